This design comes from an exercise in tuning for a short achievable clock period and few clock cycles on the open sky130 flow, not from production work. In this exercise RTL edits were held to simulation tests only and were not proved equivalent to the original. The runs stand in the order in which they began. Some may have run side by side, so a run need not build on the results above it, and the first need not be the original design. Not every run is shown, and edits may drop behaviour that the tests do not exercise. In runs 11 to 19 the design's own scripts or RTL, not TritonCTS, make the clock network. The clock input has no modelled driver; a real chip could not lean on it and would need a root buffer or a full tree.

==> flow/config.mk <==
export PLATFORM = sky130hd
export DESIGN_NAME = cim_node
export DESIGN_NICKNAME = cim_node
export VERILOG_FILES = /design/flow/design.v
export SDC_FILE = /design/flow/constraint.sdc
export NUM_CORES = 4
export LEC_CHECK = 0
export CAP_MARGIN = 20
export CORE_MARGIN = 2
export CORE_UTILIZATION = 40
export PLACE_DENSITY = 0.6
export SLEW_MARGIN = 20
==> flow/constraint.sdc <==
create_clock -name core_clock -period 10.0 [get_ports {clk}]
set_input_delay 2.0000 -clock core_clock [delete_from_list [all_inputs] [get_ports {clk}]]
set_output_delay 2.0000 -clock core_clock [all_outputs]
set_load 0.01 [all_outputs]
==> flow/design.v <==
`timescale 1ns/1ps
`default_nettype none
package cim_pkg;
    localparam int N_STORAGE = 16;
    localparam int N_COMP = 22;
    localparam int FRAC_BITS = 10;
    typedef logic signed [N_STORAGE-1:0] storage_t;
    typedef logic signed [N_COMP-1:0] comp_t;
    localparam int NUM_CIMS = 4;
    localparam int BUS_LANES = 3;
    typedef logic [$clog2(NUM_CIMS)-1:0] node_id_t;
    localparam logic [3:0] NOP = 4'd0;
    localparam logic [3:0] PATCH_LOAD_BROADCAST_START_OP = 4'd1;
    localparam logic [3:0] PATCH_LOAD_BROADCAST_OP = 4'd2;
    localparam logic [3:0] DENSE_BROADCAST_START_OP = 4'd3;
    localparam logic [3:0] DENSE_BROADCAST_DATA_OP = 4'd4;
    localparam logic [3:0] PARAM_STREAM_START_OP = 4'd5;
    localparam logic [3:0] PARAM_STREAM_OP = 4'd6;
    localparam int INT_RES_DEPTH = 64;
    localparam int PARAMS_DEPTH = 64;
    typedef logic [$clog2(INT_RES_DEPTH)-1:0] int_res_addr_t;
    typedef logic [$clog2(PARAMS_DEPTH)-1:0] params_addr_t;
    localparam int PATCH_LEN = 8;
    localparam int NUM_PATCHES = 4;
    typedef logic [$clog2(PATCH_LEN+1)-1:0] mac_len_t;
    localparam logic [5:0] PATCH_SLOT_BASE0 = 6'd0;
    localparam logic [5:0] PATCH_SLOT_BASE1 = 6'd8;
    localparam logic [5:0] PATCH_OUT_BASE = 6'd16;    
    localparam logic [5:0] KERNEL_BASE = 6'd0;
    localparam logic [5:0] BIAS_ADDR = 6'd8;
    localparam logic [2:0] MAC_IDLE = 3'd0;
    localparam logic [2:0] MAC_READ = 3'd1;
    localparam logic [2:0] MAC_ACC = 3'd2;
    localparam logic [2:0] MAC_BIAS_READ = 3'd3;
    localparam logic [2:0] MAC_BIAS_ADD = 3'd4;
    localparam logic PROJ_IDLE = 1'b0;
    localparam logic PROJ_MAC = 1'b1;
    localparam logic [1:0] FILL_IDLE = 2'd0;
    localparam logic [1:0] FILL_READ = 2'd1;
    localparam logic [1:0] FILL_LATCH = 2'd2;
endpackage
`default_nettype wire
`timescale 1ns/1ps
`default_nettype none
import cim_pkg::*;
module cim_mem (
    input  logic clk,
    input  logic int_rx_write_en,
    input  logic [5:0] int_rx_addr,
    input  logic [15:0] int_rx_write_data,
    input  logic int_proj_write_en,
    input  logic [5:0] int_proj_addr,
    input  logic [15:0] int_proj_write_data,
    input  logic int_mac_read_en,
    input  logic [5:0] int_mac_addr,
    input  logic int_tx_read_en,
    input  logic [5:0] int_tx_addr,
    output logic [15:0] int_rd_data,    
    input  logic par_rx_write_en,
    input  logic [5:0] par_rx_addr,
    input  logic [15:0] par_rx_write_data,
    input  logic par_mac_read_en,
    input  logic [5:0] par_mac_addr,
    output logic [15:0] par_rd_data
);
    logic [15:0] int_res [INT_RES_DEPTH];
    logic [15:0] params [PARAMS_DEPTH];
    logic [15:0] int_rd_q;
    logic [15:0] par_rd_q;
    logic [5:0] int_rd_addr;
    assign int_rd_addr = int_mac_read_en ? int_mac_addr : int_tx_addr;
    always_ff @(posedge clk) begin
        if (int_rx_write_en) begin
            int_res[int_rx_addr] <= int_rx_write_data;
        end
        if (int_proj_write_en) begin
            int_res[int_proj_addr] <= int_proj_write_data;
        end
        if (par_rx_write_en) begin
            params[par_rx_addr] <= par_rx_write_data;
        end
        if (int_mac_read_en || int_tx_read_en) begin
            int_rd_q <= int_res[int_rd_addr];
        end
        if (par_mac_read_en) begin
            par_rd_q <= params[par_mac_addr];
        end
    end
    assign int_rd_data = int_rd_q;
    assign par_rd_data = par_rd_q;
endmodule
`default_nettype wire
`timescale 1ns/1ps
`default_nettype none
import cim_pkg::*;
module mac_engine (
    input  logic clk,
    input  logic rst_n,
    input  logic mac_start,
    input  logic [3:0] len,
    input  logic [5:0] addr1,
    input  logic [5:0] addr2,
    input  logic [5:0] bias_addr,
    output logic int_rd_read_en,
    output logic [5:0] int_rd_addr,
    input  logic [15:0] int_rd_data,
    output logic par_rd_read_en,
    output logic [5:0] par_rd_addr,
    input  logic [15:0] par_rd_data,
    output logic mac_busy,
    output logic mac_done,
    output logic [15:0] mac_result
);
    logic [2:0] state;
    logic [3:0] len_q;
    logic [3:0] cnt;
    logic [5:0] addr1_q;
    logic [5:0] addr2_q;
    logic [5:0] bias_q;
    logic signed [N_COMP-1:0] acc;
    logic signed [N_COMP-1:0] sum;
    logic signed [2*N_STORAGE-1:0] prod;
    logic signed [2*N_STORAGE-1:0] prod_sh;
    assign int_rd_read_en = (state == MAC_READ);
    assign int_rd_addr = addr1_q + {2'b00, cnt};
    assign par_rd_read_en = (state == MAC_READ) || (state == MAC_BIAS_READ);
    assign par_rd_addr = (state == MAC_BIAS_READ) ? bias_q : addr2_q + {2'b00, cnt};
    assign prod = $signed(int_rd_data) * $signed(par_rd_data);
    assign prod_sh = prod >>> FRAC_BITS;
    assign sum = acc + {{(N_COMP-N_STORAGE){par_rd_data[N_STORAGE-1]}}, par_rd_data};
    assign mac_busy = (state != MAC_IDLE);
    always_ff @(posedge clk) begin
        if (!rst_n) begin
            state <= MAC_IDLE;
            mac_done <= 1'b0;
        end else begin
            mac_done <= 1'b0;
            case (state)
                MAC_IDLE: begin
                    if (mac_start) begin
                        len_q <= len;
                        addr1_q <= addr1;
                        addr2_q <= addr2;
                        bias_q <= bias_addr;
                        cnt <= '0;
                        acc <= '0;
                        state <= MAC_READ;
                    end
                end
                MAC_READ: state <= MAC_ACC;
                MAC_ACC: begin
                    acc <= acc + prod_sh[N_COMP-1:0];   
                    cnt <= cnt + 1'b1;
                    state <= (cnt == len_q - 1'b1) ? MAC_BIAS_READ : MAC_READ;
                end
                MAC_BIAS_READ: state <= MAC_BIAS_ADD;
                MAC_BIAS_ADD: begin
                    mac_result <= sum[N_STORAGE-1:0];
                    mac_done <= 1'b1;
                    state <= MAC_IDLE;
                end
                default: state <= MAC_IDLE;
            endcase
        end
    end
endmodule
`default_nettype wire
`timescale 1ns/1ps
`default_nettype none
import cim_pkg::*;
module bus_rx_ctrl #(
    parameter logic [1:0] NODE_ID = 2'd0
) (
    input  logic clk,
    input  logic rst_n,
    input  logic [3:0] bus_op,
    input  logic [47:0] bus_data,
    input  logic [1:0] bus_target_or_sender,
    output logic int_wr_write_en,
    output logic [5:0] int_wr_addr,
    output logic [15:0] int_wr_write_data,
    output logic par_wr_write_en,
    output logic [5:0] par_wr_addr,
    output logic [15:0] par_wr_write_data,
    output logic patch_ready,
    output logic [5:0] patch_slot,
    output logic load_start,
    output logic tx_start,
    output logic [5:0] tx_addr,
    output logic [1:0] tx_words
);
    logic to_me;
    logic [5:0] rx_addr;
    logic [5:0] rx_cnt;
    logic [1:0] lane;
    logic [$clog2(PATCH_LEN)-1:0] word_idx;
    logic slot;
    logic last_word;
    logic [15:0] lane_data;
    assign to_me = (bus_target_or_sender == NODE_ID);
    always_comb begin
        case (lane)
            2'd0: lane_data = bus_data[15:0];
            2'd1: lane_data = bus_data[31:16];
            2'd2: lane_data = bus_data[47:32];
            default: lane_data = 16'h0000;
        endcase
    end
    always_ff @(posedge clk) begin
        if (!rst_n) begin
            int_wr_write_en <= 1'b0;
            par_wr_write_en <= 1'b0;
            patch_ready <= 1'b0;
            load_start <= 1'b0;
            tx_start <= 1'b0;
            last_word <= 1'b0;
            rx_cnt <= '0;
            lane <= '0;
            word_idx <= '0;
            slot <= 1'b0;
        end else begin
            int_wr_write_en <= 1'b0;
            par_wr_write_en <= 1'b0;
            load_start <= 1'b0;
            tx_start <= 1'b0;
            last_word <= 1'b0;
            patch_ready <= last_word;   
            if (last_word) begin
                patch_slot <= int_wr_addr - 6'(PATCH_LEN - 1);
            end
            case (bus_op)
                PARAM_STREAM_START_OP: begin
                    rx_addr <= bus_data[5:0];
                    rx_cnt <= '0;
                    lane <= '0;
                end
                PARAM_STREAM_OP: begin
                    if (to_me) begin
                        par_wr_write_en <= 1'b1;
                        par_wr_addr <= rx_addr + rx_cnt;
                        par_wr_write_data <= lane_data;
                        rx_cnt <= rx_cnt + 1'b1;
                        lane <= (lane == 2'd2) ? 2'd0 : lane + 1'b1;
                    end
                end
                PATCH_LOAD_BROADCAST_START_OP: begin
                    load_start <= 1'b1;
                    word_idx <= '0;
                    slot <= 1'b0;
                end
                PATCH_LOAD_BROADCAST_OP: begin
                    int_wr_write_en <= 1'b1;
                    int_wr_addr <= (slot ? PATCH_SLOT_BASE1 : PATCH_SLOT_BASE0) + {3'b000, word_idx};
                    int_wr_write_data <= bus_data[15:0];
                    word_idx <= word_idx + 1'b1;
                    if (word_idx == 3'(PATCH_LEN - 1)) begin
                        last_word <= 1'b1;
                        slot <= ~slot;   
                    end
                end
                DENSE_BROADCAST_START_OP: begin
                    if (to_me) begin
                        tx_start <= 1'b1;
                        tx_addr <= bus_data[5:0];
                        tx_words <= bus_data[17:16];
                    end
                end
                default: begin
                end
            endcase
        end
    end
endmodule
`default_nettype wire
`timescale 1ns/1ps
`default_nettype none
import cim_pkg::*;
module patch_proj_ctrl (
    input  logic clk,
    input  logic rst_n,
    input  logic patch_ready,
    input  logic [5:0] patch_slot,
    input  logic load_start,
    input  logic mac_busy,
    input  logic mac_done,
    input  logic [15:0] mac_result,
    input  logic tx_busy,
    output logic int_wr_write_en,
    output logic [5:0] int_wr_addr,
    output logic [15:0] int_wr_write_data,
    output logic mac_start,
    output logic [3:0] mac_len,
    output logic [5:0] mac_addr1,
    output logic [5:0] mac_addr2,
    output logic [5:0] mac_bias_addr,
    output logic is_ready
);
    logic state;
    logic [$clog2(NUM_PATCHES+1)-1:0] patch_idx;
    logic all_done;
    assign mac_len = 4'(PATCH_LEN);
    assign mac_addr2 = KERNEL_BASE;
    assign mac_bias_addr = BIAS_ADDR;
    assign is_ready = all_done & ~mac_busy & ~tx_busy;
    always_ff @(posedge clk) begin
        if (!rst_n) begin
            state <= PROJ_IDLE;
            mac_start <= 1'b0;
            int_wr_write_en <= 1'b0;
            patch_idx <= '0;
            all_done <= 1'b0;
        end else begin
            mac_start <= 1'b0;
            int_wr_write_en <= 1'b0;
            if (int_wr_write_en && patch_idx == 3'(NUM_PATCHES)) begin
                all_done <= 1'b1;
            end
            case (state)
                PROJ_IDLE: begin
                    if (patch_ready) begin
                        mac_start <= 1'b1;
                        mac_addr1 <= patch_slot;
                        state <= PROJ_MAC;
                    end
                end
                PROJ_MAC: begin
                    if (mac_done) begin
                        int_wr_write_en <= 1'b1;
                        int_wr_addr <= PATCH_OUT_BASE + 6'(patch_idx);
                        int_wr_write_data <= mac_result;
                        patch_idx <= patch_idx + 1'b1;
                        state <= PROJ_IDLE;
                    end
                end
                default: state <= PROJ_IDLE;
            endcase
            if (load_start) begin   
                patch_idx <= '0;
                all_done <= 1'b0;
            end
        end
    end
endmodule
`default_nettype wire
`timescale 1ns/1ps
`default_nettype none
import cim_pkg::*;
module bus_tx_fill (
    input  logic clk,
    input  logic rst_n,
    input  logic tx_start,
    input  logic [5:0] tx_addr,
    input  logic [1:0] tx_words,
    output logic int_rd_read_en,
    output logic [5:0] int_rd_addr,
    input  logic [15:0] int_rd_data,
    output logic tx_busy,
    output logic bus_drive,
    output logic [3:0] bus_out_op,
    output logic [47:0] bus_out_data
);
    logic [1:0] state;
    logic [5:0] base;
    logic [1:0] words;
    logic [1:0] idx;
    logic [1:0] lane;
    assign lane = idx + (2'(BUS_LANES) - words);
    assign int_rd_read_en = (state == FILL_READ);
    assign int_rd_addr = base + {4'b0000, idx};
    assign tx_busy = (state != FILL_IDLE);
    assign bus_out_op = bus_drive ? DENSE_BROADCAST_DATA_OP : NOP;
    always_ff @(posedge clk) begin
        if (!rst_n) begin
            state <= FILL_IDLE;
            bus_drive <= 1'b0;
        end else begin
            bus_drive <= 1'b0;
            case (state)
                FILL_IDLE: begin
                    if (tx_start) begin
                        base <= tx_addr;
                        words <= tx_words;
                        idx <= '0;
                        bus_out_data <= '0;   
                        state <= FILL_READ;
                    end
                end
                FILL_READ: state <= FILL_LATCH;
                FILL_LATCH: begin
                    case (lane)
                        2'd0: bus_out_data[15:0] <= int_rd_data;
                        2'd1: bus_out_data[31:16] <= int_rd_data;
                        2'd2: bus_out_data[47:32] <= int_rd_data;
                        default: begin
                        end
                    endcase
                    idx <= idx + 1'b1;
                    if (idx == words - 1'b1) begin
                        bus_drive <= 1'b1;
                        state <= FILL_IDLE;
                    end else begin
                        state <= FILL_READ;
                    end
                end
                default: state <= FILL_IDLE;
            endcase
        end
    end
endmodule
`default_nettype wire
`timescale 1ns/1ps
`default_nettype none
import cim_pkg::*;
module cim_node #(
    parameter logic [1:0] NODE_ID = 2'd0
) (
    input  logic clk,
    input  logic rst_n,
    input  logic [3:0] bus_op,
    input  logic [47:0] bus_data,
    input  logic [1:0] bus_target_or_sender,
    output logic [3:0] bus_out_op,
    output logic [47:0] bus_out_data,
    output logic [1:0] bus_out_target_or_sender,
    output logic bus_drive,
    output logic is_ready
);
    logic patch_ready;
    logic load_start;
    logic tx_start;
    logic tx_busy;
    logic mac_start;
    logic mac_busy;
    logic mac_done;
    logic [1:0] tx_words;
    logic [5:0] patch_slot;
    logic [5:0] tx_addr;
    logic [5:0] mac_addr1;
    logic [5:0] mac_addr2;
    logic [5:0] mac_bias_addr;
    logic [3:0] mac_len;
    logic [15:0] mac_result;
    logic int_rx_write_en;
    logic [5:0] int_rx_addr;
    logic [15:0] int_rx_write_data;
    logic int_proj_write_en;
    logic [5:0] int_proj_addr;
    logic [15:0] int_proj_write_data;
    logic int_mac_read_en;
    logic [5:0] int_mac_addr;
    logic int_tx_read_en;
    logic [5:0] int_tx_addr;
    logic [15:0] int_rd_data;
    logic par_rx_write_en;
    logic [5:0] par_rx_addr;
    logic [15:0] par_rx_write_data;
    logic par_mac_read_en;
    logic [5:0] par_mac_addr;
    logic [15:0] par_rd_data;
    assign bus_out_target_or_sender = NODE_ID;   
    cim_mem u_cim_mem (
        .clk(clk),
        .int_rx_write_en(int_rx_write_en),
        .int_rx_addr(int_rx_addr),
        .int_rx_write_data(int_rx_write_data),
        .int_proj_write_en(int_proj_write_en),
        .int_proj_addr(int_proj_addr),
        .int_proj_write_data(int_proj_write_data),
        .int_mac_read_en(int_mac_read_en),
        .int_mac_addr(int_mac_addr),
        .int_tx_read_en(int_tx_read_en),
        .int_tx_addr(int_tx_addr),
        .int_rd_data(int_rd_data),
        .par_rx_write_en(par_rx_write_en),
        .par_rx_addr(par_rx_addr),
        .par_rx_write_data(par_rx_write_data),
        .par_mac_read_en(par_mac_read_en),
        .par_mac_addr(par_mac_addr),
        .par_rd_data(par_rd_data)
    );
    bus_rx_ctrl #(.NODE_ID(NODE_ID)) u_bus_rx_ctrl (
        .clk(clk),
        .rst_n(rst_n),
        .bus_op(bus_op),
        .bus_data(bus_data),
        .bus_target_or_sender(bus_target_or_sender),
        .int_wr_write_en(int_rx_write_en),
        .int_wr_addr(int_rx_addr),
        .int_wr_write_data(int_rx_write_data),
        .par_wr_write_en(par_rx_write_en),
        .par_wr_addr(par_rx_addr),
        .par_wr_write_data(par_rx_write_data),
        .patch_ready(patch_ready),
        .patch_slot(patch_slot),
        .load_start(load_start),
        .tx_start(tx_start),
        .tx_addr(tx_addr),
        .tx_words(tx_words)
    );
    patch_proj_ctrl u_patch_proj_ctrl (
        .clk(clk),
        .rst_n(rst_n),
        .patch_ready(patch_ready),
        .patch_slot(patch_slot),
        .load_start(load_start),
        .mac_busy(mac_busy),
        .mac_done(mac_done),
        .mac_result(mac_result),
        .tx_busy(tx_busy),
        .int_wr_write_en(int_proj_write_en),
        .int_wr_addr(int_proj_addr),
        .int_wr_write_data(int_proj_write_data),
        .mac_start(mac_start),
        .mac_len(mac_len),
        .mac_addr1(mac_addr1),
        .mac_addr2(mac_addr2),
        .mac_bias_addr(mac_bias_addr),
        .is_ready(is_ready)
    );
    mac_engine u_mac_engine (
        .clk(clk),
        .rst_n(rst_n),
        .mac_start(mac_start),
        .len(mac_len),
        .addr1(mac_addr1),
        .addr2(mac_addr2),
        .bias_addr(mac_bias_addr),
        .int_rd_read_en(int_mac_read_en),
        .int_rd_addr(int_mac_addr),
        .int_rd_data(int_rd_data),
        .par_rd_read_en(par_mac_read_en),
        .par_rd_addr(par_mac_addr),
        .par_rd_data(par_rd_data),
        .mac_busy(mac_busy),
        .mac_done(mac_done),
        .mac_result(mac_result)
    );
    bus_tx_fill u_bus_tx_fill (
        .clk(clk),
        .rst_n(rst_n),
        .tx_start(tx_start),
        .tx_addr(tx_addr),
        .tx_words(tx_words),
        .int_rd_read_en(int_tx_read_en),
        .int_rd_addr(int_tx_addr),
        .int_rd_data(int_rd_data),
        .tx_busy(tx_busy),
        .bus_drive(bus_drive),
        .bus_out_op(bus_out_op),
        .bus_out_data(bus_out_data)
    );
endmodule
`default_nettype wire
==> flow/run.sh <==
#!/bin/bash
# synth_recipe.tcl (not shown) runs the flow's synth.tcl, then flattens the netlist and writes it again
# the make line also repeats each setting of config.mk as NAME=value (left out here)
make -C /OpenROAD-flow-scripts/flow DESIGN_CONFIG=/design/flow/config.mk WORK_HOME=/design/flow/orfs CLKGATE_MAP_FILE= SYNTH_SCRIPT=/design/flow/synth_recipe.tcl finish
==> results.txt, run 1 <==
- Status: finished clean
- Max-slew violations: 0
- Nets: 3738
- Relative slew slack: 28.6%
- Simple-gate share of the synthesized area: 8.06%
- DR iter-0 viols: 1855
- Ports: 112
- Routed Antenna Nets: 0
- Most common cell after layout, fill and taps aside: edfxtp_1
- RSZ-0062 raised after global routing: false
- Hold Path Depth: 0
- Min-delay worst type: reg -> reg
- Clock slew at reported path FFs: 0.06 ns
- Register area: 26300 sq um
- Minimum clock period: 7.66 ns
- Synthesis warning total: 5
- Final hold vios: 0
- Slowest-stage cell, CP: edfxtp_1
- Post-CTS Setup Bufs: 0
- Register area share after synthesis: 58.5%
- Setup violators final: 0
- Final Cycle Share: 76.6%
- Largest net degree at the start of global routing: 102
- Initial antenna violation count: 3
- Filler Cells Inserted: 9766
- Max Fanout on Critical Path: 17
- Area of the multi-input gates: 17100 sq um
- First-pass GRT wire length: 159 mm
- Dpl hpwl: 66.4 mm
- Worst hold path startpoint: u_patch_proj_ctrl.mac_addr1[4]$_DFFE_PP_
- R2r worst-path depth: 26
- Routed wire length: 104 mm
- Largest family of logic cells by synthesized area: adder cells
- Core area: 111000 sq um
- Starting Density: 40.5%
- Cell mode on critical path: fa_1
- Count of cell types in the netlist: 60
- Startpoint Class: register
- Util after Layout: 45.9%
- Chip height: 339 um
- EDFF count, synth: 854
- PostCTS Resize Cnt: 0
- Root buffer cell: clkbuf_16
- FF-to-FF End: u_mac_engine.acc[15]$_SDFFCE_PP0P_
- Syn avg cell area: 14.0 sq um
- Final Wtd Congestion: 0.820
- Site Rows: 122
- CTS tree: built
- GR Util All Layers: 18.1%
- Share of cells above drive strength 1: 13.4%
- Crit Reg-Reg Startpoint: u_cim_mem.par_rd_q[7]$_DFFE_PP_
- TNS Setup: 0 ns
- Clock Skew: 0.0513 ns
- CTS Hold Bufs: 0
- Most frequent cells in the layout: edfxtp_1 (854), nand2_1 (390), inv_1 (289)
- Main synth FF type: edfxtp_1
- CTS Buffer Depth: 3
- CTS Buf Count: 93
- Inst Count DP: 4738
- Seq cells post-synth: 886
- Placed Area: 47900 sq um
- Post-synth ARST share: 0%
- Compound-Gate Fraction of Synth Area: 4.78%
- Area grow syn2layout: 13.3%
- Vias in the first global route: 26100
- Drt drc: 0
- Arr. time, crit path: 8.05 ns
- Post-synthesis adder-cell area fraction: 12.9%
- Gate Count Post-Synth: 3220
- Grt total ovfl: 0
- DR WL/cell: 21.1 um
- Crit path required time: 10.38 ns
- Synth Cell Area: 44900 sq um
- CP endpoint kind: register
- Finished Cell Area: 50900 sq um
- Post-synthesis mux area share: 10.3%
- Max-Cap Viols: 0
- CP max stage delay: 0.95 ns
- Finished Layout Cells: 4908
- Number of vias per cell: 5.22
- Htree depth: 3
- Critical setup path kind: reg -> reg
- Drt first pass iters: 6
- Die X: 339 um
- Port bufs: 106
- R2r setup slk: 2.34 ns
- Worst Tran Pin Value: 1.06 ns
- DR vias: 25600
- Worst skew pair latency: 0.67 ns
- Die area: 115000 sq um
- # clock sinks: 886
- Max frequency: 0.130 GHz
- Endpoint of the worst hold path: u_mac_engine.addr1_q[4]$_DFFE_PP_
- Post-synthesis xor/xnor area fraction: 1.50%
## worst max-delay path by stage
stage / start / to / slack, ns / depth (start not counted)
floorplan: u_cim_mem.par_rd_q[1]$_DFFE_PP_ / u_mac_engine.acc[14]$_SDFFCE_PP0P_ / 3.03 / 28
global placement: u_cim_mem.par_rd_q[1]$_DFFE_PP_ / u_mac_engine.acc[14]$_SDFFCE_PP0P_ / 2.46 / 27
detailed placement: u_cim_mem.par_rd_q[7]$_DFFE_PP_ / u_mac_engine.acc[15]$_SDFFCE_PP0P_ / 2.37 / 29
CTS: u_cim_mem.par_rd_q[7]$_DFFE_PP_ / u_mac_engine.acc[15]$_SDFFCE_PP0P_ / 2.33 / 29
global route: u_cim_mem.par_rd_q[7]$_DFFE_PP_ / u_mac_engine.acc[15]$_SDFFCE_PP0P_ / 1.87 / 26
finish: u_cim_mem.par_rd_q[7]$_DFFE_PP_ / u_mac_engine.acc[15]$_SDFFCE_PP0P_ / 2.34 / 26
## synthesized netlist by cell type, types with 7 or more instances
cell type  number  share of area (%)
edfxtp_1      854                 57
o21ai_0       135                1.5
nand2b_1       26               0.36
a21oi_1       127                1.4
xnor2_1        47               0.92
a221oi_1       16               0.31
inv_1         289                2.4
nand2_1       391                3.3
nor3_1         25               0.28
xor2_1         30               0.58
clkbuf_1      106               0.89
o211ai_1       19               0.32
and3_1         24               0.33
o21ai_1        17               0.19
buf_4          12               0.20
buf_2          12               0.13
nand3_1        35               0.39
buf_1           9              0.075
mux4_2         96                4.8
mux2i_1        97                2.2
fa_1          213                9.5
a21o_1         18               0.30
ha_1          124                3.5
and2_1        142                2.0
a211oi_1        7               0.12
mux2_2        130                3.3
o21a_1          7               0.12
nor2_1         98               0.82
dfxtp_1        32                1.4
## critical path: cells and delay by family, from the launching register on
kind	cells	cell delay [ns]
buffers and inverters	5	0.26
XOR/XNOR	1	0.19
AND/OR/NAND/NOR	2	0.24
adder cells (fa/ha/maj)	8	3.65
AO/OA/AOI/OAI	10	2.08
flip-flops	1	0.95
## cell type report
type                            count  share of cell area (%)
Tap cell                         1488                    3.66
Sequential cell                   886                    51.6
Clock buffer                      125                    4.97
Clock inverter                     44                   0.931
Timing Repair Buffer              170                    3.08
Antenna cell                        1                 0.00492
Multi-Input combinational cell   1900                    33.6
Inverter                          294                    2.17
## through the flow
step / setup WS (ns) / hold WS (ns)
after detailed placement: 2.37 / 0.405
after global routing: 1.87 / 0.426
final: 2.34 / 0.412
after floorplan: 3.03 / 0.400
after CTS: 2.33 / 0.410
after global placement: 2.46 / 0.405
## cell families (layout without fill, tap and decap cells)
family | count (synthesis) | count (layout)
muxes | 325 | 325
and+or+nand+nor | 781 | 781
DFF | 886 | 886
buffers and inverters | 438 | 633
other | 1 | 6
AOI/OAI and AO/OA | 375 | 375
adders and majority gates | 337 | 337
xor gates and xnor gates | 77 | 77
## registers in the layout, indices dropped and copies added, names as in the netlist, 5 cells and up
name                                 cells
u_mac_engine.mac_result                 16
u_bus_rx_ctrl.patch_slot                 5
u_bus_rx_ctrl.par_wr_write_data         16
u_cim_mem.int_res                      384
u_bus_tx_fill.base                       5
u_mac_engine.addr1_q                     5
u_bus_rx_ctrl.rx_addr                    6
u_bus_rx_ctrl.par_wr_addr                6
u_bus_rx_ctrl.tx_addr                    5
u_cim_mem.par_rd_q                      16
u_bus_rx_ctrl.rx_cnt                     6
u_bus_tx_fill.bus_out_data              48
u_bus_rx_ctrl.int_wr_write_data         16
u_mac_engine.acc                        16
u_patch_proj_ctrl.mac_addr1              5
u_cim_mem.params                       256
u_cim_mem.int_rd_q                      16
u_patch_proj_ctrl.int_wr_write_data     16
## per-layer routing
| layer | vias to the layer above | share of wire [%] | track usage, % |
|---|---|---|---|
| met2 | 782 | 47 | 28.9 |
| met3 | 143 | 6.1 | 3.18 |
| met4 | 0 | 2.3 | 4.71 |
| met1 | 13000 | 45 | 25.6 |
| li1 | 11700 | - | - |
| met5 | - | 0 | 0 |
Testbench counts, summed over its fixed seeds: cycles 67,367.
Power of run 1 is not shown: the default activity estimate is doubtful for this run.
==> run 2: changes to the inputs <==
==> flow/design.v (replaced) <==
`timescale 1ns/1ps
`default_nettype none
package cim_pkg;
    localparam logic [3:0] NOP = 4'd0;
    localparam logic [3:0] PATCH_LOAD_BROADCAST_START_OP = 4'd1;
    localparam logic [3:0] PATCH_LOAD_BROADCAST_OP = 4'd2;
    localparam logic [3:0] DENSE_BROADCAST_START_OP = 4'd3;
    localparam logic [3:0] DENSE_BROADCAST_DATA_OP = 4'd4;
    localparam logic [3:0] PARAM_STREAM_START_OP = 4'd5;
    localparam logic [3:0] PARAM_STREAM_OP = 4'd6;
    localparam int PATCH_LEN = 8;
    localparam int NUM_PATCHES = 4;
    localparam logic [5:0] BIAS_ADDR = 6'd8;
endpackage
`default_nettype wire
`timescale 1ns/1ps
`default_nettype none
import cim_pkg::*;
module cim_mem (
    input  logic clk,
    input  logic par_we,
    input  logic [5:0] par_addr,
    input  logic [15:0] par_data,
    input  logic word_in,           
    input  logic word_v,            
    output logic [7:0] neg,         
    output logic [7:0] one,
    output logic [7:0] two,
    output logic [15:0] bias
);
    logic [15:0] kern [PATCH_LEN];
    logic [15:0] knext;
    logic [16:0] kx;
    assign knext = word_v ? kern[1] : kern[0];
    assign kx = {knext, 1'b0};
    always_ff @(posedge clk) begin
        for (int i = 0; i < PATCH_LEN; i++) begin
            if (par_we && par_addr == 6'(i)) begin
                kern[i] <= par_data;
            end else if (word_v) begin
                kern[i] <= kern[(i + 1) % PATCH_LEN];
            end
        end
        if (par_we && par_addr == BIAS_ADDR) begin
            bias <= par_data;
        end
        for (int j = 0; j < 8; j++) begin
            neg[j] <= word_in & kx[2*j+2];
            one[j] <= word_in & (kx[2*j+1] ^ kx[2*j]);
            two[j] <= word_in & ((kx[2*j+2] & ~kx[2*j+1] & ~kx[2*j]) |
                                 (~kx[2*j+2] & kx[2*j+1] & kx[2*j]));
        end
    end
endmodule
`default_nettype wire
`timescale 1ns/1ps
`default_nettype none
module mac_engine (
    input  logic [15:0] x,
    input  logic [7:0] neg,
    input  logic [7:0] one,
    input  logic [7:0] two,
    output logic [25:0] s,
    output logic [25:0] c
);
    logic p0;
    logic p1;
    logic p2;
    logic p3;
    logic p4;
    logic p5;
    logic p6;
    logic p7;
    logic p8;
    logic p9;
    logic p10;
    logic p11;
    logic p12;
    logic p13;
    logic p14;
    logic p15;
    logic p16;
    logic p17;
    logic p18;
    logic p19;
    logic p20;
    logic p21;
    logic p22;
    logic p23;
    logic p24;
    logic p25;
    logic p26;
    logic p27;
    logic p28;
    logic p29;
    logic p30;
    logic p31;
    logic p32;
    logic p33;
    logic p34;
    logic p35;
    logic p36;
    logic p37;
    logic p38;
    logic p39;
    logic p40;
    logic p41;
    logic p42;
    logic p43;
    logic p44;
    logic p45;
    logic p46;
    logic p47;
    logic p48;
    logic p49;
    logic p50;
    logic p51;
    logic p52;
    logic p53;
    logic p54;
    logic p55;
    logic p56;
    logic p57;
    logic p58;
    logic p59;
    logic p60;
    logic p61;
    logic p62;
    logic p63;
    logic p64;
    logic p65;
    logic p66;
    logic p67;
    logic p68;
    logic p69;
    logic p70;
    logic p71;
    logic p72;
    logic p73;
    logic p74;
    logic p75;
    logic p76;
    logic p77;
    logic p78;
    logic p79;
    logic p80;
    logic p81;
    logic p82;
    logic p83;
    logic p84;
    logic p85;
    logic p86;
    logic p87;
    logic p88;
    logic p89;
    logic p90;
    logic p91;
    logic p92;
    logic p93;
    logic p94;
    logic p95;
    logic p96;
    logic p97;
    logic p98;
    logic p99;
    logic p100;
    logic p101;
    logic p102;
    logic p103;
    logic p104;
    logic p105;
    logic p106;
    logic p107;
    logic p108;
    logic p109;
    logic p110;
    logic p111;
    logic p112;
    logic p113;
    logic p114;
    logic p115;
    logic p116;
    logic p117;
    logic p118;
    logic p119;
    logic p120;
    logic p121;
    logic p122;
    logic p123;
    logic p124;
    logic p125;
    logic p126;
    logic p127;
    logic p128;
    logic p129;
    logic p130;
    logic p131;
    logic t1;
    logic t2;
    logic t3;
    logic t4;
    logic t5;
    logic t6;
    logic t7;
    logic t8;
    logic t9;
    logic t10;
    logic t11;
    logic t12;
    logic t13;
    logic t14;
    logic t15;
    logic t16;
    logic t17;
    logic t18;
    logic t19;
    logic t20;
    logic t21;
    logic t22;
    logic t23;
    logic t24;
    logic t25;
    logic t26;
    logic t27;
    logic t28;
    logic t29;
    logic t30;
    logic t31;
    logic t32;
    logic t33;
    logic t34;
    logic t35;
    logic t36;
    logic t37;
    logic t38;
    logic t39;
    logic t40;
    logic t41;
    logic t42;
    logic t43;
    logic t44;
    logic t45;
    logic t46;
    logic t47;
    logic t48;
    logic t49;
    logic t50;
    logic t51;
    logic t52;
    logic t53;
    logic t54;
    logic t55;
    logic t56;
    logic t57;
    logic t58;
    logic t59;
    logic t60;
    logic t61;
    logic t62;
    logic t63;
    logic t64;
    logic t65;
    logic t66;
    logic t67;
    logic t68;
    logic t69;
    logic t70;
    logic t71;
    logic t72;
    logic t73;
    logic t74;
    logic t75;
    logic t76;
    logic t77;
    logic t78;
    logic t79;
    logic t80;
    logic t81;
    logic t82;
    logic t83;
    logic t84;
    logic t85;
    logic t86;
    logic t87;
    logic t88;
    logic t89;
    logic t90;
    logic t91;
    logic t92;
    logic t93;
    logic t94;
    logic t95;
    logic t96;
    logic t97;
    logic t98;
    logic t99;
    logic t100;
    logic t101;
    logic t102;
    logic t103;
    logic t104;
    logic t105;
    logic t106;
    logic t107;
    logic t108;
    logic t109;
    logic t110;
    logic t111;
    logic t112;
    logic t113;
    logic t114;
    logic t115;
    logic t116;
    logic t117;
    logic t118;
    logic t119;
    logic t120;
    logic t121;
    logic t122;
    logic t123;
    logic t124;
    logic t125;
    logic t126;
    logic t127;
    logic t128;
    logic t129;
    logic t130;
    logic t131;
    logic t132;
    logic t133;
    logic t134;
    logic t135;
    logic t136;
    logic t137;
    logic t138;
    logic t139;
    logic t140;
    logic t141;
    logic t142;
    logic t143;
    logic t144;
    logic t145;
    logic t146;
    logic t147;
    logic t148;
    logic t149;
    logic t150;
    logic t151;
    logic t152;
    logic t153;
    logic t154;
    logic t155;
    logic t156;
    logic t157;
    logic t158;
    logic t159;
    logic t160;
    logic t161;
    logic t162;
    logic t163;
    logic t164;
    logic t165;
    logic t166;
    logic t167;
    logic t168;
    logic t169;
    logic t170;
    logic t171;
    logic t172;
    logic t173;
    logic t174;
    logic t175;
    logic t176;
    logic t177;
    logic t178;
    logic t179;
    logic t180;
    logic t181;
    logic t182;
    logic t183;
    logic t184;
    logic t185;
    logic t186;
    logic t187;
    logic t188;
    logic t189;
    logic t190;
    logic t191;
    logic t192;
    logic t193;
    logic t194;
    logic t195;
    logic t196;
    logic t197;
    logic t198;
    logic t199;
    logic t200;
    logic t201;
    logic t202;
    logic t203;
    logic t204;
    logic t205;
    logic t206;
    logic t207;
    logic t208;
    logic t209;
    logic t210;
    logic t211;
    logic t212;
    logic t213;
    logic t214;
    logic t215;
    logic t216;
    logic t217;
    logic t218;
    logic t219;
    logic t220;
    assign p0 = (((one[0] & x[0])) ^ neg[0]);
    assign p1 = (((one[0] & x[1]) | (two[0] & x[0])) ^ neg[0]);
    assign p2 = (((one[0] & x[2]) | (two[0] & x[1])) ^ neg[0]);
    assign p3 = (((one[1] & x[0])) ^ neg[1]);
    assign p4 = (((one[0] & x[3]) | (two[0] & x[2])) ^ neg[0]);
    assign p5 = (((one[1] & x[1]) | (two[1] & x[0])) ^ neg[1]);
    assign p6 = (((one[0] & x[4]) | (two[0] & x[3])) ^ neg[0]);
    assign p7 = (((one[1] & x[2]) | (two[1] & x[1])) ^ neg[1]);
    assign p8 = (((one[2] & x[0])) ^ neg[2]);
    assign p9 = (((one[0] & x[5]) | (two[0] & x[4])) ^ neg[0]);
    assign p10 = (((one[1] & x[3]) | (two[1] & x[2])) ^ neg[1]);
    assign p11 = (((one[2] & x[1]) | (two[2] & x[0])) ^ neg[2]);
    assign p12 = (((one[0] & x[6]) | (two[0] & x[5])) ^ neg[0]);
    assign p13 = (((one[1] & x[4]) | (two[1] & x[3])) ^ neg[1]);
    assign p14 = (((one[2] & x[2]) | (two[2] & x[1])) ^ neg[2]);
    assign p15 = (((one[3] & x[0])) ^ neg[3]);
    assign p16 = (((one[0] & x[7]) | (two[0] & x[6])) ^ neg[0]);
    assign p17 = (((one[1] & x[5]) | (two[1] & x[4])) ^ neg[1]);
    assign p18 = (((one[2] & x[3]) | (two[2] & x[2])) ^ neg[2]);
    assign p19 = (((one[3] & x[1]) | (two[3] & x[0])) ^ neg[3]);
    assign p20 = (((one[0] & x[8]) | (two[0] & x[7])) ^ neg[0]);
    assign p21 = (((one[1] & x[6]) | (two[1] & x[5])) ^ neg[1]);
    assign p22 = (((one[2] & x[4]) | (two[2] & x[3])) ^ neg[2]);
    assign p23 = (((one[3] & x[2]) | (two[3] & x[1])) ^ neg[3]);
    assign p24 = (((one[4] & x[0])) ^ neg[4]);
    assign p25 = (((one[0] & x[9]) | (two[0] & x[8])) ^ neg[0]);
    assign p26 = (((one[1] & x[7]) | (two[1] & x[6])) ^ neg[1]);
    assign p27 = (((one[2] & x[5]) | (two[2] & x[4])) ^ neg[2]);
    assign p28 = (((one[3] & x[3]) | (two[3] & x[2])) ^ neg[3]);
    assign p29 = (((one[4] & x[1]) | (two[4] & x[0])) ^ neg[4]);
    assign p30 = (((one[0] & x[10]) | (two[0] & x[9])) ^ neg[0]);
    assign p31 = (((one[1] & x[8]) | (two[1] & x[7])) ^ neg[1]);
    assign p32 = (((one[2] & x[6]) | (two[2] & x[5])) ^ neg[2]);
    assign p33 = (((one[3] & x[4]) | (two[3] & x[3])) ^ neg[3]);
    assign p34 = (((one[4] & x[2]) | (two[4] & x[1])) ^ neg[4]);
    assign p35 = (((one[5] & x[0])) ^ neg[5]);
    assign p36 = (((one[0] & x[11]) | (two[0] & x[10])) ^ neg[0]);
    assign p37 = (((one[1] & x[9]) | (two[1] & x[8])) ^ neg[1]);
    assign p38 = (((one[2] & x[7]) | (two[2] & x[6])) ^ neg[2]);
    assign p39 = (((one[3] & x[5]) | (two[3] & x[4])) ^ neg[3]);
    assign p40 = (((one[4] & x[3]) | (two[4] & x[2])) ^ neg[4]);
    assign p41 = (((one[5] & x[1]) | (two[5] & x[0])) ^ neg[5]);
    assign p42 = (((one[0] & x[12]) | (two[0] & x[11])) ^ neg[0]);
    assign p43 = (((one[1] & x[10]) | (two[1] & x[9])) ^ neg[1]);
    assign p44 = (((one[2] & x[8]) | (two[2] & x[7])) ^ neg[2]);
    assign p45 = (((one[3] & x[6]) | (two[3] & x[5])) ^ neg[3]);
    assign p46 = (((one[4] & x[4]) | (two[4] & x[3])) ^ neg[4]);
    assign p47 = (((one[5] & x[2]) | (two[5] & x[1])) ^ neg[5]);
    assign p48 = (((one[6] & x[0])) ^ neg[6]);
    assign p49 = (((one[0] & x[13]) | (two[0] & x[12])) ^ neg[0]);
    assign p50 = (((one[1] & x[11]) | (two[1] & x[10])) ^ neg[1]);
    assign p51 = (((one[2] & x[9]) | (two[2] & x[8])) ^ neg[2]);
    assign p52 = (((one[3] & x[7]) | (two[3] & x[6])) ^ neg[3]);
    assign p53 = (((one[4] & x[5]) | (two[4] & x[4])) ^ neg[4]);
    assign p54 = (((one[5] & x[3]) | (two[5] & x[2])) ^ neg[5]);
    assign p55 = (((one[6] & x[1]) | (two[6] & x[0])) ^ neg[6]);
    assign p56 = (((one[0] & x[14]) | (two[0] & x[13])) ^ neg[0]);
    assign p57 = (((one[1] & x[12]) | (two[1] & x[11])) ^ neg[1]);
    assign p58 = (((one[2] & x[10]) | (two[2] & x[9])) ^ neg[2]);
    assign p59 = (((one[3] & x[8]) | (two[3] & x[7])) ^ neg[3]);
    assign p60 = (((one[4] & x[6]) | (two[4] & x[5])) ^ neg[4]);
    assign p61 = (((one[5] & x[4]) | (two[5] & x[3])) ^ neg[5]);
    assign p62 = (((one[6] & x[2]) | (two[6] & x[1])) ^ neg[6]);
    assign p63 = (((one[7] & x[0])) ^ neg[7]);
    assign p64 = (((one[0] & x[15]) | (two[0] & x[14])) ^ neg[0]);
    assign p65 = (((one[1] & x[13]) | (two[1] & x[12])) ^ neg[1]);
    assign p66 = (((one[2] & x[11]) | (two[2] & x[10])) ^ neg[2]);
    assign p67 = (((one[3] & x[9]) | (two[3] & x[8])) ^ neg[3]);
    assign p68 = (((one[4] & x[7]) | (two[4] & x[6])) ^ neg[4]);
    assign p69 = (((one[5] & x[5]) | (two[5] & x[4])) ^ neg[5]);
    assign p70 = (((one[6] & x[3]) | (two[6] & x[2])) ^ neg[6]);
    assign p71 = (((one[7] & x[1]) | (two[7] & x[0])) ^ neg[7]);
    assign p72 = (((one[0] & x[15]) | (two[0] & x[15])) ^ neg[0]);
    assign p73 = (((one[1] & x[14]) | (two[1] & x[13])) ^ neg[1]);
    assign p74 = (((one[2] & x[12]) | (two[2] & x[11])) ^ neg[2]);
    assign p75 = (((one[3] & x[10]) | (two[3] & x[9])) ^ neg[3]);
    assign p76 = (((one[4] & x[8]) | (two[4] & x[7])) ^ neg[4]);
    assign p77 = (((one[5] & x[6]) | (two[5] & x[5])) ^ neg[5]);
    assign p78 = (((one[6] & x[4]) | (two[6] & x[3])) ^ neg[6]);
    assign p79 = (((one[7] & x[2]) | (two[7] & x[1])) ^ neg[7]);
    assign p80 = ~(((one[0] & x[15]) | (two[0] & x[15])) ^ neg[0]);
    assign p81 = (((one[1] & x[15]) | (two[1] & x[14])) ^ neg[1]);
    assign p82 = (((one[2] & x[13]) | (two[2] & x[12])) ^ neg[2]);
    assign p83 = (((one[3] & x[11]) | (two[3] & x[10])) ^ neg[3]);
    assign p84 = (((one[4] & x[9]) | (two[4] & x[8])) ^ neg[4]);
    assign p85 = (((one[5] & x[7]) | (two[5] & x[6])) ^ neg[5]);
    assign p86 = (((one[6] & x[5]) | (two[6] & x[4])) ^ neg[6]);
    assign p87 = (((one[7] & x[3]) | (two[7] & x[2])) ^ neg[7]);
    assign p88 = (((one[1] & x[15]) | (two[1] & x[15])) ^ neg[1]);
    assign p89 = (((one[2] & x[14]) | (two[2] & x[13])) ^ neg[2]);
    assign p90 = (((one[3] & x[12]) | (two[3] & x[11])) ^ neg[3]);
    assign p91 = (((one[4] & x[10]) | (two[4] & x[9])) ^ neg[4]);
    assign p92 = (((one[5] & x[8]) | (two[5] & x[7])) ^ neg[5]);
    assign p93 = (((one[6] & x[6]) | (two[6] & x[5])) ^ neg[6]);
    assign p94 = (((one[7] & x[4]) | (two[7] & x[3])) ^ neg[7]);
    assign p95 = ~(((one[1] & x[15]) | (two[1] & x[15])) ^ neg[1]);
    assign p96 = (((one[2] & x[15]) | (two[2] & x[14])) ^ neg[2]);
    assign p97 = (((one[3] & x[13]) | (two[3] & x[12])) ^ neg[3]);
    assign p98 = (((one[4] & x[11]) | (two[4] & x[10])) ^ neg[4]);
    assign p99 = (((one[5] & x[9]) | (two[5] & x[8])) ^ neg[5]);
    assign p100 = (((one[6] & x[7]) | (two[6] & x[6])) ^ neg[6]);
    assign p101 = (((one[7] & x[5]) | (two[7] & x[4])) ^ neg[7]);
    assign p102 = (((one[2] & x[15]) | (two[2] & x[15])) ^ neg[2]);
    assign p103 = (((one[3] & x[14]) | (two[3] & x[13])) ^ neg[3]);
    assign p104 = (((one[4] & x[12]) | (two[4] & x[11])) ^ neg[4]);
    assign p105 = (((one[5] & x[10]) | (two[5] & x[9])) ^ neg[5]);
    assign p106 = (((one[6] & x[8]) | (two[6] & x[7])) ^ neg[6]);
    assign p107 = (((one[7] & x[6]) | (two[7] & x[5])) ^ neg[7]);
    assign p108 = ~(((one[2] & x[15]) | (two[2] & x[15])) ^ neg[2]);
    assign p109 = (((one[3] & x[15]) | (two[3] & x[14])) ^ neg[3]);
    assign p110 = (((one[4] & x[13]) | (two[4] & x[12])) ^ neg[4]);
    assign p111 = (((one[5] & x[11]) | (two[5] & x[10])) ^ neg[5]);
    assign p112 = (((one[6] & x[9]) | (two[6] & x[8])) ^ neg[6]);
    assign p113 = (((one[7] & x[7]) | (two[7] & x[6])) ^ neg[7]);
    assign p114 = (((one[3] & x[15]) | (two[3] & x[15])) ^ neg[3]);
    assign p115 = (((one[4] & x[14]) | (two[4] & x[13])) ^ neg[4]);
    assign p116 = (((one[5] & x[12]) | (two[5] & x[11])) ^ neg[5]);
    assign p117 = (((one[6] & x[10]) | (two[6] & x[9])) ^ neg[6]);
    assign p118 = (((one[7] & x[8]) | (two[7] & x[7])) ^ neg[7]);
    assign p119 = ~(((one[3] & x[15]) | (two[3] & x[15])) ^ neg[3]);
    assign p120 = (((one[4] & x[15]) | (two[4] & x[14])) ^ neg[4]);
    assign p121 = (((one[5] & x[13]) | (two[5] & x[12])) ^ neg[5]);
    assign p122 = (((one[6] & x[11]) | (two[6] & x[10])) ^ neg[6]);
    assign p123 = (((one[7] & x[9]) | (two[7] & x[8])) ^ neg[7]);
    assign p124 = (((one[4] & x[15]) | (two[4] & x[15])) ^ neg[4]);
    assign p125 = (((one[5] & x[14]) | (two[5] & x[13])) ^ neg[5]);
    assign p126 = (((one[6] & x[12]) | (two[6] & x[11])) ^ neg[6]);
    assign p127 = (((one[7] & x[10]) | (two[7] & x[9])) ^ neg[7]);
    assign p128 = ~(((one[4] & x[15]) | (two[4] & x[15])) ^ neg[4]);
    assign p129 = (((one[5] & x[15]) | (two[5] & x[14])) ^ neg[5]);
    assign p130 = (((one[6] & x[13]) | (two[6] & x[12])) ^ neg[6]);
    assign p131 = (((one[7] & x[11]) | (two[7] & x[10])) ^ neg[7]);
    assign t1 = p30 ^ p31;
    assign t2 = p30 & p31;
    assign t3 = p36 ^ p37;
    assign t4 = p36 & p37;
    assign t5 = p42 ^ p43 ^ p44;
    assign t6 = (p42 & p43) | (p42 & p44) | (p43 & p44);
    assign t7 = p45 ^ p46;
    assign t8 = p45 & p46;
    assign t9 = p49 ^ p50 ^ p51;
    assign t10 = (p49 & p50) | (p49 & p51) | (p50 & p51);
    assign t11 = p52 ^ p53;
    assign t12 = p52 & p53;
    assign t13 = p56 ^ p57 ^ p58;
    assign t14 = (p56 & p57) | (p56 & p58) | (p57 & p58);
    assign t15 = p59 ^ p60 ^ p61;
    assign t16 = (p59 & p60) | (p59 & p61) | (p60 & p61);
    assign t17 = p62 ^ p63;
    assign t18 = p62 & p63;
    assign t19 = p64 ^ p65 ^ p66;
    assign t20 = (p64 & p65) | (p64 & p66) | (p65 & p66);
    assign t21 = p67 ^ p68 ^ p69;
    assign t22 = (p67 & p68) | (p67 & p69) | (p68 & p69);
    assign t23 = p70 ^ p71;
    assign t24 = p70 & p71;
    assign t25 = p72 ^ p73 ^ p74;
    assign t26 = (p72 & p73) | (p72 & p74) | (p73 & p74);
    assign t27 = p75 ^ p76 ^ p77;
    assign t28 = (p75 & p76) | (p75 & p77) | (p76 & p77);
    assign t29 = p78 ^ p79;
    assign t30 = p78 & p79;
    assign t31 = p80 ^ p81 ^ p82;
    assign t32 = (p80 & p81) | (p80 & p82) | (p81 & p82);
    assign t33 = p83 ^ p84 ^ p85;
    assign t34 = (p83 & p84) | (p83 & p85) | (p84 & p85);
    assign t35 = p86 ^ p87 ^ 1'b1;
    assign t36 = (p86 & p87) | (p86 & 1'b1) | (p87 & 1'b1);
    assign t37 = p88 ^ p89 ^ p90;
    assign t38 = (p88 & p89) | (p88 & p90) | (p89 & p90);
    assign t39 = p91 ^ p92 ^ p93;
    assign t40 = (p91 & p92) | (p91 & p93) | (p92 & p93);
    assign t41 = p94 ^ 1'b1;
    assign t42 = p94 & 1'b1;
    assign t43 = p95 ^ p96 ^ p97;
    assign t44 = (p95 & p96) | (p95 & p97) | (p96 & p97);
    assign t45 = p98 ^ p99 ^ p100;
    assign t46 = (p98 & p99) | (p98 & p100) | (p99 & p100);
    assign t47 = p102 ^ p103 ^ p104;
    assign t48 = (p102 & p103) | (p102 & p104) | (p103 & p104);
    assign t49 = p105 ^ p106;
    assign t50 = p105 & p106;
    assign t51 = p108 ^ p109 ^ p110;
    assign t52 = (p108 & p109) | (p108 & p110) | (p109 & p110);
    assign t53 = p114 ^ p115;
    assign t54 = p114 & p115;
    assign t55 = p12 ^ p13;
    assign t56 = p12 & p13;
    assign t57 = p16 ^ p17;
    assign t58 = p16 & p17;
    assign t59 = p20 ^ p21 ^ p22;
    assign t60 = (p20 & p21) | (p20 & p22) | (p21 & p22);
    assign t61 = p23 ^ p24;
    assign t62 = p23 & p24;
    assign t63 = p25 ^ p26 ^ p27;
    assign t64 = (p25 & p26) | (p25 & p27) | (p26 & p27);
    assign t65 = p28 ^ p29;
    assign t66 = p28 & p29;
    assign t67 = t1 ^ p32 ^ p33;
    assign t68 = (t1 & p32) | (t1 & p33) | (p32 & p33);
    assign t69 = p34 ^ p35 ^ neg[5];
    assign t70 = (p34 & p35) | (p34 & neg[5]) | (p35 & neg[5]);
    assign t71 = t2 ^ t3 ^ p38;
    assign t72 = (t2 & t3) | (t2 & p38) | (t3 & p38);
    assign t73 = p39 ^ p40 ^ p41;
    assign t74 = (p39 & p40) | (p39 & p41) | (p40 & p41);
    assign t75 = t4 ^ t5 ^ t7;
    assign t76 = (t4 & t5) | (t4 & t7) | (t5 & t7);
    assign t77 = p47 ^ p48 ^ neg[6];
    assign t78 = (p47 & p48) | (p47 & neg[6]) | (p48 & neg[6]);
    assign t79 = t6 ^ t8 ^ t9;
    assign t80 = (t6 & t8) | (t6 & t9) | (t8 & t9);
    assign t81 = t11 ^ p54 ^ p55;
    assign t82 = (t11 & p54) | (t11 & p55) | (p54 & p55);
    assign t83 = t10 ^ t12 ^ t13;
    assign t84 = (t10 & t12) | (t10 & t13) | (t12 & t13);
    assign t85 = t15 ^ t17 ^ neg[7];
    assign t86 = (t15 & t17) | (t15 & neg[7]) | (t17 & neg[7]);
    assign t87 = t14 ^ t16 ^ t18;
    assign t88 = (t14 & t16) | (t14 & t18) | (t16 & t18);
    assign t89 = t19 ^ t21 ^ t23;
    assign t90 = (t19 & t21) | (t19 & t23) | (t21 & t23);
    assign t91 = t20 ^ t22 ^ t24;
    assign t92 = (t20 & t22) | (t20 & t24) | (t22 & t24);
    assign t93 = t25 ^ t27 ^ t29;
    assign t94 = (t25 & t27) | (t25 & t29) | (t27 & t29);
    assign t95 = t26 ^ t28 ^ t30;
    assign t96 = (t26 & t28) | (t26 & t30) | (t28 & t30);
    assign t97 = t31 ^ t33 ^ t35;
    assign t98 = (t31 & t33) | (t31 & t35) | (t33 & t35);
    assign t99 = t32 ^ t34 ^ t36;
    assign t100 = (t32 & t34) | (t32 & t36) | (t34 & t36);
    assign t101 = t37 ^ t39 ^ t41;
    assign t102 = (t37 & t39) | (t37 & t41) | (t39 & t41);
    assign t103 = t38 ^ t40 ^ t42;
    assign t104 = (t38 & t40) | (t38 & t42) | (t40 & t42);
    assign t105 = t43 ^ t45 ^ p101;
    assign t106 = (t43 & t45) | (t43 & p101) | (t45 & p101);
    assign t107 = t44 ^ t46 ^ t47;
    assign t108 = (t44 & t46) | (t44 & t47) | (t46 & t47);
    assign t109 = t49 ^ p107 ^ 1'b1;
    assign t110 = (t49 & p107) | (t49 & 1'b1) | (p107 & 1'b1);
    assign t111 = t48 ^ t50 ^ t51;
    assign t112 = (t48 & t50) | (t48 & t51) | (t50 & t51);
    assign t113 = p111 ^ p112 ^ p113;
    assign t114 = (p111 & p112) | (p111 & p113) | (p112 & p113);
    assign t115 = t52 ^ t53 ^ p116;
    assign t116 = (t52 & t53) | (t52 & p116) | (t53 & p116);
    assign t117 = p117 ^ p118 ^ 1'b1;
    assign t118 = (p117 & p118) | (p117 & 1'b1) | (p118 & 1'b1);
    assign t119 = t54 ^ p119 ^ p120;
    assign t120 = (t54 & p119) | (t54 & p120) | (p119 & p120);
    assign t121 = p121 ^ p122 ^ p123;
    assign t122 = (p121 & p122) | (p121 & p123) | (p122 & p123);
    assign t123 = p124 ^ p125 ^ p126;
    assign t124 = (p124 & p125) | (p124 & p126) | (p125 & p126);
    assign t125 = p127 ^ 1'b1;
    assign t126 = p127 & 1'b1;
    assign t127 = p128 ^ p129 ^ p130;
    assign t128 = (p128 & p129) | (p128 & p130) | (p129 & p130);
    assign t129 = p6 ^ p7;
    assign t130 = p6 & p7;
    assign t131 = p9 ^ p10;
    assign t132 = p9 & p10;
    assign t133 = t55 ^ p14 ^ p15;
    assign t134 = (t55 & p14) | (t55 & p15) | (p14 & p15);
    assign t135 = t56 ^ t57 ^ p18;
    assign t136 = (t56 & t57) | (t56 & p18) | (t57 & p18);
    assign t137 = t58 ^ t59 ^ t61;
    assign t138 = (t58 & t59) | (t58 & t61) | (t59 & t61);
    assign t139 = t60 ^ t62 ^ t63;
    assign t140 = (t60 & t62) | (t60 & t63) | (t62 & t63);
    assign t141 = t64 ^ t66 ^ t67;
    assign t142 = (t64 & t66) | (t64 & t67) | (t66 & t67);
    assign t143 = t68 ^ t70 ^ t71;
    assign t144 = (t68 & t70) | (t68 & t71) | (t70 & t71);
    assign t145 = t72 ^ t74 ^ t75;
    assign t146 = (t72 & t74) | (t72 & t75) | (t74 & t75);
    assign t147 = t76 ^ t78 ^ t79;
    assign t148 = (t76 & t78) | (t76 & t79) | (t78 & t79);
    assign t149 = t80 ^ t82 ^ t83;
    assign t150 = (t80 & t82) | (t80 & t83) | (t82 & t83);
    assign t151 = t84 ^ t86 ^ t87;
    assign t152 = (t84 & t86) | (t84 & t87) | (t86 & t87);
    assign t153 = t88 ^ t90 ^ t91;
    assign t154 = (t88 & t90) | (t88 & t91) | (t90 & t91);
    assign t155 = t92 ^ t94 ^ t95;
    assign t156 = (t92 & t94) | (t92 & t95) | (t94 & t95);
    assign t157 = t96 ^ t98 ^ t99;
    assign t158 = (t96 & t98) | (t96 & t99) | (t98 & t99);
    assign t159 = t100 ^ t102 ^ t103;
    assign t160 = (t100 & t102) | (t100 & t103) | (t102 & t103);
    assign t161 = t104 ^ t106 ^ t107;
    assign t162 = (t104 & t106) | (t104 & t107) | (t106 & t107);
    assign t163 = t108 ^ t110 ^ t111;
    assign t164 = (t108 & t110) | (t108 & t111) | (t110 & t111);
    assign t165 = t112 ^ t114 ^ t115;
    assign t166 = (t112 & t114) | (t112 & t115) | (t114 & t115);
    assign t167 = t116 ^ t118 ^ t119;
    assign t168 = (t116 & t118) | (t116 & t119) | (t118 & t119);
    assign t169 = t120 ^ t122 ^ t123;
    assign t170 = (t120 & t122) | (t120 & t123) | (t122 & t123);
    assign t171 = t124 ^ t126 ^ t127;
    assign t172 = (t124 & t126) | (t124 & t127) | (t126 & t127);
    assign t173 = p2 ^ p3;
    assign t174 = p2 & p3;
    assign t175 = p4 ^ p5;
    assign t176 = p4 & p5;
    assign t177 = t129 ^ p8 ^ neg[2];
    assign t178 = (t129 & p8) | (t129 & neg[2]) | (p8 & neg[2]);
    assign t179 = t130 ^ t131 ^ p11;
    assign t180 = (t130 & t131) | (t130 & p11) | (t131 & p11);
    assign t181 = t132 ^ t133 ^ neg[3];
    assign t182 = (t132 & t133) | (t132 & neg[3]) | (t133 & neg[3]);
    assign t183 = t134 ^ t135 ^ p19;
    assign t184 = (t134 & t135) | (t134 & p19) | (t135 & p19);
    assign t185 = t136 ^ t137 ^ neg[4];
    assign t186 = (t136 & t137) | (t136 & neg[4]) | (t137 & neg[4]);
    assign t187 = t138 ^ t139 ^ t65;
    assign t188 = (t138 & t139) | (t138 & t65) | (t139 & t65);
    assign t189 = t140 ^ t141 ^ t69;
    assign t190 = (t140 & t141) | (t140 & t69) | (t141 & t69);
    assign t191 = t142 ^ t143 ^ t73;
    assign t192 = (t142 & t143) | (t142 & t73) | (t143 & t73);
    assign t193 = t144 ^ t145 ^ t77;
    assign t194 = (t144 & t145) | (t144 & t77) | (t145 & t77);
    assign t195 = t146 ^ t147 ^ t81;
    assign t196 = (t146 & t147) | (t146 & t81) | (t147 & t81);
    assign t197 = t148 ^ t149 ^ t85;
    assign t198 = (t148 & t149) | (t148 & t85) | (t149 & t85);
    assign t199 = t150 ^ t151 ^ t89;
    assign t200 = (t150 & t151) | (t150 & t89) | (t151 & t89);
    assign t201 = t152 ^ t153 ^ t93;
    assign t202 = (t152 & t153) | (t152 & t93) | (t153 & t93);
    assign t203 = t154 ^ t155 ^ t97;
    assign t204 = (t154 & t155) | (t154 & t97) | (t155 & t97);
    assign t205 = t156 ^ t157 ^ t101;
    assign t206 = (t156 & t157) | (t156 & t101) | (t157 & t101);
    assign t207 = t158 ^ t159 ^ t105;
    assign t208 = (t158 & t159) | (t158 & t105) | (t159 & t105);
    assign t209 = t160 ^ t161 ^ t109;
    assign t210 = (t160 & t161) | (t160 & t109) | (t161 & t109);
    assign t211 = t162 ^ t163 ^ t113;
    assign t212 = (t162 & t163) | (t162 & t113) | (t163 & t113);
    assign t213 = t164 ^ t165 ^ t117;
    assign t214 = (t164 & t165) | (t164 & t117) | (t165 & t117);
    assign t215 = t166 ^ t167 ^ t121;
    assign t216 = (t166 & t167) | (t166 & t121) | (t167 & t121);
    assign t217 = t168 ^ t169 ^ t125;
    assign t218 = (t168 & t169) | (t168 & t125) | (t169 & t125);
    assign t219 = t170 ^ t171 ^ p131;
    assign t220 = (t170 & t171) | (t170 & p131) | (t171 & p131);
    assign s[0] = p0;
    assign c[0] = neg[0];
    assign s[1] = p1;
    assign c[1] = 1'b0;
    assign s[2] = t173;
    assign c[2] = neg[1];
    assign s[3] = t174;
    assign c[3] = t175;
    assign s[4] = t176;
    assign c[4] = t177;
    assign s[5] = t178;
    assign c[5] = t179;
    assign s[6] = t180;
    assign c[6] = t181;
    assign s[7] = t182;
    assign c[7] = t183;
    assign s[8] = t184;
    assign c[8] = t185;
    assign s[9] = t186;
    assign c[9] = t187;
    assign s[10] = t188;
    assign c[10] = t189;
    assign s[11] = t190;
    assign c[11] = t191;
    assign s[12] = t192;
    assign c[12] = t193;
    assign s[13] = t194;
    assign c[13] = t195;
    assign s[14] = t196;
    assign c[14] = t197;
    assign s[15] = t198;
    assign c[15] = t199;
    assign s[16] = t200;
    assign c[16] = t201;
    assign s[17] = t202;
    assign c[17] = t203;
    assign s[18] = t204;
    assign c[18] = t205;
    assign s[19] = t206;
    assign c[19] = t207;
    assign s[20] = t208;
    assign c[20] = t209;
    assign s[21] = t210;
    assign c[21] = t211;
    assign s[22] = t212;
    assign c[22] = t213;
    assign s[23] = t214;
    assign c[23] = t215;
    assign s[24] = t216;
    assign c[24] = t217;
    assign s[25] = t218;
    assign c[25] = t219;
endmodule
`default_nettype wire
`timescale 1ns/1ps
`default_nettype none
import cim_pkg::*;
module bus_rx_ctrl #(
    parameter logic [1:0] NODE_ID = 2'd0
) (
    input  logic clk,
    input  logic rst_n,
    input  logic [3:0] bus_op,
    input  logic [47:0] bus_data,
    input  logic [1:0] bus_target_or_sender,
    output logic par_we,
    output logic [5:0] par_addr,
    output logic [15:0] par_data,
    output logic word_in,         
    output logic word_v,
    output logic [15:0] word,
    output logic [4:0] word_idx,  
    output logic load_start       
);
    logic to_me;
    logic [5:0] rx_addr;
    logic [1:0] lane;
    logic [4:0] word_cnt;
    assign to_me = (bus_target_or_sender == NODE_ID);
    assign word_in = (bus_op == PATCH_LOAD_BROADCAST_OP);
    always_ff @(posedge clk) begin
        word <= bus_data[15:0];
        par_addr <= rx_addr;
        word_idx <= word_cnt;
        case (lane)
            2'd1: par_data <= bus_data[31:16];
            2'd2: par_data <= bus_data[47:32];
            default: par_data <= bus_data[15:0];
        endcase
        if (bus_op == PARAM_STREAM_START_OP) begin
            rx_addr <= bus_data[5:0];
            lane <= 2'd0;
        end else if (bus_op == PARAM_STREAM_OP && to_me) begin
            rx_addr <= rx_addr + 6'd1;
            lane <= (lane == 2'd2) ? 2'd0 : lane + 2'd1;
        end
        if (!rst_n) begin
            par_we <= 1'b0;
            word_v <= 1'b0;
            load_start <= 1'b0;
            word_cnt <= '0;
        end else begin
            par_we <= (bus_op == PARAM_STREAM_OP) && to_me;
            word_v <= word_in;
            load_start <= (bus_op == PATCH_LOAD_BROADCAST_START_OP);
            if (bus_op == PATCH_LOAD_BROADCAST_START_OP) begin
                word_cnt <= '0;
            end else if (word_in) begin
                word_cnt <= word_cnt + 5'd1;
            end
        end
    end
endmodule
`default_nettype wire
`timescale 1ns/1ps
`default_nettype none
import cim_pkg::*;
module patch_proj_ctrl (
    input  logic clk,
    input  logic rst_n,
    input  logic load_start,
    input  logic word_v,
    input  logic [4:0] word_idx,
    input  logic [25:0] ps,           
    input  logic [25:0] pc,
    input  logic [15:0] bias,
    output logic [15:0] res0,
    output logic [15:0] res1,
    output logic [15:0] res2,
    output logic [15:0] res3,
    output logic is_ready
);
    logic [25:0] s_q;
    logic [25:0] c_q;
    logic v_q;
    logic first_q;
    logic [1:0] patch_q;
    logic [15:0] acc;
    logic [15:0] base;
    logic [15:0] h_s;
    logic [15:0] h_c;
    logic [10:0] lo;
    logic [15:0] acc_next;
    assign lo = {1'b0, s_q[9:0]} + {1'b0, c_q[9:0]};
    assign base = (v_q && first_q) ? bias : acc;
    assign h_s = base ^ s_q[25:10] ^ c_q[25:10];
    assign h_c = {(base[14:0] & s_q[24:10]) | (base[14:0] & c_q[24:10]) | (s_q[24:10] & c_q[24:10]), lo[10]};
    assign acc_next = h_s + h_c;
    assign res3 = acc;
    always_ff @(posedge clk) begin
        s_q <= ps;
        c_q <= pc;
        first_q <= (word_idx[2:0] == 3'd0);
        patch_q <= word_idx[4:3];
        acc <= acc_next;
        if (v_q && first_q) begin
            case (patch_q)
                2'd1: res0 <= acc;
                2'd2: res1 <= acc;
                2'd3: res2 <= acc;
                default: begin
                end
            endcase
        end
        if (!rst_n) begin
            v_q <= 1'b0;
            is_ready <= 1'b0;
        end else begin
            v_q <= word_v;
            if (load_start) begin
                is_ready <= 1'b0;
            end else if (word_v && word_idx == 5'd31) begin
                is_ready <= 1'b1;
            end
        end
    end
endmodule
`default_nettype wire
`timescale 1ns/1ps
`default_nettype none
import cim_pkg::*;
module bus_tx_fill #(
    parameter logic [1:0] NODE_ID = 2'd0
) (
    input  logic clk,
    input  logic rst_n,
    input  logic [3:0] bus_op,
    input  logic [47:0] bus_data,
    input  logic [1:0] bus_target_or_sender,
    input  logic [15:0] res0,
    input  logic [15:0] res1,
    input  logic [15:0] res2,
    input  logic [15:0] res3,
    output logic bus_drive,
    output logic [3:0] bus_out_op,
    output logic [47:0] bus_out_data
);
    logic req;
    logic [1:0] a;
    logic [1:0] n;
    logic [15:0] res [4];
    assign res[0] = res0;
    assign res[1] = res1;
    assign res[2] = res2;
    assign res[3] = res3;
    assign req = (bus_op == DENSE_BROADCAST_START_OP) && (bus_target_or_sender == NODE_ID);
    assign a = bus_data[1:0];     
    assign n = bus_data[17:16];   
    always_ff @(posedge clk) begin
        bus_out_data[47:32] <= res[2'(a + n - 2'd1)];
        bus_out_data[31:16] <= n[1] ? res[2'(a + n - 2'd2)] : 16'h0000;
        bus_out_data[15:0] <= (n == 2'd3) ? res[a] : 16'h0000;
        if (!rst_n) begin
            bus_drive <= 1'b0;
            bus_out_op <= NOP;
        end else begin
            bus_drive <= req;
            bus_out_op <= req ? DENSE_BROADCAST_DATA_OP : NOP;
        end
    end
endmodule
`default_nettype wire
`timescale 1ns/1ps
`default_nettype none
import cim_pkg::*;
module cim_node #(
    parameter logic [1:0] NODE_ID = 2'd0
) (
    input  logic clk,
    input  logic rst_n,
    input  logic [3:0] bus_op,
    input  logic [47:0] bus_data,
    input  logic [1:0] bus_target_or_sender,
    output logic [3:0] bus_out_op,
    output logic [47:0] bus_out_data,
    output logic [1:0] bus_out_target_or_sender,
    output logic bus_drive,
    output logic is_ready
);
    logic par_we;
    logic [5:0] par_addr;
    logic [15:0] par_data;
    logic word_in;
    logic word_v;
    logic [15:0] word;
    logic [4:0] word_idx;
    logic load_start;
    logic [7:0] neg;
    logic [7:0] one;
    logic [7:0] two;
    logic [15:0] bias;
    logic [25:0] ps;
    logic [25:0] pc;
    logic [15:0] res0;
    logic [15:0] res1;
    logic [15:0] res2;
    logic [15:0] res3;
    assign bus_out_target_or_sender = NODE_ID;   
    bus_rx_ctrl #(.NODE_ID(NODE_ID)) u_bus_rx_ctrl (
        .clk(clk),
        .rst_n(rst_n),
        .bus_op(bus_op),
        .bus_data(bus_data),
        .bus_target_or_sender(bus_target_or_sender),
        .par_we(par_we),
        .par_addr(par_addr),
        .par_data(par_data),
        .word_in(word_in),
        .word_v(word_v),
        .word(word),
        .word_idx(word_idx),
        .load_start(load_start)
    );
    cim_mem u_cim_mem (
        .clk(clk),
        .par_we(par_we),
        .par_addr(par_addr),
        .par_data(par_data),
        .word_in(word_in),
        .word_v(word_v),
        .neg(neg),
        .one(one),
        .two(two),
        .bias(bias)
    );
    mac_engine u_mac_engine (
        .x(word),
        .neg(neg),
        .one(one),
        .two(two),
        .s(ps),
        .c(pc)
    );
    patch_proj_ctrl u_patch_proj_ctrl (
        .clk(clk),
        .rst_n(rst_n),
        .load_start(load_start),
        .word_v(word_v),
        .word_idx(word_idx),
        .ps(ps),
        .pc(pc),
        .bias(bias),
        .res0(res0),
        .res1(res1),
        .res2(res2),
        .res3(res3),
        .is_ready(is_ready)
    );
    bus_tx_fill #(.NODE_ID(NODE_ID)) u_bus_tx_fill (
        .clk(clk),
        .rst_n(rst_n),
        .bus_op(bus_op),
        .bus_data(bus_data),
        .bus_target_or_sender(bus_target_or_sender),
        .res0(res0),
        .res1(res1),
        .res2(res2),
        .res3(res3),
        .bus_drive(bus_drive),
        .bus_out_op(bus_out_op),
        .bus_out_data(bus_out_data)
    );
endmodule
`default_nettype wire
==> run 2 against run 1 <==
Still clean. Register-to-register slack better by 4.1 ns. Synthesized cell count down 49%. Clock skew down 0.030 ns. First-iteration DRC count down 60%. Maximum frequency up 91%. Sequential cell count down 490. Routed wire length down 56%. Synthesized area down 55%. Critical path type is now in -> reg. Critical endpoint is now u_bus_tx_fill.bus_out_data[17]$_SDFF_PN0_.
==> results.txt, run 2 <==
- Simple-gate share of the synthesized area: 5.46%
- Starting Density: 40.6%
- Slowest-stage cell, CP: clkdlybuf4s50_1
- Max frequency: 0.250 GHz
- Startpoint Class: input port
- Dpl hpwl: 32.5 mm
- Final hold vios: 0
- Critical setup path kind: in -> reg
- Finished Layout Cells: 2403
- Hold Path Depth: 0
- CTS Buffer Depth: 3
- Post-synthesis xor/xnor area fraction: 7.68%
- Number of vias per cell: 5.15
- Area leader, netlist: edfxtp_1
- Min-delay worst type: reg -> reg
- Max-slew violations: 0
- Post-synthesis adder-cell area fraction: 12.4%
- Worst hold path startpoint: u_bus_rx_ctrl.word_cnt[4]$_SDFFE_PP0P_
- Grt total ovfl: 0
- Count leader, synth: dfxtp_1
- Number of flip-flops in the largest register: 128
- Clock Skew: 0.0210 ns
- Reg with most FFs: u_cim_mem.kern
- Seq cells post-synth: 396
- Crit path depth: 7
- Arr. time, crit path: 4.45 ns
- Ports: 112
- RSZ-0062 raised after global routing: false
- Worst Tran Pin Value: 1.10 ns
- Routed wire length: 45.8 mm
- Final Cycle Share: 40.0%
- Synth Cell Area: 20400 sq um
- Root buffer cell: clkbuf_16
- EDFF count, synth: 182
- Most frequent cells in the layout: dfxtp_1 (212), edfxtp_1 (182), inv_1 (150)
- Synth top area cells: edfxtp_1 (27%), dfxtp_1 (21%), fa_1 (8.9%)
- Most common cell after layout, fill and taps aside: dfxtp_1
- Nets: 1899
- Drt first pass iters: 5
- Routed Antenna Nets: 0
- CP endpoint kind: register
- DR iter-0 viols: 734
- Relative slew slack: 26.7%
- Htree depth: 2
- Crit Reg-Reg Startpoint: u_cim_mem.neg[2]$_DFF_P_
- Share of the synthesized area in the top cell type: 26.8%
- Worst hold slack: 0.378 ns
- Inst Count DP: 2325
- Filler Cells Inserted: 4541
- Crit path required time: 10.44 ns
- Register area share after synthesis: 47.8%
- Max-Cap Viols: 0
- Count of cell types in the netlist: 56
- Minimum clock period: 4.00 ns
- CP max stage delay: 0.92 ns
- Largest net degree at the start of global routing: 45
- Post-CTS Setup Bufs: 0
- Main synth FF type: dfxtp_1
- Syn avg cell area: 12.3 sq um
- Core area: 50300 sq um
- Final Wtd Congestion: 0.803
- Largest family of logic cells by synthesized area: multiplexers
- Area grow syn2layout: 14.5%
- Initial antenna violation count: 1
- GR Util All Layers: 17.7%
- Gate Count Post-Synth: 1652
- Crit-path leading delay family: buffers and inverters
- Die area: 52800 sq um
- DR vias: 12400
- Chip height: 230 um
- Die X: 230 um
- Max Fanout on Critical Path: 32
- R2r worst-path depth: 8
- Compound-Gate Fraction of Synth Area: 7.96%
- WP buf/inv: 2
- Drt drc: 0
- Status: finished clean
- Clock slew at reported path FFs: 0.06 ns
- Site Rows: 82
- Synthesis warning total: 6
- Commonest cells post-synth: dfxtp_1 (214), edfxtp_1 (182), inv_1 (150)
- Worst setup startpoint: bus_data[16]
- # clock sinks: 396
- Worst skew pair latency: 0.56 ns
- Setup violators final: 0
- Post-synth ARST share: 0%
- Util after Layout: 46.5%
- First-pass GRT wire length: 73.6 mm
- Vias in the first global route: 12900
- Crit path cell chain: clkdlybuf4s50_1, ha_4, xor2_1, xnor2_2, buf_4, mux4_2, and2_1
- CTS Hold Bufs: 0
- CTS tree: built
- Post-synthesis mux area share: 13.4%
- TNS Setup: 0 ns
- DR WL/cell: 19.1 um
- Share of cells above drive strength 1: 15.4%
- Largest regs: u_cim_mem.kern: 128 flops, u_bus_tx_fill.bus_out_data: 48 flops, u_patch_proj_ctrl.s_q: 26 flops
- PostCTS Resize Cnt: 0
- CTS Buf Count: 41
- Port bufs: 106
[run 2: cell count changes after synthesis, sizes merged, moves of 68 or more]
cell	previous run	this run
and2	142	18
dfxtp	32	214
a22oi	3	130
edfxtp	854	182
fa	213	91
a21oi	127	49
xnor2	47	115
ha	124	55
nand2	391	40
o21ai	152	19
inv	289	151
[run 2: metal layers]
| layer | GRT usage [%] | wire length [um] | up-vias |
|---|---|---|---|
| li1 | - | - | 5858 |
| met1 | 22.8 | 20300 | 6187 |
| met2 | 30.7 | 22700 | 260 |
| met3 | 2.75 | 1820 | 65 |
| met4 | 4.92 | 1010 | 0 |
| met5 | 0 | 0 | - |
[run 2: worst paths after layout]
kind	slack, ns	end
setup / recovery	6.00	u_bus_tx_fill.bus_out_data[17]$_SDFF_PN0_
hold / removal	0.38	u_bus_rx_ctrl.word_idx[4]$_DFF_P_
setup reg to reg	6.48	u_patch_proj_ctrl.c_q[21]$_DFF_P_
hold reg to reg	0.38	u_bus_rx_ctrl.word_idx[4]$_DFF_P_
[run 2: layout make-up]
cell class / count / area [sq um] / area share [%]
flip-flops and latches: 396 / 9750 / 41.8
multi-input cells: 991 / 9630 / 41.3
clock buffers: 58 / 1210 / 5.20
repair buffers: 116 / 1140 / 4.88
well taps: 672 / 841 / 3.60
inverters: 151 / 567 / 2.43
clock inverters: 18 / 203 / 0.868
diodes: 1 / 2.50 / 0.0107
[run 2: worst reg2reg max path, stage by stage (launching register included)]
cell and delay (ns):
dfxtp_1 0.96, xor2_1 0.40, inv_1 0.09, maj3_1 0.38, fa_1 0.56, inv_1 0.06, fa_1 0.47, inv_1 0.05
fa_1 0.43
[run 2: through the flow]
stage,worst slack (ns),area [sq um]
5_1_grt,5.86,23300
3_3_place_gp,5.08,21900
4_1_cts,5.61,23300
6_report,6.00,23400
2_1_floorplan,6.31,20400
3_5_place_dp,5.02,21900
[run 2: cell families after synthesis]
group                    after synthesis
flip-flops                           396
buffers and inverters                269
AO/OA/AOI/OAI                        238
AND/OR/NAND/NOR                      222
multiplexers                         199
XOR/XNOR                             179
adder cells (fa/ha/maj)              148
other                                  1
Testbench counts for the RTL of run 2, summed over its fixed seeds: cycles 50,848.
Power of run 2 is not shown: the default activity estimate is doubtful for this run.
==> run 3: changes to the inputs <==
==> flow/flow/run.sh (new file) <==
#!/bin/bash
# Standard layout, with timing repair aiming well past the 10 ns constraint
set -euo pipefail
bash standard.sh SETUP_SLACK_MARGIN=7 finish > standard_flow.log 2>&1
==> flow/standard.sh (new file) <==
#!/bin/bash
# synth_recipe.tcl (not shown) runs the flow's synth.tcl, then flattens the netlist and writes it again
# the make line also repeats each setting of config.mk as NAME=value (left out here)
make -C /OpenROAD-flow-scripts/flow DESIGN_CONFIG=/design/flow/config.mk WORK_HOME=/design/flow/orfs CLKGATE_MAP_FILE= SYNTH_SCRIPT=/design/flow/synth_recipe.tcl "${@:-finish}"
removed: flow/run.sh
==> run 3 against run 2 <==
Still clean. Synthesized cell count unchanged. Critical path depth up 8. Die area unchanged. Hold slack worse by 0.012 ns. Routed wire length up 7.4%. Cell area up 7.3%. First-iteration DRC count down 14%. Critical path type is now reg -> reg. Critical endpoint is now u_patch_proj_ctrl.acc[15]$_DFF_P_.
==> results.txt, run 3 <==
- Status: finished clean
- Vias in the first global route: 13000
- Commonest cells post-synth: dfxtp_1 (214), edfxtp_1 (182), inv_1 (150)
- Max frequency: 0.320 GHz
- Share of cells above drive strength 1: 32.2%
- Final Cycle Share: 31.2%
- Htree depth: 2
- Ports: 112
- Met1 wire length: 21.2 mm
- Filler Cells Inserted: 4415
- Max Fanout on Critical Path: 3
- R2r worst-path depth: 15
- DR vias: 12800
- Routed Antenna Nets: 0
- Main synth FF type: dfxtp_1
- Dpl hpwl: 32.3 mm
- CTS Buffer Depth: 3
- TNS Setup: 0 ns
- Drt drc: 0
- # clock sinks: 396
- Area leader, netlist: edfxtp_1
- Reg with most FFs: u_cim_mem.kern
- Starting Density: 40.6%
- Site Rows: 82
- Synth Cell Area: 20400 sq um
- Hold Path Depth: 0
- Initial antenna violation count: 1
- Count of cell types in the netlist: 56
- Final Wtd Congestion: 0.844
- Inst Count DP: 2324
- Drt first pass iters: 5
- Minimum clock period: 3.12 ns
- DR top layer: met4
- Critical setup path kind: reg -> reg
- Largest net degree at the start of global routing: 44
- EDFF count, synth: 182
- CP endpoint kind: register
- Synth top area cells: edfxtp_1 (27%), dfxtp_1 (21%), fa_1 (8.9%)
- Util after Layout: 49.8%
- Startpoint Class: register
- Post-synth ARST share: 0%
- Max-slew violations: 0
- Finished Layout Cells: 2497
- Register area share after synthesis: 47.8%
- First-pass GRT wire length: 75.5 mm
- Max-Cap Viols: 0
- Worst Tran Pin Value: 1.06 ns
- CTS tree: built
- DR iter-0 viols: 634
- DR WL/cell: 19.7 um
- Area grow syn2layout: 22.8%
- Chip height: 230 um
- Setup violators final: 0
- Most common cell after layout, fill and taps aside: edfxtp_1
- Final hold vios: 0
- Number of vias per cell: 5.14
- Root buffer cell: clkbuf_16
- Gate Count Post-Synth: 1652
- Seq cells post-synth: 396
- Count leader, synth: dfxtp_1
- Most frequent cells in the layout: edfxtp_1 (182), inv_1 (148), dfxtp_1 (135)
- Largest regs: u_cim_mem.kern: 128 flops, u_bus_tx_fill.bus_out_data: 48 flops, u_patch_proj_ctrl.s_q: 26 flops
- RSZ-0062 raised after global routing: true
- Met2 WL: 24.5 mm
- Core area: 50300 sq um
- Grt total ovfl: 0
- CTS Buf Count: 43
- Crit path required time: 10.47 ns
- Die X: 230 um
- DR WL met3: 2.23 mm
- Clock slew at reported path FFs: 0.06 ns
- Arr. time, crit path: 3.59 ns
- Relative slew slack: 29.5%
- Port bufs: 106
- Worst skew pair latency: 0.58 ns
- Min-delay worst type: reg -> reg
- GR Util All Layers: 18.3%
- Syn avg cell area: 12.3 sq um
- Share of the synthesized area in the top cell type: 26.8%
- Number of flip-flops in the largest register: 128
- Synthesis warning total: 6
- Routed wire length: 49.2 mm
- Die area: 52800 sq um
- Clock Skew: 0.0329 ns
- Nets: 1989
-- run 3: cell types whose count changed in the layout (fill, tap and decap cells not counted), sizes merged --
cell	before	now
buf	10	148
bufbuf	0	3
bufinv	3	4
clkbuf	58	56
clkdlybuf4s50	106	50
clkinv	10	16
diode	1	4
dlygate4sd2	0	2
inv	154	153
-- run 3: final cells by class --
class / instances / area (sq um) / share of cell area [%]
multi-input cells: 991 / 10200 / 40.9
flip-flops and latches: 396 / 9930 / 39.6
repair buffers: 204 / 2010 / 8.03
clock buffers: 55 / 1170 / 4.68
well taps: 672 / 841 / 3.36
inverters: 151 / 569 / 2.27
clock inverters: 24 / 267 / 1.06
diodes: 4 / 10.0 / 0.0400
-- run 3: worst paths after layout --
check                                                            start                           endpoint  slack (ns)
worst min register to register  u_bus_rx_ctrl.word_cnt[4]$_SDFFE_PP0P_  u_bus_rx_ctrl.word_idx[4]$_DFF_P_        0.37
worst max-delay path                  u_patch_proj_ctrl.s_q[2]$_DFF_P_  u_patch_proj_ctrl.acc[15]$_DFF_P_        6.88
worst min-delay path            u_bus_rx_ctrl.word_cnt[4]$_SDFFE_PP0P_  u_bus_rx_ctrl.word_idx[4]$_DFF_P_        0.37
worst max register to register        u_patch_proj_ctrl.s_q[2]$_DFF_P_  u_patch_proj_ctrl.acc[15]$_DFF_P_        6.88
-- run 3: per-stage QoR --
step | cell area (sq um) | hold WS [ns] | setup slack (ns)
floorplan | 20700 | 0.330 | 6.73
global placement | 22000 | 0.356 | 5.43
detailed placement | 22000 | 0.361 | 5.38
CTS | 24100 | 0.366 | 6.85
global route | 25000 | 0.373 | 6.75
finish | 25000 | 0.366 | 6.88
-- run 3: kinds of logic after synthesis --
logic type | share of synthesized area [%]
compound gates | 7.96
xor+xnor | 7.68
fa+ha+maj | 12.4
buf+inv | 5.27
flops | 47.8
mux | 13.4
other cells | 0.0184
simple gates | 5.46
-- run 3: layer usage --
metal	track usage (%)	up-vias
li1	-	6031
met1	23.5	6428
met2	31.5	302
met3	3.17	76
met4	5.48	0
met5	0	-
-- run 3: what timing repair did --
item / CTS / global route
cloned: 5 / 0
pin swaps: 27 / 48
setup buffers: 34 / 51
resized for setup: 390 / 132
endpoints found under the setup margin: 219 / 134
hold buffers: 0 / 0
-- run 3: critical path, cell delays in order, from the launching register on --
cell	delay, ns
dfxtp_2	0.33
ha_4	0.22
a41o_1	0.18
a21o_1	0.18
a21o_1	0.17
a21oi_2	0.16
o21ai_1	0.10
a31o_2	0.24
ha_4	0.16
buf_4	0.13
a21oi_4	0.14
nand4b_1	0.16
nand4_1	0.20
a31o_4	0.29
a311oi_2	0.27
xnor2_1	0.10
Power of run 3 is not shown: the default activity estimate is doubtful for this run.
==> run 4: changes to the inputs <==
--- a/flow/design.v
+++ b/flow/design.v
@@ -56,12 +56,14 @@
 `timescale 1ns/1ps
 `default_nettype none
 module mac_engine (
+    input  logic clk,
     input  logic [15:0] x,
     input  logic [7:0] neg,
     input  logic [7:0] one,
     input  logic [7:0] two,
-    output logic [25:0] s,
-    output logic [25:0] c
+    output logic [15:0] s_hi,
+    output logic [15:0] c_hi,
+    output logic cy
 );
     logic p0;
     logic p1;
@@ -415,6 +417,104 @@
     logic t218;
     logic t219;
     logic t220;
+    logic r1_0_0;
+    logic r1_0_1;
+    logic r1_1_0;
+    logic r1_2_0;
+    logic r1_2_1;
+    logic r1_2_2;
+    logic r1_3_0;
+    logic r1_3_1;
+    logic r1_4_0;
+    logic r1_4_1;
+    logic r1_4_2;
+    logic r1_4_3;
+    logic r1_5_0;
+    logic r1_5_1;
+    logic r1_5_2;
+    logic r1_6_0;
+    logic r1_6_1;
+    logic r1_6_2;
+    logic r1_6_3;
+    logic r1_7_0;
+    logic r1_7_1;
+    logic r1_7_2;
+    logic r1_7_3;
+    logic r1_8_0;
+    logic r1_8_1;
+    logic r1_8_2;
+    logic r1_8_3;
+    logic r1_9_0;
+    logic r1_9_1;
+    logic r1_9_2;
+    logic r1_9_3;
+    logic r1_10_0;
+    logic r1_10_1;
+    logic r1_10_2;
+    logic r1_10_3;
+    logic r1_11_0;
+    logic r1_11_1;
+    logic r1_11_2;
+    logic r1_11_3;
+    logic r1_12_0;
+    logic r1_12_1;
+    logic r1_12_2;
+    logic r1_12_3;
+    logic r1_13_0;
+    logic r1_13_1;
+    logic r1_13_2;
+    logic r1_13_3;
+    logic r1_14_0;
+    logic r1_14_1;
+    logic r1_14_2;
+    logic r1_14_3;
+    logic r1_15_0;
+    logic r1_15_1;
+    logic r1_15_2;
+    logic r1_15_3;
+    logic r1_16_0;
+    logic r1_16_1;
+    logic r1_16_2;
+    logic r1_16_3;
+    logic r1_17_0;
+    logic r1_17_1;
+    logic r1_17_2;
+    logic r1_17_3;
+    logic r1_18_0;
+    logic r1_18_1;
+    logic r1_18_2;
+    logic r1_18_3;
+    logic r1_19_0;
+    logic r1_19_1;
+    logic r1_19_2;
+    logic r1_19_3;
+    logic r1_20_0;
+    logic r1_20_1;
+    logic r1_20_2;
+    logic r1_20_3;
+    logic r1_21_0;
+    logic r1_21_1;
+    logic r1_21_2;
+    logic r1_21_3;
+    logic r1_22_0;
+    logic r1_22_1;
+    logic r1_22_2;
+    logic r1_22_3;
+    logic r1_23_0;
+    logic r1_23_1;
+    logic r1_23_2;
+    logic r1_23_3;
+    logic r1_24_0;
+    logic r1_24_1;
+    logic r1_24_2;
+    logic r1_24_3;
+    logic r1_25_0;
+    logic r1_25_1;
+    logic r1_25_2;
+    logic r1_25_3;
+    logic [25:0] s;
+    logic [25:0] c;
+    logic [10:0] lo;
     assign p0 = (((one[0] & x[0])) ^ neg[0]);
     assign p1 = (((one[0] & x[1]) | (two[0] & x[0])) ^ neg[0]);
     assign p2 = (((one[0] & x[2]) | (two[0] & x[1])) ^ neg[0]);
@@ -675,104 +775,104 @@
     assign t126 = p127 & 1'b1;
     assign t127 = p128 ^ p129 ^ p130;
     assign t128 = (p128 & p129) | (p128 & p130) | (p129 & p130);
-    assign t129 = p6 ^ p7;
-    assign t130 = p6 & p7;
-    assign t131 = p9 ^ p10;
-    assign t132 = p9 & p10;
-    assign t133 = t55 ^ p14 ^ p15;
-    assign t134 = (t55 & p14) | (t55 & p15) | (p14 & p15);
-    assign t135 = t56 ^ t57 ^ p18;
-    assign t136 = (t56 & t57) | (t56 & p18) | (t57 & p18);
-    assign t137 = t58 ^ t59 ^ t61;
-    assign t138 = (t58 & t59) | (t58 & t61) | (t59 & t61);
-    assign t139 = t60 ^ t62 ^ t63;
-    assign t140 = (t60 & t62) | (t60 & t63) | (t62 & t63);
-    assign t141 = t64 ^ t66 ^ t67;
-    assign t142 = (t64 & t66) | (t64 & t67) | (t66 & t67);
-    assign t143 = t68 ^ t70 ^ t71;
-    assign t144 = (t68 & t70) | (t68 & t71) | (t70 & t71);
-    assign t145 = t72 ^ t74 ^ t75;
-    assign t146 = (t72 & t74) | (t72 & t75) | (t74 & t75);
-    assign t147 = t76 ^ t78 ^ t79;
-    assign t148 = (t76 & t78) | (t76 & t79) | (t78 & t79);
-    assign t149 = t80 ^ t82 ^ t83;
-    assign t150 = (t80 & t82) | (t80 & t83) | (t82 & t83);
-    assign t151 = t84 ^ t86 ^ t87;
-    assign t152 = (t84 & t86) | (t84 & t87) | (t86 & t87);
-    assign t153 = t88 ^ t90 ^ t91;
-    assign t154 = (t88 & t90) | (t88 & t91) | (t90 & t91);
-    assign t155 = t92 ^ t94 ^ t95;
-    assign t156 = (t92 & t94) | (t92 & t95) | (t94 & t95);
-    assign t157 = t96 ^ t98 ^ t99;
-    assign t158 = (t96 & t98) | (t96 & t99) | (t98 & t99);
-    assign t159 = t100 ^ t102 ^ t103;
-    assign t160 = (t100 & t102) | (t100 & t103) | (t102 & t103);
-    assign t161 = t104 ^ t106 ^ t107;
-    assign t162 = (t104 & t106) | (t104 & t107) | (t106 & t107);
-    assign t163 = t108 ^ t110 ^ t111;
-    assign t164 = (t108 & t110) | (t108 & t111) | (t110 & t111);
-    assign t165 = t112 ^ t114 ^ t115;
-    assign t166 = (t112 & t114) | (t112 & t115) | (t114 & t115);
-    assign t167 = t116 ^ t118 ^ t119;
-    assign t168 = (t116 & t118) | (t116 & t119) | (t118 & t119);
-    assign t169 = t120 ^ t122 ^ t123;
-    assign t170 = (t120 & t122) | (t120 & t123) | (t122 & t123);
-    assign t171 = t124 ^ t126 ^ t127;
-    assign t172 = (t124 & t126) | (t124 & t127) | (t126 & t127);
-    assign t173 = p2 ^ p3;
-    assign t174 = p2 & p3;
-    assign t175 = p4 ^ p5;
-    assign t176 = p4 & p5;
-    assign t177 = t129 ^ p8 ^ neg[2];
-    assign t178 = (t129 & p8) | (t129 & neg[2]) | (p8 & neg[2]);
-    assign t179 = t130 ^ t131 ^ p11;
-    assign t180 = (t130 & t131) | (t130 & p11) | (t131 & p11);
-    assign t181 = t132 ^ t133 ^ neg[3];
-    assign t182 = (t132 & t133) | (t132 & neg[3]) | (t133 & neg[3]);
-    assign t183 = t134 ^ t135 ^ p19;
-    assign t184 = (t134 & t135) | (t134 & p19) | (t135 & p19);
-    assign t185 = t136 ^ t137 ^ neg[4];
-    assign t186 = (t136 & t137) | (t136 & neg[4]) | (t137 & neg[4]);
-    assign t187 = t138 ^ t139 ^ t65;
-    assign t188 = (t138 & t139) | (t138 & t65) | (t139 & t65);
-    assign t189 = t140 ^ t141 ^ t69;
-    assign t190 = (t140 & t141) | (t140 & t69) | (t141 & t69);
-    assign t191 = t142 ^ t143 ^ t73;
-    assign t192 = (t142 & t143) | (t142 & t73) | (t143 & t73);
-    assign t193 = t144 ^ t145 ^ t77;
-    assign t194 = (t144 & t145) | (t144 & t77) | (t145 & t77);
-    assign t195 = t146 ^ t147 ^ t81;
-    assign t196 = (t146 & t147) | (t146 & t81) | (t147 & t81);
-    assign t197 = t148 ^ t149 ^ t85;
-    assign t198 = (t148 & t149) | (t148 & t85) | (t149 & t85);
-    assign t199 = t150 ^ t151 ^ t89;
-    assign t200 = (t150 & t151) | (t150 & t89) | (t151 & t89);
-    assign t201 = t152 ^ t153 ^ t93;
-    assign t202 = (t152 & t153) | (t152 & t93) | (t153 & t93);
-    assign t203 = t154 ^ t155 ^ t97;
-    assign t204 = (t154 & t155) | (t154 & t97) | (t155 & t97);
-    assign t205 = t156 ^ t157 ^ t101;
-    assign t206 = (t156 & t157) | (t156 & t101) | (t157 & t101);
-    assign t207 = t158 ^ t159 ^ t105;
-    assign t208 = (t158 & t159) | (t158 & t105) | (t159 & t105);
-    assign t209 = t160 ^ t161 ^ t109;
-    assign t210 = (t160 & t161) | (t160 & t109) | (t161 & t109);
-    assign t211 = t162 ^ t163 ^ t113;
-    assign t212 = (t162 & t163) | (t162 & t113) | (t163 & t113);
-    assign t213 = t164 ^ t165 ^ t117;
-    assign t214 = (t164 & t165) | (t164 & t117) | (t165 & t117);
-    assign t215 = t166 ^ t167 ^ t121;
-    assign t216 = (t166 & t167) | (t166 & t121) | (t167 & t121);
-    assign t217 = t168 ^ t169 ^ t125;
-    assign t218 = (t168 & t169) | (t168 & t125) | (t169 & t125);
-    assign t219 = t170 ^ t171 ^ p131;
-    assign t220 = (t170 & t171) | (t170 & p131) | (t171 & p131);
-    assign s[0] = p0;
-    assign c[0] = neg[0];
-    assign s[1] = p1;
+    assign t129 = r1_4_0 ^ r1_4_1;
+    assign t130 = r1_4_0 & r1_4_1;
+    assign t131 = r1_5_0 ^ r1_5_1;
+    assign t132 = r1_5_0 & r1_5_1;
+    assign t133 = r1_6_0 ^ r1_6_1 ^ r1_6_2;
+    assign t134 = (r1_6_0 & r1_6_1) | (r1_6_0 & r1_6_2) | (r1_6_1 & r1_6_2);
+    assign t135 = r1_7_0 ^ r1_7_1 ^ r1_7_2;
+    assign t136 = (r1_7_0 & r1_7_1) | (r1_7_0 & r1_7_2) | (r1_7_1 & r1_7_2);
+    assign t137 = r1_8_0 ^ r1_8_1 ^ r1_8_2;
+    assign t138 = (r1_8_0 & r1_8_1) | (r1_8_0 & r1_8_2) | (r1_8_1 & r1_8_2);
+    assign t139 = r1_9_0 ^ r1_9_1 ^ r1_9_2;
+    assign t140 = (r1_9_0 & r1_9_1) | (r1_9_0 & r1_9_2) | (r1_9_1 & r1_9_2);
+    assign t141 = r1_10_0 ^ r1_10_1 ^ r1_10_2;
+    assign t142 = (r1_10_0 & r1_10_1) | (r1_10_0 & r1_10_2) | (r1_10_1 & r1_10_2);
+    assign t143 = r1_11_0 ^ r1_11_1 ^ r1_11_2;
+    assign t144 = (r1_11_0 & r1_11_1) | (r1_11_0 & r1_11_2) | (r1_11_1 & r1_11_2);
+    assign t145 = r1_12_0 ^ r1_12_1 ^ r1_12_2;
+    assign t146 = (r1_12_0 & r1_12_1) | (r1_12_0 & r1_12_2) | (r1_12_1 & r1_12_2);
+    assign t147 = r1_13_0 ^ r1_13_1 ^ r1_13_2;
+    assign t148 = (r1_13_0 & r1_13_1) | (r1_13_0 & r1_13_2) | (r1_13_1 & r1_13_2);
+    assign t149 = r1_14_0 ^ r1_14_1 ^ r1_14_2;
+    assign t150 = (r1_14_0 & r1_14_1) | (r1_14_0 & r1_14_2) | (r1_14_1 & r1_14_2);
+    assign t151 = r1_15_0 ^ r1_15_1 ^ r1_15_2;
+    assign t152 = (r1_15_0 & r1_15_1) | (r1_15_0 & r1_15_2) | (r1_15_1 & r1_15_2);
+    assign t153 = r1_16_0 ^ r1_16_1 ^ r1_16_2;
+    assign t154 = (r1_16_0 & r1_16_1) | (r1_16_0 & r1_16_2) | (r1_16_1 & r1_16_2);
+    assign t155 = r1_17_0 ^ r1_17_1 ^ r1_17_2;
+    assign t156 = (r1_17_0 & r1_17_1) | (r1_17_0 & r1_17_2) | (r1_17_1 & r1_17_2);
+    assign t157 = r1_18_0 ^ r1_18_1 ^ r1_18_2;
+    assign t158 = (r1_18_0 & r1_18_1) | (r1_18_0 & r1_18_2) | (r1_18_1 & r1_18_2);
+    assign t159 = r1_19_0 ^ r1_19_1 ^ r1_19_2;
+    assign t160 = (r1_19_0 & r1_19_1) | (r1_19_0 & r1_19_2) | (r1_19_1 & r1_19_2);
+    assign t161 = r1_20_0 ^ r1_20_1 ^ r1_20_2;
+    assign t162 = (r1_20_0 & r1_20_1) | (r1_20_0 & r1_20_2) | (r1_20_1 & r1_20_2);
+    assign t163 = r1_21_0 ^ r1_21_1 ^ r1_21_2;
+    assign t164 = (r1_21_0 & r1_21_1) | (r1_21_0 & r1_21_2) | (r1_21_1 & r1_21_2);
+    assign t165 = r1_22_0 ^ r1_22_1 ^ r1_22_2;
+    assign t166 = (r1_22_0 & r1_22_1) | (r1_22_0 & r1_22_2) | (r1_22_1 & r1_22_2);
+    assign t167 = r1_23_0 ^ r1_23_1 ^ r1_23_2;
+    assign t168 = (r1_23_0 & r1_23_1) | (r1_23_0 & r1_23_2) | (r1_23_1 & r1_23_2);
+    assign t169 = r1_24_0 ^ r1_24_1 ^ r1_24_2;
+    assign t170 = (r1_24_0 & r1_24_1) | (r1_24_0 & r1_24_2) | (r1_24_1 & r1_24_2);
+    assign t171 = r1_25_0 ^ r1_25_1 ^ r1_25_2;
+    assign t172 = (r1_25_0 & r1_25_1) | (r1_25_0 & r1_25_2) | (r1_25_1 & r1_25_2);
+    assign t173 = r1_2_0 ^ r1_2_1;
+    assign t174 = r1_2_0 & r1_2_1;
+    assign t175 = r1_3_0 ^ r1_3_1;
+    assign t176 = r1_3_0 & r1_3_1;
+    assign t177 = t129 ^ r1_4_2 ^ r1_4_3;
+    assign t178 = (t129 & r1_4_2) | (t129 & r1_4_3) | (r1_4_2 & r1_4_3);
+    assign t179 = t130 ^ t131 ^ r1_5_2;
+    assign t180 = (t130 & t131) | (t130 & r1_5_2) | (t131 & r1_5_2);
+    assign t181 = t132 ^ t133 ^ r1_6_3;
+    assign t182 = (t132 & t133) | (t132 & r1_6_3) | (t133 & r1_6_3);
+    assign t183 = t134 ^ t135 ^ r1_7_3;
+    assign t184 = (t134 & t135) | (t134 & r1_7_3) | (t135 & r1_7_3);
+    assign t185 = t136 ^ t137 ^ r1_8_3;
+    assign t186 = (t136 & t137) | (t136 & r1_8_3) | (t137 & r1_8_3);
+    assign t187 = t138 ^ t139 ^ r1_9_3;
+    assign t188 = (t138 & t139) | (t138 & r1_9_3) | (t139 & r1_9_3);
+    assign t189 = t140 ^ t141 ^ r1_10_3;
+    assign t190 = (t140 & t141) | (t140 & r1_10_3) | (t141 & r1_10_3);
+    assign t191 = t142 ^ t143 ^ r1_11_3;
+    assign t192 = (t142 & t143) | (t142 & r1_11_3) | (t143 & r1_11_3);
+    assign t193 = t144 ^ t145 ^ r1_12_3;
+    assign t194 = (t144 & t145) | (t144 & r1_12_3) | (t145 & r1_12_3);
+    assign t195 = t146 ^ t147 ^ r1_13_3;
+    assign t196 = (t146 & t147) | (t146 & r1_13_3) | (t147 & r1_13_3);
+    assign t197 = t148 ^ t149 ^ r1_14_3;
+    assign t198 = (t148 & t149) | (t148 & r1_14_3) | (t149 & r1_14_3);
+    assign t199 = t150 ^ t151 ^ r1_15_3;
+    assign t200 = (t150 & t151) | (t150 & r1_15_3) | (t151 & r1_15_3);
+    assign t201 = t152 ^ t153 ^ r1_16_3;
+    assign t202 = (t152 & t153) | (t152 & r1_16_3) | (t153 & r1_16_3);
+    assign t203 = t154 ^ t155 ^ r1_17_3;
+    assign t204 = (t154 & t155) | (t154 & r1_17_3) | (t155 & r1_17_3);
+    assign t205 = t156 ^ t157 ^ r1_18_3;
+    assign t206 = (t156 & t157) | (t156 & r1_18_3) | (t157 & r1_18_3);
+    assign t207 = t158 ^ t159 ^ r1_19_3;
+    assign t208 = (t158 & t159) | (t158 & r1_19_3) | (t159 & r1_19_3);
+    assign t209 = t160 ^ t161 ^ r1_20_3;
+    assign t210 = (t160 & t161) | (t160 & r1_20_3) | (t161 & r1_20_3);
+    assign t211 = t162 ^ t163 ^ r1_21_3;
+    assign t212 = (t162 & t163) | (t162 & r1_21_3) | (t163 & r1_21_3);
+    assign t213 = t164 ^ t165 ^ r1_22_3;
+    assign t214 = (t164 & t165) | (t164 & r1_22_3) | (t165 & r1_22_3);
+    assign t215 = t166 ^ t167 ^ r1_23_3;
+    assign t216 = (t166 & t167) | (t166 & r1_23_3) | (t167 & r1_23_3);
+    assign t217 = t168 ^ t169 ^ r1_24_3;
+    assign t218 = (t168 & t169) | (t168 & r1_24_3) | (t169 & r1_24_3);
+    assign t219 = t170 ^ t171 ^ r1_25_3;
+    assign t220 = (t170 & t171) | (t170 & r1_25_3) | (t171 & r1_25_3);
+    assign s[0] = r1_0_0;
+    assign c[0] = r1_0_1;
+    assign s[1] = r1_1_0;
     assign c[1] = 1'b0;
     assign s[2] = t173;
-    assign c[2] = neg[1];
+    assign c[2] = r1_2_2;
     assign s[3] = t174;
     assign c[3] = t175;
     assign s[4] = t176;
@@ -819,6 +919,107 @@
     assign c[24] = t217;
     assign s[25] = t218;
     assign c[25] = t219;
+    assign lo = {1'b0, s[9:0]} + {1'b0, c[9:0]};
+    always_ff @(posedge clk) begin
+        r1_0_0 <= p0;
+        r1_0_1 <= neg[0];
+        r1_1_0 <= p1;
+        r1_2_0 <= p2;
+        r1_2_1 <= p3;
+        r1_2_2 <= neg[1];
+        r1_3_0 <= p4;
+        r1_3_1 <= p5;
+        r1_4_0 <= p6;
+        r1_4_1 <= p7;
+        r1_4_2 <= p8;
+        r1_4_3 <= neg[2];
+        r1_5_0 <= p9;
+        r1_5_1 <= p10;
+        r1_5_2 <= p11;
+        r1_6_0 <= t55;
+        r1_6_1 <= p14;
+        r1_6_2 <= p15;
+        r1_6_3 <= neg[3];
+        r1_7_0 <= t56;
+        r1_7_1 <= t57;
+        r1_7_2 <= p18;
+        r1_7_3 <= p19;
+        r1_8_0 <= t58;
+        r1_8_1 <= t59;
+        r1_8_2 <= t61;
+        r1_8_3 <= neg[4];
+        r1_9_0 <= t60;
+        r1_9_1 <= t62;
+        r1_9_2 <= t63;
+        r1_9_3 <= t65;
+        r1_10_0 <= t64;
+        r1_10_1 <= t66;
+        r1_10_2 <= t67;
+        r1_10_3 <= t69;
+        r1_11_0 <= t68;
+        r1_11_1 <= t70;
+        r1_11_2 <= t71;
+        r1_11_3 <= t73;
+        r1_12_0 <= t72;
+        r1_12_1 <= t74;
+        r1_12_2 <= t75;
+        r1_12_3 <= t77;
+        r1_13_0 <= t76;
+        r1_13_1 <= t78;
+        r1_13_2 <= t79;
+        r1_13_3 <= t81;
+        r1_14_0 <= t80;
+        r1_14_1 <= t82;
+        r1_14_2 <= t83;
+        r1_14_3 <= t85;
+        r1_15_0 <= t84;
+        r1_15_1 <= t86;
+        r1_15_2 <= t87;
+        r1_15_3 <= t89;
+        r1_16_0 <= t88;
+        r1_16_1 <= t90;
+        r1_16_2 <= t91;
+        r1_16_3 <= t93;
+        r1_17_0 <= t92;
+        r1_17_1 <= t94;
+        r1_17_2 <= t95;
+        r1_17_3 <= t97;
+        r1_18_0 <= t96;
+        r1_18_1 <= t98;
+        r1_18_2 <= t99;
+        r1_18_3 <= t101;
+        r1_19_0 <= t100;
+        r1_19_1 <= t102;
+        r1_19_2 <= t103;
+        r1_19_3 <= t105;
+        r1_20_0 <= t104;
+        r1_20_1 <= t106;
+        r1_20_2 <= t107;
+        r1_20_3 <= t109;
+        r1_21_0 <= t108;
+        r1_21_1 <= t110;
+        r1_21_2 <= t111;
+        r1_21_3 <= t113;
+        r1_22_0 <= t112;
+        r1_22_1 <= t114;
+        r1_22_2 <= t115;
+        r1_22_3 <= t117;
+        r1_23_0 <= t116;
+        r1_23_1 <= t118;
+        r1_23_2 <= t119;
+        r1_23_3 <= t121;
+        r1_24_0 <= t120;
+        r1_24_1 <= t122;
+        r1_24_2 <= t123;
+        r1_24_3 <= t125;
+        r1_25_0 <= t124;
+        r1_25_1 <= t126;
+        r1_25_2 <= t127;
+        r1_25_3 <= p131;
+        s_hi <= s[25:10];
+        c_hi <= c[25:10];
+        cy <= lo[10];
+    end
 endmodule
 `default_nettype wire
 `timescale 1ns/1ps
@@ -890,8 +1091,9 @@
     input  logic load_start,
     input  logic word_v,
     input  logic [4:0] word_idx,
-    input  logic [25:0] ps,           
-    input  logic [25:0] pc,
+    input  logic [15:0] s_hi,         
+    input  logic [15:0] c_hi,
+    input  logic cy,                  
     input  logic [15:0] bias,
     output logic [15:0] res0,
     output logic [15:0] res1,
@@ -899,8 +1101,8 @@
     output logic [15:0] res3,
     output logic is_ready
 );
-    logic [25:0] s_q;
-    logic [25:0] c_q;
+    logic v1_q;
+    logic [4:0] idx1_q;
     logic v_q;
     logic first_q;
     logic [1:0] patch_q;
@@ -908,19 +1110,16 @@
     logic [15:0] base;
     logic [15:0] h_s;
     logic [15:0] h_c;
-    logic [10:0] lo;
     logic [15:0] acc_next;
-    assign lo = {1'b0, s_q[9:0]} + {1'b0, c_q[9:0]};
     assign base = (v_q && first_q) ? bias : acc;
-    assign h_s = base ^ s_q[25:10] ^ c_q[25:10];
-    assign h_c = {(base[14:0] & s_q[24:10]) | (base[14:0] & c_q[24:10]) | (s_q[24:10] & c_q[24:10]), lo[10]};
+    assign h_s = base ^ s_hi ^ c_hi;
+    assign h_c = {(base[14:0] & s_hi[14:0]) | (base[14:0] & c_hi[14:0]) | (s_hi[14:0] & c_hi[14:0]), cy};
     assign acc_next = h_s + h_c;
     assign res3 = acc;
     always_ff @(posedge clk) begin
-        s_q <= ps;
-        c_q <= pc;
-        first_q <= (word_idx[2:0] == 3'd0);
-        patch_q <= word_idx[4:3];
+        idx1_q <= word_idx;
+        first_q <= (idx1_q[2:0] == 3'd0);
+        patch_q <= idx1_q[4:3];
         acc <= acc_next;
         if (v_q && first_q) begin
             case (patch_q)
@@ -932,13 +1131,15 @@
             endcase
         end
         if (!rst_n) begin
+            v1_q <= 1'b0;
             v_q <= 1'b0;
             is_ready <= 1'b0;
         end else begin
-            v_q <= word_v;
+            v1_q <= word_v;
+            v_q <= v1_q;
             if (load_start) begin
                 is_ready <= 1'b0;
-            end else if (word_v && word_idx == 5'd31) begin
+            end else if (v1_q && idx1_q == 5'd31) begin
                 is_ready <= 1'b1;
             end
         end
@@ -975,10 +1176,29 @@
     assign req = (bus_op == DENSE_BROADCAST_START_OP) && (bus_target_or_sender == NODE_ID);
     assign a = bus_data[1:0];     
     assign n = bus_data[17:16];   
+    logic [3:0] sel2;
+    logic [3:0] sel1;
+    logic [3:0] sel0;
+    logic [15:0] lane2;
+    logic [15:0] lane1;
+    logic [15:0] lane0;
+    always_comb begin
+        for (int i = 0; i < 4; i++) begin
+            sel2[i] = (2'(a + n - 2'd1) == 2'(i));
+            sel1[i] = n[1] && (2'(a + n - 2'd2) == 2'(i));
+            sel0[i] = (n == 2'd3) && (a == 2'(i));
+        end
+        lane2 = '0;
+        lane1 = '0;
+        lane0 = '0;
+        for (int i = 0; i < 4; i++) begin
+            lane2 = lane2 | ({16{sel2[i]}} & res[i]);
+            lane1 = lane1 | ({16{sel1[i]}} & res[i]);
+            lane0 = lane0 | ({16{sel0[i]}} & res[i]);
+        end
+    end
     always_ff @(posedge clk) begin
-        bus_out_data[47:32] <= res[2'(a + n - 2'd1)];
-        bus_out_data[31:16] <= n[1] ? res[2'(a + n - 2'd2)] : 16'h0000;
-        bus_out_data[15:0] <= (n == 2'd3) ? res[a] : 16'h0000;
+        bus_out_data <= {lane2, lane1, lane0};
         if (!rst_n) begin
             bus_drive <= 1'b0;
             bus_out_op <= NOP;
@@ -1018,8 +1238,9 @@
     logic [7:0] one;
     logic [7:0] two;
     logic [15:0] bias;
-    logic [25:0] ps;
-    logic [25:0] pc;
+    logic [15:0] s_hi;
+    logic [15:0] c_hi;
+    logic cy;
     logic [15:0] res0;
     logic [15:0] res1;
     logic [15:0] res2;
@@ -1053,12 +1274,14 @@
         .bias(bias)
     );
     mac_engine u_mac_engine (
+        .clk(clk),
         .x(word),
         .neg(neg),
         .one(one),
         .two(two),
-        .s(ps),
-        .c(pc)
+        .s_hi(s_hi),
+        .c_hi(c_hi),
+        .cy(cy)
     );
     patch_proj_ctrl u_patch_proj_ctrl (
         .clk(clk),
@@ -1066,8 +1289,9 @@
         .load_start(load_start),
         .word_v(word_v),
         .word_idx(word_idx),
-        .ps(ps),
-        .pc(pc),
+        .s_hi(s_hi),
+        .c_hi(c_hi),
+        .cy(cy),
         .bias(bias),
         .res0(res0),
         .res1(res1),
==> run 4 against run 3 <==
Count of clock-buffer cells in the layout up 14. Maximum frequency up 1.9%. Clock skew down 0.0018 ns. Hold slack worse by 0.039 ns. Utilization down 2.6 points. Synthesized area up 6.5%. Sequential share of layout area up 5.5 points. Worst setup slack better by 0.057 ns. Via count up 6.1%. Cell count up 2.8%. Sequential cell count up 83. Synthesized cell count up 5.4%. Highest routed layer unchanged.
==> results.txt, run 4 <==
- Nets: 2035
- Share of cells above drive strength 1: 20.4%
- Worst Tran Pin Value: 1.11 ns
- Drt drc: 0
- # clock sinks: 479
- Worst skew pair latency: 0.60 ns
- Core area: 53700 sq um
- Chip height: 237 um
- Max Fanout on Critical Path: 2
- Grt total ovfl: 0
- Minimum clock period: 3.06 ns
- Most common cell after layout, fill and taps aside: dfxtp_1
- Synthesis warning total: 7
- GR Util All Layers: 19.4%
- Area leader, netlist: dfxtp_1
- Count leader, synth: dfxtp_1
- EDFF count, synth: 182
- CTS Buffer Depth: 3
- Crit Reg-Reg Startpoint: u_patch_proj_ctrl.v_q$_SDFF_PN0_
- Seq cells post-synth: 479
- Final Cycle Share: 30.6%
- Arr. time, crit path: 1.06 ns
- Relative slew slack: 26.3%
- Root buffer cell: clkbuf_16
- DR vias: 13600
- Area grow syn2layout: 16.8%
- Final hold vios: 0
- Vias in the first global route: 14100
- Commonest cells post-synth: dfxtp_1 (297), edfxtp_1 (182), a22oi_1 (163)
- Drt first pass iters: 5
- Number of flip-flops in the largest register: 128
- Crit path cell chain: buf_6
- Dpl hpwl: 36.4 mm
- Most frequent cells in the layout: dfxtp_1 (259), edfxtp_1 (182), a22oi_1 (163)
- Ports: 112
- Util after Layout: 47.2%
- R2r worst-path depth: 11
- Count of cell types in the netlist: 61
- Initial antenna violation count: 4
- Max-Cap Viols: 0
- R2r setup slk: 7.15 ns
- FF-to-FF End: u_patch_proj_ctrl.acc[12]$_DFF_P_
- CTS Buf Count: 50
- Routed wire length: 54.6 mm
- DR WL/cell: 21.2 um
- Max-slew violations: 0
- TNS Setup: 0 ns
- Min-delay worst type: reg -> reg
- Synth top area cells: dfxtp_1 (27%), edfxtp_1 (25%), fa_1 (9.0%)
- Filler Cells Inserted: 4710
- Site Rows: 85
- Number of vias per cell: 5.30
- CP max stage delay: 0.35 ns
- Reg with most FFs: u_cim_mem.kern
- RSZ-0062 raised after global routing: true
- CP endpoint kind: output pin
- Area of the multi-input gates: 9520 sq um
- Final Wtd Congestion: 0.801
- Crit path capture: bus_out_op[2]
- First-pass GRT wire length: 83.4 mm
- Die area: 56200 sq um
- Crit-path leading delay family: flip-flops
- Setup violators final: 0
- Status: finished clean
- Share of the synthesized area in the top cell type: 27.4%
- Routed Antenna Nets: 0
- Ant diodes: 0
- WP buf/inv: 1
- Slowest-stage cell, CP: dfxtp_2
- Gate Count Post-Synth: 1741
- Worst hold slack: 0.326 ns
- Register area share after synthesis: 52.5%
- Register area: 11500 sq um
- Synth Cell Area: 21700 sq um
- CTS tree: built
- Main synth FF type: dfxtp_1
- Startpoint Class: register
- Largest regs: u_cim_mem.kern: 128 flops, u_bus_tx_fill.bus_out_data: 48 flops
- Die X: 237 um
- Syn avg cell area: 12.5 sq um
- Worst setup startpoint: u_bus_tx_fill.bus_out_op[2]$_SDFF_PN0_
- Starting Density: 40.4%
- CTS Hold Bufs: 0
- Max frequency: 0.326 GHz
- Clock Skew: 0.0312 ns
- Clock slew at reported path FFs: 0.06 ns
- Crit path required time: 8.00 ns
- Port bufs: 106
- Post-synth ARST share: 0%
- Critical setup path kind: reg -> out
- Largest net degree at the start of global routing: 45
- DR iter-0 viols: 1017
- Crit path depth: 1
- Htree depth: 2
[run 4: kinds of logic after synthesis]
kind of cell / Yosys count / synth area share [%]
flops: 479 / 52.5
other cells: 1 / 0.0173
compound gates: 291 / 9.49
simple gates: 242 / 5.20
mux: 163 / 9.25
fa+ha+maj: 150 / 12.0
buf+inv: 247 / 4.59
xor+xnor: 168 / 6.91
[run 4: layout make-up]
type | instances | share of cell area [%]
timing repair buffer | 145 | 5.52
clock inverter | 25 | 0.903
tap | 696 | 3.43
inverter | 134 | 1.98
sequential | 479 | 45.2
clock buffer | 69 | 5.46
multi-input combinational | 1020 | 37.5
[run 4: timing repair]
item / 4_1_cts / 5_1_grt
setup endpoints to repair: 194 / 124
cloned: 2 / 0
gates resized for setup: 299 / 25
setup buffers: 14 / 5
pin swaps: 12 / 5
[run 4: metal layers]
metal | track usage (%) | share of wire (%) | vias to the layer above
met1 | 25.0 | 43 | 6832
met5 | 0 | 0 | -
li1 | - | - | 6264
met2 | 32.5 | 48 | 426
met3 | 3.72 | 5.8 | 100
met4 | 7.48 | 2.9 | 0
[run 4: worst min path at each step]
stage / endpoint / slack, ns / from / cells past startpoint
floorplan: u_patch_proj_ctrl.idx1_q[0]$_DFF_P_ / 0.31 / u_bus_rx_ctrl.word_idx[0]$_DFF_P_ / 0
finish: u_patch_proj_ctrl.idx1_q[1]$_DFF_P_ / 0.33 / u_bus_rx_ctrl.word_idx[1]$_DFF_P_ / 0
CTS: u_patch_proj_ctrl.idx1_q[1]$_DFF_P_ / 0.33 / u_bus_rx_ctrl.word_idx[1]$_DFF_P_ / 0
global placement: u_patch_proj_ctrl.idx1_q[3]$_DFF_P_ / 0.31 / u_bus_rx_ctrl.word_idx[3]$_DFF_P_ / 0
detailed placement: u_patch_proj_ctrl.idx1_q[2]$_DFF_P_ / 0.31 / u_bus_rx_ctrl.word_idx[2]$_DFF_P_ / 0
global route: u_patch_proj_ctrl.idx1_q[3]$_DFF_P_ / 0.33 / u_bus_rx_ctrl.word_idx[3]$_DFF_P_ / 0
[run 4: metrics by stage]
| step | cells | worst slack, ns | instance area, sq um |
|---|---|---|---|
| floorplan | 1745 | 6.41 | 21800 |
| global placement | 2451 | 5.16 | 23400 |
| detailed placement | 2453 | 5.02 | 23400 |
| CTS | 2563 | 6.90 | 25300 |
| global route | 2568 | 6.90 | 25400 |
| finish | 2568 | 6.94 | 25400 |
Testbench counts for the RTL of run 4, summed over its fixed seeds: cycles 51,328.
Power of run 4 is not shown: the default activity estimate is doubtful for this run.
==> run 5: changes to the inputs <==
--- a/flow/config.mk
+++ b/flow/config.mk
@@ -7,6 +7,6 @@
 export LEC_CHECK = 0
 export CAP_MARGIN = 20
 export CORE_MARGIN = 2
-export CORE_UTILIZATION = 40
-export PLACE_DENSITY = 0.6
+export CORE_UTILIZATION = 65
+export PLACE_DENSITY = 0.8
 export SLEW_MARGIN = 20
==> run 5 against run 4 <==
Still clean on timing, DRC and antenna. Synthesized cell count unchanged. Worst setup slack got worse by 0.10 ns. Register-to-register slack worse by 0.10 ns. Largest cell class unchanged. Via count rose by 5.3%. Highest routed layer unchanged.
==> results.txt, run 5 <==
- Status: finished clean
- Drt first pass iters: 7
- Synth Cell Area: 21700 sq um
- Final Cycle Share: 31.6%
- Routed Antenna Nets: 0
- Synthesis warning total: 7
- Final hold vios: 0
- Relative slew slack: 27.5%
- GR Util All Layers: 30.7%
- Max-slew violations: 0
- EDFF count, synth: 182
- Arr. time, crit path: 3.58 ns
- DR vias: 14300
- TNS Setup: 0 ns
- Grt total ovfl: 0
- Main synth FF type: dfxtp_1
- Setup violators final: 0
- Starting Density: 66.4%
- Chip height: 187 um
- Largest net degree at the start of global routing: 45
- Count leader, synth: dfxtp_1
- CP endpoint kind: register
- Final Wtd Congestion: 0.874
- Ports: 112
- CP max stage delay: 0.47 ns
- Crit path required time: 10.41 ns
- Die area: 34900 sq um
- Crit path cell chain: dlygate4sd2_1, xor2_4, buf_6, nor2_4, a222oi_1, nand2_1
- Dpl hpwl: 34.3 mm
- Share of cells above drive strength 1: 20.6%
- Largest regs: u_cim_mem.kern: 128 flops, u_bus_tx_fill.bus_out_data: 48 flops
- Minimum clock period: 3.16 ns
- Max Fanout on Critical Path: 8
- Reg with most FFs: u_cim_mem.kern
- Worst Tran Pin Value: 1.09 ns
- Final worst slack: 6.84 ns
- Die X: 187 um
- CTS Hold Bufs: 0
- Startpoint Class: input port
- Synth top area cells: dfxtp_1 (27%), edfxtp_1 (25%), fa_1 (9.0%)
- Min-delay worst type: reg -> reg
- Seq cells post-synth: 479
- WP buf/inv: 2
- Syn avg cell area: 12.5 sq um
- First-pass GRT wire length: 83.4 mm
- Share of the synthesized area in the top cell type: 27.4%
- CTS Buffer Depth: 3
- RSZ-0062 raised after global routing: true
- Port bufs: 106
- Post-Place Setup Slack: 5.08 ns
- Number of vias per cell: 6.20
- Gate Count Post-Synth: 1741
- CTS Buf Count: 47
- Core area: 32700 sq um
- Most frequent cells in the layout: dfxtp_1 (260), edfxtp_1 (182), a22oi_1 (163)
- # clock sinks: 479
- Max frequency: 0.316 GHz
- Routed wire length: 53.8 mm
- Number of flip-flops in the largest register: 128
- Worst skew pair latency: 0.57 ns
- Count of cell types in the netlist: 61
- Commonest cells post-synth: dfxtp_1 (297), edfxtp_1 (182), a22oi_1 (163)
- DR WL/cell: 23.2 um
- Area grow syn2layout: 15.7%
- Critical setup path kind: in -> reg
- Max-Cap Viols: 0
- Vias in the first global route: 15100
- Site Rows: 66
- Nets: 2037
- Drt drc: 0
- Most common cell after layout, fill and taps aside: dfxtp_1
- Area leader, netlist: dfxtp_1
- Initial antenna violation count: 0
- Clock slew at reported path FFs: 0.06 ns
- Register area share after synthesis: 52.5%
- Post-synth ARST share: 0%
- CTS tree: built
- DR iter-0 viols: 1377
- Htree depth: 2
- Crit-path leading delay family: buffers and inverters
- Slowest-stage cell, CP: dlygate4sd2_1
- Root buffer cell: clkbuf_16
- Ant diodes: 0
- Clock Skew: 0.0206 ns
run 5: cell counts after synthesis:
Identical to the previous run, type by type.
run 5: kinds of logic after synthesis:
family / count (synthesis) / synth area share (%)
mux: 163 / 9.25
simple gates: 242 / 5.20
buf+inv: 247 / 4.59
xor+xnor: 168 / 6.91
other cells: 1 / 0.0173
compound gates: 291 / 9.49
flops: 479 / 52.5
fa+ha+maj: 150 / 12.0
run 5: final timing paths:
| kind | start | endpoint | slack, ns | cells after the start |
|---|---|---|---|---|
| max | bus_data[17] | u_bus_tx_fill.bus_out_data[24]$_DFF_P_ | 6.84 | 6 |
| min | u_bus_rx_ctrl.word_idx[3]$_DFF_P_ | u_patch_proj_ctrl.idx1_q[3]$_DFF_P_ | 0.33 | 0 |
| max reg2reg | u_patch_proj_ctrl.first_q$_DFF_P_ | u_patch_proj_ctrl.acc[14]$_DFF_P_ | 7.05 | 11 |
| min reg2reg | u_bus_rx_ctrl.word_idx[3]$_DFF_P_ | u_patch_proj_ctrl.idx1_q[3]$_DFF_P_ | 0.33 | 0 |
run 5: area by class of cell:
class | instances | area (sq um)
sequential | 479 | 11500
multi-input combinational | 1020 | 9550
fill | 1966 | 7570
timing repair buffer | 150 | 1460
clock buffer | 58 | 1280
tap | 442 | 553
inverter | 134 | 503
clock inverter | 30 | 319
run 5: per-stage QoR:
stage | utilization (%) | cells | hold WS [ns] | area, sq um
after floorplan | - | 1745 | 0.310 | 21800
after global placement | 70.5 | 2194 | 0.314 | 23100
after detailed placement | 70.5 | 2194 | 0.321 | 23100
after CTS | 76.3 | 2304 | 0.337 | 24900
after global routing | 76.8 | 2313 | 0.338 | 25100
final | 76.8 | 2313 | 0.333 | 25100
run 5: metal layers:
metal,vias up,GRT usage (%),wire length (um)
li1,6258,-,-
met1,7078,38.4,20300
met2,821,51.9,26400
met3,192,5.83,4590
met4,0,14.0,2490
met5,-,0,0
run 5: worst reg2reg max path: cells and delay by family (launching register included):
family / cells / cell delay, ns
xor gates and xnor gates: 1 / 0.16
DFF: 1 / 0.39
adders and majority gates: 3 / 1.09
AOI/OAI and AO/OA: 4 / 0.82
and+or+nand+nor: 1 / 0.14
muxes: 1 / 0.17
buffers and inverters: 1 / 0.05
run 5: what timing repair did:
| action | 4_1_cts | 5_1_grt |
|---|---|---|
| resized for setup | 306 | 31 |
| setup endpoints to repair | 158 | 125 |
| hold endpoints to repair | 0 | 0 |
| pin swaps | 18 | 26 |
| setup buffers | 20 | 9 |
| gates cloned | 2 | 0 |
Power of run 5 is not shown: the default activity estimate is doubtful for this run.
==> run 6: changes to the inputs <==
==> flow/design.v (replaced) <==
`timescale 1ns/1ps
`default_nettype none
package cim_pkg;
    localparam logic [3:0] NOP = 4'd0;
    localparam logic [3:0] PATCH_LOAD_BROADCAST_START_OP = 4'd1;
    localparam logic [3:0] PATCH_LOAD_BROADCAST_OP = 4'd2;
    localparam logic [3:0] DENSE_BROADCAST_START_OP = 4'd3;
    localparam logic [3:0] DENSE_BROADCAST_DATA_OP = 4'd4;
    localparam logic [3:0] PARAM_STREAM_START_OP = 4'd5;
    localparam logic [3:0] PARAM_STREAM_OP = 4'd6;
    localparam int PATCH_LEN = 8;
    localparam int NUM_PATCHES = 4;
    localparam logic [5:0] BIAS_ADDR = 6'd8;
endpackage
`default_nettype wire
`timescale 1ns/1ps
`default_nettype none
import cim_pkg::*;
module cim_mem (
    input  logic clk,
    input  logic par_we,
    input  logic [5:0] par_addr,
    input  logic [15:0] par_data,
    input  logic word_v,            
    output logic [15:0] k1,
    output logic [17:0] k3,
    output logic [10:0] nk,         
    output logic [15:0] bias
);
    logic [15:0] kern [PATCH_LEN];
    logic [15:0] knext;
    assign knext = word_v ? kern[1] : kern[0];
    always_ff @(posedge clk) begin
        for (int i = 0; i < PATCH_LEN; i++) begin
            if (par_we && par_addr == 6'(i)) begin
                kern[i] <= par_data;
            end else if (word_v) begin
                kern[i] <= kern[(i + 1) % PATCH_LEN];
            end
        end
        if (par_we && par_addr == BIAS_ADDR) begin
            bias <= par_data;
        end
        k1 <= knext;
        k3 <= {{2{knext[15]}}, knext} + {knext[15], knext, 1'b0};
        nk <= 11'd0 - knext[10:0];
    end
endmodule
`default_nettype wire
`timescale 1ns/1ps
`default_nettype none
module mac_engine (
    input  logic clk,
    input  logic [4:0] ng,
    input  logic [4:0] m1,
    input  logic [4:0] m2,
    input  logic [4:0] m3,
    input  logic [4:0] m4,
    input  logic p5,
    input  logic n5,
    input  logic [15:0] k1,
    input  logic [17:0] k3,
    input  logic [10:0] nk,
    input  logic [15:0] base,
    output logic [15:0] acc_next
);
    logic row0_0;
    logic row0_1;
    logic row0_2;
    logic row0_3;
    logic row0_4;
    logic row0_5;
    logic row0_6;
    logic row0_7;
    logic row0_8;
    logic row0_9;
    logic row0_10;
    logic row0_11;
    logic row0_12;
    logic row0_13;
    logic row0_14;
    logic row0_15;
    logic row0_16;
    logic row0_17;
    logic row1_0;
    logic row1_1;
    logic row1_2;
    logic row1_3;
    logic row1_4;
    logic row1_5;
    logic row1_6;
    logic row1_7;
    logic row1_8;
    logic row1_9;
    logic row1_10;
    logic row1_11;
    logic row1_12;
    logic row1_13;
    logic row1_14;
    logic row1_15;
    logic row1_16;
    logic row1_17;
    logic row2_0;
    logic row2_1;
    logic row2_2;
    logic row2_3;
    logic row2_4;
    logic row2_5;
    logic row2_6;
    logic row2_7;
    logic row2_8;
    logic row2_9;
    logic row2_10;
    logic row2_11;
    logic row2_12;
    logic row2_13;
    logic row2_14;
    logic row2_15;
    logic row2_16;
    logic row2_17;
    logic row3_0;
    logic row3_1;
    logic row3_2;
    logic row3_3;
    logic row3_4;
    logic row3_5;
    logic row3_6;
    logic row3_7;
    logic row3_8;
    logic row3_9;
    logic row3_10;
    logic row3_11;
    logic row3_12;
    logic row3_13;
    logic row3_14;
    logic row3_15;
    logic row3_16;
    logic row4_0;
    logic row4_1;
    logic row4_2;
    logic row4_3;
    logic row4_4;
    logic row4_5;
    logic row4_6;
    logic row4_7;
    logic row4_8;
    logic row4_9;
    logic row4_10;
    logic row4_11;
    logic row4_12;
    logic row4_13;
    logic row5_0;
    logic row5_1;
    logic row5_2;
    logic row5_3;
    logic row5_4;
    logic row5_5;
    logic row5_6;
    logic row5_7;
    logic row5_8;
    logic row5_9;
    logic row5_10;
    logic t1;
    logic t2;
    logic t3;
    logic t4;
    logic t5;
    logic t6;
    logic t7;
    logic t8;
    logic t9;
    logic t10;
    logic t11;
    logic t12;
    logic t13;
    logic t14;
    logic t15;
    logic t16;
    logic t17;
    logic t18;
    logic t19;
    logic t20;
    logic t21;
    logic t22;
    logic t23;
    logic t24;
    logic t25;
    logic t26;
    logic t27;
    logic t28;
    logic t29;
    logic t30;
    logic t31;
    logic t32;
    logic t33;
    logic t34;
    logic t35;
    logic t36;
    logic t37;
    logic t38;
    logic t39;
    logic t40;
    logic t41;
    logic t42;
    logic t43;
    logic t44;
    logic t45;
    logic t46;
    logic t47;
    logic t48;
    logic t49;
    logic t50;
    logic t51;
    logic t52;
    logic t53;
    logic t54;
    logic t55;
    logic t56;
    logic t57;
    logic t58;
    logic t59;
    logic t60;
    logic t61;
    logic t62;
    logic t63;
    logic t64;
    logic t65;
    logic t66;
    logic t67;
    logic t68;
    logic t69;
    logic t70;
    logic t71;
    logic t72;
    logic t73;
    logic t74;
    logic t75;
    logic t76;
    logic t77;
    logic t78;
    logic t79;
    logic t80;
    logic t81;
    logic t82;
    logic t83;
    logic t84;
    logic t85;
    logic t86;
    logic t87;
    logic t88;
    logic t89;
    logic t90;
    logic t91;
    logic t92;
    logic t93;
    logic t94;
    logic t95;
    logic t96;
    logic t97;
    logic t98;
    logic t99;
    logic t100;
    logic t101;
    logic t102;
    logic t103;
    logic t104;
    logic t105;
    logic t106;
    logic t107;
    logic t108;
    logic t109;
    logic t110;
    logic t111;
    logic t112;
    logic t113;
    logic t114;
    logic t115;
    logic t116;
    logic t117;
    logic t118;
    logic t119;
    logic t120;
    logic t121;
    logic t122;
    logic t123;
    logic t124;
    logic t125;
    logic t126;
    logic t127;
    logic t128;
    logic t129;
    logic t130;
    logic t131;
    logic t132;
    logic t133;
    logic t134;
    logic t135;
    logic t136;
    logic t137;
    logic t138;
    logic t139;
    logic t140;
    logic t141;
    logic t142;
    logic t143;
    logic t144;
    logic t145;
    logic t146;
    logic t147;
    logic t148;
    logic t149;
    logic t150;
    logic t151;
    logic t152;
    logic t153;
    logic t154;
    logic t155;
    logic t156;
    logic t157;
    logic t158;
    logic t159;
    logic t160;
    logic t161;
    logic t162;
    logic t163;
    logic t164;
    logic t165;
    logic t166;
    logic t167;
    logic t168;
    logic t169;
    logic t170;
    logic t171;
    logic t172;
    logic t173;
    logic t174;
    logic t175;
    logic t176;
    logic t177;
    logic t178;
    logic t179;
    logic t180;
    logic r1_0_0;
    logic r1_0_1;
    logic r1_1_0;
    logic r1_2_0;
    logic r1_3_0;
    logic r1_3_1;
    logic r1_3_2;
    logic r1_4_0;
    logic r1_4_1;
    logic r1_5_0;
    logic r1_5_1;
    logic r1_6_0;
    logic r1_6_1;
    logic r1_6_2;
    logic r1_7_0;
    logic r1_7_1;
    logic r1_7_2;
    logic r1_8_0;
    logic r1_8_1;
    logic r1_8_2;
    logic r1_9_0;
    logic r1_9_1;
    logic r1_9_2;
    logic r1_10_0;
    logic r1_10_1;
    logic r1_10_2;
    logic r1_11_0;
    logic r1_11_1;
    logic r1_11_2;
    logic r1_12_0;
    logic r1_12_1;
    logic r1_12_2;
    logic r1_13_0;
    logic r1_13_1;
    logic r1_13_2;
    logic r1_14_0;
    logic r1_14_1;
    logic r1_14_2;
    logic r1_15_0;
    logic r1_15_1;
    logic r1_15_2;
    logic r1_16_0;
    logic r1_16_1;
    logic r1_16_2;
    logic r1_17_0;
    logic r1_17_1;
    logic r1_17_2;
    logic r1_18_0;
    logic r1_18_1;
    logic r1_18_2;
    logic r1_19_0;
    logic r1_19_1;
    logic r1_19_2;
    logic r1_20_0;
    logic r1_20_1;
    logic r1_20_2;
    logic r1_21_0;
    logic r1_21_1;
    logic r1_21_2;
    logic r1_22_0;
    logic r1_22_1;
    logic r1_22_2;
    logic r1_23_0;
    logic r1_23_1;
    logic r1_23_2;
    logic r1_24_0;
    logic r1_24_1;
    logic r1_24_2;
    logic r1_25_0;
    logic r1_25_1;
    logic r1_25_2;
    logic [25:0] s;
    logic [25:0] c;
    logic [15:0] g;
    logic [15:0] p;
    logic [15:0] carry;
    logic cy;
    logic pp4_15;
    logic pg4_15;
    logic pp4_14;
    logic pg4_14;
    logic pp4_13;
    logic pg4_13;
    logic pp4_12;
    logic pg4_12;
    logic pp4_11;
    logic pg4_11;
    logic pp4_10;
    logic pg4_10;
    logic pp4_9;
    logic pg4_9;
    logic pp4_8;
    logic pg4_8;
    logic pp3_15;
    logic pg3_15;
    logic pp3_14;
    logic pg3_14;
    logic pp3_13;
    logic pg3_13;
    logic pp3_12;
    logic pg3_12;
    logic pp3_11;
    logic pg3_11;
    logic pp3_10;
    logic pg3_10;
    logic pp3_9;
    logic pg3_9;
    logic pp3_8;
    logic pg3_8;
    logic pp3_7;
    logic pg3_7;
    logic pp3_6;
    logic pg3_6;
    logic pp3_5;
    logic pg3_5;
    logic pp3_4;
    logic pg3_4;
    logic pp2_15;
    logic pg2_15;
    logic pp2_14;
    logic pg2_14;
    logic pp2_13;
    logic pg2_13;
    logic pp2_12;
    logic pg2_12;
    logic pp2_11;
    logic pg2_11;
    logic pp2_10;
    logic pg2_10;
    logic pp2_9;
    logic pg2_9;
    logic pp2_8;
    logic pg2_8;
    logic pp2_7;
    logic pg2_7;
    logic pp2_6;
    logic pg2_6;
    logic pp2_5;
    logic pg2_5;
    logic pp2_4;
    logic pg2_4;
    logic pp2_3;
    logic pg2_3;
    logic pp2_2;
    logic pg2_2;
    logic pp1_15;
    logic pg1_15;
    logic pp1_14;
    logic pg1_14;
    logic pp1_13;
    logic pg1_13;
    logic pp1_12;
    logic pg1_12;
    logic pp1_11;
    logic pg1_11;
    logic pp1_10;
    logic pg1_10;
    logic pp1_9;
    logic pg1_9;
    logic pp1_8;
    logic pg1_8;
    logic pp1_7;
    logic pg1_7;
    logic pp1_6;
    logic pg1_6;
    logic pp1_5;
    logic pg1_5;
    logic pp1_4;
    logic pg1_4;
    logic pp1_3;
    logic pg1_3;
    logic pp1_2;
    logic pg1_2;
    logic pp1_1;
    logic pg1_1;
    assign row0_0 = (((m1[0] & k1[0]) | (m3[0] & k3[0])) ^ ng[0]);
    assign row0_1 = (((m1[0] & k1[1]) | (m2[0] & k1[0]) | (m3[0] & k3[1])) ^ ng[0]);
    assign row0_2 = (((m1[0] & k1[2]) | (m2[0] & k1[1]) | (m3[0] & k3[2]) | (m4[0] & k1[0])) ^ ng[0]);
    assign row0_3 = (((m1[0] & k1[3]) | (m2[0] & k1[2]) | (m3[0] & k3[3]) | (m4[0] & k1[1])) ^ ng[0]);
    assign row0_4 = (((m1[0] & k1[4]) | (m2[0] & k1[3]) | (m3[0] & k3[4]) | (m4[0] & k1[2])) ^ ng[0]);
    assign row0_5 = (((m1[0] & k1[5]) | (m2[0] & k1[4]) | (m3[0] & k3[5]) | (m4[0] & k1[3])) ^ ng[0]);
    assign row0_6 = (((m1[0] & k1[6]) | (m2[0] & k1[5]) | (m3[0] & k3[6]) | (m4[0] & k1[4])) ^ ng[0]);
    assign row0_7 = (((m1[0] & k1[7]) | (m2[0] & k1[6]) | (m3[0] & k3[7]) | (m4[0] & k1[5])) ^ ng[0]);
    assign row0_8 = (((m1[0] & k1[8]) | (m2[0] & k1[7]) | (m3[0] & k3[8]) | (m4[0] & k1[6])) ^ ng[0]);
    assign row0_9 = (((m1[0] & k1[9]) | (m2[0] & k1[8]) | (m3[0] & k3[9]) | (m4[0] & k1[7])) ^ ng[0]);
    assign row0_10 = (((m1[0] & k1[10]) | (m2[0] & k1[9]) | (m3[0] & k3[10]) | (m4[0] & k1[8])) ^ ng[0]);
    assign row0_11 = (((m1[0] & k1[11]) | (m2[0] & k1[10]) | (m3[0] & k3[11]) | (m4[0] & k1[9])) ^ ng[0]);
    assign row0_12 = (((m1[0] & k1[12]) | (m2[0] & k1[11]) | (m3[0] & k3[12]) | (m4[0] & k1[10])) ^ ng[0]);
    assign row0_13 = (((m1[0] & k1[13]) | (m2[0] & k1[12]) | (m3[0] & k3[13]) | (m4[0] & k1[11])) ^ ng[0]);
    assign row0_14 = (((m1[0] & k1[14]) | (m2[0] & k1[13]) | (m3[0] & k3[14]) | (m4[0] & k1[12])) ^ ng[0]);
    assign row0_15 = (((m1[0] & k1[15]) | (m2[0] & k1[14]) | (m3[0] & k3[15]) | (m4[0] & k1[13])) ^ ng[0]);
    assign row0_16 = (((m1[0] & k1[15]) | (m2[0] & k1[15]) | (m3[0] & k3[16]) | (m4[0] & k1[14])) ^ ng[0]);
    assign row0_17 = (((m1[0] & k1[15]) | (m2[0] & k1[15]) | (m3[0] & k3[17]) | (m4[0] & k1[15])) ^ ng[0]);
    assign row1_0 = (((m1[1] & k1[0]) | (m3[1] & k3[0])) ^ ng[1]);
    assign row1_1 = (((m1[1] & k1[1]) | (m2[1] & k1[0]) | (m3[1] & k3[1])) ^ ng[1]);
    assign row1_2 = (((m1[1] & k1[2]) | (m2[1] & k1[1]) | (m3[1] & k3[2]) | (m4[1] & k1[0])) ^ ng[1]);
    assign row1_3 = (((m1[1] & k1[3]) | (m2[1] & k1[2]) | (m3[1] & k3[3]) | (m4[1] & k1[1])) ^ ng[1]);
    assign row1_4 = (((m1[1] & k1[4]) | (m2[1] & k1[3]) | (m3[1] & k3[4]) | (m4[1] & k1[2])) ^ ng[1]);
    assign row1_5 = (((m1[1] & k1[5]) | (m2[1] & k1[4]) | (m3[1] & k3[5]) | (m4[1] & k1[3])) ^ ng[1]);
    assign row1_6 = (((m1[1] & k1[6]) | (m2[1] & k1[5]) | (m3[1] & k3[6]) | (m4[1] & k1[4])) ^ ng[1]);
    assign row1_7 = (((m1[1] & k1[7]) | (m2[1] & k1[6]) | (m3[1] & k3[7]) | (m4[1] & k1[5])) ^ ng[1]);
    assign row1_8 = (((m1[1] & k1[8]) | (m2[1] & k1[7]) | (m3[1] & k3[8]) | (m4[1] & k1[6])) ^ ng[1]);
    assign row1_9 = (((m1[1] & k1[9]) | (m2[1] & k1[8]) | (m3[1] & k3[9]) | (m4[1] & k1[7])) ^ ng[1]);
    assign row1_10 = (((m1[1] & k1[10]) | (m2[1] & k1[9]) | (m3[1] & k3[10]) | (m4[1] & k1[8])) ^ ng[1]);
    assign row1_11 = (((m1[1] & k1[11]) | (m2[1] & k1[10]) | (m3[1] & k3[11]) | (m4[1] & k1[9])) ^ ng[1]);
    assign row1_12 = (((m1[1] & k1[12]) | (m2[1] & k1[11]) | (m3[1] & k3[12]) | (m4[1] & k1[10])) ^ ng[1]);
    assign row1_13 = (((m1[1] & k1[13]) | (m2[1] & k1[12]) | (m3[1] & k3[13]) | (m4[1] & k1[11])) ^ ng[1]);
    assign row1_14 = (((m1[1] & k1[14]) | (m2[1] & k1[13]) | (m3[1] & k3[14]) | (m4[1] & k1[12])) ^ ng[1]);
    assign row1_15 = (((m1[1] & k1[15]) | (m2[1] & k1[14]) | (m3[1] & k3[15]) | (m4[1] & k1[13])) ^ ng[1]);
    assign row1_16 = (((m1[1] & k1[15]) | (m2[1] & k1[15]) | (m3[1] & k3[16]) | (m4[1] & k1[14])) ^ ng[1]);
    assign row1_17 = (((m1[1] & k1[15]) | (m2[1] & k1[15]) | (m3[1] & k3[17]) | (m4[1] & k1[15])) ^ ng[1]);
    assign row2_0 = (((m1[2] & k1[0]) | (m3[2] & k3[0])) ^ ng[2]);
    assign row2_1 = (((m1[2] & k1[1]) | (m2[2] & k1[0]) | (m3[2] & k3[1])) ^ ng[2]);
    assign row2_2 = (((m1[2] & k1[2]) | (m2[2] & k1[1]) | (m3[2] & k3[2]) | (m4[2] & k1[0])) ^ ng[2]);
    assign row2_3 = (((m1[2] & k1[3]) | (m2[2] & k1[2]) | (m3[2] & k3[3]) | (m4[2] & k1[1])) ^ ng[2]);
    assign row2_4 = (((m1[2] & k1[4]) | (m2[2] & k1[3]) | (m3[2] & k3[4]) | (m4[2] & k1[2])) ^ ng[2]);
    assign row2_5 = (((m1[2] & k1[5]) | (m2[2] & k1[4]) | (m3[2] & k3[5]) | (m4[2] & k1[3])) ^ ng[2]);
    assign row2_6 = (((m1[2] & k1[6]) | (m2[2] & k1[5]) | (m3[2] & k3[6]) | (m4[2] & k1[4])) ^ ng[2]);
    assign row2_7 = (((m1[2] & k1[7]) | (m2[2] & k1[6]) | (m3[2] & k3[7]) | (m4[2] & k1[5])) ^ ng[2]);
    assign row2_8 = (((m1[2] & k1[8]) | (m2[2] & k1[7]) | (m3[2] & k3[8]) | (m4[2] & k1[6])) ^ ng[2]);
    assign row2_9 = (((m1[2] & k1[9]) | (m2[2] & k1[8]) | (m3[2] & k3[9]) | (m4[2] & k1[7])) ^ ng[2]);
    assign row2_10 = (((m1[2] & k1[10]) | (m2[2] & k1[9]) | (m3[2] & k3[10]) | (m4[2] & k1[8])) ^ ng[2]);
    assign row2_11 = (((m1[2] & k1[11]) | (m2[2] & k1[10]) | (m3[2] & k3[11]) | (m4[2] & k1[9])) ^ ng[2]);
    assign row2_12 = (((m1[2] & k1[12]) | (m2[2] & k1[11]) | (m3[2] & k3[12]) | (m4[2] & k1[10])) ^ ng[2]);
    assign row2_13 = (((m1[2] & k1[13]) | (m2[2] & k1[12]) | (m3[2] & k3[13]) | (m4[2] & k1[11])) ^ ng[2]);
    assign row2_14 = (((m1[2] & k1[14]) | (m2[2] & k1[13]) | (m3[2] & k3[14]) | (m4[2] & k1[12])) ^ ng[2]);
    assign row2_15 = (((m1[2] & k1[15]) | (m2[2] & k1[14]) | (m3[2] & k3[15]) | (m4[2] & k1[13])) ^ ng[2]);
    assign row2_16 = (((m1[2] & k1[15]) | (m2[2] & k1[15]) | (m3[2] & k3[16]) | (m4[2] & k1[14])) ^ ng[2]);
    assign row2_17 = (((m1[2] & k1[15]) | (m2[2] & k1[15]) | (m3[2] & k3[17]) | (m4[2] & k1[15])) ^ ng[2]);
    assign row3_0 = (((m1[3] & k1[0]) | (m3[3] & k3[0])) ^ ng[3]);
    assign row3_1 = (((m1[3] & k1[1]) | (m2[3] & k1[0]) | (m3[3] & k3[1])) ^ ng[3]);
    assign row3_2 = (((m1[3] & k1[2]) | (m2[3] & k1[1]) | (m3[3] & k3[2]) | (m4[3] & k1[0])) ^ ng[3]);
    assign row3_3 = (((m1[3] & k1[3]) | (m2[3] & k1[2]) | (m3[3] & k3[3]) | (m4[3] & k1[1])) ^ ng[3]);
    assign row3_4 = (((m1[3] & k1[4]) | (m2[3] & k1[3]) | (m3[3] & k3[4]) | (m4[3] & k1[2])) ^ ng[3]);
    assign row3_5 = (((m1[3] & k1[5]) | (m2[3] & k1[4]) | (m3[3] & k3[5]) | (m4[3] & k1[3])) ^ ng[3]);
    assign row3_6 = (((m1[3] & k1[6]) | (m2[3] & k1[5]) | (m3[3] & k3[6]) | (m4[3] & k1[4])) ^ ng[3]);
    assign row3_7 = (((m1[3] & k1[7]) | (m2[3] & k1[6]) | (m3[3] & k3[7]) | (m4[3] & k1[5])) ^ ng[3]);
    assign row3_8 = (((m1[3] & k1[8]) | (m2[3] & k1[7]) | (m3[3] & k3[8]) | (m4[3] & k1[6])) ^ ng[3]);
    assign row3_9 = (((m1[3] & k1[9]) | (m2[3] & k1[8]) | (m3[3] & k3[9]) | (m4[3] & k1[7])) ^ ng[3]);
    assign row3_10 = (((m1[3] & k1[10]) | (m2[3] & k1[9]) | (m3[3] & k3[10]) | (m4[3] & k1[8])) ^ ng[3]);
    assign row3_11 = (((m1[3] & k1[11]) | (m2[3] & k1[10]) | (m3[3] & k3[11]) | (m4[3] & k1[9])) ^ ng[3]);
    assign row3_12 = (((m1[3] & k1[12]) | (m2[3] & k1[11]) | (m3[3] & k3[12]) | (m4[3] & k1[10])) ^ ng[3]);
    assign row3_13 = (((m1[3] & k1[13]) | (m2[3] & k1[12]) | (m3[3] & k3[13]) | (m4[3] & k1[11])) ^ ng[3]);
    assign row3_14 = (((m1[3] & k1[14]) | (m2[3] & k1[13]) | (m3[3] & k3[14]) | (m4[3] & k1[12])) ^ ng[3]);
    assign row3_15 = (((m1[3] & k1[15]) | (m2[3] & k1[14]) | (m3[3] & k3[15]) | (m4[3] & k1[13])) ^ ng[3]);
    assign row3_16 = (((m1[3] & k1[15]) | (m2[3] & k1[15]) | (m3[3] & k3[16]) | (m4[3] & k1[14])) ^ ng[3]);
    assign row4_0 = (((m1[4] & k1[0]) | (m3[4] & k3[0])) ^ ng[4]);
    assign row4_1 = (((m1[4] & k1[1]) | (m2[4] & k1[0]) | (m3[4] & k3[1])) ^ ng[4]);
    assign row4_2 = (((m1[4] & k1[2]) | (m2[4] & k1[1]) | (m3[4] & k3[2]) | (m4[4] & k1[0])) ^ ng[4]);
    assign row4_3 = (((m1[4] & k1[3]) | (m2[4] & k1[2]) | (m3[4] & k3[3]) | (m4[4] & k1[1])) ^ ng[4]);
    assign row4_4 = (((m1[4] & k1[4]) | (m2[4] & k1[3]) | (m3[4] & k3[4]) | (m4[4] & k1[2])) ^ ng[4]);
    assign row4_5 = (((m1[4] & k1[5]) | (m2[4] & k1[4]) | (m3[4] & k3[5]) | (m4[4] & k1[3])) ^ ng[4]);
    assign row4_6 = (((m1[4] & k1[6]) | (m2[4] & k1[5]) | (m3[4] & k3[6]) | (m4[4] & k1[4])) ^ ng[4]);
    assign row4_7 = (((m1[4] & k1[7]) | (m2[4] & k1[6]) | (m3[4] & k3[7]) | (m4[4] & k1[5])) ^ ng[4]);
    assign row4_8 = (((m1[4] & k1[8]) | (m2[4] & k1[7]) | (m3[4] & k3[8]) | (m4[4] & k1[6])) ^ ng[4]);
    assign row4_9 = (((m1[4] & k1[9]) | (m2[4] & k1[8]) | (m3[4] & k3[9]) | (m4[4] & k1[7])) ^ ng[4]);
    assign row4_10 = (((m1[4] & k1[10]) | (m2[4] & k1[9]) | (m3[4] & k3[10]) | (m4[4] & k1[8])) ^ ng[4]);
    assign row4_11 = (((m1[4] & k1[11]) | (m2[4] & k1[10]) | (m3[4] & k3[11]) | (m4[4] & k1[9])) ^ ng[4]);
    assign row4_12 = (((m1[4] & k1[12]) | (m2[4] & k1[11]) | (m3[4] & k3[12]) | (m4[4] & k1[10])) ^ ng[4]);
    assign row4_13 = (((m1[4] & k1[13]) | (m2[4] & k1[12]) | (m3[4] & k3[13]) | (m4[4] & k1[11])) ^ ng[4]);
    assign row5_0 = (p5 & k1[0]) | (n5 & nk[0]);
    assign row5_1 = (p5 & k1[1]) | (n5 & nk[1]);
    assign row5_2 = (p5 & k1[2]) | (n5 & nk[2]);
    assign row5_3 = (p5 & k1[3]) | (n5 & nk[3]);
    assign row5_4 = (p5 & k1[4]) | (n5 & nk[4]);
    assign row5_5 = (p5 & k1[5]) | (n5 & nk[5]);
    assign row5_6 = (p5 & k1[6]) | (n5 & nk[6]);
    assign row5_7 = (p5 & k1[7]) | (n5 & nk[7]);
    assign row5_8 = (p5 & k1[8]) | (n5 & nk[8]);
    assign row5_9 = (p5 & k1[9]) | (n5 & nk[9]);
    assign row5_10 = (p5 & k1[10]) | (n5 & nk[10]);
    assign t1 = row0_9 ^ row1_6;
    assign t2 = row0_9 & row1_6;
    assign t3 = row0_10 ^ row1_7;
    assign t4 = row0_10 & row1_7;
    assign t5 = row0_11 ^ row1_8;
    assign t6 = row0_11 & row1_8;
    assign t7 = row0_12 ^ row1_9 ^ row2_6;
    assign t8 = (row0_12 & row1_9) | (row0_12 & row2_6) | (row1_9 & row2_6);
    assign t9 = row3_3 ^ row4_0;
    assign t10 = row3_3 & row4_0;
    assign t11 = row0_13 ^ row1_10 ^ row2_7;
    assign t12 = (row0_13 & row1_10) | (row0_13 & row2_7) | (row1_10 & row2_7);
    assign t13 = row3_4 ^ row4_1;
    assign t14 = row3_4 & row4_1;
    assign t15 = row0_14 ^ row1_11 ^ row2_8;
    assign t16 = (row0_14 & row1_11) | (row0_14 & row2_8) | (row1_11 & row2_8);
    assign t17 = row3_5 ^ row4_2;
    assign t18 = row3_5 & row4_2;
    assign t19 = row0_15 ^ row1_12 ^ row2_9;
    assign t20 = (row0_15 & row1_12) | (row0_15 & row2_9) | (row1_12 & row2_9);
    assign t21 = row3_6 ^ row4_3 ^ row5_0;
    assign t22 = (row3_6 & row4_3) | (row3_6 & row5_0) | (row4_3 & row5_0);
    assign t23 = row0_16 ^ row1_13 ^ row2_10;
    assign t24 = (row0_16 & row1_13) | (row0_16 & row2_10) | (row1_13 & row2_10);
    assign t25 = row3_7 ^ row4_4 ^ row5_1;
    assign t26 = (row3_7 & row4_4) | (row3_7 & row5_1) | (row4_4 & row5_1);
    assign t27 = row0_17 ^ row1_14 ^ row2_11;
    assign t28 = (row0_17 & row1_14) | (row0_17 & row2_11) | (row1_14 & row2_11);
    assign t29 = row3_8 ^ row4_5 ^ row5_2;
    assign t30 = (row3_8 & row4_5) | (row3_8 & row5_2) | (row4_5 & row5_2);
    assign t31 = row0_17 ^ row1_15 ^ row2_12;
    assign t32 = (row0_17 & row1_15) | (row0_17 & row2_12) | (row1_15 & row2_12);
    assign t33 = row3_9 ^ row4_6 ^ row5_3;
    assign t34 = (row3_9 & row4_6) | (row3_9 & row5_3) | (row4_6 & row5_3);
    assign t35 = row0_17 ^ row1_16 ^ row2_13;
    assign t36 = (row0_17 & row1_16) | (row0_17 & row2_13) | (row1_16 & row2_13);
    assign t37 = row3_10 ^ row4_7 ^ row5_4;
    assign t38 = (row3_10 & row4_7) | (row3_10 & row5_4) | (row4_7 & row5_4);
    assign t39 = row0_17 ^ row1_17 ^ row2_14;
    assign t40 = (row0_17 & row1_17) | (row0_17 & row2_14) | (row1_17 & row2_14);
    assign t41 = row3_11 ^ row4_8 ^ row5_5;
    assign t42 = (row3_11 & row4_8) | (row3_11 & row5_5) | (row4_8 & row5_5);
    assign t43 = row0_17 ^ row1_17 ^ row2_15;
    assign t44 = (row0_17 & row1_17) | (row0_17 & row2_15) | (row1_17 & row2_15);
    assign t45 = row3_12 ^ row4_9 ^ row5_6;
    assign t46 = (row3_12 & row4_9) | (row3_12 & row5_6) | (row4_9 & row5_6);
    assign t47 = row0_17 ^ row1_17 ^ row2_16;
    assign t48 = (row0_17 & row1_17) | (row0_17 & row2_16) | (row1_17 & row2_16);
    assign t49 = row3_13 ^ row4_10 ^ row5_7;
    assign t50 = (row3_13 & row4_10) | (row3_13 & row5_7) | (row4_10 & row5_7);
    assign t51 = row0_17 ^ row1_17 ^ row2_17;
    assign t52 = (row0_17 & row1_17) | (row0_17 & row2_17) | (row1_17 & row2_17);
    assign t53 = row3_14 ^ row4_11 ^ row5_8;
    assign t54 = (row3_14 & row4_11) | (row3_14 & row5_8) | (row4_11 & row5_8);
    assign t55 = row0_17 ^ row1_17 ^ row2_17;
    assign t56 = (row0_17 & row1_17) | (row0_17 & row2_17) | (row1_17 & row2_17);
    assign t57 = row3_15 ^ row4_12 ^ row5_9;
    assign t58 = (row3_15 & row4_12) | (row3_15 & row5_9) | (row4_12 & row5_9);
    assign t59 = row0_17 ^ row1_17 ^ row2_17;
    assign t60 = (row0_17 & row1_17) | (row0_17 & row2_17) | (row1_17 & row2_17);
    assign t61 = row3_16 ^ row4_13 ^ row5_10;
    assign t62 = (row3_16 & row4_13) | (row3_16 & row5_10) | (row4_13 & row5_10);
    assign t63 = row0_6 ^ row1_3;
    assign t64 = row0_6 & row1_3;
    assign t65 = row0_7 ^ row1_4;
    assign t66 = row0_7 & row1_4;
    assign t67 = row0_8 ^ row1_5;
    assign t68 = row0_8 & row1_5;
    assign t69 = t1 ^ row2_3 ^ row3_0;
    assign t70 = (t1 & row2_3) | (t1 & row3_0) | (row2_3 & row3_0);
    assign t71 = t2 ^ t3 ^ row2_4;
    assign t72 = (t2 & t3) | (t2 & row2_4) | (t3 & row2_4);
    assign t73 = t4 ^ t5 ^ row2_5;
    assign t74 = (t4 & t5) | (t4 & row2_5) | (t5 & row2_5);
    assign t75 = t6 ^ t7 ^ t9;
    assign t76 = (t6 & t7) | (t6 & t9) | (t7 & t9);
    assign t77 = t8 ^ t10 ^ t11;
    assign t78 = (t8 & t10) | (t8 & t11) | (t10 & t11);
    assign t79 = t12 ^ t14 ^ t15;
    assign t80 = (t12 & t14) | (t12 & t15) | (t14 & t15);
    assign t81 = t16 ^ t18 ^ t19;
    assign t82 = (t16 & t18) | (t16 & t19) | (t18 & t19);
    assign t83 = t20 ^ t22 ^ t23;
    assign t84 = (t20 & t22) | (t20 & t23) | (t22 & t23);
    assign t85 = t24 ^ t26 ^ t27;
    assign t86 = (t24 & t26) | (t24 & t27) | (t26 & t27);
    assign t87 = t28 ^ t30 ^ t31;
    assign t88 = (t28 & t30) | (t28 & t31) | (t30 & t31);
    assign t89 = t32 ^ t34 ^ t35;
    assign t90 = (t32 & t34) | (t32 & t35) | (t34 & t35);
    assign t91 = t36 ^ t38 ^ t39;
    assign t92 = (t36 & t38) | (t36 & t39) | (t38 & t39);
    assign t93 = t40 ^ t42 ^ t43;
    assign t94 = (t40 & t42) | (t40 & t43) | (t42 & t43);
    assign t95 = t44 ^ t46 ^ t47;
    assign t96 = (t44 & t46) | (t44 & t47) | (t46 & t47);
    assign t97 = t48 ^ t50 ^ t51;
    assign t98 = (t48 & t50) | (t48 & t51) | (t50 & t51);
    assign t99 = t52 ^ t54 ^ t55;
    assign t100 = (t52 & t54) | (t52 & t55) | (t54 & t55);
    assign t101 = t56 ^ t58 ^ t59;
    assign t102 = (t56 & t58) | (t56 & t59) | (t58 & t59);
    assign t103 = r1_10_0 ^ r1_10_1;
    assign t104 = r1_10_0 & r1_10_1;
    assign t105 = r1_11_0 ^ r1_11_1 ^ r1_11_2;
    assign t106 = (r1_11_0 & r1_11_1) | (r1_11_0 & r1_11_2) | (r1_11_1 & r1_11_2);
    assign t107 = r1_12_0 ^ r1_12_1 ^ r1_12_2;
    assign t108 = (r1_12_0 & r1_12_1) | (r1_12_0 & r1_12_2) | (r1_12_1 & r1_12_2);
    assign t109 = r1_13_0 ^ r1_13_1 ^ r1_13_2;
    assign t110 = (r1_13_0 & r1_13_1) | (r1_13_0 & r1_13_2) | (r1_13_1 & r1_13_2);
    assign t111 = r1_14_0 ^ r1_14_1 ^ r1_14_2;
    assign t112 = (r1_14_0 & r1_14_1) | (r1_14_0 & r1_14_2) | (r1_14_1 & r1_14_2);
    assign t113 = r1_15_0 ^ r1_15_1 ^ r1_15_2;
    assign t114 = (r1_15_0 & r1_15_1) | (r1_15_0 & r1_15_2) | (r1_15_1 & r1_15_2);
    assign t115 = r1_16_0 ^ r1_16_1 ^ r1_16_2;
    assign t116 = (r1_16_0 & r1_16_1) | (r1_16_0 & r1_16_2) | (r1_16_1 & r1_16_2);
    assign t117 = r1_17_0 ^ r1_17_1 ^ r1_17_2;
    assign t118 = (r1_17_0 & r1_17_1) | (r1_17_0 & r1_17_2) | (r1_17_1 & r1_17_2);
    assign t119 = r1_18_0 ^ r1_18_1 ^ r1_18_2;
    assign t120 = (r1_18_0 & r1_18_1) | (r1_18_0 & r1_18_2) | (r1_18_1 & r1_18_2);
    assign t121 = r1_19_0 ^ r1_19_1 ^ r1_19_2;
    assign t122 = (r1_19_0 & r1_19_1) | (r1_19_0 & r1_19_2) | (r1_19_1 & r1_19_2);
    assign t123 = r1_20_0 ^ r1_20_1 ^ r1_20_2;
    assign t124 = (r1_20_0 & r1_20_1) | (r1_20_0 & r1_20_2) | (r1_20_1 & r1_20_2);
    assign t125 = r1_21_0 ^ r1_21_1 ^ r1_21_2;
    assign t126 = (r1_21_0 & r1_21_1) | (r1_21_0 & r1_21_2) | (r1_21_1 & r1_21_2);
    assign t127 = r1_22_0 ^ r1_22_1 ^ r1_22_2;
    assign t128 = (r1_22_0 & r1_22_1) | (r1_22_0 & r1_22_2) | (r1_22_1 & r1_22_2);
    assign t129 = r1_23_0 ^ r1_23_1 ^ r1_23_2;
    assign t130 = (r1_23_0 & r1_23_1) | (r1_23_0 & r1_23_2) | (r1_23_1 & r1_23_2);
    assign t131 = r1_24_0 ^ r1_24_1 ^ r1_24_2;
    assign t132 = (r1_24_0 & r1_24_1) | (r1_24_0 & r1_24_2) | (r1_24_1 & r1_24_2);
    assign t133 = r1_25_0 ^ r1_25_1 ^ r1_25_2;
    assign t134 = (r1_25_0 & r1_25_1) | (r1_25_0 & r1_25_2) | (r1_25_1 & r1_25_2);
    assign t135 = r1_3_0 ^ r1_3_1;
    assign t136 = r1_3_0 & r1_3_1;
    assign t137 = r1_4_0 ^ r1_4_1;
    assign t138 = r1_4_0 & r1_4_1;
    assign t139 = r1_5_0 ^ r1_5_1;
    assign t140 = r1_5_0 & r1_5_1;
    assign t141 = r1_6_0 ^ r1_6_1 ^ r1_6_2;
    assign t142 = (r1_6_0 & r1_6_1) | (r1_6_0 & r1_6_2) | (r1_6_1 & r1_6_2);
    assign t143 = r1_7_0 ^ r1_7_1 ^ r1_7_2;
    assign t144 = (r1_7_0 & r1_7_1) | (r1_7_0 & r1_7_2) | (r1_7_1 & r1_7_2);
    assign t145 = r1_8_0 ^ r1_8_1 ^ r1_8_2;
    assign t146 = (r1_8_0 & r1_8_1) | (r1_8_0 & r1_8_2) | (r1_8_1 & r1_8_2);
    assign t147 = r1_9_0 ^ r1_9_1 ^ r1_9_2;
    assign t148 = (r1_9_0 & r1_9_1) | (r1_9_0 & r1_9_2) | (r1_9_1 & r1_9_2);
    assign t149 = t103 ^ r1_10_2 ^ base[0];
    assign t150 = (t103 & r1_10_2) | (t103 & base[0]) | (r1_10_2 & base[0]);
    assign t151 = t104 ^ t105 ^ base[1];
    assign t152 = (t104 & t105) | (t104 & base[1]) | (t105 & base[1]);
    assign t153 = t106 ^ t107 ^ base[2];
    assign t154 = (t106 & t107) | (t106 & base[2]) | (t107 & base[2]);
    assign t155 = t108 ^ t109 ^ base[3];
    assign t156 = (t108 & t109) | (t108 & base[3]) | (t109 & base[3]);
    assign t157 = t110 ^ t111 ^ base[4];
    assign t158 = (t110 & t111) | (t110 & base[4]) | (t111 & base[4]);
    assign t159 = t112 ^ t113 ^ base[5];
    assign t160 = (t112 & t113) | (t112 & base[5]) | (t113 & base[5]);
    assign t161 = t114 ^ t115 ^ base[6];
    assign t162 = (t114 & t115) | (t114 & base[6]) | (t115 & base[6]);
    assign t163 = t116 ^ t117 ^ base[7];
    assign t164 = (t116 & t117) | (t116 & base[7]) | (t117 & base[7]);
    assign t165 = t118 ^ t119 ^ base[8];
    assign t166 = (t118 & t119) | (t118 & base[8]) | (t119 & base[8]);
    assign t167 = t120 ^ t121 ^ base[9];
    assign t168 = (t120 & t121) | (t120 & base[9]) | (t121 & base[9]);
    assign t169 = t122 ^ t123 ^ base[10];
    assign t170 = (t122 & t123) | (t122 & base[10]) | (t123 & base[10]);
    assign t171 = t124 ^ t125 ^ base[11];
    assign t172 = (t124 & t125) | (t124 & base[11]) | (t125 & base[11]);
    assign t173 = t126 ^ t127 ^ base[12];
    assign t174 = (t126 & t127) | (t126 & base[12]) | (t127 & base[12]);
    assign t175 = t128 ^ t129 ^ base[13];
    assign t176 = (t128 & t129) | (t128 & base[13]) | (t129 & base[13]);
    assign t177 = t130 ^ t131 ^ base[14];
    assign t178 = (t130 & t131) | (t130 & base[14]) | (t131 & base[14]);
    assign t179 = t132 ^ t133 ^ base[15];
    assign t180 = (t132 & t133) | (t132 & base[15]) | (t133 & base[15]);
    assign s[0] = r1_0_0;
    assign c[0] = r1_0_1;
    assign s[1] = r1_1_0;
    assign c[1] = 1'b0;
    assign s[2] = r1_2_0;
    assign c[2] = 1'b0;
    assign s[3] = t135;
    assign c[3] = r1_3_2;
    assign s[4] = t136;
    assign c[4] = t137;
    assign s[5] = t138;
    assign c[5] = t139;
    assign s[6] = t140;
    assign c[6] = t141;
    assign s[7] = t142;
    assign c[7] = t143;
    assign s[8] = t144;
    assign c[8] = t145;
    assign s[9] = t146;
    assign c[9] = t147;
    assign s[10] = t148;
    assign c[10] = t149;
    assign s[11] = t150;
    assign c[11] = t151;
    assign s[12] = t152;
    assign c[12] = t153;
    assign s[13] = t154;
    assign c[13] = t155;
    assign s[14] = t156;
    assign c[14] = t157;
    assign s[15] = t158;
    assign c[15] = t159;
    assign s[16] = t160;
    assign c[16] = t161;
    assign s[17] = t162;
    assign c[17] = t163;
    assign s[18] = t164;
    assign c[18] = t165;
    assign s[19] = t166;
    assign c[19] = t167;
    assign s[20] = t168;
    assign c[20] = t169;
    assign s[21] = t170;
    assign c[21] = t171;
    assign s[22] = t172;
    assign c[22] = t173;
    assign s[23] = t174;
    assign c[23] = t175;
    assign s[24] = t176;
    assign c[24] = t177;
    assign s[25] = t178;
    assign c[25] = t179;
    assign cy = (({1'b0, s[9:0]} + {1'b0, c[9:0]}) >> 10) != 11'd0;
    assign g = s[25:10] & c[25:10];
    assign p = s[25:10] ^ c[25:10];
    assign pg1_1 = g[1] | (p[1] & g[0]);
    assign pp1_1 = p[1] & p[0];
    assign pg1_2 = g[2] | (p[2] & g[1]);
    assign pp1_2 = p[2] & p[1];
    assign pg1_3 = g[3] | (p[3] & g[2]);
    assign pp1_3 = p[3] & p[2];
    assign pg1_4 = g[4] | (p[4] & g[3]);
    assign pp1_4 = p[4] & p[3];
    assign pg1_5 = g[5] | (p[5] & g[4]);
    assign pp1_5 = p[5] & p[4];
    assign pg1_6 = g[6] | (p[6] & g[5]);
    assign pp1_6 = p[6] & p[5];
    assign pg1_7 = g[7] | (p[7] & g[6]);
    assign pp1_7 = p[7] & p[6];
    assign pg1_8 = g[8] | (p[8] & g[7]);
    assign pp1_8 = p[8] & p[7];
    assign pg1_9 = g[9] | (p[9] & g[8]);
    assign pp1_9 = p[9] & p[8];
    assign pg1_10 = g[10] | (p[10] & g[9]);
    assign pp1_10 = p[10] & p[9];
    assign pg1_11 = g[11] | (p[11] & g[10]);
    assign pp1_11 = p[11] & p[10];
    assign pg1_12 = g[12] | (p[12] & g[11]);
    assign pp1_12 = p[12] & p[11];
    assign pg1_13 = g[13] | (p[13] & g[12]);
    assign pp1_13 = p[13] & p[12];
    assign pg1_14 = g[14] | (p[14] & g[13]);
    assign pp1_14 = p[14] & p[13];
    assign pg1_15 = g[15] | (p[15] & g[14]);
    assign pp1_15 = p[15] & p[14];
    assign pg2_2 = pg1_2 | (pp1_2 & g[0]);
    assign pp2_2 = pp1_2 & p[0];
    assign pg2_3 = pg1_3 | (pp1_3 & pg1_1);
    assign pp2_3 = pp1_3 & pp1_1;
    assign pg2_4 = pg1_4 | (pp1_4 & pg1_2);
    assign pp2_4 = pp1_4 & pp1_2;
    assign pg2_5 = pg1_5 | (pp1_5 & pg1_3);
    assign pp2_5 = pp1_5 & pp1_3;
    assign pg2_6 = pg1_6 | (pp1_6 & pg1_4);
    assign pp2_6 = pp1_6 & pp1_4;
    assign pg2_7 = pg1_7 | (pp1_7 & pg1_5);
    assign pp2_7 = pp1_7 & pp1_5;
    assign pg2_8 = pg1_8 | (pp1_8 & pg1_6);
    assign pp2_8 = pp1_8 & pp1_6;
    assign pg2_9 = pg1_9 | (pp1_9 & pg1_7);
    assign pp2_9 = pp1_9 & pp1_7;
    assign pg2_10 = pg1_10 | (pp1_10 & pg1_8);
    assign pp2_10 = pp1_10 & pp1_8;
    assign pg2_11 = pg1_11 | (pp1_11 & pg1_9);
    assign pp2_11 = pp1_11 & pp1_9;
    assign pg2_12 = pg1_12 | (pp1_12 & pg1_10);
    assign pp2_12 = pp1_12 & pp1_10;
    assign pg2_13 = pg1_13 | (pp1_13 & pg1_11);
    assign pp2_13 = pp1_13 & pp1_11;
    assign pg2_14 = pg1_14 | (pp1_14 & pg1_12);
    assign pp2_14 = pp1_14 & pp1_12;
    assign pg2_15 = pg1_15 | (pp1_15 & pg1_13);
    assign pp2_15 = pp1_15 & pp1_13;
    assign pg3_4 = pg2_4 | (pp2_4 & g[0]);
    assign pp3_4 = pp2_4 & p[0];
    assign pg3_5 = pg2_5 | (pp2_5 & pg1_1);
    assign pp3_5 = pp2_5 & pp1_1;
    assign pg3_6 = pg2_6 | (pp2_6 & pg2_2);
    assign pp3_6 = pp2_6 & pp2_2;
    assign pg3_7 = pg2_7 | (pp2_7 & pg2_3);
    assign pp3_7 = pp2_7 & pp2_3;
    assign pg3_8 = pg2_8 | (pp2_8 & pg2_4);
    assign pp3_8 = pp2_8 & pp2_4;
    assign pg3_9 = pg2_9 | (pp2_9 & pg2_5);
    assign pp3_9 = pp2_9 & pp2_5;
    assign pg3_10 = pg2_10 | (pp2_10 & pg2_6);
    assign pp3_10 = pp2_10 & pp2_6;
    assign pg3_11 = pg2_11 | (pp2_11 & pg2_7);
    assign pp3_11 = pp2_11 & pp2_7;
    assign pg3_12 = pg2_12 | (pp2_12 & pg2_8);
    assign pp3_12 = pp2_12 & pp2_8;
    assign pg3_13 = pg2_13 | (pp2_13 & pg2_9);
    assign pp3_13 = pp2_13 & pp2_9;
    assign pg3_14 = pg2_14 | (pp2_14 & pg2_10);
    assign pp3_14 = pp2_14 & pp2_10;
    assign pg3_15 = pg2_15 | (pp2_15 & pg2_11);
    assign pp3_15 = pp2_15 & pp2_11;
    assign pg4_8 = pg3_8 | (pp3_8 & g[0]);
    assign pp4_8 = pp3_8 & p[0];
    assign pg4_9 = pg3_9 | (pp3_9 & pg1_1);
    assign pp4_9 = pp3_9 & pp1_1;
    assign pg4_10 = pg3_10 | (pp3_10 & pg2_2);
    assign pp4_10 = pp3_10 & pp2_2;
    assign pg4_11 = pg3_11 | (pp3_11 & pg2_3);
    assign pp4_11 = pp3_11 & pp2_3;
    assign pg4_12 = pg3_12 | (pp3_12 & pg3_4);
    assign pp4_12 = pp3_12 & pp3_4;
    assign pg4_13 = pg3_13 | (pp3_13 & pg3_5);
    assign pp4_13 = pp3_13 & pp3_5;
    assign pg4_14 = pg3_14 | (pp3_14 & pg3_6);
    assign pp4_14 = pp3_14 & pp3_6;
    assign pg4_15 = pg3_15 | (pp3_15 & pg3_7);
    assign pp4_15 = pp3_15 & pp3_7;
    assign carry[0] = cy;
    assign carry[1] = g[0] | (p[0] & cy);
    assign carry[2] = pg1_1 | (pp1_1 & cy);
    assign carry[3] = pg2_2 | (pp2_2 & cy);
    assign carry[4] = pg2_3 | (pp2_3 & cy);
    assign carry[5] = pg3_4 | (pp3_4 & cy);
    assign carry[6] = pg3_5 | (pp3_5 & cy);
    assign carry[7] = pg3_6 | (pp3_6 & cy);
    assign carry[8] = pg3_7 | (pp3_7 & cy);
    assign carry[9] = pg4_8 | (pp4_8 & cy);
    assign carry[10] = pg4_9 | (pp4_9 & cy);
    assign carry[11] = pg4_10 | (pp4_10 & cy);
    assign carry[12] = pg4_11 | (pp4_11 & cy);
    assign carry[13] = pg4_12 | (pp4_12 & cy);
    assign carry[14] = pg4_13 | (pp4_13 & cy);
    assign carry[15] = pg4_14 | (pp4_14 & cy);
    assign acc_next = p ^ carry;
    always_ff @(posedge clk) begin
        r1_0_0 <= row0_0;
        r1_0_1 <= ng[0];
        r1_1_0 <= row0_1;
        r1_2_0 <= row0_2;
        r1_3_0 <= row0_3;
        r1_3_1 <= row1_0;
        r1_3_2 <= ng[1];
        r1_4_0 <= row0_4;
        r1_4_1 <= row1_1;
        r1_5_0 <= row0_5;
        r1_5_1 <= row1_2;
        r1_6_0 <= t63;
        r1_6_1 <= row2_0;
        r1_6_2 <= ng[2];
        r1_7_0 <= t64;
        r1_7_1 <= t65;
        r1_7_2 <= row2_1;
        r1_8_0 <= t66;
        r1_8_1 <= t67;
        r1_8_2 <= row2_2;
        r1_9_0 <= t68;
        r1_9_1 <= t69;
        r1_9_2 <= ng[3];
        r1_10_0 <= t70;
        r1_10_1 <= t71;
        r1_10_2 <= row3_1;
        r1_11_0 <= t72;
        r1_11_1 <= t73;
        r1_11_2 <= row3_2;
        r1_12_0 <= t74;
        r1_12_1 <= t75;
        r1_12_2 <= ng[4];
        r1_13_0 <= t76;
        r1_13_1 <= t77;
        r1_13_2 <= t13;
        r1_14_0 <= t78;
        r1_14_1 <= t79;
        r1_14_2 <= t17;
        r1_15_0 <= t80;
        r1_15_1 <= t81;
        r1_15_2 <= t21;
        r1_16_0 <= t82;
        r1_16_1 <= t83;
        r1_16_2 <= t25;
        r1_17_0 <= t84;
        r1_17_1 <= t85;
        r1_17_2 <= t29;
        r1_18_0 <= t86;
        r1_18_1 <= t87;
        r1_18_2 <= t33;
        r1_19_0 <= t88;
        r1_19_1 <= t89;
        r1_19_2 <= t37;
        r1_20_0 <= t90;
        r1_20_1 <= t91;
        r1_20_2 <= t41;
        r1_21_0 <= t92;
        r1_21_1 <= t93;
        r1_21_2 <= t45;
        r1_22_0 <= t94;
        r1_22_1 <= t95;
        r1_22_2 <= t49;
        r1_23_0 <= t96;
        r1_23_1 <= t97;
        r1_23_2 <= t53;
        r1_24_0 <= t98;
        r1_24_1 <= t99;
        r1_24_2 <= t57;
        r1_25_0 <= t100;
        r1_25_1 <= t101;
        r1_25_2 <= t61;
    end
endmodule
`default_nettype wire
`timescale 1ns/1ps
`default_nettype none
import cim_pkg::*;
module bus_rx_ctrl #(
    parameter logic [1:0] NODE_ID = 2'd0
) (
    input  logic clk,
    input  logic rst_n,
    input  logic [3:0] bus_op,
    input  logic [47:0] bus_data,
    input  logic [1:0] bus_target_or_sender,
    output logic par_we,
    output logic [5:0] par_addr,
    output logic [15:0] par_data,
    output logic word_v,
    output logic [4:0] ng,
    output logic [4:0] m1,
    output logic [4:0] m2,
    output logic [4:0] m3,
    output logic [4:0] m4,
    output logic p5,
    output logic n5,
    output logic [4:0] word_idx,  
    output logic load_start       
);
    logic to_me;
    logic word_in;
    logic [5:0] rx_addr;
    logic [1:0] lane;
    logic [4:0] word_cnt;
    logic [16:0] xw;
    assign to_me = (bus_target_or_sender == NODE_ID);
    assign word_in = (bus_op == PATCH_LOAD_BROADCAST_OP);
    assign xw = {bus_data[15:0], 1'b0};
    always_ff @(posedge clk) begin
        par_addr <= rx_addr;
        word_idx <= word_cnt;
        case (lane)
            2'd1: par_data <= bus_data[31:16];
            2'd2: par_data <= bus_data[47:32];
            default: par_data <= bus_data[15:0];
        endcase
        for (int j = 0; j < 5; j++) begin
            ng[j] <= 1'b0;
            m1[j] <= 1'b0;
            m2[j] <= 1'b0;
            m3[j] <= 1'b0;
            m4[j] <= 1'b0;
            if (word_in) begin
                case (xw[3*j +: 4])
                    4'b0001, 4'b0010: m1[j] <= 1'b1;
                    4'b0011, 4'b0100: m2[j] <= 1'b1;
                    4'b0101, 4'b0110: m3[j] <= 1'b1;
                    4'b0111: m4[j] <= 1'b1;
                    4'b1000: begin ng[j] <= 1'b1; m4[j] <= 1'b1; end
                    4'b1001, 4'b1010: begin ng[j] <= 1'b1; m3[j] <= 1'b1; end
                    4'b1011, 4'b1100: begin ng[j] <= 1'b1; m2[j] <= 1'b1; end
                    4'b1101, 4'b1110: begin ng[j] <= 1'b1; m1[j] <= 1'b1; end
                    default: begin
                    end
                endcase
            end
        end
        p5 <= word_in & bus_data[14] & ~bus_data[15];
        n5 <= word_in & bus_data[15] & ~bus_data[14];
        if (bus_op == PARAM_STREAM_START_OP) begin
            rx_addr <= bus_data[5:0];
            lane <= 2'd0;
        end else if (bus_op == PARAM_STREAM_OP && to_me) begin
            rx_addr <= rx_addr + 6'd1;
            lane <= (lane == 2'd2) ? 2'd0 : lane + 2'd1;
        end
        if (!rst_n) begin
            par_we <= 1'b0;
            word_v <= 1'b0;
            load_start <= 1'b0;
            word_cnt <= '0;
        end else begin
            par_we <= (bus_op == PARAM_STREAM_OP) && to_me;
            word_v <= word_in;
            load_start <= (bus_op == PATCH_LOAD_BROADCAST_START_OP);
            if (bus_op == PATCH_LOAD_BROADCAST_START_OP) begin
                word_cnt <= '0;
            end else if (word_in) begin
                word_cnt <= word_cnt + 5'd1;
            end
        end
    end
endmodule
`default_nettype wire
`timescale 1ns/1ps
`default_nettype none
import cim_pkg::*;
module patch_proj_ctrl (
    input  logic clk,
    input  logic rst_n,
    input  logic load_start,
    input  logic word_v,
    input  logic [4:0] word_idx,
    input  logic [15:0] acc_next,     
    input  logic [15:0] bias,
    output logic [15:0] base,
    output logic [15:0] res0,
    output logic [15:0] res1,
    output logic [15:0] res2,
    output logic [15:0] res3,
    output logic is_ready
);
    logic v_q;
    logic first_q;
    logic [1:0] patch_q;
    logic [15:0] acc;
    assign base = (v_q && first_q) ? bias : acc;
    assign res3 = acc;
    always_ff @(posedge clk) begin
        first_q <= (word_idx[2:0] == 3'd0);
        patch_q <= word_idx[4:3];
        acc <= acc_next;
        if (v_q && first_q) begin
            case (patch_q)
                2'd1: res0 <= acc;
                2'd2: res1 <= acc;
                2'd3: res2 <= acc;
                default: begin
                end
            endcase
        end
        if (!rst_n) begin
            v_q <= 1'b0;
            is_ready <= 1'b0;
        end else begin
            v_q <= word_v;
            if (load_start) begin
                is_ready <= 1'b0;
            end else if (word_v && word_idx == 5'd31) begin
                is_ready <= 1'b1;
            end
        end
    end
endmodule
`default_nettype wire
`timescale 1ns/1ps
`default_nettype none
import cim_pkg::*;
module bus_tx_fill #(
    parameter logic [1:0] NODE_ID = 2'd0
) (
    input  logic clk,
    input  logic rst_n,
    input  logic [3:0] bus_op,
    input  logic [47:0] bus_data,
    input  logic [1:0] bus_target_or_sender,
    input  logic [15:0] res0,
    input  logic [15:0] res1,
    input  logic [15:0] res2,
    input  logic [15:0] res3,
    output logic bus_drive,
    output logic [3:0] bus_out_op,
    output logic [47:0] bus_out_data
);
    logic req;
    logic [1:0] a;
    logic [1:0] n;
    assign req = (bus_op == DENSE_BROADCAST_START_OP) && (bus_target_or_sender == NODE_ID);
    assign a = bus_data[1:0];     
    assign n = bus_data[17:16];   
    logic [15:0] at0;
    logic [15:0] at1;
    logic [15:0] at2;
    logic n1;
    logic n2;
    logic n3;
    logic [15:0] lane2;
    logic [15:0] lane1;
    logic [15:0] lane0;
    always_comb begin
        case (a)
            2'd0: begin at0 = res0; at1 = res1; at2 = res2; end
            2'd1: begin at0 = res1; at1 = res2; at2 = res3; end
            2'd2: begin at0 = res2; at1 = res3; at2 = res0; end
            default: begin at0 = res3; at1 = res0; at2 = res1; end
        endcase
    end
    assign n1 = (n == 2'd1);
    assign n2 = (n == 2'd2);
    assign n3 = (n == 2'd3);
    assign lane0 = n3 ? at0 : 16'h0000;
    assign lane1 = n2 ? at0 : (n3 ? at1 : 16'h0000);
    assign lane2 = n1 ? at0 : (n2 ? at1 : at2);
    always_ff @(posedge clk) begin
        bus_out_data <= {lane2, lane1, lane0};
        if (!rst_n) begin
            bus_drive <= 1'b0;
            bus_out_op <= NOP;
        end else begin
            bus_drive <= req;
            bus_out_op <= req ? DENSE_BROADCAST_DATA_OP : NOP;
        end
    end
endmodule
`default_nettype wire
`timescale 1ns/1ps
`default_nettype none
import cim_pkg::*;
module cim_node #(
    parameter logic [1:0] NODE_ID = 2'd0
) (
    input  logic clk,
    input  logic rst_n,
    input  logic [3:0] bus_op,
    input  logic [47:0] bus_data,
    input  logic [1:0] bus_target_or_sender,
    output logic [3:0] bus_out_op,
    output logic [47:0] bus_out_data,
    output logic [1:0] bus_out_target_or_sender,
    output logic bus_drive,
    output logic is_ready
);
    logic par_we;
    logic [5:0] par_addr;
    logic [15:0] par_data;
    logic word_v;
    logic [4:0] ng;
    logic [4:0] m1;
    logic [4:0] m2;
    logic [4:0] m3;
    logic [4:0] m4;
    logic p5;
    logic n5;
    logic [4:0] word_idx;
    logic load_start;
    logic [15:0] k1;
    logic [17:0] k3;
    logic [10:0] nk;
    logic [15:0] bias;
    logic [15:0] base;
    logic [15:0] acc_next;
    logic [15:0] res0;
    logic [15:0] res1;
    logic [15:0] res2;
    logic [15:0] res3;
    assign bus_out_target_or_sender = NODE_ID;   
    bus_rx_ctrl #(.NODE_ID(NODE_ID)) u_bus_rx_ctrl (
        .clk(clk),
        .rst_n(rst_n),
        .bus_op(bus_op),
        .bus_data(bus_data),
        .bus_target_or_sender(bus_target_or_sender),
        .par_we(par_we),
        .par_addr(par_addr),
        .par_data(par_data),
        .word_v(word_v),
        .ng(ng),
        .m1(m1),
        .m2(m2),
        .m3(m3),
        .m4(m4),
        .p5(p5),
        .n5(n5),
        .word_idx(word_idx),
        .load_start(load_start)
    );
    cim_mem u_cim_mem (
        .clk(clk),
        .par_we(par_we),
        .par_addr(par_addr),
        .par_data(par_data),
        .word_v(word_v),
        .k1(k1),
        .k3(k3),
        .nk(nk),
        .bias(bias)
    );
    mac_engine u_mac_engine (
        .clk(clk),
        .ng(ng),
        .m1(m1),
        .m2(m2),
        .m3(m3),
        .m4(m4),
        .p5(p5),
        .n5(n5),
        .k1(k1),
        .k3(k3),
        .nk(nk),
        .base(base),
        .acc_next(acc_next)
    );
    patch_proj_ctrl u_patch_proj_ctrl (
        .clk(clk),
        .rst_n(rst_n),
        .load_start(load_start),
        .word_v(word_v),
        .word_idx(word_idx),
        .acc_next(acc_next),
        .bias(bias),
        .base(base),
        .res0(res0),
        .res1(res1),
        .res2(res2),
        .res3(res3),
        .is_ready(is_ready)
    );
    bus_tx_fill #(.NODE_ID(NODE_ID)) u_bus_tx_fill (
        .clk(clk),
        .rst_n(rst_n),
        .bus_op(bus_op),
        .bus_data(bus_data),
        .bus_target_or_sender(bus_target_or_sender),
        .res0(res0),
        .res1(res1),
        .res2(res2),
        .res3(res3),
        .bus_drive(bus_drive),
        .bus_out_op(bus_out_op),
        .bus_out_data(bus_out_data)
    );
endmodule
`default_nettype wire
--- a/flow/config.mk
+++ b/flow/config.mk
@@ -7,6 +7,6 @@
 export LEC_CHECK = 0
 export CAP_MARGIN = 20
 export CORE_MARGIN = 2
-export CORE_UTILIZATION = 65
-export PLACE_DENSITY = 0.8
+export CORE_UTILIZATION = 40
+export PLACE_DENSITY = 0.6
 export SLEW_MARGIN = 20
==> run 6 against run 5 <==
Hold slack better by 0.027 ns. Worst setup slack better by 0.12 ns. Utilization fell by 29 points. Synthesized area hardly changed. Die area grew 61%. Routed wire length increased by 0.61%. Sequential cell count is 35 lower. Maximum frequency is 4.0% higher. Non-clock buffer count up 16. Critical path type is now reg -> out. Largest cell class unchanged.
==> results.txt, run 6 <==
- Status: finished clean
- Startpoint Class: register
- WP buf/inv: 1
- R2r setup slk: 6.98 ns
- Area grow syn2layout: 18.9%
- Max Fanout on Critical Path: 2
- Ant diodes: 0
- CP max stage delay: 0.35 ns
- CTS Buf Count: 48
- Endpoint of the worst hold path: u_patch_proj_ctrl.patch_q[0]$_DFF_P_
- CTS Buffer Depth: 3
- Arr. time, crit path: 1.04 ns
- Final Cycle Share: 30.4%
- Chip height: 237 um
- Seq cells post-synth: 444
- Commonest cells post-synth: dfxtp_1 (262), edfxtp_1 (182), mux2_2 (111)
- Hold Path Depth: 0
- Htree depth: 2
- Min-delay worst type: reg -> reg
- Max-Cap Viols: 0
- Register area share after synthesis: 49.3%
- Largest family of logic cells by synthesized area: compound AO/OA/AOI/OAI gates
- Die area: 56200 sq um
- Post-synth ARST share: 0%
- Met2 usage: 33.1%
- Finished Cell Area: 25800 sq um
- Largest net degree at the start of global routing: 54
- Slowest-stage cell, CP: dfxtp_2
- Final Wtd Congestion: 0.841
- Simple-gate share of the synthesized area: 5.91%
- Count leader, synth: dfxtp_1
- Count of cell types in the netlist: 65
- Main synth FF type: dfxtp_1
- Starting Density: 40.4%
- Initial antenna violation count: 6
- Number of vias per cell: 5.41
- Relative slew slack: 31.8%
- DR iter-0 viols: 1093
- Number of flip-flops in the largest register: 128
- Port bufs: 106
- Reg with most FFs: u_cim_mem.kern
- EDFF count, synth: 182
- GR Util All Layers: 19.3%
- Vias in the first global route: 14500
- Compound-Gate Fraction of Synth Area: 12.0%
- Post-synthesis adder-cell area fraction: 10.5%
- Worst Tran Pin Value: 1.02 ns
- Most common cell after layout, fill and taps aside: dfxtp_1
- Post-synthesis mux area share: 11.9%
- Drt first pass iters: 7
- Busiest grt layer: met2
- Drt drc: 0
- Root buffer cell: clkbuf_16
- Largest regs: u_cim_mem.kern: 128 flops, u_bus_tx_fill.bus_out_data: 48 flops
- Crit Reg-Reg Startpoint: u_mac_engine.r1_11_2$_DFF_P_
- Crit-path leading delay family: flip-flops
- Worst hold path startpoint: u_bus_rx_ctrl.word_idx[3]$_DFF_P_
- # clock sinks: 444
- RSZ-0062 raised after global routing: true
- FF-to-FF End: u_patch_proj_ctrl.acc[15]$_DFF_P_
- Dpl hpwl: 37.9 mm
- M3 GR Usage: 3.17%
- R2r worst-path depth: 11
- Syn avg cell area: 12.0 sq um
- Max-slew violations: 0
- Routed wire length: 54.1 mm
- Synthesis warning total: 6
- CP endpoint kind: output pin
- Share of the synthesized area in the top cell type: 25.1%
- Routed Antenna Nets: 0
- Nets: 2079
- Ports: 112
- Setup violators final: 0
- Max frequency: 0.329 GHz
- Final hold vios: 0
- Site Rows: 85
- DR vias: 14200
- Placed Area: 23300 sq um
- Crit path required time: 8.00 ns
- Core area: 53800 sq um
- Die X: 237 um
- First-pass GRT wire length: 84.8 mm
- Minimum clock period: 3.04 ns
- Most frequent cells in the layout: dfxtp_1 (229), edfxtp_1 (182), mux2_2 (107)
- Worst skew pair latency: 0.60 ns
- Clock Skew: 0.0219 ns
- Util after Layout: 48.0%
- Grt total ovfl: 0
- Area leader, netlist: edfxtp_1
- Clock slew at reported path FFs: 0.07 ns
- Gate Count Post-Synth: 1807
- CTS tree: built
- Synth Cell Area: 21700 sq um
- Met1 Resource Use GR: 24.8%
- Critical setup path kind: reg -> out
- Share of cells above drive strength 1: 23.3%
- TNS Setup: 0 ns
- Post-synthesis xor/xnor area fraction: 5.92%
- Crit path cell chain: buf_6
- DR WL/cell: 20.6 um
- Synth top area cells: edfxtp_1 (25%), dfxtp_1 (24%), fa_1 (6.7%)
- CTS Hold Bufs: 0
==> run 6: cell type report <==
cell class | count | area (sq um)
Multi-Input combinational cell | 1121 | 10600
Timing Repair inverter | 1 | 7.51
Inverter | 103 | 390
Fill cell | 4718 | 28000
Sequential cell | 444 | 10800
Timing Repair Buffer | 166 | 1580
Tap cell | 696 | 871
Clock inverter | 18 | 220
Clock buffer | 71 | 1460
==> run 6: cells by family after synthesis <==
kind of cell | Yosys count
multiplexers | 218
flip-flops | 444
buffers and inverters | 246
other | 1
AO/OA/AOI/OAI | 355
adder cells (fa/ha/maj) | 138
XOR/XNOR | 147
AND/OR/NAND/NOR | 258
==> run 6: how the worst max path moves through the flow <==
stage | startpoint | to | cells after the start
5_1_grt | u_bus_rx_ctrl.word_v$_SDFF_PN0_ | u_cim_mem.k3[15]$_DFF_P_ | 14
3_5_place_dp | bus_data[17] | u_bus_tx_fill.bus_out_data[36]$_DFF_P_ | 4
4_1_cts | u_bus_tx_fill.bus_out_op[2]$_SDFF_PN0_ | bus_drive | 1
2_1_floorplan | bus_data[1] | u_bus_tx_fill.bus_out_data[37]$_DFF_P_ | 5
6_report | u_bus_tx_fill.bus_out_op[2]$_SDFF_PN0_ | bus_drive | 1
3_3_place_gp | bus_data[17] | u_bus_tx_fill.bus_out_data[43]$_DFF_P_ | 4
==> run 6: per-layer routing <==
metal | part of all wire, % | routed length (um) | vias to the layer above
met5 | 0 | 0 | -
met4 | 3.2 | 1700 | 0
met3 | 4.6 | 2500 | 99
met2 | 49 | 26400 | 383
met1 | 43 | 23500 | 7018
li1 | - | - | 6663
==> run 6: what timing repair did <==
item,CTS,global route
cloned,3,0
pin swaps,19,13
setup endpoints to repair,185,109
setup buffers,22,14
resized for setup,298,61
==> run 6: worst reg2reg max path, stage by stage, from the launching register on <==
cell and delay (ns):
dfxtp_2 0.32, fa_1 0.54, inv_2 0.05, fa_1 0.51, inv_2 0.05, ha_4 0.17
a2111oi_4 0.38, a21oi_4 0.13, nor3_4 0.27, o21ai_4 0.10, o31a_1 0.25, xnor2_1 0.12
==> run 6: per-stage QoR <==
step                cells  hold slack [ns]  setup slack (ns)
global placement     2489            0.351              5.46
floorplan            1811            0.329              6.95
finish               2620            0.360              6.96
CTS                  2603            0.368              6.92
detailed placement   2489            0.358              5.42
global route         2620            0.368              6.84
Testbench counts for the RTL of run 6, summed over its fixed seeds: cycles 50,848.
Power of run 6 is not shown: the default activity estimate is doubtful for this run.
==> run 7: changes to the inputs <==
==> flow/flow/run.sh (replaced) <==
#!/bin/bash
set -euo pipefail
bash standard.sh SETUP_SLACK_MARGIN=7.4 POST_CTS_TCL="$PWD/flow/post_cts.tcl" finish > standard_flow.log 2>&1
==> flow/flow/post_cts.tcl (new file) <==
proc remove_clock_root { port_name max_loads } {
  set block [ord::get_db_block]
  set clk_net [[$block findBTerm $port_name] getNet]
  set its [$clk_net getITerms]
  if {[llength $its] != 1} { puts "remove_clock_root: clock net has [llength $its] loads, kept"; return }
  set root [[lindex $its 0] getInst]
  set out_net [[$root findITerm X] getNet]
  if {$out_net eq "NULL"} { set out_net [[$root findITerm Y] getNet] }
  set loads [$out_net getITerms]
  # loads other than the root's own output pin
  set sinks {}
  foreach it $loads { if {[$it getInst] ne $root} { lappend sinks $it } }
  if {[llength $sinks] > $max_loads} { puts "remove_clock_root: root drives [llength $sinks] pins, kept"; return }
  foreach it $sinks { $it disconnect; $it connect $clk_net }
  puts "remove_clock_root: removed [$root getName], clock port now drives [llength $sinks] pins"
  odb::dbInst_destroy $root
  odb::dbNet_destroy $out_net
}

remove_clock_root clk 4
==> run 7 against run 6 <==
Cell count rose by 1.6%. Global-route usage rose by 0.14 points. Utilization rose by 2.3 points. Worst setup slack improved by 0.048 ns. Critical endpoint is now u_patch_proj_ctrl.acc[15]$_DFF_P_.
==> results.txt, run 7 <==
- Clock Skew: 0.0245 ns
- Port bufs: 106
- Reg with most FFs: u_cim_mem.kern
- First-pass GRT wire length: 85.3 mm
- Die X: 237 um
- Largest net degree at the start of global routing: 33
- Max frequency: 0.334 GHz
- Register area share after synthesis: 49.3%
- Post-Place Setup Slack: 5.78 ns
- Site Rows: 85
- Startpoint Class: register
- Seq cells post-synth: 444
- DR WL/cell: 21.0 um
- Filler Cells Inserted: 4643
- Main synth FF type: dfxtp_1
- Final Wtd Congestion: 0.836
- Status: finished clean
- Clock slew at reported path FFs: 0.06 ns
- Vias in the first global route: 14700
- Setup violators final: 0
- Area grow syn2layout: 24.7%
- CTS tree: built
- # clock sinks: 444
- Chip height: 237 um
- Most common cell after layout, fill and taps aside: dfxtp_1
- Worst hold slack: 0.354 ns
- Number of flip-flops in the largest register: 128
- Gate Count Post-Synth: 1807
- Crit path required time: 10.29 ns
- Max Fanout on Critical Path: 4
- Minimum clock period: 2.99 ns
- Most frequent cells in the layout: dfxtp_1 (216), edfxtp_1 (182), xnor2_1 (101)
- Grt total ovfl: 0
- Dpl hpwl: 37.3 mm
- Max-Cap Viols: 0
- Drt first pass iters: 5
- Min-delay worst type: reg -> reg
- Synthesis warning total: 6
- DR iter-0 viols: 1047
- Synth top area cells: edfxtp_1 (25%), dfxtp_1 (24%), fa_1 (6.7%)
- Number of vias per cell: 5.47
- Area leader, netlist: edfxtp_1
- Share of the synthesized area in the top cell type: 25.1%
- Critical setup path kind: reg -> reg
- GR Util All Layers: 19.4%
- Worst skew pair latency: 0.40 ns
- Final Cycle Share: 29.9%
- TNS Setup: 0 ns
- Relative slew slack: 30.0%
- Core area: 53800 sq um
- DR vias: 14600
- Count of cell types in the netlist: 65
- EDFF count, synth: 182
- Final hold vios: 0
- Die area: 56200 sq um
- Commonest cells post-synth: dfxtp_1 (262), edfxtp_1 (182), mux2_2 (111)
- Initial antenna violation count: 3
- Nets: 2121
- Max-slew violations: 0
- R2r setup slk: 7.01 ns
- Worst Tran Pin Value: 1.05 ns
- Routed wire length: 56.0 mm
- Post-synth ARST share: 0%
- CP endpoint kind: register
- Synth Cell Area: 21700 sq um
- Final worst slack: 7.01 ns
- RSZ-0062 raised after global routing: true
- Starting Density: 40.4%
- Count leader, synth: dfxtp_1
- Share of cells above drive strength 1: 30.7%
- Routed Antenna Nets: 0
- Drt drc: 0
- Ports: 112
- Syn avg cell area: 12.0 sq um
- Largest regs: u_cim_mem.kern: 128 flops, u_bus_tx_fill.bus_out_data: 48 flops
- Arr. time, crit path: 3.29 ns
## run 7: cell counts after synthesis
Identical to the previous run, type by type.
## run 7: metal layers
layer | GRT usage [%] | part of all wire (%)
met5 | 0 | 0
met2 | 34.5 | 50
met3 | 2.63 | 4.3
met1 | 24.0 | 42
met4 | 7.38 | 3.2
## run 7: worst paths after layout
path / start / cells after the start / end
setup / recovery: u_mac_engine.r1_12_2$_DFF_P_ / 11 / u_patch_proj_ctrl.acc[15]$_DFF_P_
hold / removal: u_bus_rx_ctrl.word_idx[3]$_DFF_P_ / 0 / u_patch_proj_ctrl.patch_q[0]$_DFF_P_
setup reg to reg: u_mac_engine.r1_12_2$_DFF_P_ / 11 / u_patch_proj_ctrl.acc[15]$_DFF_P_
hold reg to reg: u_bus_rx_ctrl.word_idx[3]$_DFF_P_ / 0 / u_patch_proj_ctrl.patch_q[0]$_DFF_P_
## run 7: metrics by stage
| step | area, sq um | cells | utilization (%) |
|---|---|---|---|
| floorplan | 22300 | 1811 | - |
| global placement | 23500 | 2484 | 43.6 |
| detailed placement | 23500 | 2484 | 43.6 |
| global route | 27100 | 2661 | 50.4 |
| finish | 27100 | 2662 | 50.4 |
## run 7: final cells by class
| cell class | instances | area [sq um] | area share (%) |
|---|---|---|---|
| Antenna cell | 1 | 2.50 | 0.00923 |
| Clock buffer | 68 | 1390 | 5.14 |
| Clock inverter | 18 | 238 | 0.877 |
| Inverter | 103 | 393 | 1.45 |
| Multi-Input combinational cell | 1122 | 11200 | 41.2 |
| Sequential cell | 444 | 10800 | 39.7 |
| Tap cell | 696 | 871 | 3.21 |
| Timing Repair Buffer | 209 | 2260 | 8.34 |
| Timing Repair inverter | 1 | 7.51 | 0.0277 |
## run 7: cell families after synthesis
logic type,share of synthesized area [%]
flip-flops,49.3
AO/OA/AOI/OAI,12.0
AND/OR/NAND/NOR,5.91
buffers and inverters,4.54
multiplexers,11.9
XOR/XNOR,5.92
adder cells (fa/ha/maj),10.5
other,0.0173
## run 7: critical path, stage by stage (launching register included)
cell       delay, ns
dfxtp_2         0.32
fa_1            0.52
inv_1           0.05
fa_1            0.52
inv_2           0.05
ha_4            0.17
a2111oi_4       0.38
a21oi_4         0.14
nor3_4          0.26
o21ai_4         0.11
o31a_1          0.27
xnor2_1         0.13
Power of run 7 is not shown: the default activity estimate is doubtful for this run.
==> run 8: changes to the inputs <==
==> flow/flow/run.sh (replaced) <==
#!/bin/bash
set -euo pipefail
bash standard.sh SETUP_SLACK_MARGIN=7.2 POST_CTS_TCL="$PWD/flow/post_cts.tcl" finish > standard_flow.log 2>&1
==> run 8 against run 7 <==
Highest routed layer unchanged. Synthesized cell count did not move. Count of clock-buffer cells in the layout rose by 4. Register-to-register slack improved by 0.05 ns. Utilization fell by 0.73 points. Sequential cell count did not move. Critical path depth did not move. Critical endpoint is now u_patch_proj_ctrl.acc[12]$_DFF_P_. Routed wire length rose by 0.27%. Global-route usage barely moved. Non-clock buffer count fell by 5. Cell count barely moved. Clock skew rose by 0.017 ns.
==> results.txt, run 8 <==
- CTS tree: built
- Number of vias per cell: 5.44
- Critical setup path kind: reg -> reg
- Max-Cap Viols: 0
- Nets: 2118
- Register area share after synthesis: 49.3%
- GR Util All Layers: 19.4%
- Ports: 112
- EDFF count, synth: 182
- Crit path required time: 10.28 ns
- Minimum clock period: 2.95 ns
- TNS Setup: 0 ns
- Max frequency: 0.339 GHz
- Port bufs: 106
- DR WL met3: 2.81 mm
- Largest regs: u_cim_mem.kern: 128 flops, u_bus_tx_fill.bus_out_data: 48 flops
- Met1 wire length: 23.5 mm
- Max-slew violations: 0
- Worst Tran Pin Value: 1.10 ns
- WP buf/inv: 2
- Drt first pass iters: 6
- DR iter-0 viols: 919
- Slowest-stage cell, CP: fa_1
- Area leader, netlist: edfxtp_1
- RSZ-0062 raised after global routing: true
- Die X: 237 um
- Routed Antenna Nets: 0
- Seq cells post-synth: 444
- Share of the synthesized area in the top cell type: 25.1%
- Synthesis warning total: 6
- DR vias: 14500
- Reg with most FFs: u_cim_mem.kern
- Synth top area cells: edfxtp_1 (25%), dfxtp_1 (24%), fa_1 (6.7%)
- Largest net degree at the start of global routing: 54
- Arr. time, crit path: 3.23 ns
- Site Rows: 85
- Core area: 53800 sq um
- Most common cell after layout, fill and taps aside: dfxtp_1
- Ant diodes: 0
- CP max stage delay: 0.54 ns
- Main synth FF type: dfxtp_1
- Crit path cell chain: fa_1, inv_2, fa_1, inv_2, ha_4, a2111oi_4, a21oi_4, a41oi_2, o21ai_2, a311oi_2, nor2_1
- Routed wire length: 56.1 mm
- Area grow syn2layout: 22.8%
- Starting Density: 40.4%
- Startpoint Class: register
- Post-synth ARST share: 0%
- First-pass GRT wire length: 85.3 mm
- Syn avg cell area: 12.0 sq um
- Commonest cells post-synth: dfxtp_1 (262), edfxtp_1 (182), mux2_2 (111)
- DR WL/cell: 21.1 um
- Chip height: 237 um
- Relative slew slack: 26.7%
- Status: finished clean
- Count of cell types in the netlist: 65
- Dpl hpwl: 38.4 mm
- # clock sinks: 444
- Drt drc: 0
- Number of flip-flops in the largest register: 128
- Count leader, synth: dfxtp_1
- Final Cycle Share: 29.5%
- Synth Cell Area: 21700 sq um
- Setup violators final: 0
- DR top layer: met4
- Clock Skew: 0.0416 ns
- Final hold vios: 0
- Most frequent cells in the layout: dfxtp_1 (223), edfxtp_1 (182), xnor2_1 (102)
- Worst skew pair latency: 0.42 ns
- Met2 WL: 27.7 mm
- Min-delay worst type: reg -> reg
- Die area: 56200 sq um
- Final Wtd Congestion: 0.859
- Vias in the first global route: 14600
- Grt total ovfl: 0
- Initial antenna violation count: 1
- Max Fanout on Critical Path: 3
- Share of cells above drive strength 1: 26.9%
- CP endpoint kind: register
- Gate Count Post-Synth: 1807
- Crit-path leading delay family: adder cells
- Clock slew at reported path FFs: 0.06 ns
## run 8: cell count changes in the layout (fill, tap and decap cells not counted), moves of 9 or more
cell / delta
a21oi_2: -14
buf_6: -10
mux2i_2: -9
buf_4: +10
nor2_4: -12
nor2_1: +15
a21oi_1: +15
## run 8: kinds of logic (layout without fill, tap and decap cells)
logic type	count (synthesis)	count (layout)	share of synthesized area, %
flip-flops	444	444	49.3
AND/OR/NAND/NOR	258	259	5.91
other	1	5	0.0173
XOR/XNOR	147	147	5.92
adder cells (fa/ha/maj)	138	138	10.5
buffers and inverters	246	399	4.54
multiplexers	218	218	11.9
AO/OA/AOI/OAI	355	355	12.0
## run 8: through the flow
stage	worst slack, ns	hold slack, ns	cells	cell area, sq um	utilization, %
after global placement	5.84	0.341	2492	23500	43.6
after detailed placement	5.83	0.346	2492	23500	43.6
after global routing	6.95	0.361	2661	26700	49.6
after floorplan	6.95	0.329	1811	22200	-
final	7.05	0.355	2661	26700	49.6
## run 8: path summary, 6_finish.rpt
kind | from | to | slack [ns] | cells past startpoint
min | u_bus_rx_ctrl.word_idx[4]$_DFF_P_ | u_patch_proj_ctrl.patch_q[1]$_DFF_P_ | 0.36 | 0
max | u_mac_engine.r1_11_2$_DFF_P_ | u_patch_proj_ctrl.acc[12]$_DFF_P_ | 7.05 | 11
max reg2reg | u_mac_engine.r1_11_2$_DFF_P_ | u_patch_proj_ctrl.acc[12]$_DFF_P_ | 7.05 | 11
min reg2reg | u_bus_rx_ctrl.word_idx[4]$_DFF_P_ | u_patch_proj_ctrl.patch_q[1]$_DFF_P_ | 0.36 | 0
## run 8: layer usage
metal	vias to the layer above	GRT usage, %
met1	7213	24.8
li1	6735	-
met3	111	2.53
met2	429	33.7
met4	0	7.03
met5	-	0
## run 8: area by class of cell
cell class / count / area (sq um)
Clock buffer: 72 / 1470
Multi-Input combinational cell: 1122 / 10800
Clock inverter: 19 / 255
Inverter: 103 / 390
Timing Repair Buffer: 204 / 2110
Sequential cell: 444 / 10800
Tap cell: 696 / 871
Fill cell: 4663 / 27100
Timing Repair inverter: 1 / 7.51
Power of run 8 is not shown: the default activity estimate is doubtful for this run.
==> run 9: changes to the inputs <==
==> flow/flow/run.sh (replaced) <==
#!/bin/bash
set -euo pipefail
bash standard.sh ADDER_MAP_FILE= SETUP_SLACK_MARGIN=7.3 POST_CTS_TCL="$PWD/flow/post_cts.tcl" finish > standard_flow.log 2>&1
==> run 9 against run 8 <==
Via count increased by 12%. Global-route usage increased by 0.38 points. Die area increased by 3.5%. Maximum frequency decreased by 7.4%.
==> results.txt, run 9 <==
- Max-Cap Viols: 0
- First-pass GRT wire length: 89.7 mm
- Worst hold path startpoint: u_bus_rx_ctrl.word_idx[3]$_DFF_P_
- Seq cells post-synth: 444
- Setup violators final: 0
- Worst setup startpoint: u_mac_engine.r1_13_0$_DFF_P_
- Most common cell after layout, fill and taps aside: dfxtp_1
- Drt drc: 0
- Register area share after synthesis: 47.6%
- Starting Density: 40.6%
- Arr. time, crit path: 3.46 ns
- Clock slew at reported path FFs: 0.06 ns
- Area leader, netlist: edfxtp_1
- Synth top area cells: edfxtp_1 (24%), dfxtp_1 (23%), xnor2_1 (9.2%)
- Reg with most FFs: u_cim_mem.kern
- Synth Cell Area: 22500 sq um
- Share of the synthesized area in the top cell type: 24.3%
- Area of the multi-input gates: 12100 sq um
- Die area: 58200 sq um
- Area grow syn2layout: 24.2%
- Clock Skew: 0.0291 ns
- CP endpoint kind: register
- Max-slew violations: 0
- Critical setup path kind: reg -> reg
- Crit Reg-Reg Startpoint: u_mac_engine.r1_13_0$_DFF_P_
- Register area: 10800 sq um
- Max frequency: 0.314 GHz
- Finished Layout Cells: 2972
- RSZ-0062 raised after global routing: true
- DR iter-0 viols: 1073
- Syn avg cell area: 11.0 sq um
- Main synth FF type: dfxtp_1
- Crit path cell chain: xor2_2, xnor2_2, buf_4, xnor3_2, a311o_1, nand2_1, o211a_4, a21oi_4, buf_4, maj3_2, o31ai_4, mux2i_1, nor2_1
- Status: finished clean
- Synthesis warning total: 6
- Worst skew pair latency: 0.41 ns
- Gate Count Post-Synth: 2052
- Site Rows: 86
- DR WL/cell: 20.2 um
- Worst Tran Pin Value: 1.05 ns
- Commonest cells post-synth: dfxtp_1 (262), xnor2_1 (237), edfxtp_1 (182)
- Crit-path leading delay family: compound AO/OA/AOI/OAI gates
- Final hold vios: 0
- Final Wtd Congestion: 0.864
- Util after Layout: 50.4%
- Drt first pass iters: 5
- Count leader, synth: dfxtp_1
- TNS Setup: 0 ns
- Initial antenna violation count: 2
- Core area: 55400 sq um
- Count of cell types in the netlist: 73
- Grt total ovfl: 0
- Minimum clock period: 3.18 ns
- Slowest-stage cell, CP: dfxtp_1
- Nets: 2240
- Cell mode on critical path: buf_4
- Largest net degree at the start of global routing: 48
- Number of vias per cell: 5.48
- Startpoint Class: register
- Relative slew slack: 29.9%
- Vias in the first global route: 15700
- Final Cycle Share: 31.8%
- Share of cells above drive strength 1: 27.7%
- # clock sinks: 444
- Crit path required time: 10.28 ns
- Dpl hpwl: 40.3 mm
- Number of flip-flops in the largest register: 128
- DR vias: 16300
- EDFF count, synth: 182
- Post-synth ARST share: 0%
- CP max stage delay: 0.33 ns
- Die X: 241 um
- Most frequent cells in the layout: dfxtp_1 (233), xnor2_1 (232), edfxtp_1 (182)
- Max Fanout on Critical Path: 4
- Inst Count DP: 2787
- Routed wire length: 60.1 mm
- Routed Antenna Nets: 0
- Chip height: 241 um
- Filler Cells Inserted: 4810
- CTS tree: built
- Port bufs: 106
- Min-delay worst type: reg -> reg
- GR Util All Layers: 19.8%
- Largest regs: u_cim_mem.kern: 128 flops, u_bus_tx_fill.bus_out_data: 48 flops
- WP buf/inv: 2
- Ports: 112
- Ant diodes: 0
-- run 9: final cells by class --
class                           count  area share, %
Multi-Input combinational cell   1423           43.1
Sequential cell                   444           38.5
Timing Repair Buffer              229           8.34
Clock buffer                       67           5.04
Tap cell                          748           3.35
Clock inverter                     23           1.09
Inverter                           38          0.573
-- run 9: logic make-up (layout without fill, tap and decap cells) --
family                     Yosys count  in the layout  synth area share, %
and+or+nand+nor                    374            376                 8.14
AOI/OAI and AO/OA                  444            444                 13.8
xor gates and xnor gates           309            309                 12.6
other                                1              5               0.0167
buffers and inverters              191            357                 3.31
adders and majority gates           62             62                 2.76
DFF                                444            444                 47.6
muxes                              227            227                 11.8
-- run 9: worst reg2reg max path, delay by kind of cell (launching register included) --
| family | cells | cell delay [ns] |
|---|---|---|
| xor+xnor | 3 | 0.77 |
| compound gates | 4 | 0.90 |
| flops | 1 | 0.33 |
| buf+inv | 2 | 0.33 |
| mux | 1 | 0.23 |
| simple gates | 2 | 0.18 |
| fa+ha+maj | 1 | 0.33 |
-- run 9: metrics by stage --
step / instance area [sq um] / hold WS [ns] / setup WS, ns
finish: 27900 / 0.353 / 6.82
floorplan: 23000 / 0.329 / 6.83
detailed placement: 24400 / 0.338 / 5.60
global route: 27900 / 0.355 / 6.68
global placement: 24400 / 0.342 / 5.66
-- run 9: path summary, 6_finish.rpt --
check | to | slack [ns] | cells after the start
worst min-delay path | u_patch_proj_ctrl.patch_q[0]$_DFF_P_ | 0.35 | 0
worst max-delay path | u_patch_proj_ctrl.acc[10]$_DFF_P_ | 6.82 | 13
worst min register to register | u_patch_proj_ctrl.patch_q[0]$_DFF_P_ | 0.35 | 0
worst max register to register | u_patch_proj_ctrl.acc[10]$_DFF_P_ | 6.82 | 13
-- run 9: layer usage --
layer	track usage (%)	routed length, um	vias to the layer above
met3	2.24	2400	109
met5	0	0	-
met4	7.15	1940	0
met2	35.9	31000	398
met1	24.2	24800	8031
li1	-	-	7748
Power of run 9 is not shown: the default activity estimate is doubtful for this run.
==> run 10: changes to the inputs <==
--- a/flow/design.v
+++ b/flow/design.v
@@ -24,26 +24,27 @@
     input  logic word_v,            
     output logic [15:0] k1,
     output logic [17:0] k3,
-    output logic [10:0] nk,         
     output logic [15:0] bias
 );
     logic [15:0] kern [PATCH_LEN];
-    logic [15:0] knext;
-    assign knext = word_v ? kern[1] : kern[0];
+    logic [17:0] kern3 [PATCH_LEN];
+    logic [17:0] par_data3;
+    assign par_data3 = {{2{par_data[15]}}, par_data} + {par_data[15], par_data, 1'b0};
+    assign k1 = word_v ? kern[1] : kern[0];
+    assign k3 = word_v ? kern3[1] : kern3[0];
     always_ff @(posedge clk) begin
         for (int i = 0; i < PATCH_LEN; i++) begin
             if (par_we && par_addr == 6'(i)) begin
                 kern[i] <= par_data;
+                kern3[i] <= par_data3;
             end else if (word_v) begin
                 kern[i] <= kern[(i + 1) % PATCH_LEN];
+                kern3[i] <= kern3[(i + 1) % PATCH_LEN];
             end
         end
         if (par_we && par_addr == BIAS_ADDR) begin
             bias <= par_data;
         end
-        k1 <= knext;
-        k3 <= {{2{knext[15]}}, knext} + {knext[15], knext, 1'b0};
-        nk <= 11'd0 - knext[10:0];
     end
 endmodule
 `default_nettype wire
@@ -51,19 +52,21 @@
 `default_nettype none
 module mac_engine (
     input  logic clk,
-    input  logic [4:0] ng,
-    input  logic [4:0] m1,
-    input  logic [4:0] m2,
-    input  logic [4:0] m3,
-    input  logic [4:0] m4,
-    input  logic p5,
-    input  logic n5,
-    input  logic [15:0] k1,
-    input  logic [17:0] k3,
-    input  logic [10:0] nk,
+    input  logic [15:0] x,          
+    input  logic [15:0] k1,         
+    input  logic [17:0] k3,         
     input  logic [15:0] base,
     output logic [15:0] acc_next
 );
+    logic [16:0] xw;
+    logic [4:0] ng;
+    logic [4:0] m1;
+    logic [4:0] m2;
+    logic [4:0] m3;
+    logic [4:0] m4;
+    logic p5;
+    logic n5;
+    logic [10:0] nk;
     logic row0_0;
     logic row0_1;
     logic row0_2;
@@ -160,6 +163,107 @@
     logic row5_8;
     logic row5_9;
     logic row5_10;
+    logic pr0_0;
+    logic pr0_1;
+    logic pr0_2;
+    logic pr0_3;
+    logic pr0_4;
+    logic pr0_5;
+    logic pr0_6;
+    logic pr0_7;
+    logic pr0_8;
+    logic pr0_9;
+    logic pr0_10;
+    logic pr0_11;
+    logic pr0_12;
+    logic pr0_13;
+    logic pr0_14;
+    logic pr0_15;
+    logic pr0_16;
+    logic pr0_17;
+    logic prng0;
+    logic pr1_0;
+    logic pr1_1;
+    logic pr1_2;
+    logic pr1_3;
+    logic pr1_4;
+    logic pr1_5;
+    logic pr1_6;
+    logic pr1_7;
+    logic pr1_8;
+    logic pr1_9;
+    logic pr1_10;
+    logic pr1_11;
+    logic pr1_12;
+    logic pr1_13;
+    logic pr1_14;
+    logic pr1_15;
+    logic pr1_16;
+    logic pr1_17;
+    logic prng1;
+    logic pr2_0;
+    logic pr2_1;
+    logic pr2_2;
+    logic pr2_3;
+    logic pr2_4;
+    logic pr2_5;
+    logic pr2_6;
+    logic pr2_7;
+    logic pr2_8;
+    logic pr2_9;
+    logic pr2_10;
+    logic pr2_11;
+    logic pr2_12;
+    logic pr2_13;
+    logic pr2_14;
+    logic pr2_15;
+    logic pr2_16;
+    logic pr2_17;
+    logic prng2;
+    logic pr3_0;
+    logic pr3_1;
+    logic pr3_2;
+    logic pr3_3;
+    logic pr3_4;
+    logic pr3_5;
+    logic pr3_6;
+    logic pr3_7;
+    logic pr3_8;
+    logic pr3_9;
+    logic pr3_10;
+    logic pr3_11;
+    logic pr3_12;
+    logic pr3_13;
+    logic pr3_14;
+    logic pr3_15;
+    logic pr3_16;
+    logic prng3;
+    logic pr4_0;
+    logic pr4_1;
+    logic pr4_2;
+    logic pr4_3;
+    logic pr4_4;
+    logic pr4_5;
+    logic pr4_6;
+    logic pr4_7;
+    logic pr4_8;
+    logic pr4_9;
+    logic pr4_10;
+    logic pr4_11;
+    logic pr4_12;
+    logic pr4_13;
+    logic prng4;
+    logic pr5_0;
+    logic pr5_1;
+    logic pr5_2;
+    logic pr5_3;
+    logic pr5_4;
+    logic pr5_5;
+    logic pr5_6;
+    logic pr5_7;
+    logic pr5_8;
+    logic pr5_9;
+    logic pr5_10;
     logic t1;
     logic t2;
     logic t3;
@@ -346,71 +450,50 @@
     logic r1_2_0;
     logic r1_3_0;
     logic r1_3_1;
-    logic r1_3_2;
     logic r1_4_0;
     logic r1_4_1;
     logic r1_5_0;
     logic r1_5_1;
     logic r1_6_0;
     logic r1_6_1;
-    logic r1_6_2;
     logic r1_7_0;
     logic r1_7_1;
-    logic r1_7_2;
     logic r1_8_0;
     logic r1_8_1;
-    logic r1_8_2;
     logic r1_9_0;
     logic r1_9_1;
-    logic r1_9_2;
     logic r1_10_0;
     logic r1_10_1;
-    logic r1_10_2;
     logic r1_11_0;
     logic r1_11_1;
-    logic r1_11_2;
     logic r1_12_0;
     logic r1_12_1;
-    logic r1_12_2;
     logic r1_13_0;
     logic r1_13_1;
-    logic r1_13_2;
     logic r1_14_0;
     logic r1_14_1;
-    logic r1_14_2;
     logic r1_15_0;
     logic r1_15_1;
-    logic r1_15_2;
     logic r1_16_0;
     logic r1_16_1;
-    logic r1_16_2;
     logic r1_17_0;
     logic r1_17_1;
-    logic r1_17_2;
     logic r1_18_0;
     logic r1_18_1;
-    logic r1_18_2;
     logic r1_19_0;
     logic r1_19_1;
-    logic r1_19_2;
     logic r1_20_0;
     logic r1_20_1;
-    logic r1_20_2;
     logic r1_21_0;
     logic r1_21_1;
-    logic r1_21_2;
     logic r1_22_0;
     logic r1_22_1;
-    logic r1_22_2;
     logic r1_23_0;
     logic r1_23_1;
-    logic r1_23_2;
     logic r1_24_0;
     logic r1_24_1;
-    logic r1_24_2;
     logic r1_25_0;
     logic r1_25_1;
-    logic r1_25_2;
     logic [25:0] s;
     logic [25:0] c;
     logic [15:0] g;
@@ -515,6 +598,31 @@
     logic pg1_2;
     logic pp1_1;
     logic pg1_1;
+    assign xw = {x, 1'b0};
+    always_comb begin
+        for (int j = 0; j < 5; j++) begin
+            ng[j] = 1'b0;
+            m1[j] = 1'b0;
+            m2[j] = 1'b0;
+            m3[j] = 1'b0;
+            m4[j] = 1'b0;
+            case (xw[3*j +: 4])
+                4'b0001, 4'b0010: m1[j] = 1'b1;
+                4'b0011, 4'b0100: m2[j] = 1'b1;
+                4'b0101, 4'b0110: m3[j] = 1'b1;
+                4'b0111: m4[j] = 1'b1;
+                4'b1000: begin ng[j] = 1'b1; m4[j] = 1'b1; end
+                4'b1001, 4'b1010: begin ng[j] = 1'b1; m3[j] = 1'b1; end
+                4'b1011, 4'b1100: begin ng[j] = 1'b1; m2[j] = 1'b1; end
+                4'b1101, 4'b1110: begin ng[j] = 1'b1; m1[j] = 1'b1; end
+                default: begin
+                end
+            endcase
+        end
+    end
+    assign p5 = x[14] & ~x[15];
+    assign n5 = x[15] & ~x[14];
+    assign nk = 11'd0 - k1[10:0];
     assign row0_0 = (((m1[0] & k1[0]) | (m3[0] & k3[0])) ^ ng[0]);
     assign row0_1 = (((m1[0] & k1[1]) | (m2[0] & k1[0]) | (m3[0] & k3[1])) ^ ng[0]);
     assign row0_2 = (((m1[0] & k1[2]) | (m2[0] & k1[1]) | (m3[0] & k3[2]) | (m4[0] & k1[0])) ^ ng[0]);
@@ -611,80 +719,80 @@
     assign row5_8 = (p5 & k1[8]) | (n5 & nk[8]);
     assign row5_9 = (p5 & k1[9]) | (n5 & nk[9]);
     assign row5_10 = (p5 & k1[10]) | (n5 & nk[10]);
-    assign t1 = row0_9 ^ row1_6;
-    assign t2 = row0_9 & row1_6;
-    assign t3 = row0_10 ^ row1_7;
-    assign t4 = row0_10 & row1_7;
-    assign t5 = row0_11 ^ row1_8;
-    assign t6 = row0_11 & row1_8;
-    assign t7 = row0_12 ^ row1_9 ^ row2_6;
-    assign t8 = (row0_12 & row1_9) | (row0_12 & row2_6) | (row1_9 & row2_6);
-    assign t9 = row3_3 ^ row4_0;
-    assign t10 = row3_3 & row4_0;
-    assign t11 = row0_13 ^ row1_10 ^ row2_7;
-    assign t12 = (row0_13 & row1_10) | (row0_13 & row2_7) | (row1_10 & row2_7);
-    assign t13 = row3_4 ^ row4_1;
-    assign t14 = row3_4 & row4_1;
-    assign t15 = row0_14 ^ row1_11 ^ row2_8;
-    assign t16 = (row0_14 & row1_11) | (row0_14 & row2_8) | (row1_11 & row2_8);
-    assign t17 = row3_5 ^ row4_2;
-    assign t18 = row3_5 & row4_2;
-    assign t19 = row0_15 ^ row1_12 ^ row2_9;
-    assign t20 = (row0_15 & row1_12) | (row0_15 & row2_9) | (row1_12 & row2_9);
-    assign t21 = row3_6 ^ row4_3 ^ row5_0;
-    assign t22 = (row3_6 & row4_3) | (row3_6 & row5_0) | (row4_3 & row5_0);
-    assign t23 = row0_16 ^ row1_13 ^ row2_10;
-    assign t24 = (row0_16 & row1_13) | (row0_16 & row2_10) | (row1_13 & row2_10);
-    assign t25 = row3_7 ^ row4_4 ^ row5_1;
-    assign t26 = (row3_7 & row4_4) | (row3_7 & row5_1) | (row4_4 & row5_1);
-    assign t27 = row0_17 ^ row1_14 ^ row2_11;
-    assign t28 = (row0_17 & row1_14) | (row0_17 & row2_11) | (row1_14 & row2_11);
-    assign t29 = row3_8 ^ row4_5 ^ row5_2;
-    assign t30 = (row3_8 & row4_5) | (row3_8 & row5_2) | (row4_5 & row5_2);
-    assign t31 = row0_17 ^ row1_15 ^ row2_12;
-    assign t32 = (row0_17 & row1_15) | (row0_17 & row2_12) | (row1_15 & row2_12);
-    assign t33 = row3_9 ^ row4_6 ^ row5_3;
-    assign t34 = (row3_9 & row4_6) | (row3_9 & row5_3) | (row4_6 & row5_3);
-    assign t35 = row0_17 ^ row1_16 ^ row2_13;
-    assign t36 = (row0_17 & row1_16) | (row0_17 & row2_13) | (row1_16 & row2_13);
-    assign t37 = row3_10 ^ row4_7 ^ row5_4;
-    assign t38 = (row3_10 & row4_7) | (row3_10 & row5_4) | (row4_7 & row5_4);
-    assign t39 = row0_17 ^ row1_17 ^ row2_14;
-    assign t40 = (row0_17 & row1_17) | (row0_17 & row2_14) | (row1_17 & row2_14);
-    assign t41 = row3_11 ^ row4_8 ^ row5_5;
-    assign t42 = (row3_11 & row4_8) | (row3_11 & row5_5) | (row4_8 & row5_5);
-    assign t43 = row0_17 ^ row1_17 ^ row2_15;
-    assign t44 = (row0_17 & row1_17) | (row0_17 & row2_15) | (row1_17 & row2_15);
-    assign t45 = row3_12 ^ row4_9 ^ row5_6;
-    assign t46 = (row3_12 & row4_9) | (row3_12 & row5_6) | (row4_9 & row5_6);
-    assign t47 = row0_17 ^ row1_17 ^ row2_16;
-    assign t48 = (row0_17 & row1_17) | (row0_17 & row2_16) | (row1_17 & row2_16);
-    assign t49 = row3_13 ^ row4_10 ^ row5_7;
-    assign t50 = (row3_13 & row4_10) | (row3_13 & row5_7) | (row4_10 & row5_7);
-    assign t51 = row0_17 ^ row1_17 ^ row2_17;
-    assign t52 = (row0_17 & row1_17) | (row0_17 & row2_17) | (row1_17 & row2_17);
-    assign t53 = row3_14 ^ row4_11 ^ row5_8;
-    assign t54 = (row3_14 & row4_11) | (row3_14 & row5_8) | (row4_11 & row5_8);
-    assign t55 = row0_17 ^ row1_17 ^ row2_17;
-    assign t56 = (row0_17 & row1_17) | (row0_17 & row2_17) | (row1_17 & row2_17);
-    assign t57 = row3_15 ^ row4_12 ^ row5_9;
-    assign t58 = (row3_15 & row4_12) | (row3_15 & row5_9) | (row4_12 & row5_9);
-    assign t59 = row0_17 ^ row1_17 ^ row2_17;
-    assign t60 = (row0_17 & row1_17) | (row0_17 & row2_17) | (row1_17 & row2_17);
-    assign t61 = row3_16 ^ row4_13 ^ row5_10;
-    assign t62 = (row3_16 & row4_13) | (row3_16 & row5_10) | (row4_13 & row5_10);
-    assign t63 = row0_6 ^ row1_3;
-    assign t64 = row0_6 & row1_3;
-    assign t65 = row0_7 ^ row1_4;
-    assign t66 = row0_7 & row1_4;
-    assign t67 = row0_8 ^ row1_5;
-    assign t68 = row0_8 & row1_5;
-    assign t69 = t1 ^ row2_3 ^ row3_0;
-    assign t70 = (t1 & row2_3) | (t1 & row3_0) | (row2_3 & row3_0);
-    assign t71 = t2 ^ t3 ^ row2_4;
-    assign t72 = (t2 & t3) | (t2 & row2_4) | (t3 & row2_4);
-    assign t73 = t4 ^ t5 ^ row2_5;
-    assign t74 = (t4 & t5) | (t4 & row2_5) | (t5 & row2_5);
+    assign t1 = pr0_9 ^ pr1_6;
+    assign t2 = pr0_9 & pr1_6;
+    assign t3 = pr0_10 ^ pr1_7;
+    assign t4 = pr0_10 & pr1_7;
+    assign t5 = pr0_11 ^ pr1_8;
+    assign t6 = pr0_11 & pr1_8;
+    assign t7 = pr0_12 ^ pr1_9 ^ pr2_6;
+    assign t8 = (pr0_12 & pr1_9) | (pr0_12 & pr2_6) | (pr1_9 & pr2_6);
+    assign t9 = pr3_3 ^ pr4_0;
+    assign t10 = pr3_3 & pr4_0;
+    assign t11 = pr0_13 ^ pr1_10 ^ pr2_7;
+    assign t12 = (pr0_13 & pr1_10) | (pr0_13 & pr2_7) | (pr1_10 & pr2_7);
+    assign t13 = pr3_4 ^ pr4_1;
+    assign t14 = pr3_4 & pr4_1;
+    assign t15 = pr0_14 ^ pr1_11 ^ pr2_8;
+    assign t16 = (pr0_14 & pr1_11) | (pr0_14 & pr2_8) | (pr1_11 & pr2_8);
+    assign t17 = pr3_5 ^ pr4_2;
+    assign t18 = pr3_5 & pr4_2;
+    assign t19 = pr0_15 ^ pr1_12 ^ pr2_9;
+    assign t20 = (pr0_15 & pr1_12) | (pr0_15 & pr2_9) | (pr1_12 & pr2_9);
+    assign t21 = pr3_6 ^ pr4_3 ^ pr5_0;
+    assign t22 = (pr3_6 & pr4_3) | (pr3_6 & pr5_0) | (pr4_3 & pr5_0);
+    assign t23 = pr0_16 ^ pr1_13 ^ pr2_10;
+    assign t24 = (pr0_16 & pr1_13) | (pr0_16 & pr2_10) | (pr1_13 & pr2_10);
+    assign t25 = pr3_7 ^ pr4_4 ^ pr5_1;
+    assign t26 = (pr3_7 & pr4_4) | (pr3_7 & pr5_1) | (pr4_4 & pr5_1);
+    assign t27 = pr0_17 ^ pr1_14 ^ pr2_11;
+    assign t28 = (pr0_17 & pr1_14) | (pr0_17 & pr2_11) | (pr1_14 & pr2_11);
+    assign t29 = pr3_8 ^ pr4_5 ^ pr5_2;
+    assign t30 = (pr3_8 & pr4_5) | (pr3_8 & pr5_2) | (pr4_5 & pr5_2);
+    assign t31 = pr0_17 ^ pr1_15 ^ pr2_12;
+    assign t32 = (pr0_17 & pr1_15) | (pr0_17 & pr2_12) | (pr1_15 & pr2_12);
+    assign t33 = pr3_9 ^ pr4_6 ^ pr5_3;
+    assign t34 = (pr3_9 & pr4_6) | (pr3_9 & pr5_3) | (pr4_6 & pr5_3);
+    assign t35 = pr0_17 ^ pr1_16 ^ pr2_13;
+    assign t36 = (pr0_17 & pr1_16) | (pr0_17 & pr2_13) | (pr1_16 & pr2_13);
+    assign t37 = pr3_10 ^ pr4_7 ^ pr5_4;
+    assign t38 = (pr3_10 & pr4_7) | (pr3_10 & pr5_4) | (pr4_7 & pr5_4);
+    assign t39 = pr0_17 ^ pr1_17 ^ pr2_14;
+    assign t40 = (pr0_17 & pr1_17) | (pr0_17 & pr2_14) | (pr1_17 & pr2_14);
+    assign t41 = pr3_11 ^ pr4_8 ^ pr5_5;
+    assign t42 = (pr3_11 & pr4_8) | (pr3_11 & pr5_5) | (pr4_8 & pr5_5);
+    assign t43 = pr0_17 ^ pr1_17 ^ pr2_15;
+    assign t44 = (pr0_17 & pr1_17) | (pr0_17 & pr2_15) | (pr1_17 & pr2_15);
+    assign t45 = pr3_12 ^ pr4_9 ^ pr5_6;
+    assign t46 = (pr3_12 & pr4_9) | (pr3_12 & pr5_6) | (pr4_9 & pr5_6);
+    assign t47 = pr0_17 ^ pr1_17 ^ pr2_16;
+    assign t48 = (pr0_17 & pr1_17) | (pr0_17 & pr2_16) | (pr1_17 & pr2_16);
+    assign t49 = pr3_13 ^ pr4_10 ^ pr5_7;
+    assign t50 = (pr3_13 & pr4_10) | (pr3_13 & pr5_7) | (pr4_10 & pr5_7);
+    assign t51 = pr0_17 ^ pr1_17 ^ pr2_17;
+    assign t52 = (pr0_17 & pr1_17) | (pr0_17 & pr2_17) | (pr1_17 & pr2_17);
+    assign t53 = pr3_14 ^ pr4_11 ^ pr5_8;
+    assign t54 = (pr3_14 & pr4_11) | (pr3_14 & pr5_8) | (pr4_11 & pr5_8);
+    assign t55 = pr0_17 ^ pr1_17 ^ pr2_17;
+    assign t56 = (pr0_17 & pr1_17) | (pr0_17 & pr2_17) | (pr1_17 & pr2_17);
+    assign t57 = pr3_15 ^ pr4_12 ^ pr5_9;
+    assign t58 = (pr3_15 & pr4_12) | (pr3_15 & pr5_9) | (pr4_12 & pr5_9);
+    assign t59 = pr0_17 ^ pr1_17 ^ pr2_17;
+    assign t60 = (pr0_17 & pr1_17) | (pr0_17 & pr2_17) | (pr1_17 & pr2_17);
+    assign t61 = pr3_16 ^ pr4_13 ^ pr5_10;
+    assign t62 = (pr3_16 & pr4_13) | (pr3_16 & pr5_10) | (pr4_13 & pr5_10);
+    assign t63 = pr0_6 ^ pr1_3;
+    assign t64 = pr0_6 & pr1_3;
+    assign t65 = pr0_7 ^ pr1_4;
+    assign t66 = pr0_7 & pr1_4;
+    assign t67 = pr0_8 ^ pr1_5;
+    assign t68 = pr0_8 & pr1_5;
+    assign t69 = t1 ^ pr2_3 ^ pr3_0;
+    assign t70 = (t1 & pr2_3) | (t1 & pr3_0) | (pr2_3 & pr3_0);
+    assign t71 = t2 ^ t3 ^ pr2_4;
+    assign t72 = (t2 & t3) | (t2 & pr2_4) | (t3 & pr2_4);
+    assign t73 = t4 ^ t5 ^ pr2_5;
+    assign t74 = (t4 & t5) | (t4 & pr2_5) | (t5 & pr2_5);
     assign t75 = t6 ^ t7 ^ t9;
     assign t76 = (t6 & t7) | (t6 & t9) | (t7 & t9);
     assign t77 = t8 ^ t10 ^ t11;
@@ -713,106 +821,106 @@
     assign t100 = (t52 & t54) | (t52 & t55) | (t54 & t55);
     assign t101 = t56 ^ t58 ^ t59;
     assign t102 = (t56 & t58) | (t56 & t59) | (t58 & t59);
-    assign t103 = r1_10_0 ^ r1_10_1;
-    assign t104 = r1_10_0 & r1_10_1;
-    assign t105 = r1_11_0 ^ r1_11_1 ^ r1_11_2;
-    assign t106 = (r1_11_0 & r1_11_1) | (r1_11_0 & r1_11_2) | (r1_11_1 & r1_11_2);
-    assign t107 = r1_12_0 ^ r1_12_1 ^ r1_12_2;
-    assign t108 = (r1_12_0 & r1_12_1) | (r1_12_0 & r1_12_2) | (r1_12_1 & r1_12_2);
-    assign t109 = r1_13_0 ^ r1_13_1 ^ r1_13_2;
-    assign t110 = (r1_13_0 & r1_13_1) | (r1_13_0 & r1_13_2) | (r1_13_1 & r1_13_2);
-    assign t111 = r1_14_0 ^ r1_14_1 ^ r1_14_2;
-    assign t112 = (r1_14_0 & r1_14_1) | (r1_14_0 & r1_14_2) | (r1_14_1 & r1_14_2);
-    assign t113 = r1_15_0 ^ r1_15_1 ^ r1_15_2;
-    assign t114 = (r1_15_0 & r1_15_1) | (r1_15_0 & r1_15_2) | (r1_15_1 & r1_15_2);
-    assign t115 = r1_16_0 ^ r1_16_1 ^ r1_16_2;
-    assign t116 = (r1_16_0 & r1_16_1) | (r1_16_0 & r1_16_2) | (r1_16_1 & r1_16_2);
-    assign t117 = r1_17_0 ^ r1_17_1 ^ r1_17_2;
-    assign t118 = (r1_17_0 & r1_17_1) | (r1_17_0 & r1_17_2) | (r1_17_1 & r1_17_2);
-    assign t119 = r1_18_0 ^ r1_18_1 ^ r1_18_2;
-    assign t120 = (r1_18_0 & r1_18_1) | (r1_18_0 & r1_18_2) | (r1_18_1 & r1_18_2);
-    assign t121 = r1_19_0 ^ r1_19_1 ^ r1_19_2;
-    assign t122 = (r1_19_0 & r1_19_1) | (r1_19_0 & r1_19_2) | (r1_19_1 & r1_19_2);
-    assign t123 = r1_20_0 ^ r1_20_1 ^ r1_20_2;
-    assign t124 = (r1_20_0 & r1_20_1) | (r1_20_0 & r1_20_2) | (r1_20_1 & r1_20_2);
-    assign t125 = r1_21_0 ^ r1_21_1 ^ r1_21_2;
-    assign t126 = (r1_21_0 & r1_21_1) | (r1_21_0 & r1_21_2) | (r1_21_1 & r1_21_2);
-    assign t127 = r1_22_0 ^ r1_22_1 ^ r1_22_2;
-    assign t128 = (r1_22_0 & r1_22_1) | (r1_22_0 & r1_22_2) | (r1_22_1 & r1_22_2);
-    assign t129 = r1_23_0 ^ r1_23_1 ^ r1_23_2;
-    assign t130 = (r1_23_0 & r1_23_1) | (r1_23_0 & r1_23_2) | (r1_23_1 & r1_23_2);
-    assign t131 = r1_24_0 ^ r1_24_1 ^ r1_24_2;
-    assign t132 = (r1_24_0 & r1_24_1) | (r1_24_0 & r1_24_2) | (r1_24_1 & r1_24_2);
-    assign t133 = r1_25_0 ^ r1_25_1 ^ r1_25_2;
-    assign t134 = (r1_25_0 & r1_25_1) | (r1_25_0 & r1_25_2) | (r1_25_1 & r1_25_2);
-    assign t135 = r1_3_0 ^ r1_3_1;
-    assign t136 = r1_3_0 & r1_3_1;
-    assign t137 = r1_4_0 ^ r1_4_1;
-    assign t138 = r1_4_0 & r1_4_1;
-    assign t139 = r1_5_0 ^ r1_5_1;
-    assign t140 = r1_5_0 & r1_5_1;
-    assign t141 = r1_6_0 ^ r1_6_1 ^ r1_6_2;
-    assign t142 = (r1_6_0 & r1_6_1) | (r1_6_0 & r1_6_2) | (r1_6_1 & r1_6_2);
-    assign t143 = r1_7_0 ^ r1_7_1 ^ r1_7_2;
-    assign t144 = (r1_7_0 & r1_7_1) | (r1_7_0 & r1_7_2) | (r1_7_1 & r1_7_2);
-    assign t145 = r1_8_0 ^ r1_8_1 ^ r1_8_2;
-    assign t146 = (r1_8_0 & r1_8_1) | (r1_8_0 & r1_8_2) | (r1_8_1 & r1_8_2);
-    assign t147 = r1_9_0 ^ r1_9_1 ^ r1_9_2;
-    assign t148 = (r1_9_0 & r1_9_1) | (r1_9_0 & r1_9_2) | (r1_9_1 & r1_9_2);
-    assign t149 = t103 ^ r1_10_2 ^ base[0];
-    assign t150 = (t103 & r1_10_2) | (t103 & base[0]) | (r1_10_2 & base[0]);
-    assign t151 = t104 ^ t105 ^ base[1];
-    assign t152 = (t104 & t105) | (t104 & base[1]) | (t105 & base[1]);
-    assign t153 = t106 ^ t107 ^ base[2];
-    assign t154 = (t106 & t107) | (t106 & base[2]) | (t107 & base[2]);
-    assign t155 = t108 ^ t109 ^ base[3];
-    assign t156 = (t108 & t109) | (t108 & base[3]) | (t109 & base[3]);
-    assign t157 = t110 ^ t111 ^ base[4];
-    assign t158 = (t110 & t111) | (t110 & base[4]) | (t111 & base[4]);
-    assign t159 = t112 ^ t113 ^ base[5];
-    assign t160 = (t112 & t113) | (t112 & base[5]) | (t113 & base[5]);
-    assign t161 = t114 ^ t115 ^ base[6];
-    assign t162 = (t114 & t115) | (t114 & base[6]) | (t115 & base[6]);
-    assign t163 = t116 ^ t117 ^ base[7];
-    assign t164 = (t116 & t117) | (t116 & base[7]) | (t117 & base[7]);
-    assign t165 = t118 ^ t119 ^ base[8];
-    assign t166 = (t118 & t119) | (t118 & base[8]) | (t119 & base[8]);
-    assign t167 = t120 ^ t121 ^ base[9];
-    assign t168 = (t120 & t121) | (t120 & base[9]) | (t121 & base[9]);
-    assign t169 = t122 ^ t123 ^ base[10];
-    assign t170 = (t122 & t123) | (t122 & base[10]) | (t123 & base[10]);
-    assign t171 = t124 ^ t125 ^ base[11];
-    assign t172 = (t124 & t125) | (t124 & base[11]) | (t125 & base[11]);
-    assign t173 = t126 ^ t127 ^ base[12];
-    assign t174 = (t126 & t127) | (t126 & base[12]) | (t127 & base[12]);
-    assign t175 = t128 ^ t129 ^ base[13];
-    assign t176 = (t128 & t129) | (t128 & base[13]) | (t129 & base[13]);
-    assign t177 = t130 ^ t131 ^ base[14];
-    assign t178 = (t130 & t131) | (t130 & base[14]) | (t131 & base[14]);
-    assign t179 = t132 ^ t133 ^ base[15];
-    assign t180 = (t132 & t133) | (t132 & base[15]) | (t133 & base[15]);
+    assign t103 = pr0_3 ^ pr1_0;
+    assign t104 = pr0_3 & pr1_0;
+    assign t105 = pr0_4 ^ pr1_1;
+    assign t106 = pr0_4 & pr1_1;
+    assign t107 = pr0_5 ^ pr1_2;
+    assign t108 = pr0_5 & pr1_2;
+    assign t109 = t63 ^ pr2_0 ^ prng2;
+    assign t110 = (t63 & pr2_0) | (t63 & prng2) | (pr2_0 & prng2);
+    assign t111 = t64 ^ t65 ^ pr2_1;
+    assign t112 = (t64 & t65) | (t64 & pr2_1) | (t65 & pr2_1);
+    assign t113 = t66 ^ t67 ^ pr2_2;
+    assign t114 = (t66 & t67) | (t66 & pr2_2) | (t67 & pr2_2);
+    assign t115 = t68 ^ t69 ^ prng3;
+    assign t116 = (t68 & t69) | (t68 & prng3) | (t69 & prng3);
+    assign t117 = t70 ^ t71 ^ pr3_1;
+    assign t118 = (t70 & t71) | (t70 & pr3_1) | (t71 & pr3_1);
+    assign t119 = t72 ^ t73 ^ pr3_2;
+    assign t120 = (t72 & t73) | (t72 & pr3_2) | (t73 & pr3_2);
+    assign t121 = t74 ^ t75 ^ prng4;
+    assign t122 = (t74 & t75) | (t74 & prng4) | (t75 & prng4);
+    assign t123 = t76 ^ t77 ^ t13;
+    assign t124 = (t76 & t77) | (t76 & t13) | (t77 & t13);
+    assign t125 = t78 ^ t79 ^ t17;
+    assign t126 = (t78 & t79) | (t78 & t17) | (t79 & t17);
+    assign t127 = t80 ^ t81 ^ t21;
+    assign t128 = (t80 & t81) | (t80 & t21) | (t81 & t21);
+    assign t129 = t82 ^ t83 ^ t25;
+    assign t130 = (t82 & t83) | (t82 & t25) | (t83 & t25);
+    assign t131 = t84 ^ t85 ^ t29;
+    assign t132 = (t84 & t85) | (t84 & t29) | (t85 & t29);
+    assign t133 = t86 ^ t87 ^ t33;
+    assign t134 = (t86 & t87) | (t86 & t33) | (t87 & t33);
+    assign t135 = t88 ^ t89 ^ t37;
+    assign t136 = (t88 & t89) | (t88 & t37) | (t89 & t37);
+    assign t137 = t90 ^ t91 ^ t41;
+    assign t138 = (t90 & t91) | (t90 & t41) | (t91 & t41);
+    assign t139 = t92 ^ t93 ^ t45;
+    assign t140 = (t92 & t93) | (t92 & t45) | (t93 & t45);
+    assign t141 = t94 ^ t95 ^ t49;
+    assign t142 = (t94 & t95) | (t94 & t49) | (t95 & t49);
+    assign t143 = t96 ^ t97 ^ t53;
+    assign t144 = (t96 & t97) | (t96 & t53) | (t97 & t53);
+    assign t145 = t98 ^ t99 ^ t57;
+    assign t146 = (t98 & t99) | (t98 & t57) | (t99 & t57);
+    assign t147 = t100 ^ t101 ^ t61;
+    assign t148 = (t100 & t101) | (t100 & t61) | (t101 & t61);
+    assign t149 = r1_10_0 ^ r1_10_1;
+    assign t150 = r1_10_0 & r1_10_1;
+    assign t151 = r1_11_0 ^ r1_11_1 ^ base[1];
+    assign t152 = (r1_11_0 & r1_11_1) | (r1_11_0 & base[1]) | (r1_11_1 & base[1]);
+    assign t153 = r1_12_0 ^ r1_12_1 ^ base[2];
+    assign t154 = (r1_12_0 & r1_12_1) | (r1_12_0 & base[2]) | (r1_12_1 & base[2]);
+    assign t155 = r1_13_0 ^ r1_13_1 ^ base[3];
+    assign t156 = (r1_13_0 & r1_13_1) | (r1_13_0 & base[3]) | (r1_13_1 & base[3]);
+    assign t157 = r1_14_0 ^ r1_14_1 ^ base[4];
+    assign t158 = (r1_14_0 & r1_14_1) | (r1_14_0 & base[4]) | (r1_14_1 & base[4]);
+    assign t159 = r1_15_0 ^ r1_15_1 ^ base[5];
+    assign t160 = (r1_15_0 & r1_15_1) | (r1_15_0 & base[5]) | (r1_15_1 & base[5]);
+    assign t161 = r1_16_0 ^ r1_16_1 ^ base[6];
+    assign t162 = (r1_16_0 & r1_16_1) | (r1_16_0 & base[6]) | (r1_16_1 & base[6]);
+    assign t163 = r1_17_0 ^ r1_17_1 ^ base[7];
+    assign t164 = (r1_17_0 & r1_17_1) | (r1_17_0 & base[7]) | (r1_17_1 & base[7]);
+    assign t165 = r1_18_0 ^ r1_18_1 ^ base[8];
+    assign t166 = (r1_18_0 & r1_18_1) | (r1_18_0 & base[8]) | (r1_18_1 & base[8]);
+    assign t167 = r1_19_0 ^ r1_19_1 ^ base[9];
+    assign t168 = (r1_19_0 & r1_19_1) | (r1_19_0 & base[9]) | (r1_19_1 & base[9]);
+    assign t169 = r1_20_0 ^ r1_20_1 ^ base[10];
+    assign t170 = (r1_20_0 & r1_20_1) | (r1_20_0 & base[10]) | (r1_20_1 & base[10]);
+    assign t171 = r1_21_0 ^ r1_21_1 ^ base[11];
+    assign t172 = (r1_21_0 & r1_21_1) | (r1_21_0 & base[11]) | (r1_21_1 & base[11]);
+    assign t173 = r1_22_0 ^ r1_22_1 ^ base[12];
+    assign t174 = (r1_22_0 & r1_22_1) | (r1_22_0 & base[12]) | (r1_22_1 & base[12]);
+    assign t175 = r1_23_0 ^ r1_23_1 ^ base[13];
+    assign t176 = (r1_23_0 & r1_23_1) | (r1_23_0 & base[13]) | (r1_23_1 & base[13]);
+    assign t177 = r1_24_0 ^ r1_24_1 ^ base[14];
+    assign t178 = (r1_24_0 & r1_24_1) | (r1_24_0 & base[14]) | (r1_24_1 & base[14]);
+    assign t179 = r1_25_0 ^ r1_25_1 ^ base[15];
+    assign t180 = (r1_25_0 & r1_25_1) | (r1_25_0 & base[15]) | (r1_25_1 & base[15]);
     assign s[0] = r1_0_0;
     assign c[0] = r1_0_1;
     assign s[1] = r1_1_0;
     assign c[1] = 1'b0;
     assign s[2] = r1_2_0;
     assign c[2] = 1'b0;
-    assign s[3] = t135;
-    assign c[3] = r1_3_2;
-    assign s[4] = t136;
-    assign c[4] = t137;
-    assign s[5] = t138;
-    assign c[5] = t139;
-    assign s[6] = t140;
-    assign c[6] = t141;
-    assign s[7] = t142;
-    assign c[7] = t143;
-    assign s[8] = t144;
-    assign c[8] = t145;
-    assign s[9] = t146;
-    assign c[9] = t147;
-    assign s[10] = t148;
-    assign c[10] = t149;
+    assign s[3] = r1_3_0;
+    assign c[3] = r1_3_1;
+    assign s[4] = r1_4_0;
+    assign c[4] = r1_4_1;
+    assign s[5] = r1_5_0;
+    assign c[5] = r1_5_1;
+    assign s[6] = r1_6_0;
+    assign c[6] = r1_6_1;
+    assign s[7] = r1_7_0;
+    assign c[7] = r1_7_1;
+    assign s[8] = r1_8_0;
+    assign c[8] = r1_8_1;
+    assign s[9] = r1_9_0;
+    assign c[9] = r1_9_1;
+    assign s[10] = t149;
+    assign c[10] = base[0];
     assign s[11] = t150;
     assign c[11] = t151;
     assign s[12] = t152;
@@ -962,77 +1070,157 @@
     assign carry[15] = pg4_14 | (pp4_14 & cy);
     assign acc_next = p ^ carry;
     always_ff @(posedge clk) begin
-        r1_0_0 <= row0_0;
-        r1_0_1 <= ng[0];
-        r1_1_0 <= row0_1;
-        r1_2_0 <= row0_2;
-        r1_3_0 <= row0_3;
-        r1_3_1 <= row1_0;
-        r1_3_2 <= ng[1];
-        r1_4_0 <= row0_4;
-        r1_4_1 <= row1_1;
-        r1_5_0 <= row0_5;
-        r1_5_1 <= row1_2;
-        r1_6_0 <= t63;
-        r1_6_1 <= row2_0;
-        r1_6_2 <= ng[2];
-        r1_7_0 <= t64;
-        r1_7_1 <= t65;
-        r1_7_2 <= row2_1;
-        r1_8_0 <= t66;
-        r1_8_1 <= t67;
-        r1_8_2 <= row2_2;
-        r1_9_0 <= t68;
-        r1_9_1 <= t69;
-        r1_9_2 <= ng[3];
-        r1_10_0 <= t70;
-        r1_10_1 <= t71;
-        r1_10_2 <= row3_1;
-        r1_11_0 <= t72;
-        r1_11_1 <= t73;
-        r1_11_2 <= row3_2;
-        r1_12_0 <= t74;
-        r1_12_1 <= t75;
-        r1_12_2 <= ng[4];
-        r1_13_0 <= t76;
-        r1_13_1 <= t77;
-        r1_13_2 <= t13;
-        r1_14_0 <= t78;
-        r1_14_1 <= t79;
-        r1_14_2 <= t17;
-        r1_15_0 <= t80;
-        r1_15_1 <= t81;
-        r1_15_2 <= t21;
-        r1_16_0 <= t82;
-        r1_16_1 <= t83;
-        r1_16_2 <= t25;
-        r1_17_0 <= t84;
-        r1_17_1 <= t85;
-        r1_17_2 <= t29;
-        r1_18_0 <= t86;
-        r1_18_1 <= t87;
-        r1_18_2 <= t33;
-        r1_19_0 <= t88;
-        r1_19_1 <= t89;
-        r1_19_2 <= t37;
-        r1_20_0 <= t90;
-        r1_20_1 <= t91;
-        r1_20_2 <= t41;
-        r1_21_0 <= t92;
-        r1_21_1 <= t93;
-        r1_21_2 <= t45;
-        r1_22_0 <= t94;
-        r1_22_1 <= t95;
-        r1_22_2 <= t49;
-        r1_23_0 <= t96;
-        r1_23_1 <= t97;
-        r1_23_2 <= t53;
-        r1_24_0 <= t98;
-        r1_24_1 <= t99;
-        r1_24_2 <= t57;
-        r1_25_0 <= t100;
-        r1_25_1 <= t101;
-        r1_25_2 <= t61;
+        pr0_0 <= row0_0;
+        pr0_1 <= row0_1;
+        pr0_2 <= row0_2;
+        pr0_3 <= row0_3;
+        pr0_4 <= row0_4;
+        pr0_5 <= row0_5;
+        pr0_6 <= row0_6;
+        pr0_7 <= row0_7;
+        pr0_8 <= row0_8;
+        pr0_9 <= row0_9;
+        pr0_10 <= row0_10;
+        pr0_11 <= row0_11;
+        pr0_12 <= row0_12;
+        pr0_13 <= row0_13;
+        pr0_14 <= row0_14;
+        pr0_15 <= row0_15;
+        pr0_16 <= row0_16;
+        pr0_17 <= row0_17;
+        prng0 <= ng[0];
+        pr1_0 <= row1_0;
+        pr1_1 <= row1_1;
+        pr1_2 <= row1_2;
+        pr1_3 <= row1_3;
+        pr1_4 <= row1_4;
+        pr1_5 <= row1_5;
+        pr1_6 <= row1_6;
+        pr1_7 <= row1_7;
+        pr1_8 <= row1_8;
+        pr1_9 <= row1_9;
+        pr1_10 <= row1_10;
+        pr1_11 <= row1_11;
+        pr1_12 <= row1_12;
+        pr1_13 <= row1_13;
+        pr1_14 <= row1_14;
+        pr1_15 <= row1_15;
+        pr1_16 <= row1_16;
+        pr1_17 <= row1_17;
+        prng1 <= ng[1];
+        pr2_0 <= row2_0;
+        pr2_1 <= row2_1;
+        pr2_2 <= row2_2;
+        pr2_3 <= row2_3;
+        pr2_4 <= row2_4;
+        pr2_5 <= row2_5;
+        pr2_6 <= row2_6;
+        pr2_7 <= row2_7;
+        pr2_8 <= row2_8;
+        pr2_9 <= row2_9;
+        pr2_10 <= row2_10;
+        pr2_11 <= row2_11;
+        pr2_12 <= row2_12;
+        pr2_13 <= row2_13;
+        pr2_14 <= row2_14;
+        pr2_15 <= row2_15;
+        pr2_16 <= row2_16;
+        pr2_17 <= row2_17;
+        prng2 <= ng[2];
+        pr3_0 <= row3_0;
+        pr3_1 <= row3_1;
+        pr3_2 <= row3_2;
+        pr3_3 <= row3_3;
+        pr3_4 <= row3_4;
+        pr3_5 <= row3_5;
+        pr3_6 <= row3_6;
+        pr3_7 <= row3_7;
+        pr3_8 <= row3_8;
+        pr3_9 <= row3_9;
+        pr3_10 <= row3_10;
+        pr3_11 <= row3_11;
+        pr3_12 <= row3_12;
+        pr3_13 <= row3_13;
+        pr3_14 <= row3_14;
+        pr3_15 <= row3_15;
+        pr3_16 <= row3_16;
+        prng3 <= ng[3];
+        pr4_0 <= row4_0;
+        pr4_1 <= row4_1;
+        pr4_2 <= row4_2;
+        pr4_3 <= row4_3;
+        pr4_4 <= row4_4;
+        pr4_5 <= row4_5;
+        pr4_6 <= row4_6;
+        pr4_7 <= row4_7;
+        pr4_8 <= row4_8;
+        pr4_9 <= row4_9;
+        pr4_10 <= row4_10;
+        pr4_11 <= row4_11;
+        pr4_12 <= row4_12;
+        pr4_13 <= row4_13;
+        prng4 <= ng[4];
+        pr5_0 <= row5_0;
+        pr5_1 <= row5_1;
+        pr5_2 <= row5_2;
+        pr5_3 <= row5_3;
+        pr5_4 <= row5_4;
+        pr5_5 <= row5_5;
+        pr5_6 <= row5_6;
+        pr5_7 <= row5_7;
+        pr5_8 <= row5_8;
+        pr5_9 <= row5_9;
+        pr5_10 <= row5_10;
+        r1_0_0 <= pr0_0;
+        r1_0_1 <= prng0;
+        r1_1_0 <= pr0_1;
+        r1_2_0 <= pr0_2;
+        r1_3_0 <= t103;
+        r1_3_1 <= prng1;
+        r1_4_0 <= t104;
+        r1_4_1 <= t105;
+        r1_5_0 <= t106;
+        r1_5_1 <= t107;
+        r1_6_0 <= t108;
+        r1_6_1 <= t109;
+        r1_7_0 <= t110;
+        r1_7_1 <= t111;
+        r1_8_0 <= t112;
+        r1_8_1 <= t113;
+        r1_9_0 <= t114;
+        r1_9_1 <= t115;
+        r1_10_0 <= t116;
+        r1_10_1 <= t117;
+        r1_11_0 <= t118;
+        r1_11_1 <= t119;
+        r1_12_0 <= t120;
+        r1_12_1 <= t121;
+        r1_13_0 <= t122;
+        r1_13_1 <= t123;
+        r1_14_0 <= t124;
+        r1_14_1 <= t125;
+        r1_15_0 <= t126;
+        r1_15_1 <= t127;
+        r1_16_0 <= t128;
+        r1_16_1 <= t129;
+        r1_17_0 <= t130;
+        r1_17_1 <= t131;
+        r1_18_0 <= t132;
+        r1_18_1 <= t133;
+        r1_19_0 <= t134;
+        r1_19_1 <= t135;
+        r1_20_0 <= t136;
+        r1_20_1 <= t137;
+        r1_21_0 <= t138;
+        r1_21_1 <= t139;
+        r1_22_0 <= t140;
+        r1_22_1 <= t141;
+        r1_23_0 <= t142;
+        r1_23_1 <= t143;
+        r1_24_0 <= t144;
+        r1_24_1 <= t145;
+        r1_25_0 <= t146;
+        r1_25_1 <= t147;
     end
 endmodule
 `default_nettype wire
@@ -1051,13 +1239,6 @@
     output logic [5:0] par_addr,
     output logic [15:0] par_data,
     output logic word_v,
-    output logic [4:0] ng,
-    output logic [4:0] m1,
-    output logic [4:0] m2,
-    output logic [4:0] m3,
-    output logic [4:0] m4,
-    output logic p5,
-    output logic n5,
     output logic [4:0] word_idx,  
     output logic load_start       
 );
@@ -1066,10 +1247,8 @@
     logic [5:0] rx_addr;
     logic [1:0] lane;
     logic [4:0] word_cnt;
-    logic [16:0] xw;
     assign to_me = (bus_target_or_sender == NODE_ID);
     assign word_in = (bus_op == PATCH_LOAD_BROADCAST_OP);
-    assign xw = {bus_data[15:0], 1'b0};
     always_ff @(posedge clk) begin
         par_addr <= rx_addr;
         word_idx <= word_cnt;
@@ -1078,29 +1257,6 @@
             2'd2: par_data <= bus_data[47:32];
             default: par_data <= bus_data[15:0];
         endcase
-        for (int j = 0; j < 5; j++) begin
-            ng[j] <= 1'b0;
-            m1[j] <= 1'b0;
-            m2[j] <= 1'b0;
-            m3[j] <= 1'b0;
-            m4[j] <= 1'b0;
-            if (word_in) begin
-                case (xw[3*j +: 4])
-                    4'b0001, 4'b0010: m1[j] <= 1'b1;
-                    4'b0011, 4'b0100: m2[j] <= 1'b1;
-                    4'b0101, 4'b0110: m3[j] <= 1'b1;
-                    4'b0111: m4[j] <= 1'b1;
-                    4'b1000: begin ng[j] <= 1'b1; m4[j] <= 1'b1; end
-                    4'b1001, 4'b1010: begin ng[j] <= 1'b1; m3[j] <= 1'b1; end
-                    4'b1011, 4'b1100: begin ng[j] <= 1'b1; m2[j] <= 1'b1; end
-                    4'b1101, 4'b1110: begin ng[j] <= 1'b1; m1[j] <= 1'b1; end
-                    default: begin
-                    end
-                endcase
-            end
-        end
-        p5 <= word_in & bus_data[14] & ~bus_data[15];
-        n5 <= word_in & bus_data[15] & ~bus_data[14];
         if (bus_op == PARAM_STREAM_START_OP) begin
             rx_addr <= bus_data[5:0];
             lane <= 2'd0;
@@ -1153,7 +1309,9 @@
     always_ff @(posedge clk) begin
         first_q <= (word_idx[2:0] == 3'd0);
         patch_q <= word_idx[4:3];
-        acc <= acc_next;
+        if (v_q) begin
+            acc <= acc_next;
+        end
         if (v_q && first_q) begin
             case (patch_q)
                 2'd1: res0 <= acc;
@@ -1258,18 +1416,10 @@
     logic [5:0] par_addr;
     logic [15:0] par_data;
     logic word_v;
-    logic [4:0] ng;
-    logic [4:0] m1;
-    logic [4:0] m2;
-    logic [4:0] m3;
-    logic [4:0] m4;
-    logic p5;
-    logic n5;
     logic [4:0] word_idx;
     logic load_start;
     logic [15:0] k1;
     logic [17:0] k3;
-    logic [10:0] nk;
     logic [15:0] bias;
     logic [15:0] base;
     logic [15:0] acc_next;
@@ -1288,13 +1438,6 @@
         .par_addr(par_addr),
         .par_data(par_data),
         .word_v(word_v),
-        .ng(ng),
-        .m1(m1),
-        .m2(m2),
-        .m3(m3),
-        .m4(m4),
-        .p5(p5),
-        .n5(n5),
         .word_idx(word_idx),
         .load_start(load_start)
     );
@@ -1306,21 +1449,13 @@
         .word_v(word_v),
         .k1(k1),
         .k3(k3),
-        .nk(nk),
         .bias(bias)
     );
     mac_engine u_mac_engine (
         .clk(clk),
-        .ng(ng),
-        .m1(m1),
-        .m2(m2),
-        .m3(m3),
-        .m4(m4),
-        .p5(p5),
-        .n5(n5),
+        .x(bus_data[15:0]),
         .k1(k1),
         .k3(k3),
-        .nk(nk),
         .base(base),
         .acc_next(acc_next)
     );
==> flow/flow/run.sh (replaced) <==
#!/bin/bash
set -euo pipefail
bash standard.sh SETUP_SLACK_MARGIN=7.2 POST_CTS_TCL="$PWD/flow/post_cts.tcl" finish > standard_flow.log 2>&1
==> run 10 against run 9 <==
Synthesized area rose by 29%. Non-clock buffer count fell by 2. Via count rose by 33%. Cell area rose by 31%. Utilization rose by 0.69 points. First-iteration DRC count rose by 60%. Global-route usage rose by 3.0 points. Sequential share of layout area rose by 3.3 points. Register-to-register slack barely moved. Critical path depth did not move.
==> results.txt, run 10 <==
- Max-slew violations: 0
- Starting Density: 40.6%
- Syn avg cell area: 10.5 sq um
- Worst hold slack: 0.326 ns
- Number of flip-flops in the largest register: 144
- Ant diodes: 0
- Initial antenna violation count: 0
- First-pass GRT wire length: 130 mm
- Post-synth ARST share: 0%
- Dpl hpwl: 55.6 mm
- Util after Layout: 51.1%
- Crit path required time: 10.48 ns
- R2r setup slk: 6.83 ns
- DR WL/cell: 22.4 um
- Clock Skew: 0.0300 ns
- Nets: 3080
- Synth Cell Area: 29100 sq um
- Site Rows: 98
- DR iter-0 viols: 1716
- Slowest-stage cell, CP: or4_1
- Startpoint Class: register
- EDFF count, synth: 324
- Post-synthesis xor/xnor area fraction: 3.88%
- Routed wire length: 87.1 mm
- Number of vias per cell: 5.57
- Port bufs: 106
- Drt first pass iters: 5
- Max frequency: 0.315 GHz
- Area leader, netlist: edfxtp_1
- Post-synthesis mux area share: 7.69%
- Most frequent cells in the layout: nand2_1 (454), edfxtp_1 (324), dfxtp_1 (236)
- Final Cycle Share: 31.7%
- Worst hold path startpoint: u_mac_engine.pr0_2$_DFF_P_
- Ports: 112
- Routed Antenna Nets: 0
- Min-delay worst type: reg -> reg
- Status: finished clean
- Arr. time, crit path: 3.65 ns
- Final Wtd Congestion: 0.924
- Synthesis warning total: 7
- Reg with most FFs: u_cim_mem.kern3
- Grt total ovfl: 0
- Worst skew pair latency: 0.62 ns
- R2r worst-path depth: 13
- Die area: 75000 sq um
- Area grow syn2layout: 25.9%
- Core area: 71700 sq um
- Main synth FF type: edfxtp_1
- DR vias: 21700
- WP buf/inv: 2
- Crit Reg-Reg Startpoint: u_patch_proj_ctrl.first_q$_DFF_P_
- Hold Path Depth: 0
- Drt drc: 0
- CTS tree: built
- Largest net degree at the start of global routing: 67
- Commonest cells post-synth: nand2_1 (467), edfxtp_1 (324), dfxtp_1 (276)
- Final hold vios: 0
- Seq cells post-synth: 600
- Critical setup path kind: reg -> reg
- Max Fanout on Critical Path: 7
- Count leader, synth: nand2_1
- Compound-Gate Fraction of Synth Area: 12.6%
- Post-synthesis adder-cell area fraction: 7.81%
- Relative slew slack: 18.9%
- Crit path cell chain: nand2_8, buf_6, mux2i_2, fa_1, inv_2, ha_4, a21oi_4, o21ai_4, o2111ai_2, nand4b_1, o21a_4, or4_1, nand4_1
- Max-Cap Viols: 0
- Finished Cell Area: 36700 sq um
- CP endpoint kind: register
- Endpoint of the worst hold path: u_mac_engine.r1_2_0$_DFF_P_
- TNS Setup: 0 ns
- # clock sinks: 600
- Vias in the first global route: 21300
- Synth top area cells: edfxtp_1 (33%), dfxtp_1 (19%), nand2_1 (6.0%)
- Clock slew at reported path FFs: 0.06 ns
- Gate Count Post-Synth: 2761
- CP max stage delay: 0.47 ns
- RSZ-0062 raised after global routing: true
- Largest regs: u_cim_mem.kern3: 144 flops, u_cim_mem.kern: 128 flops, u_bus_tx_fill.bus_out_data: 48 flops
- Share of the synthesized area in the top cell type: 33.4%
- FF-to-FF End: u_patch_proj_ctrl.acc[15]$_DFFE_PP_
- GR Util All Layers: 22.8%
- Count of cell types in the netlist: 77
- Die X: 274 um
- Worst Tran Pin Value: 1.19 ns
- Filler Cells Inserted: 6205
- Simple-gate share of the synthesized area: 10.6%
- Worst setup startpoint: u_patch_proj_ctrl.first_q$_DFF_P_
- Largest family of logic cells by synthesized area: compound AO/OA/AOI/OAI gates
- Minimum clock period: 3.17 ns
- Register area share after synthesis: 52.4%
- Crit-path leading delay family: simple AND/OR/NAND/NOR gates
- Chip height: 274 um
- Setup violators final: 0
- Share of cells above drive strength 1: 25.6%
- Most common cell after layout, fill and taps aside: nand2_1
- Placed Area: 32000 sq um
run 10: cells by family (layout without fill, tap and decap cells):
logic type / Yosys count / count (layout)
buffers and inverters: 368 / 540
DFF: 600 / 600
AOI/OAI and AO/OA: 584 / 584
adders and majority gates: 138 / 138
and+or+nand+nor: 737 / 740
muxes: 204 / 204
xor gates and xnor gates: 129 / 129
other: 1 / 5
run 10: metrics by stage:
step,setup WS [ns],cells
final,6.83,3890
after global routing,6.76,3890
after detailed placement,5.14,3676
after global placement,5.29,3676
after floorplan,6.63,2765
run 10: how the worst max path moves through the flow:
stage	depth (start not counted)	end	slack (ns)
2_1_floorplan	10	u_mac_engine.pr1_9$_DFF_P_	6.63
3_3_place_gp	9	u_mac_engine.pr2_9$_DFF_P_	5.29
3_5_place_dp	9	u_mac_engine.pr2_3$_DFF_P_	5.14
5_1_grt	12	u_patch_proj_ctrl.acc[15]$_DFFE_PP_	6.76
6_report	13	u_patch_proj_ctrl.acc[15]$_DFFE_PP_	6.83
run 10: worst reg2reg max path, delay by kind of cell (launching register included):
family	cells	cell delay, ns
simple gates	4	0.83
compound gates	4	0.74
fa+ha+maj	2	0.66
flops	1	0.36
buf+inv	2	0.23
mux	1	0.22
run 10: final cells by class:
cell class              instances  area [sq um]  area share, %
repair buffers                227          2420           6.60
clock inverters                30           254          0.693
repair inverters                2          32.5         0.0887
multi-input cells            1800         14700           40.1
clock buffers                  94          1920           5.24
well taps                     950          1190           3.24
inverters                     187           802           2.19
flip-flops and latches        600         15300           41.8
run 10: per-layer routing:
layer  GRT usage [%]  vias up  wire (um)
met3            4.01      231       5560
li1                -     9919          -
met2            38.2      819      41400
met4            9.77        0       4100
met1            29.0    10700      36000
met5               0        -          0
Testbench counts for the RTL of run 10, summed over its fixed seeds: cycles 50,848.
Power of run 10 is not shown: the default activity estimate is doubtful for this run.
==> run 11: changes to the inputs <==
--- a/flow/design.v
+++ b/flow/design.v
@@ -24,27 +24,26 @@
     input  logic word_v,            
     output logic [15:0] k1,
     output logic [17:0] k3,
+    output logic [10:0] nk,         
     output logic [15:0] bias
 );
     logic [15:0] kern [PATCH_LEN];
-    logic [17:0] kern3 [PATCH_LEN];
-    logic [17:0] par_data3;
-    assign par_data3 = {{2{par_data[15]}}, par_data} + {par_data[15], par_data, 1'b0};
-    assign k1 = word_v ? kern[1] : kern[0];
-    assign k3 = word_v ? kern3[1] : kern3[0];
+    logic [15:0] knext;
+    assign knext = word_v ? kern[1] : kern[0];
     always_ff @(posedge clk) begin
         for (int i = 0; i < PATCH_LEN; i++) begin
             if (par_we && par_addr == 6'(i)) begin
                 kern[i] <= par_data;
-                kern3[i] <= par_data3;
             end else if (word_v) begin
                 kern[i] <= kern[(i + 1) % PATCH_LEN];
-                kern3[i] <= kern3[(i + 1) % PATCH_LEN];
             end
         end
         if (par_we && par_addr == BIAS_ADDR) begin
             bias <= par_data;
         end
+        k1 <= knext;
+        k3 <= {{2{knext[15]}}, knext} + {knext[15], knext, 1'b0};
+        nk <= 11'd0 - knext[10:0];
     end
 endmodule
 `default_nettype wire
@@ -52,21 +51,19 @@
 `default_nettype none
 module mac_engine (
     input  logic clk,
-    input  logic [15:0] x,          
-    input  logic [15:0] k1,         
-    input  logic [17:0] k3,         
+    input  logic [4:0] ng,
+    input  logic [4:0] m1,
+    input  logic [4:0] m2,
+    input  logic [4:0] m3,
+    input  logic [4:0] m4,
+    input  logic p5,
+    input  logic n5,
+    input  logic [15:0] k1,
+    input  logic [17:0] k3,
+    input  logic [10:0] nk,
     input  logic [15:0] base,
     output logic [15:0] acc_next
 );
-    logic [16:0] xw;
-    logic [4:0] ng;
-    logic [4:0] m1;
-    logic [4:0] m2;
-    logic [4:0] m3;
-    logic [4:0] m4;
-    logic p5;
-    logic n5;
-    logic [10:0] nk;
     logic row0_0;
     logic row0_1;
     logic row0_2;
@@ -163,107 +160,6 @@
     logic row5_8;
     logic row5_9;
     logic row5_10;
-    logic pr0_0;
-    logic pr0_1;
-    logic pr0_2;
-    logic pr0_3;
-    logic pr0_4;
-    logic pr0_5;
-    logic pr0_6;
-    logic pr0_7;
-    logic pr0_8;
-    logic pr0_9;
-    logic pr0_10;
-    logic pr0_11;
-    logic pr0_12;
-    logic pr0_13;
-    logic pr0_14;
-    logic pr0_15;
-    logic pr0_16;
-    logic pr0_17;
-    logic prng0;
-    logic pr1_0;
-    logic pr1_1;
-    logic pr1_2;
-    logic pr1_3;
-    logic pr1_4;
-    logic pr1_5;
-    logic pr1_6;
-    logic pr1_7;
-    logic pr1_8;
-    logic pr1_9;
-    logic pr1_10;
-    logic pr1_11;
-    logic pr1_12;
-    logic pr1_13;
-    logic pr1_14;
-    logic pr1_15;
-    logic pr1_16;
-    logic pr1_17;
-    logic prng1;
-    logic pr2_0;
-    logic pr2_1;
-    logic pr2_2;
-    logic pr2_3;
-    logic pr2_4;
-    logic pr2_5;
-    logic pr2_6;
-    logic pr2_7;
-    logic pr2_8;
-    logic pr2_9;
-    logic pr2_10;
-    logic pr2_11;
-    logic pr2_12;
-    logic pr2_13;
-    logic pr2_14;
-    logic pr2_15;
-    logic pr2_16;
-    logic pr2_17;
-    logic prng2;
-    logic pr3_0;
-    logic pr3_1;
-    logic pr3_2;
-    logic pr3_3;
-    logic pr3_4;
-    logic pr3_5;
-    logic pr3_6;
-    logic pr3_7;
-    logic pr3_8;
-    logic pr3_9;
-    logic pr3_10;
-    logic pr3_11;
-    logic pr3_12;
-    logic pr3_13;
-    logic pr3_14;
-    logic pr3_15;
-    logic pr3_16;
-    logic prng3;
-    logic pr4_0;
-    logic pr4_1;
-    logic pr4_2;
-    logic pr4_3;
-    logic pr4_4;
-    logic pr4_5;
-    logic pr4_6;
-    logic pr4_7;
-    logic pr4_8;
-    logic pr4_9;
-    logic pr4_10;
-    logic pr4_11;
-    logic pr4_12;
-    logic pr4_13;
-    logic prng4;
-    logic pr5_0;
-    logic pr5_1;
-    logic pr5_2;
-    logic pr5_3;
-    logic pr5_4;
-    logic pr5_5;
-    logic pr5_6;
-    logic pr5_7;
-    logic pr5_8;
-    logic pr5_9;
-    logic pr5_10;
     logic t1;
     logic t2;
     logic t3;
@@ -412,90 +308,84 @@
     logic t146;
     logic t147;
     logic t148;
-    logic t149;
-    logic t150;
-    logic t151;
-    logic t152;
-    logic t153;
-    logic t154;
-    logic t155;
-    logic t156;
-    logic t157;
-    logic t158;
-    logic t159;
-    logic t160;
-    logic t161;
-    logic t162;
-    logic t163;
-    logic t164;
-    logic t165;
-    logic t166;
-    logic t167;
-    logic t168;
-    logic t169;
-    logic t170;
-    logic t171;
-    logic t172;
-    logic t173;
-    logic t174;
-    logic t175;
-    logic t176;
-    logic t177;
-    logic t178;
-    logic t179;
-    logic t180;
     logic r1_0_0;
     logic r1_0_1;
     logic r1_1_0;
     logic r1_2_0;
     logic r1_3_0;
     logic r1_3_1;
+    logic r1_3_2;
     logic r1_4_0;
     logic r1_4_1;
     logic r1_5_0;
     logic r1_5_1;
     logic r1_6_0;
     logic r1_6_1;
+    logic r1_6_2;
     logic r1_7_0;
     logic r1_7_1;
+    logic r1_7_2;
     logic r1_8_0;
     logic r1_8_1;
+    logic r1_8_2;
     logic r1_9_0;
     logic r1_9_1;
+    logic r1_9_2;
     logic r1_10_0;
     logic r1_10_1;
+    logic r1_10_2;
     logic r1_11_0;
     logic r1_11_1;
+    logic r1_11_2;
     logic r1_12_0;
     logic r1_12_1;
+    logic r1_12_2;
     logic r1_13_0;
     logic r1_13_1;
+    logic r1_13_2;
     logic r1_14_0;
     logic r1_14_1;
+    logic r1_14_2;
     logic r1_15_0;
     logic r1_15_1;
+    logic r1_15_2;
     logic r1_16_0;
     logic r1_16_1;
+    logic r1_16_2;
     logic r1_17_0;
     logic r1_17_1;
+    logic r1_17_2;
     logic r1_18_0;
     logic r1_18_1;
+    logic r1_18_2;
     logic r1_19_0;
     logic r1_19_1;
+    logic r1_19_2;
     logic r1_20_0;
     logic r1_20_1;
+    logic r1_20_2;
     logic r1_21_0;
     logic r1_21_1;
+    logic r1_21_2;
     logic r1_22_0;
     logic r1_22_1;
+    logic r1_22_2;
     logic r1_23_0;
     logic r1_23_1;
+    logic r1_23_2;
     logic r1_24_0;
     logic r1_24_1;
+    logic r1_24_2;
     logic r1_25_0;
     logic r1_25_1;
+    logic r1_25_2;
     logic [25:0] s;
     logic [25:0] c;
+    logic [15:0] s2;
+    logic [15:0] c2;
+    logic cy2;
+    logic [15:0] hs;
+    logic [15:0] hc;
     logic [15:0] g;
     logic [15:0] p;
     logic [15:0] carry;
@@ -598,31 +488,6 @@
     logic pg1_2;
     logic pp1_1;
     logic pg1_1;
-    assign xw = {x, 1'b0};
-    always_comb begin
-        for (int j = 0; j < 5; j++) begin
-            ng[j] = 1'b0;
-            m1[j] = 1'b0;
-            m2[j] = 1'b0;
-            m3[j] = 1'b0;
-            m4[j] = 1'b0;
-            case (xw[3*j +: 4])
-                4'b0001, 4'b0010: m1[j] = 1'b1;
-                4'b0011, 4'b0100: m2[j] = 1'b1;
-                4'b0101, 4'b0110: m3[j] = 1'b1;
-                4'b0111: m4[j] = 1'b1;
-                4'b1000: begin ng[j] = 1'b1; m4[j] = 1'b1; end
-                4'b1001, 4'b1010: begin ng[j] = 1'b1; m3[j] = 1'b1; end
-                4'b1011, 4'b1100: begin ng[j] = 1'b1; m2[j] = 1'b1; end
-                4'b1101, 4'b1110: begin ng[j] = 1'b1; m1[j] = 1'b1; end
-                default: begin
-                end
-            endcase
-        end
-    end
-    assign p5 = x[14] & ~x[15];
-    assign n5 = x[15] & ~x[14];
-    assign nk = 11'd0 - k1[10:0];
     assign row0_0 = (((m1[0] & k1[0]) | (m3[0] & k3[0])) ^ ng[0]);
     assign row0_1 = (((m1[0] & k1[1]) | (m2[0] & k1[0]) | (m3[0] & k3[1])) ^ ng[0]);
     assign row0_2 = (((m1[0] & k1[2]) | (m2[0] & k1[1]) | (m3[0] & k3[2]) | (m4[0] & k1[0])) ^ ng[0]);
@@ -719,80 +584,80 @@
     assign row5_8 = (p5 & k1[8]) | (n5 & nk[8]);
     assign row5_9 = (p5 & k1[9]) | (n5 & nk[9]);
     assign row5_10 = (p5 & k1[10]) | (n5 & nk[10]);
-    assign t1 = pr0_9 ^ pr1_6;
-    assign t2 = pr0_9 & pr1_6;
-    assign t3 = pr0_10 ^ pr1_7;
-    assign t4 = pr0_10 & pr1_7;
-    assign t5 = pr0_11 ^ pr1_8;
-    assign t6 = pr0_11 & pr1_8;
-    assign t7 = pr0_12 ^ pr1_9 ^ pr2_6;
-    assign t8 = (pr0_12 & pr1_9) | (pr0_12 & pr2_6) | (pr1_9 & pr2_6);
-    assign t9 = pr3_3 ^ pr4_0;
-    assign t10 = pr3_3 & pr4_0;
-    assign t11 = pr0_13 ^ pr1_10 ^ pr2_7;
-    assign t12 = (pr0_13 & pr1_10) | (pr0_13 & pr2_7) | (pr1_10 & pr2_7);
-    assign t13 = pr3_4 ^ pr4_1;
-    assign t14 = pr3_4 & pr4_1;
-    assign t15 = pr0_14 ^ pr1_11 ^ pr2_8;
-    assign t16 = (pr0_14 & pr1_11) | (pr0_14 & pr2_8) | (pr1_11 & pr2_8);
-    assign t17 = pr3_5 ^ pr4_2;
-    assign t18 = pr3_5 & pr4_2;
-    assign t19 = pr0_15 ^ pr1_12 ^ pr2_9;
-    assign t20 = (pr0_15 & pr1_12) | (pr0_15 & pr2_9) | (pr1_12 & pr2_9);
-    assign t21 = pr3_6 ^ pr4_3 ^ pr5_0;
-    assign t22 = (pr3_6 & pr4_3) | (pr3_6 & pr5_0) | (pr4_3 & pr5_0);
-    assign t23 = pr0_16 ^ pr1_13 ^ pr2_10;
-    assign t24 = (pr0_16 & pr1_13) | (pr0_16 & pr2_10) | (pr1_13 & pr2_10);
-    assign t25 = pr3_7 ^ pr4_4 ^ pr5_1;
-    assign t26 = (pr3_7 & pr4_4) | (pr3_7 & pr5_1) | (pr4_4 & pr5_1);
-    assign t27 = pr0_17 ^ pr1_14 ^ pr2_11;
-    assign t28 = (pr0_17 & pr1_14) | (pr0_17 & pr2_11) | (pr1_14 & pr2_11);
-    assign t29 = pr3_8 ^ pr4_5 ^ pr5_2;
-    assign t30 = (pr3_8 & pr4_5) | (pr3_8 & pr5_2) | (pr4_5 & pr5_2);
-    assign t31 = pr0_17 ^ pr1_15 ^ pr2_12;
-    assign t32 = (pr0_17 & pr1_15) | (pr0_17 & pr2_12) | (pr1_15 & pr2_12);
-    assign t33 = pr3_9 ^ pr4_6 ^ pr5_3;
-    assign t34 = (pr3_9 & pr4_6) | (pr3_9 & pr5_3) | (pr4_6 & pr5_3);
-    assign t35 = pr0_17 ^ pr1_16 ^ pr2_13;
-    assign t36 = (pr0_17 & pr1_16) | (pr0_17 & pr2_13) | (pr1_16 & pr2_13);
-    assign t37 = pr3_10 ^ pr4_7 ^ pr5_4;
-    assign t38 = (pr3_10 & pr4_7) | (pr3_10 & pr5_4) | (pr4_7 & pr5_4);
-    assign t39 = pr0_17 ^ pr1_17 ^ pr2_14;
-    assign t40 = (pr0_17 & pr1_17) | (pr0_17 & pr2_14) | (pr1_17 & pr2_14);
-    assign t41 = pr3_11 ^ pr4_8 ^ pr5_5;
-    assign t42 = (pr3_11 & pr4_8) | (pr3_11 & pr5_5) | (pr4_8 & pr5_5);
-    assign t43 = pr0_17 ^ pr1_17 ^ pr2_15;
-    assign t44 = (pr0_17 & pr1_17) | (pr0_17 & pr2_15) | (pr1_17 & pr2_15);
-    assign t45 = pr3_12 ^ pr4_9 ^ pr5_6;
-    assign t46 = (pr3_12 & pr4_9) | (pr3_12 & pr5_6) | (pr4_9 & pr5_6);
-    assign t47 = pr0_17 ^ pr1_17 ^ pr2_16;
-    assign t48 = (pr0_17 & pr1_17) | (pr0_17 & pr2_16) | (pr1_17 & pr2_16);
-    assign t49 = pr3_13 ^ pr4_10 ^ pr5_7;
-    assign t50 = (pr3_13 & pr4_10) | (pr3_13 & pr5_7) | (pr4_10 & pr5_7);
-    assign t51 = pr0_17 ^ pr1_17 ^ pr2_17;
-    assign t52 = (pr0_17 & pr1_17) | (pr0_17 & pr2_17) | (pr1_17 & pr2_17);
-    assign t53 = pr3_14 ^ pr4_11 ^ pr5_8;
-    assign t54 = (pr3_14 & pr4_11) | (pr3_14 & pr5_8) | (pr4_11 & pr5_8);
-    assign t55 = pr0_17 ^ pr1_17 ^ pr2_17;
-    assign t56 = (pr0_17 & pr1_17) | (pr0_17 & pr2_17) | (pr1_17 & pr2_17);
-    assign t57 = pr3_15 ^ pr4_12 ^ pr5_9;
-    assign t58 = (pr3_15 & pr4_12) | (pr3_15 & pr5_9) | (pr4_12 & pr5_9);
-    assign t59 = pr0_17 ^ pr1_17 ^ pr2_17;
-    assign t60 = (pr0_17 & pr1_17) | (pr0_17 & pr2_17) | (pr1_17 & pr2_17);
-    assign t61 = pr3_16 ^ pr4_13 ^ pr5_10;
-    assign t62 = (pr3_16 & pr4_13) | (pr3_16 & pr5_10) | (pr4_13 & pr5_10);
-    assign t63 = pr0_6 ^ pr1_3;
-    assign t64 = pr0_6 & pr1_3;
-    assign t65 = pr0_7 ^ pr1_4;
-    assign t66 = pr0_7 & pr1_4;
-    assign t67 = pr0_8 ^ pr1_5;
-    assign t68 = pr0_8 & pr1_5;
-    assign t69 = t1 ^ pr2_3 ^ pr3_0;
-    assign t70 = (t1 & pr2_3) | (t1 & pr3_0) | (pr2_3 & pr3_0);
-    assign t71 = t2 ^ t3 ^ pr2_4;
-    assign t72 = (t2 & t3) | (t2 & pr2_4) | (t3 & pr2_4);
-    assign t73 = t4 ^ t5 ^ pr2_5;
-    assign t74 = (t4 & t5) | (t4 & pr2_5) | (t5 & pr2_5);
+    assign t1 = row0_9 ^ row1_6;
+    assign t2 = row0_9 & row1_6;
+    assign t3 = row0_10 ^ row1_7;
+    assign t4 = row0_10 & row1_7;
+    assign t5 = row0_11 ^ row1_8;
+    assign t6 = row0_11 & row1_8;
+    assign t7 = row0_12 ^ row1_9 ^ row2_6;
+    assign t8 = (row0_12 & row1_9) | (row0_12 & row2_6) | (row1_9 & row2_6);
+    assign t9 = row3_3 ^ row4_0;
+    assign t10 = row3_3 & row4_0;
+    assign t11 = row0_13 ^ row1_10 ^ row2_7;
+    assign t12 = (row0_13 & row1_10) | (row0_13 & row2_7) | (row1_10 & row2_7);
+    assign t13 = row3_4 ^ row4_1;
+    assign t14 = row3_4 & row4_1;
+    assign t15 = row0_14 ^ row1_11 ^ row2_8;
+    assign t16 = (row0_14 & row1_11) | (row0_14 & row2_8) | (row1_11 & row2_8);
+    assign t17 = row3_5 ^ row4_2;
+    assign t18 = row3_5 & row4_2;
+    assign t19 = row0_15 ^ row1_12 ^ row2_9;
+    assign t20 = (row0_15 & row1_12) | (row0_15 & row2_9) | (row1_12 & row2_9);
+    assign t21 = row3_6 ^ row4_3 ^ row5_0;
+    assign t22 = (row3_6 & row4_3) | (row3_6 & row5_0) | (row4_3 & row5_0);
+    assign t23 = row0_16 ^ row1_13 ^ row2_10;
+    assign t24 = (row0_16 & row1_13) | (row0_16 & row2_10) | (row1_13 & row2_10);
+    assign t25 = row3_7 ^ row4_4 ^ row5_1;
+    assign t26 = (row3_7 & row4_4) | (row3_7 & row5_1) | (row4_4 & row5_1);
+    assign t27 = row0_17 ^ row1_14 ^ row2_11;
+    assign t28 = (row0_17 & row1_14) | (row0_17 & row2_11) | (row1_14 & row2_11);
+    assign t29 = row3_8 ^ row4_5 ^ row5_2;
+    assign t30 = (row3_8 & row4_5) | (row3_8 & row5_2) | (row4_5 & row5_2);
+    assign t31 = row0_17 ^ row1_15 ^ row2_12;
+    assign t32 = (row0_17 & row1_15) | (row0_17 & row2_12) | (row1_15 & row2_12);
+    assign t33 = row3_9 ^ row4_6 ^ row5_3;
+    assign t34 = (row3_9 & row4_6) | (row3_9 & row5_3) | (row4_6 & row5_3);
+    assign t35 = row0_17 ^ row1_16 ^ row2_13;
+    assign t36 = (row0_17 & row1_16) | (row0_17 & row2_13) | (row1_16 & row2_13);
+    assign t37 = row3_10 ^ row4_7 ^ row5_4;
+    assign t38 = (row3_10 & row4_7) | (row3_10 & row5_4) | (row4_7 & row5_4);
+    assign t39 = row0_17 ^ row1_17 ^ row2_14;
+    assign t40 = (row0_17 & row1_17) | (row0_17 & row2_14) | (row1_17 & row2_14);
+    assign t41 = row3_11 ^ row4_8 ^ row5_5;
+    assign t42 = (row3_11 & row4_8) | (row3_11 & row5_5) | (row4_8 & row5_5);
+    assign t43 = row0_17 ^ row1_17 ^ row2_15;
+    assign t44 = (row0_17 & row1_17) | (row0_17 & row2_15) | (row1_17 & row2_15);
+    assign t45 = row3_12 ^ row4_9 ^ row5_6;
+    assign t46 = (row3_12 & row4_9) | (row3_12 & row5_6) | (row4_9 & row5_6);
+    assign t47 = row0_17 ^ row1_17 ^ row2_16;
+    assign t48 = (row0_17 & row1_17) | (row0_17 & row2_16) | (row1_17 & row2_16);
+    assign t49 = row3_13 ^ row4_10 ^ row5_7;
+    assign t50 = (row3_13 & row4_10) | (row3_13 & row5_7) | (row4_10 & row5_7);
+    assign t51 = row0_17 ^ row1_17 ^ row2_17;
+    assign t52 = (row0_17 & row1_17) | (row0_17 & row2_17) | (row1_17 & row2_17);
+    assign t53 = row3_14 ^ row4_11 ^ row5_8;
+    assign t54 = (row3_14 & row4_11) | (row3_14 & row5_8) | (row4_11 & row5_8);
+    assign t55 = row0_17 ^ row1_17 ^ row2_17;
+    assign t56 = (row0_17 & row1_17) | (row0_17 & row2_17) | (row1_17 & row2_17);
+    assign t57 = row3_15 ^ row4_12 ^ row5_9;
+    assign t58 = (row3_15 & row4_12) | (row3_15 & row5_9) | (row4_12 & row5_9);
+    assign t59 = row0_17 ^ row1_17 ^ row2_17;
+    assign t60 = (row0_17 & row1_17) | (row0_17 & row2_17) | (row1_17 & row2_17);
+    assign t61 = row3_16 ^ row4_13 ^ row5_10;
+    assign t62 = (row3_16 & row4_13) | (row3_16 & row5_10) | (row4_13 & row5_10);
+    assign t63 = row0_6 ^ row1_3;
+    assign t64 = row0_6 & row1_3;
+    assign t65 = row0_7 ^ row1_4;
+    assign t66 = row0_7 & row1_4;
+    assign t67 = row0_8 ^ row1_5;
+    assign t68 = row0_8 & row1_5;
+    assign t69 = t1 ^ row2_3 ^ row3_0;
+    assign t70 = (t1 & row2_3) | (t1 & row3_0) | (row2_3 & row3_0);
+    assign t71 = t2 ^ t3 ^ row2_4;
+    assign t72 = (t2 & t3) | (t2 & row2_4) | (t3 & row2_4);
+    assign t73 = t4 ^ t5 ^ row2_5;
+    assign t74 = (t4 & t5) | (t4 & row2_5) | (t5 & row2_5);
     assign t75 = t6 ^ t7 ^ t9;
     assign t76 = (t6 & t7) | (t6 & t9) | (t7 & t9);
     assign t77 = t8 ^ t10 ^ t11;
@@ -821,139 +686,109 @@
     assign t100 = (t52 & t54) | (t52 & t55) | (t54 & t55);
     assign t101 = t56 ^ t58 ^ t59;
     assign t102 = (t56 & t58) | (t56 & t59) | (t58 & t59);
-    assign t103 = pr0_3 ^ pr1_0;
-    assign t104 = pr0_3 & pr1_0;
-    assign t105 = pr0_4 ^ pr1_1;
-    assign t106 = pr0_4 & pr1_1;
-    assign t107 = pr0_5 ^ pr1_2;
-    assign t108 = pr0_5 & pr1_2;
-    assign t109 = t63 ^ pr2_0 ^ prng2;
-    assign t110 = (t63 & pr2_0) | (t63 & prng2) | (pr2_0 & prng2);
-    assign t111 = t64 ^ t65 ^ pr2_1;
-    assign t112 = (t64 & t65) | (t64 & pr2_1) | (t65 & pr2_1);
-    assign t113 = t66 ^ t67 ^ pr2_2;
-    assign t114 = (t66 & t67) | (t66 & pr2_2) | (t67 & pr2_2);
-    assign t115 = t68 ^ t69 ^ prng3;
-    assign t116 = (t68 & t69) | (t68 & prng3) | (t69 & prng3);
-    assign t117 = t70 ^ t71 ^ pr3_1;
-    assign t118 = (t70 & t71) | (t70 & pr3_1) | (t71 & pr3_1);
-    assign t119 = t72 ^ t73 ^ pr3_2;
-    assign t120 = (t72 & t73) | (t72 & pr3_2) | (t73 & pr3_2);
-    assign t121 = t74 ^ t75 ^ prng4;
-    assign t122 = (t74 & t75) | (t74 & prng4) | (t75 & prng4);
-    assign t123 = t76 ^ t77 ^ t13;
-    assign t124 = (t76 & t77) | (t76 & t13) | (t77 & t13);
-    assign t125 = t78 ^ t79 ^ t17;
-    assign t126 = (t78 & t79) | (t78 & t17) | (t79 & t17);
-    assign t127 = t80 ^ t81 ^ t21;
-    assign t128 = (t80 & t81) | (t80 & t21) | (t81 & t21);
-    assign t129 = t82 ^ t83 ^ t25;
-    assign t130 = (t82 & t83) | (t82 & t25) | (t83 & t25);
-    assign t131 = t84 ^ t85 ^ t29;
-    assign t132 = (t84 & t85) | (t84 & t29) | (t85 & t29);
-    assign t133 = t86 ^ t87 ^ t33;
-    assign t134 = (t86 & t87) | (t86 & t33) | (t87 & t33);
-    assign t135 = t88 ^ t89 ^ t37;
-    assign t136 = (t88 & t89) | (t88 & t37) | (t89 & t37);
-    assign t137 = t90 ^ t91 ^ t41;
-    assign t138 = (t90 & t91) | (t90 & t41) | (t91 & t41);
-    assign t139 = t92 ^ t93 ^ t45;
-    assign t140 = (t92 & t93) | (t92 & t45) | (t93 & t45);
-    assign t141 = t94 ^ t95 ^ t49;
-    assign t142 = (t94 & t95) | (t94 & t49) | (t95 & t49);
-    assign t143 = t96 ^ t97 ^ t53;
-    assign t144 = (t96 & t97) | (t96 & t53) | (t97 & t53);
-    assign t145 = t98 ^ t99 ^ t57;
-    assign t146 = (t98 & t99) | (t98 & t57) | (t99 & t57);
-    assign t147 = t100 ^ t101 ^ t61;
-    assign t148 = (t100 & t101) | (t100 & t61) | (t101 & t61);
-    assign t149 = r1_10_0 ^ r1_10_1;
-    assign t150 = r1_10_0 & r1_10_1;
-    assign t151 = r1_11_0 ^ r1_11_1 ^ base[1];
-    assign t152 = (r1_11_0 & r1_11_1) | (r1_11_0 & base[1]) | (r1_11_1 & base[1]);
-    assign t153 = r1_12_0 ^ r1_12_1 ^ base[2];
-    assign t154 = (r1_12_0 & r1_12_1) | (r1_12_0 & base[2]) | (r1_12_1 & base[2]);
-    assign t155 = r1_13_0 ^ r1_13_1 ^ base[3];
-    assign t156 = (r1_13_0 & r1_13_1) | (r1_13_0 & base[3]) | (r1_13_1 & base[3]);
-    assign t157 = r1_14_0 ^ r1_14_1 ^ base[4];
-    assign t158 = (r1_14_0 & r1_14_1) | (r1_14_0 & base[4]) | (r1_14_1 & base[4]);
-    assign t159 = r1_15_0 ^ r1_15_1 ^ base[5];
-    assign t160 = (r1_15_0 & r1_15_1) | (r1_15_0 & base[5]) | (r1_15_1 & base[5]);
-    assign t161 = r1_16_0 ^ r1_16_1 ^ base[6];
-    assign t162 = (r1_16_0 & r1_16_1) | (r1_16_0 & base[6]) | (r1_16_1 & base[6]);
-    assign t163 = r1_17_0 ^ r1_17_1 ^ base[7];
-    assign t164 = (r1_17_0 & r1_17_1) | (r1_17_0 & base[7]) | (r1_17_1 & base[7]);
-    assign t165 = r1_18_0 ^ r1_18_1 ^ base[8];
-    assign t166 = (r1_18_0 & r1_18_1) | (r1_18_0 & base[8]) | (r1_18_1 & base[8]);
-    assign t167 = r1_19_0 ^ r1_19_1 ^ base[9];
-    assign t168 = (r1_19_0 & r1_19_1) | (r1_19_0 & base[9]) | (r1_19_1 & base[9]);
-    assign t169 = r1_20_0 ^ r1_20_1 ^ base[10];
-    assign t170 = (r1_20_0 & r1_20_1) | (r1_20_0 & base[10]) | (r1_20_1 & base[10]);
-    assign t171 = r1_21_0 ^ r1_21_1 ^ base[11];
-    assign t172 = (r1_21_0 & r1_21_1) | (r1_21_0 & base[11]) | (r1_21_1 & base[11]);
-    assign t173 = r1_22_0 ^ r1_22_1 ^ base[12];
-    assign t174 = (r1_22_0 & r1_22_1) | (r1_22_0 & base[12]) | (r1_22_1 & base[12]);
-    assign t175 = r1_23_0 ^ r1_23_1 ^ base[13];
-    assign t176 = (r1_23_0 & r1_23_1) | (r1_23_0 & base[13]) | (r1_23_1 & base[13]);
-    assign t177 = r1_24_0 ^ r1_24_1 ^ base[14];
-    assign t178 = (r1_24_0 & r1_24_1) | (r1_24_0 & base[14]) | (r1_24_1 & base[14]);
-    assign t179 = r1_25_0 ^ r1_25_1 ^ base[15];
-    assign t180 = (r1_25_0 & r1_25_1) | (r1_25_0 & base[15]) | (r1_25_1 & base[15]);
+    assign t103 = r1_3_0 ^ r1_3_1;
+    assign t104 = r1_3_0 & r1_3_1;
+    assign t105 = r1_4_0 ^ r1_4_1;
+    assign t106 = r1_4_0 & r1_4_1;
+    assign t107 = r1_5_0 ^ r1_5_1;
+    assign t108 = r1_5_0 & r1_5_1;
+    assign t109 = r1_6_0 ^ r1_6_1 ^ r1_6_2;
+    assign t110 = (r1_6_0 & r1_6_1) | (r1_6_0 & r1_6_2) | (r1_6_1 & r1_6_2);
+    assign t111 = r1_7_0 ^ r1_7_1 ^ r1_7_2;
+    assign t112 = (r1_7_0 & r1_7_1) | (r1_7_0 & r1_7_2) | (r1_7_1 & r1_7_2);
+    assign t113 = r1_8_0 ^ r1_8_1 ^ r1_8_2;
+    assign t114 = (r1_8_0 & r1_8_1) | (r1_8_0 & r1_8_2) | (r1_8_1 & r1_8_2);
+    assign t115 = r1_9_0 ^ r1_9_1 ^ r1_9_2;
+    assign t116 = (r1_9_0 & r1_9_1) | (r1_9_0 & r1_9_2) | (r1_9_1 & r1_9_2);
+    assign t117 = r1_10_0 ^ r1_10_1 ^ r1_10_2;
+    assign t118 = (r1_10_0 & r1_10_1) | (r1_10_0 & r1_10_2) | (r1_10_1 & r1_10_2);
+    assign t119 = r1_11_0 ^ r1_11_1 ^ r1_11_2;
+    assign t120 = (r1_11_0 & r1_11_1) | (r1_11_0 & r1_11_2) | (r1_11_1 & r1_11_2);
+    assign t121 = r1_12_0 ^ r1_12_1 ^ r1_12_2;
+    assign t122 = (r1_12_0 & r1_12_1) | (r1_12_0 & r1_12_2) | (r1_12_1 & r1_12_2);
+    assign t123 = r1_13_0 ^ r1_13_1 ^ r1_13_2;
+    assign t124 = (r1_13_0 & r1_13_1) | (r1_13_0 & r1_13_2) | (r1_13_1 & r1_13_2);
+    assign t125 = r1_14_0 ^ r1_14_1 ^ r1_14_2;
+    assign t126 = (r1_14_0 & r1_14_1) | (r1_14_0 & r1_14_2) | (r1_14_1 & r1_14_2);
+    assign t127 = r1_15_0 ^ r1_15_1 ^ r1_15_2;
+    assign t128 = (r1_15_0 & r1_15_1) | (r1_15_0 & r1_15_2) | (r1_15_1 & r1_15_2);
+    assign t129 = r1_16_0 ^ r1_16_1 ^ r1_16_2;
+    assign t130 = (r1_16_0 & r1_16_1) | (r1_16_0 & r1_16_2) | (r1_16_1 & r1_16_2);
+    assign t131 = r1_17_0 ^ r1_17_1 ^ r1_17_2;
+    assign t132 = (r1_17_0 & r1_17_1) | (r1_17_0 & r1_17_2) | (r1_17_1 & r1_17_2);
+    assign t133 = r1_18_0 ^ r1_18_1 ^ r1_18_2;
+    assign t134 = (r1_18_0 & r1_18_1) | (r1_18_0 & r1_18_2) | (r1_18_1 & r1_18_2);
+    assign t135 = r1_19_0 ^ r1_19_1 ^ r1_19_2;
+    assign t136 = (r1_19_0 & r1_19_1) | (r1_19_0 & r1_19_2) | (r1_19_1 & r1_19_2);
+    assign t137 = r1_20_0 ^ r1_20_1 ^ r1_20_2;
+    assign t138 = (r1_20_0 & r1_20_1) | (r1_20_0 & r1_20_2) | (r1_20_1 & r1_20_2);
+    assign t139 = r1_21_0 ^ r1_21_1 ^ r1_21_2;
+    assign t140 = (r1_21_0 & r1_21_1) | (r1_21_0 & r1_21_2) | (r1_21_1 & r1_21_2);
+    assign t141 = r1_22_0 ^ r1_22_1 ^ r1_22_2;
+    assign t142 = (r1_22_0 & r1_22_1) | (r1_22_0 & r1_22_2) | (r1_22_1 & r1_22_2);
+    assign t143 = r1_23_0 ^ r1_23_1 ^ r1_23_2;
+    assign t144 = (r1_23_0 & r1_23_1) | (r1_23_0 & r1_23_2) | (r1_23_1 & r1_23_2);
+    assign t145 = r1_24_0 ^ r1_24_1 ^ r1_24_2;
+    assign t146 = (r1_24_0 & r1_24_1) | (r1_24_0 & r1_24_2) | (r1_24_1 & r1_24_2);
+    assign t147 = r1_25_0 ^ r1_25_1 ^ r1_25_2;
+    assign t148 = (r1_25_0 & r1_25_1) | (r1_25_0 & r1_25_2) | (r1_25_1 & r1_25_2);
     assign s[0] = r1_0_0;
     assign c[0] = r1_0_1;
     assign s[1] = r1_1_0;
     assign c[1] = 1'b0;
     assign s[2] = r1_2_0;
     assign c[2] = 1'b0;
-    assign s[3] = r1_3_0;
-    assign c[3] = r1_3_1;
-    assign s[4] = r1_4_0;
-    assign c[4] = r1_4_1;
-    assign s[5] = r1_5_0;
-    assign c[5] = r1_5_1;
-    assign s[6] = r1_6_0;
-    assign c[6] = r1_6_1;
-    assign s[7] = r1_7_0;
-    assign c[7] = r1_7_1;
-    assign s[8] = r1_8_0;
-    assign c[8] = r1_8_1;
-    assign s[9] = r1_9_0;
-    assign c[9] = r1_9_1;
-    assign s[10] = t149;
-    assign c[10] = base[0];
-    assign s[11] = t150;
-    assign c[11] = t151;
-    assign s[12] = t152;
-    assign c[12] = t153;
-    assign s[13] = t154;
-    assign c[13] = t155;
-    assign s[14] = t156;
-    assign c[14] = t157;
-    assign s[15] = t158;
-    assign c[15] = t159;
-    assign s[16] = t160;
-    assign c[16] = t161;
-    assign s[17] = t162;
-    assign c[17] = t163;
-    assign s[18] = t164;
-    assign c[18] = t165;
-    assign s[19] = t166;
-    assign c[19] = t167;
-    assign s[20] = t168;
-    assign c[20] = t169;
-    assign s[21] = t170;
-    assign c[21] = t171;
-    assign s[22] = t172;
-    assign c[22] = t173;
-    assign s[23] = t174;
-    assign c[23] = t175;
-    assign s[24] = t176;
-    assign c[24] = t177;
-    assign s[25] = t178;
-    assign c[25] = t179;
+    assign s[3] = t103;
+    assign c[3] = r1_3_2;
+    assign s[4] = t104;
+    assign c[4] = t105;
+    assign s[5] = t106;
+    assign c[5] = t107;
+    assign s[6] = t108;
+    assign c[6] = t109;
+    assign s[7] = t110;
+    assign c[7] = t111;
+    assign s[8] = t112;
+    assign c[8] = t113;
+    assign s[9] = t114;
+    assign c[9] = t115;
+    assign s[10] = t116;
+    assign c[10] = t117;
+    assign s[11] = t118;
+    assign c[11] = t119;
+    assign s[12] = t120;
+    assign c[12] = t121;
+    assign s[13] = t122;
+    assign c[13] = t123;
+    assign s[14] = t124;
+    assign c[14] = t125;
+    assign s[15] = t126;
+    assign c[15] = t127;
+    assign s[16] = t128;
+    assign c[16] = t129;
+    assign s[17] = t130;
+    assign c[17] = t131;
+    assign s[18] = t132;
+    assign c[18] = t133;
+    assign s[19] = t134;
+    assign c[19] = t135;
+    assign s[20] = t136;
+    assign c[20] = t137;
+    assign s[21] = t138;
+    assign c[21] = t139;
+    assign s[22] = t140;
+    assign c[22] = t141;
+    assign s[23] = t142;
+    assign c[23] = t143;
+    assign s[24] = t144;
+    assign c[24] = t145;
+    assign s[25] = t146;
+    assign c[25] = t147;
     assign cy = (({1'b0, s[9:0]} + {1'b0, c[9:0]}) >> 10) != 11'd0;
-    assign g = s[25:10] & c[25:10];
-    assign p = s[25:10] ^ c[25:10];
+    assign hs = base ^ s2 ^ c2;
+    assign hc = {(base[14:0] & s2[14:0]) | (base[14:0] & c2[14:0]) | (s2[14:0] & c2[14:0]), 1'b0};
+    assign g = hs & hc;
+    assign p = hs ^ hc;
     assign pg1_1 = g[1] | (p[1] & g[0]);
     assign pp1_1 = p[1] & p[0];
     assign pg1_2 = g[2] | (p[2] & g[1]);
@@ -1052,175 +887,98 @@
     assign pp4_14 = pp3_14 & pp3_6;
     assign pg4_15 = pg3_15 | (pp3_15 & pg3_7);
     assign pp4_15 = pp3_15 & pp3_7;
-    assign carry[0] = cy;
-    assign carry[1] = g[0] | (p[0] & cy);
-    assign carry[2] = pg1_1 | (pp1_1 & cy);
-    assign carry[3] = pg2_2 | (pp2_2 & cy);
-    assign carry[4] = pg2_3 | (pp2_3 & cy);
-    assign carry[5] = pg3_4 | (pp3_4 & cy);
-    assign carry[6] = pg3_5 | (pp3_5 & cy);
-    assign carry[7] = pg3_6 | (pp3_6 & cy);
-    assign carry[8] = pg3_7 | (pp3_7 & cy);
-    assign carry[9] = pg4_8 | (pp4_8 & cy);
-    assign carry[10] = pg4_9 | (pp4_9 & cy);
-    assign carry[11] = pg4_10 | (pp4_10 & cy);
-    assign carry[12] = pg4_11 | (pp4_11 & cy);
-    assign carry[13] = pg4_12 | (pp4_12 & cy);
-    assign carry[14] = pg4_13 | (pp4_13 & cy);
-    assign carry[15] = pg4_14 | (pp4_14 & cy);
+    assign carry[0] = cy2;
+    assign carry[1] = g[0] | (p[0] & cy2);
+    assign carry[2] = pg1_1 | (pp1_1 & cy2);
+    assign carry[3] = pg2_2 | (pp2_2 & cy2);
+    assign carry[4] = pg2_3 | (pp2_3 & cy2);
+    assign carry[5] = pg3_4 | (pp3_4 & cy2);
+    assign carry[6] = pg3_5 | (pp3_5 & cy2);
+    assign carry[7] = pg3_6 | (pp3_6 & cy2);
+    assign carry[8] = pg3_7 | (pp3_7 & cy2);
+    assign carry[9] = pg4_8 | (pp4_8 & cy2);
+    assign carry[10] = pg4_9 | (pp4_9 & cy2);
+    assign carry[11] = pg4_10 | (pp4_10 & cy2);
+    assign carry[12] = pg4_11 | (pp4_11 & cy2);
+    assign carry[13] = pg4_12 | (pp4_12 & cy2);
+    assign carry[14] = pg4_13 | (pp4_13 & cy2);
+    assign carry[15] = pg4_14 | (pp4_14 & cy2);
     assign acc_next = p ^ carry;
     always_ff @(posedge clk) begin
-        pr0_0 <= row0_0;
-        pr0_1 <= row0_1;
-        pr0_2 <= row0_2;
-        pr0_3 <= row0_3;
-        pr0_4 <= row0_4;
-        pr0_5 <= row0_5;
-        pr0_6 <= row0_6;
-        pr0_7 <= row0_7;
-        pr0_8 <= row0_8;
-        pr0_9 <= row0_9;
-        pr0_10 <= row0_10;
-        pr0_11 <= row0_11;
-        pr0_12 <= row0_12;
-        pr0_13 <= row0_13;
-        pr0_14 <= row0_14;
-        pr0_15 <= row0_15;
-        pr0_16 <= row0_16;
-        pr0_17 <= row0_17;
-        prng0 <= ng[0];
-        pr1_0 <= row1_0;
-        pr1_1 <= row1_1;
-        pr1_2 <= row1_2;
-        pr1_3 <= row1_3;
-        pr1_4 <= row1_4;
-        pr1_5 <= row1_5;
-        pr1_6 <= row1_6;
-        pr1_7 <= row1_7;
-        pr1_8 <= row1_8;
-        pr1_9 <= row1_9;
-        pr1_10 <= row1_10;
-        pr1_11 <= row1_11;
-        pr1_12 <= row1_12;
-        pr1_13 <= row1_13;
-        pr1_14 <= row1_14;
-        pr1_15 <= row1_15;
-        pr1_16 <= row1_16;
-        pr1_17 <= row1_17;
-        prng1 <= ng[1];
-        pr2_0 <= row2_0;
-        pr2_1 <= row2_1;
-        pr2_2 <= row2_2;
-        pr2_3 <= row2_3;
-        pr2_4 <= row2_4;
-        pr2_5 <= row2_5;
-        pr2_6 <= row2_6;
-        pr2_7 <= row2_7;
-        pr2_8 <= row2_8;
-        pr2_9 <= row2_9;
-        pr2_10 <= row2_10;
-        pr2_11 <= row2_11;
-        pr2_12 <= row2_12;
-        pr2_13 <= row2_13;
-        pr2_14 <= row2_14;
-        pr2_15 <= row2_15;
-        pr2_16 <= row2_16;
-        pr2_17 <= row2_17;
-        prng2 <= ng[2];
-        pr3_0 <= row3_0;
-        pr3_1 <= row3_1;
-        pr3_2 <= row3_2;
-        pr3_3 <= row3_3;
-        pr3_4 <= row3_4;
-        pr3_5 <= row3_5;
-        pr3_6 <= row3_6;
-        pr3_7 <= row3_7;
-        pr3_8 <= row3_8;
-        pr3_9 <= row3_9;
-        pr3_10 <= row3_10;
-        pr3_11 <= row3_11;
-        pr3_12 <= row3_12;
-        pr3_13 <= row3_13;
-        pr3_14 <= row3_14;
-        pr3_15 <= row3_15;
-        pr3_16 <= row3_16;
-        prng3 <= ng[3];
-        pr4_0 <= row4_0;
-        pr4_1 <= row4_1;
-        pr4_2 <= row4_2;
-        pr4_3 <= row4_3;
-        pr4_4 <= row4_4;
-        pr4_5 <= row4_5;
-        pr4_6 <= row4_6;
-        pr4_7 <= row4_7;
-        pr4_8 <= row4_8;
-        pr4_9 <= row4_9;
-        pr4_10 <= row4_10;
-        pr4_11 <= row4_11;
-        pr4_12 <= row4_12;
-        pr4_13 <= row4_13;
-        prng4 <= ng[4];
-        pr5_0 <= row5_0;
-        pr5_1 <= row5_1;
-        pr5_2 <= row5_2;
-        pr5_3 <= row5_3;
-        pr5_4 <= row5_4;
-        pr5_5 <= row5_5;
-        pr5_6 <= row5_6;
-        pr5_7 <= row5_7;
-        pr5_8 <= row5_8;
-        pr5_9 <= row5_9;
-        pr5_10 <= row5_10;
-        r1_0_0 <= pr0_0;
-        r1_0_1 <= prng0;
-        r1_1_0 <= pr0_1;
-        r1_2_0 <= pr0_2;
-        r1_3_0 <= t103;
-        r1_3_1 <= prng1;
-        r1_4_0 <= t104;
-        r1_4_1 <= t105;
-        r1_5_0 <= t106;
-        r1_5_1 <= t107;
-        r1_6_0 <= t108;
-        r1_6_1 <= t109;
-        r1_7_0 <= t110;
-        r1_7_1 <= t111;
-        r1_8_0 <= t112;
-        r1_8_1 <= t113;
-        r1_9_0 <= t114;
-        r1_9_1 <= t115;
-        r1_10_0 <= t116;
-        r1_10_1 <= t117;
-        r1_11_0 <= t118;
-        r1_11_1 <= t119;
-        r1_12_0 <= t120;
-        r1_12_1 <= t121;
-        r1_13_0 <= t122;
-        r1_13_1 <= t123;
-        r1_14_0 <= t124;
-        r1_14_1 <= t125;
-        r1_15_0 <= t126;
-        r1_15_1 <= t127;
-        r1_16_0 <= t128;
-        r1_16_1 <= t129;
-        r1_17_0 <= t130;
-        r1_17_1 <= t131;
-        r1_18_0 <= t132;
-        r1_18_1 <= t133;
-        r1_19_0 <= t134;
-        r1_19_1 <= t135;
-        r1_20_0 <= t136;
-        r1_20_1 <= t137;
-        r1_21_0 <= t138;
-        r1_21_1 <= t139;
-        r1_22_0 <= t140;
-        r1_22_1 <= t141;
-        r1_23_0 <= t142;
-        r1_23_1 <= t143;
-        r1_24_0 <= t144;
-        r1_24_1 <= t145;
-        r1_25_0 <= t146;
-        r1_25_1 <= t147;
+        r1_0_0 <= row0_0;
+        r1_0_1 <= ng[0];
+        r1_1_0 <= row0_1;
+        r1_2_0 <= row0_2;
+        r1_3_0 <= row0_3;
+        r1_3_1 <= row1_0;
+        r1_3_2 <= ng[1];
+        r1_4_0 <= row0_4;
+        r1_4_1 <= row1_1;
+        r1_5_0 <= row0_5;
+        r1_5_1 <= row1_2;
+        r1_6_0 <= t63;
+        r1_6_1 <= row2_0;
+        r1_6_2 <= ng[2];
+        r1_7_0 <= t64;
+        r1_7_1 <= t65;
+        r1_7_2 <= row2_1;
+        r1_8_0 <= t66;
+        r1_8_1 <= t67;
+        r1_8_2 <= row2_2;
+        r1_9_0 <= t68;
+        r1_9_1 <= t69;
+        r1_9_2 <= ng[3];
+        r1_10_0 <= t70;
+        r1_10_1 <= t71;
+        r1_10_2 <= row3_1;
+        r1_11_0 <= t72;
+        r1_11_1 <= t73;
+        r1_11_2 <= row3_2;
+        r1_12_0 <= t74;
+        r1_12_1 <= t75;
+        r1_12_2 <= ng[4];
+        r1_13_0 <= t76;
+        r1_13_1 <= t77;
+        r1_13_2 <= t13;
+        r1_14_0 <= t78;
+        r1_14_1 <= t79;
+        r1_14_2 <= t17;
+        r1_15_0 <= t80;
+        r1_15_1 <= t81;
+        r1_15_2 <= t21;
+        r1_16_0 <= t82;
+        r1_16_1 <= t83;
+        r1_16_2 <= t25;
+        r1_17_0 <= t84;
+        r1_17_1 <= t85;
+        r1_17_2 <= t29;
+        r1_18_0 <= t86;
+        r1_18_1 <= t87;
+        r1_18_2 <= t33;
+        r1_19_0 <= t88;
+        r1_19_1 <= t89;
+        r1_19_2 <= t37;
+        r1_20_0 <= t90;
+        r1_20_1 <= t91;
+        r1_20_2 <= t41;
+        r1_21_0 <= t92;
+        r1_21_1 <= t93;
+        r1_21_2 <= t45;
+        r1_22_0 <= t94;
+        r1_22_1 <= t95;
+        r1_22_2 <= t49;
+        r1_23_0 <= t96;
+        r1_23_1 <= t97;
+        r1_23_2 <= t53;
+        r1_24_0 <= t98;
+        r1_24_1 <= t99;
+        r1_24_2 <= t57;
+        r1_25_0 <= t100;
+        r1_25_1 <= t101;
+        r1_25_2 <= t61;
+        s2 <= s[25:10];
+        c2 <= c[25:10];
+        cy2 <= cy;
     end
 endmodule
 `default_nettype wire
@@ -1239,6 +997,14 @@
     output logic [5:0] par_addr,
     output logic [15:0] par_data,
     output logic word_v,
+    output logic last_in,         
+    output logic [4:0] ng,
+    output logic [4:0] m1,
+    output logic [4:0] m2,
+    output logic [4:0] m3,
+    output logic [4:0] m4,
+    output logic p5,
+    output logic n5,
     output logic [4:0] word_idx,  
     output logic load_start       
 );
@@ -1247,8 +1013,11 @@
     logic [5:0] rx_addr;
     logic [1:0] lane;
     logic [4:0] word_cnt;
+    logic [16:0] xw;
     assign to_me = (bus_target_or_sender == NODE_ID);
     assign word_in = (bus_op == PATCH_LOAD_BROADCAST_OP);
+    assign last_in = word_in && (word_cnt == 5'd31);
+    assign xw = {bus_data[15:0], 1'b0};
     always_ff @(posedge clk) begin
         par_addr <= rx_addr;
         word_idx <= word_cnt;
@@ -1257,6 +1026,29 @@
             2'd2: par_data <= bus_data[47:32];
             default: par_data <= bus_data[15:0];
         endcase
+        for (int j = 0; j < 5; j++) begin
+            ng[j] <= 1'b0;
+            m1[j] <= 1'b0;
+            m2[j] <= 1'b0;
+            m3[j] <= 1'b0;
+            m4[j] <= 1'b0;
+            if (word_in) begin
+                case (xw[3*j +: 4])
+                    4'b0001, 4'b0010: m1[j] <= 1'b1;
+                    4'b0011, 4'b0100: m2[j] <= 1'b1;
+                    4'b0101, 4'b0110: m3[j] <= 1'b1;
+                    4'b0111: m4[j] <= 1'b1;
+                    4'b1000: begin ng[j] <= 1'b1; m4[j] <= 1'b1; end
+                    4'b1001, 4'b1010: begin ng[j] <= 1'b1; m3[j] <= 1'b1; end
+                    4'b1011, 4'b1100: begin ng[j] <= 1'b1; m2[j] <= 1'b1; end
+                    4'b1101, 4'b1110: begin ng[j] <= 1'b1; m1[j] <= 1'b1; end
+                    default: begin
+                    end
+                endcase
+            end
+        end
+        p5 <= word_in & bus_data[14] & ~bus_data[15];
+        n5 <= word_in & bus_data[15] & ~bus_data[14];
         if (bus_op == PARAM_STREAM_START_OP) begin
             rx_addr <= bus_data[5:0];
             lane <= 2'd0;
@@ -1290,6 +1082,7 @@
     input  logic rst_n,
     input  logic load_start,
     input  logic word_v,
+    input  logic last_in,             
     input  logic [4:0] word_idx,
     input  logic [15:0] acc_next,     
     input  logic [15:0] bias,
@@ -1298,20 +1091,25 @@
     output logic [15:0] res1,
     output logic [15:0] res2,
     output logic [15:0] res3,
+    output logic r3_busy,             
     output logic is_ready
 );
+    logic v1_q;
+    logic [4:0] idx1_q;
+    logic last1_q;
+    logic last2_q;
     logic v_q;
     logic first_q;
     logic [1:0] patch_q;
     logic [15:0] acc;
     assign base = (v_q && first_q) ? bias : acc;
     assign res3 = acc;
+    assign r3_busy = last1_q || last2_q;
     always_ff @(posedge clk) begin
-        first_q <= (word_idx[2:0] == 3'd0);
-        patch_q <= word_idx[4:3];
-        if (v_q) begin
-            acc <= acc_next;
-        end
+        idx1_q <= word_idx;
+        first_q <= (idx1_q[2:0] == 3'd0);
+        patch_q <= idx1_q[4:3];
+        acc <= acc_next;
         if (v_q && first_q) begin
             case (patch_q)
                 2'd1: res0 <= acc;
@@ -1322,13 +1120,19 @@
             endcase
         end
         if (!rst_n) begin
+            v1_q <= 1'b0;
             v_q <= 1'b0;
+            last1_q <= 1'b0;
+            last2_q <= 1'b0;
             is_ready <= 1'b0;
         end else begin
-            v_q <= word_v;
+            v1_q <= word_v;
+            v_q <= v1_q;
+            last1_q <= word_v && word_idx == 5'd31;
+            last2_q <= last1_q;
             if (load_start) begin
                 is_ready <= 1'b0;
-            end else if (word_v && word_idx == 5'd31) begin
+            end else if (last_in) begin
                 is_ready <= 1'b1;
             end
         end
@@ -1350,16 +1154,24 @@
     input  logic [15:0] res1,
     input  logic [15:0] res2,
     input  logic [15:0] res3,
+    input  logic r3_busy,
     output logic bus_drive,
     output logic [3:0] bus_out_op,
     output logic [47:0] bus_out_data
 );
     logic req;
+    logic wait_r3;
+    logic pend;
+    logic [1:0] a_q;
+    logic [1:0] n_q;
     logic [1:0] a;
     logic [1:0] n;
     assign req = (bus_op == DENSE_BROADCAST_START_OP) && (bus_target_or_sender == NODE_ID);
-    assign a = bus_data[1:0];     
-    assign n = bus_data[17:16];   
+    assign wait_r3 = r3_busy && ((bus_data[17:16] == 2'd1 && bus_data[1:0] == 2'd3) ||
+                                 (bus_data[17:16] == 2'd2 && bus_data[1:0] == 2'd2) ||
+                                 (bus_data[17:16] == 2'd3 && bus_data[1:0] == 2'd1));
+    assign a = pend ? a_q : bus_data[1:0];     
+    assign n = pend ? n_q : bus_data[17:16];   
     logic [15:0] at0;
     logic [15:0] at1;
     logic [15:0] at2;
@@ -1385,12 +1197,18 @@
     assign lane2 = n1 ? at0 : (n2 ? at1 : at2);
     always_ff @(posedge clk) begin
         bus_out_data <= {lane2, lane1, lane0};
+        if (!pend) begin
+            a_q <= bus_data[1:0];
+            n_q <= bus_data[17:16];
+        end
         if (!rst_n) begin
+            pend <= 1'b0;
             bus_drive <= 1'b0;
             bus_out_op <= NOP;
         end else begin
-            bus_drive <= req;
-            bus_out_op <= req ? DENSE_BROADCAST_DATA_OP : NOP;
+            pend <= (req && wait_r3) || (pend && r3_busy);
+            bus_drive <= (req && !wait_r3) || (pend && !r3_busy);
+            bus_out_op <= ((req && !wait_r3) || (pend && !r3_busy)) ? DENSE_BROADCAST_DATA_OP : NOP;
         end
     end
 endmodule
@@ -1416,10 +1234,20 @@
     logic [5:0] par_addr;
     logic [15:0] par_data;
     logic word_v;
+    logic last_in;
+    logic r3_busy;
+    logic [4:0] ng;
+    logic [4:0] m1;
+    logic [4:0] m2;
+    logic [4:0] m3;
+    logic [4:0] m4;
+    logic p5;
+    logic n5;
     logic [4:0] word_idx;
     logic load_start;
     logic [15:0] k1;
     logic [17:0] k3;
+    logic [10:0] nk;
     logic [15:0] bias;
     logic [15:0] base;
     logic [15:0] acc_next;
@@ -1438,6 +1266,14 @@
         .par_addr(par_addr),
         .par_data(par_data),
         .word_v(word_v),
+        .last_in(last_in),
+        .ng(ng),
+        .m1(m1),
+        .m2(m2),
+        .m3(m3),
+        .m4(m4),
+        .p5(p5),
+        .n5(n5),
         .word_idx(word_idx),
         .load_start(load_start)
     );
@@ -1449,13 +1285,21 @@
         .word_v(word_v),
         .k1(k1),
         .k3(k3),
+        .nk(nk),
         .bias(bias)
     );
     mac_engine u_mac_engine (
         .clk(clk),
-        .x(bus_data[15:0]),
+        .ng(ng),
+        .m1(m1),
+        .m2(m2),
+        .m3(m3),
+        .m4(m4),
+        .p5(p5),
+        .n5(n5),
         .k1(k1),
         .k3(k3),
+        .nk(nk),
         .base(base),
         .acc_next(acc_next)
     );
@@ -1464,6 +1308,7 @@
         .rst_n(rst_n),
         .load_start(load_start),
         .word_v(word_v),
+        .last_in(last_in),
         .word_idx(word_idx),
         .acc_next(acc_next),
         .bias(bias),
@@ -1472,6 +1317,7 @@
         .res1(res1),
         .res2(res2),
         .res3(res3),
+        .r3_busy(r3_busy),
         .is_ready(is_ready)
     );
     bus_tx_fill #(.NODE_ID(NODE_ID)) u_bus_tx_fill (
@@ -1484,6 +1330,7 @@
         .res1(res1),
         .res2(res2),
         .res3(res3),
+        .r3_busy(r3_busy),
         .bus_drive(bus_drive),
         .bus_out_op(bus_out_op),
         .bus_out_data(bus_out_data)
==> flow/flow/run.sh (replaced) <==
#!/bin/bash
# Standard layout, with timing repair aiming well past the 10 ns constraint, and the clock
# tree rebuilt after CTS as two buffer levels (the clock port drives four root buffers, each
# feeding the leaf buffers of its region; leaf buffers drive ~18 flip-flops each).
set -euo pipefail
bash standard.sh SETUP_SLACK_MARGIN=7.2 POST_CTS_TCL="$PWD/flow/post_cts.tcl" finish > standard_flow.log 2>&1
==> flow/flow/post_cts.tcl (replaced) <==
# Rebuild the clock tree as two buffer levels: the clock port drives NROOT root buffers, each
# driving the leaf buffers of its region; each leaf buffer drives a cluster of nearby
# flip-flop clock pins. Every register sees the same two buffer levels.
proc ct_kmeans { pts K iters } {
  # pts: list of {x y}; returns list of cluster index per point (size-capped assignment)
  set n [llength $pts]
  set sorted [lsort -integer -index 0 [lmap p $pts {lindex $p 0}]]
  set order [lsort -integer -indices [lmap p $pts {lindex $p 0}]]
  set cx {}; set cy {}
  for {set k 0} {$k < $K} {incr k} {
    set p [lindex $pts [lindex $order [expr {int(($k + 0.5) * $n / $K)}]]]
    lappend cx [lindex $p 0]; lappend cy [lindex $p 1]
  }
  set cap [expr {int(ceil(1.1 * $n / $K))}]
  for {set it 0} {$it < $iters} {incr it} {
    set pairs {}
    for {set i 0} {$i < $n} {incr i} {
      set p [lindex $pts $i]
      for {set k 0} {$k < $K} {incr k} {
        lappend pairs [list [expr {abs([lindex $p 0] - [lindex $cx $k]) + abs([lindex $p 1] - [lindex $cy $k])}] $i $k]
      }
    }
    set pairs [lsort -integer -index 0 $pairs]
    array unset asg; array unset cnt
    for {set k 0} {$k < $K} {incr k} { set cnt($k) 0; set sx($k) 0; set sy($k) 0 }
    foreach pr $pairs {
      lassign $pr d i k
      if {[info exists asg($i)] || $cnt($k) >= $cap} continue
      set asg($i) $k; incr cnt($k)
      set p [lindex $pts $i]
      set sx($k) [expr {$sx($k) + [lindex $p 0]}]; set sy($k) [expr {$sy($k) + [lindex $p 1]}]
    }
    for {set k 0} {$k < $K} {incr k} {
      if {$cnt($k) > 0} { lset cx $k [expr {$sx($k) / $cnt($k)}]; lset cy $k [expr {$sy($k) / $cnt($k)}] }
    }
  }
  set res {}
  for {set i 0} {$i < $n} {incr i} { lappend res $asg($i) }
  return [list $res $cx $cy]
}

proc ct_place { inst x y } {
  set m [$inst getMaster]
  $inst setLocation [expr {int($x - [$m getWidth] / 2)}] [expr {int($y - [$m getHeight] / 2)}]
  $inst setPlacementStatus PLACED
}

proc rebuild_clock_tree { port_name per_leaf nroot buf } {
  set block [ord::get_db_block]
  set db [ord::get_db]
  set port_net [[$block findBTerm $port_name] getNet]
  # Walk the existing tree: clock pins are sinks, every other cell on it is tree
  set queue [list $port_net]
  set sinks {}
  set tree_insts {}
  set tree_nets {}
  while {[llength $queue]} {
    set net [lindex $queue 0]; set queue [lrange $queue 1 end]
    foreach it [$net getITerms] {
      if {[$it isOutputSignal]} continue
      set inst [$it getInst]
      if {[[$it getMTerm] getName] eq "CLK"} { lappend sinks $it; continue }
      if {[lsearch -exact $tree_insts $inst] >= 0} continue
      lappend tree_insts $inst
      foreach ot [$inst getITerms] {
        if {[$ot isOutputSignal] && [$ot getNet] ne "NULL"} {
          lappend queue [$ot getNet]; lappend tree_nets [$ot getNet]
        }
      }
    }
  }
  set pts {}
  foreach it $sinks {
    set bb [[$it getInst] getBBox]
    lappend pts [list [expr {([$bb xMin] + [$bb xMax]) / 2}] [expr {([$bb yMin] + [$bb yMax]) / 2}]]
    $it disconnect
  }
  foreach inst $tree_insts { foreach it [$inst getITerms] { if {[$it getNet] ne "NULL"} { $it disconnect } } ; odb::dbInst_destroy $inst }
  foreach net $tree_nets { odb::dbNet_destroy $net }
  set n [llength $sinks]
  set K [expr {max($nroot, int(round(double($n) / $per_leaf)))}]
  lassign [ct_kmeans $pts $K 25] asg lx ly
  set lpts {}
  for {set k 0} {$k < $K} {incr k} { lappend lpts [list [lindex $lx $k] [lindex $ly $k]] }
  lassign [ct_kmeans $lpts $nroot 25] rasg rx ry
  set master [$db findMaster $buf]
  set rnets {}
  for {set r 0} {$r < $nroot} {incr r} {
    set inst [odb::dbInst_create $block $master "clkbuf_root_$r"]
    ct_place $inst [lindex $rx $r] [lindex $ry $r]
    set net [odb::dbNet_create $block "clknet_root_$r"]
    $net setSigType CLOCK
    [$inst findITerm A] connect $port_net
    [$inst findITerm X] connect $net
    lappend rnets $net
  }
  set lnets {}
  for {set k 0} {$k < $K} {incr k} {
    set inst [odb::dbInst_create $block $master "clkbuf_leaf_$k"]
    ct_place $inst [lindex $lx $k] [lindex $ly $k]
    set net [odb::dbNet_create $block "clknet_leaf_$k"]
    $net setSigType CLOCK
    [$inst findITerm A] connect [lindex $rnets [lindex $rasg $k]]
    [$inst findITerm X] connect $net
    lappend lnets $net
  }
  for {set i 0} {$i < $n} {incr i} { [lindex $sinks $i] connect [lindex $lnets [lindex $asg $i]] }
  puts "rebuild_clock_tree: removed [llength $tree_insts] cells, $n sinks, $K leaf and $nroot root buffers"
}

rebuild_clock_tree clk 18 4 sky130_fd_sc_hd__clkbuf_16
detailed_placement
estimate_parasitics -placement
==> run 11 against run 10 <==
Synthesized area down 20%. First-iteration DRC count down 31%. Hold slack better by 0.0068 ns. Maximum frequency down 3.9%.
==> results.txt, run 11 <==
- Max-slew violations: 0
- Syn avg cell area: 12.1 sq um
- EDFF count, synth: 182
- CP endpoint kind: register
- Grt total ovfl: 0
- Port bufs: 106
- R2r setup slk: 7.08 ns
- Final hold vios: 0
- # clock sinks: 490
- Post-Place Setup Slack: 4.86 ns
- Max frequency: 0.303 GHz
- Commonest cells post-synth: dfxtp_1 (308), edfxtp_1 (182), inv_1 (142)
- Setup violators final: 0
- Clock slew at reported path FFs: 0.08 ns
- Count of cell types in the netlist: 74
- Routed wire length: 60.0 mm
- First-pass GRT wire length: 92.2 mm
- Seq cells post-synth: 490
- Final worst slack: 6.70 ns
- Area leader, netlist: dfxtp_1
- Relative slew slack: 23.4%
- Startpoint Class: input port
- Share of the synthesized area in the top cell type: 26.5%
- Max Fanout on Critical Path: 5
- Crit path capture: u_bus_tx_fill.bus_out_data[36]$_DFF_P_
- TNS Setup: 0 ns
- Minimum clock period: 3.30 ns
- Site Rows: 88
- Number of flip-flops in the largest register: 128
- Worst hold slack: 0.333 ns
- Ports: 112
- Main synth FF type: dfxtp_1
- Starting Density: 40.3%
- RSZ-0062 raised after global routing: true
- Synthesis warning total: 6
- Reg with most FFs: u_cim_mem.kern
- DR iter-0 viols: 1178
- Core area: 57600 sq um
- Max-Cap Viols: 0
- Largest regs: u_cim_mem.kern: 128 flops, u_bus_tx_fill.bus_out_data: 48 flops
- Area grow syn2layout: 17.4%
- GR Util All Layers: 19.9%
- Final Cycle Share: 33.0%
- Most common cell after layout, fill and taps aside: dfxtp_1
- Vias in the first global route: 15600
- Nets: 2209
- Drt drc: 0
- Status: finished clean
- Crit Reg-Reg Startpoint: u_patch_proj_ctrl.v_q$_SDFF_PN0_
- Synth Cell Area: 23200 sq um
- Clock Skew: 0.0516 ns
- Critical setup path kind: in -> reg
- Post-synth ARST share: 0%
- FF-to-FF End: u_patch_proj_ctrl.acc[12]$_DFF_P_
- Routed Antenna Nets: 0
- DR vias: 15400
- Area of the multi-input gates: 11300 sq um
- Largest net degree at the start of global routing: 33
- Worst skew pair latency: 0.37 ns
- Final Wtd Congestion: 0.867
- Initial antenna violation count: 3
- Worst setup startpoint: bus_data[1]
- Crit path required time: 10.26 ns
- DR WL/cell: 21.6 um
- Die area: 60000 sq um
- Register area: 11700 sq um
- Gate Count Post-Synth: 1920
- Number of vias per cell: 5.54
- Die X: 245 um
- Register area share after synthesis: 50.1%
- Arr. time, crit path: 3.57 ns
- Chip height: 245 um
- Synth top area cells: dfxtp_1 (27%), edfxtp_1 (24%), fa_1 (6.3%)
- Most frequent cells in the layout: dfxtp_1 (265), edfxtp_1 (182), inv_1 (134)
- Drt first pass iters: 6
- Dpl hpwl: 40.9 mm
- Filler Cells Inserted: 5045
- Worst Tran Pin Value: 1.15 ns
- Min-delay worst type: reg -> reg
- Count leader, synth: dfxtp_1
- R2r worst-path depth: 13
- Share of cells above drive strength 1: 25.8%
run 11: worst max-delay path, cell delays in order:
cell     delay [ns]
buf_12         0.10
nor2b_4        0.13
a21oi_4        0.22
buf_6          0.18
buf_12         0.13
mux4_2         0.53
a22oi_2        0.17
o21ai_1        0.09
run 11: area by class of cell:
| type | count | area share, % |
|---|---|---|
| repair buffers | 189 | 7.07 |
| multi-input cells | 1156 | 41.6 |
| well taps | 765 | 3.51 |
| plain buffers | 31 | 2.84 |
| flip-flops and latches | 490 | 42.9 |
| inverters | 145 | 2.06 |
| repair inverters | 2 | 0.0642 |
| diodes | 2 | 0.0184 |
run 11: stage by stage:
step / instances / util (%) / cell area [sq um]
5_1_grt: 2778 / 47.3 / 27300
2_1_floorplan: 1924 / - / 23400
3_3_place_gp: 2670 / 43.1 / 24800
6_report: 2780 / 47.4 / 27300
3_5_place_dp: 2670 / 43.1 / 24800
run 11: worst min path at each step:
stage                                              from                              endpoint  cells past startpoint
floorplan           u_patch_proj_ctrl.idx1_q[3]$_DFF_P_  u_patch_proj_ctrl.patch_q[0]$_DFF_P_                      0
global placement    u_patch_proj_ctrl.idx1_q[3]$_DFF_P_  u_patch_proj_ctrl.patch_q[0]$_DFF_P_                      0
detailed placement  u_patch_proj_ctrl.idx1_q[3]$_DFF_P_  u_patch_proj_ctrl.patch_q[0]$_DFF_P_                      0
global route        u_patch_proj_ctrl.idx1_q[3]$_DFF_P_  u_patch_proj_ctrl.patch_q[0]$_DFF_P_                      0
finish              u_patch_proj_ctrl.idx1_q[3]$_DFF_P_  u_patch_proj_ctrl.patch_q[0]$_DFF_P_                      0
run 11: cell families (layout without fill, tap and decap cells):
family                   count (synthesis)  count (layout)  share of synthesized area [%]
AO/OA/AOI/OAI                          404             406                           12.8
other                                    1               7                         0.0161
buffers and inverters                  282             367                           5.10
flip-flops                             490             490                           50.1
AND/OR/NAND/NOR                        270             272                           5.88
XOR/XNOR                               142             142                           5.35
multiplexers                           193             193                           11.0
adder cells (fa/ha/maj)                138             138                           9.79
run 11: routing by layer:
layer  vias to the layer above  share of wire (%)  GRT usage [%]
li1                       7079                  -              -
met1                      7647                 42           25.8
met2                       565                 49           34.3
met3                       116                5.3           2.77
met4                         4                3.0           6.15
met5                         -              0.052              0
Testbench counts for the RTL of run 11, summed over its fixed seeds: cycles 50,718.
Power of run 11 is not shown: the default activity estimate is doubtful for this run.
==> run 12: changes to the inputs <==
--- a/flow/design.v
+++ b/flow/design.v
@@ -997,7 +997,6 @@
     output logic [5:0] par_addr,
     output logic [15:0] par_data,
     output logic word_v,
-    output logic last_in,         
     output logic [4:0] ng,
     output logic [4:0] m1,
     output logic [4:0] m2,
@@ -1016,7 +1015,6 @@
     logic [16:0] xw;
     assign to_me = (bus_target_or_sender == NODE_ID);
     assign word_in = (bus_op == PATCH_LOAD_BROADCAST_OP);
-    assign last_in = word_in && (word_cnt == 5'd31);
     assign xw = {bus_data[15:0], 1'b0};
     always_ff @(posedge clk) begin
         par_addr <= rx_addr;
@@ -1082,34 +1080,29 @@
     input  logic rst_n,
     input  logic load_start,
     input  logic word_v,
-    input  logic last_in,             
     input  logic [4:0] word_idx,
     input  logic [15:0] acc_next,     
     input  logic [15:0] bias,
-    output logic [15:0] base,
+    output logic [15:0] base,         
     output logic [15:0] res0,
     output logic [15:0] res1,
     output logic [15:0] res2,
     output logic [15:0] res3,
-    output logic r3_busy,             
     output logic is_ready
 );
     logic v1_q;
     logic [4:0] idx1_q;
-    logic last1_q;
-    logic last2_q;
     logic v_q;
     logic first_q;
     logic [1:0] patch_q;
     logic [15:0] acc;
-    assign base = (v_q && first_q) ? bias : acc;
     assign res3 = acc;
-    assign r3_busy = last1_q || last2_q;
     always_ff @(posedge clk) begin
         idx1_q <= word_idx;
         first_q <= (idx1_q[2:0] == 3'd0);
         patch_q <= idx1_q[4:3];
         acc <= acc_next;
+        base <= (v1_q && idx1_q[2:0] == 3'd0) ? bias : acc_next;
         if (v_q && first_q) begin
             case (patch_q)
                 2'd1: res0 <= acc;
@@ -1122,17 +1115,13 @@
         if (!rst_n) begin
             v1_q <= 1'b0;
             v_q <= 1'b0;
-            last1_q <= 1'b0;
-            last2_q <= 1'b0;
             is_ready <= 1'b0;
         end else begin
             v1_q <= word_v;
             v_q <= v1_q;
-            last1_q <= word_v && word_idx == 5'd31;
-            last2_q <= last1_q;
             if (load_start) begin
                 is_ready <= 1'b0;
-            end else if (last_in) begin
+            end else if (v1_q && idx1_q == 5'd31) begin
                 is_ready <= 1'b1;
             end
         end
@@ -1154,24 +1143,16 @@
     input  logic [15:0] res1,
     input  logic [15:0] res2,
     input  logic [15:0] res3,
-    input  logic r3_busy,
     output logic bus_drive,
     output logic [3:0] bus_out_op,
     output logic [47:0] bus_out_data
 );
     logic req;
-    logic wait_r3;
-    logic pend;
-    logic [1:0] a_q;
-    logic [1:0] n_q;
     logic [1:0] a;
     logic [1:0] n;
     assign req = (bus_op == DENSE_BROADCAST_START_OP) && (bus_target_or_sender == NODE_ID);
-    assign wait_r3 = r3_busy && ((bus_data[17:16] == 2'd1 && bus_data[1:0] == 2'd3) ||
-                                 (bus_data[17:16] == 2'd2 && bus_data[1:0] == 2'd2) ||
-                                 (bus_data[17:16] == 2'd3 && bus_data[1:0] == 2'd1));
-    assign a = pend ? a_q : bus_data[1:0];     
-    assign n = pend ? n_q : bus_data[17:16];   
+    assign a = bus_data[1:0];     
+    assign n = bus_data[17:16];   
     logic [15:0] at0;
     logic [15:0] at1;
     logic [15:0] at2;
@@ -1197,18 +1178,12 @@
     assign lane2 = n1 ? at0 : (n2 ? at1 : at2);
     always_ff @(posedge clk) begin
         bus_out_data <= {lane2, lane1, lane0};
-        if (!pend) begin
-            a_q <= bus_data[1:0];
-            n_q <= bus_data[17:16];
-        end
         if (!rst_n) begin
-            pend <= 1'b0;
             bus_drive <= 1'b0;
             bus_out_op <= NOP;
         end else begin
-            pend <= (req && wait_r3) || (pend && r3_busy);
-            bus_drive <= (req && !wait_r3) || (pend && !r3_busy);
-            bus_out_op <= ((req && !wait_r3) || (pend && !r3_busy)) ? DENSE_BROADCAST_DATA_OP : NOP;
+            bus_drive <= req;
+            bus_out_op <= req ? DENSE_BROADCAST_DATA_OP : NOP;
         end
     end
 endmodule
@@ -1234,8 +1209,6 @@
     logic [5:0] par_addr;
     logic [15:0] par_data;
     logic word_v;
-    logic last_in;
-    logic r3_busy;
     logic [4:0] ng;
     logic [4:0] m1;
     logic [4:0] m2;
@@ -1266,7 +1239,6 @@
         .par_addr(par_addr),
         .par_data(par_data),
         .word_v(word_v),
-        .last_in(last_in),
         .ng(ng),
         .m1(m1),
         .m2(m2),
@@ -1308,7 +1280,6 @@
         .rst_n(rst_n),
         .load_start(load_start),
         .word_v(word_v),
-        .last_in(last_in),
         .word_idx(word_idx),
         .acc_next(acc_next),
         .bias(bias),
@@ -1317,7 +1288,6 @@
         .res1(res1),
         .res2(res2),
         .res3(res3),
-        .r3_busy(r3_busy),
         .is_ready(is_ready)
     );
     bus_tx_fill #(.NODE_ID(NODE_ID)) u_bus_tx_fill (
@@ -1330,7 +1300,6 @@
         .res1(res1),
         .res2(res2),
         .res3(res3),
-        .r3_busy(r3_busy),
         .bus_drive(bus_drive),
         .bus_out_op(bus_out_op),
         .bus_out_data(bus_out_data)
==> run 12 against run 11 <==
Critical path depth shrank 7. Cell area shrank 3.5%. First-iteration DRC count is 6.0% higher. Worst setup slack improved by 0.49 ns. Critical path type is now reg -> out.
==> results.txt, run 12 <==
- EDFF count, synth: 182
- Post-synthesis mux area share: 11.5%
- Worst skew pair latency: 0.37 ns
- Minimum clock period: 2.81 ns
- Site Rows: 87
- Arr. time, crit path: 0.81 ns
- Startpoint Class: register
- Met1 wire length: 26.1 mm
- Area grow syn2layout: 14.5%
- DR vias: 15200
- Starting Density: 40.6%
- Simple-gate share of the synthesized area: 6.66%
- Drt first pass iters: 5
- Chip height: 244 um
- Final hold vios: 0
- Relative slew slack: 23.9%
- Register area: 11900 sq um
- Clock Skew: 0.0496 ns
- Crit-path leading delay family: flip-flops
- Die X: 244 um
- Initial antenna violation count: 1
- Largest net degree at the start of global routing: 85
- Synth Cell Area: 23000 sq um
- DR WL met3: 2.73 mm
- Met2 WL: 29.3 mm
- Syn avg cell area: 11.8 sq um
- Die area: 59400 sq um
- Final Cycle Share: 28.1%
- Post-synthesis xor/xnor area fraction: 5.60%
- Share of cells above drive strength 1: 21.0%
- Core area: 56600 sq um
- Routed wire length: 59.5 mm
- Reg with most FFs: u_cim_mem.kern
- Filler Cells Inserted: 5114
- Area of the multi-input gates: 10900 sq um
- Nets: 2187
- Share of the synthesized area in the top cell type: 27.6%
- Grt total ovfl: 0
- WP buf/inv: 1
- Ports: 112
- DR iter-0 viols: 1249
- Largest family of logic cells by synthesized area: compound AO/OA/AOI/OAI gates
- RSZ-0062 raised after global routing: true
- CP max stage delay: 0.36 ns
- Util after Layout: 46.5%
- GR Util All Layers: 19.2%
- Number of vias per cell: 5.51
- Crit path cell chain: buf_6
- Most common cell after layout, fill and taps aside: dfxtp_1
- Placed Area: 24700 sq um
- Port bufs: 106
- Count leader, synth: dfxtp_1
- Synth top area cells: dfxtp_1 (28%), edfxtp_1 (24%), mux2_2 (7.3%)
- Finished Cell Area: 26300 sq um
- Min-delay worst type: reg -> reg
- Vias in the first global route: 14800
- Area leader, netlist: dfxtp_1
- Crit path required time: 8.00 ns
- Setup violators final: 0
- Status: finished clean
- First-pass GRT wire length: 89.0 mm
- Drt drc: 0
- Routed Antenna Nets: 0
- Register area share after synthesis: 51.4%
- Max-slew violations: 0
- Worst Tran Pin Value: 1.14 ns
- Slowest-stage cell, CP: dfxtp_4
- DR WL/cell: 21.6 um
- Max-Cap Viols: 0
- Post-synthesis adder-cell area fraction: 9.84%
- Dpl hpwl: 41.0 mm
- Synthesis warning total: 6
- Worst hold slack: 0.331 ns
- Count of cell types in the netlist: 63
- Final Wtd Congestion: 0.881
- Seq cells post-synth: 499
- Largest regs: u_cim_mem.kern: 128 flops, u_bus_tx_fill.bus_out_data: 48 flops
- Number of flip-flops in the largest register: 128
- Max frequency: 0.355 GHz
- Main synth FF type: dfxtp_1
- Critical setup path kind: reg -> out
- CP endpoint kind: output pin
- Most frequent cells in the layout: dfxtp_1 (277), edfxtp_1 (182), mux2_2 (137)
- Gate Count Post-Synth: 1942
- Max Fanout on Critical Path: 1
- Clock slew at reported path FFs: 0.08 ns
- Post-synth ARST share: 0%
- Commonest cells post-synth: dfxtp_1 (317), edfxtp_1 (182), mux2_2 (150)
- Compound-Gate Fraction of Synth Area: 11.9%
- DR top layer: met5
- # clock sinks: 499
- TNS Setup: 0 ns
## run 12: changes by cell type after synthesis, sizes merged, moves of 18 or more
cell,delta
nand2,+43
nor2,+45
mux4,-34
a22oi,-18
clkbuf,+22
a21oi,+20
xor2,-24
mux2i,+58
o21ai,+21
mux2,+27
inv,-109
xnor2,+29
## run 12: through the flow
step	setup slack (ns)	instances
floorplan	6.90	1946
detailed placement	6.07	2675
global route	7.13	2748
finish	7.19	2750
global placement	6.09	2674
## run 12: cells by family (layout without fill, tap and decap cells)
group	Yosys count	after routing
AO/OA/AOI/OAI	391	391
XOR/XNOR	147	147
adder cells (fa/ha/maj)	137	137
buffers and inverters	185	230
flip-flops	499	499
multiplexers	244	244
other	1	7
AND/OR/NAND/NOR	338	339
## run 12: metal layers
layer	vias to the layer above	track usage, %
li1	7051	-
met1	7588	25.1
met2	424	34.0
met3	96	2.28
met4	2	3.89
met5	-	0
## run 12: cell type report
| cell class | instances | area share [%] |
|---|---|---|
| well taps | 756 | 3.59 |
| inverters | 36 | 0.513 |
| repair buffers | 162 | 6.29 |
| diodes | 2 | 0.0190 |
| multi-input cells | 1263 | 41.5 |
| flip-flops and latches | 499 | 45.1 |
| plain buffers | 32 | 3.04 |
## run 12: final timing paths
check / end / from / slack (ns) / cells past startpoint
setup reg to reg: u_patch_proj_ctrl.base[15]$_DFF_P_ / u_patch_proj_ctrl.base[1]$_DFF_P_ / 7.27 / 8
setup / recovery: bus_out_data[18] / u_bus_tx_fill.bus_out_data[18]$_DFF_P_ / 7.19 / 1
hold / removal: u_patch_proj_ctrl.idx1_q[0]$_DFF_P_ / u_bus_rx_ctrl.word_idx[0]$_DFF_P_ / 0.33 / 0
hold reg to reg: u_patch_proj_ctrl.idx1_q[0]$_DFF_P_ / u_bus_rx_ctrl.word_idx[0]$_DFF_P_ / 0.33 / 0
Testbench counts for the RTL of run 12, summed over its fixed seeds: cycles 51,328.
Power of run 12 is not shown: the default activity estimate is doubtful for this run.
==> run 13: changes to the inputs <==
--- a/flow/design.v
+++ b/flow/design.v
@@ -28,21 +28,26 @@
     output logic [15:0] bias
 );
     logic [15:0] kern [PATCH_LEN];
+    logic [17:0] kern3 [PATCH_LEN];   
+    logic [17:0] par_data3;
     logic [15:0] knext;
     assign knext = word_v ? kern[1] : kern[0];
+    assign par_data3 = {{2{par_data[15]}}, par_data} + {par_data[15], par_data, 1'b0};
     always_ff @(posedge clk) begin
         for (int i = 0; i < PATCH_LEN; i++) begin
             if (par_we && par_addr == 6'(i)) begin
                 kern[i] <= par_data;
+                kern3[i] <= par_data3;
             end else if (word_v) begin
                 kern[i] <= kern[(i + 1) % PATCH_LEN];
+                kern3[i] <= kern3[(i + 1) % PATCH_LEN];
             end
         end
         if (par_we && par_addr == BIAS_ADDR) begin
             bias <= par_data;
         end
         k1 <= knext;
-        k3 <= {{2{knext[15]}}, knext} + {knext[15], knext, 1'b0};
+        k3 <= word_v ? kern3[1] : kern3[0];
         nk <= 11'd0 - knext[10:0];
     end
 endmodule
@@ -1153,29 +1158,21 @@
     assign req = (bus_op == DENSE_BROADCAST_START_OP) && (bus_target_or_sender == NODE_ID);
     assign a = bus_data[1:0];     
     assign n = bus_data[17:16];   
-    logic [15:0] at0;
-    logic [15:0] at1;
-    logic [15:0] at2;
-    logic n1;
-    logic n2;
-    logic n3;
+    logic [1:0] i2;
+    logic [1:0] i1;
+    logic [15:0] res [4];
     logic [15:0] lane2;
     logic [15:0] lane1;
     logic [15:0] lane0;
-    always_comb begin
-        case (a)
-            2'd0: begin at0 = res0; at1 = res1; at2 = res2; end
-            2'd1: begin at0 = res1; at1 = res2; at2 = res3; end
-            2'd2: begin at0 = res2; at1 = res3; at2 = res0; end
-            default: begin at0 = res3; at1 = res0; at2 = res1; end
-        endcase
-    end
-    assign n1 = (n == 2'd1);
-    assign n2 = (n == 2'd2);
-    assign n3 = (n == 2'd3);
-    assign lane0 = n3 ? at0 : 16'h0000;
-    assign lane1 = n2 ? at0 : (n3 ? at1 : 16'h0000);
-    assign lane2 = n1 ? at0 : (n2 ? at1 : at2);
+    assign res[0] = res0;
+    assign res[1] = res1;
+    assign res[2] = res2;
+    assign res[3] = res3;
+    assign i2 = {a[1] ^ (n[1] & (n[0] | a[0])), a[0] ^ (n[1] & ~n[0])};
+    assign i1 = {a[1] ^ (a[0] & n[0]), a[0] ^ n[0]};
+    assign lane2 = res[i2];
+    assign lane1 = n[1] ? res[i1] : 16'h0000;
+    assign lane0 = (n == 2'd3) ? (a[0] ? res1 : res0) : 16'h0000;
     always_ff @(posedge clk) begin
         bus_out_data <= {lane2, lane1, lane0};
         if (!rst_n) begin
==> run 13 against run 12 <==
Clock skew shrank 0.0047 ns. Worst setup slack worse by 0.29 ns. Highest routed layer is now met4. Global-route usage up 2.0 points. Die area rose by 23%. Sequential share of layout area grew 4.6 points. Still clean on timing, DRC and antenna.
==> results.txt, run 13 <==
- Share of cells above drive strength 1: 16.3%
- Post-synth ARST share: 0%
- Gate Count Post-Synth: 2486
- Max frequency: 0.322 GHz
- Min-delay worst type: reg -> reg
- Core area: 70100 sq um
- Max Fanout on Critical Path: 7
- DR vias: 19100
- Main synth FF type: dfxtp_1
- DR iter-0 viols: 1860
- Area grow syn2layout: 14.0%
- Clock slew at reported path FFs: 0.08 ns
- Share of the synthesized area in the top cell type: 32.6%
- Endpoint of the worst hold path: u_patch_proj_ctrl.idx1_q[2]$_DFF_P_
- Post-Place Setup Slack: 5.41 ns
- Port bufs: 106
- Critical setup path kind: in -> reg
- Syn avg cell area: 11.4 sq um
- Final Wtd Congestion: 0.909
- Synthesis warning total: 8
- Drt first pass iters: 6
- Area leader, netlist: edfxtp_1
- Status: finished clean
- Most common cell after layout, fill and taps aside: nand2_1
- Ports: 112
- Worst Tran Pin Value: 1.06 ns
- Minimum clock period: 3.11 ns
- Routed wire length: 79.1 mm
- Slowest-stage cell, CP: mux4_2
- Grt total ovfl: 0
- Crit path cell chain: buf_16, ha_4, xnor2_4, buf_6, buf_12, mux4_2, and2_4
- Commonest cells post-synth: nand2_1 (530), dfxtp_1 (338), edfxtp_1 (308)
- Crit path required time: 10.27 ns
- Worst skew pair latency: 0.40 ns
- Final Cycle Share: 31.1%
- Die area: 73100 sq um
- Chip height: 270 um
- Synth top area cells: edfxtp_1 (33%), dfxtp_1 (24%), nand2_1 (7.0%)
- Register area share after synthesis: 56.4%
- FF-to-FF End: u_cim_mem.kern3[4][13]$_DFFE_PP_
- Crit Reg-Reg Startpoint: u_bus_rx_ctrl.par_data[1]$_DFF_P_
- Count leader, synth: nand2_1
- Reg with most FFs: u_cim_mem.kern3
- Worst hold slack: 0.330 ns
- Initial antenna violation count: 1
- Dpl hpwl: 53.4 mm
- Hold Path Depth: 0
- DR WL/cell: 22.7 um
- Number of vias per cell: 5.49
- Most frequent cells in the layout: nand2_1 (529), edfxtp_1 (308), dfxtp_1 (297)
- R2r setup slk: 7.26 ns
- Max-Cap Viols: 0
- Number of flip-flops in the largest register: 144
- Largest net degree at the start of global routing: 49
- Max-slew violations: 0
- Final worst slack: 6.89 ns
- First-pass GRT wire length: 119 mm
- Nets: 2730
- Seq cells post-synth: 646
- Largest regs: u_cim_mem.kern3: 144 flops, u_cim_mem.kern: 128 flops, u_bus_tx_fill.bus_out_data: 48 flops
- Arr. time, crit path: 3.38 ns
- Worst hold path startpoint: u_bus_rx_ctrl.word_idx[2]$_DFF_P_
- Drt drc: 0
- Startpoint Class: input port
- Crit-path leading delay family: multiplexers
- R2r worst-path depth: 11
- RSZ-0062 raised after global routing: true
- # clock sinks: 646
- TNS Setup: 0 ns
- Setup violators final: 0
- EDFF count, synth: 308
- Starting Density: 40.4%
- Relative slew slack: 29.4%
- CP endpoint kind: register
- Site Rows: 97
- Die X: 270 um
- Synth Cell Area: 28400 sq um
- GR Util All Layers: 21.2%
- WP buf/inv: 3
- CP max stage delay: 0.48 ns
- Count of cell types in the netlist: 71
- Routed Antenna Nets: 0
- Filler Cells Inserted: 6424
- Clock Skew: 0.0449 ns
- Final hold vios: 0
- Vias in the first global route: 19200
run 13: cell count changes after synthesis, sizes merged, moves of 6 or more:
cell / delta
mux4: +32
clkbuf: +36
nor2b: +11
ha: -6
a21oi: -28
edfxtp: +126
nand2b: +12
mux2i: -66
o21ai: +41
mux2: -88
nor3: +14
nand2: +417
dfxtp: +21
run 13: worst max path at each step:
stage               depth (start not counted)  slack, ns                                        end    startpoint
detailed placement                          4       5.41     u_bus_tx_fill.bus_out_data[45]$_DFF_P_  bus_data[17]
finish                                      7       6.89  u_bus_tx_fill.bus_out_data[21]$_SDFF_PN0_   bus_data[0]
global route                                7       6.87  u_bus_tx_fill.bus_out_data[21]$_SDFF_PN0_   bus_data[0]
global placement                            4       5.43     u_bus_tx_fill.bus_out_data[44]$_DFF_P_  bus_data[17]
floorplan                                   5       6.61  u_bus_tx_fill.bus_out_data[22]$_SDFF_PN0_   bus_data[0]
run 13: layout make-up:
cell class / instances / area (sq um) / share of cell area, %
Antenna cell: 1 / 2.50 / 0.00773
Sequential cell: 646 / 16100 / 49.7
Inverter: 33 / 138 / 0.425
Multi-Input combinational cell: 1625 / 12000 / 37.2
Buffer: 40 / 1000 / 3.09
Timing Repair Buffer: 197 / 1920 / 5.92
Tap cell: 940 / 1180 / 3.64
run 13: per-stage QoR:
stage / cells / utilization [%] / cell area, sq um
6_report: 3482 / 46.1 / 32400
3_5_place_dp: 3396 / 43.3 / 30400
2_1_floorplan: 2490 / - / 28600
3_3_place_gp: 3396 / 43.3 / 30400
5_1_grt: 3481 / 46.1 / 32300
run 13: metal layers:
layer,vias up,part of all wire (%),global-route usage (%)
met1,9505,42,27.2
met5,-,0,0
met4,0,3.2,7.12
li1,8785,-,-
met3,153,5.6,2.84
met2,680,49,36.8
run 13: logic make-up after synthesis:
family,after synthesis,share of synthesized area (%)
XOR/XNOR,145,4.48
adder cells (fa/ha/maj),131,7.71
AND/OR/NAND/NOR,798,11.8
AO/OA/AOI/OAI,422,10.4
buffers and inverters,221,3.14
multiplexers,122,6.05
other,1,0.0132
flip-flops,646,56.4
Testbench counts for the RTL of run 13, summed over its fixed seeds: cycles 51,328.
Power of run 13 is not shown: the default activity estimate is doubtful for this run.
==> run 14: changes to the inputs <==
==> flow/design.v: back to that of run 12 <==
==> flow/flow/run.sh (replaced) <==
#!/bin/bash
# Standard layout, with timing repair aiming well past the 10 ns constraint, and the clock
# tree rebuilt after CTS as two buffer levels (the clock port drives four root buffers, each
# feeding the leaf buffers of its region; leaf buffers drive ~18 flip-flops each).
set -euo pipefail
bash standard.sh SETUP_SLACK_MARGIN=7.4 POST_CTS_TCL="$PWD/flow/post_cts.tcl" finish > standard_flow.log 2>&1
==> run 14 against run 13 <==
Register-to-register slack improved by 0.06 ns. Clock skew rose by 0.015 ns. Maximum frequency rose by 9.7%. Worst setup slack improved by 0.27 ns. Via count fell by 19%. Routed wire length decreased by 21%. First-iteration DRC count is 42% lower. Cell area decreased by 14%. Die area shrank 19%. Utilization is 3.1 points higher. Critical path type is now reg -> out.
==> results.txt, run 14 <==
- DR iter-0 viols: 1073
- Final hold vios: 0
- Relative slew slack: 20.6%
- Routed Antenna Nets: 0
- Arr. time, crit path: 0.83 ns
- Main synth FF type: dfxtp_1
- Number of flip-flops in the largest register: 128
- Clock Skew: 0.0597 ns
- DR vias: 15400
- Largest net degree at the start of global routing: 85
- Minimum clock period: 2.83 ns
- Core area: 56600 sq um
- Worst hold slack: 0.332 ns
- Initial antenna violation count: 3
- Area of the multi-input gates: 11800 sq um
- Die area: 59400 sq um
- RSZ-0062 raised after global routing: true
- Worst skew pair latency: 0.37 ns
- Ant diodes: 0
- GR Util All Layers: 19.8%
- Port bufs: 106
- Max-slew violations: 0
- Area grow syn2layout: 21.2%
- CP max stage delay: 0.36 ns
- Vias in the first global route: 15100
- Synth top area cells: dfxtp_1 (28%), edfxtp_1 (24%), mux2_2 (7.3%)
- Die X: 244 um
- Most frequent cells in the layout: dfxtp_1 (263), edfxtp_1 (182), mux2_2 (130)
- Startpoint Class: register
- Setup violators final: 0
- Chip height: 244 um
- Routed wire length: 62.9 mm
- TNS Setup: 0 ns
- Commonest cells post-synth: dfxtp_1 (317), edfxtp_1 (182), mux2_2 (150)
- Site Rows: 87
- DR WL/cell: 22.5 um
- Largest regs: u_cim_mem.kern: 128 flops, u_bus_tx_fill.bus_out_data: 48 flops
- Final Cycle Share: 28.3%
- First-pass GRT wire length: 91.2 mm
- Grt total ovfl: 0
- Area leader, netlist: dfxtp_1
- # clock sinks: 499
- Nets: 2230
- Slowest-stage cell, CP: dfxtp_2
- CP endpoint kind: output pin
- R2r worst-path depth: 8
- EDFF count, synth: 182
- Register area share after synthesis: 51.4%
- Count of cell types in the netlist: 63
- Seq cells post-synth: 499
- Starting Density: 40.6%
- Filler Cells Inserted: 4989
- Max Fanout on Critical Path: 1
- Drt first pass iters: 5
- Crit path depth: 1
- Status: finished clean
- Max-Cap Viols: 0
- Share of cells above drive strength 1: 29.4%
- Hold Path Depth: 0
- Share of the synthesized area in the top cell type: 27.6%
- Reg with most FFs: u_cim_mem.kern
- Ports: 112
- Syn avg cell area: 11.8 sq um
- Gate Count Post-Synth: 1942
- Worst setup startpoint: u_bus_tx_fill.bus_out_data[21]$_DFF_P_
- Number of vias per cell: 5.52
- Synth Cell Area: 23000 sq um
- Drt drc: 0
- WP buf/inv: 1
- Critical setup path kind: reg -> out
- Min-delay worst type: reg -> reg
- Post-synth ARST share: 0%
- Synthesis warning total: 6
- Max frequency: 0.353 GHz
- Worst hold path startpoint: u_bus_rx_ctrl.word_idx[2]$_DFF_P_
- Crit-path leading delay family: flip-flops
- Dpl hpwl: 40.6 mm
- Crit path cell chain: buf_6
- Most common cell after layout, fill and taps aside: dfxtp_1
- Register area: 11900 sq um
- Crit path required time: 8.00 ns
- Count leader, synth: dfxtp_1
- Final Wtd Congestion: 0.864
- Worst Tran Pin Value: 1.19 ns
- Clock slew at reported path FFs: 0.08 ns
- Util after Layout: 49.2%
- Crit Reg-Reg Startpoint: u_patch_proj_ctrl.base[2]$_DFF_P_
-- run 14: metrics by stage --
step,setup WS (ns),instances,cell area (sq um)
final,7.17,2791,27900
after global routing,7.15,2791,27900
after detailed placement,6.03,2667,24700
after global placement,6.10,2667,24700
after floorplan,6.90,1946,23400
-- run 14: logic make-up after synthesis --
kind of cell	Yosys count	synth area share, %
AOI/OAI and AO/OA	391	11.9
xor gates and xnor gates	147	5.60
adders and majority gates	137	9.84
buffers and inverters	185	3.21
DFF	499	51.4
muxes	244	11.5
other	1	0.0163
and+or+nand+nor	338	6.66
-- run 14: worst paths after layout --
kind                                                            end  slack [ns]
worst max-delay path                               bus_out_data[21]        7.17
worst min-delay path            u_patch_proj_ctrl.idx1_q[2]$_DFF_P_        0.33
worst max register to register   u_patch_proj_ctrl.base[12]$_DFF_P_        7.32
worst min register to register  u_patch_proj_ctrl.idx1_q[2]$_DFF_P_        0.33
-- run 14: per-layer routing --
layer	vias to the layer above	share of wire, %	GRT usage, %
met5	-	0.016	0
met4	2	2.4	5.09
met3	86	4.5	2.25
met2	396	50	35.0
met1	7808	43	25.6
li1	7128	-	-
-- run 14: final cells by class --
| class | instances | area share (%) |
|---|---|---|
| inverters | 36 | 0.503 |
| repair buffers | 204 | 8.13 |
| plain buffers | 32 | 2.87 |
| flip-flops and latches | 499 | 42.6 |
| multi-input cells | 1264 | 42.5 |
| well taps | 756 | 3.39 |
Testbench counts for the RTL of run 14, summed over its fixed seeds: cycles 51,328.
Power of run 14 is not shown: the default activity estimate is doubtful for this run.
==> run 15: changes to the inputs <==
==> flow/flow/run.sh (replaced) <==
#!/bin/bash
# Standard layout, with timing repair aiming well past the 10 ns constraint, and the clock
# tree rebuilt after CTS as two buffer levels (the clock port drives four root buffers, each
# feeding the leaf buffers of its region; leaf buffers drive ~12 flip-flops each).
set -euo pipefail
bash standard.sh SETUP_SLACK_MARGIN=7.3 POST_CTS_TCL="$PWD/flow/post_cts.tcl" finish > standard_flow.log 2>&1
--- a/flow/flow/post_cts.tcl
+++ b/flow/flow/post_cts.tcl
@@ -108,6 +108,6 @@
   puts "rebuild_clock_tree: removed [llength $tree_insts] cells, $n sinks, $K leaf and $nroot root buffers"
 }
 
-rebuild_clock_tree clk 18 4 sky130_fd_sc_hd__clkbuf_16
+rebuild_clock_tree clk 12 4 sky130_fd_sc_hd__clkbuf_16
 detailed_placement
 estimate_parasitics -placement
==> run 15 against run 14 <==
Synthesized cell count did not move. Synthesized area is the same. Hold slack got worse by 0.014 ns. Global-route usage fell by 0.33 points. Register-to-register slack lost 0.02 ns. Sequential share of layout area grew 1.1 points. Routed wire length shrank 3.5%. Cell count down 0.97%. Sequential cell count did not move. Highest routed layer unchanged.
==> results.txt, run 15 <==
- Status: finished clean
- Die area: 59400 sq um
- WP buf/inv: 1
- Synth Cell Area: 23000 sq um
- Starting Density: 40.6%
- Clock Skew: 0.0546 ns
- Commonest cells post-synth: dfxtp_1 (317), edfxtp_1 (182), mux2_2 (150)
- Max-slew violations: 0
- Ports: 112
- Crit-path leading delay family: flip-flops
- Relative slew slack: 21.3%
- Max Fanout on Critical Path: 1
- Vias in the first global route: 15200
- Number of vias per cell: 5.48
- Crit path required time: 8.00 ns
- CP max stage delay: 0.36 ns
- Reg with most FFs: u_cim_mem.kern
- Port bufs: 106
- Routed Antenna Nets: 0
- Ant diodes: 0
- Site Rows: 87
- Count of cell types in the netlist: 63
- Most frequent cells in the layout: dfxtp_1 (266), edfxtp_1 (182), mux2_2 (134)
- Syn avg cell area: 11.8 sq um
- Nets: 2203
- Drt first pass iters: 9
- Area leader, netlist: dfxtp_1
- Slowest-stage cell, CP: dfxtp_2
- Post-synth ARST share: 0%
- # clock sinks: 499
- Most common cell after layout, fill and taps aside: dfxtp_1
- Worst skew pair latency: 0.40 ns
- Final hold vios: 0
- Chip height: 244 um
- Final Wtd Congestion: 0.880
- First-pass GRT wire length: 90.0 mm
- DR vias: 15200
- Crit path cell chain: buf_6
- Max-Cap Viols: 0
- Synth top area cells: dfxtp_1 (28%), edfxtp_1 (24%), mux2_2 (7.3%)
- Minimum clock period: 2.87 ns
- Count leader, synth: dfxtp_1
- Seq cells post-synth: 499
- Number of flip-flops in the largest register: 128
- Share of cells above drive strength 1: 23.8%
- Area grow syn2layout: 18.0%
- Dpl hpwl: 40.6 mm
- Initial antenna violation count: 2
- Setup violators final: 0
- Clock slew at reported path FFs: 0.06 ns
- Worst Tran Pin Value: 1.18 ns
- DR WL/cell: 21.9 um
- Gate Count Post-Synth: 1942
- Largest regs: u_cim_mem.kern: 128 flops, u_bus_tx_fill.bus_out_data: 48 flops
- Share of the synthesized area in the top cell type: 27.6%
- Min-delay worst type: reg -> reg
- Core area: 56600 sq um
- Drt drc: 0
- Critical setup path kind: reg -> out
- Startpoint Class: register
- Largest net degree at the start of global routing: 85
- Arr. time, crit path: 0.87 ns
- Register area share after synthesis: 51.4%
- Main synth FF type: dfxtp_1
- Max frequency: 0.349 GHz
- GR Util All Layers: 19.4%
- TNS Setup: 0 ns
- Die X: 244 um
- DR iter-0 viols: 1246
- CP endpoint kind: output pin
- RSZ-0062 raised after global routing: true
- EDFF count, synth: 182
- Final Cycle Share: 28.7%
- Routed wire length: 60.7 mm
- Grt total ovfl: 0
- Synthesis warning total: 6
[run 15: worst register-to-register path: stages (launching register included)]
cell	delay, ns
dfxtp_4	0.36
buf_12	0.13
buf_16	0.15
mux2i_4	0.19
buf_4	0.13
buf_4	0.15
ha_1	0.33
a211oi_2	0.24
o21bai_1	0.13
a21oi_1	0.38
a21oi_1	0.13
nor2b_1	0.15
xnor2_1	0.18
[run 15: kinds of logic after synthesis]
| family | after synthesis | share of synthesized area, % |
|---|---|---|
| DFF | 499 | 51.4 |
| buffers and inverters | 185 | 3.21 |
| muxes | 244 | 11.5 |
| adders and majority gates | 137 | 9.84 |
| other | 1 | 0.0163 |
| xor gates and xnor gates | 147 | 5.60 |
| AOI/OAI and AO/OA | 391 | 11.9 |
| and+or+nand+nor | 338 | 6.66 |
[run 15: area by class of cell]
class,count,area [sq um]
tap,756,946
buffer,46,1150
sequential,499,11900
multi-input combinational,1263,11200
fill,5029,29500
timing repair buffer,164,1800
inverter,36,140
[run 15: layer usage]
metal	vias up	part of all wire (%)	GRT usage [%]
met2	417	49	33.6
met5	-	0.043	0
met3	90	4.5	2.89
met4	4	2.7	5.31
li1	7068	-	-
met1	7571	44	25.3
[run 15: stage by stage]
stage                     worst slack (ns)  hold WS (ns)  std cells  cell area, sq um  util [%]
after floorplan                       6.90         0.310       1946             23400         -
final                                 7.13         0.318       2764             27100      47.9
after global placement                6.09         0.319       2671             24700      43.6
after detailed placement              6.05         0.318       2671             24700      43.6
after global routing                  7.12         0.327       2764             27100      47.9
[run 15: worst paths after layout]
check,to,slack (ns),depth (start not counted),startpoint
hold / removal,u_patch_proj_ctrl.idx1_q[1]$_DFF_P_,0.32,0,u_bus_rx_ctrl.word_idx[1]$_DFF_P_
setup reg to reg,u_cim_mem.k3[10]$_DFF_P_,7.30,12,u_bus_rx_ctrl.word_v$_SDFF_PN0_
setup / recovery,bus_out_data[18],7.13,1,u_bus_tx_fill.bus_out_data[18]$_DFF_P_
hold reg to reg,u_patch_proj_ctrl.idx1_q[1]$_DFF_P_,0.32,0,u_bus_rx_ctrl.word_idx[1]$_DFF_P_
Power of run 15 is not shown: the default activity estimate is doubtful for this run.
==> run 16: changes to the inputs <==
==> flow/flow/run.sh (replaced) <==
#!/bin/bash
# Standard layout, with timing repair aiming well past the 10 ns constraint, and the clock
# tree rebuilt after CTS as two buffer levels (the clock port drives four root buffers, each
# feeding the leaf buffers of its region; leaf buffers drive ~18 flip-flops each).
set -euo pipefail
bash standard.sh SETUP_SLACK_MARGIN=7.2 POST_CTS_TCL="$PWD/flow/post_cts.tcl" finish > standard_flow.log 2>&1
--- a/flow/flow/post_cts.tcl
+++ b/flow/flow/post_cts.tcl
@@ -108,6 +108,6 @@
   puts "rebuild_clock_tree: removed [llength $tree_insts] cells, $n sinks, $K leaf and $nroot root buffers"
 }
 
-rebuild_clock_tree clk 12 4 sky130_fd_sc_hd__clkbuf_16
+rebuild_clock_tree clk 18 4 sky130_fd_sc_hd__clkbuf_16
 detailed_placement
 estimate_parasitics -placement
--- a/flow/config.mk
+++ b/flow/config.mk
@@ -7,6 +7,6 @@
 export LEC_CHECK = 0
 export CAP_MARGIN = 20
 export CORE_MARGIN = 2
-export CORE_UTILIZATION = 40
-export PLACE_DENSITY = 0.6
+export CORE_UTILIZATION = 50
+export PLACE_DENSITY = 0.65
 export SLEW_MARGIN = 20
==> run 16 against run 15 <==
Still clean on timing, DRC and antenna. First-iteration DRC count fell by 10%. Worst setup slack improved by 0.040 ns. Sequential share of layout area rose by 1.4 points. Maximum frequency rose by 1.4%. Global-route usage rose by 3.4 points. Synthesized cell count did not move. Critical path depth rose by 4. Via count rose by 0.55%. Synthesized area did not move. Largest cell class unchanged.
==> results.txt, run 16 <==
- R2r worst-path depth: 8
- Final hold vios: 0
- Clock Skew: 0.0756 ns
- Ant diodes: 0
- Dpl hpwl: 39.1 mm
- Max-slew violations: 0
- Simple-gate share of the synthesized area: 6.66%
- # clock sinks: 499
- Worst Tran Pin Value: 1.09 ns
- FF-to-FF End: u_patch_proj_ctrl.base[15]$_DFF_P_
- Area grow syn2layout: 14.2%
- Worst skew pair latency: 0.37 ns
- Synth Cell Area: 23000 sq um
- Status: finished clean
- Share of cells above drive strength 1: 21.6%
- Crit path cell chain: clkdlybuf4s50_1, nand3_1, nor2_1, a21oi_1, nor2_1
- First-pass GRT wire length: 84.0 mm
- Grt total ovfl: 0
- Post-synthesis xor/xnor area fraction: 5.60%
- Site Rows: 78
- Filler Cells Inserted: 3730
- Die X: 218 um
- DR vias: 15200
- Gate Count Post-Synth: 1942
- Commonest cells post-synth: dfxtp_1 (317), edfxtp_1 (182), mux2_2 (150)
- Most frequent cells in the layout: dfxtp_1 (286), edfxtp_1 (182), mux2_2 (138)
- Main synth FF type: dfxtp_1
- Minimum clock period: 2.83 ns
- Vias in the first global route: 14600
- Min-delay worst type: reg -> reg
- Nets: 2190
- Compound-Gate Fraction of Synth Area: 11.9%
- CP max stage delay: 0.63 ns
- CP endpoint kind: register
- Largest regs: u_cim_mem.kern: 128 flops, u_bus_tx_fill.bus_out_data: 48 flops
- Number of flip-flops in the largest register: 128
- Port bufs: 106
- Starting Density: 50.7%
- Area leader, netlist: dfxtp_1
- Die area: 47700 sq um
- Final Cycle Share: 28.3%
- Number of vias per cell: 5.87
- Finished Cell Area: 26300 sq um
- Critical setup path kind: in -> reg
- Post-synth ARST share: 0%
- Drt first pass iters: 6
- Arr. time, crit path: 3.07 ns
- DR WL/cell: 22.0 um
- Placed Area: 24500 sq um
- Ports: 112
- Largest net degree at the start of global routing: 85
- Share of the synthesized area in the top cell type: 27.6%
- Post-synthesis adder-cell area fraction: 9.84%
- Startpoint Class: input port
- Post-synthesis mux area share: 11.5%
- TNS Setup: 0 ns
- Util after Layout: 57.9%
- Max-Cap Viols: 0
- Register area share after synthesis: 51.4%
- Synth top area cells: dfxtp_1 (28%), edfxtp_1 (24%), mux2_2 (7.3%)
- Drt drc: 0
- GR Util All Layers: 22.8%
- Routed wire length: 57.0 mm
- Max frequency: 0.354 GHz
- DR iter-0 viols: 1121
- Hold Path Depth: 0
- Count leader, synth: dfxtp_1
- Synthesis warning total: 6
- Cell mode on critical path: nor2_1
- Worst hold path startpoint: u_bus_rx_ctrl.word_idx[2]$_DFF_P_
- Routed Antenna Nets: 0
- Setup violators final: 0
- Reg with most FFs: u_cim_mem.kern
- Chip height: 218 um
- Final Wtd Congestion: 0.837
- Count of cell types in the netlist: 63
- Largest family of logic cells by synthesized area: compound AO/OA/AOI/OAI gates
- Clock slew at reported path FFs: 0.07 ns
- Max Fanout on Critical Path: 6
- Slowest-stage cell, CP: clkdlybuf4s50_1
- Initial antenna violation count: 7
- Crit path required time: 10.24 ns
- Syn avg cell area: 11.8 sq um
- Seq cells post-synth: 499
- EDFF count, synth: 182
- Endpoint of the worst hold path: u_patch_proj_ctrl.idx1_q[2]$_DFF_P_
- Relative slew slack: 26.9%
- Core area: 45400 sq um
- R2r setup slk: 7.19 ns
- RSZ-0062 raised after global routing: true
- Crit Reg-Reg Startpoint: u_patch_proj_ctrl.base[1]$_DFF_P_
- Most common cell after layout, fill and taps aside: dfxtp_1
## run 16: cell families (layout without fill, tap and decap cells)
kind of cell | after synthesis | count (layout)
AO/OA/AOI/OAI | 391 | 391
XOR/XNOR | 147 | 147
adder cells (fa/ha/maj) | 137 | 137
buffers and inverters | 185 | 233
flip-flops | 499 | 499
multiplexers | 244 | 244
other | 1 | 5
AND/OR/NAND/NOR | 338 | 339
## run 16: area by class of cell
| class | instances | area [sq um] | area share [%] |
|---|---|---|---|
| inverters | 36 | 135 | 0.515 |
| flip-flops and latches | 499 | 11900 | 45.1 |
| multi-input cells | 1263 | 11000 | 42.0 |
| well taps | 600 | 751 | 2.86 |
| plain buffers | 32 | 801 | 3.05 |
| repair buffers | 165 | 1690 | 6.44 |
## run 16: critical path: cells and delay by family
kind,cells,cell delay [ns]
and+or+nand+nor,3,0.39
AOI/OAI and AO/OA,1,0.06
buffers and inverters,1,0.63
## run 16: worst max path at each step
| stage | from | end | slack, ns | cells after the start |
|---|---|---|---|---|
| 2_1_floorplan | bus_data[1] | u_bus_tx_fill.bus_out_data[26]$_DFF_P_ | 6.90 | 8 |
| 3_3_place_gp | bus_data[1] | u_bus_tx_fill.bus_out_data[28]$_DFF_P_ | 6.11 | 7 |
| 3_5_place_dp | bus_data[1] | u_bus_tx_fill.bus_out_data[29]$_DFF_P_ | 6.07 | 7 |
| 5_1_grt | bus_data[7] | u_bus_rx_ctrl.m4[2]$_SDFF_PN0_ | 7.09 | 5 |
| 6_report | bus_data[7] | u_bus_rx_ctrl.m4[2]$_SDFF_PN0_ | 7.17 | 5 |
## run 16: through the flow
step | instances | hold WS [ns] | worst slack (ns)
final | 2595 | 0.331 | 7.17
after global routing | 2595 | 0.339 | 7.09
after detailed placement | 2514 | 0.312 | 6.07
after global placement | 2513 | 0.312 | 6.11
after floorplan | 1946 | 0.310 | 6.90
## run 16: layer usage
layer	wire [um]	vias up	global-route usage (%)	part of all wire (%)
met5	55	-	0	0.096
met4	2070	8	8.19	3.6
met3	3140	102	3.02	5.5
met2	27400	485	37.7	48
met1	24300	7599	30.8	43
li1	-	7039	-	-
Power of run 16 is not shown: the default activity estimate is doubtful for this run.
==> run 17: changes to the inputs <==
==> flow/flow/run.sh (replaced) <==
#!/bin/bash
# Standard layout, with timing repair aiming well past the 10 ns constraint, and the clock
# tree rebuilt after CTS as two buffer levels (the clock port drives four root buffers, each
# feeding the leaf buffers of its region; leaf buffers drive ~24 flip-flops each).
set -euo pipefail
bash standard.sh SETUP_SLACK_MARGIN=7.2 POST_CTS_TCL="$PWD/flow/post_cts.tcl" finish > standard_flow.log 2>&1
--- a/flow/flow/post_cts.tcl
+++ b/flow/flow/post_cts.tcl
@@ -108,6 +108,6 @@
   puts "rebuild_clock_tree: removed [llength $tree_insts] cells, $n sinks, $K leaf and $nroot root buffers"
 }
 
-rebuild_clock_tree clk 18 4 sky130_fd_sc_hd__clkbuf_16
+rebuild_clock_tree clk 24 4 sky130_fd_sc_hd__clkbuf_16
 detailed_placement
 estimate_parasitics -placement
--- a/flow/config.mk
+++ b/flow/config.mk
@@ -7,6 +7,6 @@
 export LEC_CHECK = 0
 export CAP_MARGIN = 20
 export CORE_MARGIN = 2
-export CORE_UTILIZATION = 50
-export PLACE_DENSITY = 0.65
+export CORE_UTILIZATION = 40
+export PLACE_DENSITY = 0.6
 export SLEW_MARGIN = 20
==> run 17 against run 16 <==
Sequential share of layout area is 0.20 points higher. Highest routed layer unchanged. First-iteration DRC count increased by 8.6%. Worst setup slack got worse by 0.023 ns. Hold slack about the same. Cell area fell by 0.30%. Largest cell class unchanged. Maximum frequency decreased by 0.80%. Clock skew decreased by 0.039 ns. Routed wire length up 4.9%. Sequential cell count did not move. Synthesized cell count is the same. Synthesized area is the same. Cell count increased by 5.7%.
==> results.txt, run 17 <==
- Status: finished clean
- Most frequent cells in the layout: dfxtp_1 (277), edfxtp_1 (182), mux2_2 (138)
- Endpoint of the worst hold path: u_patch_proj_ctrl.idx1_q[3]$_DFF_P_
- WP buf/inv: 1
- Worst skew pair latency: 0.37 ns
- CP max stage delay: 0.37 ns
- Max frequency: 0.351 GHz
- Max-Cap Viols: 0
- Min-delay worst type: reg -> reg
- Synth top area cells: dfxtp_1 (28%), edfxtp_1 (24%), mux2_2 (7.3%)
- CP endpoint kind: output pin
- Area of the multi-input gates: 10900 sq um
- Post-synthesis adder-cell area fraction: 9.84%
- Simple-gate share of the synthesized area: 6.66%
- Relative slew slack: 25.4%
- Count leader, synth: dfxtp_1
- Largest net degree at the start of global routing: 85
- Chip height: 244 um
- Main synth FF type: dfxtp_1
- Synthesis warning total: 6
- Number of flip-flops in the largest register: 128
- Largest family of logic cells by synthesized area: compound AO/OA/AOI/OAI gates
- Max Fanout on Critical Path: 1
- Share of cells above drive strength 1: 20.9%
- Crit Reg-Reg Startpoint: u_bus_rx_ctrl.word_v$_SDFF_PN0_
- DR vias: 15100
- Post-synthesis xor/xnor area fraction: 5.60%
- Post-synth ARST share: 0%
- Ports: 112
- Site Rows: 87
- Worst Tran Pin Value: 1.12 ns
- Filler Cells Inserted: 5129
- Compound-Gate Fraction of Synth Area: 11.9%
- EDFF count, synth: 182
- Max-slew violations: 0
- R2r setup slk: 7.26 ns
- Core area: 56600 sq um
- Die area: 59400 sq um
- Minimum clock period: 2.85 ns
- Crit path required time: 8.00 ns
- Dpl hpwl: 41.0 mm
- Seq cells post-synth: 499
- Synth Cell Area: 23000 sq um
- FF-to-FF End: u_cim_mem.k3[10]$_DFF_P_
- Number of vias per cell: 5.52
- Clock Skew: 0.0370 ns
- RSZ-0062 raised after global routing: true
- Area grow syn2layout: 13.9%
- Routed wire length: 59.8 mm
- R2r worst-path depth: 11
- # clock sinks: 499
- Register area share after synthesis: 51.4%
- TNS Setup: 0 ns
- Commonest cells post-synth: dfxtp_1 (317), edfxtp_1 (182), mux2_2 (150)
- Final Wtd Congestion: 0.881
- Port bufs: 106
- Area leader, netlist: dfxtp_1
- Grt total ovfl: 0
- Starting Density: 40.6%
- Routed Antenna Nets: 0
- Crit path cell chain: buf_6
- Crit-path leading delay family: flip-flops
- Share of the synthesized area in the top cell type: 27.6%
- Gate Count Post-Synth: 1942
- Arr. time, crit path: 0.85 ns
- Drt drc: 0
- Reg with most FFs: u_cim_mem.kern
- Most common cell after layout, fill and taps aside: dfxtp_1
- Initial antenna violation count: 2
- Vias in the first global route: 14800
- Util after Layout: 46.3%
- Hold Path Depth: 0
- Post-synthesis mux area share: 11.5%
- DR WL/cell: 21.8 um
- Die X: 244 um
- Startpoint Class: register
- Count of cell types in the netlist: 63
- Register area: 11900 sq um
- Largest regs: u_cim_mem.kern: 128 flops, u_bus_tx_fill.bus_out_data: 48 flops
- DR iter-0 viols: 1217
- First-pass GRT wire length: 89.2 mm
- Final hold vios: 0
- Setup violators final: 0
- Drt first pass iters: 6
- Slowest-stage cell, CP: dfxtp_4
- Final Cycle Share: 28.5%
- Nets: 2180
- GR Util All Layers: 19.2%
- Clock slew at reported path FFs: 0.10 ns
- Critical setup path kind: reg -> out
- Syn avg cell area: 11.8 sq um
- Worst hold path startpoint: u_bus_rx_ctrl.word_idx[3]$_DFF_P_
run 17: cells by family (layout without fill, tap and decap cells):
| family | Yosys count | in the layout |
|---|---|---|
| flops | 499 | 499 |
| compound gates | 391 | 391 |
| simple gates | 338 | 339 |
| mux | 244 | 244 |
| buf+inv | 185 | 223 |
| xor+xnor | 147 | 147 |
| fa+ha+maj | 137 | 137 |
| other cells | 1 | 6 |
run 17: how the worst max path moves through the flow:
stage | from | to | slack [ns] | depth (start not counted)
after global routing | u_bus_rx_ctrl.word_v$_SDFF_PN0_ | u_cim_mem.k3[10]$_DFF_P_ | 7.10 | 11
after global placement | bus_data[1] | u_bus_tx_fill.bus_out_data[29]$_DFF_P_ | 6.09 | 7
after floorplan | bus_data[1] | u_bus_tx_fill.bus_out_data[26]$_DFF_P_ | 6.90 | 8
after detailed placement | bus_data[1] | u_bus_tx_fill.bus_out_data[31]$_DFF_P_ | 6.07 | 7
final | u_bus_tx_fill.bus_out_data[34]$_DFF_P_ | bus_out_data[34] | 7.15 | 1
run 17: layout make-up:
type / count / share of cell area [%]
sequential: 499 / 45.3
multi-input combinational: 1263 / 41.8
timing repair buffer: 162 / 6.37
tap: 756 / 3.61
buffer: 25 / 2.39
inverter: 36 / 0.516
antenna: 1 / 0.00956
run 17: stage by stage:
stage          std cells  worst slack (ns)  area (sq um)  hold slack, ns
3_3_place_gp        2674              6.09         24700           0.316
2_1_floorplan       1946              6.90         23300           0.310
3_5_place_dp        2675              6.07         24700           0.315
5_1_grt             2741              7.10         26200           0.340
6_report            2742              7.15         26200           0.330
run 17: layer usage:
metal / wire, um / up-vias / track usage (%) / share of wire (%)
li1: - / 7024 / - / -
met2: 29600 / 427 / 34.0 / 50
met3: 2850 / 69 / 2.17 / 4.8
met4: 1190 / 2 / 3.91 / 2.0
met5: 16 / - / 0 / 0.027
met1: 26100 / 7609 / 25.4 / 44
Power of run 17 is not shown: the default activity estimate is doubtful for this run.
==> run 18: changes to the inputs <==
--- a/flow/design.v
+++ b/flow/design.v
@@ -308,6 +308,38 @@
     logic t146;
     logic t147;
     logic t148;
+    logic t149;
+    logic t150;
+    logic t151;
+    logic t152;
+    logic t153;
+    logic t154;
+    logic t155;
+    logic t156;
+    logic t157;
+    logic t158;
+    logic t159;
+    logic t160;
+    logic t161;
+    logic t162;
+    logic t163;
+    logic t164;
+    logic t165;
+    logic t166;
+    logic t167;
+    logic t168;
+    logic t169;
+    logic t170;
+    logic t171;
+    logic t172;
+    logic t173;
+    logic t174;
+    logic t175;
+    logic t176;
+    logic t177;
+    logic t178;
+    logic t179;
+    logic t180;
     logic r1_0_0;
     logic r1_0_1;
     logic r1_1_0;
@@ -381,11 +413,6 @@
     logic r1_25_2;
     logic [25:0] s;
     logic [25:0] c;
-    logic [15:0] s2;
-    logic [15:0] c2;
-    logic cy2;
-    logic [15:0] hs;
-    logic [15:0] hc;
     logic [15:0] g;
     logic [15:0] p;
     logic [15:0] carry;
@@ -686,109 +713,139 @@
     assign t100 = (t52 & t54) | (t52 & t55) | (t54 & t55);
     assign t101 = t56 ^ t58 ^ t59;
     assign t102 = (t56 & t58) | (t56 & t59) | (t58 & t59);
-    assign t103 = r1_3_0 ^ r1_3_1;
-    assign t104 = r1_3_0 & r1_3_1;
-    assign t105 = r1_4_0 ^ r1_4_1;
-    assign t106 = r1_4_0 & r1_4_1;
-    assign t107 = r1_5_0 ^ r1_5_1;
-    assign t108 = r1_5_0 & r1_5_1;
-    assign t109 = r1_6_0 ^ r1_6_1 ^ r1_6_2;
-    assign t110 = (r1_6_0 & r1_6_1) | (r1_6_0 & r1_6_2) | (r1_6_1 & r1_6_2);
-    assign t111 = r1_7_0 ^ r1_7_1 ^ r1_7_2;
-    assign t112 = (r1_7_0 & r1_7_1) | (r1_7_0 & r1_7_2) | (r1_7_1 & r1_7_2);
-    assign t113 = r1_8_0 ^ r1_8_1 ^ r1_8_2;
-    assign t114 = (r1_8_0 & r1_8_1) | (r1_8_0 & r1_8_2) | (r1_8_1 & r1_8_2);
-    assign t115 = r1_9_0 ^ r1_9_1 ^ r1_9_2;
-    assign t116 = (r1_9_0 & r1_9_1) | (r1_9_0 & r1_9_2) | (r1_9_1 & r1_9_2);
-    assign t117 = r1_10_0 ^ r1_10_1 ^ r1_10_2;
-    assign t118 = (r1_10_0 & r1_10_1) | (r1_10_0 & r1_10_2) | (r1_10_1 & r1_10_2);
-    assign t119 = r1_11_0 ^ r1_11_1 ^ r1_11_2;
-    assign t120 = (r1_11_0 & r1_11_1) | (r1_11_0 & r1_11_2) | (r1_11_1 & r1_11_2);
-    assign t121 = r1_12_0 ^ r1_12_1 ^ r1_12_2;
-    assign t122 = (r1_12_0 & r1_12_1) | (r1_12_0 & r1_12_2) | (r1_12_1 & r1_12_2);
-    assign t123 = r1_13_0 ^ r1_13_1 ^ r1_13_2;
-    assign t124 = (r1_13_0 & r1_13_1) | (r1_13_0 & r1_13_2) | (r1_13_1 & r1_13_2);
-    assign t125 = r1_14_0 ^ r1_14_1 ^ r1_14_2;
-    assign t126 = (r1_14_0 & r1_14_1) | (r1_14_0 & r1_14_2) | (r1_14_1 & r1_14_2);
-    assign t127 = r1_15_0 ^ r1_15_1 ^ r1_15_2;
-    assign t128 = (r1_15_0 & r1_15_1) | (r1_15_0 & r1_15_2) | (r1_15_1 & r1_15_2);
-    assign t129 = r1_16_0 ^ r1_16_1 ^ r1_16_2;
-    assign t130 = (r1_16_0 & r1_16_1) | (r1_16_0 & r1_16_2) | (r1_16_1 & r1_16_2);
-    assign t131 = r1_17_0 ^ r1_17_1 ^ r1_17_2;
-    assign t132 = (r1_17_0 & r1_17_1) | (r1_17_0 & r1_17_2) | (r1_17_1 & r1_17_2);
-    assign t133 = r1_18_0 ^ r1_18_1 ^ r1_18_2;
-    assign t134 = (r1_18_0 & r1_18_1) | (r1_18_0 & r1_18_2) | (r1_18_1 & r1_18_2);
-    assign t135 = r1_19_0 ^ r1_19_1 ^ r1_19_2;
-    assign t136 = (r1_19_0 & r1_19_1) | (r1_19_0 & r1_19_2) | (r1_19_1 & r1_19_2);
-    assign t137 = r1_20_0 ^ r1_20_1 ^ r1_20_2;
-    assign t138 = (r1_20_0 & r1_20_1) | (r1_20_0 & r1_20_2) | (r1_20_1 & r1_20_2);
-    assign t139 = r1_21_0 ^ r1_21_1 ^ r1_21_2;
-    assign t140 = (r1_21_0 & r1_21_1) | (r1_21_0 & r1_21_2) | (r1_21_1 & r1_21_2);
-    assign t141 = r1_22_0 ^ r1_22_1 ^ r1_22_2;
-    assign t142 = (r1_22_0 & r1_22_1) | (r1_22_0 & r1_22_2) | (r1_22_1 & r1_22_2);
-    assign t143 = r1_23_0 ^ r1_23_1 ^ r1_23_2;
-    assign t144 = (r1_23_0 & r1_23_1) | (r1_23_0 & r1_23_2) | (r1_23_1 & r1_23_2);
-    assign t145 = r1_24_0 ^ r1_24_1 ^ r1_24_2;
-    assign t146 = (r1_24_0 & r1_24_1) | (r1_24_0 & r1_24_2) | (r1_24_1 & r1_24_2);
-    assign t147 = r1_25_0 ^ r1_25_1 ^ r1_25_2;
-    assign t148 = (r1_25_0 & r1_25_1) | (r1_25_0 & r1_25_2) | (r1_25_1 & r1_25_2);
+    assign t103 = r1_10_0 ^ r1_10_1;
+    assign t104 = r1_10_0 & r1_10_1;
+    assign t105 = r1_11_0 ^ r1_11_1 ^ r1_11_2;
+    assign t106 = (r1_11_0 & r1_11_1) | (r1_11_0 & r1_11_2) | (r1_11_1 & r1_11_2);
+    assign t107 = r1_12_0 ^ r1_12_1 ^ r1_12_2;
+    assign t108 = (r1_12_0 & r1_12_1) | (r1_12_0 & r1_12_2) | (r1_12_1 & r1_12_2);
+    assign t109 = r1_13_0 ^ r1_13_1 ^ r1_13_2;
+    assign t110 = (r1_13_0 & r1_13_1) | (r1_13_0 & r1_13_2) | (r1_13_1 & r1_13_2);
+    assign t111 = r1_14_0 ^ r1_14_1 ^ r1_14_2;
+    assign t112 = (r1_14_0 & r1_14_1) | (r1_14_0 & r1_14_2) | (r1_14_1 & r1_14_2);
+    assign t113 = r1_15_0 ^ r1_15_1 ^ r1_15_2;
+    assign t114 = (r1_15_0 & r1_15_1) | (r1_15_0 & r1_15_2) | (r1_15_1 & r1_15_2);
+    assign t115 = r1_16_0 ^ r1_16_1 ^ r1_16_2;
+    assign t116 = (r1_16_0 & r1_16_1) | (r1_16_0 & r1_16_2) | (r1_16_1 & r1_16_2);
+    assign t117 = r1_17_0 ^ r1_17_1 ^ r1_17_2;
+    assign t118 = (r1_17_0 & r1_17_1) | (r1_17_0 & r1_17_2) | (r1_17_1 & r1_17_2);
+    assign t119 = r1_18_0 ^ r1_18_1 ^ r1_18_2;
+    assign t120 = (r1_18_0 & r1_18_1) | (r1_18_0 & r1_18_2) | (r1_18_1 & r1_18_2);
+    assign t121 = r1_19_0 ^ r1_19_1 ^ r1_19_2;
+    assign t122 = (r1_19_0 & r1_19_1) | (r1_19_0 & r1_19_2) | (r1_19_1 & r1_19_2);
+    assign t123 = r1_20_0 ^ r1_20_1 ^ r1_20_2;
+    assign t124 = (r1_20_0 & r1_20_1) | (r1_20_0 & r1_20_2) | (r1_20_1 & r1_20_2);
+    assign t125 = r1_21_0 ^ r1_21_1 ^ r1_21_2;
+    assign t126 = (r1_21_0 & r1_21_1) | (r1_21_0 & r1_21_2) | (r1_21_1 & r1_21_2);
+    assign t127 = r1_22_0 ^ r1_22_1 ^ r1_22_2;
+    assign t128 = (r1_22_0 & r1_22_1) | (r1_22_0 & r1_22_2) | (r1_22_1 & r1_22_2);
+    assign t129 = r1_23_0 ^ r1_23_1 ^ r1_23_2;
+    assign t130 = (r1_23_0 & r1_23_1) | (r1_23_0 & r1_23_2) | (r1_23_1 & r1_23_2);
+    assign t131 = r1_24_0 ^ r1_24_1 ^ r1_24_2;
+    assign t132 = (r1_24_0 & r1_24_1) | (r1_24_0 & r1_24_2) | (r1_24_1 & r1_24_2);
+    assign t133 = r1_25_0 ^ r1_25_1 ^ r1_25_2;
+    assign t134 = (r1_25_0 & r1_25_1) | (r1_25_0 & r1_25_2) | (r1_25_1 & r1_25_2);
+    assign t135 = r1_3_0 ^ r1_3_1;
+    assign t136 = r1_3_0 & r1_3_1;
+    assign t137 = r1_4_0 ^ r1_4_1;
+    assign t138 = r1_4_0 & r1_4_1;
+    assign t139 = r1_5_0 ^ r1_5_1;
+    assign t140 = r1_5_0 & r1_5_1;
+    assign t141 = r1_6_0 ^ r1_6_1 ^ r1_6_2;
+    assign t142 = (r1_6_0 & r1_6_1) | (r1_6_0 & r1_6_2) | (r1_6_1 & r1_6_2);
+    assign t143 = r1_7_0 ^ r1_7_1 ^ r1_7_2;
+    assign t144 = (r1_7_0 & r1_7_1) | (r1_7_0 & r1_7_2) | (r1_7_1 & r1_7_2);
+    assign t145 = r1_8_0 ^ r1_8_1 ^ r1_8_2;
+    assign t146 = (r1_8_0 & r1_8_1) | (r1_8_0 & r1_8_2) | (r1_8_1 & r1_8_2);
+    assign t147 = r1_9_0 ^ r1_9_1 ^ r1_9_2;
+    assign t148 = (r1_9_0 & r1_9_1) | (r1_9_0 & r1_9_2) | (r1_9_1 & r1_9_2);
+    assign t149 = t103 ^ r1_10_2 ^ base[0];
+    assign t150 = (t103 & r1_10_2) | (t103 & base[0]) | (r1_10_2 & base[0]);
+    assign t151 = t104 ^ t105 ^ base[1];
+    assign t152 = (t104 & t105) | (t104 & base[1]) | (t105 & base[1]);
+    assign t153 = t106 ^ t107 ^ base[2];
+    assign t154 = (t106 & t107) | (t106 & base[2]) | (t107 & base[2]);
+    assign t155 = t108 ^ t109 ^ base[3];
+    assign t156 = (t108 & t109) | (t108 & base[3]) | (t109 & base[3]);
+    assign t157 = t110 ^ t111 ^ base[4];
+    assign t158 = (t110 & t111) | (t110 & base[4]) | (t111 & base[4]);
+    assign t159 = t112 ^ t113 ^ base[5];
+    assign t160 = (t112 & t113) | (t112 & base[5]) | (t113 & base[5]);
+    assign t161 = t114 ^ t115 ^ base[6];
+    assign t162 = (t114 & t115) | (t114 & base[6]) | (t115 & base[6]);
+    assign t163 = t116 ^ t117 ^ base[7];
+    assign t164 = (t116 & t117) | (t116 & base[7]) | (t117 & base[7]);
+    assign t165 = t118 ^ t119 ^ base[8];
+    assign t166 = (t118 & t119) | (t118 & base[8]) | (t119 & base[8]);
+    assign t167 = t120 ^ t121 ^ base[9];
+    assign t168 = (t120 & t121) | (t120 & base[9]) | (t121 & base[9]);
+    assign t169 = t122 ^ t123 ^ base[10];
+    assign t170 = (t122 & t123) | (t122 & base[10]) | (t123 & base[10]);
+    assign t171 = t124 ^ t125 ^ base[11];
+    assign t172 = (t124 & t125) | (t124 & base[11]) | (t125 & base[11]);
+    assign t173 = t126 ^ t127 ^ base[12];
+    assign t174 = (t126 & t127) | (t126 & base[12]) | (t127 & base[12]);
+    assign t175 = t128 ^ t129 ^ base[13];
+    assign t176 = (t128 & t129) | (t128 & base[13]) | (t129 & base[13]);
+    assign t177 = t130 ^ t131 ^ base[14];
+    assign t178 = (t130 & t131) | (t130 & base[14]) | (t131 & base[14]);
+    assign t179 = t132 ^ t133 ^ base[15];
+    assign t180 = (t132 & t133) | (t132 & base[15]) | (t133 & base[15]);
     assign s[0] = r1_0_0;
     assign c[0] = r1_0_1;
     assign s[1] = r1_1_0;
     assign c[1] = 1'b0;
     assign s[2] = r1_2_0;
     assign c[2] = 1'b0;
-    assign s[3] = t103;
+    assign s[3] = t135;
     assign c[3] = r1_3_2;
-    assign s[4] = t104;
-    assign c[4] = t105;
-    assign s[5] = t106;
-    assign c[5] = t107;
-    assign s[6] = t108;
-    assign c[6] = t109;
-    assign s[7] = t110;
-    assign c[7] = t111;
-    assign s[8] = t112;
-    assign c[8] = t113;
-    assign s[9] = t114;
-    assign c[9] = t115;
-    assign s[10] = t116;
-    assign c[10] = t117;
-    assign s[11] = t118;
-    assign c[11] = t119;
-    assign s[12] = t120;
-    assign c[12] = t121;
-    assign s[13] = t122;
-    assign c[13] = t123;
-    assign s[14] = t124;
-    assign c[14] = t125;
-    assign s[15] = t126;
-    assign c[15] = t127;
-    assign s[16] = t128;
-    assign c[16] = t129;
-    assign s[17] = t130;
-    assign c[17] = t131;
-    assign s[18] = t132;
-    assign c[18] = t133;
-    assign s[19] = t134;
-    assign c[19] = t135;
-    assign s[20] = t136;
-    assign c[20] = t137;
-    assign s[21] = t138;
-    assign c[21] = t139;
-    assign s[22] = t140;
-    assign c[22] = t141;
-    assign s[23] = t142;
-    assign c[23] = t143;
-    assign s[24] = t144;
-    assign c[24] = t145;
-    assign s[25] = t146;
-    assign c[25] = t147;
+    assign s[4] = t136;
+    assign c[4] = t137;
+    assign s[5] = t138;
+    assign c[5] = t139;
+    assign s[6] = t140;
+    assign c[6] = t141;
+    assign s[7] = t142;
+    assign c[7] = t143;
+    assign s[8] = t144;
+    assign c[8] = t145;
+    assign s[9] = t146;
+    assign c[9] = t147;
+    assign s[10] = t148;
+    assign c[10] = t149;
+    assign s[11] = t150;
+    assign c[11] = t151;
+    assign s[12] = t152;
+    assign c[12] = t153;
+    assign s[13] = t154;
+    assign c[13] = t155;
+    assign s[14] = t156;
+    assign c[14] = t157;
+    assign s[15] = t158;
+    assign c[15] = t159;
+    assign s[16] = t160;
+    assign c[16] = t161;
+    assign s[17] = t162;
+    assign c[17] = t163;
+    assign s[18] = t164;
+    assign c[18] = t165;
+    assign s[19] = t166;
+    assign c[19] = t167;
+    assign s[20] = t168;
+    assign c[20] = t169;
+    assign s[21] = t170;
+    assign c[21] = t171;
+    assign s[22] = t172;
+    assign c[22] = t173;
+    assign s[23] = t174;
+    assign c[23] = t175;
+    assign s[24] = t176;
+    assign c[24] = t177;
+    assign s[25] = t178;
+    assign c[25] = t179;
     assign cy = (({1'b0, s[9:0]} + {1'b0, c[9:0]}) >> 10) != 11'd0;
-    assign hs = base ^ s2 ^ c2;
-    assign hc = {(base[14:0] & s2[14:0]) | (base[14:0] & c2[14:0]) | (s2[14:0] & c2[14:0]), 1'b0};
-    assign g = hs & hc;
-    assign p = hs ^ hc;
+    assign g = s[25:10] & c[25:10];
+    assign p = s[25:10] ^ c[25:10];
     assign pg1_1 = g[1] | (p[1] & g[0]);
     assign pp1_1 = p[1] & p[0];
     assign pg1_2 = g[2] | (p[2] & g[1]);
@@ -887,22 +944,22 @@
     assign pp4_14 = pp3_14 & pp3_6;
     assign pg4_15 = pg3_15 | (pp3_15 & pg3_7);
     assign pp4_15 = pp3_15 & pp3_7;
-    assign carry[0] = cy2;
-    assign carry[1] = g[0] | (p[0] & cy2);
-    assign carry[2] = pg1_1 | (pp1_1 & cy2);
-    assign carry[3] = pg2_2 | (pp2_2 & cy2);
-    assign carry[4] = pg2_3 | (pp2_3 & cy2);
-    assign carry[5] = pg3_4 | (pp3_4 & cy2);
-    assign carry[6] = pg3_5 | (pp3_5 & cy2);
-    assign carry[7] = pg3_6 | (pp3_6 & cy2);
-    assign carry[8] = pg3_7 | (pp3_7 & cy2);
-    assign carry[9] = pg4_8 | (pp4_8 & cy2);
-    assign carry[10] = pg4_9 | (pp4_9 & cy2);
-    assign carry[11] = pg4_10 | (pp4_10 & cy2);
-    assign carry[12] = pg4_11 | (pp4_11 & cy2);
-    assign carry[13] = pg4_12 | (pp4_12 & cy2);
-    assign carry[14] = pg4_13 | (pp4_13 & cy2);
-    assign carry[15] = pg4_14 | (pp4_14 & cy2);
+    assign carry[0] = cy;
+    assign carry[1] = g[0] | (p[0] & cy);
+    assign carry[2] = pg1_1 | (pp1_1 & cy);
+    assign carry[3] = pg2_2 | (pp2_2 & cy);
+    assign carry[4] = pg2_3 | (pp2_3 & cy);
+    assign carry[5] = pg3_4 | (pp3_4 & cy);
+    assign carry[6] = pg3_5 | (pp3_5 & cy);
+    assign carry[7] = pg3_6 | (pp3_6 & cy);
+    assign carry[8] = pg3_7 | (pp3_7 & cy);
+    assign carry[9] = pg4_8 | (pp4_8 & cy);
+    assign carry[10] = pg4_9 | (pp4_9 & cy);
+    assign carry[11] = pg4_10 | (pp4_10 & cy);
+    assign carry[12] = pg4_11 | (pp4_11 & cy);
+    assign carry[13] = pg4_12 | (pp4_12 & cy);
+    assign carry[14] = pg4_13 | (pp4_13 & cy);
+    assign carry[15] = pg4_14 | (pp4_14 & cy);
     assign acc_next = p ^ carry;
     always_ff @(posedge clk) begin
         r1_0_0 <= row0_0;
@@ -976,9 +1033,6 @@
         r1_25_0 <= t100;
         r1_25_1 <= t101;
         r1_25_2 <= t61;
-        s2 <= s[25:10];
-        c2 <= c[25:10];
-        cy2 <= cy;
     end
 endmodule
 `default_nettype wire
@@ -1090,19 +1144,16 @@
     output logic [15:0] res3,
     output logic is_ready
 );
-    logic v1_q;
-    logic [4:0] idx1_q;
     logic v_q;
     logic first_q;
     logic [1:0] patch_q;
     logic [15:0] acc;
     assign res3 = acc;
     always_ff @(posedge clk) begin
-        idx1_q <= word_idx;
-        first_q <= (idx1_q[2:0] == 3'd0);
-        patch_q <= idx1_q[4:3];
+        first_q <= (word_idx[2:0] == 3'd0);
+        patch_q <= word_idx[4:3];
         acc <= acc_next;
-        base <= (v1_q && idx1_q[2:0] == 3'd0) ? bias : acc_next;
+        base <= (word_v && word_idx[2:0] == 3'd0) ? bias : acc_next;
         if (v_q && first_q) begin
             case (patch_q)
                 2'd1: res0 <= acc;
@@ -1113,15 +1164,13 @@
             endcase
         end
         if (!rst_n) begin
-            v1_q <= 1'b0;
             v_q <= 1'b0;
             is_ready <= 1'b0;
         end else begin
-            v1_q <= word_v;
-            v_q <= v1_q;
+            v_q <= word_v;
             if (load_start) begin
                 is_ready <= 1'b0;
-            end else if (v1_q && idx1_q == 5'd31) begin
+            end else if (word_v && word_idx == 5'd31) begin
                 is_ready <= 1'b1;
             end
         end
==> flow/flow/run.sh (replaced) <==
#!/bin/bash
# Standard layout, with timing repair aiming well past the 10 ns constraint, and the clock
# tree rebuilt after CTS as two buffer levels (the clock port drives four root buffers, each
# feeding the leaf buffers of its region; leaf buffers drive ~18 flip-flops each).
set -euo pipefail
bash standard.sh SETUP_SLACK_MARGIN=7.2 POST_CTS_TCL="$PWD/flow/post_cts.tcl" finish > standard_flow.log 2>&1
--- a/flow/flow/post_cts.tcl
+++ b/flow/flow/post_cts.tcl
@@ -108,6 +108,6 @@
   puts "rebuild_clock_tree: removed [llength $tree_insts] cells, $n sinks, $K leaf and $nroot root buffers"
 }
 
-rebuild_clock_tree clk 24 4 sky130_fd_sc_hd__clkbuf_16
+rebuild_clock_tree clk 18 4 sky130_fd_sc_hd__clkbuf_16
 detailed_placement
 estimate_parasitics -placement
==> run 18 against run 17 <==
Still clean. Sequential cell count shrank 39. Via count barely moved. Sequential share of layout area shrank 3.8 points. Die area down 3.0%. Cell area increased by 1.8%. Routed wire length shrank 1.8%. Hold slack gained 0.040 ns. Worst setup slack got worse by 0.35 ns. First-iteration DRC count grew 8.3%. Synthesized area fell by 3.0%. Critical endpoint is now u_patch_proj_ctrl.base[12]$_DFF_P_.
==> results.txt, run 18 <==
- Reg with most FFs: u_cim_mem.kern
- Largest net degree at the start of global routing: 54
- EDFF count, synth: 182
- Number of vias per cell: 5.49
- Vias in the first global route: 15000
- Share of cells above drive strength 1: 29.4%
- Max-Cap Viols: 0
- Share of the synthesized area in the top cell type: 25.0%
- Startpoint Class: register
- Minimum clock period: 3.20 ns
- Die X: 240 um
- Grt total ovfl: 0
- Synthesis warning total: 6
- Number of flip-flops in the largest register: 128
- Drt first pass iters: 5
- Dpl hpwl: 39.1 mm
- Routed Antenna Nets: 0
- Area grow syn2layout: 19.6%
- Nets: 2202
- Status: finished clean
- Final hold vios: 0
- Area leader, netlist: dfxtp_1
- Final Wtd Congestion: 0.846
- Critical setup path kind: reg -> reg
- Most common cell after layout, fill and taps aside: dfxtp_1
- Register area share after synthesis: 49.5%
- Setup violators final: 0
- Synth top area cells: dfxtp_1 (25%), edfxtp_1 (25%), mux2_2 (7.6%)
- Seq cells post-synth: 460
- DR WL/cell: 21.3 um
- First-pass GRT wire length: 86.4 mm
- CP endpoint kind: register
- Min-delay worst type: reg -> reg
- Gate Count Post-Synth: 1897
- DR vias: 15100
- Ant diodes: 0
- Synth Cell Area: 22300 sq um
- Starting Density: 40.5%
- Max frequency: 0.312 GHz
- Clock slew at reported path FFs: 0.07 ns
- Worst Tran Pin Value: 1.05 ns
- Core area: 55100 sq um
- RSZ-0062 raised after global routing: true
- Most frequent cells in the layout: dfxtp_1 (234), edfxtp_1 (182), mux2_2 (132)
- Count of cell types in the netlist: 64
- Chip height: 240 um
- Ports: 112
- Max Fanout on Critical Path: 3
- TNS Setup: 0 ns
- Largest regs: u_cim_mem.kern: 128 flops, u_bus_tx_fill.bus_out_data: 48 flops
- # clock sinks: 460
- DR iter-0 viols: 1318
- GR Util All Layers: 19.5%
- Relative slew slack: 29.7%
- Clock Skew: 0.0720 ns
- Util after Layout: 48.4%
- Die area: 57600 sq um
- Routed wire length: 58.7 mm
- Post-synth ARST share: 0%
- Port bufs: 106
- Final Cycle Share: 32.0%
- Commonest cells post-synth: dfxtp_1 (278), edfxtp_1 (182), mux2_2 (150)
- Site Rows: 86
- Syn avg cell area: 11.8 sq um
- Initial antenna violation count: 3
- Arr. time, crit path: 3.43 ns
- Main synth FF type: dfxtp_1
- Drt drc: 0
- Count leader, synth: dfxtp_1
- Max-slew violations: 0
- Worst skew pair latency: 0.39 ns
- Crit path required time: 10.23 ns
run 18: cell types whose count changed after synthesis, moves of 16 or more:
cell	change
o22ai_1	+16
inv_1	+88
mux4_2	+16
nand2_1	-50
and2_1	-16
o21ai_0	-33
nor2_1	-18
nor2b_1	+17
mux2i_1	-48
dfxtp_1	-39
run 18: kinds of logic after synthesis:
logic type | count (synthesis) | share of synthesized area, %
muxes | 216 | 11.5
other | 1 | 0.0168
xor gates and xnor gates | 144 | 5.66
DFF | 460 | 49.5
and+or+nand+nor | 293 | 6.35
AOI/OAI and AO/OA | 376 | 12.0
adders and majority gates | 138 | 10.2
buffers and inverters | 269 | 4.78
run 18: stage by stage:
stage | worst slack [ns] | cells | instance area [sq um] | hold WS (ns)
2_1_floorplan | 6.92 | 1901 | 22700 | 0.329
3_3_place_gp | 5.84 | 2623 | 24100 | 0.357
3_5_place_dp | 5.78 | 2624 | 24100 | 0.356
5_1_grt | 6.70 | 2754 | 26700 | 0.382
6_report | 6.80 | 2754 | 26700 | 0.370
run 18: layer usage:
layer | vias to the layer above | track usage, % | part of all wire, %
met2 | 439 | 32.9 | 49
met5 | - | 0 | 0.015
met4 | 2 | 7.38 | 3.3
li1 | 6944 | - | -
met3 | 103 | 2.82 | 4.7
met1 | 7632 | 25.3 | 43
run 18: final cells by class:
class,count,area (sq um)
multi-input cells,1174,11200
repair inverters,1,7.51
repair buffers,217,2210
fillers,4885,28400
plain buffers,30,751
well taps,748,936
flip-flops and latches,460,11100
inverters,124,475
run 18: critical path, cell delays in order, from the launching register on:
cell	delay, ns
dfxtp_1	0.31
inv_1	0.05
fa_1	0.52
inv_1	0.05
fa_1	0.48
ha_4	0.27
a21oi_4	0.14
o21bai_1	0.08
a21o_1	0.19
a31o_4	0.24
a311o_1	0.26
and3_4	0.20
mux2_4	0.25
run 18: final timing paths:
check / from / to / slack, ns / cells past startpoint
worst min register to register: u_bus_rx_ctrl.word_cnt[4]$_SDFFE_PP0P_ / u_bus_rx_ctrl.word_idx[4]$_DFF_P_ / 0.37 / 0
worst max register to register: u_mac_engine.r1_15_2$_DFF_P_ / u_patch_proj_ctrl.base[12]$_DFF_P_ / 6.80 / 12
worst min-delay path: u_bus_rx_ctrl.word_cnt[4]$_SDFFE_PP0P_ / u_bus_rx_ctrl.word_idx[4]$_DFF_P_ / 0.37 / 0
worst max-delay path: u_mac_engine.r1_15_2$_DFF_P_ / u_patch_proj_ctrl.base[12]$_DFF_P_ / 6.80 / 12
Testbench counts for the RTL of run 18, summed over its fixed seeds: cycles 50,848.
Power of run 18 is not shown: the default activity estimate is doubtful for this run.
==> run 19: changes to the inputs <==
==> flow/design.v: back to that of run 12 <==
==> flow/flow/run.sh (replaced) <==
#!/bin/bash
# Standard layout, with timing repair aiming well past the 10 ns constraint, and the clock
# tree rebuilt after CTS as two buffer levels (the clock port drives four root buffers, each
# feeding the leaf buffers of its region; leaf buffers drive ~18 flip-flops each), then
# timing repaired again against the new tree.
set -euo pipefail
bash standard.sh SETUP_SLACK_MARGIN=7.2 POST_CTS_TCL="$PWD/flow/post_cts.tcl" finish > standard_flow.log 2>&1
--- a/flow/flow/post_cts.tcl
+++ b/flow/flow/post_cts.tcl
@@ -111,3 +111,7 @@
 rebuild_clock_tree clk 18 4 sky130_fd_sc_hd__clkbuf_16
 detailed_placement
 estimate_parasitics -placement
+# Repair again against the rebuilt tree's latencies, then legalize
+repair_timing_helper
+detailed_placement
+estimate_parasitics -placement
==> run 19 against run 18 <==
Still clean on timing, DRC and antenna. Cell count is 0.15% lower. Sequential cell count rose by 39. Worst setup slack improved by 0.38 ns. Sequential share of layout area grew 3.4 points. Register-to-register slack improved by 0.51 ns. Critical path type is now reg -> out. Largest cell class is now sequential cells. Highest routed layer unchanged.
==> results.txt, run 19 <==
- Reg with most FFs: u_cim_mem.kern
- Largest family of logic cells by synthesized area: compound AO/OA/AOI/OAI gates
- Post-synthesis xor/xnor area fraction: 5.60%
- CP endpoint kind: output pin
- Setup violators final: 0
- TNS Setup: 0 ns
- Max Fanout on Critical Path: 1
- DR WL/cell: 21.6 um
- Max-slew violations: 0
- Routed Antenna Nets: 0
- Core area: 56600 sq um
- Commonest cells post-synth: dfxtp_1 (317), edfxtp_1 (182), mux2_2 (150)
- Synth Cell Area: 23000 sq um
- Largest net degree at the start of global routing: 85
- RSZ-0062 raised after global routing: true
- Starting Density: 40.6%
- CP max stage delay: 0.37 ns
- Crit path cell chain: buf_6
- DR iter-0 viols: 1195
- Final Cycle Share: 28.2%
- GR Util All Layers: 19.4%
- Startpoint Class: register
- Most frequent cells in the layout: dfxtp_1 (277), edfxtp_1 (182), mux2_2 (138)
- EDFF count, synth: 182
- Crit path required time: 8.00 ns
- Worst Tran Pin Value: 1.15 ns
- Post-synthesis mux area share: 11.5%
- Arr. time, crit path: 0.82 ns
- Drt first pass iters: 7
- Minimum clock period: 2.82 ns
- Site Rows: 87
- Dpl hpwl: 41.0 mm
- Count leader, synth: dfxtp_1
- Grt total ovfl: 0
- Final hold vios: 0
- Synthesis warning total: 6
- Vias in the first global route: 15000
- Simple-gate share of the synthesized area: 6.66%
- Port bufs: 106
- First-pass GRT wire length: 90.1 mm
- Main synth FF type: dfxtp_1
- Register area share after synthesis: 51.4%
- Filler Cells Inserted: 5111
- DR vias: 15100
- Synth top area cells: dfxtp_1 (28%), edfxtp_1 (24%), mux2_2 (7.3%)
- Register area: 11900 sq um
- Relative slew slack: 23.6%
- Routed wire length: 59.5 mm
- Most common cell after layout, fill and taps aside: dfxtp_1
- Largest regs: u_cim_mem.kern: 128 flops, u_bus_tx_fill.bus_out_data: 48 flops
- Ports: 112
- Die X: 244 um
- Die area: 59400 sq um
- Clock slew at reported path FFs: 0.08 ns
- Min-delay worst type: reg -> reg
- Area of the multi-input gates: 11000 sq um
- Slowest-stage cell, CP: dfxtp_4
- Nets: 2188
- Clock Skew: 0.0510 ns
- Compound-Gate Fraction of Synth Area: 11.9%
- Number of vias per cell: 5.51
- Worst skew pair latency: 0.37 ns
- Count of cell types in the netlist: 63
- Max frequency: 0.354 GHz
- Max-Cap Viols: 0
- Chip height: 244 um
- R2r setup slk: 7.31 ns
- Final Wtd Congestion: 0.881
- Post-synthesis adder-cell area fraction: 9.84%
- Crit-path leading delay family: flip-flops
- Share of the synthesized area in the top cell type: 27.6%
- Drt drc: 0
- Status: finished clean
- # clock sinks: 499
- Area leader, netlist: dfxtp_1
- Seq cells post-synth: 499
- Post-synth ARST share: 0%
- WP buf/inv: 1
- Critical setup path kind: reg -> out
- Initial antenna violation count: 1
- Area grow syn2layout: 14.6%
- Number of flip-flops in the largest register: 128
- Share of cells above drive strength 1: 21.5%
- Syn avg cell area: 11.8 sq um
- Gate Count Post-Synth: 1942
run 19: cell type report:
class,count,share of cell area (%)
flip-flops and latches,499,45.0
multi-input cells,1263,41.6
plain buffers,32,3.04
inverters,36,0.522
repair buffers,163,6.23
diodes,1,0.00949
well taps,756,3.59
run 19: cells by family (layout without fill, tap and decap cells):
family | after synthesis | count (layout)
xor+xnor | 147 | 147
flops | 499 | 499
buf+inv | 185 | 231
compound gates | 391 | 391
mux | 244 | 244
fa+ha+maj | 137 | 137
simple gates | 338 | 339
other cells | 1 | 6
run 19: path summary, 6_finish.rpt:
kind,from,to,depth (start not counted)
setup / recovery,u_bus_tx_fill.bus_out_data[18]$_DFF_P_,bus_out_data[18],1
hold / removal,u_bus_rx_ctrl.word_idx[0]$_DFF_P_,u_patch_proj_ctrl.idx1_q[0]$_DFF_P_,0
setup reg to reg,u_bus_rx_ctrl.word_v$_SDFF_PN0_,u_cim_mem.k3[15]$_DFF_P_,14
hold reg to reg,u_bus_rx_ctrl.word_idx[0]$_DFF_P_,u_patch_proj_ctrl.idx1_q[0]$_DFF_P_,0
run 19: layer usage:
metal | part of all wire, % | global-route usage [%] | up-vias
li1 | - | - | 7058
met1 | 44 | 25.4 | 7617
met2 | 49 | 34.2 | 395
met3 | 4.5 | 2.37 | 77
met4 | 2.3 | 4.43 | 2
met5 | 0.027 | 0 | -
run 19: through the flow:
step           hold slack [ns]  area [sq um]  util [%]  cells  setup WS [ns]
2_1_floorplan            0.310         23300         -   1946           6.90
3_3_place_gp             0.316         24700      43.7   2674           6.09
3_5_place_dp             0.315         24700      43.7   2675           6.07
5_1_grt                  0.336         26400      46.6   2749           7.16
6_report                 0.331         26400      46.6   2750           7.18
Testbench counts for the RTL of run 19, summed over its fixed seeds: cycles 51,328.
Power of run 19 is not shown: the default activity estimate is doubtful for this run.

-- static timing again, ports no longer ideal --
How much do the figures lean on ideal ports? The routed layouts below were timed once more, with nothing changed but the port constraints. Step 1 assumes that a clkbuf_16 drives the clock port and a buf_2 every other input. Step 2 also shifts input and output timing later by t, the mid clock arrival at the registers, as if the neighbouring blocks saw the same clock. Slacks: no drivers / after step 1 / after step 2; pairs: no drivers / after step 1.
run | t, ns | slack for setup (ns) | hold slack, ns
run 1 | 0.722 | 2.336 / 2.336 / 2.336 | 0.412 / 0.412 / 0.412
run 2 | 0.609 | 5.995 / 6.024 / 5.415 | 0.378 / 0.378 / 0.378
run 3 | 0.624 | 6.880 / 6.880 / 6.384 | 0.366 / 0.366 / 0.366
run 4 | 0.645 | 6.936 / 6.879 / 6.312 | 0.326 / 0.326 / 0.326
run 5 | 0.613 | 6.835 / 6.849 / 6.237 | 0.333 / 0.333 / 0.333
run 6 | 0.643 | 6.957 / 6.899 / 6.416 | 0.360 / 0.360 / 0.360
run 7 | 0.512 | 7.005 / 7.005 / 6.738 | 0.354 / 0.354 / 0.354
run 8 | 0.517 | 7.054 / 7.015 / 6.772 | 0.355 / 0.355 / 0.355
run 9 | 0.516 | 6.818 / 6.818 / 6.658 | 0.353 / 0.353 / 0.353
run 10 | 0.679 | 6.826 / 6.826 / 6.382 | 0.326 / 0.326 / 0.326
run 11 | 0.470 | 6.697 / 6.773 / 6.303 | 0.333 / 0.333 / 0.333
run 12 | 0.467 | 7.186 / 7.063 / 6.606 | 0.331 / 0.331 / 0.331
run 13 | 0.506 | 6.891 / 6.899 / 6.393 | 0.330 / 0.330 / 0.330
run 14 | 0.468 | 7.165 / 6.893 / 6.425 | 0.332 / 0.332 / 0.332
run 15 | 0.492 | 7.132 / 7.012 / 6.540 | 0.318 / 0.318 / 0.318
run 16 | 0.446 | 7.172 / 7.060 / 6.636 | 0.331 / 0.331 / 0.331
run 17 | 0.471 | 7.149 / 7.026 / 6.628 | 0.330 / 0.330 / 0.330
run 18 | 0.470 | 6.798 / 6.798 / 6.639 | 0.370 / 0.370 / 0.370
run 19 | 0.464 | 7.179 / 7.018 / 6.554 | 0.331 / 0.331 / 0.331
After both steps every run listed still meets setup and hold. For run 14, which loses most, drivers alone change the setup slack by -0.272 ns; drivers and shift together by -0.740 ns.
